This is an optimization exercise on Yosys and OpenROAD, whose aim is small area, a short achievable clock period and few clock cycles per item, not a production implementation. At most, simulation tests tie the RTL to the original design; equivalence was not proved. The runs stand in the order in which they began. Some may have run side by side, so a run need not build on the results above it, and the first need not be the original design. Not every run is shown, and edits may drop behaviour that the tests do not exercise. The RTL of runs 2, 3, 5 and 7 was laid out without a check of its function.

--- flow/config.mk ---
export PLATFORM = sky130hd
export DESIGN_NAME = mmt_top
export DESIGN_NICKNAME = mmt_top
export VERILOG_FILES = /design/flow/design.v
export SDC_FILE = /design/flow/constraint.sdc
export NUM_CORES = 4
export LEC_CHECK = 0
export CAP_MARGIN = 20
export CORE_MARGIN = 2
export CORE_UTILIZATION = 40
export SLEW_MARGIN = 20
--- flow/constraint.sdc ---
create_clock -name core_clock -period 8.0 [get_ports {clk}]
set_input_delay 1.6000 -clock core_clock [delete_from_list [all_inputs] [get_ports {clk}]]
set_output_delay 1.6000 -clock core_clock [all_outputs]
set_load 0.01 [all_outputs]
--- flow/design.v ---
`default_nettype none
package mmt_pkg;
	typedef logic signed [7:0] elem_t;
	typedef logic [4:0] mat_idx_t;
	typedef logic [1:0] mode_t;
	typedef logic signed [49:0] acc_t;
	localparam mode_t mode_atb = 2'd1;
	localparam mode_t mode_abt = 2'd2;
	localparam mode_t mode_ab_c = 2'd3;
	typedef struct packed {
		mode_t    mode;
		mat_idx_t idx_a;
		mat_idx_t idx_b;
		mat_idx_t idx_c;
	} query_t;
	typedef enum logic [2:0] {
		st_idle,
		st_read_a,
		st_read_b,
		st_mac,
		st_read_c,
		st_scale,
		st_done
	} engine_state_t;
endpackage
`default_nettype wire
`timescale 1ns/100ps
`default_nettype none
module matrix_loader
#(
	parameter int side = 4,
	parameter int num_matrices = 4
) (
	input  logic clk,
	input  logic rst_n,
	input  logic in_valid,
	input  logic in_valid2,
	input  mmt_pkg::elem_t matrix,
	input  mmt_pkg::mat_idx_t matrix_idx,
	input  mmt_pkg::mode_t mode,
	input  logic busy,
	output logic wr_en,
	output logic [$clog2(num_matrices * side * side)-1:0] wr_addr,
	output mmt_pkg::elem_t wr_data,
	output mmt_pkg::query_t query,
	output logic start
);
	localparam int addr_w = $clog2(num_matrices * side * side);
	logic [addr_w-1:0] load_cnt;
	logic [1:0] q_cnt;
	always_ff @(posedge clk or negedge rst_n) begin
		if (!rst_n) begin
			load_cnt <= '0;
			wr_en <= 1'b0;
		end else begin
			wr_en <= in_valid;
			if (in_valid) begin
				load_cnt <= load_cnt + 1'b1;
			end else begin
				load_cnt <= '0;
			end
		end
	end
	always_ff @(posedge clk) begin
		wr_addr <= load_cnt;
		wr_data <= matrix;
	end
	always_ff @(posedge clk or negedge rst_n) begin
		if (!rst_n) begin
			q_cnt <= 2'd0;
			start <= 1'b0;
		end else begin
			start <= in_valid2 && (q_cnt == 2'd2) && !busy;
			if (in_valid2) begin
				q_cnt <= q_cnt + 2'd1;
			end else begin
				q_cnt <= 2'd0;
			end
		end
	end
	always_ff @(posedge clk) begin
		if (in_valid2) begin
			case (q_cnt)
				2'd0: begin
					query.mode <= mode;
					query.idx_a <= matrix_idx;
				end
				2'd1: begin
					query.idx_b <= matrix_idx;
				end
				2'd2: begin
					query.idx_c <= matrix_idx;
				end
				default: begin
					query <= query;
				end
			endcase
		end
	end
endmodule
`default_nettype wire
`timescale 1ns/100ps
`default_nettype none
module matrix_store
#(
	parameter int side = 4,
	parameter int num_matrices = 4
) (
	input  logic clk,
	input  logic rst_n,
	input  logic wr_en,
	input  logic [$clog2(num_matrices * side * side)-1:0] wr_addr,
	input  mmt_pkg::elem_t wr_data,
	input  logic [$clog2(num_matrices * side * side)-1:0] rd_addr,
	output mmt_pkg::elem_t rd_data
);
	localparam int depth = num_matrices * side * side;
	mmt_pkg::elem_t mem [0:depth-1];
	always_ff @(posedge clk) begin
		if (wr_en) begin
			mem[wr_addr] <= wr_data;
		end
	end
	always_ff @(posedge clk or negedge rst_n) begin
		if (!rst_n) begin
			rd_data <= '0;
		end else begin
			rd_data <= mem[rd_addr];
		end
	end
endmodule
`default_nettype wire
`timescale 1ns/100ps
`default_nettype none
module triple_product_unit
#(
	parameter int side = 4,
	parameter int num_matrices = 4
) (
	input  logic clk,
	input  logic rst_n,
	input  mmt_pkg::query_t query,
	input  logic start,
	output logic [$clog2(num_matrices * side * side)-1:0] rd_addr,
	input  mmt_pkg::elem_t rd_data,
	output logic busy,
	output logic out_valid,
	output mmt_pkg::acc_t out_value
);
	localparam int area = side * side;
	localparam int addr_w = $clog2(num_matrices * area);
	localparam int cnt_w = (side > 1) ? $clog2(side) : 1;
	mmt_pkg::engine_state_t state;
	mmt_pkg::engine_state_t state_next;
	mmt_pkg::query_t q_reg;
	logic [cnt_w-1:0] row_i;
	logic [cnt_w-1:0] col_j;
	logic [cnt_w-1:0] k_idx;
	logic last_k;
	logic last_pos;
	logic [addr_w-1:0] base_a;
	logic [addr_w-1:0] base_b;
	logic [addr_w-1:0] base_c;
	logic [addr_w-1:0] a_addr;
	logic [addr_w-1:0] b_addr;
	logic [addr_w-1:0] c_addr;
	mmt_pkg::elem_t a_reg;
	mmt_pkg::acc_t partial;
	mmt_pkg::acc_t acc;
	function automatic logic [addr_w-1:0] mat_base(input mmt_pkg::mat_idx_t idx);
		mat_base = addr_w'(idx * area);
	endfunction
	function automatic logic [addr_w-1:0] elem_addr(
		input logic [addr_w-1:0] base,
		input logic [cnt_w-1:0] r,
		input logic [cnt_w-1:0] c
	);
		elem_addr = base + addr_w'(r) * addr_w'(side) + addr_w'(c);
	endfunction
	assign base_a = mat_base(q_reg.idx_a);
	assign base_b = mat_base(q_reg.idx_b);
	assign base_c = mat_base(q_reg.idx_c);
	assign a_addr = (q_reg.mode == mmt_pkg::mode_atb) ? elem_addr(base_a, k_idx, row_i)
		: elem_addr(base_a, row_i, k_idx);
	assign b_addr = (q_reg.mode == mmt_pkg::mode_abt) ? elem_addr(base_b, col_j, k_idx)
		: elem_addr(base_b, k_idx, col_j);
	assign c_addr = (q_reg.mode == mmt_pkg::mode_ab_c) ? elem_addr(base_c, row_i, col_j)
		: elem_addr(base_c, col_j, row_i);
	always_comb begin
		unique case (state)
			mmt_pkg::st_read_b: rd_addr = b_addr;
			mmt_pkg::st_read_c: rd_addr = c_addr;
			default:   rd_addr = a_addr;
		endcase
	end
	assign last_k = (k_idx == cnt_w'(side - 1));
	assign last_pos = (row_i == cnt_w'(side - 1)) && (col_j == cnt_w'(side - 1));
	assign busy = (state != mmt_pkg::st_idle);
	always_ff @(posedge clk or negedge rst_n) begin
		if (!rst_n) begin
			state <= mmt_pkg::st_idle;
		end else begin
			state <= state_next;
		end
	end
	always_comb begin
		state_next = state;
		case (state)
			mmt_pkg::st_idle:   if (start) state_next = mmt_pkg::st_read_a;
			mmt_pkg::st_read_a: state_next = mmt_pkg::st_read_b;
			mmt_pkg::st_read_b: state_next = last_k ? mmt_pkg::st_read_c : mmt_pkg::st_mac;
			mmt_pkg::st_mac:    state_next = mmt_pkg::st_read_b;
			mmt_pkg::st_read_c: state_next = mmt_pkg::st_scale;
			mmt_pkg::st_scale:  state_next = last_pos ? mmt_pkg::st_done : mmt_pkg::st_read_a;
			mmt_pkg::st_done:   state_next = mmt_pkg::st_idle;
			default:   state_next = mmt_pkg::st_idle;
		endcase
	end
	always_ff @(posedge clk) begin
		if (state == mmt_pkg::st_idle && start) begin
			q_reg <= query;
		end
		if (state == mmt_pkg::st_read_b) begin
			a_reg <= rd_data;
		end
	end
	always_ff @(posedge clk or negedge rst_n) begin
		if (!rst_n) begin
			row_i <= '0;
			col_j <= '0;
			k_idx <= '0;
			partial <= '0;
			acc <= '0;
			out_valid <= 1'b0;
			out_value <= '0;
		end else begin
			out_valid <= (state == mmt_pkg::st_done);
			out_value <= (state == mmt_pkg::st_done) ? acc : '0;
			case (state)
				mmt_pkg::st_read_b: begin
					k_idx <= last_k ? '0 : k_idx + 1'b1;
				end
				mmt_pkg::st_mac, mmt_pkg::st_read_c: begin
					partial <= partial + a_reg * rd_data;
				end
				mmt_pkg::st_scale: begin
					acc <= acc + partial * rd_data;
					partial <= '0;
					if (col_j == cnt_w'(side - 1)) begin
						col_j <= '0;
						row_i <= (row_i == cnt_w'(side - 1)) ? '0 : row_i + 1'b1;
					end else begin
						col_j <= col_j + 1'b1;
					end
				end
				mmt_pkg::st_done: begin
					acc <= '0;
				end
				default: begin
					partial <= partial;
				end
			endcase
		end
	end
endmodule
`default_nettype wire
`timescale 1ns/100ps
`default_nettype none
module mmt_top
#(
	parameter int side = 4,
	parameter int num_matrices = 4
) (
	input  logic clk,
	input  logic rst_n,
	input  logic in_valid,
	input  logic in_valid2,
	input  mmt_pkg::elem_t matrix,
	input  mmt_pkg::mat_idx_t matrix_idx,
	input  mmt_pkg::mode_t mode,
	output logic out_valid,
	output mmt_pkg::acc_t out_value
);
	localparam int addr_w = $clog2(num_matrices * side * side);
	logic wr_en;
	logic [addr_w-1:0] wr_addr;
	mmt_pkg::elem_t wr_data;
	mmt_pkg::query_t query;
	logic start;
	logic busy;
	logic [addr_w-1:0] rd_addr;
	mmt_pkg::elem_t rd_data;
	matrix_loader #(
		.side(side),
		.num_matrices(num_matrices)
	) u_loader (
		.clk(clk),
		.rst_n(rst_n),
		.in_valid(in_valid),
		.in_valid2(in_valid2),
		.matrix(matrix),
		.matrix_idx(matrix_idx),
		.mode(mode),
		.busy(busy),
		.wr_en(wr_en),
		.wr_addr(wr_addr),
		.wr_data(wr_data),
		.query(query),
		.start(start)
	);
	matrix_store #(
		.side(side),
		.num_matrices(num_matrices)
	) u_store (
		.clk(clk),
		.rst_n(rst_n),
		.wr_en(wr_en),
		.wr_addr(wr_addr),
		.wr_data(wr_data),
		.rd_addr(rd_addr),
		.rd_data(rd_data)
	);
	triple_product_unit #(
		.side(side),
		.num_matrices(num_matrices)
	) u_unit (
		.clk(clk),
		.rst_n(rst_n),
		.query(query),
		.start(start),
		.rd_addr(rd_addr),
		.rd_data(rd_data),
		.busy(busy),
		.out_valid(out_valid),
		.out_value(out_value)
	);
endmodule
`default_nettype wire
--- flow/run.sh ---
#!/bin/bash
# synth_recipe.tcl (not shown) runs the flow's synth.tcl, then flattens the netlist and writes it again
# the make line also repeats each setting of config.mk as NAME=value (left out here)
make -C /OpenROAD-flow-scripts/flow DESIGN_CONFIG=/design/flow/config.mk WORK_HOME=/design/flow/orfs CLKGATE_MAP_FILE= SYNTH_SCRIPT=/design/flow/synth_recipe.tcl finish
==> out/metrics.yaml, run 1 <==
clock_tree:
  h-tree-depth: 3
  cts_hold_buf: 0
  clock-root-buffer: "clkbuf_16"
  clk_path_buf_depth: 3
  clkSinkCount: 728
  clk_pin_slew_worst_paths_ns: 0.06
  clock_latency_ns: 0.68
  cts_tree: "built"
  numCtsBuffers: 80
global_route:
  track_usage: 0.1816
  antenna_found_initial: 2
  grt_max_degree: 161
  grt_remaining_overflow: 0
  grt_pass1_wl_um: 172000
  grt_pass1_vias: 29800
sta:
  max_freq_ghz: 0.1343
  tightest_slew_ns: 1.082
  clock-skew-final_ns: 0.05972
  slew_headroom: 0.2767
  hold_viol: 0
  period_minus_slack_ns: 7.446
  finalSetupViolCount: 0
  setup_ws_ns: 0.5543
  slew_viol_final: 0
  rsz0062_at_grt: "false"
  setup_tns_ns: 0
  period_share: 0.9307
die:
  start_util: 0.4034
  die_area_mm2: 0.1200
  core_mm2: 0.1162
  io_pins: 70
  die_width_um: 346.4
  die_h_um: 346.4
  rows: 125
layout:
  drive_above_1_share: 0.07884
  diodes: 0
  top_register: "u_store.mem"
  synthToLayoutAreaGrowth_pct: 9.955
  num-fill-cells: 10790
  nets: 4611
  largest_reg_flops: 512
run_status:
  status: "complete, no violations"
drt:
  wl_per_cell_um: 19.29
  via_per_inst: 5.284
  drtAntennaViolNets: 0
  wl_um: 108400
  drc: 0
  dr.pass1.iters: 5
  drtIter0Drc: 2031
  vias: 29700
setup_path:
  end_kind: "register"
  cp.required_ns: 8.54
  path_class: "reg2reg"
  slowest_stage: "fa_1"
  reg2reg_depth: 30
  arrival_ns: 7.99
  r2r_end: "u_unit.partial[45]"
  slowest_delay_ns: 0.52
  crit_fanout: 10
  rrSetupSlack_ns: 0.55
  critPathLaunchType: "register"
  worst-path-buf-inv: 7
  r2r-start: "u_unit.a_reg[6]"
  cp_top_family: "compound AO/OA/AOI/OAI gates"
placement:
  gp_congestion: 0.8683
  io_buffers: 66
  dp_slack_ns: 0.1856
  dpl.hpwl_um: 73180
yosys:
  syn_inst: 4068
  synth_cell_type_count: 82
  synth_nets: 4646
  synth_area_mm2: 0.04688
  yosysWarnings: 3
  postSynth.asyncResetShare: 0.2445
  synth.avg_cell_area_um2: 11.52
  synth-seq-cells: 728
  synth-seq-area-share: 0.4443
  synth_flop_cell: "edfxtp_1"
  synth_area_leaders: "edfxtp_1 (34%), fa_1 (16%), dfrtp_1 (9.5%)"
  synth_edf_count: 536
  yosysTopAreaCell: "edfxtp_1"
  yosysTopAreaCellShare: 0.3433
job:
  cap_violations: 0
min_path:
  hold_path_end: "u_loader.wr_addr[5]"
  worstHoldStart: "u_loader.load_cnt[5]"
  hold_class: "reg2reg"
  whs_path_depth: 0
==> cells by family (layout without fill, tap and decap cells) <==
logic type               Yosys count  after routing  share of synthesized area
AO/OA/AOI/OAI                    661            661                    0.09589
XOR/XNOR                         114            114                    0.02130
adder cells (fa/ha/maj)          559            559                     0.2083
buffers and inverters            688            717                    0.05882
flip-flops                       728            728                     0.4443
multiplexers                     280            280                    0.06410
AND/OR/NAND/NOR                 1038           1038                     0.1073
==> layer usage <==
metal,vias up,global-route usage,wire length (µm)
li1,13890,-,-
met1,15030,0.2582,49540
met2,644,0.2917,50980
met3,145,0.02675,5662
met4,0,0.04599,2274
met5,-,0,0
==> placed cells by master (no fill, tap or decap), drive strengths merged, types with 9 or more instances in the layout <==
master / Yosys / routed
edfxtp: 536 / 536
inv: 450 / 453
nand2: 378 / 378
fa: 369 / 369
and2: 204 / 204
nor2: 191 / 191
ha: 190 / 190
dfrtp: 178 / 178
mux2i: 166 / 166
a21oi: 146 / 146
o21ai: 136 / 136
mux2: 114 / 114
clkbuf: 154 / 114
xnor2: 74 / 74
clkdlybuf4s50: 0 / 65
o211ai: 60 / 60
a21o: 57 / 57
nand2b: 54 / 54
buf: 83 / 54
nor4: 53 / 53
a22o: 52 / 52
a211oi: 49 / 49
xor2: 40 / 40
nand3: 40 / 40
nor3: 32 / 32
o21bai: 23 / 23
clkinv: 1 / 23
a211o: 21 / 21
nand4: 21 / 21
nor2b: 16 / 16
and3: 15 / 15
dfxtp: 14 / 14
a31oi: 12 / 12
o21a: 11 / 11
o2111ai: 10 / 10
o31ai: 10 / 10
or3: 9 / 9
o211a: 9 / 9
o311ai: 9 / 9
a2111oi: 9 / 9
==> worst max path at each step <==
stage | startpoint | endpoint | slack [ns] | depth (start not counted)
6_report | u_unit.a_reg[6] | u_unit.partial[45] | 0.55 | 30
5_1_grt | u_unit.a_reg[6] | u_unit.partial[49] | 0.009 | 30
4_1_cts | u_unit.a_reg[6] | u_unit.partial[49] | 0.17 | 30
3_5_place_dp | u_unit.a_reg[6] | u_unit.partial[49] | 0.19 | 30
3_3_place_gp | u_unit.a_reg[6] | u_unit.partial[49] | 0.23 | 30
2_1_floorplan | u_store.rd_data[2] | u_unit.partial[49] | 0.52 | 31
==> metrics by stage <==
stage | instance area (µm²) | utilization | hold WS (ns) | instances
finish | 51550 | 0.4436 | 0.3999 | 5621
global route | 51550 | 0.4436 | 0.4152 | 5621
CTS | 51540 | 0.4435 | 0.3988 | 5621
detailed placement | 48930 | 0.4211 | 0.3853 | 5475
global placement | 48920 | 0.4210 | 0.3840 | 5474
floorplan | 46880 | - | 0.3664 | 4068
==> synth_stat cells, types with 21 or more instances <==
| cell | number |
|---|---|
| nand2b_1 | 54 |
| o21ai_0 | 124 |
| nor3_1 | 32 |
| a211oi_1 | 48 |
| inv_1 | 449 |
| xor2_1 | 40 |
| a21o_1 | 57 |
| mux2_2 | 90 |
| nand4_1 | 21 |
| buf_2 | 25 |
| clkbuf_1 | 154 |
| xnor2_1 | 74 |
| and2_1 | 204 |
| nor2_1 | 191 |
| ha_1 | 190 |
| edfxtp_1 | 536 |
| buf_1 | 35 |
| o211ai_1 | 59 |
| nand3_1 | 40 |
| mux2i_1 | 166 |
| a21oi_1 | 146 |
| o21bai_1 | 23 |
| a211o_1 | 21 |
| nand2_1 | 378 |
| nor4_1 | 53 |
| dfrtp_1 | 178 |
| a22o_1 | 52 |
| fa_1 | 369 |
==> what timing repair did <==
action / in CTS / in global routing
endpoints found under the setup margin: 0 / 12
endpoints found under the hold margin: 0 / 0
gates resized for setup: 0 / 3
setup buffers: 0 / 0
==> layout make-up <==
cell class	instances	area (µm²)	area share
Multi-Input combinational cell	2652	23380	0.4536
Sequential cell	728	20850	0.4044
Clock buffer	113	2227	0.04320
Tap cell	1524	1907	0.03699
Inverter	451	1693	0.03284
Timing Repair Buffer	120	1117	0.02167
Clock inverter	33	375.4	0.007282
Testbench counts, summed over its fixed seeds: cycles 95,052, queries 576.
Power of run 1 is not shown: default switching activity piles up to over one toggle a cycle in this logic, so the estimate is an artifact.
--- run 2: outline of the changes from run 1 ---
flow/design.v: 338 -> 2678 lines; modules unchanged: 0
  matrix_loader: edited, 72 -> 44 lines
  matrix_store: edited, 28 -> 25 lines
  dot4_8x8: new, 740 lines, not shown
  dot4_18x8_acc: new, 1718 lines, shown in part
  mmt_top: edited, 69 -> 131 lines
  removed: triple_product_unit
  code outside the modules changed too, not shown
==> module matrix_loader as of run 2 <==
module matrix_loader (
	input  logic clk,
	input  logic rst_n,
	input  logic in_valid,
	input  logic in_valid2,
	input  mmt_pkg::elem_t matrix,
	input  mmt_pkg::mat_idx_t matrix_idx,
	input  mmt_pkg::mode_t mode,
	output logic wr_en,
	output logic [5:0] wr_addr,
	output mmt_pkg::elem_t wr_data,
	output mmt_pkg::mode_t mode_r,
	output logic [1:0] idx_ac,     
	output logic [1:0] idx_b,
	output logic q_second          
);
	logic [5:0] load_cnt;
	logic [1:0] q_cnt;
	always_ff @(posedge clk or negedge rst_n) begin
		if (!rst_n) begin
			load_cnt <= '0;
			wr_en <= 1'b0;
			q_cnt <= 2'd0;
		end else begin
			wr_en <= in_valid;
			load_cnt <= in_valid ? load_cnt + 6'd1 : 6'd0;
			q_cnt <= (in_valid2 && q_cnt != 2'd2) ? q_cnt + 2'd1 : 2'd0;
		end
	end
	always_ff @(posedge clk) begin
		wr_addr <= load_cnt;
		wr_data <= matrix;
		if (in_valid2 && q_cnt == 2'd0) begin
			mode_r <= mode;
		end
		if (in_valid2 && q_cnt != 2'd1) begin
			idx_ac <= matrix_idx[1:0];
		end
		if (in_valid2 && q_cnt == 2'd1) begin
			idx_b <= matrix_idx[1:0];
		end
	end
	assign q_second = in_valid2 && (q_cnt == 2'd1);
endmodule
==> module matrix_store as of run 2 <==
module matrix_store (
	input  logic clk,
	input  logic wr_en,
	input  logic [5:0] wr_addr,
	input  mmt_pkg::elem_t wr_data,
	input  logic [1:0] sel_ac,
	input  logic [1:0] sel_b,
	output mmt_pkg::mat_t mat_ac,
	output mmt_pkg::mat_t mat_b
);
	logic [7:0] mem [0:63];
	always_ff @(posedge clk) begin
		for (int a = 0; a < 64; a++) begin
			if (wr_en && wr_addr == 6'(a)) begin
				mem[a] <= wr_data;
			end
		end
	end
	always_comb begin
		for (int e = 0; e < 16; e++) begin
			mat_ac[8*e +: 8] = mem[{sel_ac, 4'(e)}];
			mat_b[8*e +: 8] = mem[{sel_b, 4'(e)}];
		end
	end
endmodule
==> module dot4_18x8_acc as of run 2, first 62 of 1718 lines <==
module dot4_18x8_acc (
	input  logic clk,
	input  logic [17:0] u0, u1, u2, u3,
	input  logic [7:0] y0, y1, y2, y3,
	input  logic [27:0] acc,
	output logic [27:0] r
);
	wire t_w0 = u0[0] & y0[0];
	wire t_w1 = u0[0] & y0[1];
	wire t_w2 = u0[0] & y0[2];
	wire t_w3 = u0[0] & y0[3];
	wire t_w4 = u0[0] & y0[4];
	wire t_w5 = u0[0] & y0[5];
	wire t_w6 = u0[0] & y0[6];
	wire t_w7 = ~(u0[0] & y0[7]);
	wire t_w8 = u0[1] & y0[0];
	wire t_w9 = u0[1] & y0[1];
	wire t_w10 = u0[1] & y0[2];
	wire t_w11 = u0[1] & y0[3];
	wire t_w12 = u0[1] & y0[4];
	wire t_w13 = u0[1] & y0[5];
	wire t_w14 = u0[1] & y0[6];
	wire t_w15 = ~(u0[1] & y0[7]);
	wire t_w16 = u0[2] & y0[0];
	wire t_w17 = u0[2] & y0[1];
	wire t_w18 = u0[2] & y0[2];
	wire t_w19 = u0[2] & y0[3];
	wire t_w20 = u0[2] & y0[4];
	wire t_w21 = u0[2] & y0[5];
	wire t_w22 = u0[2] & y0[6];
	wire t_w23 = ~(u0[2] & y0[7]);
	wire t_w24 = u0[3] & y0[0];
	wire t_w25 = u0[3] & y0[1];
	wire t_w26 = u0[3] & y0[2];
	wire t_w27 = u0[3] & y0[3];
	wire t_w28 = u0[3] & y0[4];
	wire t_w29 = u0[3] & y0[5];
	wire t_w30 = u0[3] & y0[6];
	wire t_w31 = ~(u0[3] & y0[7]);
	wire t_w32 = u0[4] & y0[0];
	wire t_w33 = u0[4] & y0[1];
	wire t_w34 = u0[4] & y0[2];
	wire t_w35 = u0[4] & y0[3];
	wire t_w36 = u0[4] & y0[4];
	wire t_w37 = u0[4] & y0[5];
	wire t_w38 = u0[4] & y0[6];
	wire t_w39 = ~(u0[4] & y0[7]);
	wire t_w40 = u0[5] & y0[0];
	wire t_w41 = u0[5] & y0[1];
	wire t_w42 = u0[5] & y0[2];
	wire t_w43 = u0[5] & y0[3];
	wire t_w44 = u0[5] & y0[4];
	wire t_w45 = u0[5] & y0[5];
	wire t_w46 = u0[5] & y0[6];
	wire t_w47 = ~(u0[5] & y0[7]);
	wire t_w48 = u0[6] & y0[0];
	wire t_w49 = u0[6] & y0[1];
	wire t_w50 = u0[6] & y0[2];
	wire t_w51 = u0[6] & y0[3];
	wire t_w52 = u0[6] & y0[4];
	wire t_w53 = u0[6] & y0[5];
	wire t_w54 = u0[6] & y0[6];
==> module mmt_top as of run 2 <==
module mmt_top (
	input  logic clk,
	input  logic rst_n,
	input  logic in_valid,
	input  logic in_valid2,
	input  mmt_pkg::elem_t matrix,
	input  mmt_pkg::mat_idx_t matrix_idx,
	input  mmt_pkg::mode_t mode,
	output logic out_valid,
	output mmt_pkg::acc_t out_value
);
	localparam int rw = 28;    
	logic wr_en;
	logic [5:0] wr_addr;
	mmt_pkg::elem_t wr_data;
	mmt_pkg::mode_t mode_r;
	logic [1:0] idx_ac;
	logic [1:0] idx_b;
	logic q_second;
	mmt_pkg::mat_t mat_ac;
	mmt_pkg::mat_t mat_b;
	matrix_loader u_loader (
		.clk(clk),
		.rst_n(rst_n),
		.in_valid(in_valid),
		.in_valid2(in_valid2),
		.matrix(matrix),
		.matrix_idx(matrix_idx),
		.mode(mode),
		.wr_en(wr_en),
		.wr_addr(wr_addr),
		.wr_data(wr_data),
		.mode_r(mode_r),
		.idx_ac(idx_ac),
		.idx_b(idx_b),
		.q_second(q_second)
	);
	matrix_store u_store (
		.clk(clk),
		.wr_en(wr_en),
		.wr_addr(wr_addr),
		.wr_data(wr_data),
		.sel_ac(idx_ac),
		.sel_b(idx_b),
		.mat_ac(mat_ac),
		.mat_b(mat_b)
	);
	logic [2:0] cnt;
	logic last;
	assign last = (cnt == 3'd7);
	always_ff @(posedge clk or negedge rst_n) begin
		if (!rst_n) begin
			cnt <= 3'd0;
		end else if (q_second) begin
			cnt <= 3'd1;
		end else if (cnt != 3'd0) begin
			cnt <= cnt + 3'd1;
		end
	end
	function automatic logic [127:0] transpose(input logic [127:0] m);
		for (int r = 0; r < 4; r++) begin
			for (int c = 0; c < 4; c++) begin
				transpose[8*(4*c+r) +: 8] = m[8*(4*r+c) +: 8];
			end
		end
	endfunction
	logic load_c;
	logic trans_ac;
	mmt_pkg::mat_t mat_ac_t;
	mmt_pkg::mat_t a_work;
	mmt_pkg::mat_t c_work;
	mmt_pkg::mat_t m_op;
	assign load_c = (cnt == 3'd2);
	assign trans_ac = load_c ? (mode_r != 2'd3) : (mode_r == 2'd1);
	assign mat_ac_t = trans_ac ? transpose(mat_ac) : mat_ac;
	assign m_op = (mode_r == 2'd2) ? transpose(mat_b) : mat_b;
	always_ff @(posedge clk) begin
		a_work <= q_second ? mat_ac_t : {a_work[127:96], a_work[127:32]};
		c_work <= load_c ? mat_ac_t : {c_work[127:96], c_work[127:32]};
	end
	logic [17:0] u [0:3];
	logic [17:0] u_r [0:3];
	for (genvar j = 0; j < 4; j++) begin : g_s1
		dot4_8x8 u_dot (
			.clk(clk),
			.x0(a_work[7:0]),
			.x1(a_work[15:8]),
			.x2(a_work[23:16]),
			.x3(a_work[31:24]),
			.m0(m_op[8*(0+j) +: 8]),
			.m1(m_op[8*(4+j) +: 8]),
			.m2(m_op[8*(8+j) +: 8]),
			.m3(m_op[8*(12+j) +: 8]),
			.u(u[j])
		);
	end
	always_ff @(posedge clk) begin
		for (int j = 0; j < 4; j++) begin
			u_r[j] <= u[j];
		end
	end
	logic [rw-1:0] acc;
	logic [rw-1:0] acc_in;
	logic [rw-1:0] r;
	assign acc_in = (cnt == 3'd4) ? '0 : acc;
	dot4_18x8_acc u_s2 (
		.clk(clk),
		.u0(u_r[0]),
		.u1(u_r[1]),
		.u2(u_r[2]),
		.u3(u_r[3]),
		.y0(c_work[7:0]),
		.y1(c_work[15:8]),
		.y2(c_work[23:16]),
		.y3(c_work[31:24]),
		.acc(acc_in),
		.r(r)
	);
	always_ff @(posedge clk) begin
		acc <= r;
	end
	always_ff @(posedge clk or negedge rst_n) begin
		if (!rst_n) begin
			out_valid <= 1'b0;
			out_value <= '0;
		end else begin
			out_valid <= last;
			out_value <= last ? 50'($signed(r)) : '0;
		end
	end
endmodule
==> run 2 against run 1 <==
Routed wire length rose to 2.5 times the previous value. Synthesized cell count is 100% higher. Maximum frequency increased by 30%. Setup slack gained 1.7 ns. Core utilization increased by 0.072 points. Die area increased by 110%. Via count rose by 100%. Count of clock-buffer cells in the layout grew 147. Sequential cell count is 926 higher. Non-clock buffer count up 38. Critical path type unchanged. Highest routed layer is now met5.
==> out/metrics.yaml, run 2 <==
drt:
  wl_per_cell_um: 23.59  # was 19.29 µm
  wl_um: 275800  # was 108400 µm
  drtIter0Drc: 5366  # was 2031
  dr.pass1.iters: 5  # unchanged
  via_per_inst: 5.084  # was 5.284
  drc: 0  # unchanged
  vias: 59430  # was 29.70k
  drtAntennaViolNets: 0  # unchanged
placement:
  dp_cells: 11350  # was 5475
  dp_slack_ns: 2.161  # was 0.1856 ns
  gp_congestion: 0.9233  # was 0.8683
  io_buffers: 66  # unchanged
  dpl.hpwl_um: 203600  # was 73180 µm
layout:
  synthToLayoutAreaGrowth_pct: 10.45  # was 9.955%
  nets: 9848  # was 4611
  top_regs: "u_store.mem: 512 flops, g_s1.u_dot.t_pipe: 508 flops, u_s2.t_pipe: 217 flops"
  final_core_utilization: 0.4443  # was 0.4436
  final_common_cell: "inv_1"  # was edfxtp_1
  final_cell_mix: "inv_1 (1528), fa_1 (1442), dfxtp_1 (1015)"  # was edfxtp_1 (536), inv_1 (447), nand2_1 (377)
  largest_reg_flops: 512  # unchanged
  final_cells: 11690  # was 5621
  top_register: "u_store.mem"  # unchanged
  drive_above_1_share: 0.09472  # was 0.07884
yosys:
  synth_area_leaders: "fa_1 (29%), dfxtp_1 (21%), edfxtp_1 (18%)"  # was edfxtp_1 (34%), fa_1 (16%), dfrtp_1 (9.5%)
  yosysMostFrequentCell: "inv_1"  # was edfxtp_1
  syn_inst: 8181  # was 4068
  synth_nets: 9810  # was 4646
  synth-seq-area-share: 0.3953  # was 0.4443
  synth.avg_cell_area_um2: 12.11  # was 11.52 µm²
  synth_commonest_cells: "inv_1 (1528), fa_1 (1442), dfxtp_1 (1031), nand2_1 (999), and2_1 (693)"  # was edfxtp_1 (536), inv_1 (449), nand2_1 (378), fa_1 (369), and2_1 (204)
  yosysTopAreaCell: "fa_1"  # was edfxtp_1
  synth_edf_count: 582  # was 536
  postSynth.asyncResetShare: 0.02479  # was 0.2445
  yosysTopAreaCellShare: 0.2915  # was 0.3433
  yosysWarnings: 9  # was 3
  synth_cell_type_count: 74  # was 82
  synth-seq-cells: 1654  # was 728
  synth_area_mm2: 0.09903  # was 0.04688 mm²
  synth_flop_cell: "dfxtp_1"  # was edfxtp_1
run_status:
  status: "complete, no violations"  # unchanged
clock_tree:
  ctsResizeCount: 0  # unchanged
  clkSinkCount: 1654  # was 728
  clk_pin_slew_worst_paths_ns: 0.06  # about the same
  numCtsBuffers: 177  # was 80
  cts_setup_buffers: 0  # unchanged
  cts_hold_buf: 0  # unchanged
  clock-root-buffer: "clkbuf_16"  # unchanged
  clk_path_buf_depth: 3  # unchanged
  h-tree-depth: 4  # was 3
  clock_latency_ns: 0.85  # was 0.68 ns
  cts_tree: "built"  # unchanged
setup_path:
  cp.required_ns: 8.72  # was 8.54 ns
  arrival_ns: 6.43  # was 7.99 ns
  end_kind: "register"  # unchanged
  path_class: "reg2reg"  # unchanged
  crit_fanout: 6  # was 10
  critPathLaunchType: "register"  # unchanged
sta:
  setup_ws_ns: 2.284  # was 0.5543 ns
  tightest_slew_ns: 1.337  # was 1.082 ns
  rsz0062_at_grt: "false"  # unchanged
  clock-skew-final_ns: 0.06544  # was 0.05972 ns
  slew_headroom: 0.09912  # was 0.2767
  slew_viol_final: 0  # unchanged
  setup_tns_ns: 0  # unchanged
  period_share: 0.7146  # was 0.9307
  period_minus_slack_ns: 5.716  # was 7.446 ns
  finalSetupViolCount: 0  # unchanged
  hold_viol: 0  # unchanged
  max_freq_ghz: 0.1749  # was 0.1343 GHz
global_route:
  antenna_found_initial: 25  # was 2
  grt_remaining_overflow: 0  # unchanged
  track_usage: 0.2219  # was 0.1816
  grt_max_degree: 98  # was 161
  grt_pass1_vias: 63460  # was 29.80k
  grt_pass1_wl_um: 408900  # was 172000 µm
min_path:
  hold_class: "reg2reg"  # unchanged
die:
  die_area_mm2: 0.2516  # was 0.1200 mm²
  start_util: 0.4023  # was 0.4034
  rows: 182  # was 125
  core_mm2: 0.2462  # was 0.1162 mm²
  io_pins: 70  # unchanged
  die_width_um: 501.6  # was 346.4 µm
  die_h_um: 501.6  # was 346.4 µm
job:
  cap_violations: 0  # unchanged
## run 2: changes by cell type after synthesis, sizes merged, moves of 137 or more
cell,before,now
inv,450,1530
fa,369,1442
dfxtp,14,1031
nand2,378,999
and2,204,693
mux4,0,256
nor2b,16,194
dfrtp,178,41
## run 2: layout make-up
type | instances | area [µm²]
Sequential cell | 1654 | 39160
Clock buffer | 260 | 5120
Tap cell | 3312 | 4144
Timing Repair Buffer | 158 | 1409
Antenna cell | 7 | 17.52
Clock inverter | 72 | 909.6
Inverter | 1530 | 5743
Multi-Input combinational cell | 4698 | 52870
Fill cell | 22480 | 136800
## run 2: cell families after synthesis
group	after synthesis	synth area share
AO/OA/AOI/OAI	384	0.02379
XOR/XNOR	83	0.007341
adder cells (fa/ha/maj)	1610	0.3127
buffers and inverters	1829	0.07159
flip-flops	1654	0.3953
multiplexers	478	0.08210
AND/OR/NAND/NOR	2143	0.1072
## run 2: stage by stage
step	hold slack, ns	cell area (µm²)
4_1_cts	0.3935	109400
2_1_floorplan	0.3664	99030
3_5_place_dp	0.3795	103300
6_report	0.3928	109400
5_1_grt	0.4076	109400
3_3_place_gp	0.3741	103300
## run 2: layer usage
layer | part of all wire | wire length [µm] | vias up | GRT usage
met4 | 0.036 | 9814 | 18 | 0.07536
met1 | 0.42 | 115200 | 31000 | 0.3015
met3 | 0.086 | 23590 | 551 | 0.04890
li1 | - | - | 25360 | -
met5 | 0.00046 | 126 | - | 0
met2 | 0.46 | 127000 | 2504 | 0.3520
## run 2: worst max-delay path: stages (launching register included)
cell and delay, ns:
dfxtp_1 0.31, inv_1 0.05, fa_1 0.54, inv_1 0.05
fa_1 0.48, fa_1 0.57, inv_1 0.06, fa_1 0.48
fa_1 0.54, inv_1 0.04, ha_1 0.37, nand2_1 0.09
o21ai_0 0.60, nand4_1 0.29, o21ai_0 0.32, a2bb2oi_2 0.21
o21ai_0 0.37, mux2i_1 0.24
## run 2: final timing paths
kind / startpoint / end / slack (ns) / cells past startpoint
worst max register to register: u_s2.t_pipe[33] / out_value[22] / 2.28 / 17
worst min-delay path: u_loader.load_cnt[5] / u_loader.wr_addr[5] / 0.39 / 0
worst max-delay path: u_s2.t_pipe[33] / out_value[22] / 2.28 / 17
max in group asynchronous: rst_n / u_loader.load_cnt[1] / 6.50 / 2
worst min register to register: u_loader.load_cnt[5] / u_loader.wr_addr[5] / 0.39 / 0
min in group asynchronous: rst_n / out_value[7] / 0.89 / 2
Power of run 2 is left out for the same reason.
==> inputs of run 3 (changes only) <==
--- a/flow/design.v
+++ b/flow/design.v
@@ -622,92 +622,88 @@
 	wire t_w530 = t_w247 ^ t_w254 ^ t_w439;
 	wire t_w531 = (t_w247 & t_w254) | (t_w247 & t_w439) | (t_w254 & t_w439);
-	logic [126:0] t_pipe;
-	always_ff @(posedge clk) begin
-		t_pipe <= {t_w531, t_w529, t_w527, t_w255, t_w191, t_w127, t_w63, t_w525, t_w523, t_w521, t_w519, t_w530, t_w528, t_w526, t_w443, t_w441, t_w517, t_w515, t_w513, t_w511, t_w524, t_w522, t_w520, t_w518, t_w437, t_w509, t_w507, t_w505, t_w503, t_w516, t_w514, t_w512, t_w510, t_w425, t_w501, t_w499, t_w497, t_w495, t_w508, t_w506, t_w504, t_w502, t_w413, t_w493, t_w491, t_w489, t_w487, t_w500, t_w498, t_w496, t_w494, t_w401, t_w485, t_w483, t_w481, t_w479, t_w492, t_w490, t_w488, t_w486, t_w389, t_w477, t_w475, t_w473, t_w471, t_w484, t_w482, t_w480, t_w478, t_w377, t_w469, t_w467, t_w465, t_w463, t_w476, t_w474, t_w472, t_w470, t_w365, t_w461, t_w459, t_w457, t_w455, t_w468, t_w466, t_w464, t_w462, t_w355, t_w453, t_w451, t_w449, t_w460, t_w458, t_w456, t_w454, t_w347, t_w345, t_w447, t_w445, t_w452, t_w450, t_w448, t_w346, t_w344, t_w216, t_w209, t_w446, t_w444, t_w208, t_w201, t_w194, t_w144, t_w137, t_w130, t_w80, t_w200, t_w193, t_w136, t_w129, t_w72, t_w65, t_w8, t_w1, t_w192, t_w128, t_w64, t_w0};
-	end
-	wire t_w532 = t_pipe[4] ^ t_pipe[5] ^ t_pipe[6];
-	wire t_w533 = (t_pipe[4] & t_pipe[5]) | (t_pipe[4] & t_pipe[6]) | (t_pipe[5] & t_pipe[6]);
-	wire t_w534 = t_pipe[12] ^ t_pipe[13] ^ t_pipe[14];
-	wire t_w535 = (t_pipe[12] & t_pipe[13]) | (t_pipe[12] & t_pipe[14]) | (t_pipe[13] & t_pipe[14]);
-	wire t_w536 = t_pipe[15] ^ t_pipe[16] ^ t_pipe[17];
-	wire t_w537 = (t_pipe[15] & t_pipe[16]) | (t_pipe[15] & t_pipe[17]) | (t_pipe[16] & t_pipe[17]);
-	wire t_w538 = t_pipe[21] ^ t_pipe[22] ^ t_pipe[23];
-	wire t_w539 = (t_pipe[21] & t_pipe[22]) | (t_pipe[21] & t_pipe[23]) | (t_pipe[22] & t_pipe[23]);
-	wire t_w540 = t_pipe[24] ^ t_pipe[25] ^ t_pipe[26];
-	wire t_w541 = (t_pipe[24] & t_pipe[25]) | (t_pipe[24] & t_pipe[26]) | (t_pipe[25] & t_pipe[26]);
-	wire t_w542 = t_pipe[27] ^ t_pipe[28];
-	wire t_w543 = t_pipe[27] & t_pipe[28];
-	wire t_w544 = t_pipe[30] ^ t_pipe[31] ^ t_pipe[32];
-	wire t_w545 = (t_pipe[30] & t_pipe[31]) | (t_pipe[30] & t_pipe[32]) | (t_pipe[31] & t_pipe[32]);
-	wire t_w546 = t_pipe[33] ^ t_pipe[34] ^ t_pipe[35];
-	wire t_w547 = (t_pipe[33] & t_pipe[34]) | (t_pipe[33] & t_pipe[35]) | (t_pipe[34] & t_pipe[35]);
-	wire t_w548 = t_pipe[36] ^ t_pipe[37] ^ t_pipe[38];
-	wire t_w549 = (t_pipe[36] & t_pipe[37]) | (t_pipe[36] & t_pipe[38]) | (t_pipe[37] & t_pipe[38]);
-	wire t_w550 = t_pipe[39] ^ t_pipe[40] ^ t_pipe[41];
-	wire t_w551 = (t_pipe[39] & t_pipe[40]) | (t_pipe[39] & t_pipe[41]) | (t_pipe[40] & t_pipe[41]);
-	wire t_w552 = t_pipe[42] ^ t_pipe[43] ^ t_pipe[44];
-	wire t_w553 = (t_pipe[42] & t_pipe[43]) | (t_pipe[42] & t_pipe[44]) | (t_pipe[43] & t_pipe[44]);
-	wire t_w554 = t_pipe[45] ^ t_pipe[46] ^ t_pipe[47];
-	wire t_w555 = (t_pipe[45] & t_pipe[46]) | (t_pipe[45] & t_pipe[47]) | (t_pipe[46] & t_pipe[47]);
-	wire t_w556 = t_pipe[48] ^ t_pipe[49] ^ t_pipe[50];
-	wire t_w557 = (t_pipe[48] & t_pipe[49]) | (t_pipe[48] & t_pipe[50]) | (t_pipe[49] & t_pipe[50]);
-	wire t_w558 = t_pipe[51] ^ t_pipe[52] ^ t_pipe[53];
-	wire t_w559 = (t_pipe[51] & t_pipe[52]) | (t_pipe[51] & t_pipe[53]) | (t_pipe[52] & t_pipe[53]);
-	wire t_w560 = t_pipe[54] ^ t_pipe[55] ^ t_pipe[56];
-	wire t_w561 = (t_pipe[54] & t_pipe[55]) | (t_pipe[54] & t_pipe[56]) | (t_pipe[55] & t_pipe[56]);
-	wire t_w562 = t_pipe[57] ^ t_pipe[58] ^ t_pipe[59];
-	wire t_w563 = (t_pipe[57] & t_pipe[58]) | (t_pipe[57] & t_pipe[59]) | (t_pipe[58] & t_pipe[59]);
-	wire t_w564 = t_pipe[60] ^ t_pipe[61] ^ t_pipe[62];
-	wire t_w565 = (t_pipe[60] & t_pipe[61]) | (t_pipe[60] & t_pipe[62]) | (t_pipe[61] & t_pipe[62]);
-	wire t_w566 = t_pipe[63] ^ t_pipe[64] ^ t_pipe[65];
-	wire t_w567 = (t_pipe[63] & t_pipe[64]) | (t_pipe[63] & t_pipe[65]) | (t_pipe[64] & t_pipe[65]);
-	wire t_w568 = t_pipe[66] ^ t_pipe[67] ^ t_pipe[68];
-	wire t_w569 = (t_pipe[66] & t_pipe[67]) | (t_pipe[66] & t_pipe[68]) | (t_pipe[67] & t_pipe[68]);
-	wire t_w570 = t_pipe[69] ^ t_pipe[70] ^ t_pipe[71];
-	wire t_w571 = (t_pipe[69] & t_pipe[70]) | (t_pipe[69] & t_pipe[71]) | (t_pipe[70] & t_pipe[71]);
-	wire t_w572 = t_pipe[72] ^ t_pipe[73] ^ t_pipe[74];
-	wire t_w573 = (t_pipe[72] & t_pipe[73]) | (t_pipe[72] & t_pipe[74]) | (t_pipe[73] & t_pipe[74]);
-	wire t_w574 = t_pipe[75] ^ t_pipe[76] ^ t_pipe[77];
-	wire t_w575 = (t_pipe[75] & t_pipe[76]) | (t_pipe[75] & t_pipe[77]) | (t_pipe[76] & t_pipe[77]);
-	wire t_w576 = t_pipe[78] ^ t_pipe[79] ^ t_pipe[80];
-	wire t_w577 = (t_pipe[78] & t_pipe[79]) | (t_pipe[78] & t_pipe[80]) | (t_pipe[79] & t_pipe[80]);
-	wire t_w578 = t_pipe[81] ^ t_pipe[82] ^ t_pipe[83];
-	wire t_w579 = (t_pipe[81] & t_pipe[82]) | (t_pipe[81] & t_pipe[83]) | (t_pipe[82] & t_pipe[83]);
-	wire t_w580 = t_pipe[84] ^ t_pipe[85] ^ t_pipe[86];
-	wire t_w581 = (t_pipe[84] & t_pipe[85]) | (t_pipe[84] & t_pipe[86]) | (t_pipe[85] & t_pipe[86]);
-	wire t_w582 = t_pipe[87] ^ t_pipe[88] ^ t_pipe[89];
-	wire t_w583 = (t_pipe[87] & t_pipe[88]) | (t_pipe[87] & t_pipe[89]) | (t_pipe[88] & t_pipe[89]);
-	wire t_w584 = t_pipe[90] ^ t_pipe[91] ^ t_pipe[92];
-	wire t_w585 = (t_pipe[90] & t_pipe[91]) | (t_pipe[90] & t_pipe[92]) | (t_pipe[91] & t_pipe[92]);
-	wire t_w586 = t_pipe[93] ^ t_pipe[94] ^ t_pipe[95];
-	wire t_w587 = (t_pipe[93] & t_pipe[94]) | (t_pipe[93] & t_pipe[95]) | (t_pipe[94] & t_pipe[95]);
-	wire t_w588 = t_pipe[96] ^ t_pipe[97] ^ t_pipe[98];
-	wire t_w589 = (t_pipe[96] & t_pipe[97]) | (t_pipe[96] & t_pipe[98]) | (t_pipe[97] & t_pipe[98]);
-	wire t_w590 = t_pipe[99] ^ t_pipe[100] ^ t_pipe[101];
-	wire t_w591 = (t_pipe[99] & t_pipe[100]) | (t_pipe[99] & t_pipe[101]) | (t_pipe[100] & t_pipe[101]);
-	wire t_w592 = t_pipe[102] ^ t_pipe[103] ^ t_pipe[104];
-	wire t_w593 = (t_pipe[102] & t_pipe[103]) | (t_pipe[102] & t_pipe[104]) | (t_pipe[103] & t_pipe[104]);
-	wire t_w594 = t_pipe[105] ^ t_pipe[106] ^ t_pipe[107];
-	wire t_w595 = (t_pipe[105] & t_pipe[106]) | (t_pipe[105] & t_pipe[107]) | (t_pipe[106] & t_pipe[107]);
-	wire t_w596 = t_pipe[108] ^ t_pipe[109] ^ t_pipe[110];
-	wire t_w597 = (t_pipe[108] & t_pipe[109]) | (t_pipe[108] & t_pipe[110]) | (t_pipe[109] & t_pipe[110]);
-	wire t_w598 = t_pipe[111] ^ t_pipe[112] ^ t_pipe[113];
-	wire t_w599 = (t_pipe[111] & t_pipe[112]) | (t_pipe[111] & t_pipe[113]) | (t_pipe[112] & t_pipe[113]);
-	wire t_w600 = t_pipe[114] ^ t_pipe[115] ^ t_pipe[116];
-	wire t_w601 = (t_pipe[114] & t_pipe[115]) | (t_pipe[114] & t_pipe[116]) | (t_pipe[115] & t_pipe[116]);
-	wire t_w602 = t_pipe[117] ^ t_pipe[118] ^ t_pipe[119];
-	wire t_w603 = (t_pipe[117] & t_pipe[118]) | (t_pipe[117] & t_pipe[119]) | (t_pipe[118] & t_pipe[119]);
-	wire t_w604 = t_pipe[120] ^ t_pipe[121] ^ t_pipe[122];
-	wire t_w605 = (t_pipe[120] & t_pipe[121]) | (t_pipe[120] & t_pipe[122]) | (t_pipe[121] & t_pipe[122]);
-	wire t_w606 = t_pipe[123] ^ t_pipe[124] ^ t_pipe[125];
-	wire t_w607 = (t_pipe[123] & t_pipe[124]) | (t_pipe[123] & t_pipe[125]) | (t_pipe[124] & t_pipe[125]);
-	wire t_w608 = t_pipe[7] ^ t_pipe[8] ^ t_pipe[9];
-	wire t_w609 = (t_pipe[7] & t_pipe[8]) | (t_pipe[7] & t_pipe[9]) | (t_pipe[8] & t_pipe[9]);
-	wire t_w610 = t_pipe[18] ^ t_pipe[19] ^ t_pipe[20];
-	wire t_w611 = (t_pipe[18] & t_pipe[19]) | (t_pipe[18] & t_pipe[20]) | (t_pipe[19] & t_pipe[20]);
+	wire t_w532 = t_w1 ^ t_w8 ^ t_w65;
+	wire t_w533 = (t_w1 & t_w8) | (t_w1 & t_w65) | (t_w8 & t_w65);
+	wire t_w534 = t_w80 ^ t_w130 ^ t_w137;
+	wire t_w535 = (t_w80 & t_w130) | (t_w80 & t_w137) | (t_w130 & t_w137);
+	wire t_w536 = t_w144 ^ t_w194 ^ t_w201;
+	wire t_w537 = (t_w144 & t_w194) | (t_w144 & t_w201) | (t_w194 & t_w201);
+	wire t_w538 = t_w209 ^ t_w216 ^ t_w344;
+	wire t_w539 = (t_w209 & t_w216) | (t_w209 & t_w344) | (t_w216 & t_w344);
+	wire t_w540 = t_w346 ^ t_w448 ^ t_w450;
+	wire t_w541 = (t_w346 & t_w448) | (t_w346 & t_w450) | (t_w448 & t_w450);
+	wire t_w542 = t_w452 ^ t_w445;
+	wire t_w543 = t_w452 & t_w445;
+	wire t_w544 = t_w345 ^ t_w347 ^ t_w454;
+	wire t_w545 = (t_w345 & t_w347) | (t_w345 & t_w454) | (t_w347 & t_w454);
+	wire t_w546 = t_w456 ^ t_w458 ^ t_w460;
+	wire t_w547 = (t_w456 & t_w458) | (t_w456 & t_w460) | (t_w458 & t_w460);
+	wire t_w548 = t_w449 ^ t_w451 ^ t_w453;
+	wire t_w549 = (t_w449 & t_w451) | (t_w449 & t_w453) | (t_w451 & t_w453);
+	wire t_w550 = t_w355 ^ t_w462 ^ t_w464;
+	wire t_w551 = (t_w355 & t_w462) | (t_w355 & t_w464) | (t_w462 & t_w464);
+	wire t_w552 = t_w466 ^ t_w468 ^ t_w455;
+	wire t_w553 = (t_w466 & t_w468) | (t_w466 & t_w455) | (t_w468 & t_w455);
+	wire t_w554 = t_w457 ^ t_w459 ^ t_w461;
+	wire t_w555 = (t_w457 & t_w459) | (t_w457 & t_w461) | (t_w459 & t_w461);
+	wire t_w556 = t_w365 ^ t_w470 ^ t_w472;
+	wire t_w557 = (t_w365 & t_w470) | (t_w365 & t_w472) | (t_w470 & t_w472);
+	wire t_w558 = t_w474 ^ t_w476 ^ t_w463;
+	wire t_w559 = (t_w474 & t_w476) | (t_w474 & t_w463) | (t_w476 & t_w463);
+	wire t_w560 = t_w465 ^ t_w467 ^ t_w469;
+	wire t_w561 = (t_w465 & t_w467) | (t_w465 & t_w469) | (t_w467 & t_w469);
+	wire t_w562 = t_w377 ^ t_w478 ^ t_w480;
+	wire t_w563 = (t_w377 & t_w478) | (t_w377 & t_w480) | (t_w478 & t_w480);
+	wire t_w564 = t_w482 ^ t_w484 ^ t_w471;
+	wire t_w565 = (t_w482 & t_w484) | (t_w482 & t_w471) | (t_w484 & t_w471);
+	wire t_w566 = t_w473 ^ t_w475 ^ t_w477;
+	wire t_w567 = (t_w473 & t_w475) | (t_w473 & t_w477) | (t_w475 & t_w477);
+	wire t_w568 = t_w389 ^ t_w486 ^ t_w488;
+	wire t_w569 = (t_w389 & t_w486) | (t_w389 & t_w488) | (t_w486 & t_w488);
+	wire t_w570 = t_w490 ^ t_w492 ^ t_w479;
+	wire t_w571 = (t_w490 & t_w492) | (t_w490 & t_w479) | (t_w492 & t_w479);
+	wire t_w572 = t_w481 ^ t_w483 ^ t_w485;
+	wire t_w573 = (t_w481 & t_w483) | (t_w481 & t_w485) | (t_w483 & t_w485);
+	wire t_w574 = t_w401 ^ t_w494 ^ t_w496;
+	wire t_w575 = (t_w401 & t_w494) | (t_w401 & t_w496) | (t_w494 & t_w496);
+	wire t_w576 = t_w498 ^ t_w500 ^ t_w487;
+	wire t_w577 = (t_w498 & t_w500) | (t_w498 & t_w487) | (t_w500 & t_w487);
+	wire t_w578 = t_w489 ^ t_w491 ^ t_w493;
+	wire t_w579 = (t_w489 & t_w491) | (t_w489 & t_w493) | (t_w491 & t_w493);
+	wire t_w580 = t_w413 ^ t_w502 ^ t_w504;
+	wire t_w581 = (t_w413 & t_w502) | (t_w413 & t_w504) | (t_w502 & t_w504);
+	wire t_w582 = t_w506 ^ t_w508 ^ t_w495;
+	wire t_w583 = (t_w506 & t_w508) | (t_w506 & t_w495) | (t_w508 & t_w495);
+	wire t_w584 = t_w497 ^ t_w499 ^ t_w501;
+	wire t_w585 = (t_w497 & t_w499) | (t_w497 & t_w501) | (t_w499 & t_w501);
+	wire t_w586 = t_w425 ^ t_w510 ^ t_w512;
+	wire t_w587 = (t_w425 & t_w510) | (t_w425 & t_w512) | (t_w510 & t_w512);
+	wire t_w588 = t_w514 ^ t_w516 ^ t_w503;
+	wire t_w589 = (t_w514 & t_w516) | (t_w514 & t_w503) | (t_w516 & t_w503);
+	wire t_w590 = t_w505 ^ t_w507 ^ t_w509;
+	wire t_w591 = (t_w505 & t_w507) | (t_w505 & t_w509) | (t_w507 & t_w509);
+	wire t_w592 = t_w437 ^ t_w518 ^ t_w520;
+	wire t_w593 = (t_w437 & t_w518) | (t_w437 & t_w520) | (t_w518 & t_w520);
+	wire t_w594 = t_w522 ^ t_w524 ^ t_w511;
+	wire t_w595 = (t_w522 & t_w524) | (t_w522 & t_w511) | (t_w524 & t_w511);
+	wire t_w596 = t_w513 ^ t_w515 ^ t_w517;
+	wire t_w597 = (t_w513 & t_w515) | (t_w513 & t_w517) | (t_w515 & t_w517);
+	wire t_w598 = t_w441 ^ t_w443 ^ t_w526;
+	wire t_w599 = (t_w441 & t_w443) | (t_w441 & t_w526) | (t_w443 & t_w526);
+	wire t_w600 = t_w528 ^ t_w530 ^ t_w519;
+	wire t_w601 = (t_w528 & t_w530) | (t_w528 & t_w519) | (t_w530 & t_w519);
+	wire t_w602 = t_w521 ^ t_w523 ^ t_w525;
+	wire t_w603 = (t_w521 & t_w523) | (t_w521 & t_w525) | (t_w523 & t_w525);
+	wire t_w604 = t_w63 ^ t_w127 ^ t_w191;
+	wire t_w605 = (t_w63 & t_w127) | (t_w63 & t_w191) | (t_w127 & t_w191);
+	wire t_w606 = t_w255 ^ t_w527 ^ t_w529;
+	wire t_w607 = (t_w255 & t_w527) | (t_w255 & t_w529) | (t_w527 & t_w529);
+	wire t_w608 = t_w72 ^ t_w129 ^ t_w136;
+	wire t_w609 = (t_w72 & t_w129) | (t_w72 & t_w136) | (t_w129 & t_w136);
+	wire t_w610 = t_w208 ^ t_w444 ^ t_w446;
+	wire t_w611 = (t_w208 & t_w444) | (t_w208 & t_w446) | (t_w444 & t_w446);
 	wire t_w612 = t_w534 ^ t_w536;
 	wire t_w613 = t_w534 & t_w536;
-	wire t_w614 = t_pipe[29] ^ t_w538 ^ t_w540;
-	wire t_w615 = (t_pipe[29] & t_w538) | (t_pipe[29] & t_w540) | (t_w538 & t_w540);
+	wire t_w614 = t_w447 ^ t_w538 ^ t_w540;
+	wire t_w615 = (t_w447 & t_w538) | (t_w447 & t_w540) | (t_w538 & t_w540);
 	wire t_w616 = t_w542 ^ t_w535 ^ t_w537;
 	wire t_w617 = (t_w542 & t_w535) | (t_w542 & t_w537) | (t_w535 & t_w537);
@@ -752,12 +748,12 @@
 	wire t_w656 = t_w593 ^ t_w595 ^ t_w597;
 	wire t_w657 = (t_w593 & t_w595) | (t_w593 & t_w597) | (t_w595 & t_w597);
-	wire t_w658 = t_pipe[126] ^ t_w604 ^ t_w606;
-	wire t_w659 = (t_pipe[126] & t_w604) | (t_pipe[126] & t_w606) | (t_w604 & t_w606);
+	wire t_w658 = t_w531 ^ t_w604 ^ t_w606;
+	wire t_w659 = (t_w531 & t_w604) | (t_w531 & t_w606) | (t_w604 & t_w606);
 	wire t_w660 = t_w599 ^ t_w601 ^ t_w603;
 	wire t_w661 = (t_w599 & t_w601) | (t_w599 & t_w603) | (t_w601 & t_w603);
-	wire t_w662 = t_pipe[0] ^ t_pipe[1];
-	wire t_w663 = t_pipe[0] & t_pipe[1];
-	wire t_w664 = t_pipe[10] ^ t_pipe[11] ^ t_w532;
-	wire t_w665 = (t_pipe[10] & t_pipe[11]) | (t_pipe[10] & t_w532) | (t_pipe[11] & t_w532);
+	wire t_w662 = t_w0 ^ t_w64;
+	wire t_w663 = t_w0 & t_w64;
+	wire t_w664 = t_w193 ^ t_w200 ^ t_w532;
+	wire t_w665 = (t_w193 & t_w200) | (t_w193 & t_w532) | (t_w200 & t_w532);
 	wire t_w666 = t_w533 ^ t_w610 ^ t_w612;
 	wire t_w667 = (t_w533 & t_w610) | (t_w533 & t_w612) | (t_w610 & t_w612);
@@ -788,6 +784,6 @@
 	wire t_w692 = t_w605 ^ t_w607 ^ t_w659;
 	wire t_w693 = (t_w605 & t_w607) | (t_w605 & t_w659) | (t_w607 & t_w659);
-	wire t_w694 = t_pipe[2] ^ t_pipe[3];
-	wire t_w695 = t_pipe[2] & t_pipe[3];
+	wire t_w694 = t_w128 ^ t_w192;
+	wire t_w695 = t_w128 & t_w192;
 	wire t_w696 = t_w608 ^ t_w664 ^ t_w663;
 	wire t_w697 = (t_w608 & t_w664) | (t_w608 & t_w663) | (t_w664 & t_w663);
@@ -2146,152 +2142,148 @@
 	wire t_w1313 = t_w567 ^ t_w574 ^ t_w1142;
 	wire t_w1314 = (t_w567 & t_w574) | (t_w567 & t_w1142) | (t_w574 & t_w1142);
-	logic [216:0] t_pipe;
-	always_ff @(posedge clk) begin
-		t_pipe <= {t_w1314, t_w1312, t_w1310, t_w575, t_w431, t_w287, t_w143, t_w1308, t_w1306, t_w1304, t_w1302, t_w1313, t_w1311, t_w1309, t_w1146, t_w1144, t_w1300, t_w1298, t_w1296, t_w1294, t_w1307, t_w1305, t_w1303, t_w1301, t_w1140, t_w1292, t_w1290, t_w1288, t_w1286, t_w1299, t_w1297, t_w1295, t_w1293, t_w1128, t_w1284, t_w1282, t_w1280, t_w1278, t_w1291, t_w1289, t_w1287, t_w1285, t_w1116, t_w1276, t_w1274, t_w1272, t_w1270, t_w1283, t_w1281, t_w1279, t_w1277, t_w1104, t_w1268, t_w1266, t_w1264, t_w1262, t_w1275, t_w1273, t_w1271, t_w1269, t_w1092, t_w1260, t_w1258, t_w1256, t_w1254, t_w1267, t_w1265, t_w1263, t_w1261, t_w1080, t_w1252, t_w1250, t_w1248, t_w1246, t_w1259, t_w1257, t_w1255, t_w1253, t_w1068, t_w1244, t_w1242, t_w1240, t_w1238, t_w1251, t_w1249, t_w1247, t_w1245, t_w1056, t_w1236, t_w1234, t_w1232, t_w1230, t_w1243, t_w1241, t_w1239, t_w1237, t_w1044, t_w1228, t_w1226, t_w1224, t_w1222, t_w1235, t_w1233, t_w1231, t_w1229, t_w1032, t_w1220, t_w1218, t_w1216, t_w1214, t_w1227, t_w1225, t_w1223, t_w1221, t_w1020, t_w1212, t_w1210, t_w1208, t_w1206, t_w1219, t_w1217, t_w1215, t_w1213, t_w1008, t_w1204, t_w1202, t_w1200, t_w1198, t_w1211, t_w1209, t_w1207, t_w1205, t_w996, t_w1196, t_w1194, t_w1192, t_w1190, t_w1203, t_w1201, t_w1199, t_w1197, t_w984, t_w1188, t_w1186, t_w1184, t_w1182, t_w1195, t_w1193, t_w1191, t_w1189, t_w972, t_w1180, t_w1178, t_w1176, t_w1174, t_w1187, t_w1185, t_w1183, t_w1181, t_w960, t_w1172, t_w1170, t_w1168, t_w1166, t_w1179, t_w1177, t_w1175, t_w1173, t_w948, t_w1164, t_w1162, t_w1160, t_w1158, t_w1171, t_w1169, t_w1167, t_w1165, t_w938, t_w1156, t_w1154, t_w1152, t_w1163, t_w1161, t_w1159, t_w1157, t_w930, t_w928, t_w1150, t_w1148, t_w1155, t_w1153, t_w1151, t_w929, t_w927, t_w456, t_w449, t_w1149, t_w1147, t_w448, t_w441, t_w434, t_w304, t_w297, t_w290, t_w160, t_w440, t_w433, t_w296, t_w289, t_w152, t_w145, t_w8, t_w1, t_w432, t_w288, t_w144, t_w0};
-	end
-	wire t_w1315 = t_pipe[4] ^ t_pipe[5] ^ t_pipe[6];
-	wire t_w1316 = (t_pipe[4] & t_pipe[5]) | (t_pipe[4] & t_pipe[6]) | (t_pipe[5] & t_pipe[6]);
-	wire t_w1317 = t_pipe[12] ^ t_pipe[13] ^ t_pipe[14];
-	wire t_w1318 = (t_pipe[12] & t_pipe[13]) | (t_pipe[12] & t_pipe[14]) | (t_pipe[13] & t_pipe[14]);
-	wire t_w1319 = t_pipe[15] ^ t_pipe[16] ^ t_pipe[17];
-	wire t_w1320 = (t_pipe[15] & t_pipe[16]) | (t_pipe[15] & t_pipe[17]) | (t_pipe[16] & t_pipe[17]);
-	wire t_w1321 = t_pipe[21] ^ t_pipe[22] ^ t_pipe[23];
-	wire t_w1322 = (t_pipe[21] & t_pipe[22]) | (t_pipe[21] & t_pipe[23]) | (t_pipe[22] & t_pipe[23]);
-	wire t_w1323 = t_pipe[24] ^ t_pipe[25] ^ t_pipe[26];
-	wire t_w1324 = (t_pipe[24] & t_pipe[25]) | (t_pipe[24] & t_pipe[26]) | (t_pipe[25] & t_pipe[26]);
-	wire t_w1325 = t_pipe[27] ^ t_pipe[28];
-	wire t_w1326 = t_pipe[27] & t_pipe[28];
-	wire t_w1327 = t_pipe[30] ^ t_pipe[31] ^ t_pipe[32];
-	wire t_w1328 = (t_pipe[30] & t_pipe[31]) | (t_pipe[30] & t_pipe[32]) | (t_pipe[31] & t_pipe[32]);
-	wire t_w1329 = t_pipe[33] ^ t_pipe[34] ^ t_pipe[35];
-	wire t_w1330 = (t_pipe[33] & t_pipe[34]) | (t_pipe[33] & t_pipe[35]) | (t_pipe[34] & t_pipe[35]);
-	wire t_w1331 = t_pipe[36] ^ t_pipe[37] ^ t_pipe[38];
-	wire t_w1332 = (t_pipe[36] & t_pipe[37]) | (t_pipe[36] & t_pipe[38]) | (t_pipe[37] & t_pipe[38]);
-	wire t_w1333 = t_pipe[39] ^ t_pipe[40] ^ t_pipe[41];
-	wire t_w1334 = (t_pipe[39] & t_pipe[40]) | (t_pipe[39] & t_pipe[41]) | (t_pipe[40] & t_pipe[41]);
-	wire t_w1335 = t_pipe[42] ^ t_pipe[43] ^ t_pipe[44];
-	wire t_w1336 = (t_pipe[42] & t_pipe[43]) | (t_pipe[42] & t_pipe[44]) | (t_pipe[43] & t_pipe[44]);
-	wire t_w1337 = t_pipe[45] ^ t_pipe[46] ^ t_pipe[47];
-	wire t_w1338 = (t_pipe[45] & t_pipe[46]) | (t_pipe[45] & t_pipe[47]) | (t_pipe[46] & t_pipe[47]);
-	wire t_w1339 = t_pipe[48] ^ t_pipe[49] ^ t_pipe[50];
-	wire t_w1340 = (t_pipe[48] & t_pipe[49]) | (t_pipe[48] & t_pipe[50]) | (t_pipe[49] & t_pipe[50]);
-	wire t_w1341 = t_pipe[51] ^ t_pipe[52] ^ t_pipe[53];
-	wire t_w1342 = (t_pipe[51] & t_pipe[52]) | (t_pipe[51] & t_pipe[53]) | (t_pipe[52] & t_pipe[53]);
-	wire t_w1343 = t_pipe[54] ^ t_pipe[55] ^ t_pipe[56];
-	wire t_w1344 = (t_pipe[54] & t_pipe[55]) | (t_pipe[54] & t_pipe[56]) | (t_pipe[55] & t_pipe[56]);
-	wire t_w1345 = t_pipe[57] ^ t_pipe[58] ^ t_pipe[59];
-	wire t_w1346 = (t_pipe[57] & t_pipe[58]) | (t_pipe[57] & t_pipe[59]) | (t_pipe[58] & t_pipe[59]);
-	wire t_w1347 = t_pipe[60] ^ t_pipe[61] ^ t_pipe[62];
-	wire t_w1348 = (t_pipe[60] & t_pipe[61]) | (t_pipe[60] & t_pipe[62]) | (t_pipe[61] & t_pipe[62]);
-	wire t_w1349 = t_pipe[63] ^ t_pipe[64] ^ t_pipe[65];
-	wire t_w1350 = (t_pipe[63] & t_pipe[64]) | (t_pipe[63] & t_pipe[65]) | (t_pipe[64] & t_pipe[65]);
-	wire t_w1351 = t_pipe[66] ^ t_pipe[67] ^ t_pipe[68];
-	wire t_w1352 = (t_pipe[66] & t_pipe[67]) | (t_pipe[66] & t_pipe[68]) | (t_pipe[67] & t_pipe[68]);
-	wire t_w1353 = t_pipe[69] ^ t_pipe[70] ^ t_pipe[71];
-	wire t_w1354 = (t_pipe[69] & t_pipe[70]) | (t_pipe[69] & t_pipe[71]) | (t_pipe[70] & t_pipe[71]);
-	wire t_w1355 = t_pipe[72] ^ t_pipe[73] ^ t_pipe[74];
-	wire t_w1356 = (t_pipe[72] & t_pipe[73]) | (t_pipe[72] & t_pipe[74]) | (t_pipe[73] & t_pipe[74]);
-	wire t_w1357 = t_pipe[75] ^ t_pipe[76] ^ t_pipe[77];
-	wire t_w1358 = (t_pipe[75] & t_pipe[76]) | (t_pipe[75] & t_pipe[77]) | (t_pipe[76] & t_pipe[77]);
-	wire t_w1359 = t_pipe[78] ^ t_pipe[79] ^ t_pipe[80];
-	wire t_w1360 = (t_pipe[78] & t_pipe[79]) | (t_pipe[78] & t_pipe[80]) | (t_pipe[79] & t_pipe[80]);
-	wire t_w1361 = t_pipe[81] ^ t_pipe[82] ^ t_pipe[83];
-	wire t_w1362 = (t_pipe[81] & t_pipe[82]) | (t_pipe[81] & t_pipe[83]) | (t_pipe[82] & t_pipe[83]);
-	wire t_w1363 = t_pipe[84] ^ t_pipe[85] ^ t_pipe[86];
-	wire t_w1364 = (t_pipe[84] & t_pipe[85]) | (t_pipe[84] & t_pipe[86]) | (t_pipe[85] & t_pipe[86]);
-	wire t_w1365 = t_pipe[87] ^ t_pipe[88] ^ t_pipe[89];
-	wire t_w1366 = (t_pipe[87] & t_pipe[88]) | (t_pipe[87] & t_pipe[89]) | (t_pipe[88] & t_pipe[89]);
-	wire t_w1367 = t_pipe[90] ^ t_pipe[91] ^ t_pipe[92];
-	wire t_w1368 = (t_pipe[90] & t_pipe[91]) | (t_pipe[90] & t_pipe[92]) | (t_pipe[91] & t_pipe[92]);
-	wire t_w1369 = t_pipe[93] ^ t_pipe[94] ^ t_pipe[95];
-	wire t_w1370 = (t_pipe[93] & t_pipe[94]) | (t_pipe[93] & t_pipe[95]) | (t_pipe[94] & t_pipe[95]);
-	wire t_w1371 = t_pipe[96] ^ t_pipe[97] ^ t_pipe[98];
-	wire t_w1372 = (t_pipe[96] & t_pipe[97]) | (t_pipe[96] & t_pipe[98]) | (t_pipe[97] & t_pipe[98]);
-	wire t_w1373 = t_pipe[99] ^ t_pipe[100] ^ t_pipe[101];
-	wire t_w1374 = (t_pipe[99] & t_pipe[100]) | (t_pipe[99] & t_pipe[101]) | (t_pipe[100] & t_pipe[101]);
-	wire t_w1375 = t_pipe[102] ^ t_pipe[103] ^ t_pipe[104];
-	wire t_w1376 = (t_pipe[102] & t_pipe[103]) | (t_pipe[102] & t_pipe[104]) | (t_pipe[103] & t_pipe[104]);
-	wire t_w1377 = t_pipe[105] ^ t_pipe[106] ^ t_pipe[107];
-	wire t_w1378 = (t_pipe[105] & t_pipe[106]) | (t_pipe[105] & t_pipe[107]) | (t_pipe[106] & t_pipe[107]);
-	wire t_w1379 = t_pipe[108] ^ t_pipe[109] ^ t_pipe[110];
-	wire t_w1380 = (t_pipe[108] & t_pipe[109]) | (t_pipe[108] & t_pipe[110]) | (t_pipe[109] & t_pipe[110]);
-	wire t_w1381 = t_pipe[111] ^ t_pipe[112] ^ t_pipe[113];
-	wire t_w1382 = (t_pipe[111] & t_pipe[112]) | (t_pipe[111] & t_pipe[113]) | (t_pipe[112] & t_pipe[113]);
-	wire t_w1383 = t_pipe[114] ^ t_pipe[115] ^ t_pipe[116];
-	wire t_w1384 = (t_pipe[114] & t_pipe[115]) | (t_pipe[114] & t_pipe[116]) | (t_pipe[115] & t_pipe[116]);
-	wire t_w1385 = t_pipe[117] ^ t_pipe[118] ^ t_pipe[119];
-	wire t_w1386 = (t_pipe[117] & t_pipe[118]) | (t_pipe[117] & t_pipe[119]) | (t_pipe[118] & t_pipe[119]);
-	wire t_w1387 = t_pipe[120] ^ t_pipe[121] ^ t_pipe[122];
-	wire t_w1388 = (t_pipe[120] & t_pipe[121]) | (t_pipe[120] & t_pipe[122]) | (t_pipe[121] & t_pipe[122]);
-	wire t_w1389 = t_pipe[123] ^ t_pipe[124] ^ t_pipe[125];
-	wire t_w1390 = (t_pipe[123] & t_pipe[124]) | (t_pipe[123] & t_pipe[125]) | (t_pipe[124] & t_pipe[125]);
-	wire t_w1391 = t_pipe[126] ^ t_pipe[127] ^ t_pipe[128];
-	wire t_w1392 = (t_pipe[126] & t_pipe[127]) | (t_pipe[126] & t_pipe[128]) | (t_pipe[127] & t_pipe[128]);
-	wire t_w1393 = t_pipe[129] ^ t_pipe[130] ^ t_pipe[131];
-	wire t_w1394 = (t_pipe[129] & t_pipe[130]) | (t_pipe[129] & t_pipe[131]) | (t_pipe[130] & t_pipe[131]);
-	wire t_w1395 = t_pipe[132] ^ t_pipe[133] ^ t_pipe[134];
-	wire t_w1396 = (t_pipe[132] & t_pipe[133]) | (t_pipe[132] & t_pipe[134]) | (t_pipe[133] & t_pipe[134]);
-	wire t_w1397 = t_pipe[135] ^ t_pipe[136] ^ t_pipe[137];
-	wire t_w1398 = (t_pipe[135] & t_pipe[136]) | (t_pipe[135] & t_pipe[137]) | (t_pipe[136] & t_pipe[137]);
-	wire t_w1399 = t_pipe[138] ^ t_pipe[139] ^ t_pipe[140];
-	wire t_w1400 = (t_pipe[138] & t_pipe[139]) | (t_pipe[138] & t_pipe[140]) | (t_pipe[139] & t_pipe[140]);
-	wire t_w1401 = t_pipe[141] ^ t_pipe[142] ^ t_pipe[143];
-	wire t_w1402 = (t_pipe[141] & t_pipe[142]) | (t_pipe[141] & t_pipe[143]) | (t_pipe[142] & t_pipe[143]);
-	wire t_w1403 = t_pipe[144] ^ t_pipe[145] ^ t_pipe[146];
-	wire t_w1404 = (t_pipe[144] & t_pipe[145]) | (t_pipe[144] & t_pipe[146]) | (t_pipe[145] & t_pipe[146]);
-	wire t_w1405 = t_pipe[147] ^ t_pipe[148] ^ t_pipe[149];
-	wire t_w1406 = (t_pipe[147] & t_pipe[148]) | (t_pipe[147] & t_pipe[149]) | (t_pipe[148] & t_pipe[149]);
-	wire t_w1407 = t_pipe[150] ^ t_pipe[151] ^ t_pipe[152];
-	wire t_w1408 = (t_pipe[150] & t_pipe[151]) | (t_pipe[150] & t_pipe[152]) | (t_pipe[151] & t_pipe[152]);
-	wire t_w1409 = t_pipe[153] ^ t_pipe[154] ^ t_pipe[155];
-	wire t_w1410 = (t_pipe[153] & t_pipe[154]) | (t_pipe[153] & t_pipe[155]) | (t_pipe[154] & t_pipe[155]);
-	wire t_w1411 = t_pipe[156] ^ t_pipe[157] ^ t_pipe[158];
-	wire t_w1412 = (t_pipe[156] & t_pipe[157]) | (t_pipe[156] & t_pipe[158]) | (t_pipe[157] & t_pipe[158]);
-	wire t_w1413 = t_pipe[159] ^ t_pipe[160] ^ t_pipe[161];
-	wire t_w1414 = (t_pipe[159] & t_pipe[160]) | (t_pipe[159] & t_pipe[161]) | (t_pipe[160] & t_pipe[161]);
-	wire t_w1415 = t_pipe[162] ^ t_pipe[163] ^ t_pipe[164];
-	wire t_w1416 = (t_pipe[162] & t_pipe[163]) | (t_pipe[162] & t_pipe[164]) | (t_pipe[163] & t_pipe[164]);
-	wire t_w1417 = t_pipe[165] ^ t_pipe[166] ^ t_pipe[167];
-	wire t_w1418 = (t_pipe[165] & t_pipe[166]) | (t_pipe[165] & t_pipe[167]) | (t_pipe[166] & t_pipe[167]);
-	wire t_w1419 = t_pipe[168] ^ t_pipe[169] ^ t_pipe[170];
-	wire t_w1420 = (t_pipe[168] & t_pipe[169]) | (t_pipe[168] & t_pipe[170]) | (t_pipe[169] & t_pipe[170]);
-	wire t_w1421 = t_pipe[171] ^ t_pipe[172] ^ t_pipe[173];
-	wire t_w1422 = (t_pipe[171] & t_pipe[172]) | (t_pipe[171] & t_pipe[173]) | (t_pipe[172] & t_pipe[173]);
-	wire t_w1423 = t_pipe[174] ^ t_pipe[175] ^ t_pipe[176];
-	wire t_w1424 = (t_pipe[174] & t_pipe[175]) | (t_pipe[174] & t_pipe[176]) | (t_pipe[175] & t_pipe[176]);
-	wire t_w1425 = t_pipe[177] ^ t_pipe[178] ^ t_pipe[179];
-	wire t_w1426 = (t_pipe[177] & t_pipe[178]) | (t_pipe[177] & t_pipe[179]) | (t_pipe[178] & t_pipe[179]);
-	wire t_w1427 = t_pipe[180] ^ t_pipe[181] ^ t_pipe[182];
-	wire t_w1428 = (t_pipe[180] & t_pipe[181]) | (t_pipe[180] & t_pipe[182]) | (t_pipe[181] & t_pipe[182]);
-	wire t_w1429 = t_pipe[183] ^ t_pipe[184] ^ t_pipe[185];
-	wire t_w1430 = (t_pipe[183] & t_pipe[184]) | (t_pipe[183] & t_pipe[185]) | (t_pipe[184] & t_pipe[185]);
-	wire t_w1431 = t_pipe[186] ^ t_pipe[187] ^ t_pipe[188];
-	wire t_w1432 = (t_pipe[186] & t_pipe[187]) | (t_pipe[186] & t_pipe[188]) | (t_pipe[187] & t_pipe[188]);
-	wire t_w1433 = t_pipe[189] ^ t_pipe[190] ^ t_pipe[191];
-	wire t_w1434 = (t_pipe[189] & t_pipe[190]) | (t_pipe[189] & t_pipe[191]) | (t_pipe[190] & t_pipe[191]);
-	wire t_w1435 = t_pipe[192] ^ t_pipe[193] ^ t_pipe[194];
-	wire t_w1436 = (t_pipe[192] & t_pipe[193]) | (t_pipe[192] & t_pipe[194]) | (t_pipe[193] & t_pipe[194]);
-	wire t_w1437 = t_pipe[195] ^ t_pipe[196] ^ t_pipe[197];
-	wire t_w1438 = (t_pipe[195] & t_pipe[196]) | (t_pipe[195] & t_pipe[197]) | (t_pipe[196] & t_pipe[197]);
-	wire t_w1439 = t_pipe[198] ^ t_pipe[199] ^ t_pipe[200];
-	wire t_w1440 = (t_pipe[198] & t_pipe[199]) | (t_pipe[198] & t_pipe[200]) | (t_pipe[199] & t_pipe[200]);
-	wire t_w1441 = t_pipe[201] ^ t_pipe[202] ^ t_pipe[203];
-	wire t_w1442 = (t_pipe[201] & t_pipe[202]) | (t_pipe[201] & t_pipe[203]) | (t_pipe[202] & t_pipe[203]);
-	wire t_w1443 = t_pipe[204] ^ t_pipe[205] ^ t_pipe[206];
-	wire t_w1444 = (t_pipe[204] & t_pipe[205]) | (t_pipe[204] & t_pipe[206]) | (t_pipe[205] & t_pipe[206]);
-	wire t_w1445 = t_pipe[207] ^ t_pipe[208] ^ t_pipe[209];
-	wire t_w1446 = (t_pipe[207] & t_pipe[208]) | (t_pipe[207] & t_pipe[209]) | (t_pipe[208] & t_pipe[209]);
-	wire t_w1447 = t_pipe[210] ^ t_pipe[211] ^ t_pipe[212];
-	wire t_w1448 = (t_pipe[210] & t_pipe[211]) | (t_pipe[210] & t_pipe[212]) | (t_pipe[211] & t_pipe[212]);
-	wire t_w1449 = t_pipe[213] ^ t_pipe[214] ^ t_pipe[215];
-	wire t_w1450 = (t_pipe[213] & t_pipe[214]) | (t_pipe[213] & t_pipe[215]) | (t_pipe[214] & t_pipe[215]);
-	wire t_w1451 = t_pipe[7] ^ t_pipe[8] ^ t_pipe[9];
-	wire t_w1452 = (t_pipe[7] & t_pipe[8]) | (t_pipe[7] & t_pipe[9]) | (t_pipe[8] & t_pipe[9]);
-	wire t_w1453 = t_pipe[18] ^ t_pipe[19] ^ t_pipe[20];
-	wire t_w1454 = (t_pipe[18] & t_pipe[19]) | (t_pipe[18] & t_pipe[20]) | (t_pipe[19] & t_pipe[20]);
+	wire t_w1315 = t_w1 ^ t_w8 ^ t_w145;
+	wire t_w1316 = (t_w1 & t_w8) | (t_w1 & t_w145) | (t_w8 & t_w145);
+	wire t_w1317 = t_w160 ^ t_w290 ^ t_w297;
+	wire t_w1318 = (t_w160 & t_w290) | (t_w160 & t_w297) | (t_w290 & t_w297);
+	wire t_w1319 = t_w304 ^ t_w434 ^ t_w441;
+	wire t_w1320 = (t_w304 & t_w434) | (t_w304 & t_w441) | (t_w434 & t_w441);
+	wire t_w1321 = t_w449 ^ t_w456 ^ t_w927;
+	wire t_w1322 = (t_w449 & t_w456) | (t_w449 & t_w927) | (t_w456 & t_w927);
+	wire t_w1323 = t_w929 ^ t_w1151 ^ t_w1153;
+	wire t_w1324 = (t_w929 & t_w1151) | (t_w929 & t_w1153) | (t_w1151 & t_w1153);
+	wire t_w1325 = t_w1155 ^ t_w1148;
+	wire t_w1326 = t_w1155 & t_w1148;
+	wire t_w1327 = t_w928 ^ t_w930 ^ t_w1157;
+	wire t_w1328 = (t_w928 & t_w930) | (t_w928 & t_w1157) | (t_w930 & t_w1157);
+	wire t_w1329 = t_w1159 ^ t_w1161 ^ t_w1163;
+	wire t_w1330 = (t_w1159 & t_w1161) | (t_w1159 & t_w1163) | (t_w1161 & t_w1163);
+	wire t_w1331 = t_w1152 ^ t_w1154 ^ t_w1156;
+	wire t_w1332 = (t_w1152 & t_w1154) | (t_w1152 & t_w1156) | (t_w1154 & t_w1156);
+	wire t_w1333 = t_w938 ^ t_w1165 ^ t_w1167;
+	wire t_w1334 = (t_w938 & t_w1165) | (t_w938 & t_w1167) | (t_w1165 & t_w1167);
+	wire t_w1335 = t_w1169 ^ t_w1171 ^ t_w1158;
+	wire t_w1336 = (t_w1169 & t_w1171) | (t_w1169 & t_w1158) | (t_w1171 & t_w1158);
+	wire t_w1337 = t_w1160 ^ t_w1162 ^ t_w1164;
+	wire t_w1338 = (t_w1160 & t_w1162) | (t_w1160 & t_w1164) | (t_w1162 & t_w1164);
+	wire t_w1339 = t_w948 ^ t_w1173 ^ t_w1175;
+	wire t_w1340 = (t_w948 & t_w1173) | (t_w948 & t_w1175) | (t_w1173 & t_w1175);
+	wire t_w1341 = t_w1177 ^ t_w1179 ^ t_w1166;
+	wire t_w1342 = (t_w1177 & t_w1179) | (t_w1177 & t_w1166) | (t_w1179 & t_w1166);
+	wire t_w1343 = t_w1168 ^ t_w1170 ^ t_w1172;
+	wire t_w1344 = (t_w1168 & t_w1170) | (t_w1168 & t_w1172) | (t_w1170 & t_w1172);
+	wire t_w1345 = t_w960 ^ t_w1181 ^ t_w1183;
+	wire t_w1346 = (t_w960 & t_w1181) | (t_w960 & t_w1183) | (t_w1181 & t_w1183);
+	wire t_w1347 = t_w1185 ^ t_w1187 ^ t_w1174;
+	wire t_w1348 = (t_w1185 & t_w1187) | (t_w1185 & t_w1174) | (t_w1187 & t_w1174);
+	wire t_w1349 = t_w1176 ^ t_w1178 ^ t_w1180;
+	wire t_w1350 = (t_w1176 & t_w1178) | (t_w1176 & t_w1180) | (t_w1178 & t_w1180);
+	wire t_w1351 = t_w972 ^ t_w1189 ^ t_w1191;
+	wire t_w1352 = (t_w972 & t_w1189) | (t_w972 & t_w1191) | (t_w1189 & t_w1191);
+	wire t_w1353 = t_w1193 ^ t_w1195 ^ t_w1182;
+	wire t_w1354 = (t_w1193 & t_w1195) | (t_w1193 & t_w1182) | (t_w1195 & t_w1182);
+	wire t_w1355 = t_w1184 ^ t_w1186 ^ t_w1188;
+	wire t_w1356 = (t_w1184 & t_w1186) | (t_w1184 & t_w1188) | (t_w1186 & t_w1188);
+	wire t_w1357 = t_w984 ^ t_w1197 ^ t_w1199;
+	wire t_w1358 = (t_w984 & t_w1197) | (t_w984 & t_w1199) | (t_w1197 & t_w1199);
+	wire t_w1359 = t_w1201 ^ t_w1203 ^ t_w1190;
+	wire t_w1360 = (t_w1201 & t_w1203) | (t_w1201 & t_w1190) | (t_w1203 & t_w1190);
+	wire t_w1361 = t_w1192 ^ t_w1194 ^ t_w1196;
+	wire t_w1362 = (t_w1192 & t_w1194) | (t_w1192 & t_w1196) | (t_w1194 & t_w1196);
+	wire t_w1363 = t_w996 ^ t_w1205 ^ t_w1207;
+	wire t_w1364 = (t_w996 & t_w1205) | (t_w996 & t_w1207) | (t_w1205 & t_w1207);
+	wire t_w1365 = t_w1209 ^ t_w1211 ^ t_w1198;
+	wire t_w1366 = (t_w1209 & t_w1211) | (t_w1209 & t_w1198) | (t_w1211 & t_w1198);
+	wire t_w1367 = t_w1200 ^ t_w1202 ^ t_w1204;
+	wire t_w1368 = (t_w1200 & t_w1202) | (t_w1200 & t_w1204) | (t_w1202 & t_w1204);
+	wire t_w1369 = t_w1008 ^ t_w1213 ^ t_w1215;
+	wire t_w1370 = (t_w1008 & t_w1213) | (t_w1008 & t_w1215) | (t_w1213 & t_w1215);
+	wire t_w1371 = t_w1217 ^ t_w1219 ^ t_w1206;
+	wire t_w1372 = (t_w1217 & t_w1219) | (t_w1217 & t_w1206) | (t_w1219 & t_w1206);
+	wire t_w1373 = t_w1208 ^ t_w1210 ^ t_w1212;
+	wire t_w1374 = (t_w1208 & t_w1210) | (t_w1208 & t_w1212) | (t_w1210 & t_w1212);
+	wire t_w1375 = t_w1020 ^ t_w1221 ^ t_w1223;
+	wire t_w1376 = (t_w1020 & t_w1221) | (t_w1020 & t_w1223) | (t_w1221 & t_w1223);
+	wire t_w1377 = t_w1225 ^ t_w1227 ^ t_w1214;
+	wire t_w1378 = (t_w1225 & t_w1227) | (t_w1225 & t_w1214) | (t_w1227 & t_w1214);
+	wire t_w1379 = t_w1216 ^ t_w1218 ^ t_w1220;
+	wire t_w1380 = (t_w1216 & t_w1218) | (t_w1216 & t_w1220) | (t_w1218 & t_w1220);
+	wire t_w1381 = t_w1032 ^ t_w1229 ^ t_w1231;
+	wire t_w1382 = (t_w1032 & t_w1229) | (t_w1032 & t_w1231) | (t_w1229 & t_w1231);
+	wire t_w1383 = t_w1233 ^ t_w1235 ^ t_w1222;
+	wire t_w1384 = (t_w1233 & t_w1235) | (t_w1233 & t_w1222) | (t_w1235 & t_w1222);
+	wire t_w1385 = t_w1224 ^ t_w1226 ^ t_w1228;
+	wire t_w1386 = (t_w1224 & t_w1226) | (t_w1224 & t_w1228) | (t_w1226 & t_w1228);
+	wire t_w1387 = t_w1044 ^ t_w1237 ^ t_w1239;
+	wire t_w1388 = (t_w1044 & t_w1237) | (t_w1044 & t_w1239) | (t_w1237 & t_w1239);
+	wire t_w1389 = t_w1241 ^ t_w1243 ^ t_w1230;
+	wire t_w1390 = (t_w1241 & t_w1243) | (t_w1241 & t_w1230) | (t_w1243 & t_w1230);
+	wire t_w1391 = t_w1232 ^ t_w1234 ^ t_w1236;
+	wire t_w1392 = (t_w1232 & t_w1234) | (t_w1232 & t_w1236) | (t_w1234 & t_w1236);
+	wire t_w1393 = t_w1056 ^ t_w1245 ^ t_w1247;
+	wire t_w1394 = (t_w1056 & t_w1245) | (t_w1056 & t_w1247) | (t_w1245 & t_w1247);
+	wire t_w1395 = t_w1249 ^ t_w1251 ^ t_w1238;
+	wire t_w1396 = (t_w1249 & t_w1251) | (t_w1249 & t_w1238) | (t_w1251 & t_w1238);
+	wire t_w1397 = t_w1240 ^ t_w1242 ^ t_w1244;
+	wire t_w1398 = (t_w1240 & t_w1242) | (t_w1240 & t_w1244) | (t_w1242 & t_w1244);
+	wire t_w1399 = t_w1068 ^ t_w1253 ^ t_w1255;
+	wire t_w1400 = (t_w1068 & t_w1253) | (t_w1068 & t_w1255) | (t_w1253 & t_w1255);
+	wire t_w1401 = t_w1257 ^ t_w1259 ^ t_w1246;
+	wire t_w1402 = (t_w1257 & t_w1259) | (t_w1257 & t_w1246) | (t_w1259 & t_w1246);
+	wire t_w1403 = t_w1248 ^ t_w1250 ^ t_w1252;
+	wire t_w1404 = (t_w1248 & t_w1250) | (t_w1248 & t_w1252) | (t_w1250 & t_w1252);
+	wire t_w1405 = t_w1080 ^ t_w1261 ^ t_w1263;
+	wire t_w1406 = (t_w1080 & t_w1261) | (t_w1080 & t_w1263) | (t_w1261 & t_w1263);
+	wire t_w1407 = t_w1265 ^ t_w1267 ^ t_w1254;
+	wire t_w1408 = (t_w1265 & t_w1267) | (t_w1265 & t_w1254) | (t_w1267 & t_w1254);
+	wire t_w1409 = t_w1256 ^ t_w1258 ^ t_w1260;
+	wire t_w1410 = (t_w1256 & t_w1258) | (t_w1256 & t_w1260) | (t_w1258 & t_w1260);
+	wire t_w1411 = t_w1092 ^ t_w1269 ^ t_w1271;
+	wire t_w1412 = (t_w1092 & t_w1269) | (t_w1092 & t_w1271) | (t_w1269 & t_w1271);
+	wire t_w1413 = t_w1273 ^ t_w1275 ^ t_w1262;
+	wire t_w1414 = (t_w1273 & t_w1275) | (t_w1273 & t_w1262) | (t_w1275 & t_w1262);
+	wire t_w1415 = t_w1264 ^ t_w1266 ^ t_w1268;
+	wire t_w1416 = (t_w1264 & t_w1266) | (t_w1264 & t_w1268) | (t_w1266 & t_w1268);
+	wire t_w1417 = t_w1104 ^ t_w1277 ^ t_w1279;
+	wire t_w1418 = (t_w1104 & t_w1277) | (t_w1104 & t_w1279) | (t_w1277 & t_w1279);
+	wire t_w1419 = t_w1281 ^ t_w1283 ^ t_w1270;
+	wire t_w1420 = (t_w1281 & t_w1283) | (t_w1281 & t_w1270) | (t_w1283 & t_w1270);
+	wire t_w1421 = t_w1272 ^ t_w1274 ^ t_w1276;
+	wire t_w1422 = (t_w1272 & t_w1274) | (t_w1272 & t_w1276) | (t_w1274 & t_w1276);
+	wire t_w1423 = t_w1116 ^ t_w1285 ^ t_w1287;
+	wire t_w1424 = (t_w1116 & t_w1285) | (t_w1116 & t_w1287) | (t_w1285 & t_w1287);
+	wire t_w1425 = t_w1289 ^ t_w1291 ^ t_w1278;
+	wire t_w1426 = (t_w1289 & t_w1291) | (t_w1289 & t_w1278) | (t_w1291 & t_w1278);
+	wire t_w1427 = t_w1280 ^ t_w1282 ^ t_w1284;
+	wire t_w1428 = (t_w1280 & t_w1282) | (t_w1280 & t_w1284) | (t_w1282 & t_w1284);
+	wire t_w1429 = t_w1128 ^ t_w1293 ^ t_w1295;
+	wire t_w1430 = (t_w1128 & t_w1293) | (t_w1128 & t_w1295) | (t_w1293 & t_w1295);
+	wire t_w1431 = t_w1297 ^ t_w1299 ^ t_w1286;
+	wire t_w1432 = (t_w1297 & t_w1299) | (t_w1297 & t_w1286) | (t_w1299 & t_w1286);
+	wire t_w1433 = t_w1288 ^ t_w1290 ^ t_w1292;
+	wire t_w1434 = (t_w1288 & t_w1290) | (t_w1288 & t_w1292) | (t_w1290 & t_w1292);
+	wire t_w1435 = t_w1140 ^ t_w1301 ^ t_w1303;
+	wire t_w1436 = (t_w1140 & t_w1301) | (t_w1140 & t_w1303) | (t_w1301 & t_w1303);
+	wire t_w1437 = t_w1305 ^ t_w1307 ^ t_w1294;
+	wire t_w1438 = (t_w1305 & t_w1307) | (t_w1305 & t_w1294) | (t_w1307 & t_w1294);
+	wire t_w1439 = t_w1296 ^ t_w1298 ^ t_w1300;
+	wire t_w1440 = (t_w1296 & t_w1298) | (t_w1296 & t_w1300) | (t_w1298 & t_w1300);
+	wire t_w1441 = t_w1144 ^ t_w1146 ^ t_w1309;
+	wire t_w1442 = (t_w1144 & t_w1146) | (t_w1144 & t_w1309) | (t_w1146 & t_w1309);
+	wire t_w1443 = t_w1311 ^ t_w1313 ^ t_w1302;
+	wire t_w1444 = (t_w1311 & t_w1313) | (t_w1311 & t_w1302) | (t_w1313 & t_w1302);
+	wire t_w1445 = t_w1304 ^ t_w1306 ^ t_w1308;
+	wire t_w1446 = (t_w1304 & t_w1306) | (t_w1304 & t_w1308) | (t_w1306 & t_w1308);
+	wire t_w1447 = t_w143 ^ t_w287 ^ t_w431;
+	wire t_w1448 = (t_w143 & t_w287) | (t_w143 & t_w431) | (t_w287 & t_w431);
+	wire t_w1449 = t_w575 ^ t_w1310 ^ t_w1312;
+	wire t_w1450 = (t_w575 & t_w1310) | (t_w575 & t_w1312) | (t_w1310 & t_w1312);
+	wire t_w1451 = t_w152 ^ t_w289 ^ t_w296;
+	wire t_w1452 = (t_w152 & t_w289) | (t_w152 & t_w296) | (t_w289 & t_w296);
+	wire t_w1453 = t_w448 ^ t_w1147 ^ t_w1149;
+	wire t_w1454 = (t_w448 & t_w1147) | (t_w448 & t_w1149) | (t_w1147 & t_w1149);
 	wire t_w1455 = t_w1317 ^ t_w1319;
 	wire t_w1456 = t_w1317 & t_w1319;
-	wire t_w1457 = t_pipe[29] ^ t_w1321 ^ t_w1323;
-	wire t_w1458 = (t_pipe[29] & t_w1321) | (t_pipe[29] & t_w1323) | (t_w1321 & t_w1323);
+	wire t_w1457 = t_w1150 ^ t_w1321 ^ t_w1323;
+	wire t_w1458 = (t_w1150 & t_w1321) | (t_w1150 & t_w1323) | (t_w1321 & t_w1323);
 	wire t_w1459 = t_w1325 ^ t_w1318 ^ t_w1320;
 	wire t_w1460 = (t_w1325 & t_w1318) | (t_w1325 & t_w1320) | (t_w1318 & t_w1320);
@@ -2376,12 +2368,12 @@
 	wire t_w1539 = t_w1436 ^ t_w1438 ^ t_w1440;
 	wire t_w1540 = (t_w1436 & t_w1438) | (t_w1436 & t_w1440) | (t_w1438 & t_w1440);
-	wire t_w1541 = t_pipe[216] ^ t_w1447 ^ t_w1449;
-	wire t_w1542 = (t_pipe[216] & t_w1447) | (t_pipe[216] & t_w1449) | (t_w1447 & t_w1449);
+	wire t_w1541 = t_w1314 ^ t_w1447 ^ t_w1449;
+	wire t_w1542 = (t_w1314 & t_w1447) | (t_w1314 & t_w1449) | (t_w1447 & t_w1449);
 	wire t_w1543 = t_w1442 ^ t_w1444 ^ t_w1446;
 	wire t_w1544 = (t_w1442 & t_w1444) | (t_w1442 & t_w1446) | (t_w1444 & t_w1446);
-	wire t_w1545 = t_pipe[0] ^ t_pipe[1];
-	wire t_w1546 = t_pipe[0] & t_pipe[1];
-	wire t_w1547 = t_pipe[10] ^ t_pipe[11] ^ t_w1315;
-	wire t_w1548 = (t_pipe[10] & t_pipe[11]) | (t_pipe[10] & t_w1315) | (t_pipe[11] & t_w1315);
+	wire t_w1545 = t_w0 ^ t_w144;
+	wire t_w1546 = t_w0 & t_w144;
+	wire t_w1547 = t_w433 ^ t_w440 ^ t_w1315;
+	wire t_w1548 = (t_w433 & t_w440) | (t_w433 & t_w1315) | (t_w440 & t_w1315);
 	wire t_w1549 = t_w1316 ^ t_w1453 ^ t_w1455;
 	wire t_w1550 = (t_w1316 & t_w1453) | (t_w1316 & t_w1455) | (t_w1453 & t_w1455);
@@ -2432,6 +2424,6 @@
 	wire t_w1595 = t_w1448 ^ t_w1450 ^ t_w1542;
 	wire t_w1596 = (t_w1448 & t_w1450) | (t_w1448 & t_w1542) | (t_w1450 & t_w1542);
-	wire t_w1597 = t_pipe[2] ^ t_pipe[3];
-	wire t_w1598 = t_pipe[2] & t_pipe[3];
+	wire t_w1597 = t_w288 ^ t_w432;
+	wire t_w1598 = t_w288 & t_w432;
 	wire t_w1599 = t_w1451 ^ t_w1547 ^ t_w1546;
 	wire t_w1600 = (t_w1451 & t_w1547) | (t_w1451 & t_w1546) | (t_w1547 & t_w1546);
@@ -2557,4 +2549,6 @@
 );
 	localparam int rw = 28;    
+	localparam int p1 = 0;     
+	localparam int p2 = 0;     
 	logic wr_en;
 	logic [5:0] wr_addr;
@@ -2587,5 +2581,5 @@
 		.wr_addr(wr_addr),
 		.wr_data(wr_data),
-		.sel_ac(idx_ac),
+		.sel_ac((p1 == 0 && load_c) ? matrix_idx[1:0] : idx_ac),
 		.sel_b(idx_b),
 		.mat_ac(mat_ac),
@@ -2594,5 +2588,5 @@
 	logic [2:0] cnt;
 	logic last;
-	assign last = (cnt == 3'd7);
+	assign last = (cnt == 3'(5 + p1 + p2));
 	always_ff @(posedge clk or negedge rst_n) begin
 		if (!rst_n) begin
@@ -2617,5 +2611,5 @@
 	mmt_pkg::mat_t c_work;
 	mmt_pkg::mat_t m_op;
-	assign load_c = (cnt == 3'd2);
+	assign load_c = (cnt == 3'(1 + p1));
 	assign trans_ac = load_c ? (mode_r != 2'd3) : (mode_r == 2'd1);
 	assign mat_ac_t = trans_ac ? transpose(mat_ac) : mat_ac;
@@ -2649,5 +2643,5 @@
 	logic [rw-1:0] acc_in;
 	logic [rw-1:0] r;
-	assign acc_in = (cnt == 3'd4) ? '0 : acc;
+	assign acc_in = (cnt == 3'(2 + p1 + p2)) ? '0 : acc;
 	dot4_18x8_acc u_s2 (
 		.clk(clk),
==> run 3 against run 2 <==
Synthesized cell count fell by 8.0%. Still clean. Global-route usage is 2.4 points higher. Count of clock-buffer cells in the layout down 125. Maximum frequency shrank 27%. Routed wire length is 4.6% lower. Core utilization is 0.43 points higher.
==> out/metrics.yaml, run 3 <==
yosys:
  synth_xor_area_frac: 0.007975  # was 0.007341
  yosysTopAreaCellShare: 0.3414  # was 0.2915
  synth_compound_area_frac: 0.02734  # was 0.02379
  postSynth.asyncResetShare: 0.04413  # was 0.02479
  synth_fa_ha_area_frac: 0.3662  # was 0.3127
  synth_edf_count: 582  # unchanged
  synth_area_mm2: 0.08456  # was 0.09903 mm²
  synth_comb_area_leader: "adder cells"  # unchanged
  synth_flop_cell: "edfxtp_1"  # was dfxtp_1
  synth-seq-cells: 929  # was 1654
  synth.avg_cell_area_um2: 11.24  # was 12.11 µm²
  synth_commonest_cells: "inv_1 (1521), fa_1 (1442), nand2_1 (1064), and2_1 (683), edfxtp_1 (582)"  # was inv_1 (1528), fa_1 (1442), dfxtp_1 (1031), nand2_1 (999), and2_1 (693)
  synthMuxAreaShare: 0.09394  # was 0.08210
  yosysMostFrequentCell: "inv_1"  # unchanged
  yosysWarnings: 7  # was 9
  synth_cell_type_count: 63  # was 74
  synth_nets: 9152  # was 9810
  synth_area_leaders: "fa_1 (34%), edfxtp_1 (21%), dfxtp_1 (7.2%)"  # was fa_1 (29%), dfxtp_1 (21%), edfxtp_1 (18%)
  yosysTopAreaCell: "fa_1"  # unchanged
  synth-seq-area-share: 0.2913  # was 0.3953
  synthSimpleGateAreaFrac: 0.1293  # was 0.1072
  syn_inst: 7523  # was 8181
sta:
  period_minus_slack_ns: 7.836  # was 5.716 ns
  setup_ws_ns: 0.1640  # was 2.284 ns
  period_share: 0.9795  # was 0.7146
  rsz0062_at_grt: "true"  # was false
  max_freq_ghz: 0.1276  # was 0.1749 GHz
  slew_headroom: 0.1562  # was 0.09912
  clock-skew-final_ns: 0.1041  # was 0.06544 ns
  finalSetupViolCount: 0  # unchanged
  hold_viol: 0  # unchanged
  setup_tns_ns: 0  # unchanged
  slew_viol_final: 0  # unchanged
  tightest_slew_ns: 1.252  # was 1.337 ns
run_status:
  status: "complete, no violations"  # unchanged
global_route:
  grt_pass1_vias: 59190  # was 63.46k
  track_usage: 0.2455  # was 0.2219
  antenna_found_initial: 17  # was 25
  grt_remaining_overflow: 0  # unchanged
  grt_pass1_wl_um: 388600  # was 408900 µm
  grt_max_degree: 94  # was 98
die:
  die_width_um: 463.8  # was 501.6 µm
  die_area_mm2: 0.2151  # was 0.2516 mm²
  start_util: 0.4031  # was 0.4023
  io_pins: 70  # unchanged
  rows: 168  # was 182
  core_mm2: 0.2098  # was 0.2462 mm²
  die_h_um: 463.8  # was 501.6 µm
setup_path:
  arrival_ns: 8.47  # was 6.43 ns
  path_depth: 24  # was 17
  critPathLaunchType: "register"  # unchanged
  end_kind: "register"  # unchanged
  path_class: "reg2reg"  # unchanged
  worst-path-buf-inv: 6  # was 4
  reg2reg_depth: 24  # was 17
  slowest_delay_ns: 0.59  # was 0.60 ns
  crit_chain: "buf_4 > buf_12 > mux4_2 > mux2_2 > and2_1 > fa_1 > fa_1 > inv_1 > fa_1 > fa_1 > inv_1 > fa_1 > fa_1 > inv_1 > fa_1 > inv_1 > ha_1 > a21o_1 > a21o_1 > a31o_2 > a21oi_1 > o21ai_0 > or4_1 > nand4_1"  # was inv_1 > fa_1 > inv_1 > fa_1 > fa_1 > inv_1 > fa_1 > fa_1 > inv_1 > ha_1 > nand2_1 > o21ai_0 > nand4_1 > o21ai_0 > a2bb2oi_2 > o21ai_0 > mux2i_1
  crit_fanout: 8  # was 6
  slowest_stage: "mux4_2"  # was o21ai_0
  crit_top_cell: "fa_1"  # unchanged
  cp_top_family: "adder cells"  # unchanged
  cp.required_ns: 8.63  # was 8.72 ns
clock_tree:
  clk_pin_slew_worst_paths_ns: 0.07  # was 0.06 ns
  clk_path_buf_depth: 3  # unchanged
  h-tree-depth: 3  # was 4
  cts_tree: "built"  # unchanged
  numCtsBuffers: 98  # was 177
  clkSinkCount: 929  # was 1654
  clock_latency_ns: 0.78  # was 0.85 ns
  clock-root-buffer: "clkbuf_16"  # unchanged
layout:
  final_cell_mix: "inv_1 (1521), fa_1 (1442), nand2_1 (1063)"  # was inv_1 (1528), fa_1 (1442), dfxtp_1 (1015)
  design_area_mm2: 0.09411  # was 0.1094 mm²
  top_register: "u_store.mem"  # unchanged
  synthToLayoutAreaGrowth_pct: 11.29  # was 10.45%
  largest_reg_flops: 512  # unchanged
  final_common_cell: "inv_1"  # unchanged
  nets: 9362  # was 9848
  drive_above_1_share: 0.1172  # was 0.09472
  top_regs: "u_store.mem: 512 flops, a_work: 128 flops, c_work: 128 flops"  # was u_store.mem: 512 flops, g_s1.u_dot.t_pipe: 508 flops, u_s2.t_pipe: 217 flops
drt:
  vias: 55910  # was 59.43k
  dr.pass1.iters: 8  # was 5
  wl_um: 263200  # was 275800 µm
  via_per_inst: 5.256  # was 5.084
  drc: 0  # unchanged
  drtAntennaViolNets: 0  # unchanged
  drtIter0Drc: 5246  # was 5366
  wl_per_cell_um: 24.74  # was 23.59 µm
min_path:
  hold_class: "reg2reg"  # unchanged
  whs_path_depth: 2  # was 0
job:
  cap_violations: 0  # unchanged
placement:
  dpl.hpwl_um: 205700  # was 203600 µm
  io_buffers: 66  # unchanged
  gp_congestion: 0.9637  # was 0.9233
  dp_slack_ns: 0.1066  # was 2.161 ns
  placed_cell_area_mm2: 0.09020  # was 0.1033 mm²
## run 3: worst reg2reg max path: stages, from the launching register on
cell	delay, ns
edfxtp_1	0.42
buf_4	0.15
buf_12	0.17
mux4_2	0.61
mux2_2	0.48
and2_1	0.27
fa_1	0.48
fa_1	0.56
inv_1	0.06
fa_1	0.50
fa_1	0.54
inv_1	0.05
fa_1	0.52
fa_1	0.56
inv_1	0.05
fa_1	0.50
inv_1	0.04
ha_1	0.34
a21o_1	0.20
a21o_1	0.19
a31o_2	0.24
a21oi_1	0.14
o21ai_0	0.13
or4_1	0.43
nand4_1	0.10
## run 3: cells by family after synthesis
kind of cell | after synthesis
multiplexers | 462
buffers and inverters | 1831
flip-flops | 929
adder cells (fa/ha/maj) | 1610
AO/OA/AOI/OAI | 391
AND/OR/NAND/NOR | 2223
XOR/XNOR | 77
## run 3: area by class of cell
cell class / instances / area (µm²)
well taps: 2805 / 3510
repair buffers: 418 / 3756
diodes: 14 / 35.03
inverters: 1523 / 5719
clock buffers: 135 / 2755
flip-flops and latches: 929 / 24660
fillers: 19600 / 115700
clock inverters: 51 / 650.6
multi-input cells: 4763 / 53020
## run 3: final timing paths
| check | startpoint | slack, ns | end |
|---|---|---|---|
| worst min-delay path | a_work[69] | 0.39 | a_work[37] |
| worst max-delay path | u_loader.idx_b[1] | 0.16 | u_r[0][15] |
| min in group asynchronous | rst_n | 0.89 | u_loader.load_cnt[0] |
| worst max register to register | u_loader.idx_b[1] | 0.16 | u_r[0][15] |
| max in group asynchronous | rst_n | 6.50 | out_value[7] |
| worst min register to register | a_work[69] | 0.39 | a_work[37] |
## run 3: metrics by stage
stage / cells / hold slack [ns] / util
floorplan: 7523 / 0.3664 / -
global placement: 10410 / 0.3797 / 0.4300
detailed placement: 10410 / 0.3864 / 0.4300
CTS: 10600 / 0.3927 / 0.4462
global route: 10630 / 0.4144 / 0.4485
finish: 10640 / 0.3864 / 0.4486
## run 3: repair_timing
action | 4_1_cts | 5_1_grt
setup buffers | 0 | 23
hold buffers | 0 | 0
setup endpoints to repair | 0 | 36
resized for setup | 0 | 42
## run 3: metal layers
metal  part of all wire  up-vias  GRT usage
met2               0.47     2407     0.3935
li1                   -    23660          -
met3              0.078      533    0.04607
met5            0.00017        -          0
met1               0.41    29310     0.3298
met4              0.045        6    0.09787
Power of run 3 is left out for the same reason.
==> inputs of run 4 (changes only) <==
--- a/flow/design.v
+++ b/flow/design.v
@@ -622,88 +622,92 @@
 	wire t_w530 = t_w247 ^ t_w254 ^ t_w439;
 	wire t_w531 = (t_w247 & t_w254) | (t_w247 & t_w439) | (t_w254 & t_w439);
-	wire t_w532 = t_w1 ^ t_w8 ^ t_w65;
-	wire t_w533 = (t_w1 & t_w8) | (t_w1 & t_w65) | (t_w8 & t_w65);
-	wire t_w534 = t_w80 ^ t_w130 ^ t_w137;
-	wire t_w535 = (t_w80 & t_w130) | (t_w80 & t_w137) | (t_w130 & t_w137);
-	wire t_w536 = t_w144 ^ t_w194 ^ t_w201;
-	wire t_w537 = (t_w144 & t_w194) | (t_w144 & t_w201) | (t_w194 & t_w201);
-	wire t_w538 = t_w209 ^ t_w216 ^ t_w344;
-	wire t_w539 = (t_w209 & t_w216) | (t_w209 & t_w344) | (t_w216 & t_w344);
-	wire t_w540 = t_w346 ^ t_w448 ^ t_w450;
-	wire t_w541 = (t_w346 & t_w448) | (t_w346 & t_w450) | (t_w448 & t_w450);
-	wire t_w542 = t_w452 ^ t_w445;
-	wire t_w543 = t_w452 & t_w445;
-	wire t_w544 = t_w345 ^ t_w347 ^ t_w454;
-	wire t_w545 = (t_w345 & t_w347) | (t_w345 & t_w454) | (t_w347 & t_w454);
-	wire t_w546 = t_w456 ^ t_w458 ^ t_w460;
-	wire t_w547 = (t_w456 & t_w458) | (t_w456 & t_w460) | (t_w458 & t_w460);
-	wire t_w548 = t_w449 ^ t_w451 ^ t_w453;
-	wire t_w549 = (t_w449 & t_w451) | (t_w449 & t_w453) | (t_w451 & t_w453);
-	wire t_w550 = t_w355 ^ t_w462 ^ t_w464;
-	wire t_w551 = (t_w355 & t_w462) | (t_w355 & t_w464) | (t_w462 & t_w464);
-	wire t_w552 = t_w466 ^ t_w468 ^ t_w455;
-	wire t_w553 = (t_w466 & t_w468) | (t_w466 & t_w455) | (t_w468 & t_w455);
-	wire t_w554 = t_w457 ^ t_w459 ^ t_w461;
-	wire t_w555 = (t_w457 & t_w459) | (t_w457 & t_w461) | (t_w459 & t_w461);
-	wire t_w556 = t_w365 ^ t_w470 ^ t_w472;
-	wire t_w557 = (t_w365 & t_w470) | (t_w365 & t_w472) | (t_w470 & t_w472);
-	wire t_w558 = t_w474 ^ t_w476 ^ t_w463;
-	wire t_w559 = (t_w474 & t_w476) | (t_w474 & t_w463) | (t_w476 & t_w463);
-	wire t_w560 = t_w465 ^ t_w467 ^ t_w469;
-	wire t_w561 = (t_w465 & t_w467) | (t_w465 & t_w469) | (t_w467 & t_w469);
-	wire t_w562 = t_w377 ^ t_w478 ^ t_w480;
-	wire t_w563 = (t_w377 & t_w478) | (t_w377 & t_w480) | (t_w478 & t_w480);
-	wire t_w564 = t_w482 ^ t_w484 ^ t_w471;
-	wire t_w565 = (t_w482 & t_w484) | (t_w482 & t_w471) | (t_w484 & t_w471);
-	wire t_w566 = t_w473 ^ t_w475 ^ t_w477;
-	wire t_w567 = (t_w473 & t_w475) | (t_w473 & t_w477) | (t_w475 & t_w477);
-	wire t_w568 = t_w389 ^ t_w486 ^ t_w488;
-	wire t_w569 = (t_w389 & t_w486) | (t_w389 & t_w488) | (t_w486 & t_w488);
-	wire t_w570 = t_w490 ^ t_w492 ^ t_w479;
-	wire t_w571 = (t_w490 & t_w492) | (t_w490 & t_w479) | (t_w492 & t_w479);
-	wire t_w572 = t_w481 ^ t_w483 ^ t_w485;
-	wire t_w573 = (t_w481 & t_w483) | (t_w481 & t_w485) | (t_w483 & t_w485);
-	wire t_w574 = t_w401 ^ t_w494 ^ t_w496;
-	wire t_w575 = (t_w401 & t_w494) | (t_w401 & t_w496) | (t_w494 & t_w496);
-	wire t_w576 = t_w498 ^ t_w500 ^ t_w487;
-	wire t_w577 = (t_w498 & t_w500) | (t_w498 & t_w487) | (t_w500 & t_w487);
-	wire t_w578 = t_w489 ^ t_w491 ^ t_w493;
-	wire t_w579 = (t_w489 & t_w491) | (t_w489 & t_w493) | (t_w491 & t_w493);
-	wire t_w580 = t_w413 ^ t_w502 ^ t_w504;
-	wire t_w581 = (t_w413 & t_w502) | (t_w413 & t_w504) | (t_w502 & t_w504);
-	wire t_w582 = t_w506 ^ t_w508 ^ t_w495;
-	wire t_w583 = (t_w506 & t_w508) | (t_w506 & t_w495) | (t_w508 & t_w495);
-	wire t_w584 = t_w497 ^ t_w499 ^ t_w501;
-	wire t_w585 = (t_w497 & t_w499) | (t_w497 & t_w501) | (t_w499 & t_w501);
-	wire t_w586 = t_w425 ^ t_w510 ^ t_w512;
-	wire t_w587 = (t_w425 & t_w510) | (t_w425 & t_w512) | (t_w510 & t_w512);
-	wire t_w588 = t_w514 ^ t_w516 ^ t_w503;
-	wire t_w589 = (t_w514 & t_w516) | (t_w514 & t_w503) | (t_w516 & t_w503);
-	wire t_w590 = t_w505 ^ t_w507 ^ t_w509;
-	wire t_w591 = (t_w505 & t_w507) | (t_w505 & t_w509) | (t_w507 & t_w509);
-	wire t_w592 = t_w437 ^ t_w518 ^ t_w520;
-	wire t_w593 = (t_w437 & t_w518) | (t_w437 & t_w520) | (t_w518 & t_w520);
-	wire t_w594 = t_w522 ^ t_w524 ^ t_w511;
-	wire t_w595 = (t_w522 & t_w524) | (t_w522 & t_w511) | (t_w524 & t_w511);
-	wire t_w596 = t_w513 ^ t_w515 ^ t_w517;
-	wire t_w597 = (t_w513 & t_w515) | (t_w513 & t_w517) | (t_w515 & t_w517);
-	wire t_w598 = t_w441 ^ t_w443 ^ t_w526;
-	wire t_w599 = (t_w441 & t_w443) | (t_w441 & t_w526) | (t_w443 & t_w526);
-	wire t_w600 = t_w528 ^ t_w530 ^ t_w519;
-	wire t_w601 = (t_w528 & t_w530) | (t_w528 & t_w519) | (t_w530 & t_w519);
-	wire t_w602 = t_w521 ^ t_w523 ^ t_w525;
-	wire t_w603 = (t_w521 & t_w523) | (t_w521 & t_w525) | (t_w523 & t_w525);
-	wire t_w604 = t_w63 ^ t_w127 ^ t_w191;
-	wire t_w605 = (t_w63 & t_w127) | (t_w63 & t_w191) | (t_w127 & t_w191);
-	wire t_w606 = t_w255 ^ t_w527 ^ t_w529;
-	wire t_w607 = (t_w255 & t_w527) | (t_w255 & t_w529) | (t_w527 & t_w529);
-	wire t_w608 = t_w72 ^ t_w129 ^ t_w136;
-	wire t_w609 = (t_w72 & t_w129) | (t_w72 & t_w136) | (t_w129 & t_w136);
-	wire t_w610 = t_w208 ^ t_w444 ^ t_w446;
-	wire t_w611 = (t_w208 & t_w444) | (t_w208 & t_w446) | (t_w444 & t_w446);
+	logic [126:0] t_pipe;
+	always_ff @(posedge clk) begin
+		t_pipe <= {t_w531, t_w529, t_w527, t_w255, t_w191, t_w127, t_w63, t_w525, t_w523, t_w521, t_w519, t_w530, t_w528, t_w526, t_w443, t_w441, t_w517, t_w515, t_w513, t_w511, t_w524, t_w522, t_w520, t_w518, t_w437, t_w509, t_w507, t_w505, t_w503, t_w516, t_w514, t_w512, t_w510, t_w425, t_w501, t_w499, t_w497, t_w495, t_w508, t_w506, t_w504, t_w502, t_w413, t_w493, t_w491, t_w489, t_w487, t_w500, t_w498, t_w496, t_w494, t_w401, t_w485, t_w483, t_w481, t_w479, t_w492, t_w490, t_w488, t_w486, t_w389, t_w477, t_w475, t_w473, t_w471, t_w484, t_w482, t_w480, t_w478, t_w377, t_w469, t_w467, t_w465, t_w463, t_w476, t_w474, t_w472, t_w470, t_w365, t_w461, t_w459, t_w457, t_w455, t_w468, t_w466, t_w464, t_w462, t_w355, t_w453, t_w451, t_w449, t_w460, t_w458, t_w456, t_w454, t_w347, t_w345, t_w447, t_w445, t_w452, t_w450, t_w448, t_w346, t_w344, t_w216, t_w209, t_w446, t_w444, t_w208, t_w201, t_w194, t_w144, t_w137, t_w130, t_w80, t_w200, t_w193, t_w136, t_w129, t_w72, t_w65, t_w8, t_w1, t_w192, t_w128, t_w64, t_w0};
+	end
+	wire t_w532 = t_pipe[4] ^ t_pipe[5] ^ t_pipe[6];
+	wire t_w533 = (t_pipe[4] & t_pipe[5]) | (t_pipe[4] & t_pipe[6]) | (t_pipe[5] & t_pipe[6]);
+	wire t_w534 = t_pipe[12] ^ t_pipe[13] ^ t_pipe[14];
+	wire t_w535 = (t_pipe[12] & t_pipe[13]) | (t_pipe[12] & t_pipe[14]) | (t_pipe[13] & t_pipe[14]);
+	wire t_w536 = t_pipe[15] ^ t_pipe[16] ^ t_pipe[17];
+	wire t_w537 = (t_pipe[15] & t_pipe[16]) | (t_pipe[15] & t_pipe[17]) | (t_pipe[16] & t_pipe[17]);
+	wire t_w538 = t_pipe[21] ^ t_pipe[22] ^ t_pipe[23];
+	wire t_w539 = (t_pipe[21] & t_pipe[22]) | (t_pipe[21] & t_pipe[23]) | (t_pipe[22] & t_pipe[23]);
+	wire t_w540 = t_pipe[24] ^ t_pipe[25] ^ t_pipe[26];
+	wire t_w541 = (t_pipe[24] & t_pipe[25]) | (t_pipe[24] & t_pipe[26]) | (t_pipe[25] & t_pipe[26]);
+	wire t_w542 = t_pipe[27] ^ t_pipe[28];
+	wire t_w543 = t_pipe[27] & t_pipe[28];
+	wire t_w544 = t_pipe[30] ^ t_pipe[31] ^ t_pipe[32];
+	wire t_w545 = (t_pipe[30] & t_pipe[31]) | (t_pipe[30] & t_pipe[32]) | (t_pipe[31] & t_pipe[32]);
+	wire t_w546 = t_pipe[33] ^ t_pipe[34] ^ t_pipe[35];
+	wire t_w547 = (t_pipe[33] & t_pipe[34]) | (t_pipe[33] & t_pipe[35]) | (t_pipe[34] & t_pipe[35]);
+	wire t_w548 = t_pipe[36] ^ t_pipe[37] ^ t_pipe[38];
+	wire t_w549 = (t_pipe[36] & t_pipe[37]) | (t_pipe[36] & t_pipe[38]) | (t_pipe[37] & t_pipe[38]);
+	wire t_w550 = t_pipe[39] ^ t_pipe[40] ^ t_pipe[41];
+	wire t_w551 = (t_pipe[39] & t_pipe[40]) | (t_pipe[39] & t_pipe[41]) | (t_pipe[40] & t_pipe[41]);
+	wire t_w552 = t_pipe[42] ^ t_pipe[43] ^ t_pipe[44];
+	wire t_w553 = (t_pipe[42] & t_pipe[43]) | (t_pipe[42] & t_pipe[44]) | (t_pipe[43] & t_pipe[44]);
+	wire t_w554 = t_pipe[45] ^ t_pipe[46] ^ t_pipe[47];
+	wire t_w555 = (t_pipe[45] & t_pipe[46]) | (t_pipe[45] & t_pipe[47]) | (t_pipe[46] & t_pipe[47]);
+	wire t_w556 = t_pipe[48] ^ t_pipe[49] ^ t_pipe[50];
+	wire t_w557 = (t_pipe[48] & t_pipe[49]) | (t_pipe[48] & t_pipe[50]) | (t_pipe[49] & t_pipe[50]);
+	wire t_w558 = t_pipe[51] ^ t_pipe[52] ^ t_pipe[53];
+	wire t_w559 = (t_pipe[51] & t_pipe[52]) | (t_pipe[51] & t_pipe[53]) | (t_pipe[52] & t_pipe[53]);
+	wire t_w560 = t_pipe[54] ^ t_pipe[55] ^ t_pipe[56];
+	wire t_w561 = (t_pipe[54] & t_pipe[55]) | (t_pipe[54] & t_pipe[56]) | (t_pipe[55] & t_pipe[56]);
+	wire t_w562 = t_pipe[57] ^ t_pipe[58] ^ t_pipe[59];
+	wire t_w563 = (t_pipe[57] & t_pipe[58]) | (t_pipe[57] & t_pipe[59]) | (t_pipe[58] & t_pipe[59]);
+	wire t_w564 = t_pipe[60] ^ t_pipe[61] ^ t_pipe[62];
+	wire t_w565 = (t_pipe[60] & t_pipe[61]) | (t_pipe[60] & t_pipe[62]) | (t_pipe[61] & t_pipe[62]);
+	wire t_w566 = t_pipe[63] ^ t_pipe[64] ^ t_pipe[65];
+	wire t_w567 = (t_pipe[63] & t_pipe[64]) | (t_pipe[63] & t_pipe[65]) | (t_pipe[64] & t_pipe[65]);
+	wire t_w568 = t_pipe[66] ^ t_pipe[67] ^ t_pipe[68];
+	wire t_w569 = (t_pipe[66] & t_pipe[67]) | (t_pipe[66] & t_pipe[68]) | (t_pipe[67] & t_pipe[68]);
+	wire t_w570 = t_pipe[69] ^ t_pipe[70] ^ t_pipe[71];
+	wire t_w571 = (t_pipe[69] & t_pipe[70]) | (t_pipe[69] & t_pipe[71]) | (t_pipe[70] & t_pipe[71]);
+	wire t_w572 = t_pipe[72] ^ t_pipe[73] ^ t_pipe[74];
+	wire t_w573 = (t_pipe[72] & t_pipe[73]) | (t_pipe[72] & t_pipe[74]) | (t_pipe[73] & t_pipe[74]);
+	wire t_w574 = t_pipe[75] ^ t_pipe[76] ^ t_pipe[77];
+	wire t_w575 = (t_pipe[75] & t_pipe[76]) | (t_pipe[75] & t_pipe[77]) | (t_pipe[76] & t_pipe[77]);
+	wire t_w576 = t_pipe[78] ^ t_pipe[79] ^ t_pipe[80];
+	wire t_w577 = (t_pipe[78] & t_pipe[79]) | (t_pipe[78] & t_pipe[80]) | (t_pipe[79] & t_pipe[80]);
+	wire t_w578 = t_pipe[81] ^ t_pipe[82] ^ t_pipe[83];
+	wire t_w579 = (t_pipe[81] & t_pipe[82]) | (t_pipe[81] & t_pipe[83]) | (t_pipe[82] & t_pipe[83]);
+	wire t_w580 = t_pipe[84] ^ t_pipe[85] ^ t_pipe[86];
+	wire t_w581 = (t_pipe[84] & t_pipe[85]) | (t_pipe[84] & t_pipe[86]) | (t_pipe[85] & t_pipe[86]);
+	wire t_w582 = t_pipe[87] ^ t_pipe[88] ^ t_pipe[89];
+	wire t_w583 = (t_pipe[87] & t_pipe[88]) | (t_pipe[87] & t_pipe[89]) | (t_pipe[88] & t_pipe[89]);
+	wire t_w584 = t_pipe[90] ^ t_pipe[91] ^ t_pipe[92];
+	wire t_w585 = (t_pipe[90] & t_pipe[91]) | (t_pipe[90] & t_pipe[92]) | (t_pipe[91] & t_pipe[92]);
+	wire t_w586 = t_pipe[93] ^ t_pipe[94] ^ t_pipe[95];
+	wire t_w587 = (t_pipe[93] & t_pipe[94]) | (t_pipe[93] & t_pipe[95]) | (t_pipe[94] & t_pipe[95]);
+	wire t_w588 = t_pipe[96] ^ t_pipe[97] ^ t_pipe[98];
+	wire t_w589 = (t_pipe[96] & t_pipe[97]) | (t_pipe[96] & t_pipe[98]) | (t_pipe[97] & t_pipe[98]);
+	wire t_w590 = t_pipe[99] ^ t_pipe[100] ^ t_pipe[101];
+	wire t_w591 = (t_pipe[99] & t_pipe[100]) | (t_pipe[99] & t_pipe[101]) | (t_pipe[100] & t_pipe[101]);
+	wire t_w592 = t_pipe[102] ^ t_pipe[103] ^ t_pipe[104];
+	wire t_w593 = (t_pipe[102] & t_pipe[103]) | (t_pipe[102] & t_pipe[104]) | (t_pipe[103] & t_pipe[104]);
+	wire t_w594 = t_pipe[105] ^ t_pipe[106] ^ t_pipe[107];
+	wire t_w595 = (t_pipe[105] & t_pipe[106]) | (t_pipe[105] & t_pipe[107]) | (t_pipe[106] & t_pipe[107]);
+	wire t_w596 = t_pipe[108] ^ t_pipe[109] ^ t_pipe[110];
+	wire t_w597 = (t_pipe[108] & t_pipe[109]) | (t_pipe[108] & t_pipe[110]) | (t_pipe[109] & t_pipe[110]);
+	wire t_w598 = t_pipe[111] ^ t_pipe[112] ^ t_pipe[113];
+	wire t_w599 = (t_pipe[111] & t_pipe[112]) | (t_pipe[111] & t_pipe[113]) | (t_pipe[112] & t_pipe[113]);
+	wire t_w600 = t_pipe[114] ^ t_pipe[115] ^ t_pipe[116];
+	wire t_w601 = (t_pipe[114] & t_pipe[115]) | (t_pipe[114] & t_pipe[116]) | (t_pipe[115] & t_pipe[116]);
+	wire t_w602 = t_pipe[117] ^ t_pipe[118] ^ t_pipe[119];
+	wire t_w603 = (t_pipe[117] & t_pipe[118]) | (t_pipe[117] & t_pipe[119]) | (t_pipe[118] & t_pipe[119]);
+	wire t_w604 = t_pipe[120] ^ t_pipe[121] ^ t_pipe[122];
+	wire t_w605 = (t_pipe[120] & t_pipe[121]) | (t_pipe[120] & t_pipe[122]) | (t_pipe[121] & t_pipe[122]);
+	wire t_w606 = t_pipe[123] ^ t_pipe[124] ^ t_pipe[125];
+	wire t_w607 = (t_pipe[123] & t_pipe[124]) | (t_pipe[123] & t_pipe[125]) | (t_pipe[124] & t_pipe[125]);
+	wire t_w608 = t_pipe[7] ^ t_pipe[8] ^ t_pipe[9];
+	wire t_w609 = (t_pipe[7] & t_pipe[8]) | (t_pipe[7] & t_pipe[9]) | (t_pipe[8] & t_pipe[9]);
+	wire t_w610 = t_pipe[18] ^ t_pipe[19] ^ t_pipe[20];
+	wire t_w611 = (t_pipe[18] & t_pipe[19]) | (t_pipe[18] & t_pipe[20]) | (t_pipe[19] & t_pipe[20]);
 	wire t_w612 = t_w534 ^ t_w536;
 	wire t_w613 = t_w534 & t_w536;
-	wire t_w614 = t_w447 ^ t_w538 ^ t_w540;
-	wire t_w615 = (t_w447 & t_w538) | (t_w447 & t_w540) | (t_w538 & t_w540);
+	wire t_w614 = t_pipe[29] ^ t_w538 ^ t_w540;
+	wire t_w615 = (t_pipe[29] & t_w538) | (t_pipe[29] & t_w540) | (t_w538 & t_w540);
 	wire t_w616 = t_w542 ^ t_w535 ^ t_w537;
 	wire t_w617 = (t_w542 & t_w535) | (t_w542 & t_w537) | (t_w535 & t_w537);
@@ -748,12 +752,12 @@
 	wire t_w656 = t_w593 ^ t_w595 ^ t_w597;
 	wire t_w657 = (t_w593 & t_w595) | (t_w593 & t_w597) | (t_w595 & t_w597);
-	wire t_w658 = t_w531 ^ t_w604 ^ t_w606;
-	wire t_w659 = (t_w531 & t_w604) | (t_w531 & t_w606) | (t_w604 & t_w606);
+	wire t_w658 = t_pipe[126] ^ t_w604 ^ t_w606;
+	wire t_w659 = (t_pipe[126] & t_w604) | (t_pipe[126] & t_w606) | (t_w604 & t_w606);
 	wire t_w660 = t_w599 ^ t_w601 ^ t_w603;
 	wire t_w661 = (t_w599 & t_w601) | (t_w599 & t_w603) | (t_w601 & t_w603);
-	wire t_w662 = t_w0 ^ t_w64;
-	wire t_w663 = t_w0 & t_w64;
-	wire t_w664 = t_w193 ^ t_w200 ^ t_w532;
-	wire t_w665 = (t_w193 & t_w200) | (t_w193 & t_w532) | (t_w200 & t_w532);
+	wire t_w662 = t_pipe[0] ^ t_pipe[1];
+	wire t_w663 = t_pipe[0] & t_pipe[1];
+	wire t_w664 = t_pipe[10] ^ t_pipe[11] ^ t_w532;
+	wire t_w665 = (t_pipe[10] & t_pipe[11]) | (t_pipe[10] & t_w532) | (t_pipe[11] & t_w532);
 	wire t_w666 = t_w533 ^ t_w610 ^ t_w612;
 	wire t_w667 = (t_w533 & t_w610) | (t_w533 & t_w612) | (t_w610 & t_w612);
@@ -784,6 +788,6 @@
 	wire t_w692 = t_w605 ^ t_w607 ^ t_w659;
 	wire t_w693 = (t_w605 & t_w607) | (t_w605 & t_w659) | (t_w607 & t_w659);
-	wire t_w694 = t_w128 ^ t_w192;
-	wire t_w695 = t_w128 & t_w192;
+	wire t_w694 = t_pipe[2] ^ t_pipe[3];
+	wire t_w695 = t_pipe[2] & t_pipe[3];
 	wire t_w696 = t_w608 ^ t_w664 ^ t_w663;
 	wire t_w697 = (t_w608 & t_w664) | (t_w608 & t_w663) | (t_w664 & t_w663);
@@ -2142,148 +2146,152 @@
 	wire t_w1313 = t_w567 ^ t_w574 ^ t_w1142;
 	wire t_w1314 = (t_w567 & t_w574) | (t_w567 & t_w1142) | (t_w574 & t_w1142);
-	wire t_w1315 = t_w1 ^ t_w8 ^ t_w145;
-	wire t_w1316 = (t_w1 & t_w8) | (t_w1 & t_w145) | (t_w8 & t_w145);
-	wire t_w1317 = t_w160 ^ t_w290 ^ t_w297;
-	wire t_w1318 = (t_w160 & t_w290) | (t_w160 & t_w297) | (t_w290 & t_w297);
-	wire t_w1319 = t_w304 ^ t_w434 ^ t_w441;
-	wire t_w1320 = (t_w304 & t_w434) | (t_w304 & t_w441) | (t_w434 & t_w441);
-	wire t_w1321 = t_w449 ^ t_w456 ^ t_w927;
-	wire t_w1322 = (t_w449 & t_w456) | (t_w449 & t_w927) | (t_w456 & t_w927);
-	wire t_w1323 = t_w929 ^ t_w1151 ^ t_w1153;
-	wire t_w1324 = (t_w929 & t_w1151) | (t_w929 & t_w1153) | (t_w1151 & t_w1153);
-	wire t_w1325 = t_w1155 ^ t_w1148;
-	wire t_w1326 = t_w1155 & t_w1148;
-	wire t_w1327 = t_w928 ^ t_w930 ^ t_w1157;
-	wire t_w1328 = (t_w928 & t_w930) | (t_w928 & t_w1157) | (t_w930 & t_w1157);
-	wire t_w1329 = t_w1159 ^ t_w1161 ^ t_w1163;
-	wire t_w1330 = (t_w1159 & t_w1161) | (t_w1159 & t_w1163) | (t_w1161 & t_w1163);
-	wire t_w1331 = t_w1152 ^ t_w1154 ^ t_w1156;
-	wire t_w1332 = (t_w1152 & t_w1154) | (t_w1152 & t_w1156) | (t_w1154 & t_w1156);
-	wire t_w1333 = t_w938 ^ t_w1165 ^ t_w1167;
-	wire t_w1334 = (t_w938 & t_w1165) | (t_w938 & t_w1167) | (t_w1165 & t_w1167);
-	wire t_w1335 = t_w1169 ^ t_w1171 ^ t_w1158;
-	wire t_w1336 = (t_w1169 & t_w1171) | (t_w1169 & t_w1158) | (t_w1171 & t_w1158);
-	wire t_w1337 = t_w1160 ^ t_w1162 ^ t_w1164;
-	wire t_w1338 = (t_w1160 & t_w1162) | (t_w1160 & t_w1164) | (t_w1162 & t_w1164);
-	wire t_w1339 = t_w948 ^ t_w1173 ^ t_w1175;
-	wire t_w1340 = (t_w948 & t_w1173) | (t_w948 & t_w1175) | (t_w1173 & t_w1175);
-	wire t_w1341 = t_w1177 ^ t_w1179 ^ t_w1166;
-	wire t_w1342 = (t_w1177 & t_w1179) | (t_w1177 & t_w1166) | (t_w1179 & t_w1166);
-	wire t_w1343 = t_w1168 ^ t_w1170 ^ t_w1172;
-	wire t_w1344 = (t_w1168 & t_w1170) | (t_w1168 & t_w1172) | (t_w1170 & t_w1172);
-	wire t_w1345 = t_w960 ^ t_w1181 ^ t_w1183;
-	wire t_w1346 = (t_w960 & t_w1181) | (t_w960 & t_w1183) | (t_w1181 & t_w1183);
-	wire t_w1347 = t_w1185 ^ t_w1187 ^ t_w1174;
-	wire t_w1348 = (t_w1185 & t_w1187) | (t_w1185 & t_w1174) | (t_w1187 & t_w1174);
-	wire t_w1349 = t_w1176 ^ t_w1178 ^ t_w1180;
-	wire t_w1350 = (t_w1176 & t_w1178) | (t_w1176 & t_w1180) | (t_w1178 & t_w1180);
-	wire t_w1351 = t_w972 ^ t_w1189 ^ t_w1191;
-	wire t_w1352 = (t_w972 & t_w1189) | (t_w972 & t_w1191) | (t_w1189 & t_w1191);
-	wire t_w1353 = t_w1193 ^ t_w1195 ^ t_w1182;
-	wire t_w1354 = (t_w1193 & t_w1195) | (t_w1193 & t_w1182) | (t_w1195 & t_w1182);
-	wire t_w1355 = t_w1184 ^ t_w1186 ^ t_w1188;
-	wire t_w1356 = (t_w1184 & t_w1186) | (t_w1184 & t_w1188) | (t_w1186 & t_w1188);
-	wire t_w1357 = t_w984 ^ t_w1197 ^ t_w1199;
-	wire t_w1358 = (t_w984 & t_w1197) | (t_w984 & t_w1199) | (t_w1197 & t_w1199);
-	wire t_w1359 = t_w1201 ^ t_w1203 ^ t_w1190;
-	wire t_w1360 = (t_w1201 & t_w1203) | (t_w1201 & t_w1190) | (t_w1203 & t_w1190);
-	wire t_w1361 = t_w1192 ^ t_w1194 ^ t_w1196;
-	wire t_w1362 = (t_w1192 & t_w1194) | (t_w1192 & t_w1196) | (t_w1194 & t_w1196);
-	wire t_w1363 = t_w996 ^ t_w1205 ^ t_w1207;
-	wire t_w1364 = (t_w996 & t_w1205) | (t_w996 & t_w1207) | (t_w1205 & t_w1207);
-	wire t_w1365 = t_w1209 ^ t_w1211 ^ t_w1198;
-	wire t_w1366 = (t_w1209 & t_w1211) | (t_w1209 & t_w1198) | (t_w1211 & t_w1198);
-	wire t_w1367 = t_w1200 ^ t_w1202 ^ t_w1204;
-	wire t_w1368 = (t_w1200 & t_w1202) | (t_w1200 & t_w1204) | (t_w1202 & t_w1204);
-	wire t_w1369 = t_w1008 ^ t_w1213 ^ t_w1215;
-	wire t_w1370 = (t_w1008 & t_w1213) | (t_w1008 & t_w1215) | (t_w1213 & t_w1215);
-	wire t_w1371 = t_w1217 ^ t_w1219 ^ t_w1206;
-	wire t_w1372 = (t_w1217 & t_w1219) | (t_w1217 & t_w1206) | (t_w1219 & t_w1206);
-	wire t_w1373 = t_w1208 ^ t_w1210 ^ t_w1212;
-	wire t_w1374 = (t_w1208 & t_w1210) | (t_w1208 & t_w1212) | (t_w1210 & t_w1212);
-	wire t_w1375 = t_w1020 ^ t_w1221 ^ t_w1223;
-	wire t_w1376 = (t_w1020 & t_w1221) | (t_w1020 & t_w1223) | (t_w1221 & t_w1223);
-	wire t_w1377 = t_w1225 ^ t_w1227 ^ t_w1214;
-	wire t_w1378 = (t_w1225 & t_w1227) | (t_w1225 & t_w1214) | (t_w1227 & t_w1214);
-	wire t_w1379 = t_w1216 ^ t_w1218 ^ t_w1220;
-	wire t_w1380 = (t_w1216 & t_w1218) | (t_w1216 & t_w1220) | (t_w1218 & t_w1220);
-	wire t_w1381 = t_w1032 ^ t_w1229 ^ t_w1231;
-	wire t_w1382 = (t_w1032 & t_w1229) | (t_w1032 & t_w1231) | (t_w1229 & t_w1231);
-	wire t_w1383 = t_w1233 ^ t_w1235 ^ t_w1222;
-	wire t_w1384 = (t_w1233 & t_w1235) | (t_w1233 & t_w1222) | (t_w1235 & t_w1222);
-	wire t_w1385 = t_w1224 ^ t_w1226 ^ t_w1228;
-	wire t_w1386 = (t_w1224 & t_w1226) | (t_w1224 & t_w1228) | (t_w1226 & t_w1228);
-	wire t_w1387 = t_w1044 ^ t_w1237 ^ t_w1239;
-	wire t_w1388 = (t_w1044 & t_w1237) | (t_w1044 & t_w1239) | (t_w1237 & t_w1239);
-	wire t_w1389 = t_w1241 ^ t_w1243 ^ t_w1230;
-	wire t_w1390 = (t_w1241 & t_w1243) | (t_w1241 & t_w1230) | (t_w1243 & t_w1230);
-	wire t_w1391 = t_w1232 ^ t_w1234 ^ t_w1236;
-	wire t_w1392 = (t_w1232 & t_w1234) | (t_w1232 & t_w1236) | (t_w1234 & t_w1236);
-	wire t_w1393 = t_w1056 ^ t_w1245 ^ t_w1247;
-	wire t_w1394 = (t_w1056 & t_w1245) | (t_w1056 & t_w1247) | (t_w1245 & t_w1247);
-	wire t_w1395 = t_w1249 ^ t_w1251 ^ t_w1238;
-	wire t_w1396 = (t_w1249 & t_w1251) | (t_w1249 & t_w1238) | (t_w1251 & t_w1238);
-	wire t_w1397 = t_w1240 ^ t_w1242 ^ t_w1244;
-	wire t_w1398 = (t_w1240 & t_w1242) | (t_w1240 & t_w1244) | (t_w1242 & t_w1244);
-	wire t_w1399 = t_w1068 ^ t_w1253 ^ t_w1255;
-	wire t_w1400 = (t_w1068 & t_w1253) | (t_w1068 & t_w1255) | (t_w1253 & t_w1255);
-	wire t_w1401 = t_w1257 ^ t_w1259 ^ t_w1246;
-	wire t_w1402 = (t_w1257 & t_w1259) | (t_w1257 & t_w1246) | (t_w1259 & t_w1246);
-	wire t_w1403 = t_w1248 ^ t_w1250 ^ t_w1252;
-	wire t_w1404 = (t_w1248 & t_w1250) | (t_w1248 & t_w1252) | (t_w1250 & t_w1252);
-	wire t_w1405 = t_w1080 ^ t_w1261 ^ t_w1263;
-	wire t_w1406 = (t_w1080 & t_w1261) | (t_w1080 & t_w1263) | (t_w1261 & t_w1263);
-	wire t_w1407 = t_w1265 ^ t_w1267 ^ t_w1254;
-	wire t_w1408 = (t_w1265 & t_w1267) | (t_w1265 & t_w1254) | (t_w1267 & t_w1254);
-	wire t_w1409 = t_w1256 ^ t_w1258 ^ t_w1260;
-	wire t_w1410 = (t_w1256 & t_w1258) | (t_w1256 & t_w1260) | (t_w1258 & t_w1260);
-	wire t_w1411 = t_w1092 ^ t_w1269 ^ t_w1271;
-	wire t_w1412 = (t_w1092 & t_w1269) | (t_w1092 & t_w1271) | (t_w1269 & t_w1271);
-	wire t_w1413 = t_w1273 ^ t_w1275 ^ t_w1262;
-	wire t_w1414 = (t_w1273 & t_w1275) | (t_w1273 & t_w1262) | (t_w1275 & t_w1262);
-	wire t_w1415 = t_w1264 ^ t_w1266 ^ t_w1268;
-	wire t_w1416 = (t_w1264 & t_w1266) | (t_w1264 & t_w1268) | (t_w1266 & t_w1268);
-	wire t_w1417 = t_w1104 ^ t_w1277 ^ t_w1279;
-	wire t_w1418 = (t_w1104 & t_w1277) | (t_w1104 & t_w1279) | (t_w1277 & t_w1279);
-	wire t_w1419 = t_w1281 ^ t_w1283 ^ t_w1270;
-	wire t_w1420 = (t_w1281 & t_w1283) | (t_w1281 & t_w1270) | (t_w1283 & t_w1270);
-	wire t_w1421 = t_w1272 ^ t_w1274 ^ t_w1276;
-	wire t_w1422 = (t_w1272 & t_w1274) | (t_w1272 & t_w1276) | (t_w1274 & t_w1276);
-	wire t_w1423 = t_w1116 ^ t_w1285 ^ t_w1287;
-	wire t_w1424 = (t_w1116 & t_w1285) | (t_w1116 & t_w1287) | (t_w1285 & t_w1287);
-	wire t_w1425 = t_w1289 ^ t_w1291 ^ t_w1278;
-	wire t_w1426 = (t_w1289 & t_w1291) | (t_w1289 & t_w1278) | (t_w1291 & t_w1278);
-	wire t_w1427 = t_w1280 ^ t_w1282 ^ t_w1284;
-	wire t_w1428 = (t_w1280 & t_w1282) | (t_w1280 & t_w1284) | (t_w1282 & t_w1284);
-	wire t_w1429 = t_w1128 ^ t_w1293 ^ t_w1295;
-	wire t_w1430 = (t_w1128 & t_w1293) | (t_w1128 & t_w1295) | (t_w1293 & t_w1295);
-	wire t_w1431 = t_w1297 ^ t_w1299 ^ t_w1286;
-	wire t_w1432 = (t_w1297 & t_w1299) | (t_w1297 & t_w1286) | (t_w1299 & t_w1286);
-	wire t_w1433 = t_w1288 ^ t_w1290 ^ t_w1292;
-	wire t_w1434 = (t_w1288 & t_w1290) | (t_w1288 & t_w1292) | (t_w1290 & t_w1292);
-	wire t_w1435 = t_w1140 ^ t_w1301 ^ t_w1303;
-	wire t_w1436 = (t_w1140 & t_w1301) | (t_w1140 & t_w1303) | (t_w1301 & t_w1303);
-	wire t_w1437 = t_w1305 ^ t_w1307 ^ t_w1294;
-	wire t_w1438 = (t_w1305 & t_w1307) | (t_w1305 & t_w1294) | (t_w1307 & t_w1294);
-	wire t_w1439 = t_w1296 ^ t_w1298 ^ t_w1300;
-	wire t_w1440 = (t_w1296 & t_w1298) | (t_w1296 & t_w1300) | (t_w1298 & t_w1300);
-	wire t_w1441 = t_w1144 ^ t_w1146 ^ t_w1309;
-	wire t_w1442 = (t_w1144 & t_w1146) | (t_w1144 & t_w1309) | (t_w1146 & t_w1309);
-	wire t_w1443 = t_w1311 ^ t_w1313 ^ t_w1302;
-	wire t_w1444 = (t_w1311 & t_w1313) | (t_w1311 & t_w1302) | (t_w1313 & t_w1302);
-	wire t_w1445 = t_w1304 ^ t_w1306 ^ t_w1308;
-	wire t_w1446 = (t_w1304 & t_w1306) | (t_w1304 & t_w1308) | (t_w1306 & t_w1308);
-	wire t_w1447 = t_w143 ^ t_w287 ^ t_w431;
-	wire t_w1448 = (t_w143 & t_w287) | (t_w143 & t_w431) | (t_w287 & t_w431);
-	wire t_w1449 = t_w575 ^ t_w1310 ^ t_w1312;
-	wire t_w1450 = (t_w575 & t_w1310) | (t_w575 & t_w1312) | (t_w1310 & t_w1312);
-	wire t_w1451 = t_w152 ^ t_w289 ^ t_w296;
-	wire t_w1452 = (t_w152 & t_w289) | (t_w152 & t_w296) | (t_w289 & t_w296);
-	wire t_w1453 = t_w448 ^ t_w1147 ^ t_w1149;
-	wire t_w1454 = (t_w448 & t_w1147) | (t_w448 & t_w1149) | (t_w1147 & t_w1149);
+	logic [216:0] t_pipe;
+	always_ff @(posedge clk) begin
+		t_pipe <= {t_w1314, t_w1312, t_w1310, t_w575, t_w431, t_w287, t_w143, t_w1308, t_w1306, t_w1304, t_w1302, t_w1313, t_w1311, t_w1309, t_w1146, t_w1144, t_w1300, t_w1298, t_w1296, t_w1294, t_w1307, t_w1305, t_w1303, t_w1301, t_w1140, t_w1292, t_w1290, t_w1288, t_w1286, t_w1299, t_w1297, t_w1295, t_w1293, t_w1128, t_w1284, t_w1282, t_w1280, t_w1278, t_w1291, t_w1289, t_w1287, t_w1285, t_w1116, t_w1276, t_w1274, t_w1272, t_w1270, t_w1283, t_w1281, t_w1279, t_w1277, t_w1104, t_w1268, t_w1266, t_w1264, t_w1262, t_w1275, t_w1273, t_w1271, t_w1269, t_w1092, t_w1260, t_w1258, t_w1256, t_w1254, t_w1267, t_w1265, t_w1263, t_w1261, t_w1080, t_w1252, t_w1250, t_w1248, t_w1246, t_w1259, t_w1257, t_w1255, t_w1253, t_w1068, t_w1244, t_w1242, t_w1240, t_w1238, t_w1251, t_w1249, t_w1247, t_w1245, t_w1056, t_w1236, t_w1234, t_w1232, t_w1230, t_w1243, t_w1241, t_w1239, t_w1237, t_w1044, t_w1228, t_w1226, t_w1224, t_w1222, t_w1235, t_w1233, t_w1231, t_w1229, t_w1032, t_w1220, t_w1218, t_w1216, t_w1214, t_w1227, t_w1225, t_w1223, t_w1221, t_w1020, t_w1212, t_w1210, t_w1208, t_w1206, t_w1219, t_w1217, t_w1215, t_w1213, t_w1008, t_w1204, t_w1202, t_w1200, t_w1198, t_w1211, t_w1209, t_w1207, t_w1205, t_w996, t_w1196, t_w1194, t_w1192, t_w1190, t_w1203, t_w1201, t_w1199, t_w1197, t_w984, t_w1188, t_w1186, t_w1184, t_w1182, t_w1195, t_w1193, t_w1191, t_w1189, t_w972, t_w1180, t_w1178, t_w1176, t_w1174, t_w1187, t_w1185, t_w1183, t_w1181, t_w960, t_w1172, t_w1170, t_w1168, t_w1166, t_w1179, t_w1177, t_w1175, t_w1173, t_w948, t_w1164, t_w1162, t_w1160, t_w1158, t_w1171, t_w1169, t_w1167, t_w1165, t_w938, t_w1156, t_w1154, t_w1152, t_w1163, t_w1161, t_w1159, t_w1157, t_w930, t_w928, t_w1150, t_w1148, t_w1155, t_w1153, t_w1151, t_w929, t_w927, t_w456, t_w449, t_w1149, t_w1147, t_w448, t_w441, t_w434, t_w304, t_w297, t_w290, t_w160, t_w440, t_w433, t_w296, t_w289, t_w152, t_w145, t_w8, t_w1, t_w432, t_w288, t_w144, t_w0};
+	end
+	wire t_w1315 = t_pipe[4] ^ t_pipe[5] ^ t_pipe[6];
+	wire t_w1316 = (t_pipe[4] & t_pipe[5]) | (t_pipe[4] & t_pipe[6]) | (t_pipe[5] & t_pipe[6]);
+	wire t_w1317 = t_pipe[12] ^ t_pipe[13] ^ t_pipe[14];
+	wire t_w1318 = (t_pipe[12] & t_pipe[13]) | (t_pipe[12] & t_pipe[14]) | (t_pipe[13] & t_pipe[14]);
+	wire t_w1319 = t_pipe[15] ^ t_pipe[16] ^ t_pipe[17];
+	wire t_w1320 = (t_pipe[15] & t_pipe[16]) | (t_pipe[15] & t_pipe[17]) | (t_pipe[16] & t_pipe[17]);
+	wire t_w1321 = t_pipe[21] ^ t_pipe[22] ^ t_pipe[23];
+	wire t_w1322 = (t_pipe[21] & t_pipe[22]) | (t_pipe[21] & t_pipe[23]) | (t_pipe[22] & t_pipe[23]);
+	wire t_w1323 = t_pipe[24] ^ t_pipe[25] ^ t_pipe[26];
+	wire t_w1324 = (t_pipe[24] & t_pipe[25]) | (t_pipe[24] & t_pipe[26]) | (t_pipe[25] & t_pipe[26]);
+	wire t_w1325 = t_pipe[27] ^ t_pipe[28];
+	wire t_w1326 = t_pipe[27] & t_pipe[28];
+	wire t_w1327 = t_pipe[30] ^ t_pipe[31] ^ t_pipe[32];
+	wire t_w1328 = (t_pipe[30] & t_pipe[31]) | (t_pipe[30] & t_pipe[32]) | (t_pipe[31] & t_pipe[32]);
+	wire t_w1329 = t_pipe[33] ^ t_pipe[34] ^ t_pipe[35];
+	wire t_w1330 = (t_pipe[33] & t_pipe[34]) | (t_pipe[33] & t_pipe[35]) | (t_pipe[34] & t_pipe[35]);
+	wire t_w1331 = t_pipe[36] ^ t_pipe[37] ^ t_pipe[38];
+	wire t_w1332 = (t_pipe[36] & t_pipe[37]) | (t_pipe[36] & t_pipe[38]) | (t_pipe[37] & t_pipe[38]);
+	wire t_w1333 = t_pipe[39] ^ t_pipe[40] ^ t_pipe[41];
+	wire t_w1334 = (t_pipe[39] & t_pipe[40]) | (t_pipe[39] & t_pipe[41]) | (t_pipe[40] & t_pipe[41]);
+	wire t_w1335 = t_pipe[42] ^ t_pipe[43] ^ t_pipe[44];
+	wire t_w1336 = (t_pipe[42] & t_pipe[43]) | (t_pipe[42] & t_pipe[44]) | (t_pipe[43] & t_pipe[44]);
+	wire t_w1337 = t_pipe[45] ^ t_pipe[46] ^ t_pipe[47];
+	wire t_w1338 = (t_pipe[45] & t_pipe[46]) | (t_pipe[45] & t_pipe[47]) | (t_pipe[46] & t_pipe[47]);
+	wire t_w1339 = t_pipe[48] ^ t_pipe[49] ^ t_pipe[50];
+	wire t_w1340 = (t_pipe[48] & t_pipe[49]) | (t_pipe[48] & t_pipe[50]) | (t_pipe[49] & t_pipe[50]);
+	wire t_w1341 = t_pipe[51] ^ t_pipe[52] ^ t_pipe[53];
+	wire t_w1342 = (t_pipe[51] & t_pipe[52]) | (t_pipe[51] & t_pipe[53]) | (t_pipe[52] & t_pipe[53]);
+	wire t_w1343 = t_pipe[54] ^ t_pipe[55] ^ t_pipe[56];
+	wire t_w1344 = (t_pipe[54] & t_pipe[55]) | (t_pipe[54] & t_pipe[56]) | (t_pipe[55] & t_pipe[56]);
+	wire t_w1345 = t_pipe[57] ^ t_pipe[58] ^ t_pipe[59];
+	wire t_w1346 = (t_pipe[57] & t_pipe[58]) | (t_pipe[57] & t_pipe[59]) | (t_pipe[58] & t_pipe[59]);
+	wire t_w1347 = t_pipe[60] ^ t_pipe[61] ^ t_pipe[62];
+	wire t_w1348 = (t_pipe[60] & t_pipe[61]) | (t_pipe[60] & t_pipe[62]) | (t_pipe[61] & t_pipe[62]);
+	wire t_w1349 = t_pipe[63] ^ t_pipe[64] ^ t_pipe[65];
+	wire t_w1350 = (t_pipe[63] & t_pipe[64]) | (t_pipe[63] & t_pipe[65]) | (t_pipe[64] & t_pipe[65]);
+	wire t_w1351 = t_pipe[66] ^ t_pipe[67] ^ t_pipe[68];
+	wire t_w1352 = (t_pipe[66] & t_pipe[67]) | (t_pipe[66] & t_pipe[68]) | (t_pipe[67] & t_pipe[68]);
+	wire t_w1353 = t_pipe[69] ^ t_pipe[70] ^ t_pipe[71];
+	wire t_w1354 = (t_pipe[69] & t_pipe[70]) | (t_pipe[69] & t_pipe[71]) | (t_pipe[70] & t_pipe[71]);
+	wire t_w1355 = t_pipe[72] ^ t_pipe[73] ^ t_pipe[74];
+	wire t_w1356 = (t_pipe[72] & t_pipe[73]) | (t_pipe[72] & t_pipe[74]) | (t_pipe[73] & t_pipe[74]);
+	wire t_w1357 = t_pipe[75] ^ t_pipe[76] ^ t_pipe[77];
+	wire t_w1358 = (t_pipe[75] & t_pipe[76]) | (t_pipe[75] & t_pipe[77]) | (t_pipe[76] & t_pipe[77]);
+	wire t_w1359 = t_pipe[78] ^ t_pipe[79] ^ t_pipe[80];
+	wire t_w1360 = (t_pipe[78] & t_pipe[79]) | (t_pipe[78] & t_pipe[80]) | (t_pipe[79] & t_pipe[80]);
+	wire t_w1361 = t_pipe[81] ^ t_pipe[82] ^ t_pipe[83];
+	wire t_w1362 = (t_pipe[81] & t_pipe[82]) | (t_pipe[81] & t_pipe[83]) | (t_pipe[82] & t_pipe[83]);
+	wire t_w1363 = t_pipe[84] ^ t_pipe[85] ^ t_pipe[86];
+	wire t_w1364 = (t_pipe[84] & t_pipe[85]) | (t_pipe[84] & t_pipe[86]) | (t_pipe[85] & t_pipe[86]);
+	wire t_w1365 = t_pipe[87] ^ t_pipe[88] ^ t_pipe[89];
+	wire t_w1366 = (t_pipe[87] & t_pipe[88]) | (t_pipe[87] & t_pipe[89]) | (t_pipe[88] & t_pipe[89]);
+	wire t_w1367 = t_pipe[90] ^ t_pipe[91] ^ t_pipe[92];
+	wire t_w1368 = (t_pipe[90] & t_pipe[91]) | (t_pipe[90] & t_pipe[92]) | (t_pipe[91] & t_pipe[92]);
+	wire t_w1369 = t_pipe[93] ^ t_pipe[94] ^ t_pipe[95];
+	wire t_w1370 = (t_pipe[93] & t_pipe[94]) | (t_pipe[93] & t_pipe[95]) | (t_pipe[94] & t_pipe[95]);
+	wire t_w1371 = t_pipe[96] ^ t_pipe[97] ^ t_pipe[98];
+	wire t_w1372 = (t_pipe[96] & t_pipe[97]) | (t_pipe[96] & t_pipe[98]) | (t_pipe[97] & t_pipe[98]);
+	wire t_w1373 = t_pipe[99] ^ t_pipe[100] ^ t_pipe[101];
+	wire t_w1374 = (t_pipe[99] & t_pipe[100]) | (t_pipe[99] & t_pipe[101]) | (t_pipe[100] & t_pipe[101]);
+	wire t_w1375 = t_pipe[102] ^ t_pipe[103] ^ t_pipe[104];
+	wire t_w1376 = (t_pipe[102] & t_pipe[103]) | (t_pipe[102] & t_pipe[104]) | (t_pipe[103] & t_pipe[104]);
+	wire t_w1377 = t_pipe[105] ^ t_pipe[106] ^ t_pipe[107];
+	wire t_w1378 = (t_pipe[105] & t_pipe[106]) | (t_pipe[105] & t_pipe[107]) | (t_pipe[106] & t_pipe[107]);
+	wire t_w1379 = t_pipe[108] ^ t_pipe[109] ^ t_pipe[110];
+	wire t_w1380 = (t_pipe[108] & t_pipe[109]) | (t_pipe[108] & t_pipe[110]) | (t_pipe[109] & t_pipe[110]);
+	wire t_w1381 = t_pipe[111] ^ t_pipe[112] ^ t_pipe[113];
+	wire t_w1382 = (t_pipe[111] & t_pipe[112]) | (t_pipe[111] & t_pipe[113]) | (t_pipe[112] & t_pipe[113]);
+	wire t_w1383 = t_pipe[114] ^ t_pipe[115] ^ t_pipe[116];
+	wire t_w1384 = (t_pipe[114] & t_pipe[115]) | (t_pipe[114] & t_pipe[116]) | (t_pipe[115] & t_pipe[116]);
+	wire t_w1385 = t_pipe[117] ^ t_pipe[118] ^ t_pipe[119];
+	wire t_w1386 = (t_pipe[117] & t_pipe[118]) | (t_pipe[117] & t_pipe[119]) | (t_pipe[118] & t_pipe[119]);
+	wire t_w1387 = t_pipe[120] ^ t_pipe[121] ^ t_pipe[122];
+	wire t_w1388 = (t_pipe[120] & t_pipe[121]) | (t_pipe[120] & t_pipe[122]) | (t_pipe[121] & t_pipe[122]);
+	wire t_w1389 = t_pipe[123] ^ t_pipe[124] ^ t_pipe[125];
+	wire t_w1390 = (t_pipe[123] & t_pipe[124]) | (t_pipe[123] & t_pipe[125]) | (t_pipe[124] & t_pipe[125]);
+	wire t_w1391 = t_pipe[126] ^ t_pipe[127] ^ t_pipe[128];
+	wire t_w1392 = (t_pipe[126] & t_pipe[127]) | (t_pipe[126] & t_pipe[128]) | (t_pipe[127] & t_pipe[128]);
+	wire t_w1393 = t_pipe[129] ^ t_pipe[130] ^ t_pipe[131];
+	wire t_w1394 = (t_pipe[129] & t_pipe[130]) | (t_pipe[129] & t_pipe[131]) | (t_pipe[130] & t_pipe[131]);
+	wire t_w1395 = t_pipe[132] ^ t_pipe[133] ^ t_pipe[134];
+	wire t_w1396 = (t_pipe[132] & t_pipe[133]) | (t_pipe[132] & t_pipe[134]) | (t_pipe[133] & t_pipe[134]);
+	wire t_w1397 = t_pipe[135] ^ t_pipe[136] ^ t_pipe[137];
+	wire t_w1398 = (t_pipe[135] & t_pipe[136]) | (t_pipe[135] & t_pipe[137]) | (t_pipe[136] & t_pipe[137]);
+	wire t_w1399 = t_pipe[138] ^ t_pipe[139] ^ t_pipe[140];
+	wire t_w1400 = (t_pipe[138] & t_pipe[139]) | (t_pipe[138] & t_pipe[140]) | (t_pipe[139] & t_pipe[140]);
+	wire t_w1401 = t_pipe[141] ^ t_pipe[142] ^ t_pipe[143];
+	wire t_w1402 = (t_pipe[141] & t_pipe[142]) | (t_pipe[141] & t_pipe[143]) | (t_pipe[142] & t_pipe[143]);
+	wire t_w1403 = t_pipe[144] ^ t_pipe[145] ^ t_pipe[146];
+	wire t_w1404 = (t_pipe[144] & t_pipe[145]) | (t_pipe[144] & t_pipe[146]) | (t_pipe[145] & t_pipe[146]);
+	wire t_w1405 = t_pipe[147] ^ t_pipe[148] ^ t_pipe[149];
+	wire t_w1406 = (t_pipe[147] & t_pipe[148]) | (t_pipe[147] & t_pipe[149]) | (t_pipe[148] & t_pipe[149]);
+	wire t_w1407 = t_pipe[150] ^ t_pipe[151] ^ t_pipe[152];
+	wire t_w1408 = (t_pipe[150] & t_pipe[151]) | (t_pipe[150] & t_pipe[152]) | (t_pipe[151] & t_pipe[152]);
+	wire t_w1409 = t_pipe[153] ^ t_pipe[154] ^ t_pipe[155];
+	wire t_w1410 = (t_pipe[153] & t_pipe[154]) | (t_pipe[153] & t_pipe[155]) | (t_pipe[154] & t_pipe[155]);
+	wire t_w1411 = t_pipe[156] ^ t_pipe[157] ^ t_pipe[158];
+	wire t_w1412 = (t_pipe[156] & t_pipe[157]) | (t_pipe[156] & t_pipe[158]) | (t_pipe[157] & t_pipe[158]);
+	wire t_w1413 = t_pipe[159] ^ t_pipe[160] ^ t_pipe[161];
+	wire t_w1414 = (t_pipe[159] & t_pipe[160]) | (t_pipe[159] & t_pipe[161]) | (t_pipe[160] & t_pipe[161]);
+	wire t_w1415 = t_pipe[162] ^ t_pipe[163] ^ t_pipe[164];
+	wire t_w1416 = (t_pipe[162] & t_pipe[163]) | (t_pipe[162] & t_pipe[164]) | (t_pipe[163] & t_pipe[164]);
+	wire t_w1417 = t_pipe[165] ^ t_pipe[166] ^ t_pipe[167];
+	wire t_w1418 = (t_pipe[165] & t_pipe[166]) | (t_pipe[165] & t_pipe[167]) | (t_pipe[166] & t_pipe[167]);
+	wire t_w1419 = t_pipe[168] ^ t_pipe[169] ^ t_pipe[170];
+	wire t_w1420 = (t_pipe[168] & t_pipe[169]) | (t_pipe[168] & t_pipe[170]) | (t_pipe[169] & t_pipe[170]);
+	wire t_w1421 = t_pipe[171] ^ t_pipe[172] ^ t_pipe[173];
+	wire t_w1422 = (t_pipe[171] & t_pipe[172]) | (t_pipe[171] & t_pipe[173]) | (t_pipe[172] & t_pipe[173]);
+	wire t_w1423 = t_pipe[174] ^ t_pipe[175] ^ t_pipe[176];
+	wire t_w1424 = (t_pipe[174] & t_pipe[175]) | (t_pipe[174] & t_pipe[176]) | (t_pipe[175] & t_pipe[176]);
+	wire t_w1425 = t_pipe[177] ^ t_pipe[178] ^ t_pipe[179];
+	wire t_w1426 = (t_pipe[177] & t_pipe[178]) | (t_pipe[177] & t_pipe[179]) | (t_pipe[178] & t_pipe[179]);
+	wire t_w1427 = t_pipe[180] ^ t_pipe[181] ^ t_pipe[182];
+	wire t_w1428 = (t_pipe[180] & t_pipe[181]) | (t_pipe[180] & t_pipe[182]) | (t_pipe[181] & t_pipe[182]);
+	wire t_w1429 = t_pipe[183] ^ t_pipe[184] ^ t_pipe[185];
+	wire t_w1430 = (t_pipe[183] & t_pipe[184]) | (t_pipe[183] & t_pipe[185]) | (t_pipe[184] & t_pipe[185]);
+	wire t_w1431 = t_pipe[186] ^ t_pipe[187] ^ t_pipe[188];
+	wire t_w1432 = (t_pipe[186] & t_pipe[187]) | (t_pipe[186] & t_pipe[188]) | (t_pipe[187] & t_pipe[188]);
+	wire t_w1433 = t_pipe[189] ^ t_pipe[190] ^ t_pipe[191];
+	wire t_w1434 = (t_pipe[189] & t_pipe[190]) | (t_pipe[189] & t_pipe[191]) | (t_pipe[190] & t_pipe[191]);
+	wire t_w1435 = t_pipe[192] ^ t_pipe[193] ^ t_pipe[194];
+	wire t_w1436 = (t_pipe[192] & t_pipe[193]) | (t_pipe[192] & t_pipe[194]) | (t_pipe[193] & t_pipe[194]);
+	wire t_w1437 = t_pipe[195] ^ t_pipe[196] ^ t_pipe[197];
+	wire t_w1438 = (t_pipe[195] & t_pipe[196]) | (t_pipe[195] & t_pipe[197]) | (t_pipe[196] & t_pipe[197]);
+	wire t_w1439 = t_pipe[198] ^ t_pipe[199] ^ t_pipe[200];
+	wire t_w1440 = (t_pipe[198] & t_pipe[199]) | (t_pipe[198] & t_pipe[200]) | (t_pipe[199] & t_pipe[200]);
+	wire t_w1441 = t_pipe[201] ^ t_pipe[202] ^ t_pipe[203];
+	wire t_w1442 = (t_pipe[201] & t_pipe[202]) | (t_pipe[201] & t_pipe[203]) | (t_pipe[202] & t_pipe[203]);
+	wire t_w1443 = t_pipe[204] ^ t_pipe[205] ^ t_pipe[206];
+	wire t_w1444 = (t_pipe[204] & t_pipe[205]) | (t_pipe[204] & t_pipe[206]) | (t_pipe[205] & t_pipe[206]);
+	wire t_w1445 = t_pipe[207] ^ t_pipe[208] ^ t_pipe[209];
+	wire t_w1446 = (t_pipe[207] & t_pipe[208]) | (t_pipe[207] & t_pipe[209]) | (t_pipe[208] & t_pipe[209]);
+	wire t_w1447 = t_pipe[210] ^ t_pipe[211] ^ t_pipe[212];
+	wire t_w1448 = (t_pipe[210] & t_pipe[211]) | (t_pipe[210] & t_pipe[212]) | (t_pipe[211] & t_pipe[212]);
+	wire t_w1449 = t_pipe[213] ^ t_pipe[214] ^ t_pipe[215];
+	wire t_w1450 = (t_pipe[213] & t_pipe[214]) | (t_pipe[213] & t_pipe[215]) | (t_pipe[214] & t_pipe[215]);
+	wire t_w1451 = t_pipe[7] ^ t_pipe[8] ^ t_pipe[9];
+	wire t_w1452 = (t_pipe[7] & t_pipe[8]) | (t_pipe[7] & t_pipe[9]) | (t_pipe[8] & t_pipe[9]);
+	wire t_w1453 = t_pipe[18] ^ t_pipe[19] ^ t_pipe[20];
+	wire t_w1454 = (t_pipe[18] & t_pipe[19]) | (t_pipe[18] & t_pipe[20]) | (t_pipe[19] & t_pipe[20]);
 	wire t_w1455 = t_w1317 ^ t_w1319;
 	wire t_w1456 = t_w1317 & t_w1319;
-	wire t_w1457 = t_w1150 ^ t_w1321 ^ t_w1323;
-	wire t_w1458 = (t_w1150 & t_w1321) | (t_w1150 & t_w1323) | (t_w1321 & t_w1323);
+	wire t_w1457 = t_pipe[29] ^ t_w1321 ^ t_w1323;
+	wire t_w1458 = (t_pipe[29] & t_w1321) | (t_pipe[29] & t_w1323) | (t_w1321 & t_w1323);
 	wire t_w1459 = t_w1325 ^ t_w1318 ^ t_w1320;
 	wire t_w1460 = (t_w1325 & t_w1318) | (t_w1325 & t_w1320) | (t_w1318 & t_w1320);
@@ -2368,12 +2376,12 @@
 	wire t_w1539 = t_w1436 ^ t_w1438 ^ t_w1440;
 	wire t_w1540 = (t_w1436 & t_w1438) | (t_w1436 & t_w1440) | (t_w1438 & t_w1440);
-	wire t_w1541 = t_w1314 ^ t_w1447 ^ t_w1449;
-	wire t_w1542 = (t_w1314 & t_w1447) | (t_w1314 & t_w1449) | (t_w1447 & t_w1449);
+	wire t_w1541 = t_pipe[216] ^ t_w1447 ^ t_w1449;
+	wire t_w1542 = (t_pipe[216] & t_w1447) | (t_pipe[216] & t_w1449) | (t_w1447 & t_w1449);
 	wire t_w1543 = t_w1442 ^ t_w1444 ^ t_w1446;
 	wire t_w1544 = (t_w1442 & t_w1444) | (t_w1442 & t_w1446) | (t_w1444 & t_w1446);
-	wire t_w1545 = t_w0 ^ t_w144;
-	wire t_w1546 = t_w0 & t_w144;
-	wire t_w1547 = t_w433 ^ t_w440 ^ t_w1315;
-	wire t_w1548 = (t_w433 & t_w440) | (t_w433 & t_w1315) | (t_w440 & t_w1315);
+	wire t_w1545 = t_pipe[0] ^ t_pipe[1];
+	wire t_w1546 = t_pipe[0] & t_pipe[1];
+	wire t_w1547 = t_pipe[10] ^ t_pipe[11] ^ t_w1315;
+	wire t_w1548 = (t_pipe[10] & t_pipe[11]) | (t_pipe[10] & t_w1315) | (t_pipe[11] & t_w1315);
 	wire t_w1549 = t_w1316 ^ t_w1453 ^ t_w1455;
 	wire t_w1550 = (t_w1316 & t_w1453) | (t_w1316 & t_w1455) | (t_w1453 & t_w1455);
@@ -2424,6 +2432,6 @@
 	wire t_w1595 = t_w1448 ^ t_w1450 ^ t_w1542;
 	wire t_w1596 = (t_w1448 & t_w1450) | (t_w1448 & t_w1542) | (t_w1450 & t_w1542);
-	wire t_w1597 = t_w288 ^ t_w432;
-	wire t_w1598 = t_w288 & t_w432;
+	wire t_w1597 = t_pipe[2] ^ t_pipe[3];
+	wire t_w1598 = t_pipe[2] & t_pipe[3];
 	wire t_w1599 = t_w1451 ^ t_w1547 ^ t_w1546;
 	wire t_w1600 = (t_w1451 & t_w1547) | (t_w1451 & t_w1546) | (t_w1547 & t_w1546);
@@ -2549,6 +2557,6 @@
 );
 	localparam int rw = 28;    
-	localparam int p1 = 0;     
-	localparam int p2 = 0;     
+	localparam int p1 = 1;     
+	localparam int p2 = 1;     
 	logic wr_en;
 	logic [5:0] wr_addr;
@@ -2581,5 +2589,5 @@
 		.wr_addr(wr_addr),
 		.wr_data(wr_data),
-		.sel_ac((p1 == 0 && load_c) ? matrix_idx[1:0] : idx_ac),
+		.sel_ac(idx_ac),
 		.sel_b(idx_b),
 		.mat_ac(mat_ac),
@@ -2605,18 +2613,16 @@
 		end
 	endfunction
-	logic load_c;
-	logic trans_ac;
 	mmt_pkg::mat_t mat_ac_t;
 	mmt_pkg::mat_t a_work;
-	mmt_pkg::mat_t c_work;
 	mmt_pkg::mat_t m_op;
-	assign load_c = (cnt == 3'(1 + p1));
-	assign trans_ac = load_c ? (mode_r != 2'd3) : (mode_r == 2'd1);
-	assign mat_ac_t = trans_ac ? transpose(mat_ac) : mat_ac;
+	logic [1:0] tc;
+	logic [31:0] y_op;
+	assign mat_ac_t = ((cnt == 3'd0) ? (mode_r == 2'd1) : (mode_r != 2'd3)) ? transpose(mat_ac) : mat_ac;
 	assign m_op = (mode_r == 2'd2) ? transpose(mat_b) : mat_b;
 	always_ff @(posedge clk) begin
 		a_work <= q_second ? mat_ac_t : {a_work[127:96], a_work[127:32]};
-		c_work <= load_c ? mat_ac_t : {c_work[127:96], c_work[127:32]};
 	end
+	assign tc = 2'(cnt - 3'(2 + p1));
+	assign y_op = mat_ac_t[32*tc +: 32];
 	logic [17:0] u [0:3];
 	logic [17:0] u_r [0:3];
@@ -2650,8 +2656,8 @@
 		.u2(u_r[2]),
 		.u3(u_r[3]),
-		.y0(c_work[7:0]),
-		.y1(c_work[15:8]),
-		.y2(c_work[23:16]),
-		.y3(c_work[31:24]),
+		.y0(y_op[7:0]),
+		.y1(y_op[15:8]),
+		.y2(y_op[23:16]),
+		.y3(y_op[31:24]),
 		.acc(acc_in),
 		.r(r)
@@ -2666,5 +2672,5 @@
 		end else begin
 			out_valid <= last;
-			out_value <= last ? 50'($signed(r)) : '0;
+			out_value <= last ? {{(50 - rw){r[rw-1]}}, r} : '0;
 		end
 	end
==> run 4 against run 3 <==
Final cell count increased by 6.6%. First-iteration DRC count increased by 10%. Register-to-register slack improved by 1.6 ns. Clock skew decreased by 0.054 ns. Routed wire length increased by 5.1%. Still clean. Critical path type unchanged. Highest routed layer unchanged. Critical path depth decreased by 8. Sequential cell count increased by 597. Maximum frequency increased by 27%. Synthesized cell count increased by 5.7%. Sequential share of layout area increased by 7.9 points. Count of clock-buffer cells in the layout increased by 90. Worst hold slack improved by 0.0047 ns.
==> out/metrics.yaml, run 4 <==
clock_tree:
  cts_setup_buffers: 0  # unchanged
  numCtsBuffers: 165  # was 98
  clock_latency_ns: 0.84  # was 0.78 ns
  clk_pin_slew_worst_paths_ns: 0.07  # about the same
  clock-root-buffer: "clkbuf_16"  # unchanged
  clkSinkCount: 1526  # was 929
  cts_tree: "built"  # unchanged
  h-tree-depth: 4  # was 3
  clk_path_buf_depth: 3  # unchanged
  ctsResizeCount: 0  # unchanged
  cts_hold_buf: 0  # unchanged
yosys:
  synth_commonest_cells: "inv_1 (1543), fa_1 (1442), dfxtp_1 (935), nand2_1 (822), edfxtp_1 (550)"  # was inv_1 (1521), fa_1 (1442), nand2_1 (1064), and2_1 (683), edfxtp_1 (582)
  synth_edf_count: 550  # was 582
  synth_flop_cell: "dfxtp_1"  # was edfxtp_1
  yosysTopAreaCell: "fa_1"  # unchanged
  postSynth.asyncResetShare: 0.02687  # was 0.04413
  synth_area_leaders: "fa_1 (30%), dfxtp_1 (19%), edfxtp_1 (17%)"  # was fa_1 (34%), edfxtp_1 (21%), dfxtp_1 (7.2%)
  yosysTopAreaCellShare: 0.2995  # was 0.3414
  yosysMostFrequentCell: "inv_1"  # unchanged
  yosysWarnings: 9  # was 7
  synth-seq-area-share: 0.3762  # was 0.2913
  synth_area_mm2: 0.09638  # was 0.08456 mm²
  synth_nets: 9582  # was 9152
  synth.avg_cell_area_um2: 12.12  # was 11.24 µm²
  synth-seq-cells: 1526  # was 929
  synth_cell_type_count: 68  # was 63
  syn_inst: 7954  # was 7523
placement:
  placed_cell_area_mm2: 0.1007  # was 0.09020 mm²
  io_buffers: 66  # unchanged
  gp_congestion: 0.8841  # was 0.9637
  dpl.hpwl_um: 204600  # was 205700 µm
drt:
  wl_um: 276500  # was 263200 µm
  wl_per_cell_um: 24.38  # was 24.74 µm
  drtAntennaViolNets: 0  # unchanged
  via_per_inst: 5.164  # was 5.256
  dr.pass1.iters: 6  # was 8
  vias: 58560  # was 55.91k
  drc: 0  # unchanged
  drtIter0Drc: 5781  # was 5246
setup_path:
  r2r-start: "cnt[0]"  # was u_loader.idx_b[1]
  critPathLaunchType: "register"  # unchanged
  slowest_stage: "o31a_1"  # was mux4_2
  arrival_ns: 6.86  # was 8.47 ns
  cp.required_ns: 8.67  # was 8.63 ns
  worst-path-buf-inv: 4  # was 6
  crit_start: "cnt[0]"  # was u_loader.idx_b[1]
  endpoint: "u_s2.t_pipe[149]"  # was u_r[0][15]
  cp_top_family: "adder cells"  # unchanged
  path_class: "reg2reg"  # unchanged
  crit_top_cell: "fa_1"  # unchanged
  crit_fanout: 18  # was 8
  slowest_delay_ns: 0.87  # was 0.59 ns
  rrSetupSlack_ns: 1.81  # was 0.16 ns
  crit_chain: "clkinv_1 > ha_1 > nand2b_1 > nor2_1 > a21oi_4 > buf_16 > mux2i_1 > and2_0 > o31a_1 > nor2b_1 > fa_1 > inv_1 > fa_1 > inv_1 > fa_1 > fa_1"  # was buf_4 > buf_12 > mux4_2 > mux2_2 > and2_1 > fa_1 > fa_1 > inv_1 > fa_1 > fa_1 > inv_1 > fa_1 > fa_1 > inv_1 > fa_1 > inv_1 > ha_1 > a21o_1 > a21o_1 > a31o_2 > a21oi_1 > o21ai_0 > or4_1 > nand4_1
  end_kind: "register"  # unchanged
  r2r_end: "u_s2.t_pipe[149]"  # was u_r[0][15]
  reg2reg_depth: 16  # was 24
  path_depth: 16  # was 24
sta:
  finalSetupViolCount: 0  # unchanged
  clock-skew-final_ns: 0.05018  # was 0.1041 ns
  slew_headroom: 0.1762  # was 0.1562
  rsz0062_at_grt: "false"  # was true
  period_minus_slack_ns: 6.192  # was 7.836 ns
  setup_tns_ns: 0  # unchanged
  max_freq_ghz: 0.1615  # was 0.1276 GHz
  period_share: 0.7740  # was 0.9795
  tightest_slew_ns: 1.236  # was 1.252 ns
  slew_viol_final: 0  # unchanged
  hold_viol: 0  # unchanged
global_route:
  antenna_found_initial: 19  # was 17
  grt_remaining_overflow: 0  # unchanged
  grt_pass1_vias: 61700  # was 59.19k
  grt_pass1_wl_um: 408900  # was 388600 µm
  track_usage: 0.2288  # was 0.2455
  grt_max_degree: 105  # was 94
die:
  die_width_um: 494.9  # was 463.8 µm
  core_mm2: 0.2401  # was 0.2098 mm²
  io_pins: 70  # unchanged
  die_h_um: 494.9  # was 463.8 µm
  rows: 180  # was 168
  die_area_mm2: 0.2449  # was 0.2151 mm²
  start_util: 0.4015  # was 0.4031
min_path:
  hold_class: "reg2reg"  # unchanged
layout:
  nets: 9634  # was 9362
  top_regs: "u_store.mem: 512 flops, g_s1.u_dot.t_pipe: 508 flops, u_s2.t_pipe: 217 flops"  # was u_store.mem: 512 flops, a_work: 128 flops, c_work: 128 flops
  design_area_mm2: 0.1063  # was 0.09411 mm²
  final_common_cell: "inv_1"  # unchanged
  largest_reg_flops: 512  # unchanged
  final_cell_mix: "inv_1 (1543), fa_1 (1442), dfxtp_1 (916)"  # was inv_1 (1521), fa_1 (1442), nand2_1 (1063)
  drive_above_1_share: 0.09708  # was 0.1172
  top_register: "u_store.mem"  # unchanged
  synthToLayoutAreaGrowth_pct: 10.33  # was 11.29%
job:
  cap_violations: 0  # unchanged
run_status:
  status: "complete, no violations"  # unchanged
-- run 4: changes by cell type after synthesis, sizes merged, moves of 10 or more --
| cell | before | now |
|---|---|---|
| mux2i | 116 | 81 |
| buf | 89 | 99 |
| xnor2 | 54 | 64 |
| nand2b | 91 | 236 |
| clkbuf | 219 | 180 |
| nor2b | 185 | 371 |
| edfxtp | 582 | 550 |
| mux4 | 256 | 275 |
| o21ai | 183 | 92 |
| nand2 | 1064 | 822 |
| dfxtp | 306 | 935 |
| and2 | 683 | 506 |
| mux2 | 90 | 115 |
| inv | 1522 | 1543 |
-- run 4: metal layers --
layer,share of wire,global-route usage,vias to the layer above
met5,0.00015,0,-
met4,0.036,0.07766,6
met3,0.086,0.04161,555
met2,0.46,0.3605,2675
met1,0.42,0.3194,30660
li1,-,-,24660
-- run 4: worst min-delay path by stage --
stage                                     from                  end  slack (ns)  cells after the start
after global placement    u_loader.load_cnt[5]  u_loader.wr_addr[5]        0.38                      0
after CTS                 u_loader.load_cnt[5]  u_loader.wr_addr[5]        0.39                      0
after detailed placement  u_loader.load_cnt[5]  u_loader.wr_addr[5]        0.38                      0
after floorplan           u_loader.load_cnt[5]  u_loader.wr_addr[5]        0.37                      0
final                     u_loader.load_cnt[5]  u_loader.wr_addr[5]        0.39                      0
after global routing      u_loader.load_cnt[5]  u_loader.wr_addr[5]        0.40                      0
-- run 4: logic make-up (layout without fill, tap and decap cells) --
group | Yosys count | in the layout | share of synthesized area
AOI/OAI and AO/OA | 321 | 321 | 0.02099
xor gates and xnor gates | 88 | 88 | 0.007996
adders and majority gates | 1609 | 1609 | 0.3212
buffers and inverters | 1825 | 2019 | 0.07415
DFF | 1526 | 1526 | 0.3762
muxes | 471 | 471 | 0.08692
other | 0 | 7 | 0
and+or+nand+nor | 2114 | 2114 | 0.1126
-- run 4: final cells by class --
type	instances	area, µm²
inverters	1546	5803
diodes	7	17.52
repair buffers	164	1511
fillers	21950	133700
flip-flops and latches	1526	36290
clock inverters	84	857.1
multi-input cells	4603	53190
well taps	3185	3985
clock buffers	225	4691
-- run 4: per-stage QoR --
step	hold slack (ns)	setup slack [ns]	utilization	std cells
after floorplan	0.3664	2.669	-	7954
after global placement	0.3772	1.655	0.4195	11020
after detailed placement	0.3774	1.559	0.4196	11020
after CTS	0.3928	1.543	0.4427	11330
after global routing	0.4019	1.486	0.4429	11340
final	0.3911	1.808	0.4429	11340
Testbench counts for the RTL of run 4, summed over its fixed seeds: cycles 5,196, queries 576.
Power of run 4 is left out for the same reason.
==> run 5: too many edits to list; what changed since run 4 <==
flow/design.v: 2678 -> 2681 lines; modules unchanged: 1
  matrix_loader: edited, 44 -> 40 lines
  dot4_8x8: edited, 740 -> 740 lines, not shown
  dot4_18x8_acc: edited, 1718 -> 1720 lines, shown in part
  mmt_top: edited, 131 -> 136 lines
==> module matrix_loader, changes in run 5 <==
@@ -12,5 +12,4 @@
 	output mmt_pkg::mode_t mode_r,
 	output logic [1:0] idx_ac,     
-	output logic [1:0] idx_b,
 	output logic q_second          
 );
@@ -37,7 +36,4 @@
 			idx_ac <= matrix_idx[1:0];
 		end
-		if (in_valid2 && q_cnt == 2'd1) begin
-			idx_b <= matrix_idx[1:0];
-		end
 	end
 	assign q_second = in_valid2 && (q_cnt == 2'd1);
==> module dot4_18x8_acc, changes in run 5, first 31 of 793 lines <==
@@ -1321,398 +1321,400 @@
 	wire t_w1313 = t_w567 ^ t_w574 ^ t_w1142;
 	wire t_w1314 = (t_w567 & t_w574) | (t_w567 & t_w1142) | (t_w574 & t_w1142);
-	logic [216:0] t_pipe;
+	wire t_w1315 = t_w1 ^ t_w8 ^ t_w145;
+	wire t_w1316 = (t_w1 & t_w8) | (t_w1 & t_w145) | (t_w8 & t_w145);
+	wire t_w1317 = t_w160 ^ t_w290 ^ t_w297;
+	wire t_w1318 = (t_w160 & t_w290) | (t_w160 & t_w297) | (t_w290 & t_w297);
+	wire t_w1319 = t_w304 ^ t_w434 ^ t_w441;
+	wire t_w1320 = (t_w304 & t_w434) | (t_w304 & t_w441) | (t_w434 & t_w441);
+	wire t_w1321 = t_w449 ^ t_w456 ^ t_w927;
+	wire t_w1322 = (t_w449 & t_w456) | (t_w449 & t_w927) | (t_w456 & t_w927);
+	wire t_w1323 = t_w929 ^ t_w1151 ^ t_w1153;
+	wire t_w1324 = (t_w929 & t_w1151) | (t_w929 & t_w1153) | (t_w1151 & t_w1153);
+	wire t_w1325 = t_w1155 ^ t_w1148;
+	wire t_w1326 = t_w1155 & t_w1148;
+	wire t_w1327 = t_w928 ^ t_w930 ^ t_w1157;
+	wire t_w1328 = (t_w928 & t_w930) | (t_w928 & t_w1157) | (t_w930 & t_w1157);
+	wire t_w1329 = t_w1159 ^ t_w1161 ^ t_w1163;
+	wire t_w1330 = (t_w1159 & t_w1161) | (t_w1159 & t_w1163) | (t_w1161 & t_w1163);
+	wire t_w1331 = t_w1152 ^ t_w1154 ^ t_w1156;
+	wire t_w1332 = (t_w1152 & t_w1154) | (t_w1152 & t_w1156) | (t_w1154 & t_w1156);
+	wire t_w1333 = t_w938 ^ t_w1165 ^ t_w1167;
+	wire t_w1334 = (t_w938 & t_w1165) | (t_w938 & t_w1167) | (t_w1165 & t_w1167);
+	wire t_w1335 = t_w1169 ^ t_w1171 ^ t_w1158;
+	wire t_w1336 = (t_w1169 & t_w1171) | (t_w1169 & t_w1158) | (t_w1171 & t_w1158);
+	wire t_w1337 = t_w1160 ^ t_w1162 ^ t_w1164;
+	wire t_w1338 = (t_w1160 & t_w1162) | (t_w1160 & t_w1164) | (t_w1162 & t_w1164);
+	wire t_w1339 = t_w948 ^ t_w1173 ^ t_w1175;
+	wire t_w1340 = (t_w948 & t_w1173) | (t_w948 & t_w1175) | (t_w1173 & t_w1175);
+	wire t_w1341 = t_w1177 ^ t_w1179 ^ t_w1166;
==> module mmt_top as of run 5 <==
module mmt_top (
	input  logic clk,
	input  logic rst_n,
	input  logic in_valid,
	input  logic in_valid2,
	input  mmt_pkg::elem_t matrix,
	input  mmt_pkg::mat_idx_t matrix_idx,
	input  mmt_pkg::mode_t mode,
	output logic out_valid,
	output mmt_pkg::acc_t out_value
);
	localparam int rw = 28;    
	localparam int p1 = 1;     
	localparam int p2 = 1;     
	logic wr_en;
	logic [5:0] wr_addr;
	mmt_pkg::elem_t wr_data;
	mmt_pkg::mode_t mode_r;
	logic [1:0] idx_ac;
	logic q_second;
	mmt_pkg::mat_t mat_ac;
	mmt_pkg::mat_t mat_b;
	matrix_loader u_loader (
		.clk(clk),
		.rst_n(rst_n),
		.in_valid(in_valid),
		.in_valid2(in_valid2),
		.matrix(matrix),
		.matrix_idx(matrix_idx),
		.mode(mode),
		.wr_en(wr_en),
		.wr_addr(wr_addr),
		.wr_data(wr_data),
		.mode_r(mode_r),
		.idx_ac(idx_ac),
		.q_second(q_second)
	);
	matrix_store u_store (
		.clk(clk),
		.wr_en(wr_en),
		.wr_addr(wr_addr),
		.wr_data(wr_data),
		.sel_ac(idx_ac),
		.sel_b(matrix_idx[1:0]),
		.mat_ac(mat_ac),
		.mat_b(mat_b)
	);
	localparam int n_ph = 5 + p1 + p2;
	logic [n_ph:1] ph;
	logic busy;
	logic keep;
	logic last;
	assign last = ph[n_ph];
	always_ff @(posedge clk or negedge rst_n) begin
		if (!rst_n) begin
			ph <= '0;
			busy <= 1'b0;
			keep <= 1'b0;
		end else begin
			ph <= {ph[n_ph-1:1], q_second};
			busy <= q_second || (busy && !last);
			keep <= ph[1 + p1 + p2] || ph[2 + p1 + p2] || ph[3 + p1 + p2];
		end
	end
	function automatic logic [127:0] transpose(input logic [127:0] m);
		for (int r = 0; r < 4; r++) begin
			for (int c = 0; c < 4; c++) begin
				transpose[8*(4*c+r) +: 8] = m[8*(4*r+c) +: 8];
			end
		end
	endfunction
	mmt_pkg::mat_t mat_ac_t;
	mmt_pkg::mat_t a_work;
	mmt_pkg::mat_t c_work;
	mmt_pkg::mat_t m_op;
	logic load_c;
	assign mat_ac_t = (busy ? (mode_r != 2'd3) : (mode_r == 2'd1)) ? transpose(mat_ac) : mat_ac;
	assign load_c = ph[1 + p1];
	always_ff @(posedge clk) begin
		a_work <= q_second ? mat_ac_t : {a_work[127:96], a_work[127:32]};
		c_work <= load_c ? mat_ac_t : {c_work[127:96], c_work[127:32]};
	end
	always_ff @(posedge clk) begin
		if (q_second) begin
			m_op <= (mode_r == 2'd2) ? transpose(mat_b) : mat_b;
		end
	end
	logic [17:0] u [0:3];
	logic [17:0] u_r [0:3];
	for (genvar j = 0; j < 4; j++) begin : g_s1
		dot4_8x8 u_dot (
			.clk(clk),
			.x0(a_work[7:0]),
			.x1(a_work[15:8]),
			.x2(a_work[23:16]),
			.x3(a_work[31:24]),
			.m0(m_op[8*(0+j) +: 8]),
			.m1(m_op[8*(4+j) +: 8]),
			.m2(m_op[8*(8+j) +: 8]),
			.m3(m_op[8*(12+j) +: 8]),
			.u(u[j])
		);
	end
	always_ff @(posedge clk) begin
		for (int j = 0; j < 4; j++) begin
			u_r[j] <= u[j];
		end
	end
	logic [rw-1:0] acc;
	logic [rw-1:0] r;
	dot4_18x8_acc u_s2 (
		.clk(clk),
		.u0(u_r[0]),
		.u1(u_r[1]),
		.u2(u_r[2]),
		.u3(u_r[3]),
		.y0(c_work[7:0]),
		.y1(c_work[15:8]),
		.y2(c_work[23:16]),
		.y3(c_work[31:24]),
		.acc(acc),
		.r(r)
	);
	always_ff @(posedge clk) begin
		acc <= keep ? r : '0;
	end
	always_ff @(posedge clk or negedge rst_n) begin
		if (!rst_n) begin
			out_valid <= 1'b0;
			out_value <= '0;
		end else begin
			out_valid <= last;
			out_value <= last ? {{(50 - rw){r[rw-1]}}, r} : '0;
		end
	end
endmodule
--- a/flow/config.mk
+++ b/flow/config.mk
@@ -6,6 +6,8 @@
 export NUM_CORES = 4
 export LEC_CHECK = 0
+export ABC_CLOCK_PERIOD_IN_PS = 3500
 export CAP_MARGIN = 20
 export CORE_MARGIN = 2
 export CORE_UTILIZATION = 40
+export SETUP_SLACK_MARGIN = 4.3
 export SLEW_MARGIN = 20
==> run 5 against run 4 <==
Final cell count up 4.7%. Synthesized area up 2.8%. Via count up 3.1%. Global-route usage down 0.74 points. Register-to-register slack better by 2.0 ns. Setup slack better by 2.0 ns. Sequential cell count up 45. Routed wire length down 0.56%. Critical path depth down 2. First-iteration DRC count down 10%. Die area up 2.7%.
==> out/metrics.yaml, run 5 <==
layout:
  num-fill-cells: 22220  # was 21.95k
  drive_above_1_share: 0.1192  # was 0.09708
  top_register: "u_store.mem"  # unchanged
  design_area_mm2: 0.1113  # was 0.1063 mm²
  nets: 10040  # was 9634
  largest_reg_flops: 512  # unchanged
  final_common_cell: "inv_1"  # unchanged
  synthToLayoutAreaGrowth_pct: 12.34  # was 10.33%
  multi_input_area_mm2: 0.05471  # was 0.05319 mm²
  final_cell_mix: "inv_1 (1564), fa_1 (1438), nand2_1 (1091)"  # was inv_1 (1543), fa_1 (1442), dfxtp_1 (916)
  top_regs: "u_store.mem: 512 flops, g_s1.u_dot.t_pipe: 360 flops, u_s2.t_pipe: 150 flops"  # was u_store.mem: 512 flops, g_s1.u_dot.t_pipe: 508 flops, u_s2.t_pipe: 217 flops
  regArea_mm2: 0.03884  # was 0.03629 mm²
placement:
  dp_slack_ns: 3.200  # was 1.559 ns
  placed_cell_area_mm2: 0.1033  # was 0.1007 mm²
  io_buffers: 66  # unchanged
  dpl.hpwl_um: 200900  # was 204600 µm
  gp_congestion: 0.9217  # was 0.8841
drt:
  drc: 0  # unchanged
  routed.top_layer: "met5"  # unchanged
  wl_per_cell_um: 23.15  # was 24.38 µm
  wl_met3_um: 23090  # was 23770 µm
  wl_met2_um: 127400  # was 126900 µm
  vias: 60370  # was 58.56k
  met1_length_um: 113800  # was 115800 µm
  drtAntennaViolNets: 0  # unchanged
  wl_um: 274900  # was 276500 µm
  via_per_inst: 5.084  # was 5.164
  dr.pass1.iters: 7  # was 6
  drtIter0Drc: 5190  # was 5781
yosys:
  synth-seq-area-share: 0.3915  # was 0.3762
  yosysWarnings: 9  # unchanged
  yosysTopAreaCellShare: 0.2915  # was 0.2995
  synth_area_leaders: "fa_1 (29%), edfxtp_1 (21%), dfxtp_1 (16%)"  # was fa_1 (30%), dfxtp_1 (19%), edfxtp_1 (17%)
  yosysMostFrequentCell: "inv_1"  # unchanged
  synth_edf_count: 708  # was 550
  synth_cell_type_count: 70  # was 68
  synth_commonest_cells: "inv_1 (1585), fa_1 (1442), nand2_1 (1102), and2_1 (1041), dfxtp_1 (816)"  # was inv_1 (1543), fa_1 (1442), dfxtp_1 (935), nand2_1 (822), edfxtp_1 (550)
  synth_area_mm2: 0.09904  # was 0.09638 mm²
  postSynth.asyncResetShare: 0.02992  # was 0.02687
  yosysTopAreaCell: "fa_1"  # unchanged
  synth_nets: 9986  # was 9582
  synth-seq-cells: 1571  # was 1526
  synth_flop_cell: "dfxtp_1"  # unchanged
  synth.avg_cell_area_um2: 11.85  # was 12.12 µm²
  syn_inst: 8360  # was 7954
die:
  die_h_um: 501.6  # was 494.9 µm
  rows: 182  # was 180
  io_pins: 70  # unchanged
  die_width_um: 501.6  # was 494.9 µm
  die_area_mm2: 0.2516  # was 0.2449 mm²
  core_mm2: 0.2462  # was 0.2401 mm²
  start_util: 0.4023  # was 0.4015
clock_tree:
  clk_path_buf_depth: 3  # unchanged
  clock-root-buffer: "clkbuf_16"  # unchanged
  clock_latency_ns: 0.85  # was 0.84 ns
  cts_tree: "built"  # unchanged
  h-tree-depth: 4  # unchanged
  numCtsBuffers: 167  # was 165
  clkSinkCount: 1571  # was 1526
  clk_pin_slew_worst_paths_ns: 0.06  # was 0.07 ns
setup_path:
  cp_top_family: "adder cells"  # unchanged
  end_kind: "register"  # unchanged
  critPathLaunchType: "register"  # unchanged
  cp.required_ns: 8.70  # was 8.67 ns
  worst-path-buf-inv: 2  # was 4
  crit_fanout: 3  # was 18
  slowest_stage: "fa_1"  # was o31a_1
  crit_chain: "fa_1 > fa_1 > fa_1 > inv_1 > fa_1 > inv_2 > ha_4 > nor2_4 > nand4b_1 > a21oi_4 > a21o_4 > a21oi_4 > o41a_1 > mux2i_1"  # was clkinv_1 > ha_1 > nand2b_1 > nor2_1 > a21oi_4 > buf_16 > mux2i_1 > and2_0 > o31a_1 > nor2b_1 > fa_1 > inv_1 > fa_1 > inv_1 > fa_1 > fa_1
  crit_top_cell: "fa_1"  # unchanged
  path_class: "reg2reg"  # unchanged
  slowest_delay_ns: 0.56  # was 0.87 ns
  arrival_ns: 4.89  # was 6.86 ns
sta:
  max_freq_ghz: 0.2388  # was 0.1615 GHz
  finalSetupViolCount: 0  # unchanged
  setup_ws_ns: 3.812  # was 1.808 ns
  clock-skew-final_ns: 0.06452  # was 0.05018 ns
  setup_tns_ns: 0  # unchanged
  hold_viol: 0  # unchanged
  slew_headroom: 0.2142  # was 0.1762
  period_minus_slack_ns: 4.188  # was 6.192 ns
  rsz0062_at_grt: "true"  # was false
  slew_viol_final: 0  # unchanged
  period_share: 0.5235  # was 0.7740
  tightest_slew_ns: 1.179  # was 1.236 ns
run_status:
  status: "complete, no violations"  # unchanged
global_route:
  grt_pass1_wl_um: 411500  # was 408900 µm
  antenna_found_initial: 17  # was 19
  grt_pass1_vias: 65450  # was 61.70k
  track_usage: 0.2215  # was 0.2288
  grt_max_degree: 194  # was 105
  grt_remaining_overflow: 0  # unchanged
job:
  cap_violations: 0  # unchanged
min_path:
  hold_class: "reg2reg"  # unchanged
[run 5: final timing paths]
check | from | endpoint | slack, ns | cells past startpoint
worst max-delay path | u_s2.t_pipe[22] | out_value[25] | 3.81 | 14
worst min-delay path | ph[1] | ph[2] | 0.36 | 0
worst max register to register | u_s2.t_pipe[22] | out_value[25] | 3.81 | 14
worst min register to register | ph[1] | ph[2] | 0.36 | 0
max in group asynchronous | rst_n | ph[2] | 6.40 | 1
min in group asynchronous | rst_n | out_value[7] | 0.89 | 1
[run 5: layer usage]
metal | vias to the layer above | global-route usage
met1 | 31300 | 0.2951
met4 | 8 | 0.08302
met5 | - | 0
met2 | 2611 | 0.3557
met3 | 605 | 0.04731
li1 | 25850 | -
[run 5: cell type report]
| type | count | area share |
|---|---|---|
| multi-input cells | 4892 | 0.4918 |
| flip-flops and latches | 1571 | 0.3491 |
| diodes | 7 | 0.0001574 |
| clock buffers | 225 | 0.04271 |
| well taps | 3312 | 0.03725 |
| inverters | 1586 | 0.05374 |
| repair buffers | 195 | 0.01558 |
| clock inverters | 87 | 0.009705 |
[run 5: logic make-up (layout without fill, tap and decap cells)]
| logic type | Yosys count | in the layout | synth area share |
|---|---|---|---|
| flip-flops | 1571 | 1571 | 0.3915 |
| other | 0 | 7 | 0 |
| buffers and inverters | 1897 | 2093 | 0.07328 |
| AND/OR/NAND/NOR | 2434 | 2434 | 0.1210 |
| multiplexers | 380 | 380 | 0.07135 |
| adder cells (fa/ha/maj) | 1607 | 1607 | 0.3123 |
| AO/OA/AOI/OAI | 389 | 389 | 0.02333 |
| XOR/XNOR | 82 | 82 | 0.007251 |
[run 5: repair_timing]
| action | 4_1_cts | 5_1_grt |
|---|---|---|
| endpoints found under the hold margin | 0 | 0 |
| endpoints found under the setup margin | 210 | 121 |
| pin swaps | 120 | 127 |
| setup buffers | 44 | 21 |
| hold buffers | 0 | 0 |
| gates resized for setup | 207 | 129 |
[run 5: stage by stage]
step | util | hold WS, ns | instances
global placement | 0.4197 | 0.3317 | 11490
global route | 0.4519 | 0.3648 | 11870
CTS | 0.4491 | 0.3557 | 11850
floorplan | - | 0.3312 | 8360
detailed placement | 0.4197 | 0.3427 | 11490
finish | 0.4520 | 0.3557 | 11880
Power of run 5 is left out for the same reason.
--- run 6: outline of the changes from run 5 ---
flow/design.v: 2681 -> 2663 lines; modules unchanged: 3
  dot4_8x8: edited, 740 -> 732 lines, not shown
  dot4_18x8_acc: edited, 1720 -> 1710 lines, shown in part
==> module dot4_18x8_acc as of run 6, first 62 of 1710 lines <==
module dot4_18x8_acc (
	input  logic clk,
	input  logic [17:0] u0, u1, u2, u3,
	input  logic [7:0] y0, y1, y2, y3,
	input  logic [27:0] acc,
	output logic [27:0] r
);
	wire t_w0 = u0[0] & y0[0];
	wire t_w1 = u0[0] & y0[1];
	wire t_w2 = u0[0] & y0[2];
	wire t_w3 = u0[0] & y0[3];
	wire t_w4 = u0[0] & y0[4];
	wire t_w5 = u0[0] & y0[5];
	wire t_w6 = u0[0] & y0[6];
	wire t_w7 = ~(u0[0] & y0[7]);
	wire t_w8 = u0[1] & y0[0];
	wire t_w9 = u0[1] & y0[1];
	wire t_w10 = u0[1] & y0[2];
	wire t_w11 = u0[1] & y0[3];
	wire t_w12 = u0[1] & y0[4];
	wire t_w13 = u0[1] & y0[5];
	wire t_w14 = u0[1] & y0[6];
	wire t_w15 = ~(u0[1] & y0[7]);
	wire t_w16 = u0[2] & y0[0];
	wire t_w17 = u0[2] & y0[1];
	wire t_w18 = u0[2] & y0[2];
	wire t_w19 = u0[2] & y0[3];
	wire t_w20 = u0[2] & y0[4];
	wire t_w21 = u0[2] & y0[5];
	wire t_w22 = u0[2] & y0[6];
	wire t_w23 = ~(u0[2] & y0[7]);
	wire t_w24 = u0[3] & y0[0];
	wire t_w25 = u0[3] & y0[1];
	wire t_w26 = u0[3] & y0[2];
	wire t_w27 = u0[3] & y0[3];
	wire t_w28 = u0[3] & y0[4];
	wire t_w29 = u0[3] & y0[5];
	wire t_w30 = u0[3] & y0[6];
	wire t_w31 = ~(u0[3] & y0[7]);
	wire t_w32 = u0[4] & y0[0];
	wire t_w33 = u0[4] & y0[1];
	wire t_w34 = u0[4] & y0[2];
	wire t_w35 = u0[4] & y0[3];
	wire t_w36 = u0[4] & y0[4];
	wire t_w37 = u0[4] & y0[5];
	wire t_w38 = u0[4] & y0[6];
	wire t_w39 = ~(u0[4] & y0[7]);
	wire t_w40 = u0[5] & y0[0];
	wire t_w41 = u0[5] & y0[1];
	wire t_w42 = u0[5] & y0[2];
	wire t_w43 = u0[5] & y0[3];
	wire t_w44 = u0[5] & y0[4];
	wire t_w45 = u0[5] & y0[5];
	wire t_w46 = u0[5] & y0[6];
	wire t_w47 = ~(u0[5] & y0[7]);
	wire t_w48 = u0[6] & y0[0];
	wire t_w49 = u0[6] & y0[1];
	wire t_w50 = u0[6] & y0[2];
	wire t_w51 = u0[6] & y0[3];
	wire t_w52 = u0[6] & y0[4];
	wire t_w53 = u0[6] & y0[5];
	wire t_w54 = u0[6] & y0[6];
==> run 6 against run 5 <==
Still clean on timing, DRC and antenna. Clock skew is 0.0013 ns higher. Core utilization is 2.6 points higher. Synthesized area is 7.2% lower. Worst hold slack worse by 0.0021 ns. Global-route usage is 3.2 points higher. Synthesized cell count is 6.6% lower. Final area is 2.0% lower. Sequential cell count is 275 lower. First-iteration DRC count is 27% higher. Largest cell class unchanged.
==> out/metrics.yaml, run 6 <==
run_status:
  status: "complete, no violations"  # unchanged
die:
  die_width_um: 483.3  # was 501.6 µm
  start_util: 0.4031  # was 0.4023
  die_h_um: 483.3  # was 501.6 µm
  io_pins: 70  # unchanged
  core_mm2: 0.2279  # was 0.2462 mm²
  rows: 175  # was 182
  die_area_mm2: 0.2335  # was 0.2516 mm²
clock_tree:
  cts_hold_buf: 0  # unchanged
  clock-root-buffer: "clkbuf_16"  # unchanged
  clkSinkCount: 1296  # was 1571
  numCtsBuffers: 139  # was 167
  cts_tree: "built"  # unchanged
  h-tree-depth: 4  # unchanged
  clk_pin_slew_worst_paths_ns: 0.07  # was 0.06 ns
  clock_latency_ns: 0.84  # was 0.85 ns
  clk_path_buf_depth: 3  # unchanged
yosys:
  yosysMostFrequentCell: "fa_1"  # was inv_1
  synth.avg_cell_area_um2: 11.77  # was 11.85 µm²
  synth_nets: 9398  # was 9986
  synth-seq-area-share: 0.3621  # was 0.3915
  synth-seq-cells: 1296  # was 1571
  synth_commonest_cells: "fa_1 (1453), inv_1 (1390), nand2_1 (1300), and2_1 (829), edfxtp_1 (708)"  # was inv_1 (1585), fa_1 (1442), nand2_1 (1102), and2_1 (1041), dfxtp_1 (816)
  yosysTopAreaCellShare: 0.3166  # was 0.2915
  postSynth.asyncResetShare: 0.03627  # was 0.02992
  yosysWarnings: 9  # unchanged
  synth_area_leaders: "fa_1 (32%), edfxtp_1 (23%), dfxtp_1 (12%)"  # was fa_1 (29%), edfxtp_1 (21%), dfxtp_1 (16%)
  synth_cell_type_count: 78  # was 70
  syn_inst: 7808  # was 8360
  yosysTopAreaCell: "fa_1"  # unchanged
  synth_flop_cell: "edfxtp_1"  # was dfxtp_1
  synth_edf_count: 708  # unchanged
  synth_area_mm2: 0.09187  # was 0.09904 mm²
drt:
  dr.pass1.iters: 12  # was 7
  wl_per_cell_um: 26.95  # was 23.15 µm
  drtAntennaViolNets: 0  # unchanged
  vias: 62130  # was 60.37k
  drtIter0Drc: 6578  # was 5190
  wl_um: 310300  # was 274900 µm
  via_per_inst: 5.395  # was 5.084
  drc: 0  # unchanged
sta:
  tightest_slew_ns: 1.109  # was 1.179 ns
  period_minus_slack_ns: 4.000  # was 4.188 ns
  max_freq_ghz: 0.2500  # was 0.2388 GHz
  clock-skew-final_ns: 0.06578  # was 0.06452 ns
  setup_tns_ns: 0  # unchanged
  period_share: 0.5000  # was 0.5235
  slew_viol_final: 0  # unchanged
  slew_headroom: 0.2610  # was 0.2142
  hold_ws_ns: 0.3537  # was 0.3557 ns
  rsz0062_at_grt: "true"  # unchanged
  hold_viol: 0  # unchanged
  finalSetupViolCount: 0  # unchanged
layout:
  final_cell_mix: "nand2_1 (1276), inv_1 (1220), fa_1 (1108)"  # was inv_1 (1564), fa_1 (1438), nand2_1 (1091)
  nets: 9962  # was 10.04k
  num-fill-cells: 20010  # was 22.22k
  final_common_cell: "nand2_1"  # was inv_1
  top_regs: "u_store.mem: 512 flops, g_s1.u_dot.t_pipe: 156 flops"  # was u_store.mem: 512 flops, g_s1.u_dot.t_pipe: 360 flops, u_s2.t_pipe: 150 flops
  top_register: "u_store.mem"  # unchanged
  drive_above_1_share: 0.2358  # was 0.1192
  largest_reg_flops: 512  # unchanged
  synthToLayoutAreaGrowth_pct: 18.69  # was 12.34%
placement:
  dpl.hpwl_um: 200900  # about the same
  io_buffers: 66  # unchanged
  gp_congestion: 0.9323  # was 0.9217
global_route:
  grt_pass1_vias: 63730  # was 65.45k
  grt_pass1_wl_um: 429900  # was 411500 µm
  grt_max_degree: 97  # was 194
  antenna_found_initial: 32  # was 17
  track_usage: 0.2538  # was 0.2215
  grt_remaining_overflow: 0  # unchanged
setup_path:
  end_kind: "register"  # unchanged
  cp.required_ns: 8.73  # was 8.70 ns
  critPathLaunchType: "register"  # unchanged
  arrival_ns: 4.73  # was 4.89 ns
  path_class: "reg2reg"  # unchanged
  crit_fanout: 32  # was 3
job:
  cap_violations: 0  # unchanged
min_path:
  hold_class: "reg2reg"  # unchanged
==> run 6: metrics by stage <==
step           worst slack, ns  cells  cell area (µm²)  utilization
2_1_floorplan            4.296   7808            92000            -
4_1_cts                  4.093  11290           105300       0.4619
3_5_place_dp             3.230  10640            95650       0.4196
3_3_place_gp             3.302  10640            95650       0.4196
6_report                 4.000  11520           109000       0.4784
5_1_grt                  3.969  11500           109000       0.4782
==> run 6: final cells by class <==
type | instances | area, µm² | share of cell area
diodes | 20 | 50.05 | 0.0004590
clock buffers | 196 | 4013 | 0.03680
clock inverters | 60 | 564.3 | 0.005175
inverters | 1393 | 5241 | 0.04807
multi-input cells | 4809 | 53530 | 0.4909
flip-flops and latches | 1296 | 33600 | 0.3082
well taps | 3009 | 3765 | 0.03453
repair buffers | 733 | 8275 | 0.07589
==> run 6: worst max-delay path, cell delays in order (launching register included) <==
cell and delay, ns:
dfxtp_1 0.33, buf_12 0.20, and2_1 0.19, fa_1 0.54, inv_2 0.06, fa_2 0.44
fa_1 0.52, inv_1 0.05, fa_1 0.47, inv_1 0.05, fa_1 0.47, inv_1 0.05
fa_2 0.51
==> run 6: final timing paths <==
check	cells after the start	start	slack [ns]	endpoint
setup / recovery	12	a_work[0]	4.00	g_s1[0].u_dot.t_pipe[12]
hold / removal	0	ph[1]	0.35	ph[2]
setup reg to reg	12	a_work[0]	4.00	g_s1[0].u_dot.t_pipe[12]
hold reg to reg	0	ph[1]	0.35	ph[2]
max in group asynchronous	2	rst_n	6.42	ph[2]
min in group asynchronous	2	rst_n	0.94	out_value[19]
==> run 6: cell families (layout without fill, tap and decap cells) <==
logic type                 count (synthesis)  after routing  share of synthesized area
and+or+nand+nor                         2441           2441                     0.1260
buffers and inverters                   1703           2382                    0.07106
adders and majority gates               1571           1571                     0.3327
DFF                                     1296           1296                     0.3621
muxes                                    392            392                    0.07823
AOI/OAI and AO/OA                        333            333                    0.02308
xor gates and xnor gates                  72             72                   0.006864
other                                      0             20                          0
==> run 6: repair_timing <==
action                                  in CTS  in global routing
gates cloned                                14                 20
endpoints found under the hold margin        0                  0
pin swaps                                   80                266
gates resized for setup                    464                617
endpoints found under the setup margin     228                120
setup buffers                              375                188
==> run 6: routing by layer <==
metal	vias up	wire (µm)	share of wire	GRT usage
li1	25400	-	-	-
met1	31980	114000	0.37	0.3286
met2	3757	140800	0.45	0.3974
met3	970	34230	0.11	0.06199
met4	24	21060	0.068	0.1294
met5	-	195	0.00063	0
Testbench counts for the RTL of run 6, summed over its fixed seeds: cycles 5,196, queries 576.
Power of run 6 is left out for the same reason.
==> inputs of run 7 (changes only) <==
--- a/flow/design.v
+++ b/flow/design.v
@@ -23,4 +23,5 @@
 	output mmt_pkg::mode_t mode_r,
 	output logic [1:0] idx_ac,     
+	output logic [1:0] idx_b,      
 	output logic q_second          
 );
@@ -47,4 +48,7 @@
 			idx_ac <= matrix_idx[1:0];
 		end
+		if (in_valid2 && q_cnt == 2'd1) begin
+			idx_b <= matrix_idx[1:0];
+		end
 	end
 	assign q_second = in_valid2 && (q_cnt == 2'd1);
@@ -2544,4 +2548,5 @@
 	mmt_pkg::mode_t mode_r;
 	logic [1:0] idx_ac;
+	logic [1:0] idx_b;
 	logic q_second;
 	mmt_pkg::mat_t mat_ac;
@@ -2560,4 +2565,5 @@
 		.mode_r(mode_r),
 		.idx_ac(idx_ac),
+		.idx_b(idx_b),
 		.q_second(q_second)
 	);
@@ -2568,5 +2574,5 @@
 		.wr_data(wr_data),
 		.sel_ac(idx_ac),
-		.sel_b(matrix_idx[1:0]),
+		.sel_b(q_second ? matrix_idx[1:0] : idx_b),
 		.mat_ac(mat_ac),
 		.mat_b(mat_b)
@@ -2608,7 +2614,5 @@
 	end
 	always_ff @(posedge clk) begin
-		if (q_second) begin
-			m_op <= (mode_r == 2'd2) ? transpose(mat_b) : mat_b;
-		end
+		m_op <= (mode_r == 2'd2) ? transpose(mat_b) : mat_b;
 	end
 	logic [17:0] u [0:3];
==> flow/flow/run.sh (new file) <==
#!/bin/bash
# Layout flow: the standard flow (standard.sh, ORFS to finish) with one
# change to synthesis: Yosys's synth runs with -noabc, which skips its quick
# ABC pass before full-adder extraction (that pass leaves an inverter between
# most of the adder cells). Registers and everything after synthesis are as
# in the standard flow. Tool output goes to flow_make.log here and to ORFS's
# own logs under orfs/logs.
set -euo pipefail
sed '1s/yosys synth -nofsm -noshare/yosys synth -nofsm -noshare -noabc/' synth_recipe.tcl > flow_synth.tcl
grep -q -- '-noabc' flow_synth.tcl
sed "s#SYNTH_SCRIPT=[^ ]*#SYNTH_SCRIPT=$PWD/flow_synth.tcl#" standard.sh > flow_standard.sh
grep -q "SYNTH_SCRIPT=$PWD/flow_synth.tcl" flow_standard.sh
bash flow_standard.sh > flow_make.log 2>&1
==> flow/standard.sh (new file) <==
#!/bin/bash
# synth_recipe.tcl (not shown) runs the flow's synth.tcl, then flattens the netlist and writes it again
# the make line also repeats each setting of config.mk as NAME=value (left out here)
make -C /OpenROAD-flow-scripts/flow DESIGN_CONFIG=/design/flow/config.mk WORK_HOME=/design/flow/orfs CLKGATE_MAP_FILE= SYNTH_SCRIPT=/design/flow/synth_recipe.tcl "${@:-finish}"
--- a/flow/config.mk
+++ b/flow/config.mk
@@ -6,5 +6,4 @@
 export NUM_CORES = 4
 export LEC_CHECK = 0
-export ABC_CLOCK_PERIOD_IN_PS = 3500
 export CAP_MARGIN = 20
 export CORE_MARGIN = 2
removed: flow/run.sh
==> run 7 against run 6 <==
Routed wire length decreased by 1.2%. Die area decreased by 3.7%. First-iteration DRC count increased by 6.1%. Count of clock-buffer cells in the layout decreased by 11. Sequential cell count increased by 2. Maximum frequency increased by 0.60%. Clock skew decreased by 0.0081 ns. Largest cell class unchanged.
==> out/metrics.yaml, run 7 <==
sta:
  tightest_slew_ns: 1.128  # was 1.109 ns
  period_minus_slack_ns: 3.976  # was 4.000 ns
  slew_viol_final: 0  # unchanged
  hold_viol: 0  # unchanged
  period_share: 0.4970  # was 0.5000
  clock-skew-final_ns: 0.05773  # was 0.06578 ns
  slew_headroom: 0.2453  # was 0.2610
  max_freq_ghz: 0.2515  # was 0.2500 GHz
  rsz0062_at_grt: "true"  # unchanged
  finalSetupViolCount: 0  # unchanged
  setup_tns_ns: 0  # unchanged
placement:
  gp_congestion: 0.8966  # was 0.9323
  dp_cells: 9672  # was 10.64k
  dpl.hpwl_um: 195800  # was 200900 µm
  io_buffers: 66  # unchanged
global_route:
  grt_pass1_wl_um: 423700  # was 429900 µm
  antenna_found_initial: 49  # was 32
  grt_pass1_vias: 60370  # was 63.73k
  track_usage: 0.2658  # was 0.2538
  grt_remaining_overflow: 0  # unchanged
  grt_max_degree: 94  # was 97
yosys:
  synth_commonest_cells: "fa_1 (1453), and2_1 (1334), nand2_1 (798), dfxtp_1 (671), edfxtp_1 (580)"  # was fa_1 (1453), inv_1 (1390), nand2_1 (1300), and2_1 (829), edfxtp_1 (708)
  syn_inst: 6878  # was 7808
  yosysTopAreaCell: "fa_1"  # unchanged
  yosysWarnings: 9  # unchanged
  yosysMostFrequentCell: "fa_1"  # unchanged
  synth_cell_type_count: 70  # was 78
  synth_nets: 8470  # was 9398
  synth_area_leaders: "fa_1 (33%), edfxtp_1 (20%), dfxtp_1 (15%)"  # was fa_1 (32%), edfxtp_1 (23%), dfxtp_1 (12%)
  synth_edf_count: 580  # was 708
  synth-seq-area-share: 0.3622  # was 0.3621
  synth_flop_cell: "dfxtp_1"  # was edfxtp_1
  postSynth.asyncResetShare: 0.03621  # was 0.03627
  synth_area_mm2: 0.08843  # was 0.09187 mm²
  synth.avg_cell_area_um2: 12.86  # was 11.77 µm²
  yosysTopAreaCellShare: 0.3289  # was 0.3166
  synth-seq-cells: 1298  # was 1296
clock_tree:
  h-tree-depth: 4  # unchanged
  cts_tree: "built"  # unchanged
  clkSinkCount: 1298  # was 1296
  numCtsBuffers: 141  # was 139
  clock_latency_ns: 0.83  # was 0.84 ns
  cts_hold_buf: 0  # unchanged
  clk_pin_slew_worst_paths_ns: 0.06  # was 0.07 ns
  clock-root-buffer: "clkbuf_16"  # unchanged
  clk_path_buf_depth: 3  # unchanged
layout:
  top_regs: "u_store.mem: 512 flops, g_s1.u_dot.t_pipe: 156 flops"  # unchanged
  largest_reg_flops: 512  # unchanged
  multi_input_area_mm2: 0.05489  # was 0.05353 mm²
  top_register: "u_store.mem"  # unchanged
  num-fill-cells: 19150  # was 20.01k
  final_cells: 10270  # was 11.52k
  final_cell_mix: "and2_1 (1290), fa_1 (992), nand2_1 (791)"  # was nand2_1 (1276), inv_1 (1220), fa_1 (1108)
  synthToLayoutAreaGrowth_pct: 17.10  # was 18.69%
  regArea_mm2: 0.03256  # was 0.03360 mm²
  final_common_cell: "and2_1"  # was nand2_1
  drive_above_1_share: 0.2358  # about the same
  nets: 8750  # was 9962
run_status:
  status: "complete, no violations"  # unchanged
setup_path:
  crit_chain: "and2_1 > fa_1 > fa_1 > fa_2 > fa_2 > fa_1 > fa_1"  # was buf_12 > and2_1 > fa_1 > inv_2 > fa_2 > fa_1 > inv_1 > fa_1 > inv_1 > fa_1 > inv_1 > fa_2
  r2r-start: "m_op[11]"  # was a_work[0]
  arrival_ns: 4.68  # was 4.73 ns
  path_depth: 7  # was 12
  reg2reg_depth: 7  # was 12
  crit_top_cell: "fa_1"  # unchanged
  cp.required_ns: 8.71  # was 8.73 ns
  slowest_delay_ns: 0.69  # was 0.54 ns
  r2r_end: "g_s1[1].u_dot.t_pipe[12]"  # was g_s1[0].u_dot.t_pipe[12]
  cp_top_family: "adder cells"  # unchanged
  rrSetupSlack_ns: 4.02  # was 4.00 ns
  path_class: "reg2reg"  # unchanged
  endpoint: "g_s1[1].u_dot.t_pipe[12]"  # was g_s1[0].u_dot.t_pipe[12]
  end_kind: "register"  # unchanged
  critPathLaunchType: "register"  # unchanged
  slowest_stage: "dfxtp_2"  # was fa_1
  crit_start: "m_op[11]"  # was a_work[0]
  worst-path-buf-inv: 0  # was 5
  crit_fanout: 8  # was 32
drt:
  wl_per_cell_um: 29.83  # was 26.95 µm
  vias: 58110  # was 62.13k
  dr.pass1.iters: 7  # was 12
  wl_met2_um: 137700  # was 140800 µm
  wl_met3_um: 34500  # was 34230 µm
  routed.top_layer: "met5"  # unchanged
  via_per_inst: 5.656  # was 5.395
  drtAntennaViolNets: 0  # unchanged
  drtIter0Drc: 6981  # was 6578
  drc: 0  # unchanged
  met1_length_um: 112200  # was 114000 µm
  wl_um: 306500  # was 310300 µm
die:
  core_mm2: 0.2197  # was 0.2279 mm²
  io_pins: 70  # unchanged
  die_width_um: 474.2  # was 483.3 µm
  die_area_mm2: 0.2249  # was 0.2335 mm²
  rows: 172  # was 175
  start_util: 0.4025  # was 0.4031
  die_h_um: 474.2  # was 483.3 µm
min_path:
  hold_class: "reg2reg"  # unchanged
job:
  cap_violations: 0  # unchanged
run 7: cell count changes in the layout (fill, tap and decap cells not counted), sizes merged, moves of 128 or more:
cell / previous run / this run
and2: 829 / 1334
buf: 647 / 343
dfxtp: 541 / 671
edfxtp: 708 / 580
inv: 1399 / 457
nand2: 1301 / 801
run 7: worst min path at each step:
stage | cells past startpoint | slack (ns) | startpoint | to
3_5_place_dp | 0 | 0.35 | ph[1] | ph[2]
4_1_cts | 0 | 0.36 | ph[1] | ph[2]
3_3_place_gp | 0 | 0.34 | ph[1] | ph[2]
5_1_grt | 0 | 0.37 | ph[1] | ph[2]
6_report | 0 | 0.36 | ph[1] | ph[2]
2_1_floorplan | 0 | 0.33 | ph[1] | ph[2]
run 7: timing repair:
item                                    in CTS  in global routing
endpoints found under the hold margin        0                  0
endpoints found under the setup margin     358                163
cloned                                      24                 13
resized for setup                          705                333
pin swaps                                  197                267
setup buffers                              191                 71
run 7: layout make-up:
class | instances | share of cell area
Clock inverter | 76 | 0.009884
Clock buffer | 185 | 0.03714
Tap cell | 2958 | 0.03574
Multi-Input combinational cell | 4835 | 0.5301
Antenna cell | 40 | 0.0009666
Timing Repair Buffer | 433 | 0.05521
Sequential cell | 1298 | 0.3145
Inverter | 449 | 0.01653
run 7: kinds of logic after synthesis:
group,count (synthesis),share of synthesized area
compound gates,337,0.02271
xor+xnor,73,0.007230
fa+ha+maj,1573,0.3459
buf+inv,747,0.03438
flops,1298,0.3622
mux,396,0.08201
simple gates,2454,0.1456
run 7: metal layers:
layer / global-route usage / up-vias
li1: - / 22930
met1: 0.3378 / 30280
met2: 0.4136 / 3814
met3: 0.07046 / 1060
met4: 0.1456 / 18
met5: 0.004543 / -
run 7: metrics by stage:
step | util | area (µm²) | setup slack, ns | hold WS [ns]
final | 0.4713 | 103600 | 4.024 | 0.3607
after global routing | 0.4710 | 103500 | 4.040 | 0.3653
after CTS | 0.4620 | 101500 | 4.121 | 0.3612
after detailed placement | 0.4190 | 92060 | 2.223 | 0.3471
after global placement | 0.4190 | 92060 | 2.268 | 0.3372
after floorplan | - | 88480 | 4.300 | 0.3312
run 7: worst register-to-register path, cell delays in order (launching register included):
cell and delay [ns]:
dfxtp_2 0.69, and2_1 0.25, fa_1 0.43, fa_1 0.42, fa_2 0.59, fa_2 0.46, fa_1 0.57, fa_1 0.42
Power of run 7 is left out for the same reason.
==> inputs of run 8 (changes only) <==
--- a/flow/design.v
+++ b/flow/design.v
@@ -2604,12 +2604,21 @@
 	mmt_pkg::mat_t mat_ac_t;
 	mmt_pkg::mat_t a_work;
-	mmt_pkg::mat_t c_work;
 	mmt_pkg::mat_t m_op;
-	logic load_c;
+	logic [31:0] y_next;
+	logic [31:0] y_op;
 	assign mat_ac_t = (busy ? (mode_r != 2'd3) : (mode_r == 2'd1)) ? transpose(mat_ac) : mat_ac;
-	assign load_c = ph[1 + p1];
 	always_ff @(posedge clk) begin
 		a_work <= q_second ? mat_ac_t : {a_work[127:96], a_work[127:32]};
-		c_work <= load_c ? mat_ac_t : {c_work[127:96], c_work[127:32]};
+	end
+	always_comb begin
+		y_next = '0;
+		for (int t = 0; t < 4; t++) begin
+			if (ph[1 + p1 + t]) begin
+				y_next = y_next | mat_ac_t[32*t +: 32];
+			end
+		end
+	end
+	always_ff @(posedge clk) begin
+		y_op <= y_next;
 	end
 	always_ff @(posedge clk) begin
@@ -2645,8 +2654,8 @@
 		.u2(u_r[2]),
 		.u3(u_r[3]),
-		.y0(c_work[7:0]),
-		.y1(c_work[15:8]),
-		.y2(c_work[23:16]),
-		.y3(c_work[31:24]),
+		.y0(y_op[7:0]),
+		.y1(y_op[15:8]),
+		.y2(y_op[23:16]),
+		.y3(y_op[31:24]),
 		.acc(acc),
 		.r(r)
==> flow/run.sh (new file) <==
#!/bin/bash
# synth_recipe.tcl (not shown) runs the flow's synth.tcl, then flattens the netlist and writes it again
# the make line also repeats each setting of config.mk as NAME=value (left out here)
make -C /OpenROAD-flow-scripts/flow DESIGN_CONFIG=/design/flow/config.mk WORK_HOME=/design/flow/orfs CLKGATE_MAP_FILE= SYNTH_SCRIPT=/design/flow/synth_recipe.tcl finish
removed: flow/flow/run.sh
removed: flow/standard.sh
==> run 8 against run 7 <==
Core utilization decreased by 0.33 points. Final area decreased by 0.80%. Global-route usage decreased by 0.18 points. Setup slack improved by 0.022 ns.
==> out/metrics.yaml, run 8 <==
run_status:
  status: "complete, no violations"  # unchanged
sta:
  period_share: 0.4942  # was 0.4970
  setup_tns_ns: 0  # unchanged
  period_minus_slack_ns: 3.954  # was 3.976 ns
  max_freq_ghz: 0.2529  # was 0.2515 GHz
  rsz0062_at_grt: "true"  # unchanged
  hold_ws_ns: 0.3592  # was 0.3607 ns
  slew_headroom: 0.2268  # was 0.2453
  slew_viol_final: 0  # unchanged
  tightest_slew_ns: 1.160  # was 1.128 ns
  finalSetupViolCount: 0  # unchanged
  clock-skew-final_ns: 0.07460  # was 0.05773 ns
  hold_viol: 0  # unchanged
setup_path:
  cp.required_ns: 8.66  # was 8.71 ns
  path_class: "reg2reg"  # unchanged
  arrival_ns: 4.61  # was 4.68 ns
  r2r-start: "a_work[16]"  # was m_op[11]
  slowest_delay_ns: 0.54  # was 0.69 ns
  reg2reg_depth: 13  # was 7
  crit_chain: "buf_12 > buf_16 > and2_4 > fa_1 > inv_1 > fa_2 > fa_2 > inv_1 > fa_2 > inv_2 > fa_2 > inv_2 > fa_2"  # was and2_1 > fa_1 > fa_1 > fa_2 > fa_2 > fa_1 > fa_1
  end_kind: "register"  # unchanged
  rrSetupSlack_ns: 4.05  # was 4.02 ns
  crit_fanout: 6  # was 8
  critPathLaunchType: "register"  # unchanged
  crit_top_cell: "fa_2"  # was fa_1
  slowest_stage: "fa_2"  # was dfxtp_2
  crit_start: "a_work[16]"  # was m_op[11]
  endpoint: "g_s1[0].u_dot.t_pipe[7]"  # was g_s1[1].u_dot.t_pipe[12]
  r2r_end: "g_s1[0].u_dot.t_pipe[7]"  # was g_s1[1].u_dot.t_pipe[12]
drt:
  drc: 0  # unchanged
  via_per_inst: 5.521  # was 5.656
  drtIter0Drc: 7121  # was 6981
  drtAntennaViolNets: 0  # unchanged
  vias: 60590  # was 58.11k
  dr.pass1.iters: 5  # was 7
  wl_per_cell_um: 28.05  # was 29.83 µm
  wl_um: 307900  # was 306500 µm
placement:
  io_buffers: 66  # unchanged
  dp_cells: 10420  # was 9672
  placed_cell_area_mm2: 0.09188  # was 0.09206 mm²
  gp_congestion: 0.9246  # was 0.8966
  dpl.hpwl_um: 197100  # was 195800 µm
yosys:
  synth-seq-area-share: 0.3372  # was 0.3622
  yosysMostFrequentCell: "nand2_1"  # was fa_1
  synth_area_leaders: "fa_1 (33%), edfxtp_1 (19%), dfxtp_1 (14%)"  # was fa_1 (33%), edfxtp_1 (20%), dfxtp_1 (15%)
  synth-seq-cells: 1202  # was 1298
  synth_flop_cell: "dfxtp_1"  # unchanged
  syn_inst: 7707  # was 6878
  postSynth.asyncResetShare: 0.03910  # was 0.03621
  yosysTopAreaCellShare: 0.3294  # was 0.3289
  synth.avg_cell_area_um2: 11.46  # was 12.86 µm²
  synth_commonest_cells: "nand2_1 (1476), fa_1 (1453), inv_1 (1391), and2_1 (838), dfxtp_1 (607)"  # was fa_1 (1453), and2_1 (1334), nand2_1 (798), dfxtp_1 (671), edfxtp_1 (580)
  yosysTopAreaCell: "fa_1"  # unchanged
  synth_cell_type_count: 66  # was 70
  synth_edf_count: 548  # was 580
  yosysWarnings: 9  # unchanged
  synth_area_mm2: 0.08832  # was 0.08843 mm²
  synth_nets: 9297  # was 8470
global_route:
  grt_max_degree: 129  # was 94
  grt_remaining_overflow: 0  # unchanged
  track_usage: 0.2640  # was 0.2658
  antenna_found_initial: 29  # was 49
  grt_pass1_vias: 62260  # was 60.37k
  grt_pass1_wl_um: 427300  # was 423700 µm
layout:
  final_common_cell: "nand2_1"  # was and2_1
  final_cell_mix: "nand2_1 (1445), inv_1 (1239), fa_1 (1131)"  # was and2_1 (1290), fa_1 (992), nand2_1 (791)
  nets: 9559  # was 8750
  num-fill-cells: 19690  # was 19.15k
  drive_above_1_share: 0.2192  # was 0.2358
  top_regs: "u_store.mem: 512 flops, g_s1.u_dot.t_pipe: 156 flops"  # unchanged
  largest_reg_flops: 512  # unchanged
  final_cells: 10970  # was 10.27k
  synthToLayoutAreaGrowth_pct: 16.32  # was 17.10%
  regArea_mm2: 0.03026  # was 0.03256 mm²
  top_register: "u_store.mem"  # unchanged
  design_area_mm2: 0.1027  # was 0.1036 mm²
  multi_input_area_mm2: 0.05346  # was 0.05489 mm²
clock_tree:
  clkSinkCount: 1202  # was 1298
  cts_tree: "built"  # unchanged
  clock-root-buffer: "clkbuf_16"  # unchanged
  clock_latency_ns: 0.83  # about the same
  numCtsBuffers: 134  # was 141
  clk_pin_slew_worst_paths_ns: 0.06  # about the same
  h-tree-depth: 4  # unchanged
  clk_path_buf_depth: 3  # unchanged
min_path:
  hold_class: "reg2reg"  # unchanged
die:
  io_pins: 70  # unchanged
  rows: 172  # unchanged
  core_mm2: 0.2195  # was 0.2197 mm²
  die_h_um: 473.9  # was 474.2 µm
  die_width_um: 473.9  # was 474.2 µm
  start_util: 0.4023  # was 0.4025
  die_area_mm2: 0.2246  # was 0.2249 mm²
job:
  cap_violations: 0  # unchanged
-- run 8: cell count changes in the layout (fill, tap and decap cells not counted), sizes merged, moves of 12 or more --
cell	delta
inv	+945
nand2	+675
and2	-494
nor2	-84
mux2i	-76
a21oi	-72
o21ai	-71
dfxtp	-64
a22oi	+63
mux2	+49
edfxtp	-32
clkinv	-14
diode	-12
-- run 8: area by class of cell --
type | count | area share
antenna | 28 | 0.0006821
clock buffer | 182 | 0.03543
clock inverter | 60 | 0.007442
inverter | 1394 | 0.05131
multi-input combinational | 4810 | 0.5204
sequential | 1202 | 0.2946
tap | 2871 | 0.03497
timing repair buffer | 426 | 0.05509
timing repair inverter | 1 | 0.00008526
-- run 8: critical path, delay by kind of cell, from the launching register on --
kind	cells	cell delay, ns
buffers and inverters	6	0.51
DFF	1	0.40
and+or+nand+nor	1	0.15
adders and majority gates	6	2.71
-- run 8: worst min-delay path by stage --
stage	start	to	slack (ns)	depth (start not counted)
finish	ph[1]	ph[2]	0.36	0
CTS	ph[1]	ph[2]	0.36	0
floorplan	ph[1]	ph[2]	0.33	0
detailed placement	ph[1]	ph[2]	0.34	0
global placement	ph[1]	ph[2]	0.34	0
global route	ph[1]	ph[2]	0.36	0
-- run 8: repair_timing --
action / CTS / global route
gates cloned: 24 / 21
pin swaps: 95 / 247
hold buffers: 0 / 0
gates resized for setup: 621 / 528
setup buffers: 144 / 99
setup endpoints to repair: 364 / 175
-- run 8: per-layer routing --
metal  track usage  part of all wire
met5             0           0.00044
met4        0.1352             0.069
met3       0.07663              0.12
met2        0.4105              0.45
met1        0.3355              0.36
-- run 8: kinds of logic (layout without fill, tap and decap cells) --
kind of cell | Yosys count | after routing | share of synthesized area
AO/OA/AOI/OAI | 262 | 262 | 0.02037
XOR/XNOR | 75 | 75 | 0.007438
adder cells (fa/ha/maj) | 1571 | 1571 | 0.3461
buffers and inverters | 1697 | 2063 | 0.07473
flip-flops | 1202 | 1202 | 0.3372
multiplexers | 369 | 369 | 0.07975
other | 0 | 28 | 0
AND/OR/NAND/NOR | 2531 | 2533 | 0.1344
-- run 8: stage by stage --
step | setup slack, ns | util
2_1_floorplan | 4.301 | -
3_3_place_gp | 2.491 | 0.4186
3_5_place_dp | 2.433 | 0.4186
4_1_cts | 4.090 | 0.4559
5_1_grt | 3.997 | 0.4677
6_report | 4.046 | 0.4680
Testbench counts for the RTL of run 8, summed over its fixed seeds: cycles 5,196, queries 576.
Power of run 8 is left out for the same reason.
==> inputs of run 9 (changes only) <==
==> flow/flow/run.sh (new file) <==
#!/bin/bash
# Layout flow: the standard flow (standard.sh, ORFS to finish) with one
# change to synthesis: Yosys's synth runs with -noabc, which skips its quick
# ABC pass before full-adder extraction (that pass leaves an inverter between
# most of the adder cells). Registers and everything after synthesis are as
# in the standard flow. Tool output goes to flow_make.log here and to ORFS's
# own logs under orfs/logs.
set -euo pipefail
sed '1s/yosys synth -nofsm -noshare/yosys synth -nofsm -noshare -noabc/' synth_recipe.tcl > flow_synth.tcl
grep -q -- '-noabc' flow_synth.tcl
sed "s#SYNTH_SCRIPT=[^ ]*#SYNTH_SCRIPT=$PWD/flow_synth.tcl#" standard.sh > flow_standard.sh
grep -q "SYNTH_SCRIPT=$PWD/flow_synth.tcl" flow_standard.sh
bash flow_standard.sh > flow_make.log 2>&1
==> flow/standard.sh (new file) <==
#!/bin/bash
# synth_recipe.tcl (not shown) runs the flow's synth.tcl, then flattens the netlist and writes it again
# the make line also repeats each setting of config.mk as NAME=value (left out here)
make -C /OpenROAD-flow-scripts/flow DESIGN_CONFIG=/design/flow/config.mk WORK_HOME=/design/flow/orfs CLKGATE_MAP_FILE= SYNTH_SCRIPT=/design/flow/synth_recipe.tcl "${@:-finish}"
--- a/flow/config.mk
+++ b/flow/config.mk
@@ -9,4 +9,4 @@
 export CORE_MARGIN = 2
 export CORE_UTILIZATION = 40
-export SETUP_SLACK_MARGIN = 4.3
+export SETUP_SLACK_MARGIN = 4.1
 export SLEW_MARGIN = 20
removed: flow/run.sh
==> run 9 against run 8 <==
Critical endpoint is now g_s1[3].u_dot.t_pipe[29]. Die area is 2.7% lower. Via count is 8.1% lower. Worst hold slack worse by 0.0091 ns. Still clean on timing, DRC and antenna. Final area is 5.3% lower.
==> out/metrics.yaml, run 9 <==
run_status:
  status: "complete, no violations"  # unchanged
global_route:
  grt_use_met1: 0.3315  # was 0.3355
  grt_util_met3: 0.06548  # was 0.07663
  grt_max_degree: 98  # was 129
  grt_pass1_wl_um: 407900  # was 427300 µm
  met2_usage: 0.4057  # was 0.4105
  track_usage: 0.2612  # was 0.2640
  top_usage_layer: "met2"  # unchanged
  antenna_found_initial: 41  # was 29
  grt_pass1_vias: 59040  # was 62.26k
  grt_remaining_overflow: 0  # unchanged
drt:
  drtIter0Drc: 6273  # was 7121
  via_per_inst: 5.648  # was 5.521
  dr.pass1.iters: 6  # was 5
  drc: 0  # unchanged
  drtAntennaViolNets: 0  # unchanged
  wl_um: 288100  # was 307900 µm
  wl_per_cell_um: 29.21  # was 28.05 µm
  vias: 55690  # was 60.59k
job:
  cap_violations: 0  # unchanged
layout:
  nets: 8480  # was 9559
  multi_input_area_mm2: 0.05362  # was 0.05346 mm²
  num-fill-cells: 19270  # was 19.69k
  largest_reg_flops: 512  # unchanged
  final_common_cell: "fa_1"  # was nand2_1
  top_regs: "u_store.mem: 512 flops, g_s1.u_dot.t_pipe: 156 flops"  # unchanged
  drive_above_1_share: 0.1627  # was 0.2192
  final_core_utilization: 0.4547  # was 0.4680
  regArea_mm2: 0.03019  # was 0.03026 mm²
  final_cell_mix: "fa_1 (1342), and2_1 (1326), nand2_1 (981)"  # was nand2_1 (1445), inv_1 (1239), fa_1 (1131)
  synthToLayoutAreaGrowth_pct: 13.21  # was 16.32%
  top_register: "u_store.mem"  # unchanged
setup_path:
  end_kind: "register"  # unchanged
  slowest_delay_ns: 0.50  # was 0.54 ns
  cp.required_ns: 8.67  # was 8.66 ns
  arrival_ns: 4.57  # was 4.61 ns
  critPathLaunchType: "register"  # unchanged
  path_class: "reg2reg"  # unchanged
  crit_top_cell: "fa_1"  # was fa_2
  crit_fanout: 4  # was 6
  crit_chain: "buf_4 > buf_4 > buf_12 > and2_1 > fa_1 > inv_1 > fa_2 > fa_2 > fa_1 > fa_1 > fa_1"  # was buf_12 > buf_16 > and2_4 > fa_1 > inv_1 > fa_2 > fa_2 > inv_1 > fa_2 > inv_2 > fa_2 > inv_2 > fa_2
  slowest_stage: "fa_1"  # was fa_2
clock_tree:
  clkSinkCount: 1202  # unchanged
  numCtsBuffers: 133  # was 134
  clock_latency_ns: 0.82  # was 0.83 ns
  cts_hold_buf: 0  # unchanged
  h-tree-depth: 4  # unchanged
  cts_tree: "built"  # unchanged
  clk_pin_slew_worst_paths_ns: 0.06  # about the same
  clock-root-buffer: "clkbuf_16"  # unchanged
  clk_path_buf_depth: 3  # unchanged
yosys:
  synth.avg_cell_area_um2: 12.73  # was 11.46 µm²
  synth_nets: 8342  # was 9297
  synth_area_mm2: 0.08593  # was 0.08832 mm²
  yosysTopAreaCell: "fa_1"  # unchanged
  yosysWarnings: 9  # unchanged
  synth_flop_cell: "dfxtp_1"  # unchanged
  synth_commonest_cells: "fa_1 (1453), and2_1 (1333), nand2_1 (981), dfxtp_1 (607), edfxtp_1 (548)"  # was nand2_1 (1476), fa_1 (1453), inv_1 (1391), and2_1 (838), dfxtp_1 (607)
  synth-seq-cells: 1202  # unchanged
  yosysTopAreaCellShare: 0.3385  # was 0.3294
  postSynth.asyncResetShare: 0.03910  # unchanged
  synth_edf_count: 548  # unchanged
  syn_inst: 6750  # was 7707
  yosysMostFrequentCell: "fa_1"  # was nand2_1
  synth_cell_type_count: 65  # was 66
  synth_area_leaders: "fa_1 (34%), edfxtp_1 (19%), dfxtp_1 (14%)"  # was fa_1 (33%), edfxtp_1 (19%), dfxtp_1 (14%)
  synth-seq-area-share: 0.3466  # was 0.3372
sta:
  period_share: 0.4874  # was 0.4942
  period_minus_slack_ns: 3.899  # was 3.954 ns
  setup_ws_ns: 4.101  # was 4.046 ns
  hold_viol: 0  # unchanged
  max_freq_ghz: 0.2564  # was 0.2529 GHz
  slew_headroom: 0.2623  # was 0.2268
  finalSetupViolCount: 0  # unchanged
  clock-skew-final_ns: 0.04980  # was 0.07460 ns
  rsz0062_at_grt: "true"  # unchanged
  tightest_slew_ns: 1.102  # was 1.160 ns
  setup_tns_ns: 0  # unchanged
  slew_viol_final: 0  # unchanged
die:
  die_width_um: 467.5  # was 473.9 µm
  die_area_mm2: 0.2186  # was 0.2246 mm²
  core_mm2: 0.2140  # was 0.2195 mm²
  io_pins: 70  # unchanged
  rows: 170  # was 172
  start_util: 0.4016  # was 0.4023
  die_h_um: 467.5  # was 473.9 µm
placement:
  io_buffers: 66  # unchanged
  gp_congestion: 0.9015  # was 0.9246
  dp_slack_ns: 2.235  # was 2.433 ns
  dpl.hpwl_um: 194700  # was 197100 µm
min_path:
  hold_class: "reg2reg"  # unchanged
run 9: cell types whose count changed after synthesis, moves of 7 or more:
cell / change
nor3_1: -15
inv_1: -939
nand2b_1: +8
o21ai_0: +17
and2_1: +495
nor3b_1: +7
clkbuf_1: -18
o21ai_1: -11
buf_2: +10
nand2_1: -495
run 9: layout make-up:
class / count / area share
Tap cell: 2838 / 0.03650
Inverter: 454 / 0.01764
Multi-Input combinational cell: 4806 / 0.5511
Clock inverter: 59 / 0.006842
Antenna cell: 28 / 0.0007202
Timing Repair Buffer: 291 / 0.03820
Sequential cell: 1202 / 0.3103
Clock buffer: 183 / 0.03867
run 9: layer usage:
layer	wire length (µm)	vias to the layer above	part of all wire
li1	-	22120	-
met1	106800	29320	0.37
met2	131400	3357	0.46
met3	29720	884	0.10
met4	20010	14	0.069
met5	92	-	0.00032
run 9: worst max-delay path: cells and delay by family, from the launching register on:
kind                       cells  cell delay (ns)
adders and majority gates      6             2.76
buffers and inverters          4             0.49
DFF                            1             0.36
and+or+nand+nor                1             0.15
run 9: logic make-up (layout without fill, tap and decap cells):
family / after synthesis / count (layout) / synth area share
AOI/OAI and AO/OA: 262 / 262 / 0.02043
xor gates and xnor gates: 76 / 76 / 0.007746
adders and majority gates: 1573 / 1573 / 0.3560
buffers and inverters: 744 / 987 / 0.03487
DFF: 1202 / 1202 / 0.3466
muxes: 374 / 374 / 0.08251
other: 0 / 28 / 0
and+or+nand+nor: 2519 / 2521 / 0.1519
run 9: worst paths after layout:
kind                            slack [ns]                  endpoint  depth (start not counted)        from
worst max-delay path                  4.10  g_s1[3].u_dot.t_pipe[29]                         11  a_work[19]
worst min-delay path                  0.35                     ph[2]                          0       ph[1]
worst max register to register        4.10  g_s1[3].u_dot.t_pipe[29]                         11  a_work[19]
worst min register to register        0.35                     ph[2]                          0       ph[1]
max in group asynchronous             6.37                     ph[3]                          2       rst_n
min in group asynchronous             0.95              out_value[5]                          2       rst_n
run 9: timing repair:
| action | in CTS | in global routing |
|---|---|---|
| gates cloned | 9 | 7 |
| setup endpoints to repair | 288 | 76 |
| setup buffers | 94 | 53 |
| endpoints found under the hold margin | 0 | 0 |
| gates resized for setup | 292 | 191 |
| pin swaps | 19 | 67 |
run 9: per-stage QoR:
step                      cells  hold WS (ns)  instance area, µm²
after floorplan            6750        0.3312               85930
after global routing       9841        0.3587               97240
after global placement     9427        0.3332               89440
after detailed placement   9428        0.3373               89440
final                      9861        0.3500               97290
after CTS                  9773        0.3508               95890
Power of run 9 is left out for the same reason.
--- run 10: outline of the changes from run 9 ---
flow/design.v: 2676 -> 1672 lines; modules unchanged: 2
  dot4_8x8: edited, 732 -> 444 lines, not shown
  dot4_18x8_acc: edited, 1710 -> 960 lines, shown in part
  mmt_top: edited, 145 -> 179 lines
==> module dot4_18x8_acc as of run 10, first 32 of 960 lines <==
module dot4_18x8_acc (
	input  logic clk,
	input  logic [17:0] u0, u1, u2, u3,
	input  logic [7:0] y0, y1, y2, y3,
	input  logic [3:0] y0_one, y1_one, y2_one, y3_one,
	input  logic [3:0] y0_two, y1_two, y2_two, y3_two,
	input  logic [27:0] acc,
	output logic [27:0] r
);
	wire t_w0 = (y0_one[0] & u0[0]) ^ y0[1];
	wire t_w1 = ((y0_one[0] & u0[1]) | (y0_two[0] & u0[0])) ^ y0[1];
	wire t_w2 = ((y0_one[0] & u0[2]) | (y0_two[0] & u0[1])) ^ y0[1];
	wire t_w3 = ((y0_one[0] & u0[3]) | (y0_two[0] & u0[2])) ^ y0[1];
	wire t_w4 = ((y0_one[0] & u0[4]) | (y0_two[0] & u0[3])) ^ y0[1];
	wire t_w5 = ((y0_one[0] & u0[5]) | (y0_two[0] & u0[4])) ^ y0[1];
	wire t_w6 = ((y0_one[0] & u0[6]) | (y0_two[0] & u0[5])) ^ y0[1];
	wire t_w7 = ((y0_one[0] & u0[7]) | (y0_two[0] & u0[6])) ^ y0[1];
	wire t_w8 = ((y0_one[0] & u0[8]) | (y0_two[0] & u0[7])) ^ y0[1];
	wire t_w9 = ((y0_one[0] & u0[9]) | (y0_two[0] & u0[8])) ^ y0[1];
	wire t_w10 = ((y0_one[0] & u0[10]) | (y0_two[0] & u0[9])) ^ y0[1];
	wire t_w11 = ((y0_one[0] & u0[11]) | (y0_two[0] & u0[10])) ^ y0[1];
	wire t_w12 = ((y0_one[0] & u0[12]) | (y0_two[0] & u0[11])) ^ y0[1];
	wire t_w13 = ((y0_one[0] & u0[13]) | (y0_two[0] & u0[12])) ^ y0[1];
	wire t_w14 = ((y0_one[0] & u0[14]) | (y0_two[0] & u0[13])) ^ y0[1];
	wire t_w15 = ((y0_one[0] & u0[15]) | (y0_two[0] & u0[14])) ^ y0[1];
	wire t_w16 = ((y0_one[0] & u0[16]) | (y0_two[0] & u0[15])) ^ y0[1];
	wire t_w17 = ((y0_one[0] & u0[17]) | (y0_two[0] & u0[16])) ^ y0[1];
	wire t_w18 = ~(((y0_one[0] | y0_two[0]) & u0[17]) ^ y0[1]);
	wire t_w19 = (y0_one[1] & u0[0]) ^ y0[3];
	wire t_w20 = ((y0_one[1] & u0[1]) | (y0_two[1] & u0[0])) ^ y0[3];
	wire t_w21 = ((y0_one[1] & u0[2]) | (y0_two[1] & u0[1])) ^ y0[3];
	wire t_w22 = ((y0_one[1] & u0[3]) | (y0_two[1] & u0[2])) ^ y0[3];
==> module mmt_top, changes in run 10 <==
@@ -81,4 +81,21 @@
 		a_work <= q_second ? mat_ac_t : {a_work[127:96], a_work[127:32]};
 	end
+	function automatic logic [31:0] booth_row(input logic [31:0] row);
+		logic [7:0] v;
+		logic b0;
+		for (int k = 0; k < 4; k++) begin
+			v = row[8*k +: 8];
+			for (int i = 0; i < 4; i++) begin
+				b0 = (i > 0) ? v[2*i-1] : 1'b0;
+				booth_row[4*k + i] = v[2*i] ^ b0;
+				booth_row[16 + 4*k + i] = (v[2*i+1] ^ v[2*i]) & ~(v[2*i] ^ b0);
+			end
+		end
+	endfunction
+	logic [31:0] x_enc;
+	logic [31:0] y_enc;
+	always_ff @(posedge clk) begin
+		x_enc <= booth_row(q_second ? mat_ac_t[31:0] : a_work[63:32]);
+	end
 	always_comb begin
 		y_next = '0;
@@ -91,4 +108,5 @@
 	always_ff @(posedge clk) begin
 		y_op <= y_next;
+		y_enc <= booth_row(y_next);
 	end
 	always_ff @(posedge clk) begin
@@ -101,7 +119,15 @@
 			.clk(clk),
 			.x0(a_work[7:0]),
+			.x0_one(x_enc[3:0]),
+			.x0_two(x_enc[19:16]),
 			.x1(a_work[15:8]),
+			.x1_one(x_enc[7:4]),
+			.x1_two(x_enc[23:20]),
 			.x2(a_work[23:16]),
+			.x2_one(x_enc[11:8]),
+			.x2_two(x_enc[27:24]),
 			.x3(a_work[31:24]),
+			.x3_one(x_enc[15:12]),
+			.x3_two(x_enc[31:28]),
 			.m0(m_op[8*(0+j) +: 8]),
 			.m1(m_op[8*(4+j) +: 8]),
@@ -125,7 +151,15 @@
 		.u3(u_r[3]),
 		.y0(y_op[7:0]),
+		.y0_one(y_enc[3:0]),
+		.y0_two(y_enc[19:16]),
 		.y1(y_op[15:8]),
+		.y1_one(y_enc[7:4]),
+		.y1_two(y_enc[23:20]),
 		.y2(y_op[23:16]),
+		.y2_one(y_enc[11:8]),
+		.y2_two(y_enc[27:24]),
 		.y3(y_op[31:24]),
+		.y3_one(y_enc[15:12]),
+		.y3_two(y_enc[31:28]),
 		.acc(acc),
 		.r(r)
--- a/flow/config.mk
+++ b/flow/config.mk
@@ -9,4 +9,4 @@
 export CORE_MARGIN = 2
 export CORE_UTILIZATION = 40
-export SETUP_SLACK_MARGIN = 4.1
+export SETUP_SLACK_MARGIN = 4.3
 export SLEW_MARGIN = 20
==> run 10 against run 9 <==
Still clean on timing, DRC and antenna. Non-clock buffer count fell by 65. Sequential cell count rose by 22. Setup slack improved by 0.21 ns. Final cell count fell by 11%. Sequential share of layout area rose by 3.5 points. Count of clock-buffer cells in the layout fell by 1. Critical path depth fell by 5. Clock skew rose by 0.028 ns. Routed wire length fell by 8.2%. Via count fell by 4.9%. Synthesized cell count fell by 6.9%. Core utilization fell by 0.74 points. Critical endpoint is now g_s1[1].u_dot.t_pipe[11].
==> out/metrics.yaml, run 10 <==
setup_path:
  cp.required_ns: 8.63  # was 8.67 ns
  reg2reg_depth: 6  # was 11
  arrival_ns: 4.33  # was 4.57 ns
  rrSetupSlack_ns: 4.31  # was 4.10 ns
  r2r-start: "a_work[21]"  # was a_work[19]
  end_kind: "register"  # unchanged
  endpoint: "g_s1[1].u_dot.t_pipe[11]"  # was g_s1[3].u_dot.t_pipe[29]
  r2r_end: "g_s1[1].u_dot.t_pipe[11]"  # was g_s1[3].u_dot.t_pipe[29]
  crit_start: "a_work[21]"  # was a_work[19]
  path_class: "reg2reg"  # unchanged
  crit_fanout: 37  # was 4
  critPathLaunchType: "register"  # unchanged
yosys:
  synth_cell_type_count: 78  # was 65
  synth_edf_count: 548  # unchanged
  yosysTopAreaCellShare: 0.2065  # was 0.3385
  synth_commonest_cells: "xnor2_1 (827), fa_1 (797), a22oi_1 (764), dfxtp_1 (629), edfxtp_1 (548)"  # was fa_1 (1453), and2_1 (1333), nand2_1 (981), dfxtp_1 (607), edfxtp_1 (548)
  yosysTopAreaCell: "edfxtp_1"  # was fa_1
  syn_inst: 6285  # was 6750
  postSynth.asyncResetShare: 0.03840  # was 0.03910
  synth_area_mm2: 0.07967  # was 0.08593 mm²
  synth_nets: 7292  # was 8342
  synth-seq-cells: 1224  # was 1202
  yosysWarnings: 9  # unchanged
  yosysMostFrequentCell: "xnor2_1"  # was fa_1
  synth_flop_cell: "dfxtp_1"  # unchanged
  synth_area_leaders: "edfxtp_1 (21%), fa_1 (20%), dfxtp_1 (16%)"  # was fa_1 (34%), edfxtp_1 (19%), dfxtp_1 (14%)
  synth-seq-area-share: 0.3794  # was 0.3466
  synth.avg_cell_area_um2: 12.68  # was 12.73 µm²
global_route:
  grt_pass1_vias: 53230  # was 59.04k
  antenna_found_initial: 6  # was 41
  grt_pass1_wl_um: 371900  # was 407900 µm
  track_usage: 0.2504  # was 0.2612
  grt_remaining_overflow: 0  # unchanged
  grt_max_degree: 97  # was 98
drt:
  wl_per_cell_um: 30.06  # was 29.21 µm
  drtAntennaViolNets: 0  # unchanged
  vias: 52950  # was 55.69k
  drc: 0  # unchanged
  drtIter0Drc: 7225  # was 6273
  via_per_inst: 6.017  # was 5.648
  wl_um: 264500  # was 288100 µm
  dr.pass1.iters: 12  # was 6
die:
  core_mm2: 0.1976  # was 0.2140 mm²
  io_pins: 70  # unchanged
  start_util: 0.4031  # was 0.4016
  die_h_um: 450.3  # was 467.5 µm
  die_width_um: 450.3  # was 467.5 µm
  die_area_mm2: 0.2028  # was 0.2186 mm²
  rows: 163  # was 170
run_status:
  status: "complete, no violations"  # unchanged
clock_tree:
  cts_tree: "built"  # unchanged
  clk_path_buf_depth: 3  # unchanged
  clock_latency_ns: 0.83  # was 0.82 ns
  clk_pin_slew_worst_paths_ns: 0.06  # about the same
  h-tree-depth: 4  # unchanged
  clock-root-buffer: "clkbuf_16"  # unchanged
  clkSinkCount: 1224  # was 1202
  numCtsBuffers: 133  # unchanged
job:
  cap_violations: 0  # unchanged
sta:
  slew_headroom: 0.2630  # was 0.2623
  hold_ws_ns: 0.3049  # was 0.3500 ns
  slew_viol_final: 0  # unchanged
  period_minus_slack_ns: 3.694  # was 3.899 ns
  hold_viol: 0  # unchanged
  tightest_slew_ns: 1.101  # was 1.102 ns
  max_freq_ghz: 0.2707  # was 0.2564 GHz
  rsz0062_at_grt: "true"  # unchanged
  setup_tns_ns: 0  # unchanged
  finalSetupViolCount: 0  # unchanged
  clock-skew-final_ns: 0.07731  # was 0.04980 ns
  period_share: 0.4618  # was 0.4874
placement:
  io_buffers: 66  # unchanged
  dpl.hpwl_um: 181500  # was 194700 µm
  gp_congestion: 0.9421  # was 0.9015
layout:
  nets: 7051  # was 8480
  drive_above_1_share: 0.1662  # was 0.1627
  largest_reg_flops: 512  # unchanged
  final_cell_mix: "xnor2_1 (823), fa_1 (791), a22oi_1 (762)"  # was fa_1 (1342), and2_1 (1326), nand2_1 (981)
  final_core_utilization: 0.4473  # was 0.4547
  final_common_cell: "xnor2_1"  # was fa_1
  synthToLayoutAreaGrowth_pct: 10.94  # was 13.21%
  top_regs: "u_store.mem: 512 flops, g_s1.u_dot.t_pipe: 156 flops, m_op: 128 flops"  # was u_store.mem: 512 flops, g_s1.u_dot.t_pipe: 156 flops
  top_register: "u_store.mem"  # unchanged
min_path:
  worstHoldStart: "ph[1]"  # unchanged
  hold_class: "reg2reg"  # unchanged
[run 10: repair_timing]
| action | CTS | global route |
|---|---|---|
| cloned | 2 | 13 |
| resized for setup | 194 | 178 |
| setup buffers | 16 | 32 |
| setup endpoints to repair | 412 | 147 |
| hold endpoints to repair | 0 | 0 |
| hold buffers | 0 | 0 |
| pin swaps | 8 | 20 |
[run 10: worst min-delay path by stage]
stage / endpoint / slack [ns] / cells after the start
final: ph[2] / 0.30 / 0
after global routing: ph[2] / 0.32 / 0
after CTS: ph[2] / 0.30 / 0
after detailed placement: ph[7] / 0.34 / 0
after global placement: ph[7] / 0.33 / 0
after floorplan: ph[2] / 0.33 / 0
[run 10: cells by family (layout without fill, tap and decap cells)]
group	after synthesis	after routing	synth area share
AND/OR/NAND/NOR	799	799	0.04372
XOR/XNOR	977	977	0.1074
multiplexers	447	447	0.09993
other	0	4	0
adder cells (fa/ha/maj)	988	988	0.2303
buffers and inverters	772	642	0.04231
AO/OA/AOI/OAI	1078	1078	0.09702
flip-flops	1224	1224	0.3794
[run 10: final cells by class]
cell class	instances	area (µm²)
clock buffer	182	3746
timing repair buffer	226	2892
antenna	4	10.01
fill	17620	109200
multi-input combinational	4289	46440
clock inverter	64	827.0
inverter	170	661.9
sequential	1224	30520
tap	2640	3303
[run 10: through the flow]
step                      area, µm²  std cells  worst slack [ns]
after floorplan               79750       6285             4.249
after global placement        81780       8485             2.611
after detailed placement      81780       8485             2.580
after CTS                     87170       8749             4.255
after global routing          88380       8796             4.283
final                         88390       8799             4.306
[run 10: critical path, stage by stage (launching register included)]
cell	delay, ns
dfxtp_2	0.34
buf_12	0.30
fa_1	0.80
fa_1	0.57
fa_1	0.48
fa_1	0.49
fa_1	0.52
[run 10: per-layer routing]
layer  wire [µm]  vias to the layer above  track usage
met5         150                        -     0.002841
met4       16400                        8       0.1150
met3       29620                      897      0.07224
met2      119500                     3411       0.3916
met1       98870                    27040       0.3207
li1            -                    21590            -
Testbench counts for the RTL of run 10, summed over its fixed seeds: cycles 5,196, queries 576.
Power of run 10 is left out for the same reason.
==> inputs of run 11 (changes only) <==
--- a/flow/design.v
+++ b/flow/design.v
@@ -274,256 +274,256 @@
 	wire t_w180 = t_w165 ^ t_w176 ^ t_w178;
 	wire t_w181 = (t_w165 & t_w176) | (t_w165 & t_w178) | (t_w176 & t_w178);
-	wire t_w182 = t_w167 ^ t_w180 ^ t_w169;
-	wire t_w183 = (t_w167 & t_w180) | (t_w167 & t_w169) | (t_w180 & t_w169);
-	wire t_w184 = x0[5] ^ x1[5] ^ x2[5];
-	wire t_w185 = (x0[5] & x1[5]) | (x0[5] & x2[5]) | (x1[5] & x2[5]);
-	wire t_w186 = x3[5] ^ t_w11 ^ t_w112;
-	wire t_w187 = (x3[5] & t_w11) | (x3[5] & t_w112) | (t_w11 & t_w112);
-	wire t_w188 = t_w119 ^ t_w126 ^ t_w18;
-	wire t_w189 = (t_w119 & t_w126) | (t_w119 & t_w18) | (t_w126 & t_w18);
-	wire t_w190 = t_w4 ^ t_w40 ^ t_w47;
-	wire t_w191 = (t_w4 & t_w40) | (t_w4 & t_w47) | (t_w40 & t_w47);
-	wire t_w192 = t_w54 ^ t_w76 ^ t_w83;
-	wire t_w193 = (t_w54 & t_w76) | (t_w54 & t_w83) | (t_w76 & t_w83);
-	wire t_w194 = t_w90 ^ t_w184 ^ t_w171;
-	wire t_w195 = (t_w90 & t_w184) | (t_w90 & t_w171) | (t_w184 & t_w171);
-	wire t_w196 = t_w173 ^ t_w175 ^ t_w186;
-	wire t_w197 = (t_w173 & t_w175) | (t_w173 & t_w186) | (t_w175 & t_w186);
-	wire t_w198 = t_w188 ^ t_w190 ^ t_w192;
-	wire t_w199 = (t_w188 & t_w190) | (t_w188 & t_w192) | (t_w190 & t_w192);
-	wire t_w200 = t_w177 ^ t_w194 ^ t_w179;
-	wire t_w201 = (t_w177 & t_w194) | (t_w177 & t_w179) | (t_w194 & t_w179);
-	wire t_w202 = t_w196 ^ t_w198 ^ t_w200;
-	wire t_w203 = (t_w196 & t_w198) | (t_w196 & t_w200) | (t_w198 & t_w200);
-	wire t_w204 = t_w113 ^ t_w12 ^ t_w120;
-	wire t_w205 = (t_w113 & t_w12) | (t_w113 & t_w120) | (t_w12 & t_w120);
-	wire t_w206 = t_w127 ^ t_w19 ^ t_w41;
-	wire t_w207 = (t_w127 & t_w19) | (t_w127 & t_w41) | (t_w19 & t_w41);
-	wire t_w208 = t_w48 ^ t_w5 ^ t_w55;
-	wire t_w209 = (t_w48 & t_w5) | (t_w48 & t_w55) | (t_w5 & t_w55);
-	wire t_w210 = t_w77 ^ t_w84 ^ t_w91;
-	wire t_w211 = (t_w77 & t_w84) | (t_w77 & t_w91) | (t_w84 & t_w91);
-	wire t_w212 = t_w185 ^ t_w187 ^ t_w189;
-	wire t_w213 = (t_w185 & t_w187) | (t_w185 & t_w189) | (t_w187 & t_w189);
-	wire t_w214 = t_w191 ^ t_w193 ^ t_w204;
-	wire t_w215 = (t_w191 & t_w193) | (t_w191 & t_w204) | (t_w193 & t_w204);
-	wire t_w216 = t_w206 ^ t_w208 ^ t_w210;
-	wire t_w217 = (t_w206 & t_w208) | (t_w206 & t_w210) | (t_w208 & t_w210);
-	wire t_w218 = t_w195 ^ t_w197 ^ t_w199;
-	wire t_w219 = (t_w195 & t_w197) | (t_w195 & t_w199) | (t_w197 & t_w199);
-	wire t_w220 = t_w212 ^ t_w214 ^ t_w216;
-	wire t_w221 = (t_w212 & t_w214) | (t_w212 & t_w216) | (t_w214 & t_w216);
-	wire t_w222 = t_w201 ^ t_w218 ^ t_w220;
-	wire t_w223 = (t_w201 & t_w218) | (t_w201 & t_w220) | (t_w218 & t_w220);
-	wire t_w224 = x0[7] ^ x1[7] ^ x2[7];
-	wire t_w225 = (x0[7] & x1[7]) | (x0[7] & x2[7]) | (x1[7] & x2[7]);
-	wire t_w226 = x3[7] ^ t_w114 ^ t_w121;
-	wire t_w227 = (x3[7] & t_w114) | (x3[7] & t_w121) | (t_w114 & t_w121);
-	wire t_w228 = t_w128 ^ t_w13 ^ t_w135;
-	wire t_w229 = (t_w128 & t_w13) | (t_w128 & t_w135) | (t_w13 & t_w135);
-	wire t_w230 = t_w20 ^ t_w27 ^ t_w42;
-	wire t_w231 = (t_w20 & t_w27) | (t_w20 & t_w42) | (t_w27 & t_w42);
-	wire t_w232 = t_w49 ^ t_w56 ^ t_w6;
-	wire t_w233 = (t_w49 & t_w56) | (t_w49 & t_w6) | (t_w56 & t_w6);
-	wire t_w234 = t_w63 ^ t_w78 ^ t_w85;
-	wire t_w235 = (t_w63 & t_w78) | (t_w63 & t_w85) | (t_w78 & t_w85);
-	wire t_w236 = t_w92 ^ t_w99 ^ t_w224;
-	wire t_w237 = (t_w92 & t_w99) | (t_w92 & t_w224) | (t_w99 & t_w224);
-	wire t_w238 = t_w205 ^ t_w207 ^ t_w209;
-	wire t_w239 = (t_w205 & t_w207) | (t_w205 & t_w209) | (t_w207 & t_w209);
-	wire t_w240 = t_w211 ^ t_w226 ^ t_w228;
-	wire t_w241 = (t_w211 & t_w226) | (t_w211 & t_w228) | (t_w226 & t_w228);
-	wire t_w242 = t_w230 ^ t_w232 ^ t_w234;
-	wire t_w243 = (t_w230 & t_w232) | (t_w230 & t_w234) | (t_w232 & t_w234);
-	wire t_w244 = t_w236 ^ t_w213 ^ t_w215;
-	wire t_w245 = (t_w236 & t_w213) | (t_w236 & t_w215) | (t_w213 & t_w215);
-	wire t_w246 = t_w217 ^ t_w238 ^ t_w240;
-	wire t_w247 = (t_w217 & t_w238) | (t_w217 & t_w240) | (t_w238 & t_w240);
-	wire t_w248 = t_w242 ^ t_w219 ^ t_w244;
-	wire t_w249 = (t_w242 & t_w219) | (t_w242 & t_w244) | (t_w219 & t_w244);
-	wire t_w250 = t_w221 ^ t_w246 ^ t_w248;
-	wire t_w251 = (t_w221 & t_w246) | (t_w221 & t_w248) | (t_w246 & t_w248);
-	wire t_w252 = t_w100 ^ t_w115 ^ t_w122;
-	wire t_w253 = (t_w100 & t_w115) | (t_w100 & t_w122) | (t_w115 & t_w122);
-	wire t_w254 = t_w129 ^ t_w136 ^ t_w14;
-	wire t_w255 = (t_w129 & t_w136) | (t_w129 & t_w14) | (t_w136 & t_w14);
-	wire t_w256 = t_w21 ^ t_w28 ^ t_w43;
-	wire t_w257 = (t_w21 & t_w28) | (t_w21 & t_w43) | (t_w28 & t_w43);
-	wire t_w258 = t_w50 ^ t_w57 ^ t_w64;
-	wire t_w259 = (t_w50 & t_w57) | (t_w50 & t_w64) | (t_w57 & t_w64);
-	wire t_w260 = t_w7 ^ t_w79 ^ t_w86;
-	wire t_w261 = (t_w7 & t_w79) | (t_w7 & t_w86) | (t_w79 & t_w86);
-	wire t_w262 = t_w93 ^ t_w225 ^ t_w227;
-	wire t_w263 = (t_w93 & t_w225) | (t_w93 & t_w227) | (t_w225 & t_w227);
-	wire t_w264 = t_w229 ^ t_w231 ^ t_w233;
-	wire t_w265 = (t_w229 & t_w231) | (t_w229 & t_w233) | (t_w231 & t_w233);
-	wire t_w266 = t_w235 ^ t_w252 ^ t_w254;
-	wire t_w267 = (t_w235 & t_w252) | (t_w235 & t_w254) | (t_w252 & t_w254);
-	wire t_w268 = t_w256 ^ t_w258 ^ t_w260;
-	wire t_w269 = (t_w256 & t_w258) | (t_w256 & t_w260) | (t_w258 & t_w260);
-	wire t_w270 = t_w237 ^ t_w239 ^ t_w241;
-	wire t_w271 = (t_w237 & t_w239) | (t_w237 & t_w241) | (t_w239 & t_w241);
-	wire t_w272 = t_w243 ^ t_w262 ^ t_w264;
-	wire t_w273 = (t_w243 & t_w262) | (t_w243 & t_w264) | (t_w262 & t_w264);
-	wire t_w274 = t_w266 ^ t_w268 ^ t_w245;
-	wire t_w275 = (t_w266 & t_w268) | (t_w266 & t_w245) | (t_w268 & t_w245);
-	wire t_w276 = t_w270 ^ t_w272 ^ t_w247;
-	wire t_w277 = (t_w270 & t_w272) | (t_w270 & t_w247) | (t_w272 & t_w247);
-	wire t_w278 = t_w101 ^ t_w116 ^ t_w123;
-	wire t_w279 = (t_w101 & t_w116) | (t_w101 & t_w123) | (t_w116 & t_w123);
-	wire t_w280 = t_w130 ^ t_w137 ^ t_w15;
-	wire t_w281 = (t_w130 & t_w137) | (t_w130 & t_w15) | (t_w137 & t_w15);
-	wire t_w282 = t_w22 ^ t_w29 ^ t_w44;
-	wire t_w283 = (t_w22 & t_w29) | (t_w22 & t_w44) | (t_w29 & t_w44);
-	wire t_w284 = t_w51 ^ t_w58 ^ t_w65;
-	wire t_w285 = (t_w51 & t_w58) | (t_w51 & t_w65) | (t_w58 & t_w65);
-	wire t_w286 = t_w8 ^ t_w80 ^ t_w87;
-	wire t_w287 = (t_w8 & t_w80) | (t_w8 & t_w87) | (t_w80 & t_w87);
-	wire t_w288 = t_w94 ^ t_w253 ^ t_w255;
-	wire t_w289 = (t_w94 & t_w253) | (t_w94 & t_w255) | (t_w253 & t_w255);
-	wire t_w290 = t_w257 ^ t_w259 ^ t_w261;
-	wire t_w291 = (t_w257 & t_w259) | (t_w257 & t_w261) | (t_w259 & t_w261);
-	wire t_w292 = t_w278 ^ t_w280 ^ t_w282;
-	wire t_w293 = (t_w278 & t_w280) | (t_w278 & t_w282) | (t_w280 & t_w282);
-	wire t_w294 = t_w284 ^ t_w286 ^ t_w263;
-	wire t_w295 = (t_w284 & t_w286) | (t_w284 & t_w263) | (t_w286 & t_w263);
-	wire t_w296 = t_w265 ^ t_w267 ^ t_w269;
-	wire t_w297 = (t_w265 & t_w267) | (t_w265 & t_w269) | (t_w267 & t_w269);
-	wire t_w298 = t_w288 ^ t_w290 ^ t_w292;
-	wire t_w299 = (t_w288 & t_w290) | (t_w288 & t_w292) | (t_w290 & t_w292);
-	wire t_w300 = t_w271 ^ t_w273 ^ t_w294;
-	wire t_w301 = (t_w271 & t_w273) | (t_w271 & t_w294) | (t_w273 & t_w294);
-	wire t_w302 = t_w296 ^ t_w298 ^ t_w275;
-	wire t_w303 = (t_w296 & t_w298) | (t_w296 & t_w275) | (t_w298 & t_w275);
-	wire t_w304 = t_w102 ^ t_w124 ^ t_w131;
-	wire t_w305 = (t_w102 & t_w124) | (t_w102 & t_w131) | (t_w124 & t_w131);
-	wire t_w306 = t_w138 ^ t_w16 ^ t_w23;
-	wire t_w307 = (t_w138 & t_w16) | (t_w138 & t_w23) | (t_w16 & t_w23);
-	wire t_w308 = t_w30 ^ t_w52 ^ t_w59;
-	wire t_w309 = (t_w30 & t_w52) | (t_w30 & t_w59) | (t_w52 & t_w59);
-	wire t_w310 = t_w66 ^ t_w88 ^ t_w95;
-	wire t_w311 = (t_w66 & t_w88) | (t_w66 & t_w95) | (t_w88 & t_w95);
-	wire t_w312 = t_w279 ^ t_w281 ^ t_w283;
-	wire t_w313 = (t_w279 & t_w281) | (t_w279 & t_w283) | (t_w281 & t_w283);
-	wire t_w314 = t_w285 ^ t_w287 ^ t_w304;
-	wire t_w315 = (t_w285 & t_w287) | (t_w285 & t_w304) | (t_w287 & t_w304);
-	wire t_w316 = t_w306 ^ t_w308 ^ t_w310;
-	wire t_w317 = (t_w306 & t_w308) | (t_w306 & t_w310) | (t_w308 & t_w310);
-	wire t_w318 = t_w289 ^ t_w291 ^ t_w293;
-	wire t_w319 = (t_w289 & t_w291) | (t_w289 & t_w293) | (t_w291 & t_w293);
-	wire t_w320 = t_w312 ^ t_w314 ^ t_w316;
-	wire t_w321 = (t_w312 & t_w314) | (t_w312 & t_w316) | (t_w314 & t_w316);
-	wire t_w322 = t_w295 ^ t_w297 ^ t_w318;
-	wire t_w323 = (t_w295 & t_w297) | (t_w295 & t_w318) | (t_w297 & t_w318);
-	wire t_w324 = t_w299 ^ t_w320 ^ t_w301;
-	wire t_w325 = (t_w299 & t_w320) | (t_w299 & t_w301) | (t_w320 & t_w301);
-	wire t_w326 = 1'b1 ^ t_w103 ^ t_w125;
-	wire t_w327 = (1'b1 & t_w103) | (1'b1 & t_w125) | (t_w103 & t_w125);
-	wire t_w328 = t_w132 ^ t_w139 ^ t_w17;
-	wire t_w329 = (t_w132 & t_w139) | (t_w132 & t_w17) | (t_w139 & t_w17);
-	wire t_w330 = t_w24 ^ t_w31 ^ t_w53;
-	wire t_w331 = (t_w24 & t_w31) | (t_w24 & t_w53) | (t_w31 & t_w53);
-	wire t_w332 = t_w60 ^ t_w67 ^ t_w89;
-	wire t_w333 = (t_w60 & t_w67) | (t_w60 & t_w89) | (t_w67 & t_w89);
-	wire t_w334 = t_w96 ^ t_w305 ^ t_w307;
-	wire t_w335 = (t_w96 & t_w305) | (t_w96 & t_w307) | (t_w305 & t_w307);
-	wire t_w336 = t_w309 ^ t_w311 ^ t_w326;
-	wire t_w337 = (t_w309 & t_w311) | (t_w309 & t_w326) | (t_w311 & t_w326);
-	wire t_w338 = t_w328 ^ t_w330 ^ t_w332;
-	wire t_w339 = (t_w328 & t_w330) | (t_w328 & t_w332) | (t_w330 & t_w332);
-	wire t_w340 = t_w313 ^ t_w315 ^ t_w317;
-	wire t_w341 = (t_w313 & t_w315) | (t_w313 & t_w317) | (t_w315 & t_w317);
-	wire t_w342 = t_w334 ^ t_w336 ^ t_w338;
-	wire t_w343 = (t_w334 & t_w336) | (t_w334 & t_w338) | (t_w336 & t_w338);
-	wire t_w344 = t_w319 ^ t_w340 ^ t_w321;
-	wire t_w345 = (t_w319 & t_w340) | (t_w319 & t_w321) | (t_w340 & t_w321);
-	wire t_w346 = 1'b1 ^ t_w104 ^ t_w133;
-	wire t_w347 = (1'b1 & t_w104) | (1'b1 & t_w133) | (t_w104 & t_w133);
-	wire t_w348 = t_w140 ^ t_w25 ^ t_w32;
-	wire t_w349 = (t_w140 & t_w25) | (t_w140 & t_w32) | (t_w25 & t_w32);
-	wire t_w350 = t_w61 ^ t_w68 ^ t_w97;
-	wire t_w351 = (t_w61 & t_w68) | (t_w61 & t_w97) | (t_w68 & t_w97);
-	wire t_w352 = t_w327 ^ t_w329 ^ t_w331;
-	wire t_w353 = (t_w327 & t_w329) | (t_w327 & t_w331) | (t_w329 & t_w331);
-	wire t_w354 = t_w333 ^ t_w346 ^ t_w348;
-	wire t_w355 = (t_w333 & t_w346) | (t_w333 & t_w348) | (t_w346 & t_w348);
-	wire t_w356 = t_w350 ^ t_w335 ^ t_w337;
-	wire t_w357 = (t_w350 & t_w335) | (t_w350 & t_w337) | (t_w335 & t_w337);
-	wire t_w358 = t_w339 ^ t_w352 ^ t_w354;
-	wire t_w359 = (t_w339 & t_w352) | (t_w339 & t_w354) | (t_w352 & t_w354);
-	wire t_w360 = t_w341 ^ t_w356 ^ t_w343;
-	wire t_w361 = (t_w341 & t_w356) | (t_w341 & t_w343) | (t_w356 & t_w343);
-	wire t_w362 = t_w105 ^ t_w134 ^ t_w141;
-	wire t_w363 = (t_w105 & t_w134) | (t_w105 & t_w141) | (t_w134 & t_w141);
-	wire t_w364 = t_w26 ^ t_w33 ^ t_w62;
-	wire t_w365 = (t_w26 & t_w33) | (t_w26 & t_w62) | (t_w33 & t_w62);
-	wire t_w366 = t_w69 ^ t_w98 ^ t_w347;
-	wire t_w367 = (t_w69 & t_w98) | (t_w69 & t_w347) | (t_w98 & t_w347);
-	wire t_w368 = t_w349 ^ t_w351 ^ t_w362;
-	wire t_w369 = (t_w349 & t_w351) | (t_w349 & t_w362) | (t_w351 & t_w362);
-	wire t_w370 = t_w364 ^ t_w353 ^ t_w355;
-	wire t_w371 = (t_w364 & t_w353) | (t_w364 & t_w355) | (t_w353 & t_w355);
-	wire t_w372 = t_w366 ^ t_w368 ^ t_w357;
-	wire t_w373 = (t_w366 & t_w368) | (t_w366 & t_w357) | (t_w368 & t_w357);
-	wire t_w374 = t_w370 ^ t_w359 ^ t_w372;
-	wire t_w375 = (t_w370 & t_w359) | (t_w370 & t_w372) | (t_w359 & t_w372);
-	wire t_w376 = 1'b1 ^ t_w106 ^ t_w142;
-	wire t_w377 = (1'b1 & t_w106) | (1'b1 & t_w142) | (t_w106 & t_w142);
-	wire t_w378 = t_w34 ^ t_w70 ^ t_w363;
-	wire t_w379 = (t_w34 & t_w70) | (t_w34 & t_w363) | (t_w70 & t_w363);
-	wire t_w380 = t_w365 ^ t_w376 ^ t_w367;
-	wire t_w381 = (t_w365 & t_w376) | (t_w365 & t_w367) | (t_w376 & t_w367);
-	wire t_w382 = t_w369 ^ t_w378 ^ t_w371;
-	wire t_w383 = (t_w369 & t_w378) | (t_w369 & t_w371) | (t_w378 & t_w371);
-	wire t_w384 = t_w380 ^ t_w373 ^ t_w382;
-	wire t_w385 = (t_w380 & t_w373) | (t_w380 & t_w382) | (t_w373 & t_w382);
-	wire t_w386 = t_w107 ^ t_w143 ^ t_w35;
-	wire t_w387 = (t_w107 & t_w143) | (t_w107 & t_w35) | (t_w143 & t_w35);
-	wire t_w388 = t_w71 ^ t_w377 ^ t_w386;
-	wire t_w389 = (t_w71 & t_w377) | (t_w71 & t_w386) | (t_w377 & t_w386);
-	wire t_w390 = t_w379 ^ t_w388 ^ t_w381;
-	wire t_w391 = (t_w379 & t_w388) | (t_w379 & t_w381) | (t_w388 & t_w381);
-	wire t_w392 = 1'b1 ^ t_w387 ^ t_w389;
-	wire t_w393 = (1'b1 & t_w387) | (1'b1 & t_w389) | (t_w387 & t_w389);
-	logic [38:0] t_pipe;
+	wire t_w182 = x0[5] ^ x1[5] ^ x2[5];
+	wire t_w183 = (x0[5] & x1[5]) | (x0[5] & x2[5]) | (x1[5] & x2[5]);
+	wire t_w184 = x3[5] ^ t_w11 ^ t_w112;
+	wire t_w185 = (x3[5] & t_w11) | (x3[5] & t_w112) | (t_w11 & t_w112);
+	wire t_w186 = t_w119 ^ t_w126 ^ t_w18;
+	wire t_w187 = (t_w119 & t_w126) | (t_w119 & t_w18) | (t_w126 & t_w18);
+	wire t_w188 = t_w4 ^ t_w40 ^ t_w47;
+	wire t_w189 = (t_w4 & t_w40) | (t_w4 & t_w47) | (t_w40 & t_w47);
+	wire t_w190 = t_w54 ^ t_w76 ^ t_w83;
+	wire t_w191 = (t_w54 & t_w76) | (t_w54 & t_w83) | (t_w76 & t_w83);
+	wire t_w192 = t_w90 ^ t_w182 ^ t_w171;
+	wire t_w193 = (t_w90 & t_w182) | (t_w90 & t_w171) | (t_w182 & t_w171);
+	wire t_w194 = t_w173 ^ t_w175 ^ t_w184;
+	wire t_w195 = (t_w173 & t_w175) | (t_w173 & t_w184) | (t_w175 & t_w184);
+	wire t_w196 = t_w186 ^ t_w188 ^ t_w190;
+	wire t_w197 = (t_w186 & t_w188) | (t_w186 & t_w190) | (t_w188 & t_w190);
+	wire t_w198 = t_w177 ^ t_w192 ^ t_w179;
+	wire t_w199 = (t_w177 & t_w192) | (t_w177 & t_w179) | (t_w192 & t_w179);
+	wire t_w200 = t_w194 ^ t_w196 ^ t_w198;
+	wire t_w201 = (t_w194 & t_w196) | (t_w194 & t_w198) | (t_w196 & t_w198);
+	wire t_w202 = t_w113 ^ t_w12 ^ t_w120;
+	wire t_w203 = (t_w113 & t_w12) | (t_w113 & t_w120) | (t_w12 & t_w120);
+	wire t_w204 = t_w127 ^ t_w19 ^ t_w41;
+	wire t_w205 = (t_w127 & t_w19) | (t_w127 & t_w41) | (t_w19 & t_w41);
+	wire t_w206 = t_w48 ^ t_w5 ^ t_w55;
+	wire t_w207 = (t_w48 & t_w5) | (t_w48 & t_w55) | (t_w5 & t_w55);
+	wire t_w208 = t_w77 ^ t_w84 ^ t_w91;
+	wire t_w209 = (t_w77 & t_w84) | (t_w77 & t_w91) | (t_w84 & t_w91);
+	wire t_w210 = t_w183 ^ t_w185 ^ t_w187;
+	wire t_w211 = (t_w183 & t_w185) | (t_w183 & t_w187) | (t_w185 & t_w187);
+	wire t_w212 = t_w189 ^ t_w191 ^ t_w202;
+	wire t_w213 = (t_w189 & t_w191) | (t_w189 & t_w202) | (t_w191 & t_w202);
+	wire t_w214 = t_w204 ^ t_w206 ^ t_w208;
+	wire t_w215 = (t_w204 & t_w206) | (t_w204 & t_w208) | (t_w206 & t_w208);
+	wire t_w216 = t_w193 ^ t_w195 ^ t_w197;
+	wire t_w217 = (t_w193 & t_w195) | (t_w193 & t_w197) | (t_w195 & t_w197);
+	wire t_w218 = t_w210 ^ t_w212 ^ t_w214;
+	wire t_w219 = (t_w210 & t_w212) | (t_w210 & t_w214) | (t_w212 & t_w214);
+	wire t_w220 = t_w199 ^ t_w216 ^ t_w218;
+	wire t_w221 = (t_w199 & t_w216) | (t_w199 & t_w218) | (t_w216 & t_w218);
+	wire t_w222 = x0[7] ^ x1[7] ^ x2[7];
+	wire t_w223 = (x0[7] & x1[7]) | (x0[7] & x2[7]) | (x1[7] & x2[7]);
+	wire t_w224 = x3[7] ^ t_w114 ^ t_w121;
+	wire t_w225 = (x3[7] & t_w114) | (x3[7] & t_w121) | (t_w114 & t_w121);
+	wire t_w226 = t_w128 ^ t_w13 ^ t_w135;
+	wire t_w227 = (t_w128 & t_w13) | (t_w128 & t_w135) | (t_w13 & t_w135);
+	wire t_w228 = t_w20 ^ t_w27 ^ t_w42;
+	wire t_w229 = (t_w20 & t_w27) | (t_w20 & t_w42) | (t_w27 & t_w42);
+	wire t_w230 = t_w49 ^ t_w56 ^ t_w6;
+	wire t_w231 = (t_w49 & t_w56) | (t_w49 & t_w6) | (t_w56 & t_w6);
+	wire t_w232 = t_w63 ^ t_w78 ^ t_w85;
+	wire t_w233 = (t_w63 & t_w78) | (t_w63 & t_w85) | (t_w78 & t_w85);
+	wire t_w234 = t_w92 ^ t_w99 ^ t_w222;
+	wire t_w235 = (t_w92 & t_w99) | (t_w92 & t_w222) | (t_w99 & t_w222);
+	wire t_w236 = t_w203 ^ t_w205 ^ t_w207;
+	wire t_w237 = (t_w203 & t_w205) | (t_w203 & t_w207) | (t_w205 & t_w207);
+	wire t_w238 = t_w209 ^ t_w224 ^ t_w226;
+	wire t_w239 = (t_w209 & t_w224) | (t_w209 & t_w226) | (t_w224 & t_w226);
+	wire t_w240 = t_w228 ^ t_w230 ^ t_w232;
+	wire t_w241 = (t_w228 & t_w230) | (t_w228 & t_w232) | (t_w230 & t_w232);
+	wire t_w242 = t_w234 ^ t_w211 ^ t_w213;
+	wire t_w243 = (t_w234 & t_w211) | (t_w234 & t_w213) | (t_w211 & t_w213);
+	wire t_w244 = t_w215 ^ t_w236 ^ t_w238;
+	wire t_w245 = (t_w215 & t_w236) | (t_w215 & t_w238) | (t_w236 & t_w238);
+	wire t_w246 = t_w240 ^ t_w217 ^ t_w242;
+	wire t_w247 = (t_w240 & t_w217) | (t_w240 & t_w242) | (t_w217 & t_w242);
+	wire t_w248 = t_w100 ^ t_w115 ^ t_w122;
+	wire t_w249 = (t_w100 & t_w115) | (t_w100 & t_w122) | (t_w115 & t_w122);
+	wire t_w250 = t_w129 ^ t_w136 ^ t_w14;
+	wire t_w251 = (t_w129 & t_w136) | (t_w129 & t_w14) | (t_w136 & t_w14);
+	wire t_w252 = t_w21 ^ t_w28 ^ t_w43;
+	wire t_w253 = (t_w21 & t_w28) | (t_w21 & t_w43) | (t_w28 & t_w43);
+	wire t_w254 = t_w50 ^ t_w57 ^ t_w64;
+	wire t_w255 = (t_w50 & t_w57) | (t_w50 & t_w64) | (t_w57 & t_w64);
+	wire t_w256 = t_w7 ^ t_w79 ^ t_w86;
+	wire t_w257 = (t_w7 & t_w79) | (t_w7 & t_w86) | (t_w79 & t_w86);
+	wire t_w258 = t_w93 ^ t_w223 ^ t_w225;
+	wire t_w259 = (t_w93 & t_w223) | (t_w93 & t_w225) | (t_w223 & t_w225);
+	wire t_w260 = t_w227 ^ t_w229 ^ t_w231;
+	wire t_w261 = (t_w227 & t_w229) | (t_w227 & t_w231) | (t_w229 & t_w231);
+	wire t_w262 = t_w233 ^ t_w248 ^ t_w250;
+	wire t_w263 = (t_w233 & t_w248) | (t_w233 & t_w250) | (t_w248 & t_w250);
+	wire t_w264 = t_w252 ^ t_w254 ^ t_w256;
+	wire t_w265 = (t_w252 & t_w254) | (t_w252 & t_w256) | (t_w254 & t_w256);
+	wire t_w266 = t_w235 ^ t_w237 ^ t_w239;
+	wire t_w267 = (t_w235 & t_w237) | (t_w235 & t_w239) | (t_w237 & t_w239);
+	wire t_w268 = t_w241 ^ t_w258 ^ t_w260;
+	wire t_w269 = (t_w241 & t_w258) | (t_w241 & t_w260) | (t_w258 & t_w260);
+	wire t_w270 = t_w262 ^ t_w264 ^ t_w243;
+	wire t_w271 = (t_w262 & t_w264) | (t_w262 & t_w243) | (t_w264 & t_w243);
+	wire t_w272 = t_w266 ^ t_w268 ^ t_w245;
+	wire t_w273 = (t_w266 & t_w268) | (t_w266 & t_w245) | (t_w268 & t_w245);
+	wire t_w274 = t_w101 ^ t_w116 ^ t_w123;
+	wire t_w275 = (t_w101 & t_w116) | (t_w101 & t_w123) | (t_w116 & t_w123);
+	wire t_w276 = t_w130 ^ t_w137 ^ t_w15;
+	wire t_w277 = (t_w130 & t_w137) | (t_w130 & t_w15) | (t_w137 & t_w15);
+	wire t_w278 = t_w22 ^ t_w29 ^ t_w44;
+	wire t_w279 = (t_w22 & t_w29) | (t_w22 & t_w44) | (t_w29 & t_w44);
+	wire t_w280 = t_w51 ^ t_w58 ^ t_w65;
+	wire t_w281 = (t_w51 & t_w58) | (t_w51 & t_w65) | (t_w58 & t_w65);
+	wire t_w282 = t_w8 ^ t_w80 ^ t_w87;
+	wire t_w283 = (t_w8 & t_w80) | (t_w8 & t_w87) | (t_w80 & t_w87);
+	wire t_w284 = t_w94 ^ t_w249 ^ t_w251;
+	wire t_w285 = (t_w94 & t_w249) | (t_w94 & t_w251) | (t_w249 & t_w251);
+	wire t_w286 = t_w253 ^ t_w255 ^ t_w257;
+	wire t_w287 = (t_w253 & t_w255) | (t_w253 & t_w257) | (t_w255 & t_w257);
+	wire t_w288 = t_w274 ^ t_w276 ^ t_w278;
+	wire t_w289 = (t_w274 & t_w276) | (t_w274 & t_w278) | (t_w276 & t_w278);
+	wire t_w290 = t_w280 ^ t_w282 ^ t_w259;
+	wire t_w291 = (t_w280 & t_w282) | (t_w280 & t_w259) | (t_w282 & t_w259);
+	wire t_w292 = t_w261 ^ t_w263 ^ t_w265;
+	wire t_w293 = (t_w261 & t_w263) | (t_w261 & t_w265) | (t_w263 & t_w265);
+	wire t_w294 = t_w284 ^ t_w286 ^ t_w288;
+	wire t_w295 = (t_w284 & t_w286) | (t_w284 & t_w288) | (t_w286 & t_w288);
+	wire t_w296 = t_w267 ^ t_w269 ^ t_w290;
+	wire t_w297 = (t_w267 & t_w269) | (t_w267 & t_w290) | (t_w269 & t_w290);
+	wire t_w298 = t_w102 ^ t_w124 ^ t_w131;
+	wire t_w299 = (t_w102 & t_w124) | (t_w102 & t_w131) | (t_w124 & t_w131);
+	wire t_w300 = t_w138 ^ t_w16 ^ t_w23;
+	wire t_w301 = (t_w138 & t_w16) | (t_w138 & t_w23) | (t_w16 & t_w23);
+	wire t_w302 = t_w30 ^ t_w52 ^ t_w59;
+	wire t_w303 = (t_w30 & t_w52) | (t_w30 & t_w59) | (t_w52 & t_w59);
+	wire t_w304 = t_w66 ^ t_w88 ^ t_w95;
+	wire t_w305 = (t_w66 & t_w88) | (t_w66 & t_w95) | (t_w88 & t_w95);
+	wire t_w306 = t_w275 ^ t_w277 ^ t_w279;
+	wire t_w307 = (t_w275 & t_w277) | (t_w275 & t_w279) | (t_w277 & t_w279);
+	wire t_w308 = t_w281 ^ t_w283 ^ t_w298;
+	wire t_w309 = (t_w281 & t_w283) | (t_w281 & t_w298) | (t_w283 & t_w298);
+	wire t_w310 = t_w300 ^ t_w302 ^ t_w304;
+	wire t_w311 = (t_w300 & t_w302) | (t_w300 & t_w304) | (t_w302 & t_w304);
+	wire t_w312 = t_w285 ^ t_w287 ^ t_w289;
+	wire t_w313 = (t_w285 & t_w287) | (t_w285 & t_w289) | (t_w287 & t_w289);
+	wire t_w314 = t_w306 ^ t_w308 ^ t_w310;
+	wire t_w315 = (t_w306 & t_w308) | (t_w306 & t_w310) | (t_w308 & t_w310);
+	wire t_w316 = t_w291 ^ t_w293 ^ t_w312;
+	wire t_w317 = (t_w291 & t_w293) | (t_w291 & t_w312) | (t_w293 & t_w312);
+	wire t_w318 = 1'b1 ^ t_w103 ^ t_w125;
+	wire t_w319 = (1'b1 & t_w103) | (1'b1 & t_w125) | (t_w103 & t_w125);
+	wire t_w320 = t_w132 ^ t_w139 ^ t_w17;
+	wire t_w321 = (t_w132 & t_w139) | (t_w132 & t_w17) | (t_w139 & t_w17);
+	wire t_w322 = t_w24 ^ t_w31 ^ t_w53;
+	wire t_w323 = (t_w24 & t_w31) | (t_w24 & t_w53) | (t_w31 & t_w53);
+	wire t_w324 = t_w60 ^ t_w67 ^ t_w89;
+	wire t_w325 = (t_w60 & t_w67) | (t_w60 & t_w89) | (t_w67 & t_w89);
+	wire t_w326 = t_w96 ^ t_w299 ^ t_w301;
+	wire t_w327 = (t_w96 & t_w299) | (t_w96 & t_w301) | (t_w299 & t_w301);
+	wire t_w328 = t_w303 ^ t_w305 ^ t_w318;
+	wire t_w329 = (t_w303 & t_w305) | (t_w303 & t_w318) | (t_w305 & t_w318);
+	wire t_w330 = t_w320 ^ t_w322 ^ t_w324;
+	wire t_w331 = (t_w320 & t_w322) | (t_w320 & t_w324) | (t_w322 & t_w324);
+	wire t_w332 = t_w307 ^ t_w309 ^ t_w311;
+	wire t_w333 = (t_w307 & t_w309) | (t_w307 & t_w311) | (t_w309 & t_w311);
+	wire t_w334 = t_w326 ^ t_w328 ^ t_w330;
+	wire t_w335 = (t_w326 & t_w328) | (t_w326 & t_w330) | (t_w328 & t_w330);
+	wire t_w336 = t_w313 ^ t_w332 ^ t_w315;
+	wire t_w337 = (t_w313 & t_w332) | (t_w313 & t_w315) | (t_w332 & t_w315);
+	wire t_w338 = 1'b1 ^ t_w104 ^ t_w133;
+	wire t_w339 = (1'b1 & t_w104) | (1'b1 & t_w133) | (t_w104 & t_w133);
+	wire t_w340 = t_w140 ^ t_w25 ^ t_w32;
+	wire t_w341 = (t_w140 & t_w25) | (t_w140 & t_w32) | (t_w25 & t_w32);
+	wire t_w342 = t_w61 ^ t_w68 ^ t_w97;
+	wire t_w343 = (t_w61 & t_w68) | (t_w61 & t_w97) | (t_w68 & t_w97);
+	wire t_w344 = t_w319 ^ t_w321 ^ t_w323;
+	wire t_w345 = (t_w319 & t_w321) | (t_w319 & t_w323) | (t_w321 & t_w323);
+	wire t_w346 = t_w325 ^ t_w338 ^ t_w340;
+	wire t_w347 = (t_w325 & t_w338) | (t_w325 & t_w340) | (t_w338 & t_w340);
+	wire t_w348 = t_w342 ^ t_w327 ^ t_w329;
+	wire t_w349 = (t_w342 & t_w327) | (t_w342 & t_w329) | (t_w327 & t_w329);
+	wire t_w350 = t_w331 ^ t_w344 ^ t_w346;
+	wire t_w351 = (t_w331 & t_w344) | (t_w331 & t_w346) | (t_w344 & t_w346);
+	wire t_w352 = t_w333 ^ t_w348 ^ t_w335;
+	wire t_w353 = (t_w333 & t_w348) | (t_w333 & t_w335) | (t_w348 & t_w335);
+	wire t_w354 = t_w105 ^ t_w134 ^ t_w141;
+	wire t_w355 = (t_w105 & t_w134) | (t_w105 & t_w141) | (t_w134 & t_w141);
+	wire t_w356 = t_w26 ^ t_w33 ^ t_w62;
+	wire t_w357 = (t_w26 & t_w33) | (t_w26 & t_w62) | (t_w33 & t_w62);
+	wire t_w358 = t_w69 ^ t_w98 ^ t_w339;
+	wire t_w359 = (t_w69 & t_w98) | (t_w69 & t_w339) | (t_w98 & t_w339);
+	wire t_w360 = t_w341 ^ t_w343 ^ t_w354;
+	wire t_w361 = (t_w341 & t_w343) | (t_w341 & t_w354) | (t_w343 & t_w354);
+	wire t_w362 = t_w356 ^ t_w345 ^ t_w347;
+	wire t_w363 = (t_w356 & t_w345) | (t_w356 & t_w347) | (t_w345 & t_w347);
+	wire t_w364 = t_w358 ^ t_w360 ^ t_w349;
+	wire t_w365 = (t_w358 & t_w360) | (t_w358 & t_w349) | (t_w360 & t_w349);
+	wire t_w366 = 1'b1 ^ t_w106 ^ t_w142;
+	wire t_w367 = (1'b1 & t_w106) | (1'b1 & t_w142) | (t_w106 & t_w142);
+	wire t_w368 = t_w34 ^ t_w70 ^ t_w355;
+	wire t_w369 = (t_w34 & t_w70) | (t_w34 & t_w355) | (t_w70 & t_w355);
+	wire t_w370 = t_w357 ^ t_w366 ^ t_w359;
+	wire t_w371 = (t_w357 & t_w366) | (t_w357 & t_w359) | (t_w366 & t_w359);
+	wire t_w372 = t_w361 ^ t_w368 ^ t_w363;
+	wire t_w373 = (t_w361 & t_w368) | (t_w361 & t_w363) | (t_w368 & t_w363);
+	wire t_w374 = t_w107 ^ t_w143 ^ t_w35;
+	wire t_w375 = (t_w107 & t_w143) | (t_w107 & t_w35) | (t_w143 & t_w35);
+	wire t_w376 = t_w71 ^ t_w367 ^ t_w374;
+	wire t_w377 = (t_w71 & t_w367) | (t_w71 & t_w374) | (t_w367 & t_w374);
+	wire t_w378 = t_w369 ^ t_w376 ^ t_w371;
+	wire t_w379 = (t_w369 & t_w376) | (t_w369 & t_w371) | (t_w376 & t_w371);
+	wire t_w380 = 1'b1 ^ t_w375 ^ t_w377;
+	wire t_w381 = (1'b1 & t_w375) | (1'b1 & t_w377) | (t_w375 & t_w377);
+	logic [44:0] t_pipe;
 	always_ff @(posedge clk) begin
-		t_pipe <= {t_w393, t_w392, t_w391, t_w385, t_w390, t_w383, t_w384, t_w375, t_w374, t_w361, t_w360, t_w345, t_w358, t_w325, t_w344, t_w323, t_w342, t_w324, t_w303, t_w322, t_w302, t_w277, t_w300, t_w251, t_w276, t_w274, t_w249, t_w250, t_w223, t_w222, t_w203, t_w183, t_w202, t_w181, t_w182, t_w168, t_w154, t_w148, t_w146};
+		t_pipe <= {t_w381, t_w380, t_w379, t_w378, t_w373, t_w372, t_w365, t_w370, t_w353, t_w364, t_w351, t_w362, t_w352, t_w337, t_w350, t_w336, t_w317, t_w334, t_w316, t_w297, t_w314, t_w295, t_w273, t_w296, t_w271, t_w294, t_w292, t_w272, t_w270, t_w247, t_w221, t_w246, t_w244, t_w219, t_w220, t_w201, t_w200, t_w181, t_w169, t_w180, t_w167, t_w168, t_w154, t_w148, t_w146};
 	end
-	wire t_w394 = t_pipe[5] ^ t_pipe[6];
-	wire t_w395 = t_pipe[5] & t_pipe[6];
-	wire t_w396 = t_pipe[8] ^ t_pipe[9];
-	wire t_w397 = t_pipe[8] & t_pipe[9];
-	wire t_w398 = t_pipe[10] ^ t_pipe[11];
-	wire t_w399 = t_pipe[10] & t_pipe[11];
-	wire t_w400 = t_pipe[12] ^ t_pipe[13] ^ t_pipe[14];
-	wire t_w401 = (t_pipe[12] & t_pipe[13]) | (t_pipe[12] & t_pipe[14]) | (t_pipe[13] & t_pipe[14]);
-	wire t_w402 = t_pipe[15] ^ t_w399;
-	wire t_w403 = t_pipe[15] & t_w399;
-	wire t_w404 = t_pipe[16] ^ t_pipe[17] ^ t_pipe[18];
-	wire t_w405 = (t_pipe[16] & t_pipe[17]) | (t_pipe[16] & t_pipe[18]) | (t_pipe[17] & t_pipe[18]);
-	wire t_w406 = t_w401 ^ t_w403;
-	wire t_w407 = t_w401 & t_w403;
-	wire t_w408 = t_pipe[19] ^ t_pipe[20] ^ t_pipe[21];
-	wire t_w409 = (t_pipe[19] & t_pipe[20]) | (t_pipe[19] & t_pipe[21]) | (t_pipe[20] & t_pipe[21]);
-	wire t_w410 = t_w405 ^ t_w408;
-	wire t_w411 = t_w405 & t_w408;
-	wire t_w412 = t_pipe[22] ^ t_pipe[23] ^ t_pipe[24];
-	wire t_w413 = (t_pipe[22] & t_pipe[23]) | (t_pipe[22] & t_pipe[24]) | (t_pipe[23] & t_pipe[24]);
-	wire t_w414 = t_pipe[25] ^ t_w409 ^ t_w412;
-	wire t_w415 = (t_pipe[25] & t_w409) | (t_pipe[25] & t_w412) | (t_w409 & t_w412);
-	wire t_w416 = t_pipe[26] ^ t_pipe[27] ^ t_pipe[28];
-	wire t_w417 = (t_pipe[26] & t_pipe[27]) | (t_pipe[26] & t_pipe[28]) | (t_pipe[27] & t_pipe[28]);
-	wire t_w418 = t_w413 ^ t_w416;
-	wire t_w419 = t_w413 & t_w416;
-	wire t_w420 = t_pipe[29] ^ t_pipe[30] ^ t_w417;
-	wire t_w421 = (t_pipe[29] & t_pipe[30]) | (t_pipe[29] & t_w417) | (t_pipe[30] & t_w417);
-	wire t_w422 = t_pipe[31] ^ t_pipe[32];
-	wire t_w423 = t_pipe[31] & t_pipe[32];
-	wire t_w424 = t_pipe[33] ^ t_pipe[34] ^ t_pipe[35];
-	wire t_w425 = (t_pipe[33] & t_pipe[34]) | (t_pipe[33] & t_pipe[35]) | (t_pipe[34] & t_pipe[35]);
-	wire t_w426 = t_pipe[36] ^ t_pipe[37];
-	wire t_w427 = t_pipe[36] & t_pipe[37];
-	wire [17:0] t_ra = {1'b1, t_pipe[38], t_w425, t_w423, t_w421, t_w419, t_w415, t_w411, t_w407, t_w404, t_w400, t_w397, t_w395, t_pipe[7], t_pipe[4], t_pipe[3], t_pipe[2], t_pipe[0]};
-	wire [17:0] t_rb = {1'b0, t_w427, t_w426, t_w424, t_w422, t_w420, t_w418, t_w414, t_w410, t_w406, t_w402, t_w398, t_w396, t_w394, 1'b0, 1'b0, 1'b0, t_pipe[1]};
+	wire t_w382 = t_pipe[4] ^ t_pipe[5];
+	wire t_w383 = t_pipe[4] & t_pipe[5];
+	wire t_w384 = t_pipe[7] ^ t_pipe[8];
+	wire t_w385 = t_pipe[7] & t_pipe[8];
+	wire t_w386 = t_pipe[10] ^ t_pipe[9];
+	wire t_w387 = t_pipe[10] & t_pipe[9];
+	wire t_w388 = t_pipe[11] ^ t_pipe[12] ^ t_pipe[13];
+	wire t_w389 = (t_pipe[11] & t_pipe[12]) | (t_pipe[11] & t_pipe[13]) | (t_pipe[12] & t_pipe[13]);
+	wire t_w390 = t_pipe[14] ^ t_w387;
+	wire t_w391 = t_pipe[14] & t_w387;
+	wire t_w392 = t_pipe[15] ^ t_pipe[16] ^ t_pipe[17];
+	wire t_w393 = (t_pipe[15] & t_pipe[16]) | (t_pipe[15] & t_pipe[17]) | (t_pipe[16] & t_pipe[17]);
+	wire t_w394 = t_w389 ^ t_w391;
+	wire t_w395 = t_w389 & t_w391;
+	wire t_w396 = t_pipe[18] ^ t_pipe[19] ^ t_pipe[20];
+	wire t_w397 = (t_pipe[18] & t_pipe[19]) | (t_pipe[18] & t_pipe[20]) | (t_pipe[19] & t_pipe[20]);
+	wire t_w398 = t_pipe[21] ^ t_pipe[22] ^ t_w393;
+	wire t_w399 = (t_pipe[21] & t_pipe[22]) | (t_pipe[21] & t_w393) | (t_pipe[22] & t_w393);
+	wire t_w400 = t_w396 ^ t_w395;
+	wire t_w401 = t_w396 & t_w395;
+	wire t_w402 = t_pipe[23] ^ t_pipe[24] ^ t_pipe[25];
+	wire t_w403 = (t_pipe[23] & t_pipe[24]) | (t_pipe[23] & t_pipe[25]) | (t_pipe[24] & t_pipe[25]);
+	wire t_w404 = t_pipe[26] ^ t_w397 ^ t_w402;
+	wire t_w405 = (t_pipe[26] & t_w397) | (t_pipe[26] & t_w402) | (t_w397 & t_w402);
+	wire t_w406 = t_w399 ^ t_w401;
+	wire t_w407 = t_w399 & t_w401;
+	wire t_w408 = t_pipe[27] ^ t_pipe[28] ^ t_pipe[29];
+	wire t_w409 = (t_pipe[27] & t_pipe[28]) | (t_pipe[27] & t_pipe[29]) | (t_pipe[28] & t_pipe[29]);
+	wire t_w410 = t_w403 ^ t_w408 ^ t_w405;
+	wire t_w411 = (t_w403 & t_w408) | (t_w403 & t_w405) | (t_w408 & t_w405);
+	wire t_w412 = t_pipe[30] ^ t_pipe[31] ^ t_pipe[32];
+	wire t_w413 = (t_pipe[30] & t_pipe[31]) | (t_pipe[30] & t_pipe[32]) | (t_pipe[31] & t_pipe[32]);
+	wire t_w414 = t_w409 ^ t_w412;
+	wire t_w415 = t_w409 & t_w412;
+	wire t_w416 = t_pipe[33] ^ t_pipe[34] ^ t_pipe[35];
+	wire t_w417 = (t_pipe[33] & t_pipe[34]) | (t_pipe[33] & t_pipe[35]) | (t_pipe[34] & t_pipe[35]);
+	wire t_w418 = t_pipe[36] ^ t_w413 ^ t_w416;
+	wire t_w419 = (t_pipe[36] & t_w413) | (t_pipe[36] & t_w416) | (t_w413 & t_w416);
+	wire t_w420 = t_pipe[37] ^ t_pipe[38] ^ t_pipe[39];
+	wire t_w421 = (t_pipe[37] & t_pipe[38]) | (t_pipe[37] & t_pipe[39]) | (t_pipe[38] & t_pipe[39]);
+	wire t_w422 = t_w417 ^ t_w420;
+	wire t_w423 = t_w417 & t_w420;
+	wire t_w424 = t_pipe[40] ^ t_pipe[41] ^ t_w421;
+	wire t_w425 = (t_pipe[40] & t_pipe[41]) | (t_pipe[40] & t_w421) | (t_pipe[41] & t_w421);
+	wire t_w426 = t_pipe[42] ^ t_pipe[43];
+	wire t_w427 = t_pipe[42] & t_pipe[43];
+	wire [17:0] t_ra = {1'b1, t_pipe[44], t_w425, t_w423, t_w419, t_w415, t_w411, t_w407, t_w404, t_w398, t_w392, t_w388, t_w385, t_w383, t_pipe[6], t_pipe[3], t_pipe[2], t_pipe[0]};
+	wire [17:0] t_rb = {1'b0, t_w427, t_w426, t_w424, t_w422, t_w418, t_w414, t_w410, t_w406, t_w400, t_w394, t_w390, t_w386, t_w384, t_w382, 1'b0, 1'b0, t_pipe[1]};
 	assign u = t_ra + t_rb;
 endmodule
==> run 11 against run 10 <==
Synthesized area grew 0.81%. Largest cell class unchanged. Count of clock-buffer cells in the layout unchanged. Critical path type unchanged. Still clean on timing, DRC and antenna. Sequential share of layout area up 0.65 points.
==> out/metrics.yaml, run 11 <==
layout:
  final_cells: 8794  # was 8799
  nets: 7032  # was 7051
  top_regs: "u_store.mem: 512 flops, g_s1.u_dot.t_pipe: 180 flops, m_op: 128 flops"  # was u_store.mem: 512 flops, g_s1.u_dot.t_pipe: 156 flops, m_op: 128 flops
  synthToLayoutAreaGrowth_pct: 9.436  # was 10.94%
  num-fill-cells: 18040  # was 17.62k
  drive_above_1_share: 0.1495  # was 0.1662
  top_register: "u_store.mem"  # unchanged
  multi_input_area_mm2: 0.04647  # was 0.04644 mm²
  final_cell_mix: "xnor2_1 (824), fa_1 (790), a22oi_1 (768)"  # was xnor2_1 (823), fa_1 (791), a22oi_1 (762)
  largest_reg_flops: 512  # unchanged
  regArea_mm2: 0.03092  # was 0.03052 mm²
  final_common_cell: "xnor2_1"  # unchanged
sta:
  setup_tns_ns: 0  # unchanged
  slew_headroom: 0.2373  # was 0.2630
  finalSetupViolCount: 0  # unchanged
  clock-skew-final_ns: 0.06281  # was 0.07731 ns
  max_freq_ghz: 0.2718  # was 0.2707 GHz
  slew_viol_final: 0  # unchanged
  tightest_slew_ns: 1.140  # was 1.101 ns
  rsz0062_at_grt: "true"  # unchanged
  period_share: 0.4599  # was 0.4618
  setup_ws_ns: 4.320  # was 4.306 ns
  period_minus_slack_ns: 3.680  # was 3.694 ns
  hold_viol: 0  # unchanged
yosys:
  synth-seq-cells: 1248  # was 1224
  synthMuxAreaShare: 0.09962  # was 0.09993
  synth_area_leaders: "edfxtp_1 (20%), fa_1 (20%), dfxtp_1 (16%)"  # was edfxtp_1 (21%), fa_1 (20%), dfxtp_1 (16%)
  synth_nets: 7328  # was 7292
  synth_cell_type_count: 73  # was 78
  synth-seq-area-share: 0.3823  # was 0.3794
  synth_commonest_cells: "xnor2_1 (826), fa_1 (793), a22oi_1 (769), dfxtp_1 (653), edfxtp_1 (548)"  # was xnor2_1 (827), fa_1 (797), a22oi_1 (764), dfxtp_1 (629), edfxtp_1 (548)
  synth_xor_area_frac: 0.1069  # was 0.1074
  synth_fa_ha_area_frac: 0.2287  # was 0.2303
  synth_comb_area_leader: "adder cells"  # unchanged
  yosysTopAreaCellShare: 0.2049  # was 0.2065
  yosysWarnings: 9  # unchanged
  synth_edf_count: 548  # unchanged
  syn_inst: 6317  # was 6285
  synth_flop_cell: "dfxtp_1"  # unchanged
  yosysTopAreaCell: "edfxtp_1"  # unchanged
  synth_compound_area_frac: 0.09742  # was 0.09702
  synth.avg_cell_area_um2: 12.71  # was 12.68 µm²
  synthSimpleGateAreaFrac: 0.04203  # was 0.04372
  postSynth.asyncResetShare: 0.03766  # was 0.03840
  yosysMostFrequentCell: "xnor2_1"  # unchanged
  synth_area_mm2: 0.08032  # was 0.07967 mm²
setup_path:
  reg2reg_depth: 5  # was 6
  path_class: "reg2reg"  # unchanged
  end_kind: "register"  # unchanged
  crit_chain: "buf_4 > fa_1 > fa_1 > fa_1 > fa_1"  # was buf_12 > fa_1 > fa_1 > fa_1 > fa_1 > fa_1
  crit_fanout: 37  # unchanged
  crit_top_cell: "fa_1"  # unchanged
  cp.required_ns: 8.63  # about the same
  r2r_end: "g_s1[1].u_dot.t_pipe[13]"  # was g_s1[1].u_dot.t_pipe[11]
  arrival_ns: 4.31  # was 4.33 ns
  critPathLaunchType: "register"  # unchanged
  rrSetupSlack_ns: 4.32  # was 4.31 ns
  r2r-start: "a_work[15]"  # was a_work[21]
  slowest_delay_ns: 0.83  # was 0.80 ns
  slowest_stage: "fa_1"  # unchanged
placement:
  gp_congestion: 0.9411  # was 0.9421
  dpl.hpwl_um: 183200  # was 181500 µm
  io_buffers: 66  # unchanged
  dp_cells: 8523  # was 8485
  dp_slack_ns: 2.117  # was 2.580 ns
clock_tree:
  numCtsBuffers: 135  # was 133
  cts_tree: "built"  # unchanged
  clkSinkCount: 1248  # was 1224
  clock_latency_ns: 0.82  # was 0.83 ns
  clock-root-buffer: "clkbuf_16"  # unchanged
  h-tree-depth: 4  # unchanged
  clk_path_buf_depth: 3  # unchanged
  clk_pin_slew_worst_paths_ns: 0.06  # about the same
global_route:
  grt_pass1_vias: 53660  # was 53.23k
  grt_pass1_wl_um: 374600  # was 371900 µm
  antenna_found_initial: 5  # was 6
  grt_remaining_overflow: 0  # unchanged
  grt_max_degree: 97  # unchanged
  track_usage: 0.2502  # was 0.2504
die:
  core_mm2: 0.1997  # was 0.1976 mm²
  io_pins: 70  # unchanged
  die_area_mm2: 0.2044  # was 0.2028 mm²
  die_width_um: 452.1  # was 450.3 µm
  rows: 164  # was 163
  die_h_um: 452.1  # was 450.3 µm
  start_util: 0.4023  # was 0.4031
drt:
  wl_per_cell_um: 29.38  # was 30.06 µm
  dr.pass1.iters: 6  # was 12
  vias: 52450  # was 52.95k
  drtIter0Drc: 6954  # was 7225
  drtAntennaViolNets: 0  # unchanged
  drc: 0  # unchanged
  wl_um: 258300  # was 264500 µm
  via_per_inst: 5.965  # was 6.017
run_status:
  status: "complete, no violations"  # unchanged
min_path:
  hold_class: "reg2reg"  # unchanged
  hold_path_end: "ph[7]"  # was ph[2]
  whs_path_depth: 0  # unchanged
  worstHoldStart: "ph[6]"  # was ph[1]
job:
  cap_violations: 0  # unchanged
-- run 11: kinds of logic after synthesis --
group / after synthesis
buffers and inverters: 782
adders and majority gates: 992
AOI/OAI and AO/OA: 1104
and+or+nand+nor: 763
xor gates and xnor gates: 980
muxes: 448
DFF: 1248
-- run 11: timing repair --
item,CTS,global route
gates cloned,3,2
hold buffers,0,0
resized for setup,100,90
pin swaps,2,11
setup buffers,5,6
endpoints found under the setup margin,292,170
-- run 11: how the worst max path moves through the flow --
stage,slack [ns],to,start
floorplan,4.25,u_s2.t_pipe[11],y_op[13]
global placement,2.17,m_op[59],in_valid2
detailed placement,2.12,m_op[59],in_valid2
CTS,4.30,u_s2.t_pipe[33],u_r[3][10]
global route,4.13,u_r[3][16],g_s1[3].u_dot.t_pipe[23]
finish,4.32,g_s1[1].u_dot.t_pipe[13],a_work[15]
-- run 11: routing by layer --
layer	vias to the layer above	share of wire	global-route usage
met1	26950	0.38	0.3228
li1	21570	-	-
met3	719	0.10	0.06779
met5	-	0.0013	0.004897
met2	3207	0.46	0.3929
met4	8	0.052	0.1121
-- run 11: critical path, delay by kind of cell (launching register included) --
kind,cells,cell delay (ns)
adders and majority gates,4,2.51
buffers and inverters,1,0.64
DFF,1,0.31
-- run 11: metrics by stage --
step	hold slack, ns	utilization	instance area [µm²]
after global placement	0.3328	0.4121	82280
after detailed placement	0.3347	0.4121	82280
after global routing	0.3203	0.4402	87890
after CTS	0.2986	0.4381	87470
after floorplan	0.3312	-	80340
final	0.3047	0.4402	87900
-- run 11: area by class of cell --
type | instances | area share
antenna | 3 | 0.00008541
clock buffer | 182 | 0.04347
clock inverter | 69 | 0.01089
inverter | 181 | 0.008356
multi-input combinational | 4287 | 0.5287
sequential | 1248 | 0.3517
tap | 2656 | 0.03781
timing repair buffer | 167 | 0.01885
timing repair inverter | 1 | 0.00009964
Testbench counts for the RTL of run 11, summed over its fixed seeds: cycles 5,196, queries 576.
Power of run 11 is left out for the same reason.
==> inputs of run 12 (changes only) <==
--- a/flow/config.mk
+++ b/flow/config.mk
@@ -9,4 +9,4 @@
 export CORE_MARGIN = 2
 export CORE_UTILIZATION = 40
-export SETUP_SLACK_MARGIN = 4.3
+export SETUP_SLACK_MARGIN = 4.7
 export SLEW_MARGIN = 20
==> run 12 against run 11 <==
Still clean on timing, DRC and antenna. Synthesized cell count is the same. First-iteration DRC count down 1.7%. Count of clock-buffer cells in the layout shrank 3. Setup slack gained 0.29 ns. Core utilization increased by 2.2 points. Final area rose by 5.0%. Final cell count increased by 1.9%. Die area stayed put. Synthesized area unchanged. Sequential share of layout area is 1.4 points lower. Non-clock buffer count is 171 higher. Critical endpoint is now u_s2.t_pipe[42].
==> out/metrics.yaml, run 12 <==
run_status:
  status: "complete, no violations"  # unchanged
global_route:
  antenna_found_initial: 5  # unchanged
  grt_max_degree: 97  # unchanged
  track_usage: 0.2588  # was 0.2502
  grt_pass1_vias: 54510  # was 53.66k
  grt_pass1_wl_um: 384400  # was 374600 µm
  grt_remaining_overflow: 0  # unchanged
drt:
  wl_um: 271700  # was 258300 µm
  via_per_inst: 6.007  # was 5.965
  dr.pass1.iters: 6  # unchanged
  vias: 53810  # was 52.45k
  drtIter0Drc: 6834  # was 6954
  drc: 0  # unchanged
  wl_per_cell_um: 30.33  # was 29.38 µm
  drtAntennaViolNets: 0  # unchanged
layout:
  synthToLayoutAreaGrowth_pct: 14.93  # was 9.436%
  top_register: "u_store.mem"  # unchanged
  final_common_cell: "xnor2_1"  # unchanged
  final_cell_mix: "xnor2_1 (790), a22oi_1 (710), fa_1 (680)"  # was xnor2_1 (824), fa_1 (790), a22oi_1 (768)
  largest_reg_flops: 512  # unchanged
  drive_above_1_share: 0.2403  # was 0.1495
  top_regs: "u_store.mem: 512 flops, g_s1.u_dot.t_pipe: 180 flops, m_op: 128 flops"  # unchanged
  num-fill-cells: 17520  # was 18.04k
  nets: 7201  # was 7032
sta:
  period_share: 0.4242  # was 0.4599
  max_freq_ghz: 0.2946  # was 0.2718 GHz
  hold_viol: 0  # unchanged
  hold_ws_ns: 0.3467  # was 0.3047 ns
  setup_tns_ns: 0  # unchanged
  clock-skew-final_ns: 0.09160  # was 0.06281 ns
  finalSetupViolCount: 0  # unchanged
  period_minus_slack_ns: 3.394  # was 3.680 ns
  slew_viol_final: 0  # unchanged
  tightest_slew_ns: 1.183  # was 1.140 ns
  setup_ws_ns: 4.606  # was 4.320 ns
  slew_headroom: 0.2084  # was 0.2373
  rsz0062_at_grt: "true"  # unchanged
min_path:
  whs_path_depth: 0  # unchanged
  hold_class: "reg2reg"  # unchanged
yosys:
  postSynth.asyncResetShare: 0.03766  # unchanged
  synth_commonest_cells: "xnor2_1 (826), fa_1 (793), a22oi_1 (769), dfxtp_1 (653), edfxtp_1 (548)"  # unchanged
  synth_edf_count: 548  # unchanged
  synth_area_mm2: 0.08032  # unchanged
  synth_cell_type_count: 73  # unchanged
  yosysMostFrequentCell: "xnor2_1"  # unchanged
  yosysWarnings: 9  # unchanged
  synth.avg_cell_area_um2: 12.71  # unchanged
  yosysTopAreaCellShare: 0.2049  # unchanged
  synth-seq-cells: 1248  # unchanged
  synth_nets: 7328  # unchanged
  yosysTopAreaCell: "edfxtp_1"  # unchanged
  synth_flop_cell: "dfxtp_1"  # unchanged
  synth_area_leaders: "edfxtp_1 (20%), fa_1 (20%), dfxtp_1 (16%)"  # unchanged
  syn_inst: 6317  # unchanged
  synth-seq-area-share: 0.3823  # unchanged
placement:
  dp_slack_ns: 2.313  # was 2.117 ns
  dpl.hpwl_um: 182000  # was 183200 µm
  gp_congestion: 0.9276  # was 0.9411
  io_buffers: 66  # unchanged
clock_tree:
  numCtsBuffers: 132  # was 135
  clock-root-buffer: "clkbuf_16"  # unchanged
  cts_tree: "built"  # unchanged
  clkSinkCount: 1248  # unchanged
  clock_latency_ns: 0.81  # was 0.82 ns
  clk_pin_slew_worst_paths_ns: 0.06  # about the same
  clk_path_buf_depth: 3  # unchanged
  h-tree-depth: 4  # unchanged
setup_path:
  slowest_stage: "fa_2"  # was fa_1
  crit_fanout: 4  # was 37
  cp.required_ns: 8.72  # was 8.63 ns
  arrival_ns: 4.11  # was 4.31 ns
  path_class: "reg2reg"  # unchanged
  crit_chain: "buf_4 > a22oi_2 > xnor2_1 > fa_2 > fa_1 > fa_1 > fa_2 > fa_2"  # was buf_4 > fa_1 > fa_1 > fa_1 > fa_1
  slowest_delay_ns: 0.58  # was 0.83 ns
  critPathLaunchType: "register"  # unchanged
  end_kind: "register"  # unchanged
  reg2reg_depth: 8  # was 5
  rrSetupSlack_ns: 4.61  # was 4.32 ns
  crit_top_cell: "fa_2"  # was fa_1
die:
  die_area_mm2: 0.2044  # unchanged
  die_h_um: 452.1  # unchanged
  die_width_um: 452.1  # unchanged
  core_mm2: 0.1997  # unchanged
  rows: 164  # unchanged
  start_util: 0.4023  # unchanged
  io_pins: 70  # unchanged
job:
  cap_violations: 0  # unchanged
-- run 12: cell types whose count changed in the layout (fill, tap and decap cells not counted), sizes merged --
cell / previous run / this run
bufbuf: 2 / 5
clkinv: 48 / 39
clkinvlp: 6 / 4
dlymetal6s2s: 1 / 3
bufinv: 11 / 13
dlygate4sd2: 0 / 34
clkdlybuf4s50: 64 / 27
buf: 98 / 261
clkbuf: 184 / 187
inv: 186 / 192
diode: 3 / 2
-- run 12: logic make-up (layout without fill, tap and decap cells) --
logic type	count (synthesis)	after routing	synth area share
flops	1248	1248	0.3823
compound gates	1104	1104	0.09743
fa+ha+maj	992	992	0.2287
xor+xnor	980	980	0.1069
buf+inv	782	765	0.04312
simple gates	763	763	0.04203
mux	448	448	0.09962
other cells	0	2	0
-- run 12: worst paths after layout --
kind / from / end
worst max-delay path: y_enc[22] / u_s2.t_pipe[42]
worst min-delay path: ph[6] / ph[7]
worst max register to register: y_enc[22] / u_s2.t_pipe[42]
worst min register to register: ph[6] / ph[7]
max in group asynchronous: rst_n / out_value[48]
min in group asynchronous: rst_n / out_value[4]
-- run 12: area by class of cell --
class,instances,area (µm²),area share
Multi-Input combinational cell,4287,48100,0.5211
Tap cell,2656,3323,0.03600
Timing Repair inverter,2,17.52,0.0001898
Clock inverter,65,980.9,0.01063
Sequential cell,1248,31180,0.3378
Antenna cell,2,5.005,0.00005422
Clock buffer,179,3766,0.04080
Inverter,181,711.9,0.007712
Timing Repair Buffer,338,4224,0.04576
-- run 12: what timing repair did --
action | 4_1_cts | 5_1_grt
setup buffers | 92 | 93
endpoints found under the setup margin | 511 | 186
hold buffers | 0 | 0
pin swaps | 158 | 133
resized for setup | 560 | 276
gates cloned | 7 | 1
-- run 12: routing by layer --
metal	vias up	wire (µm)	track usage
met5	-	142	0
met2	3482	122000	0.4018
met1	27520	101400	0.3287
li1	21910	-	-
met4	4	18130	0.1376
met3	895	30120	0.07213
-- run 12: critical path, delay by kind of cell (launching register included) --
kind            cells  cell delay [ns]
flops               1             0.37
fa+ha+maj           5             2.53
buf+inv             1             0.16
xor+xnor            1             0.12
compound gates      1             0.15
-- run 12: stage by stage --
step | area (µm²) | instances | utilization
floorplan | 80900 | 6317 | -
global placement | 82420 | 8519 | 0.4128
detailed placement | 82420 | 8519 | 0.4128
CTS | 90240 | 8862 | 0.4520
global route | 92310 | 8957 | 0.4623
finish | 92310 | 8958 | 0.4624
Power of run 12 is left out for the same reason.

-- re-timing with driven ports --
How much do the figures lean on ideal ports? The routed layouts below were timed once more, with nothing changed but the port constraints. Step 1, drivers: a clkbuf_16 drives clk and a buf_2 each remaining input, both assumed. Step 2 moves the port delays by t, midway between the first and last clock arrival at a register: inputs arrive t later, outputs are due t later. That takes back most of the time a late clock gives input paths. Three values: ideal, step 1, step 2; two values: the first two.
| run | shift t [ns] | setup WS [ns] | worst setup path at the end | clock arrival spread, ns |
|---|---|---|---|---|
| run 1 | 0.728 | 0.554 / 0.554 / 0.554 | register to register | 0.060 / 0.059 |
| run 2 | 0.911 | 2.284 / 2.284 / 2.284 | register to register | 0.066 / 0.065 |
| run 3 | 0.812 | 0.164 / 0.164 / 0.164 | register to register | 0.104 / 0.104 |
| run 4 | 0.909 | 1.808 / 1.808 / 1.808 | register to register | 0.050 / 0.050 |
| run 5 | 0.910 | 3.812 / 3.812 / 3.647 | input to register | 0.081 / 0.081 |
| run 6 | 0.889 | 4.000 / 4.000 / 3.679 | input to register | 0.065 / 0.066 |
| run 7 | 0.895 | 4.024 / 4.024 / 3.699 | input to register | 0.061 / 0.061 |
| run 8 | 0.881 | 4.046 / 4.046 / 3.581 | input to register | 0.075 / 0.075 |
| run 9 | 0.885 | 4.101 / 4.101 / 3.293 | input to register | 0.051 / 0.051 |
| run 10 | 0.877 | 4.306 / 4.306 / 3.521 | input to register | 0.078 / 0.077 |
| run 11 | 0.875 | 4.320 / 4.318 / 3.715 | input to register | 0.066 / 0.067 |
| run 12 | 0.853 | 4.606 / 4.606 / 4.094 | input to register | 0.093 / 0.093 |
After both steps setup and hold are still met in every run listed. The setup slack of run 9, which loses most, moves by 0.000 ns with the drivers and by -0.808 ns with both steps.
